What follows belongs to an exercise in optimizing a design on an open flow for small area, a short achievable clock period and few clock cycles per item; a production flow would make more cautious choices. Where RTL was checked, it was by simulation tests only, not by an equivalence proof against the original. Order is by start time. A run may have started before the one above it ended, and the first run may already hold edits. Some runs may be left out. An edit can pass the tests and still lose a function that they never use. For runs 3 to 11, 14, 18, 19, 29 to 31 and 40 to 42, only the layout was checked, not whether the RTL still works. Power is estimated from default activity; no workload was simulated.

$ cat flow/run.sh
#!/bin/bash
# synth_recipe.tcl (not shown) runs the flow's synth.tcl, then flattens the netlist and writes it again
# the make line also repeats each setting of config.mk as NAME=value (left out here)
make -C /OpenROAD-flow-scripts/flow DESIGN_CONFIG=/design/flow/config.mk WORK_HOME=/design/flow/orfs CLKGATE_MAP_FILE= SYNTH_SCRIPT=/design/flow/synth_recipe.tcl finish
$ cat flow/config.mk
export PLATFORM = sky130hd
export DESIGN_NAME = decode_pipe_top
export DESIGN_NICKNAME = decode_pipe_top
export VERILOG_FILES = /design/flow/design.v
export SDC_FILE = /design/flow/constraint.sdc
export NUM_CORES = 4
export LEC_CHECK = 0
export CAP_MARGIN = 20
export CORE_MARGIN = 2
export CORE_UTILIZATION = 40
export SLEW_MARGIN = 20
$ cat flow/constraint.sdc
create_clock -name core_clock -period 5.5 [get_ports {clk}]
set_input_delay 1.1000 -clock core_clock [delete_from_list [all_inputs] [get_ports {clk}]]
set_output_delay 1.1000 -clock core_clock [all_outputs]
set_load 0.01 [all_outputs]
$ cat flow/design.v
`default_nettype none
package taurus_decode_pkg;
    localparam int xlen = 64;
    typedef enum logic [2:0] {
        fmt_r       = 3'd0,
        fmt_i       = 3'd1,
        fmt_s       = 3'd2,
        fmt_b       = 3'd3,
        fmt_u       = 3'd4,
        fmt_j       = 3'd5,
        fmt_illegal = 3'd6
    } inst_fmt_e;
    localparam logic [6:0] op_lui       = 7'b0110111;
    localparam logic [6:0] op_auipc     = 7'b0010111;
    localparam logic [6:0] op_jal       = 7'b1101111;
    localparam logic [6:0] op_jalr      = 7'b1100111;
    localparam logic [6:0] op_branch    = 7'b1100011;
    localparam logic [6:0] op_load      = 7'b0000011;
    localparam logic [6:0] op_store     = 7'b0100011;
    localparam logic [6:0] op_op_imm    = 7'b0010011;
    localparam logic [6:0] op_op        = 7'b0110011;
    localparam logic [6:0] op_op_imm_32 = 7'b0011011;
    localparam logic [6:0] op_op_32     = 7'b0111011;
    localparam logic [6:0] op_system    = 7'b1110011;
    typedef struct packed {
        logic [xlen-1:0] pc;
        logic [31:0]     inst;
        inst_fmt_e       fmt;
        logic [4:0]      rd;
    } decoded_t;
    typedef struct packed {
        logic [xlen-1:0] pc;
        logic [6:0]      opcode;
        inst_fmt_e       fmt;
        logic [4:0]      rd;
        logic [xlen-1:0] imm;
    } immed_t;
endpackage
`default_nettype wire
`timescale 1ns/1ps
`default_nettype none
module common_bypass_buffer #(
    parameter int width = 1
) (
    input  wire      clk,
    input  wire      reset,
    input  wire [width-1:0] prev_data,
    input  wire      prev_valid,
    output logic     prev_ready,
    output logic [width-1:0] next_data,
    output logic     next_valid,
    input  wire      next_ready
);
    logic [width-1:0] buffer_q;
    logic     buffer_en;
    logic     valid_q;
    assign buffer_en = !valid_q && prev_valid && !next_ready;
    always_ff @(posedge clk) begin
        if (buffer_en) begin
            buffer_q <= prev_data;
        end
    end
    always_ff @(posedge clk) begin
        if (reset) begin
            valid_q <= 1'b0;
        end else if (!valid_q) begin
            valid_q <= prev_valid && !next_ready;
        end else begin
            valid_q <= !next_ready;
        end
    end
    assign prev_ready = !valid_q;
    assign next_data  = valid_q ? buffer_q : prev_data;
    assign next_valid = valid_q || prev_valid;
endmodule
`default_nettype wire
`timescale 1ns/1ps
`default_nettype none
module decode_stage (
    input  wire             clk,
    input  wire             reset,
    input  wire             in_valid,
    output logic            in_ready,
    input  wire [taurus_decode_pkg::xlen-1:0]  in_pc,
    input  wire [31:0]      in_inst,
    output logic            out_valid,
    output taurus_decode_pkg::decoded_t        out_data,
    input  wire             out_ready
);
    taurus_decode_pkg::inst_fmt_e  fmt_d;
    logic [4:0] rd_d;
    logic [6:0] opcode;
    assign opcode = in_inst[6:0];
    always_comb begin
        case (opcode)
            taurus_decode_pkg::op_op, taurus_decode_pkg::op_op_32:                 fmt_d = taurus_decode_pkg::fmt_r;
            taurus_decode_pkg::op_op_imm, taurus_decode_pkg::op_op_imm_32, taurus_decode_pkg::op_load,
            taurus_decode_pkg::op_jalr, taurus_decode_pkg::op_system:              fmt_d = taurus_decode_pkg::fmt_i;
            taurus_decode_pkg::op_store:                        fmt_d = taurus_decode_pkg::fmt_s;
            taurus_decode_pkg::op_branch:                       fmt_d = taurus_decode_pkg::fmt_b;
            taurus_decode_pkg::op_lui, taurus_decode_pkg::op_auipc:                fmt_d = taurus_decode_pkg::fmt_u;
            taurus_decode_pkg::op_jal:                          fmt_d = taurus_decode_pkg::fmt_j;
            default:                         fmt_d = taurus_decode_pkg::fmt_illegal;
        endcase
        if (in_inst[1:0] != 2'b11) begin
            fmt_d = taurus_decode_pkg::fmt_illegal;
        end
    end
    assign rd_d = (fmt_d == taurus_decode_pkg::fmt_s || fmt_d == taurus_decode_pkg::fmt_b) ? 5'd0 : in_inst[11:7];
    assign in_ready = !out_valid || out_ready;
    always_ff @(posedge clk) begin
        if (reset) begin
            out_valid <= 1'b0;
        end else if (in_ready) begin
            out_valid <= in_valid;
        end
    end
    always_ff @(posedge clk) begin
        if (in_valid && in_ready) begin
            out_data.pc   <= in_pc;
            out_data.inst <= in_inst;
            out_data.fmt  <= fmt_d;
            out_data.rd   <= rd_d;
        end
    end
endmodule
`default_nettype wire
`timescale 1ns/1ps
`default_nettype none
module imm_gen_stage (
    input  wire            clk,
    input  wire            reset,
    input  wire            in_valid,
    output logic           in_ready,
    input  wire taurus_decode_pkg::decoded_t  in_data,
    output logic           out_valid,
    output taurus_decode_pkg::immed_t         out_data,
    input  wire            out_ready
);
    logic [31:0]     inst;
    logic [taurus_decode_pkg::xlen-1:0] imm_d;
    assign inst = in_data.inst;
    always_comb begin
        case (in_data.fmt)
            taurus_decode_pkg::fmt_i:   imm_d = {{(taurus_decode_pkg::xlen-12){inst[31]}}, inst[31:20]};
            taurus_decode_pkg::fmt_s:   imm_d = {{(taurus_decode_pkg::xlen-12){inst[31]}}, inst[31:25], inst[11:7]};
            taurus_decode_pkg::fmt_b:   imm_d = {{(taurus_decode_pkg::xlen-13){inst[31]}}, inst[31], inst[7],
                              inst[30:25], inst[11:8], 1'b0};
            taurus_decode_pkg::fmt_u:   imm_d = {{(taurus_decode_pkg::xlen-32){inst[31]}}, inst[31:12], 12'd0};
            taurus_decode_pkg::fmt_j:   imm_d = {{(taurus_decode_pkg::xlen-21){inst[31]}}, inst[31], inst[19:12],
                              inst[20], inst[30:21], 1'b0};
            default: imm_d = '0;
        endcase
    end
    assign in_ready = !out_valid || out_ready;
    always_ff @(posedge clk) begin
        if (reset) begin
            out_valid <= 1'b0;
        end else if (in_ready) begin
            out_valid <= in_valid;
        end
    end
    always_ff @(posedge clk) begin
        if (in_valid && in_ready) begin
            out_data.pc     <= in_data.pc;
            out_data.opcode <= inst[6:0];
            out_data.fmt    <= in_data.fmt;
            out_data.rd     <= in_data.rd;
            out_data.imm    <= imm_d;
        end
    end
endmodule
`default_nettype wire
`timescale 1ns/1ps
`default_nettype none
module target_calc_stage (
    input  wire             clk,
    input  wire             reset,
    input  wire             in_valid,
    output logic            in_ready,
    input  wire taurus_decode_pkg::immed_t     in_data,
    output logic            out_valid,
    output logic [taurus_decode_pkg::xlen-1:0] out_pc,
    output taurus_decode_pkg::inst_fmt_e       out_fmt,
    output logic [4:0]      out_rd,
    output logic [taurus_decode_pkg::xlen-1:0] out_imm,
    output logic [taurus_decode_pkg::xlen-1:0] out_target,
    input  wire             out_ready
);
    logic [taurus_decode_pkg::xlen-1:0] target_d;
    always_comb begin
        case (in_data.opcode)
            taurus_decode_pkg::op_branch, taurus_decode_pkg::op_jal, taurus_decode_pkg::op_auipc: target_d = in_data.pc + in_data.imm;
            taurus_decode_pkg::op_lui:                      target_d = in_data.imm;
            default:                     target_d = in_data.pc + 64'd4;
        endcase
    end
    assign in_ready = !out_valid || out_ready;
    always_ff @(posedge clk) begin
        if (reset) begin
            out_valid <= 1'b0;
        end else if (in_ready) begin
            out_valid <= in_valid;
        end
    end
    always_ff @(posedge clk) begin
        if (in_valid && in_ready) begin
            out_pc     <= in_data.pc;
            out_fmt    <= in_data.fmt;
            out_rd     <= in_data.rd;
            out_imm    <= in_data.imm;
            out_target <= target_d;
        end
    end
endmodule
`default_nettype wire
`timescale 1ns/1ps
`default_nettype none
module decode_pipe_top (
    input  wire             clk,
    input  wire             reset,
    input  wire             in_valid,
    output logic            in_ready,
    input  wire [taurus_decode_pkg::xlen-1:0]  in_pc,
    input  wire [31:0]      in_inst,
    output logic            out_valid,
    input  wire             out_ready,
    output logic [taurus_decode_pkg::xlen-1:0] out_pc,
    output taurus_decode_pkg::inst_fmt_e       out_fmt,
    output logic [4:0]      out_rd,
    output logic [taurus_decode_pkg::xlen-1:0] out_imm,
    output logic [taurus_decode_pkg::xlen-1:0] out_target
);
    taurus_decode_pkg::decoded_t dec_data, imm_in_data;
    logic     dec_valid, dec_ready;
    logic     imm_in_valid, imm_in_ready;
    taurus_decode_pkg::immed_t   imm_data, tgt_in_data;
    logic     imm_valid, imm_ready;
    logic     tgt_in_valid, tgt_in_ready;
    decode_stage u_decode (
        .clk       (clk),
        .reset     (reset),
        .in_valid  (in_valid),
        .in_ready  (in_ready),
        .in_pc     (in_pc),
        .in_inst   (in_inst),
        .out_valid (dec_valid),
        .out_data  (dec_data),
        .out_ready (dec_ready)
    );
    common_bypass_buffer #(
        .width (104)   
    ) buffer_a (
        .clk        (clk),
        .reset      (reset),
        .prev_data  (dec_data),
        .prev_valid (dec_valid),
        .prev_ready (dec_ready),
        .next_data  (imm_in_data),
        .next_valid (imm_in_valid),
        .next_ready (imm_in_ready)
    );
    imm_gen_stage u_imm_gen (
        .clk       (clk),
        .reset     (reset),
        .in_valid  (imm_in_valid),
        .in_ready  (imm_in_ready),
        .in_data   (imm_in_data),
        .out_valid (imm_valid),
        .out_data  (imm_data),
        .out_ready (imm_ready)
    );
    common_bypass_buffer #(
        .width (143)   
    ) buffer_b (
        .clk        (clk),
        .reset      (reset),
        .prev_data  (imm_data),
        .prev_valid (imm_valid),
        .prev_ready (imm_ready),
        .next_data  (tgt_in_data),
        .next_valid (tgt_in_valid),
        .next_ready (tgt_in_ready)
    );
    target_calc_stage u_target_calc (
        .clk        (clk),
        .reset      (reset),
        .in_valid   (tgt_in_valid),
        .in_ready   (tgt_in_ready),
        .in_data    (tgt_in_data),
        .out_valid  (out_valid),
        .out_pc     (out_pc),
        .out_fmt    (out_fmt),
        .out_rd     (out_rd),
        .out_imm    (out_imm),
        .out_target (out_target),
        .out_ready  (out_ready)
    );
endmodule
`default_nettype wire
==> impl_metrics.tcl, run 1 <==
set metrics [dict create \
    status "complete, no violations" \
    reg2regPathDepth 14 \
    die_width_um 266 \
    syn-instance-count 1934 \
    final_core_utilization_pct 49.1 \
    antenna_left 0 \
    synth-seq-area-share_pct 65.8 \
    crit_start "buffer_b.valid_q$_SDFF_PP0_" \
    die_area_mm2 0.0707 \
    synth-main-ff-cell "edfxtp_1" \
    critPathCaptureType "flip-flop" \
    grt_usage_pct 21.3 \
    clk_pin_slew_ps 60 \
    layout-drive-gt1-share_pct 13.4 \
    wl_met2_um 33200 \
    clock_skew_ps 30.2 \
    grt_pass1_vias 16949 \
    synth_edf_count 598 \
    switching_share_pct 23.2 \
    route.met3.wl_um 5100 \
    drt-total-wl_um 76700 \
    yosys.area.top_type_share_pct 65.4 \
    post-route-drc-count 0 \
    wl_per_cell_um 24.2 \
    power_density_mw_per_mm2 316 \
    place_area_mm2 0.0314 \
    setup_viol 0 \
    syn-num-nets 2099 \
    firstDrtPassIters 5 \
    critPathRequiredTime_ps 5950 \
    wl_met1_um 36200 \
    hold_buffers 0 \
    max_freq_mhz 206 \
    async_flop_share_pct 0 \
    p_leak_nw 11.3 \
    grt_pass1_wl_um 112000 \
    avgViaCountPerCell 5.48 \
    endpoint "u_target_calc.out_target[62]$_DFFE_PP_" \
    postCtsSetupRepairBufs 0 \
    p_switching_mw 2.45 \
    dpl.hpwl_um 56000 \
    ir_drop_v 0.000210 \
    final_nets 2392 \
    cap_violations 0 \
    core_area_mm2 0.0682 \
    area.growth.synth_to_final_pct 22.1 \
    period_share_pct 88.4 \
    p_seq_share_pct 49.8 \
    slew_violations 0 \
    fp.dieH_um 266 \
    worst_slew_pin_slew_ps 1060 \
    route.vias.total 17338 \
    comb_power_share_pct 8.7 \
    layout_common_cells "edfxtp_1, clkdlybuf4s50_1, mux2_2" \
    clk-insertion-delay-late_ps 610 \
    root_buffer "clkbuf_16" \
    yosysUniqueCellTypes 82 \
    r2r_slack_ps 640 \
    start_util_pct 40.2 \
    portBuffers 301 \
    rsz0062_at_grt "no" \
    clkSinkCount 603 \
    r2r_start "buffer_b.valid_q$_SDFF_PP0_" \
    clockBufferDepth 3 \
    grt_overflow_total 0 \
    post_cts_resized 0 \
    ys_ff_latch 603 \
    final.min_clock_period_ps 4860 \
    cts_tree "done" \
    reg2reg_to "u_target_calc.out_target[62]$_DFFE_PP_" \
    max-slew-margin-rel_pct 29.2 \
    final_hold_viol_count 0 \
    final_common_cell "edfxtp_1" \
    gp_congestion 0.915 \
    crit_type "flip-flop to flip-flop" \
    antenna_found_initial 5 \
    cp_max_fo 35 \
    cp.arrival_ps 5310 \
    yosys_warnings 5 \
    grt_max_degree 112 \
    pwr-share-clk_pct 41.5 \
    highest_layer "met5" \
    synthTopCellsByArea "edfxtp_1, mux2_2, ha_1, xnor2_1, mux2i_1" \
    syn-cell-area_mm2 0.0274 \
    internal_power_mw 8.13 \
    drtIter0Drc 1619 \
    num_rows 96 \
    finalInstanceArea_mm2 0.0335 \
    hold_path.class "flip-flop to flip-flop" \
    cp-start-kind "flip-flop" \
    syn_avg_cell_area_um2 14.2 \
    synth_top_cell_by_area "edfxtp_1" \
    cts_buffers 66 \
    ios 302 \
    htreeDepth 3 \
]
power groups by stage:
stage	registers [mW]	clock network (mW)	logic (mW)
floorplan	5.36	0	0.519
global placement	5.37	0	0.910
detailed placement	5.37	0	0.909
CTS	5.27	4.50	0.914
global route	5.28	4.67	0.995
finish	5.27	4.39	0.921
sequential cells by signal (all words and copies together), names as in the netlist:
register and cells:
buffer_b.buffer_q 111, u_imm_gen.out_data 111, buffer_a.buffer_q 104, u_decode.out_data 104, u_target_calc.out_pc 64, u_target_calc.out_target 64
u_target_calc.out_imm 32, u_target_calc.out_rd 5, u_target_calc.out_fmt 3, buffer_a.valid_q 1, buffer_b.valid_q 1, u_decode.out_valid 1
u_imm_gen.out_valid 1, u_target_calc.out_valid 1
layer usage:
metal	track usage, %	vias up
met5	0	-
met4	7.06	2
met3	3.91	102
met2	31.1	637
met1	31.9	8573
li1	-	8024
final cells by class:
| cell class | instances | area, um^2 |
|---|---|---|
| Fill cell | 5809 | 34700 |
| Sequential cell | 603 | 18100 |
| Timing Repair Buffer | 339 | 3360 |
| Antenna cell | 1 | 2.50 |
| Clock buffer | 78 | 1720 |
| Multi-Input combinational cell | 1168 | 8640 |
| Clock inverter | 42 | 438 |
| Tap cell | 882 | 1100 |
| Inverter | 49 | 184 |
critical path, cell delays in order, from the launching register on:
cell       delay (ps)
dfxtp_4           630
buf_12            280
mux2i_2           350
inv_1             150
ha_1              400
and4_1            260
nand4_1           100
or3_1             410
a2111oi_2         610
nor4b_1           140
buf_4             180
o211ai_1          310
nand3_1           230
or4_1             510
nand3_1           100
how the worst min path moves through the flow:
stage | from | endpoint | cells past startpoint
3_3_place_gp | u_imm_gen.out_data[25]$_DFFE_PP_ | buffer_b.buffer_q[25]$_DFFE_PP_ | 0
4_1_cts | u_decode.out_data[30]$_DFFE_PP_ | buffer_a.buffer_q[30]$_DFFE_PP_ | 0
6_report | u_imm_gen.out_data[73]$_DFFE_PP_ | buffer_b.buffer_q[73]$_DFFE_PP_ | 0
2_1_floorplan | u_imm_gen.out_data[113]$_DFFE_PP_ | buffer_b.buffer_q[113]$_DFFE_PP_ | 0
3_5_place_dp | u_imm_gen.out_data[2]$_DFFE_PP_ | buffer_b.buffer_q[2]$_DFFE_PP_ | 0
5_1_grt | u_imm_gen.out_data[135]$_DFFE_PP_ | buffer_b.buffer_q[135]$_DFFE_PP_ | 0
kinds of logic after synthesis:
group	after synthesis	synth area share, %
AOI/OAI and AO/OA	386	9.08
xor gates and xnor gates	112	3.58
adders and majority gates	65	2.99
buffers and inverters	163	2.87
DFF	603	65.8
muxes	206	8.19
and+or+nand+nor	399	7.48
cell usage after synthesis, types with 11 or more instances:
cell type  instances
a21o_1            29
a21oi_1          114
a22oi_1           13
a31oi_1           13
and2_1            12
and3_1            17
buf_2             11
buf_4             35
clkbuf_1          54
edfxtp_1         598
ha_1              64
inv_1             49
mux2_2           146
mux2i_1           59
nand2_1          120
nand2b_1          19
nand3_1           41
nand4_1           39
nor2_1            69
nor2b_1           13
nor3_1            15
o21ai_0           90
o221ai_1          34
xnor2_1           71
xor2_1            41
per-stage QoR:
step           TNS (ps)  total power [mW]  std cells  hold WS, ps  worst slack, ps
3_5_place_dp          0              6.28       3041          431              784
2_1_floorplan   -137610              5.88       1934          418            -1240
5_1_grt               0              10.9       3162          450              462
3_3_place_gp          0              6.28       3041          428              832
4_1_cts               0              10.7       3161          445              723
6_report              0              10.6       3162          443              638
Testbench counts, summed over its fixed seeds: cycles 9,178, items 8,000.
==> run 2: changes to the inputs <==
==> flow/design.v (replaced) <==
`default_nettype none
package taurus_decode_pkg;
    localparam int xlen = 64;
    typedef enum logic [2:0] {
        fmt_r       = 3'd0,
        fmt_i       = 3'd1,
        fmt_s       = 3'd2,
        fmt_b       = 3'd3,
        fmt_u       = 3'd4,
        fmt_j       = 3'd5,
        fmt_illegal = 3'd6
    } inst_fmt_e;
    localparam logic [6:0] op_lui       = 7'b0110111;
    localparam logic [6:0] op_auipc     = 7'b0010111;
    localparam logic [6:0] op_jal       = 7'b1101111;
    localparam logic [6:0] op_jalr      = 7'b1100111;
    localparam logic [6:0] op_branch    = 7'b1100011;
    localparam logic [6:0] op_load      = 7'b0000011;
    localparam logic [6:0] op_store     = 7'b0100011;
    localparam logic [6:0] op_op_imm    = 7'b0010011;
    localparam logic [6:0] op_op        = 7'b0110011;
    localparam logic [6:0] op_op_imm_32 = 7'b0011011;
    localparam logic [6:0] op_op_32     = 7'b0111011;
    localparam logic [6:0] op_system    = 7'b1110011;
    localparam logic [2:0] cls_r     = 3'd0;
    localparam logic [2:0] cls_i     = 3'd1;
    localparam logic [2:0] cls_s     = 3'd2;
    localparam logic [2:0] cls_b     = 3'd3;
    localparam logic [2:0] cls_lui   = 3'd4;
    localparam logic [2:0] cls_j     = 3'd5;
    localparam logic [2:0] cls_ill   = 3'd6;
    localparam logic [2:0] cls_auipc = 3'd7;
    localparam int entry_w = xlen + 25 + 3;
endpackage
`default_nettype wire
`timescale 1ns/1ps
`default_nettype none
module common_bypass_buffer #(
    parameter int width = 1
) (
    input  wire      clk,
    input  wire      reset,
    input  wire [width-1:0] prev_data,
    input  wire      prev_valid,
    output logic     prev_ready,
    output logic [width-1:0] next_data,
    output logic     next_valid,
    input  wire      next_ready
);
    logic [width-1:0] main_q, skid_q;
    logic             main_v, skid_v;
    assign prev_ready = !skid_v;
    assign next_valid = main_v;
    assign next_data  = main_q;
    always_ff @(posedge clk) begin
        if (!skid_v) begin
            skid_q <= prev_data;
        end
    end
    always_ff @(posedge clk) begin
        if (!main_v || next_ready) begin
            main_q <= skid_v ? skid_q : prev_data;
        end
    end
    always_ff @(posedge clk) begin
        if (reset) begin
            main_v <= 1'b0;
            skid_v <= 1'b0;
        end else begin
            if (!main_v || next_ready) begin
                main_v <= skid_v || prev_valid;
                skid_v <= 1'b0;
            end else if (!skid_v) begin
                skid_v <= prev_valid;
            end
        end
    end
endmodule
`default_nettype wire
`timescale 1ns/1ps
`default_nettype none
module decode_stage (
    input  wire  [31:0] in_inst,
    output logic [2:0]  out_cls
);
    always_comb begin
        case (in_inst[6:0])
            taurus_decode_pkg::op_op, taurus_decode_pkg::op_op_32:
                out_cls = taurus_decode_pkg::cls_r;
            taurus_decode_pkg::op_op_imm, taurus_decode_pkg::op_op_imm_32, taurus_decode_pkg::op_load,
            taurus_decode_pkg::op_jalr, taurus_decode_pkg::op_system:
                out_cls = taurus_decode_pkg::cls_i;
            taurus_decode_pkg::op_store:  out_cls = taurus_decode_pkg::cls_s;
            taurus_decode_pkg::op_branch: out_cls = taurus_decode_pkg::cls_b;
            taurus_decode_pkg::op_lui:    out_cls = taurus_decode_pkg::cls_lui;
            taurus_decode_pkg::op_auipc:  out_cls = taurus_decode_pkg::cls_auipc;
            taurus_decode_pkg::op_jal:    out_cls = taurus_decode_pkg::cls_j;
            default:                      out_cls = taurus_decode_pkg::cls_ill;
        endcase
    end
endmodule
`default_nettype wire
`timescale 1ns/1ps
`default_nettype none
module imm_gen_stage (
    input  wire  [2:0]  in_cls,
    input  wire  [31:7] inst,
    output taurus_decode_pkg::inst_fmt_e out_fmt,
    output logic [4:0]  out_rd,
    output logic [taurus_decode_pkg::xlen-1:0] out_imm
);
    always_comb begin
        case (in_cls)
            taurus_decode_pkg::cls_r:     out_fmt = taurus_decode_pkg::fmt_r;
            taurus_decode_pkg::cls_i:     out_fmt = taurus_decode_pkg::fmt_i;
            taurus_decode_pkg::cls_s:     out_fmt = taurus_decode_pkg::fmt_s;
            taurus_decode_pkg::cls_b:     out_fmt = taurus_decode_pkg::fmt_b;
            taurus_decode_pkg::cls_lui,
            taurus_decode_pkg::cls_auipc: out_fmt = taurus_decode_pkg::fmt_u;
            taurus_decode_pkg::cls_j:     out_fmt = taurus_decode_pkg::fmt_j;
            default:                      out_fmt = taurus_decode_pkg::fmt_illegal;
        endcase
    end
    assign out_rd = (in_cls == taurus_decode_pkg::cls_s || in_cls == taurus_decode_pkg::cls_b)
                    ? 5'd0 : inst[11:7];
    always_comb begin
        case (in_cls)
            taurus_decode_pkg::cls_i:   out_imm = {{52{inst[31]}}, inst[31:20]};
            taurus_decode_pkg::cls_s:   out_imm = {{52{inst[31]}}, inst[31:25], inst[11:7]};
            taurus_decode_pkg::cls_b:   out_imm = {{51{inst[31]}}, inst[31], inst[7],
                                                   inst[30:25], inst[11:8], 1'b0};
            taurus_decode_pkg::cls_lui,
            taurus_decode_pkg::cls_auipc: out_imm = {{32{inst[31]}}, inst[31:12], 12'd0};
            taurus_decode_pkg::cls_j:   out_imm = {{43{inst[31]}}, inst[31], inst[19:12],
                                                   inst[20], inst[30:21], 1'b0};
            default:                    out_imm = '0;
        endcase
    end
endmodule
`default_nettype wire
`timescale 1ns/1ps
`default_nettype none
module target_calc_stage (
    input  wire  [2:0]  in_cls,
    input  wire  [taurus_decode_pkg::xlen-1:0] in_pc,
    input  wire  [taurus_decode_pkg::xlen-1:0] in_imm,
    output logic [taurus_decode_pkg::xlen-1:0] out_target
);
    always_comb begin
        case (in_cls)
            taurus_decode_pkg::cls_b, taurus_decode_pkg::cls_j, taurus_decode_pkg::cls_auipc:
                out_target = in_pc + in_imm;
            taurus_decode_pkg::cls_lui:
                out_target = in_imm;
            default:
                out_target = in_pc + 64'd4;
        endcase
    end
endmodule
`default_nettype wire
`timescale 1ns/1ps
`default_nettype none
module decode_pipe_top (
    input  wire             clk,
    input  wire             reset,
    input  wire             in_valid,
    output logic            in_ready,
    input  wire [taurus_decode_pkg::xlen-1:0]  in_pc,
    input  wire [31:0]      in_inst,
    output logic            out_valid,
    input  wire             out_ready,
    output logic [taurus_decode_pkg::xlen-1:0] out_pc,
    output taurus_decode_pkg::inst_fmt_e       out_fmt,
    output logic [4:0]      out_rd,
    output logic [taurus_decode_pkg::xlen-1:0] out_imm,
    output logic [taurus_decode_pkg::xlen-1:0] out_target
);
    logic [2:0]  in_cls, q_cls;
    logic [31:7] q_inst;
    decode_stage u_decode (
        .in_inst (in_inst),
        .out_cls (in_cls)
    );
    common_bypass_buffer #(
        .width (taurus_decode_pkg::entry_w)
    ) u_buffer (
        .clk        (clk),
        .reset      (reset),
        .prev_data  ({in_pc, in_inst[31:7], in_cls}),
        .prev_valid (in_valid),
        .prev_ready (in_ready),
        .next_data  ({out_pc, q_inst, q_cls}),
        .next_valid (out_valid),
        .next_ready (out_ready)
    );
    imm_gen_stage u_imm_gen (
        .in_cls  (q_cls),
        .inst    (q_inst),
        .out_fmt (out_fmt),
        .out_rd  (out_rd),
        .out_imm (out_imm)
    );
    target_calc_stage u_target_calc (
        .in_cls     (q_cls),
        .in_pc      (out_pc),
        .in_imm     (out_imm),
        .out_target (out_target)
    );
endmodule
`default_nettype wire
==> impl_metrics.tcl, run 2 <==
set metrics [dict create \
    status "complete, but fails checks" \
    violations "negative setup slack" \
    yosysUniqueCellTypes 104 \
    ir_drop_v 0.000231 \
    power_density_mw_per_mm2 241 \
    wl_per_cell_um 21.5 \
    synth_common_cells "nand2_1, a21oi_1, nor2_1, dfxtp_1, edfxtp_1" \
    portBuffers 301 \
    final_common_cell "buf_4" \
    switching_share_pct 34.9 \
    internal_power_mw 3.15 \
    rsz0062_at_grt "yes" \
    p_switching_mw 1.69 \
    hold_ws_ps 473 \
    cp-start-kind "flip-flop" \
    route.vias.total 13857 \
    yosys_warnings 4 \
    placed_cells 2347 \
    slew_violations 0 \
    setup_viol 7 \
    pwr-share-clk_pct 25.8 \
    dpl.hpwl_um 39700 \
    ys_ff_latch 186 \
    syn-cell-area_mm2 0.0136 \
    grt_usage_pct 28.3 \
    antenna_cells 0 \
    p_seq_share_pct 34.6 \
    clk-insertion-delay-late_ps 460 \
    antenna_left 0 \
    comb_power_share_pct 39.6 \
    num_rows 67 \
    drt-total-wl_um 52600 \
    top_regs "u_buffer.main_q: 92 flops, u_buffer.skid_q: 92 flops" \
    clockBufferDepth 2 \
    synthTopCellsByArea "edfxtp_1, dfxtp_1, mux2_2, xnor2_1, a21oi_1" \
    clkSinkCount 186 \
    die_area_mm2 0.0355 \
    seqCellArea_mm2 0.00465 \
    area.growth.synth_to_final_pct 47.8 \
    layout_common_cells "buf_4, clkdlybuf4s50_1, nand2_1" \
    fillers 3021 \
    layout_setup_ws_ps -206 \
    crit_type "flip-flop to output port" \
    grt_max_degree 54 \
    layout-drive-gt1-share_pct 31.9 \
    synth-main-ff-cell "dfxtp_1" \
    stdcell_count 2440 \
    htreeDepth 4 \
    syn-instance-count 1507 \
    critPathRequiredTime_ps 4400 \
    synth_edf_count 92 \
    p_leak_nw 8.10 \
    worst_slew_pin_slew_ps 808 \
    fp.dieH_um 188 \
    root_buffer "clkbuf_16" \
    max-slew-margin-rel_pct 46.2 \
    gp_congestion 0.964 \
    synth_top_cell_by_area "edfxtp_1" \
    yosysMostFrequentCell "nand2_1" \
    antenna_found_initial 0 \
    ios 302 \
    cts_tree "done" \
    async_flop_share_pct 0 \
    final.min_clock_period_ps 5710 \
    post-route-drc-count 0 \
    tns_ps -666 \
    avgViaCountPerCell 5.68 \
    cap_violations 0 \
    r2r_slack_ps 3270 \
    cp_max_fo 5 \
    max_freq_mhz 175 \
    syn_avg_cell_area_um2 9.02 \
    multi_input_area_mm2 0.00901 \
    final_nets 2117 \
    clock_skew_ps 9.14 \
    drtIter0Drc 1229 \
    grt_overflow_total 0 \
    final_hold_viol_count 0 \
    cp.arrival_ps 4610 \
    grt_pass1_wl_um 77200 \
    core_area_mm2 0.0335 \
    firstDrtPassIters 6 \
    die_width_um 188 \
    critPathCaptureType "output port" \
    yosys.area.top_type_share_pct 20.3 \
    start_util_pct 40.6 \
    synth-seq-area-share_pct 34.2 \
    clk_pin_slew_ps 70 \
    syn-num-nets 1645 \
    hold_path.class "flip-flop to flip-flop" \
    grt_pass1_vias 12992 \
    cts_buffers 17 \
    period_share_pct 104 \
]
run 2: final timing paths:
kind | start | endpoint | depth (start not counted)
worst max register to register | u_buffer.skid_v$_SDFF_PP0_ | u_buffer.main_q[61]$_DFFE_PP_ | 2
worst min-delay path | u_buffer.skid_q[87]$_DFF_P_ | u_buffer.skid_q[87]$_DFF_P_ | 1
worst min register to register | u_buffer.skid_q[87]$_DFF_P_ | u_buffer.skid_q[87]$_DFF_P_ | 1
worst max-delay path | u_buffer.main_q[1]$_DFFE_PP_ | out_target[52] | 22
run 2: what timing repair did:
action	CTS	global route
gates cloned	0	1
hold buffers	0	0
setup endpoints to repair	48	48
pin swaps	46	69
setup buffers	26	37
resized for setup	166	176
run 2: per-layer routing:
metal	global-route usage (%)	share of wire, %
met1	42.1	47
met2	41.8	43
met3	4.75	7.8
met4	8.65	2.4
met5	0	0
run 2: cells by family after synthesis:
family          count (synthesis)  synth area share [%]
simple gates                  470                  17.6
compound gates                399                  21.0
flops                         186                  34.2
buf+inv                       170                  6.01
xor+xnor                      129                  8.42
mux                            95                  7.82
fa+ha+maj                      58                  5.01
run 2: stage by stage:
stage / util (%) / cell area [um^2] / total power, mW / worst slack [ps]
6_report: 59.9 / 20100 / 4.84 / -206
5_1_grt: 59.9 / 20100 / 5.05 / -339
3_5_place_dp: 54.3 / 18200 / 3.44 / -92.0
4_1_cts: 57.7 / 19300 / 4.73 / -151
2_1_floorplan: - / 13600 / 2.58 / -2.29
3_3_place_gp: 54.3 / 18200 / 3.43 / -33.2
run 2: cell type report:
class	count	area share, %
inverter	38	0.710
clock buffer	18	2.14
timing repair buffer	585	25.6
sequential	186	23.1
multi-input combinational	1151	44.8
clock inverter	14	0.759
tap	448	2.79
run 2: critical path: stages (launching register included):
cell	delay (ps)
edfxtp_1	420
buf_6	150
buf_6	120
nor2b_4	130
a2bb2oi_2	150
nor2_2	60
ha_2	210
ha_4	160
inv_2	40
o211ai_2	80
maj3_2	370
a21oi_4	200
o221ai_2	140
a41o_1	270
a41oi_2	260
buf_4	170
o21ai_4	60
a2111o_1	440
o21ai_2	100
buf_6	120
xnor2_2	50
a221o_1	310
buf_2	150
run 2: power groups by stage:
| stage | Sequential, mW | Combinational [mW] | Clock, mW |
|---|---|---|---|
| finish | 1.68 | 1.91 | 1.25 |
| global route | 1.69 | 2.04 | 1.32 |
| CTS | 1.67 | 1.78 | 1.27 |
| detailed placement | 1.70 | 1.74 | 0 |
| global placement | 1.70 | 1.73 | 0 |
| floorplan | 1.66 | 0.918 | 0 |
Testbench counts for the RTL of run 2, summed over its fixed seeds: cycles 9,165, items 8,000.
==> run 3: changes to the inputs <==
--- a/flow/design.v
+++ b/flow/design.v
@@ -31,27 +31,31 @@
     localparam logic [2:0] cls_ill   = 3'd6;
     localparam logic [2:0] cls_auipc = 3'd7;
     localparam int entry_w = xlen + 25 + 3;
+    localparam int record_w = entry_w + 31 + 1;
 endpackage
 `default_nettype wire
 `timescale 1ns/1ps
 `default_nettype none
 module common_bypass_buffer #(
-    parameter int width = 1
+    parameter int width      = 1,
+    parameter int main_width = 1
 ) (
     input  wire      clk,
     input  wire      reset,
     input  wire [width-1:0] prev_data,
     input  wire      prev_valid,
     output logic     prev_ready,
-    output logic [width-1:0] next_data,
+    output logic [width-1:0]      sel_data,
+    input  wire  [main_width-1:0] main_data,
+    output logic [main_width-1:0] next_data,
     output logic     next_valid,
     input  wire      next_ready
 );
-    logic [width-1:0] main_q, skid_q;
+    logic [width-1:0] skid_q;
     logic             main_v, skid_v;
     assign prev_ready = !skid_v;
     assign next_valid = main_v;
-    assign next_data  = main_q;
+    assign sel_data   = skid_v ? skid_q : prev_data;
     always_ff @(posedge clk) begin
         if (!skid_v) begin
             skid_q <= prev_data;
@@ -59,7 +63,7 @@
     end
     always_ff @(posedge clk) begin
         if (!main_v || next_ready) begin
-            main_q <= skid_v ? skid_q : prev_data;
+            next_data <= main_data;
         end
     end
     always_ff @(posedge clk) begin
@@ -142,20 +146,53 @@
 `default_nettype none
 module target_calc_stage (
     input  wire  [2:0]  in_cls,
-    input  wire  [taurus_decode_pkg::xlen-1:0] in_pc,
-    input  wire  [taurus_decode_pkg::xlen-1:0] in_imm,
-    output logic [taurus_decode_pkg::xlen-1:0] out_target
-);
+    input  wire  [31:0] in_pc,
+    input  wire  [31:7] inst,
+    output logic [31:1] out_target_lo,
+    output logic        out_step       
+);
+    logic        use_imm, is_lui;
+    logic [31:0] addend, base;
+    logic        sign;
+    logic        carry;
+    assign use_imm = in_cls == taurus_decode_pkg::cls_b || in_cls == taurus_decode_pkg::cls_j
+                  || in_cls == taurus_decode_pkg::cls_auipc || in_cls == taurus_decode_pkg::cls_lui;
+    assign is_lui  = in_cls == taurus_decode_pkg::cls_lui;
     always_comb begin
         case (in_cls)
-            taurus_decode_pkg::cls_b, taurus_decode_pkg::cls_j, taurus_decode_pkg::cls_auipc:
-                out_target = in_pc + in_imm;
-            taurus_decode_pkg::cls_lui:
-                out_target = in_imm;
-            default:
-                out_target = in_pc + 64'd4;
-        endcase
-    end
+            taurus_decode_pkg::cls_b:   addend = {{19{inst[31]}}, inst[31], inst[7],
+                                                  inst[30:25], inst[11:8], 1'b0};
+            taurus_decode_pkg::cls_j:   addend = {{11{inst[31]}}, inst[31], inst[19:12],
+                                                  inst[20], inst[30:21], 1'b0};
+            taurus_decode_pkg::cls_lui,
+            taurus_decode_pkg::cls_auipc: addend = {inst[31:12], 12'd0};
+            default:                    addend = 32'd4;
+        endcase
+    end
+    assign base = is_lui ? 32'd0 : in_pc;
+    assign sign = use_imm && inst[31];
+    assign {carry, out_target_lo} = {1'b0, base[31:1]} + {1'b0, addend[31:1]};
+    assign out_step = carry ^ sign;
+endmodule
+module target_hi_stage (
+    input  wire  [2:0]  in_cls,
+    input  wire  [63:32] in_pc,
+    input  wire         inst31,
+    input  wire         step,
+    output logic [63:32] out_target_hi
+);
+    logic        sign, is_lui;
+    logic [63:32] run;    
+    assign is_lui = in_cls == taurus_decode_pkg::cls_lui;
+    assign sign   = inst31 && (in_cls == taurus_decode_pkg::cls_b || in_cls == taurus_decode_pkg::cls_j
+                            || in_cls == taurus_decode_pkg::cls_auipc);
+    always_comb begin
+        run[32] = 1'b1;
+        for (int i = 33; i < 64; i++) begin
+            run[i] = run[i-1] && (in_pc[i-1] ^ sign);
+        end
+    end
+    assign out_target_hi = is_lui ? {32{inst31}} : in_pc ^ ({32{step}} & run);
 endmodule
 `default_nettype wire
 `timescale 1ns/1ps
@@ -175,21 +212,34 @@
     output logic [taurus_decode_pkg::xlen-1:0] out_imm,
     output logic [taurus_decode_pkg::xlen-1:0] out_target
 );
-    logic [2:0]  in_cls, q_cls;
-    logic [31:7] q_inst;
+    logic [2:0]  in_cls, s_cls, q_cls;
+    logic [63:0] s_pc;
+    logic [31:7] s_inst, q_inst;
+    logic [31:1] s_tlo, q_tlo;
+    logic        s_step, q_step;
     decode_stage u_decode (
         .in_inst (in_inst),
         .out_cls (in_cls)
     );
+    target_calc_stage u_target_calc (
+        .in_cls        (s_cls),
+        .in_pc         (s_pc[31:0]),
+        .inst          (s_inst),
+        .out_target_lo (s_tlo),
+        .out_step      (s_step)
+    );
     common_bypass_buffer #(
-        .width (taurus_decode_pkg::entry_w)
+        .width      (taurus_decode_pkg::entry_w),
+        .main_width (taurus_decode_pkg::record_w)
     ) u_buffer (
         .clk        (clk),
         .reset      (reset),
         .prev_data  ({in_pc, in_inst[31:7], in_cls}),
         .prev_valid (in_valid),
         .prev_ready (in_ready),
-        .next_data  ({out_pc, q_inst, q_cls}),
+        .sel_data   ({s_pc, s_inst, s_cls}),
+        .main_data  ({s_pc, s_inst, s_cls, s_tlo, s_step}),
+        .next_data  ({out_pc, q_inst, q_cls, q_tlo, q_step}),
         .next_valid (out_valid),
         .next_ready (out_ready)
     );
@@ -200,11 +250,14 @@
         .out_rd  (out_rd),
         .out_imm (out_imm)
     );
-    target_calc_stage u_target_calc (
-        .in_cls     (q_cls),
-        .in_pc      (out_pc),
-        .in_imm     (out_imm),
-        .out_target (out_target)
-    );
-endmodule
-`default_nettype wire
+    target_hi_stage u_target_hi (
+        .in_cls        (q_cls),
+        .in_pc         (out_pc[63:32]),
+        .inst31        (q_inst[31]),
+        .step          (q_step),
+        .out_target_hi (out_target[63:32])
+    );
+    assign out_target[31:1] = q_tlo;
+    assign out_target[0]    = out_pc[0] && q_cls != taurus_decode_pkg::cls_lui;
+endmodule
+`default_nettype wire
--- a/flow/config.mk
+++ b/flow/config.mk
@@ -8,4 +8,5 @@
 export CAP_MARGIN = 20
 export CORE_MARGIN = 2
 export CORE_UTILIZATION = 40
+export SETUP_SLACK_MARGIN = 2.2
 export SLEW_MARGIN = 20
==> impl_metrics.tcl, run 3 <==
set metrics [dict create \
    syn-instance-count 950 \
    worstPathCellList "buf_8, or3b_4, a21oi_4, nor2_4, a31oi_4, nand2b_4, nor2_4, buf_6, nor2b_4, ha_4, inv_2, fa_2, nor2b_4, o2111ai_4, a31oi_4, o221a_4, o211ai_1, a21o_1, o21a_1, nand3_2, o311ai_1" \
    drtIter0Drc 523 \
    avgViaCountPerCell 5.25 \
    layout-drive-gt1-share_pct 41.2 \
    r2r_start "u_buffer.skid_v$_SDFF_PP0_" \
    cp.arrival_ps 4660 \
    largest-register "u_buffer.next_data" \
    route.vias.total 9150 \
    status "complete, no violations" \
    cp-start-kind "input port" \
    critPathBufInv 3 \
    synth_edf_count 124 \
    largest_reg_flops 124 \
    placed_cells 1540 \
    grt_usage_pct 23.7 \
    num_rows 59 \
    fp.dieH_um 168 \
    grt_max_degree 70 \
    yosys.area.top_type_share_pct 34.8 \
    fillers 1984 \
    slew_violations 0 \
    crit_type "input port to flip-flop" \
    area.growth.synth_to_final_pct 63.0 \
    final_core_utilization_pct 66.7 \
    clkSinkCount 218 \
    layout_setup_ws_ps 1070 \
    ys_ff_latch 218 \
    hold_ws_ps 470 \
    hold_buffers 0 \
    top_regs "u_buffer.next_data: 124 flops, u_buffer.skid_q: 92 flops" \
    firstDrtPassIters 5 \
    period_share_pct 80.6 \
    worst_slew_pin_slew_ps 872 \
    gp_congestion 0.861 \
    async_flop_share_pct 0 \
    cts_tree "done" \
    cap_violations 0 \
    clock_skew_ps 10.2 \
    slowest_stage "or3b_4" \
    dpl.hpwl_um 23000 \
    yosysUniqueCellTypes 73 \
    synthTopCellsByArea "edfxtp_1, dfxtp_1, mux2_2, xnor2_1, ha_1" \
    synth_top_cell_by_area "edfxtp_1" \
    root_buffer "clkbuf_16" \
    post-route-drc-count 0 \
    critPathRequiredTime_ps 5730 \
    grt_pass1_vias 8932 \
    cts_buffers 25 \
    synth-main-ff-cell "edfxtp_1" \
    final.min_clock_period_ps 4430 \
    clockBufferDepth 3 \
    synth_common_cells "edfxtp_1, dfxtp_1, a21oi_1, mux2_2, xnor2_1" \
    antenna_left 0 \
    final_nets 1521 \
    clk-insertion-delay-late_ps 520 \
    ios 302 \
    clk_pin_slew_ps 60 \
    min_from "u_buffer.skid_q[87]$_DFF_P_" \
    grt_pass1_wl_um 52100 \
    core_area_mm2 0.0262 \
    portBuffers 301 \
    power_density_mw_per_mm2 269 \
    synth-seq-area-share_pct 52.3 \
    setup_viol 0 \
    ir_drop_v 0.000320 \
    layout_common_cells "clkdlybuf4s50_1, edfxtp_1, buf_4" \
    htreeDepth 1 \
    max_freq_mhz 226 \
    wl_per_cell_um 20.5 \
    crit_start "in_inst[2]" \
    critPathCaptureType "flip-flop" \
    syn_avg_cell_area_um2 11.3 \
    place_ws_ps -1.69 \
    die_width_um 168 \
    yosysMostFrequentCell "edfxtp_1" \
    stdcell_count 1744 \
    yosys_warnings 5 \
    start_util_pct 40.9 \
    syn-num-nets 1082 \
    drt-total-wl_um 35700 \
    rsz0062_at_grt "yes" \
    critical-path-top-delay-family "compound AO/OA/AOI/OAI gates" \
    p_leak_nw 7.25 \
    cp_slowest_stage_delay_ps 400 \
    hold_path.class "flip-flop to flip-flop" \
    final_common_cell "clkdlybuf4s50_1" \
    final_hold_viol_count 0 \
    max-slew-margin-rel_pct 41.8 \
    die_area_mm2 0.0281 \
    syn-cell-area_mm2 0.0107 \
    antenna_found_initial 3 \
    cp_max_fo 6 \
    grt_overflow_total 0 \
]
## run 3: cell types whose count changed in the layout (fill, tap and decap cells not counted), moves of 34 or more
cell,change
nand2_1,-82
a21oi_1,-34
nor2_1,-58
clkdlybuf4s50_1,-62
nand3_1,-42
buf_4,-144
## run 3: final cells by class
cell class	instances	area, um^2	area share [%]
multi-input combinational	639	6020	34.5
sequential	218	5610	32.1
timing repair buffer	475	4450	25.5
clock buffer	38	756	4.33
tap	335	419	2.40
inverter	30	115	0.659
clock inverter	7	87.6	0.501
antenna	2	5.00	0.0287
## run 3: path summary, 6_finish.rpt
check / endpoint / slack, ps / cells past startpoint
max: u_buffer.next_data[25]$_DFFE_PP_ / 1070 / 21
min: u_buffer.skid_q[87]$_DFF_P_ / 470 / 1
max reg2reg: u_buffer.next_data[31]$_DFFE_PP_ / 1410 / 20
min reg2reg: u_buffer.skid_q[87]$_DFF_P_ / 470 / 1
## run 3: kinds of logic after synthesis
kind of cell | Yosys count | synth area share (%)
AO/OA/AOI/OAI | 191 | 11.6
XOR/XNOR | 76 | 6.21
adder cells (fa/ha/maj) | 33 | 3.90
buffers and inverters | 100 | 4.83
flip-flops | 218 | 52.3
multiplexers | 91 | 9.32
AND/OR/NAND/NOR | 241 | 11.8
## run 3: timing repair
action | CTS | global route
gates resized for setup | 375 | 250
pin swaps | 124 | 104
cloned | 10 | 3
setup buffers | 82 | 62
setup endpoints to repair | 128 | 116
## run 3: power by group
group / switching, mW / leakage [nW] / total, mW / internal (mW)
clock network: 0.648 / 0.415 / 1.68 / 1.04
logic: 0.492 / 4.76 / 1.05 / 0.562
registers: 0.0808 / 2.08 / 1.96 / 1.88
## run 3: stage by stage
stage	power (mW)	TNS (ps)	area, um^2
global placement	2.86	0	14200
finish	4.70	0	17500
floorplan	2.41	0	11000
detailed placement	2.86	-1.69	14200
CTS	4.64	0	16500
global route	4.87	0	17500
## run 3: per-layer routing
metal / GRT usage (%) / vias to the layer above / share of wire, % / wire, um
met5: 0 / - / 0.036 / 13
met4: 5.90 / 2 / 1.9 / 677
met3: 5.58 / 54 / 7.3 / 2620
met2: 39.5 / 350 / 48 / 17000
met1: 31.1 / 4452 / 43 / 15400
li1: - / 4292 / - / -
==> run 4: changes to the inputs <==
--- a/flow/config.mk
+++ b/flow/config.mk
@@ -8,5 +8,4 @@
 export CAP_MARGIN = 20
 export CORE_MARGIN = 2
 export CORE_UTILIZATION = 40
-export SETUP_SLACK_MARGIN = 2.2
 export SLEW_MARGIN = 20
==> impl_metrics.tcl, run 4 <==
set metrics [dict create \
    num_rows 59 \
    antenna_found_initial 2 \
    setup_viol 0 \
    area.growth.synth_to_final_pct 40.6 \
    gp_congestion 0.917 \
    cp.arrival_ps 4060 \
    post_cts_resized 0 \
    clkSinkCount 218 \
    hold_buffers 0 \
    cap_violations 0 \
    grt_pass1_vias 8181 \
    syn-num-nets 1082 \
    final_common_cell "clkdlybuf4s50_1" \
    postCtsSetupRepairBufs 0 \
    grt_usage_pct 20.9 \
    clockBufferDepth 3 \
    fp.dieH_um 168 \
    clk-insertion-delay-late_ps 520 \
    grt_pass1_wl_um 46000 \
    route.vias.total 8175 \
    grt_max_degree 69 \
    ir_drop_v 0.000224 \
    portBuffers 301 \
    rsz0062_at_grt "no" \
    route.met3.wl_um 2340 \
    critPathRequiredTime_ps 4400 \
    post-route-drc-count 0 \
    syn-instance-count 950 \
    final.min_clock_period_ps 5160 \
    ys_ff_latch 218 \
    largest_reg_flops 124 \
    die_area_mm2 0.0281 \
    ios 302 \
    wl_met1_um 13100 \
    reg2regPathDepth 15 \
    max_freq_mhz 194 \
    htreeDepth 1 \
    drt-total-wl_um 29900 \
    max-slew-margin-rel_pct 34.3 \
    yosys.area.top_type_share_pct 34.8 \
    avgViaCountPerCell 5.03 \
    root_buffer "clkbuf_16" \
    yosysMostFrequentCell "edfxtp_1" \
    clk_pin_slew_ps 60 \
    whs_path_depth 1 \
    hold_path.class "flip-flop to flip-flop" \
    core_area_mm2 0.0262 \
    yosys_warnings 5 \
    dpl.hpwl_um 22800 \
    cts_buffers 24 \
    synthTopCellsByArea "edfxtp_1, dfxtp_1, mux2_2, xnor2_1, ha_1" \
    cp-start-kind "flip-flop" \
    power_density_mw_per_mm2 293 \
    place_ws_ps -153 \
    start_util_pct 40.9 \
    final_hold_viol_count 0 \
    power_mw 4.41 \
    synth-seq-area-share_pct 52.3 \
    layout_common_cells "clkdlybuf4s50_1, edfxtp_1, dfxtp_1" \
    yosysUniqueCellTypes 73 \
    wl_met2_um 14000 \
    clock_skew_ps 10.6 \
    grt_overflow_total 0 \
    cts_tree "done" \
    drtIter0Drc 424 \
    final_nets 1403 \
    layout_setup_ws_ps 338 \
    layout-drive-gt1-share_pct 14.9 \
    synth_common_cells "edfxtp_1, dfxtp_1, a21oi_1, mux2_2, xnor2_1" \
    synth_edf_count 124 \
    top_regs "u_buffer.next_data: 124 flops, u_buffer.skid_q: 92 flops" \
    slew_violations 0 \
    async_flop_share_pct 0 \
    largest-register "u_buffer.next_data" \
    period_share_pct 93.9 \
    antenna_left 0 \
    status "complete, no violations" \
    critPathCaptureType "output port" \
    synth_top_cell_by_area "edfxtp_1" \
    crit_type "flip-flop to output port" \
    p_leak_nw 5.89 \
    syn-cell-area_mm2 0.0107 \
    highest_layer "met5" \
    firstDrtPassIters 4 \
    worst_slew_pin_slew_ps 985 \
    wl_per_cell_um 18.4 \
    syn_avg_cell_area_um2 11.3 \
    die_width_um 168 \
    cp_max_fo 16 \
    synth-main-ff-cell "edfxtp_1" \
]
run 4: layout make-up:
class	count	area, um^2
inverter	30	113
antenna	1	2.50
sequential	218	5610
tap	335	419
clock buffer	36	727
timing repair buffer	365	3520
fill	2283	11100
clock inverter	8	67.6
multi-input combinational	632	4600
run 4: cells by family (layout without fill, tap and decap cells):
| logic type | Yosys count | count (layout) | share of synthesized area (%) |
|---|---|---|---|
| adder cells (fa/ha/maj) | 33 | 33 | 3.90 |
| XOR/XNOR | 76 | 76 | 6.21 |
| other | 0 | 1 | 0 |
| buffers and inverters | 100 | 439 | 4.83 |
| multiplexers | 91 | 91 | 9.32 |
| AO/OA/AOI/OAI | 191 | 191 | 11.6 |
| flip-flops | 218 | 218 | 52.3 |
| AND/OR/NAND/NOR | 241 | 241 | 11.8 |
run 4: worst max-delay path, stage by stage (launching register included):
cell and delay, ps:
edfxtp_1 570, o211ai_2 400, buf_4 330, or3_4 360, nor3_1 140, nor2_1 70
nor3_1 200, or4b_1 490, nor2_1 210, xnor2_1 90, a21oi_1 140, clkdlybuf4s50_1 550
run 4: stage by stage:
step           TNS, ps  instances  cell area (um^2)  utilization, %  hold WS [ps]
3_5_place_dp      -456       1580             14300            54.4           458
2_1_floorplan        0        950             10700               -           437
6_report             0       1625             15100            57.5           470
5_1_grt              0       1624             15100            57.5           483
4_1_cts              0       1624             15100            57.5           472
3_3_place_gp      -112       1580             14300            54.4           451
run 4: layer usage:
layer	GRT usage [%]	up-vias
met5	0	-
met4	4.01	2
met3	5.79	35
met2	35.3	274
met1	26.9	3820
li1	-	4044
run 4: where the power goes:
part / leakage (nW) / switching [mW] / internal, mW
combinational: 3.42 / 0.387 / 0.484
sequential: 2.08 / 0.0768 / 1.88
clock: 0.396 / 0.628 / 0.957
total: 5.89 / 1.09 / 3.32
run 4: final timing paths:
check	startpoint	end	slack, ps
max reg2reg	u_buffer.skid_v$_SDFF_PP0_	u_buffer.next_data[0]$_DFFE_PP_	1310
max	u_buffer.next_data[32]$_DFFE_PP_	out_target[63]	340
min	u_buffer.skid_q[62]$_DFF_P_	u_buffer.skid_q[62]$_DFF_P_	470
min reg2reg	u_buffer.skid_q[62]$_DFF_P_	u_buffer.skid_q[62]$_DFF_P_	470
==> run 5: changes to the inputs <==
--- a/flow/config.mk
+++ b/flow/config.mk
@@ -8,4 +8,5 @@
 export CAP_MARGIN = 20
 export CORE_MARGIN = 2
 export CORE_UTILIZATION = 40
+export SETUP_SLACK_MARGIN = 1.5
 export SLEW_MARGIN = 20
==> impl_metrics.tcl, run 5 <==
set metrics [dict create \
    status "complete, no violations" \
    ir_drop_v 0.000220 \
    worst_slew_pin_slew_ps 868 \
    multi_input_area_mm2 0.00569 \
    cts_tree "done" \
    hold_path.class "flip-flop to flip-flop" \
    grt_pass1_wl_um 49300 \
    die_width_um 168 \
    synthTopCellsByArea "edfxtp_1, dfxtp_1, mux2_2, xnor2_1, ha_1" \
    ios 302 \
    start_util_pct 40.9 \
    rsz0062_at_grt "yes" \
    fp.dieH_um 168 \
    avgViaCountPerCell 5.18 \
    core_area_mm2 0.0262 \
    grt_max_degree 63 \
    async_flop_share_pct 0 \
    largest-register "u_buffer.next_data" \
    root_buffer "clkbuf_16" \
    firstDrtPassIters 5 \
    layout_setup_ws_ps 1150 \
    fillers 2065 \
    dpl.hpwl_um 23100 \
    die_area_mm2 0.0281 \
    yosys_warnings 5 \
    place_ws_ps 83.8 \
    max_freq_mhz 230 \
    final_hold_viol_count 0 \
    antenna_found_initial 0 \
    post-route-drc-count 0 \
    yosysUniqueCellTypes 73 \
    final.min_clock_period_ps 4350 \
    max-slew-margin-rel_pct 42.1 \
    clk-insertion-delay-late_ps 530 \
    setup_viol 0 \
    clkSinkCount 218 \
    antenna_left 0 \
    syn_avg_cell_area_um2 11.3 \
    power_mw 4.53 \
    grt_overflow_total 0 \
    hold_ws_ps 470 \
    synth_edf_count 124 \
    top_regs "u_buffer.next_data: 124 flops, u_buffer.skid_q: 92 flops" \
    synth_common_cells "edfxtp_1, dfxtp_1, a21oi_1, mux2_2, xnor2_1" \
    cap_violations 0 \
    stdcell_count 1712 \
    gp_congestion 0.890 \
    area.growth.synth_to_final_pct 56.9 \
    route.vias.total 8874 \
    hold_buffers 0 \
    clk_pin_slew_ps 60 \
    wl_per_cell_um 19.7 \
    synth-main-ff-cell "edfxtp_1" \
    seqCellArea_mm2 0.00561 \
    grt_pass1_vias 8543 \
    cts_buffers 25 \
    htreeDepth 1 \
    crit_type "input port to flip-flop" \
    critPathCaptureType "flip-flop" \
    layout-drive-gt1-share_pct 33.0 \
    placed_cells 1542 \
    antenna_cells 0 \
    ys_ff_latch 218 \
    cp_max_fo 6 \
    num_rows 59 \
    layout_common_cells "clkdlybuf4s50_1, edfxtp_1, buf_4" \
    yosys.area.top_type_share_pct 34.8 \
    grt_usage_pct 22.5 \
    largest_reg_flops 124 \
    tns_ps 0 \
    portBuffers 301 \
    critPathRequiredTime_ps 5780 \
    drt-total-wl_um 33800 \
    syn-num-nets 1082 \
    p_leak_nw 6.65 \
    clock_skew_ps 30.2 \
    synth-seq-area-share_pct 52.3 \
    final_nets 1490 \
    yosysMostFrequentCell "edfxtp_1" \
    cp-start-kind "input port" \
    power_density_mw_per_mm2 270 \
    syn-instance-count 950 \
    period_share_pct 79.0 \
    clockBufferDepth 3 \
    synth_top_cell_by_area "edfxtp_1" \
    slew_violations 0 \
    drtIter0Drc 559 \
    syn-cell-area_mm2 0.0107 \
    cp.arrival_ps 4630 \
    final_common_cell "clkdlybuf4s50_1" \
]
-- run 5: cell counts after synthesis --
No cell type changed its count.
-- run 5: repair_timing --
action,in CTS,in global routing
cloned,1,1
resized for setup,246,133
setup buffers,85,37
pin swaps,112,81
endpoints found under the setup margin,97,93
-- run 5: worst max-delay path, cell delays in order --
cell and delay (ps):
buf_8 100, or3b_4 400, a21oi_4 180, nor2_4 60, a31oi_4 190, nand2b_4 200, nand2b_4 150, nor2b_4 170
buf_6 160, nor2_2 50, ha_1 290, a21oi_4 190, nand2_1 80, a41oi_2 250, nor2_4 80, buf_6 120
a21boi_4 160, nand4b_1 120, a41o_1 270, o31ai_2 210, xnor2_1 80
-- run 5: cells by family after synthesis --
logic type                 Yosys count  synth area share [%]
and+or+nand+nor                    241                  11.8
muxes                               91                  9.32
xor gates and xnor gates            76                  6.21
AOI/OAI and AO/OA                  191                  11.6
buffers and inverters              100                  4.83
adders and majority gates           33                  3.90
DFF                                218                  52.3
-- run 5: final timing paths --
kind	from	to	slack, ps	cells past startpoint
max	in_inst[4]	u_buffer.next_data[0]$_DFFE_PP_	1150	21
min	u_buffer.skid_q[66]$_DFF_P_	u_buffer.skid_q[66]$_DFF_P_	470	1
max reg2reg	u_buffer.skid_v$_SDFF_PP0_	u_buffer.next_data[25]$_DFFE_PP_	1340	19
min reg2reg	u_buffer.skid_q[66]$_DFF_P_	u_buffer.skid_q[66]$_DFF_P_	470	1
-- run 5: per-stage QoR --
| step | instance area (um^2) | util (%) |
|---|---|---|
| 3_5_place_dp | 14100 | 53.9 |
| 4_1_cts | 16000 | 61.0 |
| 5_1_grt | 16800 | 64.2 |
| 2_1_floorplan | 10900 | - |
| 6_report | 16800 | 64.2 |
| 3_3_place_gp | 14100 | 53.9 |
-- run 5: metal layers --
metal | track usage, % | part of all wire, %
met5 | 0 | 0
met4 | 4.95 | 1.9
met3 | 5.08 | 6.7
met2 | 37.7 | 47
met1 | 29.8 | 44
-- run 5: where the power goes --
| part | switching [mW] | internal, mW |
|---|---|---|
| combinational | 0.459 | 0.545 |
| clock | 0.640 | 0.927 |
| sequential | 0.0817 | 1.88 |
-- run 5: final cells by class --
class,instances,share of cell area [%]
clock inverter,3,0.119
inverter,30,0.670
multi-input combinational,634,33.8
timing repair buffer,449,25.0
tap,335,2.49
clock buffer,43,4.49
sequential,218,33.4
==> run 6: changes to the inputs <==
--- a/flow/design.v
+++ b/flow/design.v
@@ -45,6 +45,7 @@
     input  wire [width-1:0] prev_data,
     input  wire      prev_valid,
     output logic     prev_ready,
+    output logic                  sel_skid,
     output logic [width-1:0]      sel_data,
     input  wire  [main_width-1:0] main_data,
     output logic [main_width-1:0] next_data,
@@ -55,6 +56,7 @@
     logic             main_v, skid_v;
     assign prev_ready = !skid_v;
     assign next_valid = main_v;
+    assign sel_skid   = skid_v;
     assign sel_data   = skid_v ? skid_q : prev_data;
     always_ff @(posedge clk) begin
         if (!skid_v) begin
@@ -103,6 +105,21 @@
         endcase
     end
 endmodule
+module target_sel_stage (
+    input  wire        known,
+    input  wire  [2:0] cls,
+    input  wire  [6:2] op,
+    output logic [2:0] out_sel
+);
+    always_comb begin
+        if (known) begin
+            out_sel = {cls == taurus_decode_pkg::cls_b, cls == taurus_decode_pkg::cls_j,
+                       cls == taurus_decode_pkg::cls_lui};
+        end else begin
+            out_sel = {!op[2], op[2] && op[3], op[2] && !op[3] && op[5]};
+        end
+    end
+endmodule
 `default_nettype wire
 `timescale 1ns/1ps
 `default_nettype none
@@ -146,33 +163,32 @@
 `default_nettype none
 module target_calc_stage (
     input  wire  [2:0]  in_cls,
+    input  wire  [2:0]  in_sel,        
     input  wire  [31:0] in_pc,
     input  wire  [31:7] inst,
     output logic [31:1] out_target_lo,
     output logic        out_step       
 );
-    logic        use_imm, is_lui;
-    logic [31:0] addend, base;
-    logic        sign;
-    logic        carry;
+    logic        use_imm;
+    logic [31:1] addend, base, sum;
+    logic [31:2] link;
+    logic        sum_carry, link_carry;
     assign use_imm = in_cls == taurus_decode_pkg::cls_b || in_cls == taurus_decode_pkg::cls_j
                   || in_cls == taurus_decode_pkg::cls_auipc || in_cls == taurus_decode_pkg::cls_lui;
-    assign is_lui  = in_cls == taurus_decode_pkg::cls_lui;
-    always_comb begin
-        case (in_cls)
-            taurus_decode_pkg::cls_b:   addend = {{19{inst[31]}}, inst[31], inst[7],
-                                                  inst[30:25], inst[11:8], 1'b0};
-            taurus_decode_pkg::cls_j:   addend = {{11{inst[31]}}, inst[31], inst[19:12],
-                                                  inst[20], inst[30:21], 1'b0};
-            taurus_decode_pkg::cls_lui,
-            taurus_decode_pkg::cls_auipc: addend = {inst[31:12], 12'd0};
-            default:                    addend = 32'd4;
-        endcase
-    end
-    assign base = is_lui ? 32'd0 : in_pc;
-    assign sign = use_imm && inst[31];
-    assign {carry, out_target_lo} = {1'b0, base[31:1]} + {1'b0, addend[31:1]};
-    assign out_step = carry ^ sign;
+    always_comb begin
+        if (in_sel[2]) begin
+            addend = {{19{inst[31]}}, inst[31], inst[7], inst[30:25], inst[11:8]};
+        end else if (in_sel[1]) begin
+            addend = {{11{inst[31]}}, inst[31], inst[19:12], inst[20], inst[30:21]};
+        end else begin
+            addend = {inst[31:12], 11'd0};
+        end
+    end
+    assign base = in_sel[0] ? 31'd0 : in_pc[31:1];
+    assign {sum_carry, sum}   = {1'b0, base} + {1'b0, addend};
+    assign {link_carry, link} = {1'b0, in_pc[31:2]} + 31'd1;
+    assign out_target_lo = use_imm ? sum : {link, in_pc[1]};
+    assign out_step      = use_imm ? sum_carry ^ inst[31] : link_carry;
 endmodule
 module target_hi_stage (
     input  wire  [2:0]  in_cls,
@@ -217,12 +233,21 @@
     logic [31:7] s_inst, q_inst;
     logic [31:1] s_tlo, q_tlo;
     logic        s_step, q_step;
+    logic        s_known;
+    logic [2:0]  s_sel;
     decode_stage u_decode (
         .in_inst (in_inst),
         .out_cls (in_cls)
     );
+    target_sel_stage u_target_sel (
+        .known   (s_known),
+        .cls     (s_cls),
+        .op      (in_inst[6:2]),
+        .out_sel (s_sel)
+    );
     target_calc_stage u_target_calc (
         .in_cls        (s_cls),
+        .in_sel        (s_sel),
         .in_pc         (s_pc[31:0]),
         .inst          (s_inst),
         .out_target_lo (s_tlo),
@@ -237,6 +262,7 @@
         .prev_data  ({in_pc, in_inst[31:7], in_cls}),
         .prev_valid (in_valid),
         .prev_ready (in_ready),
+        .sel_skid   (s_known),
         .sel_data   ({s_pc, s_inst, s_cls}),
         .main_data  ({s_pc, s_inst, s_cls, s_tlo, s_step}),
         .next_data  ({out_pc, q_inst, q_cls, q_tlo, q_step}),
--- a/flow/config.mk
+++ b/flow/config.mk
@@ -8,5 +8,5 @@
 export CAP_MARGIN = 20
 export CORE_MARGIN = 2
 export CORE_UTILIZATION = 40
-export SETUP_SLACK_MARGIN = 1.5
+export SETUP_SLACK_MARGIN = 2.5
 export SLEW_MARGIN = 20
==> impl_metrics.tcl, run 6 <==
set metrics [dict create \
    final_hold_viol_count 0 \
    htreeDepth 1 \
    syn-instance-count 1105 \
    final_common_cell "clkdlybuf4s50_1" \
    clk-insertion-delay-late_ps 530 \
    tns_ps 0 \
    synth_common_cells "edfxtp_1, a21oi_1, dfxtp_1, nor2_1" \
    layout_setup_ws_ps 1230 \
    drtIter0Drc 600 \
    max-slew-margin-rel_pct 36.2 \
    largest-register "u_buffer.next_data" \
    grt_usage_pct 25.9 \
    min_from "u_buffer.skid_q[66]$_DFF_P_" \
    fillers 2161 \
    stdcell_count 2014 \
    gp_congestion 0.903 \
    top_regs "u_buffer.next_data: 124 flops, u_buffer.skid_q: 92 flops" \
    critPathCaptureType "output port" \
    reg2regPathDepth 17 \
    num_rows 62 \
    place_ws_ps 511 \
    area.growth.synth_to_final_pct 68.5 \
    yosys.area.top_type_share_pct 32.3 \
    syn-cell-area_mm2 0.0115 \
    die_area_mm2 0.0302 \
    setup_viol 0 \
    yosysMostFrequentCell "edfxtp_1" \
    clkSinkCount 218 \
    grt_pass1_vias 10329 \
    met3_usage_pct 4.82 \
    syn-num-nets 1238 \
    use_met2_pct 43.5 \
    status "complete, no violations" \
    period_share_pct 77.6 \
    synth_edf_count 124 \
    core_area_mm2 0.0285 \
    critical-path-top-delay-family "compound AO/OA/AOI/OAI gates" \
    hold_path.class "flip-flop to flip-flop" \
    layout-drive-gt1-share_pct 43.4 \
    path_depth 12 \
    fp.dieH_um 174 \
    post-route-drc-count 0 \
    cp_max_fo 11 \
    die_width_um 174 \
    cp_slowest_stage_delay_ps 420 \
    wl_per_cell_um 20.6 \
    met1_usage_pct 34.5 \
    final_core_utilization_pct 68.0 \
    r2r_slack_ps 1890 \
    route.vias.total 10420 \
    max_freq_mhz 234 \
    start_util_pct 40.4 \
    cp.arrival_ps 3170 \
    drt-total-wl_um 41400 \
    cts_buffers 26 \
    place_area_mm2 0.0151 \
    cap_violations 0 \
    power_density_mw_per_mm2 270 \
    layout_common_cells "clkdlybuf4s50_1, buf_4, edfxtp_1" \
    clk_pin_slew_ps 60 \
    firstDrtPassIters 5 \
    grt_overflow_total 0 \
    grt_pass1_wl_um 60900 \
    clockBufferDepth 3 \
    ys_ff_latch 218 \
    yosys_warnings 6 \
    cp-start-kind "flip-flop" \
    rsz0062_at_grt "yes" \
    reg2reg_to "u_buffer.next_data[27]$_DFFE_PP_" \
    syn_avg_cell_area_um2 10.4 \
    synthTopCellsByArea "edfxtp_1, dfxtp_1, mux2_2, xnor2_1, a21oi_1" \
    avgViaCountPerCell 5.17 \
    slew_violations 0 \
    antenna_found_initial 2 \
    crit_type "flip-flop to output port" \
    ir_drop_v 0.000232 \
    portBuffers 301 \
    p_leak_nw 7.87 \
    worst_slew_pin_slew_ps 956 \
    placed_cells 1731 \
    yosysUniqueCellTypes 75 \
    synth-seq-area-share_pct 48.6 \
    top_usage_layer "met2" \
    endpoint "out_target[62]" \
    cts_tree "done" \
    dpl.hpwl_um 25500 \
    finalInstanceArea_mm2 0.0194 \
    final_nets 1741 \
    critPathBufInv 3 \
    clock_skew_ps 8.14 \
    largest_reg_flops 124 \
    final.min_clock_period_ps 4270 \
    critPathRequiredTime_ps 4400 \
    worstPathCellList "o211a_1, buf_6, nor3_4, o221ai_2, a2111oi_4, nand2_2, a21oi_4, buf_4, nand2_1, xor2_1, a21oi_2, buf_2" \
    crit_start "u_buffer.next_data[33]$_DFFE_PP_" \
    r2r_start "u_buffer.skid_v$_SDFF_PP0_" \
    async_flop_share_pct 0 \
    hold_buffers 0 \
    ios 302 \
    synth-main-ff-cell "edfxtp_1" \
    antenna_left 0 \
    grt_max_degree 44 \
    root_buffer "clkbuf_16" \
    synth_top_cell_by_area "edfxtp_1" \
    slowest_stage "edfxtp_1" \
]
## run 6: cell count changes in the layout (fill, tap and decap cells not counted), sizes merged, moves of 14 or more
cell	change
clkdlybuf4s50	-87
a21oi	+33
mux2i	+27
nor2	+41
xor2	+18
buf	+164
nor2b	-28
dlygate4sd2	+14
inv	+24
## run 6: timing repair
item / 4_1_cts / 5_1_grt
gates cloned: 15 / 1
pin swaps: 118 / 97
resized for setup: 674 / 219
setup buffers: 166 / 51
endpoints found under the setup margin: 138 / 129
## run 6: kinds of logic after synthesis
| family | synth area share, % |
|---|---|
| AND/OR/NAND/NOR | 12.6 |
| AO/OA/AOI/OAI | 12.3 |
| flip-flops | 48.6 |
| buffers and inverters | 5.68 |
| multiplexers | 9.64 |
| XOR/XNOR | 7.37 |
| adder cells (fa/ha/maj) | 3.73 |
## run 6: metrics by stage
| stage | hold slack (ps) | total power [mW] |
|---|---|---|
| 4_1_cts | 471 | 5.10 |
| 3_3_place_gp | 451 | 3.05 |
| 2_1_floorplan | 442 | 2.58 |
| 5_1_grt | 485 | 5.45 |
| 6_report | 467 | 5.24 |
| 3_5_place_dp | 458 | 3.05 |
## run 6: worst min-delay path by stage
stage / slack [ps] / to / cells past startpoint
detailed placement: 460 / u_buffer.skid_q[68]$_DFF_P_ / 1
floorplan: 440 / u_buffer.skid_q[3]$_DFF_P_ / 2
finish: 470 / u_buffer.skid_q[66]$_DFF_P_ / 1
global placement: 450 / u_buffer.skid_q[91]$_DFF_P_ / 1
CTS: 470 / u_buffer.skid_q[86]$_DFF_P_ / 1
global route: 490 / u_buffer.skid_q[72]$_DFF_P_ / 1
## run 6: layout make-up
class                           count  area [um^2]  area share [%]
Sequential cell                   218         5610            28.9
Inverter                           56          214            1.10
Tap cell                          384          480            2.47
Clock buffer                       38          767            3.95
Clock inverter                     10          136           0.702
Timing Repair Buffer              544         5220            26.9
Multi-Input combinational cell    762         6990            36.0
Antenna cell                        2         5.00          0.0258
## run 6: power breakdown
group	internal (mW)	total, mW	switching, mW
registers	1.87	1.95	0.0826
clock network	1.11	1.79	0.685
logic	0.788	1.50	0.709
total	3.77	5.24	1.48
## run 6: per-layer routing
layer	routed length [um]	up-vias	share of wire (%)
met3	2570	60	6.2
met5	0	-	0
met1	18000	5063	43
met4	924	0	2.2
met2	19900	348	48
li1	-	4949	-
==> run 7: changes to the inputs <==
--- a/flow/design.v
+++ b/flow/design.v
@@ -31,7 +31,7 @@
     localparam logic [2:0] cls_ill   = 3'd6;
     localparam logic [2:0] cls_auipc = 3'd7;
     localparam int entry_w = xlen + 25 + 3;
-    localparam int record_w = entry_w + 31 + 1;
+    localparam int record_w = entry_w + 31 + 3;
 endpackage
 `default_nettype wire
 `timescale 1ns/1ps
@@ -167,7 +167,9 @@
     input  wire  [31:0] in_pc,
     input  wire  [31:7] inst,
     output logic [31:1] out_target_lo,
-    output logic        out_step       
+    output logic        out_inc,       
+    output logic        out_dec,       
+    output logic        out_lui        
 );
     logic        use_imm;
     logic [31:1] addend, base, sum;
@@ -185,30 +187,77 @@
         end
     end
     assign base = in_sel[0] ? 31'd0 : in_pc[31:1];
-    assign {sum_carry, sum}   = {1'b0, base} + {1'b0, addend};
+    prefix_adder #(.width(31)) u_add (
+        .a    (base),
+        .b    (addend),
+        .sum  (sum),
+        .cout (sum_carry)
+    );
     assign {link_carry, link} = {1'b0, in_pc[31:2]} + 31'd1;
     assign out_target_lo = use_imm ? sum : {link, in_pc[1]};
-    assign out_step      = use_imm ? sum_carry ^ inst[31] : link_carry;
+    assign out_inc = use_imm ? sum_carry && !inst[31] : link_carry;
+    assign out_dec = use_imm && !sum_carry && inst[31];
+    assign out_lui = in_cls == taurus_decode_pkg::cls_lui;
 endmodule
 module target_hi_stage (
-    input  wire  [2:0]  in_cls,
     input  wire  [63:32] in_pc,
-    input  wire         inst31,
-    input  wire         step,
+    input  wire          inst31,
+    input  wire          inc,
+    input  wire          dec,
+    input  wire          lui,
     output logic [63:32] out_target_hi
 );
-    logic        sign, is_lui;
-    logic [63:32] run;    
-    assign is_lui = in_cls == taurus_decode_pkg::cls_lui;
-    assign sign   = inst31 && (in_cls == taurus_decode_pkg::cls_b || in_cls == taurus_decode_pkg::cls_j
-                            || in_cls == taurus_decode_pkg::cls_auipc);
+    logic [63:32] ones, zeros;    
     always_comb begin
-        run[32] = 1'b1;
+        ones[32]  = 1'b1;
+        zeros[32] = 1'b1;
         for (int i = 33; i < 64; i++) begin
-            run[i] = run[i-1] && (in_pc[i-1] ^ sign);
+            ones[i]  = ones[i-1] && in_pc[i-1];
+            zeros[i] = zeros[i-1] && !in_pc[i-1];
+        end
+    end
+    assign out_target_hi = lui ? {32{inst31}}
+                               : in_pc ^ (({32{inc}} & ones) | ({32{dec}} & zeros));
+endmodule
+module prefix_adder #(
+    parameter int width = 8,
+    parameter int style = 0
+) (
+    input  wire  [width-1:0] a,
+    input  wire  [width-1:0] b,
+    output logic [width-1:0] sum,
+    output logic             cout
+);
+    localparam int levels = $clog2(width);
+    logic [width-1:0] g [0:levels];
+    logic [width-1:0] p [0:levels];
+    always_comb begin
+        g[0] = a & b;
+        p[0] = a ^ b;
+        for (int l = 0; l < levels; l++) begin
+            for (int i = 0; i < width; i++) begin
+                if (style == 0) begin
+                    if (i >= (1 << l)) begin
+                        g[l+1][i] = g[l][i] | (p[l][i] & g[l][i - (1 << l)]);
+                        p[l+1][i] = p[l][i] & p[l][i - (1 << l)];
+                    end else begin
+                        g[l+1][i] = g[l][i];
+                        p[l+1][i] = p[l][i];
+                    end
+                end else begin
+                    if ((i >> l) % 2 == 1) begin
+                        g[l+1][i] = g[l][i] | (p[l][i] & g[l][((i >> l) << l) - 1]);
+                        p[l+1][i] = p[l][i] & p[l][((i >> l) << l) - 1];
+                    end else begin
+                        g[l+1][i] = g[l][i];
+                        p[l+1][i] = p[l][i];
+                    end
+                end
+            end
         end
     end
-    assign out_target_hi = is_lui ? {32{inst31}} : in_pc ^ ({32{step}} & run);
+    assign sum  = p[0] ^ {g[levels][width-2:0], 1'b0};
+    assign cout = g[levels][width-1];
 endmodule
 `default_nettype wire
 `timescale 1ns/1ps
@@ -232,7 +281,7 @@
     logic [63:0] s_pc;
     logic [31:7] s_inst, q_inst;
     logic [31:1] s_tlo, q_tlo;
-    logic        s_step, q_step;
+    logic        s_inc, s_dec, s_lui, q_inc, q_dec, q_lui;
     logic        s_known;
     logic [2:0]  s_sel;
     decode_stage u_decode (
@@ -251,7 +300,9 @@
         .in_pc         (s_pc[31:0]),
         .inst          (s_inst),
         .out_target_lo (s_tlo),
-        .out_step      (s_step)
+        .out_inc       (s_inc),
+        .out_dec       (s_dec),
+        .out_lui       (s_lui)
     );
     common_bypass_buffer #(
         .width      (taurus_decode_pkg::entry_w),
@@ -264,8 +315,8 @@
         .prev_ready (in_ready),
         .sel_skid   (s_known),
         .sel_data   ({s_pc, s_inst, s_cls}),
-        .main_data  ({s_pc, s_inst, s_cls, s_tlo, s_step}),
-        .next_data  ({out_pc, q_inst, q_cls, q_tlo, q_step}),
+        .main_data  ({s_pc, s_inst, s_cls, s_tlo, s_inc, s_dec, s_lui}),
+        .next_data  ({out_pc, q_inst, q_cls, q_tlo, q_inc, q_dec, q_lui}),
         .next_valid (out_valid),
         .next_ready (out_ready)
     );
@@ -277,13 +328,14 @@
         .out_imm (out_imm)
     );
     target_hi_stage u_target_hi (
-        .in_cls        (q_cls),
         .in_pc         (out_pc[63:32]),
         .inst31        (q_inst[31]),
-        .step          (q_step),
+        .inc           (q_inc),
+        .dec           (q_dec),
+        .lui           (q_lui),
         .out_target_hi (out_target[63:32])
     );
     assign out_target[31:1] = q_tlo;
-    assign out_target[0]    = out_pc[0] && q_cls != taurus_decode_pkg::cls_lui;
+    assign out_target[0]    = out_pc[0] && !q_lui;
 endmodule
 `default_nettype wire
--- a/flow/config.mk
+++ b/flow/config.mk
@@ -8,5 +8,5 @@
 export CAP_MARGIN = 20
 export CORE_MARGIN = 2
 export CORE_UTILIZATION = 40
-export SETUP_SLACK_MARGIN = 2.5
+export SETUP_SLACK_MARGIN = 1.5
 export SLEW_MARGIN = 20
==> impl_metrics.tcl, run 7 <==
set metrics [dict create \
    status "complete, no violations" \
    ir_drop_v 0.000260 \
    pwr-share-clk_pct 34.5 \
    top_regs "u_buffer.next_data: 126 flops, u_buffer.skid_q: 92 flops" \
    firstDrtPassIters 5 \
    clkSinkCount 220 \
    syn-instance-count 1119 \
    max_freq_mhz 220 \
    drtIter0Drc 549 \
    htreeDepth 1 \
    hold_path.class "flip-flop to flip-flop" \
    setup_viol 0 \
    rsz0062_at_grt "yes" \
    yosysMostFrequentCell "edfxtp_1" \
    worst_slew_pin_slew_ps 899 \
    period_share_pct 82.5 \
    antenna_left 0 \
    r2r_start "u_buffer.skid_v$_SDFF_PP0_" \
    switching_share_pct 28.1 \
    cp-start-kind "input port" \
    reg2reg_to "u_buffer.next_data[29]$_DFFE_PP_" \
    min_from "u_buffer.skid_q[66]$_DFF_P_" \
    final_common_cell "clkdlybuf4s50_1" \
    multi_input_area_mm2 0.00603 \
    largest_reg_flops 126 \
    placed_cells 1761 \
    layout-drive-gt1-share_pct 23.7 \
    clockBufferDepth 3 \
    final.min_clock_period_ps 4540 \
    yosysUniqueCellTypes 72 \
    cts_tree "done" \
    clock_skew_ps 13.8 \
    whs_path_depth 1 \
    async_flop_share_pct 0 \
    ios 302 \
    die_area_mm2 0.0304 \
    final_hold_viol_count 0 \
    grt_pass1_vias 9637 \
    p_seq_share_pct 40.0 \
    r2r_slack_ps 1170 \
    syn_avg_cell_area_um2 10.4 \
    synth_top_cell_by_area "edfxtp_1" \
    reg2regPathDepth 18 \
    clk-insertion-delay-late_ps 520 \
    final_nets 1603 \
    largest-register "u_buffer.next_data" \
    critPathRequiredTime_ps 5850 \
    clk_pin_slew_ps 60 \
    crit_type "input port to flip-flop" \
    fillers 2413 \
    grt_overflow_total 0 \
    root_buffer "clkbuf_16" \
    slew_violations 0 \
    synth_common_cells "edfxtp_1, dfxtp_1, nor2_1, inv_1" \
    grt_pass1_wl_um 53800 \
    p_switching_mw 1.38 \
    power_density_mw_per_mm2 288 \
    post-route-drc-count 0 \
    avgViaCountPerCell 5.18 \
    synth-main-ff-cell "edfxtp_1" \
    synth-seq-area-share_pct 48.9 \
    start_util_pct 40.5 \
    gp_congestion 0.842 \
    hold_end "u_buffer.skid_q[66]$_DFF_P_" \
    ys_ff_latch 220 \
    seqCellArea_mm2 0.00567 \
    layout_common_cells "clkdlybuf4s50_1, edfxtp_1, dfxtp_1" \
    dpl.hpwl_um 24900 \
    comb_power_share_pct 25.5 \
    portBuffers 301 \
    route.vias.total 9711 \
    die_width_um 174 \
    yosys_warnings 9 \
    stdcell_count 1874 \
    p_leak_nw 6.62 \
    internal_power_mw 3.54 \
    yosys.area.top_type_share_pct 32.6 \
    drt-total-wl_um 35400 \
    antenna_found_initial 2 \
    cap_violations 0 \
    cp.arrival_ps 4890 \
    critPathCaptureType "flip-flop" \
    syn-cell-area_mm2 0.0116 \
    cts_buffers 25 \
    synth_edf_count 126 \
    wl_per_cell_um 18.9 \
    area.growth.synth_to_final_pct 47.1 \
    grt_max_degree 70 \
    grt_usage_pct 22.2 \
    cp_max_fo 8 \
    num_rows 62 \
    hold_buffers 0 \
    synthTopCellsByArea "edfxtp_1, dfxtp_1, mux2_2, xnor2_1, mux2i_1" \
    max-slew-margin-rel_pct 40.0 \
    fp.dieH_um 174 \
    syn-num-nets 1252 \
    core_area_mm2 0.0286 \
    hold_ws_ps 472 \
    power_mw 4.92 \
]
## run 7: cell families after synthesis
kind of cell             Yosys count  synth area share, %
AO/OA/AOI/OAI                    241                 13.0
XOR/XNOR                          79                 5.97
adder cells (fa/ha/maj)           34                 3.71
buffers and inverters            147                 6.03
flip-flops                       220                 48.9
multiplexers                     104                 9.58
AND/OR/NAND/NOR                  294                 12.8
## run 7: timing repair
action	4_1_cts	5_1_grt
setup buffers	48	17
setup endpoints to repair	88	89
gates resized for setup	189	83
pin swaps	67	51
cloned	1	0
## run 7: worst max-delay path, cell delays in order
cell and delay [ps]:
buf_8 110, nor2b_4 110, o31a_1 290, a2bb2oi_2 140
o22ai_2 110, and2_4 190, nor2b_4 220, o2bb2ai_4 240
buf_6 160, buf_12 90, buf_8 110, buf_4 120
nor2_4 40, ha_4 310, and2_1 140, o21ai_0 200
o311ai_4 310, or2_4 200, a31oi_4 100, or4b_1 480
o211ai_1 100
## run 7: worst max-delay path by stage
stage | to | from | slack, ps | cells past startpoint
2_1_floorplan | u_buffer.next_data[29]$_DFFE_PP_ | in_inst[2] | 750 | 18
3_3_place_gp | u_buffer.next_data[29]$_DFFE_PP_ | in_inst[5] | 80 | 19
3_5_place_dp | u_buffer.next_data[31]$_DFFE_PP_ | in_inst[6] | -20 | 18
4_1_cts | u_buffer.next_data[31]$_DFFE_PP_ | in_inst[5] | 1000 | 18
5_1_grt | u_buffer.next_data[29]$_DFFE_PP_ | in_inst[5] | 840 | 21
6_report | u_buffer.next_data[29]$_DFFE_PP_ | in_inst[5] | 960 | 21
## run 7: cell type report
type | instances | share of cell area [%]
Antenna cell | 2 | 0.0293
Timing Repair Buffer | 403 | 22.2
Clock buffer | 32 | 4.12
Sequential cell | 220 | 33.2
Multi-Input combinational cell | 753 | 35.4
Inverter | 67 | 1.47
Tap cell | 384 | 2.82
Clock inverter | 13 | 0.814
## run 7: power groups by stage
stage	sequential [mW]	clock [mW]	combinational, mW
after floorplan	2.02	0	0.582
after global placement	2.01	0	1.11
after detailed placement	2.01	0	1.12
after CTS	1.97	1.73	1.20
after global routing	1.98	1.81	1.35
final	1.97	1.70	1.26
## run 7: routing by layer
metal / GRT usage, % / up-vias / wire length (um)
li1: - / 4707 / -
met1: 29.1 / 4629 / 15400
met2: 37.9 / 319 / 16900
met3: 4.05 / 56 / 2320
met4: 5.67 / 0 / 809
met5: 0 / - / 0
## run 7: through the flow
step           instance area, um^2  worst slack, ps  util, %  setup TNS [ps]
3_5_place_dp                 15200            -20.0     53.1           -34.5
6_report                     17100              961     59.6               0
3_3_place_gp                 15200             84.3     53.1               0
2_1_floorplan                11900              749        -               0
4_1_cts                      16700              999     58.3               0
5_1_grt                      17100              835     59.6               0
==> run 8: changes to the inputs <==
--- a/flow/design.v
+++ b/flow/design.v
@@ -221,7 +221,7 @@
 endmodule
 module prefix_adder #(
     parameter int width = 8,
-    parameter int style = 0
+    parameter int style = 1
 ) (
     input  wire  [width-1:0] a,
     input  wire  [width-1:0] b,
==> impl_metrics.tcl, run 8 <==
set metrics [dict create \
    status "complete, no violations" \
    syn_avg_cell_area_um2 10.5 \
    ir_drop_v 0.000300 \
    p_leak_nw 6.80 \
    fp.dieH_um 174 \
    route.vias.total 9698 \
    hold_ws_ps 470 \
    critPathCaptureType "flip-flop" \
    ios 302 \
    max_freq_mhz 232 \
    reg2reg_to "u_buffer.next_data[33]$_DFFE_PP_" \
    yosysMostFrequentCell "edfxtp_1" \
    num_rows 62 \
    yosys.area.top_type_share_pct 32.7 \
    largest-register "u_buffer.next_data" \
    final_common_cell "clkdlybuf4s50_1" \
    grt_usage_pct 22.3 \
    r2r_start "u_buffer.skid_v$_SDFF_PP0_" \
    synth_edf_count 126 \
    syn-cell-area_mm2 0.0116 \
    grt_pass1_vias 9647 \
    area.growth.synth_to_final_pct 49.8 \
    power_density_mw_per_mm2 282 \
    wl_per_cell_um 18.7 \
    finalInstanceArea_mm2 0.0173 \
    dpl.hpwl_um 25000 \
    clk-insertion-delay-late_ps 540 \
    synth-seq-area-share_pct 48.9 \
    grt_overflow_total 0 \
    max-slew-margin-rel_pct 36.6 \
    clockBufferDepth 3 \
    cp-start-kind "input port" \
    setup_viol 0 \
    clk_pin_slew_ps 60 \
    clock_skew_ps 18.3 \
    synth-main-ff-cell "edfxtp_1" \
    die_width_um 174 \
    period_share_pct 78.4 \
    layout_setup_ws_ps 1190 \
    layout_common_cells "clkdlybuf4s50_1, edfxtp_1, dfxtp_1" \
    syn-num-nets 1237 \
    syn-instance-count 1101 \
    antenna_left 0 \
    htreeDepth 1 \
    start_util_pct 40.5 \
    largest_reg_flops 126 \
    core_area_mm2 0.0286 \
    grt_pass1_wl_um 53600 \
    drt-total-wl_um 35100 \
    hold_end "u_buffer.skid_q[77]$_DFF_P_" \
    root_buffer "clkbuf_16" \
    top_regs "u_buffer.next_data: 126 flops, u_buffer.skid_q: 92 flops" \
    crit_type "input port to flip-flop" \
    final_nets 1608 \
    synthTopCellsByArea "edfxtp_1, dfxtp_1, mux2_2, mux2i_1, ha_1" \
    cts_tree "done" \
    clkSinkCount 220 \
    min_from "u_buffer.skid_q[77]$_DFF_P_" \
    final.min_clock_period_ps 4310 \
    async_flop_share_pct 0 \
    yosysUniqueCellTypes 73 \
    grt_max_degree 129 \
    portBuffers 301 \
    slew_violations 0 \
    rsz0062_at_grt "yes" \
    stdcell_count 1877 \
    antenna_found_initial 1 \
    hold_buffers 0 \
    synth_common_cells "edfxtp_1, dfxtp_1, nor2_1, inv_1, o21ai_0" \
    yosys_warnings 9 \
    final_hold_viol_count 0 \
    layout-drive-gt1-share_pct 24.9 \
    gp_congestion 0.924 \
    place_ws_ps -102 \
    synth_top_cell_by_area "edfxtp_1" \
    post-route-drc-count 0 \
    die_area_mm2 0.0303 \
    drtIter0Drc 472 \
    critPathRequiredTime_ps 5780 \
    whs_path_depth 1 \
    cp_max_fo 7 \
    cts_buffers 26 \
    firstDrtPassIters 5 \
    cp.arrival_ps 4590 \
    cap_violations 0 \
    reg2regPathDepth 15 \
    power_mw 4.89 \
    place_area_mm2 0.0151 \
    avgViaCountPerCell 5.17 \
    hold_path.class "flip-flop to flip-flop" \
    ys_ff_latch 220 \
    worst_slew_pin_slew_ps 926 \
    placed_cells 1751 \
    r2r_slack_ps 1370 \
]
run 8: changes by cell type in the layout (fill, tap and decap cells not counted), moves of 6 or more:
cell	change
o21ai_1	-15
a21oi_1	-17
mux2_2	-6
xnor2_1	-9
nand3b_1	+7
and3_1	-9
nand2_2	-6
buf_6	+29
o21ai_0	+8
ha_4	-7
run 8: cells by family after synthesis:
kind of cell / count (synthesis) / share of synthesized area, %
flops: 220 / 48.9
compound gates: 223 / 12.5
xor+xnor: 67 / 5.07
simple gates: 305 / 13.9
fa+ha+maj: 37 / 4.30
buf+inv: 149 / 6.07
mux: 100 / 9.18
run 8: layer usage:
layer  part of all wire, %  track usage (%)
met4                   1.7             5.46
met1                    42             27.8
met3                   5.9             4.09
met2                    51             40.0
met5                     0                0
run 8: worst max-delay path by stage:
stage | startpoint | endpoint | slack [ps]
after floorplan | in_inst[2] | u_buffer.next_data[32]$_DFFE_PP_ | 640
after global placement | in_inst[3] | u_buffer.next_data[22]$_DFFE_PP_ | -30
after detailed placement | in_inst[4] | u_buffer.next_data[22]$_DFFE_PP_ | -100
after CTS | u_buffer.next_data[94]$_DFFE_PP_ | out_target[58] | 1060
after global routing | in_inst[4] | u_buffer.next_data[26]$_DFFE_PP_ | 1040
final | in_inst[4] | u_buffer.next_data[26]$_DFFE_PP_ | 1190
run 8: power by group:
group / leakage, nW / internal [mW] / switching (mW)
sequential: 2.10 / 1.89 / 0.0864
clock: 0.410 / 1.02 / 0.692
combinational: 4.29 / 0.619 / 0.576
run 8: area by class of cell:
class                      instances  area, um^2
antenna                            1        2.50
clock inverter                    13         135
inverter                          68         255
tap                              384         480
fill                            2366       11300
clock buffer                      35         726
sequential                       220        5670
timing repair buffer             424        4040
multi-input combinational        732        6040
run 8: per-stage QoR:
step	setup TNS [ps]	utilization (%)
4_1_cts	0	58.9
5_1_grt	0	60.6
2_1_floorplan	0	-
6_report	0	60.6
3_5_place_dp	-132	52.8
3_3_place_gp	-30.4	52.8
run 8: worst max-delay path, cell delays in order:
cell and delay (ps):
buf_8 100, and2_4 160, o41ai_4 330, a22oi_2 90, o211ai_1 190, nor2_1 120
a21o_2 250, nor2_1 130, ha_2 210, inv_2 40, fa_2 360, nor2b_4 130
o31a_1 210, o41ai_4 100, buf_6 170, a211oi_4 310, buf_6 160, nor3_4 40
nor4_2 280, nor3b_1 90
run 8: what timing repair did:
action	CTS	global route
gates resized for setup	250	93
endpoints found under the setup margin	108	77
gates cloned	0	0
setup buffers	61	16
pin swaps	70	53
==> run 9: changes to the inputs <==
--- a/flow/design.v
+++ b/flow/design.v
@@ -46,6 +46,7 @@
     input  wire      prev_valid,
     output logic     prev_ready,
     output logic                  sel_skid,
+    output logic [width-1:0]      skid_data,
     output logic [width-1:0]      sel_data,
     input  wire  [main_width-1:0] main_data,
     output logic [main_width-1:0] next_data,
@@ -57,6 +58,7 @@
     assign prev_ready = !skid_v;
     assign next_valid = main_v;
     assign sel_skid   = skid_v;
+    assign skid_data  = skid_q;
     assign sel_data   = skid_v ? skid_q : prev_data;
     always_ff @(posedge clk) begin
         if (!skid_v) begin
@@ -161,42 +163,51 @@
 `default_nettype wire
 `timescale 1ns/1ps
 `default_nettype none
+module target_operand_stage (
+    input  wire  [2:0]  in_sel,
+    input  wire  [31:1] in_pc,
+    input  wire  [31:7] inst,
+    output logic [31:1] out_base,
+    output logic [31:1] out_addend
+);
+    always_comb begin
+        if (in_sel[2]) begin
+            out_addend = {{19{inst[31]}}, inst[31], inst[7], inst[30:25], inst[11:8]};
+        end else if (in_sel[1]) begin
+            out_addend = {{11{inst[31]}}, inst[31], inst[19:12], inst[20], inst[30:21]};
+        end else begin
+            out_addend = {inst[31:12], 11'd0};
+        end
+    end
+    assign out_base = in_sel[0] ? 31'd0 : in_pc;
+endmodule
 module target_calc_stage (
     input  wire  [2:0]  in_cls,
-    input  wire  [2:0]  in_sel,        
-    input  wire  [31:0] in_pc,
-    input  wire  [31:7] inst,
+    input  wire  [31:1] in_base,
+    input  wire  [31:1] in_addend,
+    input  wire  [31:1] in_pc,
+    input  wire         inst31,
     output logic [31:1] out_target_lo,
     output logic        out_inc,       
     output logic        out_dec,       
     output logic        out_lui        
 );
     logic        use_imm;
-    logic [31:1] addend, base, sum;
+    logic [31:1] sum;
     logic [31:2] link;
     logic        sum_carry, link_carry;
     assign use_imm = in_cls == taurus_decode_pkg::cls_b || in_cls == taurus_decode_pkg::cls_j
                   || in_cls == taurus_decode_pkg::cls_auipc || in_cls == taurus_decode_pkg::cls_lui;
-    always_comb begin
-        if (in_sel[2]) begin
-            addend = {{19{inst[31]}}, inst[31], inst[7], inst[30:25], inst[11:8]};
-        end else if (in_sel[1]) begin
-            addend = {{11{inst[31]}}, inst[31], inst[19:12], inst[20], inst[30:21]};
-        end else begin
-            addend = {inst[31:12], 11'd0};
-        end
-    end
-    assign base = in_sel[0] ? 31'd0 : in_pc[31:1];
     prefix_adder #(.width(31)) u_add (
-        .a    (base),
-        .b    (addend),
+        .a    (in_base),
+        .b    (in_addend),
         .sum  (sum),
         .cout (sum_carry)
     );
     assign {link_carry, link} = {1'b0, in_pc[31:2]} + 31'd1;
     assign out_target_lo = use_imm ? sum : {link, in_pc[1]};
-    assign out_inc = use_imm ? sum_carry && !inst[31] : link_carry;
-    assign out_dec = use_imm && !sum_carry && inst[31];
+    assign out_inc = use_imm ? sum_carry && !inst31 : link_carry;
+    assign out_dec = use_imm && !sum_carry && inst31;
     assign out_lui = in_cls == taurus_decode_pkg::cls_lui;
 endmodule
 module target_hi_stage (
@@ -208,16 +219,38 @@
     output logic [63:32] out_target_hi
 );
     logic [63:32] ones, zeros;    
+    prefix_and #(.width(32)) u_ones (
+        .a   (in_pc),
+        .all (ones)
+    );
+    prefix_and #(.width(32)) u_zeros (
+        .a   (~in_pc),
+        .all (zeros)
+    );
+    assign out_target_hi = lui ? {32{inst31}}
+                               : in_pc ^ (({32{inc}} & ones) | ({32{dec}} & zeros));
+endmodule
+module prefix_and #(
+    parameter int width = 8
+) (
+    input  wire  [width-1:0] a,
+    output logic [width-1:0] all
+);
+    localparam int levels = $clog2(width);
+    logic [width-1:0] t [0:levels];
     always_comb begin
-        ones[32]  = 1'b1;
-        zeros[32] = 1'b1;
-        for (int i = 33; i < 64; i++) begin
-            ones[i]  = ones[i-1] && in_pc[i-1];
-            zeros[i] = zeros[i-1] && !in_pc[i-1];
+        t[0] = {a[width-2:0], 1'b1};
+        for (int l = 0; l < levels; l++) begin
+            for (int i = 0; i < width; i++) begin
+                if (i >= (1 << l)) begin
+                    t[l+1][i] = t[l][i] & t[l][i - (1 << l)];
+                end else begin
+                    t[l+1][i] = t[l][i];
+                end
+            end
         end
     end
-    assign out_target_hi = lui ? {32{inst31}}
-                               : in_pc ^ (({32{inc}} & ones) | ({32{dec}} & zeros));
+    assign all = t[levels];
 endmodule
 module prefix_adder #(
     parameter int width = 8,
@@ -283,22 +316,49 @@
     logic [31:1] s_tlo, q_tlo;
     logic        s_inc, s_dec, s_lui, q_inc, q_dec, q_lui;
     logic        s_known;
-    logic [2:0]  s_sel;
+    logic [63:0] k_pc;
+    logic [31:7] k_inst;
+    logic [2:0]  k_cls;
+    logic [2:0]  in_sel, k_sel;
+    logic [31:1] in_base, in_addend, k_base, k_addend, s_base, s_addend;
     decode_stage u_decode (
         .in_inst (in_inst),
         .out_cls (in_cls)
     );
-    target_sel_stage u_target_sel (
-        .known   (s_known),
-        .cls     (s_cls),
+    target_sel_stage u_in_sel (
+        .known   (1'b0),
+        .cls     (in_cls),
         .op      (in_inst[6:2]),
-        .out_sel (s_sel)
+        .out_sel (in_sel)
+    );
+    target_operand_stage u_in_operand (
+        .in_sel     (in_sel),
+        .in_pc      (in_pc[31:1]),
+        .inst       (in_inst[31:7]),
+        .out_base   (in_base),
+        .out_addend (in_addend)
+    );
+    target_sel_stage u_skid_sel (
+        .known   (1'b1),
+        .cls     (k_cls),
+        .op      (5'd0),
+        .out_sel (k_sel)
+    );
+    target_operand_stage u_skid_operand (
+        .in_sel     (k_sel),
+        .in_pc      (k_pc[31:1]),
+        .inst       (k_inst),
+        .out_base   (k_base),
+        .out_addend (k_addend)
     );
+    assign s_base   = s_known ? k_base : in_base;
+    assign s_addend = s_known ? k_addend : in_addend;
     target_calc_stage u_target_calc (
         .in_cls        (s_cls),
-        .in_sel        (s_sel),
-        .in_pc         (s_pc[31:0]),
-        .inst          (s_inst),
+        .in_base       (s_base),
+        .in_addend     (s_addend),
+        .in_pc         (s_pc[31:1]),
+        .inst31        (s_inst[31]),
         .out_target_lo (s_tlo),
         .out_inc       (s_inc),
         .out_dec       (s_dec),
@@ -314,6 +374,7 @@
         .prev_valid (in_valid),
         .prev_ready (in_ready),
         .sel_skid   (s_known),
+        .skid_data  ({k_pc, k_inst, k_cls}),
         .sel_data   ({s_pc, s_inst, s_cls}),
         .main_data  ({s_pc, s_inst, s_cls, s_tlo, s_inc, s_dec, s_lui}),
         .next_data  ({out_pc, q_inst, q_cls, q_tlo, q_inc, q_dec, q_lui}),
==> flow/flow/run.sh (new file) <==
#!/bin/bash
# The standard layout (standard.sh), with two changes: the port buffers
# are the smallest buffer cell, and full adders are left to ABC instead of
# being extracted into adder cells before it. Each tool's output is in the
# ORFS logs under orfs/logs; make's own output is in standard.log.
bash standard.sh BUFFER_PORTS_ARGS="-buffer_cell sky130_fd_sc_hd__buf_1" ADDER_MAP_FILE= finish > standard.log 2>&1
==> flow/standard.sh (new file) <==
#!/bin/bash
# synth_recipe.tcl (not shown) runs the flow's synth.tcl, then flattens the netlist and writes it again
# the make line also repeats each setting of config.mk as NAME=value (left out here)
make -C /OpenROAD-flow-scripts/flow DESIGN_CONFIG=/design/flow/config.mk WORK_HOME=/design/flow/orfs CLKGATE_MAP_FILE= SYNTH_SCRIPT=/design/flow/synth_recipe.tcl "${@:-finish}"
removed: flow/run.sh
==> impl_metrics.tcl, run 9 <==
set metrics [dict create \
    status "complete, no violations" \
    largest_reg_flops 126 \
    synth-seq-area-share_pct 46.4 \
    syn_avg_cell_area_um2 9.95 \
    fillers 2851 \
    crit_type "flip-flop to output port" \
    cp-start-kind "flip-flop" \
    crit_top_cell "or3_4" \
    htreeDepth 1 \
    ios 302 \
    core_area_mm2 0.0299 \
    final_hold_viol_count 0 \
    gp_congestion 0.910 \
    synth_comb_area_leader "simple AND/OR/NAND/NOR gates" \
    final_nets 1624 \
    final_core_utilization_pct 51.1 \
    antenna_left 0 \
    yosysMostFrequentCell "edfxtp_1" \
    power_density_mw_per_mm2 298 \
    p_leak_nw 5.72 \
    syn-num-nets 1327 \
    synth-simple-area-share_pct 16.5 \
    async_flop_share_pct 0 \
    synth-main-ff-cell "edfxtp_1" \
    rsz0062_at_grt "yes" \
    clock_skew_ps 23.9 \
    post-route-drc-count 0 \
    worst_slew_pin_slew_ps 1050 \
    worstPathCellList "or4b_4, nor4_4, nand4_1, nor3_2, and3_4, nand3_4, or3_4, or3_4, nor3_4, mux2_4, xnor2_1, o21ai_1, buf_2" \
    clockBufferDepth 3 \
    synth_compound_area_share_pct 16.3 \
    cp_max_fo 2 \
    yosys_warnings 10 \
    firstDrtPassIters 5 \
    critPathCaptureType "output port" \
    drt-total-wl_um 37900 \
    wl_per_cell_um 19.6 \
    critical-path-top-delay-family "simple AND/OR/NAND/NOR gates" \
    cts_buffers 25 \
    synth_xor_area_share_pct 7.03 \
    drtIter0Drc 530 \
    avgViaCountPerCell 5.43 \
    whs_path_depth 1 \
    final.min_clock_period_ps 4960 \
    root_buffer "clkbuf_16" \
    fp.dieH_um 179 \
    grt_pass1_wl_um 55200 \
    setup_viol 0 \
    clk_pin_slew_ps 60 \
    top_regs "u_buffer.next_data: 126 flops, u_buffer.skid_q: 92 flops" \
    yosysUniqueCellTypes 89 \
    die_width_um 179 \
    layout-drive-gt1-share_pct 19.1 \
    ir_drop_v 0.000245 \
    cp_slowest_stage_delay_ps 590 \
    grt_pass1_vias 9939 \
    ys_ff_latch 220 \
    synth_top_cell_by_area "edfxtp_1" \
    cp.arrival_ps 3860 \
    yosys.area.top_type_share_pct 31.0 \
    route.vias.total 10511 \
    max_freq_mhz 201 \
    synthTopCellsByArea "edfxtp_1, dfxtp_1, mux2_2, xnor2_1, nand2_1" \
    synthAdderAreaFrac_pct 1.10 \
    slew_violations 0 \
    die_area_mm2 0.0319 \
    path_depth 13 \
    grt_overflow_total 0 \
    critPathBufInv 1 \
    max-slew-margin-rel_pct 30.1 \
    start_util_pct 40.9 \
    portBuffers 301 \
    grt_max_degree 50 \
    slowest_stage "or4b_4" \
    tns_ps 0 \
    syn-instance-count 1227 \
    area.growth.synth_to_final_pct 25.1 \
    dpl.hpwl_um 27600 \
    final_common_cell "buf_1" \
    layout_common_cells "buf_1, edfxtp_1, nand2_1" \
    cts_tree "done" \
    synth_edf_count 126 \
    cap_violations 0 \
    num_rows 63 \
    clk-insertion-delay-late_ps 540 \
    period_share_pct 90.2 \
    clkSinkCount 220 \
    hold_path.class "flip-flop to flip-flop" \
    grt_usage_pct 22.4 \
    antenna_found_initial 7 \
    syn-cell-area_mm2 0.0122 \
    reg2regPathDepth 13 \
    critPathRequiredTime_ps 4400 \
    synth_common_cells "edfxtp_1, nand2_1, dfxtp_1, nor2_1, a21oi_1" \
    largest-register "u_buffer.next_data" \
    synth.area.mux_share_pct 6.53 \
]
-- run 9: changes by cell type after synthesis, moves of 14 or more --
cell,delta
ha_1,-31
o22ai_1,+16
inv_1,-15
mux2i_1,-39
xor2_1,+17
nand2_1,+57
xnor2_1,+14
a21oi_1,+16
-- run 9: where the power goes --
group	leakage, nW	internal, mW	switching [mW]
combinational	3.22	0.362	0.549
sequential	2.10	1.89	0.0936
clock	0.406	0.991	0.663
-- run 9: cell type report --
| cell class | instances | area (um^2) | area share, % |
|---|---|---|---|
| multi-input cells | 863 | 6400 | 41.9 |
| flip-flops and latches | 220 | 5680 | 37.2 |
| repair buffers | 360 | 1670 | 10.9 |
| clock buffers | 36 | 707 | 4.63 |
| well taps | 390 | 488 | 3.20 |
| inverters | 54 | 205 | 1.34 |
| clock inverters | 10 | 116 | 0.762 |
| diodes | 4 | 10.0 | 0.0655 |
-- run 9: worst register-to-register path: cells and delay by family (launching register included) --
kind | cells | cell delay [ps]
AOI/OAI and AO/OA | 8 | 1780
adders and majority gates | 2 | 670
buffers and inverters | 1 | 320
DFF | 1 | 540
and+or+nand+nor | 2 | 320
-- run 9: kinds of logic after synthesis --
logic type / after synthesis
simple gates: 386
compound gates: 293
flops: 220
buf+inv: 145
xor+xnor: 98
mux: 72
fa+ha+maj: 13
-- run 9: path summary, 6_finish.rpt --
| kind | startpoint | endpoint | slack (ps) |
|---|---|---|---|
| min | u_buffer.skid_q[81]$_DFF_P_ | u_buffer.skid_q[81]$_DFF_P_ | 470 |
| min reg2reg | u_buffer.skid_q[81]$_DFF_P_ | u_buffer.skid_q[81]$_DFF_P_ | 470 |
| max | u_buffer.next_data[94]$_DFFE_PP_ | out_target[63] | 540 |
| max reg2reg | u_buffer.skid_v$_SDFF_PP0_ | u_buffer.next_data[18]$_DFFE_PP_ | 1620 |
-- run 9: metal layers --
metal	part of all wire, %	track usage (%)	wire length [um]
met4	1.9	5.39	728
met3	7.1	4.69	2700
met2	50	40.2	18800
met1	41	27.5	15600
met5	0.12	0	44
-- run 9: stage by stage --
step,cells,cell area [um^2],power [mW],setup slack (ps),hold slack (ps)
after floorplan,1227,12400,2.58,1200,446
after global placement,1841,13600,2.84,536,450
after detailed placement,1841,13600,2.85,447,458
after CTS,1910,14700,4.55,340,471
after global routing,1934,15300,4.76,333,480
final,1937,15300,4.55,537,470
-- run 9: timing repair --
action / in CTS / in global routing
endpoints found under the hold margin: 0 / 0
gates resized for setup: 47 / 79
gates cloned: 1 / 0
hold buffers: 0 / 0
pin swaps: 15 / 37
setup endpoints to repair: 80 / 69
setup buffers: 22 / 23
==> run 10: changes to the inputs <==
==> flow/run.sh (new file) <==
#!/bin/bash
# synth_recipe.tcl (not shown) runs the flow's synth.tcl, then flattens the netlist and writes it again
# the make line also repeats each setting of config.mk as NAME=value (left out here)
make -C /OpenROAD-flow-scripts/flow DESIGN_CONFIG=/design/flow/config.mk WORK_HOME=/design/flow/orfs CLKGATE_MAP_FILE= SYNTH_SCRIPT=/design/flow/synth_recipe.tcl finish
removed: flow/flow/run.sh
removed: flow/standard.sh
==> impl_metrics.tcl, run 10 <==
set metrics [dict create \
    route.vias.total 9949 \
    portBuffers 301 \
    dpl.hpwl_um 26700 \
    drt-total-wl_um 35800 \
    clkSinkCount 220 \
    place_area_mm2 0.0151 \
    final_nets 1614 \
    hold_path.class "flip-flop to flip-flop" \
    ios 302 \
    fillers 2627 \
    worst_slew_pin_slew_ps 1020 \
    stdcell_count 1888 \
    wl_per_cell_um 19.0 \
    antenna_left 0 \
    max_freq_mhz 246 \
    syn-cell-area_mm2 0.0119 \
    grt_pass1_wl_um 54800 \
    largest_reg_flops 126 \
    top_regs "u_buffer.next_data: 126 flops, u_buffer.skid_q: 92 flops" \
    syn-instance-count 1185 \
    placed_cells 1801 \
    r2r_start "u_buffer.skid_q[1]$_DFF_P_" \
    clockBufferDepth 3 \
    ir_drop_v 0.000183 \
    yosys_warnings 10 \
    clk-insertion-delay-late_ps 530 \
    wl_met2_um 16700 \
    yosysUniqueCellTypes 78 \
    yosysMostFrequentCell "nand2_1" \
    drtIter0Drc 706 \
    cap_violations 0 \
    synth-main-ff-cell "edfxtp_1" \
    period_share_pct 73.9 \
    multi_input_area_mm2 0.00594 \
    yosys.area.top_type_share_pct 31.8 \
    syn-num-nets 1321 \
    min_from "u_buffer.skid_q[28]$_DFF_P_" \
    place_ws_ps 436 \
    clk_pin_slew_ps 60 \
    cts_tree "done" \
    antenna_found_initial 1 \
    final_hold_viol_count 0 \
    htreeDepth 1 \
    clock_skew_ps 15.3 \
    firstDrtPassIters 5 \
    highest_layer "met4" \
    layout-drive-gt1-share_pct 17.1 \
    final.min_clock_period_ps 4060 \
    synth-seq-area-share_pct 47.6 \
    grt_max_degree 80 \
    grt_overflow_total 0 \
    setup_viol 0 \
    p_leak_nw 6.38 \
    slew_violations 0 \
    rsz0062_at_grt "yes" \
    layout_common_cells "clkdlybuf4s50_1, nand2_1, edfxtp_1" \
    root_buffer "clkbuf_16" \
    area.growth.synth_to_final_pct 38.6 \
    critPathCaptureType "output port" \
    max-slew-margin-rel_pct 31.9 \
    layout_setup_ws_ps 1440 \
    die_area_mm2 0.0311 \
    cp.arrival_ps 2960 \
    start_util_pct 40.3 \
    synth_common_cells "nand2_1, edfxtp_1, dfxtp_1, nor2_1, a21oi_1" \
    crit_start "u_buffer.next_data[1]$_DFFE_PP_" \
    hold_buffers 0 \
    power_density_mw_per_mm2 287 \
    wl_met1_um 15600 \
    tns_ps 0 \
    fp.dieH_um 176 \
    cts_buffers 25 \
    die_width_um 176 \
    grt_pass1_vias 9688 \
    ys_ff_latch 220 \
    final_core_utilization_pct 55.9 \
    num_rows 63 \
    power_mw 4.72 \
    cp_max_fo 6 \
    largest-register "u_buffer.next_data" \
    core_area_mm2 0.0295 \
    final_common_cell "clkdlybuf4s50_1" \
    post-route-drc-count 0 \
    grt_usage_pct 22.4 \
    finalInstanceArea_mm2 0.0165 \
    gp_congestion 0.896 \
    crit_type "flip-flop to output port" \
    route.met3.wl_um 2360 \
    critPathRequiredTime_ps 4400 \
    synth_edf_count 126 \
    avgViaCountPerCell 5.27 \
    hold_ws_ps 469 \
    synthTopCellsByArea "edfxtp_1, dfxtp_1, mux2_2, nand2_1, xnor2_1" \
    status "complete, no violations" \
    syn_avg_cell_area_um2 10.0 \
    cp-start-kind "flip-flop" \
    synth_top_cell_by_area "edfxtp_1" \
    seqCellArea_mm2 0.00567 \
    async_flop_share_pct 0 \
]
run 10: changes by cell type in the layout (fill, tap and decap cells not counted), moves of 11 or more:
cell / change
nand2_1: +23
xnor2_1: -11
buf_1: -278
clkdlybuf4s50_1: +271
ha_1: +28
o22ai_1: +28
nor2_1: -23
run 10: worst max-delay path, stage by stage (launching register included):
cell,delay [ps]
edfxtp_1,480
or4b_4,530
nor4_4,210
and4_4,320
nand4_4,160
buf_4,200
o31ai_4,170
xnor2_1,150
o21ai_1,70
buf_2,160
run 10: cells by family (layout without fill, tap and decap cells):
logic type | Yosys count | after routing | synth area share [%]
compound gates | 275 | 275 | 14.8
fa+ha+maj | 36 | 36 | 4.10
mux | 75 | 75 | 6.93
xor+xnor | 71 | 71 | 5.23
other cells | 0 | 1 | 0
simple gates | 372 | 372 | 15.7
buf+inv | 136 | 448 | 5.61
flops | 220 | 220 | 47.6
run 10: repair_timing:
| item | CTS | global route |
|---|---|---|
| endpoints found under the setup margin | 97 | 98 |
| setup buffers | 25 | 15 |
| resized for setup | 128 | 55 |
| pin swaps | 14 | 12 |
run 10: path summary, 6_finish.rpt:
path | cells past startpoint | to | slack, ps
max | 9 | out_target[62] | 1440
min | 1 | u_buffer.skid_q[28]$_DFF_P_ | 470
max reg2reg | 15 | u_buffer.next_data[12]$_DFFE_PP_ | 1660
min reg2reg | 1 | u_buffer.skid_q[28]$_DFF_P_ | 470
run 10: final cells by class:
cell class	instances	area share, %
tap	390	2.96
sequential	220	34.4
timing repair buffer	356	20.4
clock buffer	36	4.48
inverter	46	1.05
clock inverter	10	0.668
antenna	1	0.0152
multi-input combinational	829	36.1
run 10: report_power, final:
group	switching (mW)	internal (mW)
clock network	0.662	1.03
logic	0.517	0.527
registers	0.0970	1.89
run 10: per-layer routing:
metal  vias to the layer above  GRT usage [%]
li1                       4859              -
met1                      4663           29.5
met2                       365           37.8
met3                        62           3.66
met4                         0           7.27
met5                         -              0
==> run 11: changes to the inputs <==
--- a/flow/design.v
+++ b/flow/design.v
@@ -31,7 +31,7 @@
     localparam logic [2:0] cls_ill   = 3'd6;
     localparam logic [2:0] cls_auipc = 3'd7;
     localparam int entry_w = xlen + 25 + 3;
-    localparam int record_w = entry_w + 31 + 3;
+    localparam int record_w = entry_w + xlen;
 endpackage
 `default_nettype wire
 `timescale 1ns/1ps
@@ -185,19 +185,19 @@
     input  wire  [2:0]  in_cls,
     input  wire  [31:1] in_base,
     input  wire  [31:1] in_addend,
-    input  wire  [31:1] in_pc,
+    input  wire  [taurus_decode_pkg::xlen-1:0] in_pc,
     input  wire         inst31,
-    output logic [31:1] out_target_lo,
-    output logic        out_inc,       
-    output logic        out_dec,       
-    output logic        out_lui        
+    output logic [taurus_decode_pkg::xlen-1:0] out_target
 );
-    logic        use_imm;
+    logic        use_imm, is_lui;
     logic [31:1] sum;
     logic [31:2] link;
     logic        sum_carry, link_carry;
+    logic        inc, dec;
+    logic [63:32] ones, zeros;    
     assign use_imm = in_cls == taurus_decode_pkg::cls_b || in_cls == taurus_decode_pkg::cls_j
                   || in_cls == taurus_decode_pkg::cls_auipc || in_cls == taurus_decode_pkg::cls_lui;
+    assign is_lui  = in_cls == taurus_decode_pkg::cls_lui;
     prefix_adder #(.width(31)) u_add (
         .a    (in_base),
         .b    (in_addend),
@@ -205,30 +205,20 @@
         .cout (sum_carry)
     );
     assign {link_carry, link} = {1'b0, in_pc[31:2]} + 31'd1;
-    assign out_target_lo = use_imm ? sum : {link, in_pc[1]};
-    assign out_inc = use_imm ? sum_carry && !inst31 : link_carry;
-    assign out_dec = use_imm && !sum_carry && inst31;
-    assign out_lui = in_cls == taurus_decode_pkg::cls_lui;
-endmodule
-module target_hi_stage (
-    input  wire  [63:32] in_pc,
-    input  wire          inst31,
-    input  wire          inc,
-    input  wire          dec,
-    input  wire          lui,
-    output logic [63:32] out_target_hi
-);
-    logic [63:32] ones, zeros;    
+    assign out_target[31:1] = use_imm ? sum : {link, in_pc[1]};
+    assign out_target[0]    = in_pc[0] && !is_lui;
+    assign inc = use_imm ? sum_carry && !inst31 : link_carry;
+    assign dec = use_imm && !sum_carry && inst31;
     prefix_and #(.width(32)) u_ones (
-        .a   (in_pc),
+        .a   (in_pc[63:32]),
         .all (ones)
     );
     prefix_and #(.width(32)) u_zeros (
-        .a   (~in_pc),
+        .a   (~in_pc[63:32]),
         .all (zeros)
     );
-    assign out_target_hi = lui ? {32{inst31}}
-                               : in_pc ^ (({32{inc}} & ones) | ({32{dec}} & zeros));
+    assign out_target[63:32] = is_lui ? {32{inst31}}
+                                      : in_pc[63:32] ^ (({32{inc}} & ones) | ({32{dec}} & zeros));
 endmodule
 module prefix_and #(
     parameter int width = 8
@@ -313,9 +303,8 @@
     logic [2:0]  in_cls, s_cls, q_cls;
     logic [63:0] s_pc;
     logic [31:7] s_inst, q_inst;
-    logic [31:1] s_tlo, q_tlo;
-    logic        s_inc, s_dec, s_lui, q_inc, q_dec, q_lui;
-    logic        s_known;
+    logic [63:0] s_target;
+        logic        s_known;
     logic [63:0] k_pc;
     logic [31:7] k_inst;
     logic [2:0]  k_cls;
@@ -357,12 +346,9 @@
         .in_cls        (s_cls),
         .in_base       (s_base),
         .in_addend     (s_addend),
-        .in_pc         (s_pc[31:1]),
+        .in_pc         (s_pc),
         .inst31        (s_inst[31]),
-        .out_target_lo (s_tlo),
-        .out_inc       (s_inc),
-        .out_dec       (s_dec),
-        .out_lui       (s_lui)
+        .out_target    (s_target)
     );
     common_bypass_buffer #(
         .width      (taurus_decode_pkg::entry_w),
@@ -376,8 +362,8 @@
         .sel_skid   (s_known),
         .skid_data  ({k_pc, k_inst, k_cls}),
         .sel_data   ({s_pc, s_inst, s_cls}),
-        .main_data  ({s_pc, s_inst, s_cls, s_tlo, s_inc, s_dec, s_lui}),
-        .next_data  ({out_pc, q_inst, q_cls, q_tlo, q_inc, q_dec, q_lui}),
+        .main_data  ({s_pc, s_inst, s_cls, s_target}),
+        .next_data  ({out_pc, q_inst, q_cls, out_target}),
         .next_valid (out_valid),
         .next_ready (out_ready)
     );
@@ -388,15 +374,5 @@
         .out_rd  (out_rd),
         .out_imm (out_imm)
     );
-    target_hi_stage u_target_hi (
-        .in_pc         (out_pc[63:32]),
-        .inst31        (q_inst[31]),
-        .inc           (q_inc),
-        .dec           (q_dec),
-        .lui           (q_lui),
-        .out_target_hi (out_target[63:32])
-    );
-    assign out_target[31:1] = q_tlo;
-    assign out_target[0]    = out_pc[0] && !q_lui;
 endmodule
 `default_nettype wire
==> flow/flow/run.sh (new file) <==
#!/bin/bash
# The standard layout (standard.sh), with two changes: the port buffers
# are the smallest buffer cell, and full adders are left to ABC instead of
# being extracted into adder cells before it. Each tool's output is in the
# ORFS logs under orfs/logs; make's own output is in standard.log.
bash standard.sh BUFFER_PORTS_ARGS="-buffer_cell sky130_fd_sc_hd__buf_1" ADDER_MAP_FILE= finish > standard.log 2>&1
==> flow/standard.sh (new file) <==
#!/bin/bash
# synth_recipe.tcl (not shown) runs the flow's synth.tcl, then flattens the netlist and writes it again
# the make line also repeats each setting of config.mk as NAME=value (left out here)
make -C /OpenROAD-flow-scripts/flow DESIGN_CONFIG=/design/flow/config.mk WORK_HOME=/design/flow/orfs CLKGATE_MAP_FILE= SYNTH_SCRIPT=/design/flow/synth_recipe.tcl "${@:-finish}"
removed: flow/run.sh
==> impl_metrics.tcl, run 11 <==
set metrics [dict create \
    fillers 3201 \
    die_width_um 192 \
    largest-register "u_buffer.next_data" \
    syn-cell-area_mm2 0.0141 \
    final_hold_viol_count 0 \
    yosysMostFrequentCell "edfxtp_1" \
    cts_tree "done" \
    fp.dieH_um 192 \
    power_density_mw_per_mm2 287 \
    num_rows 68 \
    clock_skew_ps 22.3 \
    yosys.area.top_type_share_pct 33.3 \
    clk-insertion-delay-late_ps 570 \
    async_flop_share_pct 0 \
    syn-num-nets 1526 \
    synthTopCellsByArea "edfxtp_1, dfxtp_1, nand2_1, mux2_2, xnor2_1" \
    hold_buffers 0 \
    cap_violations 0 \
    worst_slew_pin_slew_ps 1130 \
    max_freq_mhz 243 \
    cp.arrival_ps 4520 \
    setup_viol 0 \
    ios 302 \
    route.vias.total 12550 \
    ir_drop_v 0.000240 \
    antenna_found_initial 4 \
    clkSinkCount 250 \
    p_leak_nw 6.67 \
    hold_ws_ps 487 \
    synth_top_cell_by_area "edfxtp_1" \
    final_common_cell "buf_1" \
    wl_per_cell_um 20.4 \
    htreeDepth 1 \
    layout-drive-gt1-share_pct 19.4 \
    drtIter0Drc 927 \
    firstDrtPassIters 5 \
    layout_common_cells "buf_1, edfxtp_1, nand2_1" \
    grt_pass1_wl_um 66400 \
    yosysUniqueCellTypes 88 \
    grt_overflow_total 0 \
    die_area_mm2 0.0367 \
    final.min_clock_period_ps 4110 \
    gp_congestion 0.882 \
    post-route-drc-count 0 \
    multi_input_area_mm2 0.00752 \
    start_util_pct 40.7 \
    critPathCaptureType "flip-flop" \
    synth-main-ff-cell "edfxtp_1" \
    placed_cells 2102 \
    cp_max_fo 8 \
    stdcell_count 2232 \
    yosys_warnings 10 \
    largest_reg_flops 156 \
    seqCellArea_mm2 0.00658 \
    clockBufferDepth 3 \
    portBuffers 301 \
    dpl.hpwl_um 31900 \
    cp-start-kind "input port" \
    slew_violations 0 \
    reg2regPathDepth 17 \
    drt-total-wl_um 45400 \
    period_share_pct 74.8 \
    antenna_left 0 \
    critPathRequiredTime_ps 5900 \
    crit_type "input port to flip-flop" \
    syn-instance-count 1426 \
    place_ws_ps 325 \
    root_buffer "clkbuf_16" \
    hold_path.class "flip-flop to flip-flop" \
    ys_ff_latch 250 \
    final_nets 1854 \
    grt_usage_pct 23.4 \
    top_regs "u_buffer.next_data: 156 flops, u_buffer.skid_q: 92 flops" \
    layout_setup_ws_ps 1390 \
    core_area_mm2 0.0346 \
    area.growth.synth_to_final_pct 28.1 \
    rsz0062_at_grt "yes" \
    max-slew-margin-rel_pct 24.3 \
    whs_path_depth 1 \
    status "complete, no violations" \
    synth-seq-area-share_pct 46.6 \
    cts_buffers 28 \
    tns_ps 0 \
    grt_max_degree 95 \
    grt_pass1_vias 11761 \
    power_mw 5.18 \
    syn_avg_cell_area_um2 9.88 \
    clk_pin_slew_ps 60 \
    synth_common_cells "edfxtp_1, nand2_1, dfxtp_1, nor2_1, a21oi_1" \
    avgViaCountPerCell 5.62 \
    synth_edf_count 156 \
]
[run 11: changes by cell type after synthesis, sizes merged, moves of 17 or more]
cell,delta
o21ai,-23
a211oi,+18
edfxtp,+30
and2,+17
ha,-31
nand2b,+24
mux2,-17
[run 11: power breakdown]
| group | internal [mW] | total [mW] | leakage (nW) | switching (mW) |
|---|---|---|---|---|
| registers | 2.17 | 2.25 | 2.40 | 0.0724 |
| logic | 0.403 | 1.05 | 3.80 | 0.645 |
| clock network | 1.09 | 1.89 | 0.460 | 0.799 |
[run 11: critical path, cell delays in order]
cell and delay, ps:
buf_6 90, and3b_2 240, buf_12 160, buf_12 150, o22a_2 240, or4_4 580
o311ai_4 120, nor4_4 90, nand4_1 190, buf_4 140, and3_4 280, a21oi_4 80
buf_12 150, buf_6 110, o211ai_1 290, mux2_4 340, a211oi_2 140
[run 11: cell families after synthesis]
group / synth area share, %
buffers and inverters: 6.01
multiplexers: 5.79
XOR/XNOR: 4.47
AND/OR/NAND/NOR: 18.5
flip-flops: 46.6
adder cells (fa/ha/maj): 0.853
AO/OA/AOI/OAI: 17.7
[run 11: repair_timing]
item	CTS	global route
setup buffers	47	24
pin swaps	31	66
gates cloned	2	4
endpoints found under the setup margin	46	44
gates resized for setup	80	78
[run 11: final cells by class]
class,instances,share of cell area (%)
Multi-Input combinational cell,1011,41.6
Sequential cell,250,36.4
Timing Repair Buffer,406,12.3
Clock buffer,40,4.53
Tap cell,455,3.15
Inverter,57,1.23
Clock inverter,12,0.645
Antenna cell,1,0.0139
[run 11: path summary, 6_finish.rpt]
| check | from | endpoint | slack, ps |
|---|---|---|---|
| setup / recovery | in_inst[5] | u_buffer.next_data[56]$_DFFE_PP_ | 1390 |
| hold reg to reg | u_buffer.skid_q[28]$_DFF_P_ | u_buffer.skid_q[28]$_DFF_P_ | 490 |
| setup reg to reg | u_buffer.skid_v$_SDFF_PP0_ | u_buffer.next_data[56]$_DFFE_PP_ | 1410 |
| hold / removal | u_buffer.skid_q[28]$_DFF_P_ | u_buffer.skid_q[28]$_DFF_P_ | 490 |
[run 11: per-stage QoR]
stage / util [%] / cell area, um^2
CTS: 50.3 / 17400
global placement: 45.2 / 15600
detailed placement: 45.2 / 15600
global route: 52.1 / 18000
finish: 52.1 / 18000
floorplan: - / 14300
[run 11: per-layer routing]
metal	up-vias	track usage (%)	wire length, um
met5	-	0	41
met2	442	40.1	22200
li1	5964	-	-
met4	6	9.91	1930
met1	6028	28.8	18500
met3	110	4.39	2760
==> run 12: changes to the inputs <==
--- a/flow/design.v
+++ b/flow/design.v
@@ -31,7 +31,17 @@
     localparam logic [2:0] cls_ill   = 3'd6;
     localparam logic [2:0] cls_auipc = 3'd7;
     localparam int entry_w = xlen + 25 + 3;
-    localparam int record_w = entry_w + xlen;
+    localparam int record_w = entry_w + 31 + 3;
+    function automatic integer ceil_log2(input integer n);
+        integer r, i;
+        begin
+            r = 0;
+            for (i = 0; i < 31; i = i + 1) begin
+                if ((1 << i) < n) r = i + 1;
+            end
+            ceil_log2 = r;
+        end
+    endfunction
 endpackage
 `default_nettype wire
 `timescale 1ns/1ps
@@ -185,19 +195,19 @@
     input  wire  [2:0]  in_cls,
     input  wire  [31:1] in_base,
     input  wire  [31:1] in_addend,
-    input  wire  [taurus_decode_pkg::xlen-1:0] in_pc,
+    input  wire  [31:1] in_pc,
     input  wire         inst31,
-    output logic [taurus_decode_pkg::xlen-1:0] out_target
+    output logic [31:1] out_target_lo,
+    output logic        out_inc,       
+    output logic        out_dec,       
+    output logic        out_lui        
 );
-    logic        use_imm, is_lui;
+    logic        use_imm;
     logic [31:1] sum;
     logic [31:2] link;
     logic        sum_carry, link_carry;
-    logic        inc, dec;
-    logic [63:32] ones, zeros;    
     assign use_imm = in_cls == taurus_decode_pkg::cls_b || in_cls == taurus_decode_pkg::cls_j
                   || in_cls == taurus_decode_pkg::cls_auipc || in_cls == taurus_decode_pkg::cls_lui;
-    assign is_lui  = in_cls == taurus_decode_pkg::cls_lui;
     prefix_adder #(.width(31)) u_add (
         .a    (in_base),
         .b    (in_addend),
@@ -205,20 +215,30 @@
         .cout (sum_carry)
     );
     assign {link_carry, link} = {1'b0, in_pc[31:2]} + 31'd1;
-    assign out_target[31:1] = use_imm ? sum : {link, in_pc[1]};
-    assign out_target[0]    = in_pc[0] && !is_lui;
-    assign inc = use_imm ? sum_carry && !inst31 : link_carry;
-    assign dec = use_imm && !sum_carry && inst31;
+    assign out_target_lo = use_imm ? sum : {link, in_pc[1]};
+    assign out_inc = use_imm ? sum_carry && !inst31 : link_carry;
+    assign out_dec = use_imm && !sum_carry && inst31;
+    assign out_lui = in_cls == taurus_decode_pkg::cls_lui;
+endmodule
+module target_hi_stage (
+    input  wire  [63:32] in_pc,
+    input  wire          inst31,
+    input  wire          inc,
+    input  wire          dec,
+    input  wire          lui,
+    output logic [63:32] out_target_hi
+);
+    logic [63:32] ones, zeros;    
     prefix_and #(.width(32)) u_ones (
-        .a   (in_pc[63:32]),
+        .a   (in_pc),
         .all (ones)
     );
     prefix_and #(.width(32)) u_zeros (
-        .a   (~in_pc[63:32]),
+        .a   (~in_pc),
         .all (zeros)
     );
-    assign out_target[63:32] = is_lui ? {32{inst31}}
-                                      : in_pc[63:32] ^ (({32{inc}} & ones) | ({32{dec}} & zeros));
+    assign out_target_hi = lui ? {32{inst31}}
+                               : in_pc ^ (({32{inc}} & ones) | ({32{dec}} & zeros));
 endmodule
 module prefix_and #(
     parameter int width = 8
@@ -226,7 +246,7 @@
     input  wire  [width-1:0] a,
     output logic [width-1:0] all
 );
-    localparam int levels = $clog2(width);
+    localparam int levels = taurus_decode_pkg::ceil_log2(width);
     logic [width-1:0] t [0:levels];
     always_comb begin
         t[0] = {a[width-2:0], 1'b1};
@@ -251,7 +271,7 @@
     output logic [width-1:0] sum,
     output logic             cout
 );
-    localparam int levels = $clog2(width);
+    localparam int levels = taurus_decode_pkg::ceil_log2(width);
     logic [width-1:0] g [0:levels];
     logic [width-1:0] p [0:levels];
     always_comb begin
@@ -303,8 +323,9 @@
     logic [2:0]  in_cls, s_cls, q_cls;
     logic [63:0] s_pc;
     logic [31:7] s_inst, q_inst;
-    logic [63:0] s_target;
-        logic        s_known;
+    logic [31:1] s_tlo, q_tlo;
+    logic        s_inc, s_dec, s_lui, q_inc, q_dec, q_lui;
+    logic        s_known;
     logic [63:0] k_pc;
     logic [31:7] k_inst;
     logic [2:0]  k_cls;
@@ -346,9 +367,12 @@
         .in_cls        (s_cls),
         .in_base       (s_base),
         .in_addend     (s_addend),
-        .in_pc         (s_pc),
+        .in_pc         (s_pc[31:1]),
         .inst31        (s_inst[31]),
-        .out_target    (s_target)
+        .out_target_lo (s_tlo),
+        .out_inc       (s_inc),
+        .out_dec       (s_dec),
+        .out_lui       (s_lui)
     );
     common_bypass_buffer #(
         .width      (taurus_decode_pkg::entry_w),
@@ -362,8 +386,8 @@
         .sel_skid   (s_known),
         .skid_data  ({k_pc, k_inst, k_cls}),
         .sel_data   ({s_pc, s_inst, s_cls}),
-        .main_data  ({s_pc, s_inst, s_cls, s_target}),
-        .next_data  ({out_pc, q_inst, q_cls, out_target}),
+        .main_data  ({s_pc, s_inst, s_cls, s_tlo, s_inc, s_dec, s_lui}),
+        .next_data  ({out_pc, q_inst, q_cls, q_tlo, q_inc, q_dec, q_lui}),
         .next_valid (out_valid),
         .next_ready (out_ready)
     );
@@ -374,5 +398,15 @@
         .out_rd  (out_rd),
         .out_imm (out_imm)
     );
+    target_hi_stage u_target_hi (
+        .in_pc         (out_pc[63:32]),
+        .inst31        (q_inst[31]),
+        .inc           (q_inc),
+        .dec           (q_dec),
+        .lui           (q_lui),
+        .out_target_hi (out_target[63:32])
+    );
+    assign out_target[31:1] = q_tlo;
+    assign out_target[0]    = out_pc[0] && !q_lui;
 endmodule
 `default_nettype wire
==> flow/run.sh (new file) <==
#!/bin/bash
# synth_recipe.tcl (not shown) runs the flow's synth.tcl, then flattens the netlist and writes it again
# the make line also repeats each setting of config.mk as NAME=value (left out here)
make -C /OpenROAD-flow-scripts/flow DESIGN_CONFIG=/design/flow/config.mk WORK_HOME=/design/flow/orfs CLKGATE_MAP_FILE= SYNTH_SCRIPT=/design/flow/synth_recipe.tcl finish
removed: flow/flow/run.sh
removed: flow/standard.sh
==> impl_metrics.tcl, run 12 <==
set metrics [dict create \
    top_regs "u_buffer.next_data: 126 flops, u_buffer.skid_q: 92 flops" \
    cp.arrival_ps 2960 \
    critPathCaptureType "output port" \
    tns_ps 0 \
    synth-main-ff-cell "edfxtp_1" \
    synth-seq-area-share_pct 47.6 \
    synth_comb_area_leader "simple AND/OR/NAND/NOR gates" \
    cap_violations 0 \
    synth_edf_count 126 \
    gp_congestion 0.896 \
    syn-cell-area_mm2 0.0119 \
    drtIter0Drc 706 \
    rsz0062_at_grt "yes" \
    clk-insertion-delay-late_ps 530 \
    portBuffers 301 \
    setup_viol 0 \
    finalInstanceArea_mm2 0.0165 \
    die_area_mm2 0.0311 \
    async_flop_share_pct 0 \
    yosys_warnings 10 \
    clockBufferDepth 3 \
    dpl.hpwl_um 26700 \
    post-route-drc-count 0 \
    drt-total-wl_um 35800 \
    place_ws_ps 436 \
    synth_xor_area_share_pct 5.23 \
    period_share_pct 73.9 \
    power_density_mw_per_mm2 287 \
    hold_path.class "flip-flop to flip-flop" \
    layout-drive-gt1-share_pct 17.1 \
    layout_setup_ws_ps 1440 \
    crit_type "flip-flop to output port" \
    worst_slew_pin_slew_ps 1020 \
    wl_per_cell_um 19.0 \
    ys_ff_latch 220 \
    cts_buffers 25 \
    final_nets 1614 \
    synthTopCellsByArea "edfxtp_1, dfxtp_1, mux2_2, nand2_1, xnor2_1" \
    die_width_um 176 \
    antenna_left 0 \
    min_from "u_buffer.skid_q[28]$_DFF_P_" \
    clk_pin_slew_ps 60 \
    syn_avg_cell_area_um2 10.0 \
    critPathRequiredTime_ps 4400 \
    start_util_pct 40.3 \
    largest_reg_flops 126 \
    syn-instance-count 1185 \
    final_common_cell "clkdlybuf4s50_1" \
    final.min_clock_period_ps 4060 \
    layout_common_cells "clkdlybuf4s50_1, nand2_1, edfxtp_1" \
    synth_compound_area_share_pct 14.8 \
    antenna_found_initial 1 \
    grt_overflow_total 0 \
    p_leak_nw 6.38 \
    root_buffer "clkbuf_16" \
    ios 302 \
    synth-simple-area-share_pct 15.7 \
    area.growth.synth_to_final_pct 38.6 \
    fp.dieH_um 176 \
    syn-num-nets 1321 \
    hold_buffers 0 \
    place_area_mm2 0.0151 \
    clock_skew_ps 15.3 \
    placed_cells 1801 \
    final_hold_viol_count 0 \
    synth_top_cell_by_area "edfxtp_1" \
    route.vias.total 9949 \
    avgViaCountPerCell 5.27 \
    power_mw 4.72 \
    r2r_start "u_buffer.skid_q[1]$_DFF_P_" \
    firstDrtPassIters 5 \
    ir_drop_v 0.000183 \
    num_rows 63 \
    max-slew-margin-rel_pct 31.9 \
    htreeDepth 1 \
    yosysUniqueCellTypes 78 \
    grt_pass1_wl_um 54800 \
    cp-start-kind "flip-flop" \
    hold_ws_ps 469 \
    synth_common_cells "nand2_1, edfxtp_1, dfxtp_1, nor2_1, a21oi_1" \
    synthAdderAreaFrac_pct 4.10 \
    largest-register "u_buffer.next_data" \
    core_area_mm2 0.0295 \
    grt_usage_pct 22.4 \
    grt_max_degree 80 \
    crit_start "u_buffer.next_data[1]$_DFFE_PP_" \
    yosysMostFrequentCell "nand2_1" \
    grt_pass1_vias 9688 \
    synth.area.mux_share_pct 6.93 \
    status "complete, no violations" \
    yosys.area.top_type_share_pct 31.8 \
    clkSinkCount 220 \
    max_freq_mhz 246 \
    cp_max_fo 6 \
    slew_violations 0 \
    cts_tree "done" \
    stdcell_count 1888 \
    final_core_utilization_pct 55.9 \
]
## run 12: path summary, 6_finish.rpt
path                                           end  slack, ps  cells past startpoint
setup / recovery                    out_target[62]       1440                      9
hold / removal         u_buffer.skid_q[28]$_DFF_P_        470                      1
setup reg to reg  u_buffer.next_data[12]$_DFFE_PP_       1660                     15
hold reg to reg        u_buffer.skid_q[28]$_DFF_P_        470                      1
## run 12: kinds of logic (layout without fill, tap and decap cells)
kind of cell	count (synthesis)	after routing
AND/OR/NAND/NOR	372	372
AO/OA/AOI/OAI	275	275
flip-flops	220	220
buffers and inverters	136	448
multiplexers	75	75
XOR/XNOR	71	71
adder cells (fa/ha/maj)	36	36
other	0	1
## run 12: final cells by class
type                       instances  area [um^2]
antenna                            1         2.50
clock buffer                      36          738
timing repair buffer             356         3360
inverter                          46          173
fill                            2627        13000
clock inverter                    10          110
multi-input combinational        829         5940
sequential                       220         5670
tap                              390          488
## run 12: critical path, cell delays in order, from the launching register on
cell and delay, ps:
edfxtp_1 480, or4b_4 530, nor4_4 210, and4_4 320, nand4_4 160, buf_4 200, o31ai_4 170, xnor2_1 150
o21ai_1 70, buf_2 160
## run 12: what timing repair did
| action | in CTS | in global routing |
|---|---|---|
| setup endpoints to repair | 97 | 98 |
| pin swaps | 14 | 12 |
| cloned | 0 | 0 |
| resized for setup | 128 | 55 |
| setup buffers | 25 | 15 |
## run 12: power by group
group          internal (mW)  switching [mW]  total, mW  leakage (nW)
logic                  0.527           0.517       1.04          3.86
clock network           1.03           0.662       1.69         0.419
registers               1.89          0.0970       1.99          2.10
total                   3.45            1.28       4.72          6.38
## run 12: routing by layer
metal | wire, um | up-vias | GRT usage (%) | share of wire (%)
met5 | 0 | - | 0 | 0
met4 | 1160 | 0 | 7.27 | 3.2
met3 | 2360 | 62 | 3.66 | 6.6
met2 | 16700 | 365 | 37.8 | 47
met1 | 15600 | 4663 | 29.5 | 43
li1 | - | 4859 | - | -
Testbench counts for the RTL of run 12, summed over its fixed seeds: cycles 9,165, items 8,000.
==> run 13: changes to the inputs <==
==> flow/flow/run.sh (new file) <==
#!/bin/bash
# The standard layout (standard.sh) with three changes:
#  - the port buffers are the smallest buffer cell (buf_1), resized later as
#    timing needs;
#  - full adders are left to ABC instead of being extracted into adder cells;
#  - the slow stacked AND/OR cells are kept out of mapping and resizing, on
#    top of the platform's own don't-use list.
# Each tool's full output is in the ORFS logs under orfs/logs; make's own
# output is in standard.log.
PLATFORM_DONT_USE="sky130_fd_sc_hd__probe_p_8 sky130_fd_sc_hd__probec_p_8 sky130_fd_sc_hd__lpflow_bleeder_1 sky130_fd_sc_hd__lpflow_clkbufkapwr_1 sky130_fd_sc_hd__lpflow_clkbufkapwr_16 sky130_fd_sc_hd__lpflow_clkbufkapwr_2 sky130_fd_sc_hd__lpflow_clkbufkapwr_4 sky130_fd_sc_hd__lpflow_clkbufkapwr_8 sky130_fd_sc_hd__lpflow_clkinvkapwr_1 sky130_fd_sc_hd__lpflow_clkinvkapwr_16 sky130_fd_sc_hd__lpflow_clkinvkapwr_2 sky130_fd_sc_hd__lpflow_clkinvkapwr_4 sky130_fd_sc_hd__lpflow_clkinvkapwr_8 sky130_fd_sc_hd__lpflow_decapkapwr_12 sky130_fd_sc_hd__lpflow_decapkapwr_3 sky130_fd_sc_hd__lpflow_decapkapwr_4 sky130_fd_sc_hd__lpflow_decapkapwr_6 sky130_fd_sc_hd__lpflow_decapkapwr_8 sky130_fd_sc_hd__lpflow_inputiso0n_1 sky130_fd_sc_hd__lpflow_inputiso0p_1 sky130_fd_sc_hd__lpflow_inputiso1n_1 sky130_fd_sc_hd__lpflow_inputiso1p_1 sky130_fd_sc_hd__lpflow_inputisolatch_1 sky130_fd_sc_hd__lpflow_isobufsrc_1 sky130_fd_sc_hd__lpflow_isobufsrc_16 sky130_fd_sc_hd__lpflow_isobufsrc_2 sky130_fd_sc_hd__lpflow_isobufsrc_4 sky130_fd_sc_hd__lpflow_isobufsrc_8 sky130_fd_sc_hd__lpflow_isobufsrckapwr_16 sky130_fd_sc_hd__lpflow_lsbuf_lh_hl_isowell_tap_1 sky130_fd_sc_hd__lpflow_lsbuf_lh_hl_isowell_tap_2 sky130_fd_sc_hd__lpflow_lsbuf_lh_hl_isowell_tap_4 sky130_fd_sc_hd__lpflow_lsbuf_lh_isowell_4 sky130_fd_sc_hd__lpflow_lsbuf_lh_isowell_tap_1 sky130_fd_sc_hd__lpflow_lsbuf_lh_isowell_tap_2 sky130_fd_sc_hd__lpflow_lsbuf_lh_isowell_tap_4"
SLOW=""
for c in a2111o a311o a32o a41o and4 and4b and4bb o2111a o311a o32a o41a or3 or3b or4 or4b or4bb maj3; do
  for n in 1 2 4; do SLOW="$SLOW sky130_fd_sc_hd__${c}_$n"; done
done
bash standard.sh BUFFER_PORTS_ARGS="-buffer_cell sky130_fd_sc_hd__buf_1" ADDER_MAP_FILE= \
  DONT_USE_CELLS="$PLATFORM_DONT_USE$SLOW" finish > standard.log 2>&1
==> flow/standard.sh (new file) <==
#!/bin/bash
# synth_recipe.tcl (not shown) runs the flow's synth.tcl, then flattens the netlist and writes it again
# the make line also repeats each setting of config.mk as NAME=value (left out here)
make -C /OpenROAD-flow-scripts/flow DESIGN_CONFIG=/design/flow/config.mk WORK_HOME=/design/flow/orfs CLKGATE_MAP_FILE= SYNTH_SCRIPT=/design/flow/synth_recipe.tcl "${@:-finish}"
removed: flow/run.sh
==> impl_metrics.tcl, run 13 <==
set metrics [dict create \
    status "complete, no violations" \
    layout-drive-gt1-share_pct 16.8 \
    firstDrtPassIters 5 \
    final_hold_viol_count 0 \
    antenna_found_initial 1 \
    grt_usage_pct 21.6 \
    finalInstanceArea_mm2 0.0151 \
    setup_viol 0 \
    cap_violations 0 \
    clkSinkCount 220 \
    synth-seq-area-share_pct 46.2 \
    yosys_warnings 10 \
    yosys.area.top_type_share_pct 30.8 \
    top_regs "u_buffer.next_data: 126 flops, u_buffer.skid_q: 92 flops" \
    rsz0062_at_grt "yes" \
    gp_congestion 0.910 \
    yosysMostFrequentCell "nand2_1" \
    r2r_slack_ps 1810 \
    route.vias.total 10569 \
    drt-total-wl_um 37500 \
    final_common_cell "buf_1" \
    syn_avg_cell_area_um2 9.82 \
    start_util_pct 40.3 \
    avgViaCountPerCell 5.39 \
    max-slew-margin-rel_pct 32.6 \
    core_area_mm2 0.0304 \
    grt_max_degree 96 \
    cts_buffers 26 \
    place_area_mm2 0.0136 \
    worst_slew_pin_slew_ps 1010 \
    root_buffer "clkbuf_16" \
    final.min_clock_period_ps 4570 \
    layout_common_cells "buf_1, nand2_1, edfxtp_1" \
    tns_ps 0 \
    critPathBufInv 1 \
    grt_pass1_wl_um 53800 \
    clockBufferDepth 3 \
    hold_path.class "flip-flop to flip-flop" \
    cp.arrival_ps 3470 \
    syn-cell-area_mm2 0.0123 \
    critPathCaptureType "output port" \
    post-route-drc-count 0 \
    cp-start-kind "flip-flop" \
    ys_ff_latch 220 \
    worstPathCellList "nor4b_4, nand4_1, nor4bb_4, nand4_1, nor2_1, nand2_1, nor3_2, nand2_1, nor3_2, mux2i_1, xor2_1, o21ai_1, buf_2" \
    power_mw 4.69 \
    p_leak_nw 5.67 \
    wl_per_cell_um 19.1 \
    ir_drop_v 0.000220 \
    synth-main-ff-cell "edfxtp_1" \
    synth_common_cells "nand2_1, edfxtp_1, dfxtp_1, o21ai_0, nor2_1" \
    critPathRequiredTime_ps 4400 \
    crit_type "flip-flop to output port" \
    power_density_mw_per_mm2 310 \
    syn-num-nets 1350 \
    syn-instance-count 1250 \
    num_rows 64 \
    antenna_cells 0 \
    largest_reg_flops 126 \
    cp_slowest_stage_delay_ps 470 \
    period_share_pct 83.0 \
    clk_pin_slew_ps 60 \
    slew_violations 0 \
    synth_top_cell_by_area "edfxtp_1" \
    cp_max_fo 4 \
    synthTopCellsByArea "edfxtp_1, dfxtp_1, mux2_2, xnor2_1, nand2_1" \
    portBuffers 301 \
    largest-register "u_buffer.next_data" \
    clk-insertion-delay-late_ps 530 \
    die_width_um 179 \
    clock_skew_ps 20.9 \
    async_flop_share_pct 0 \
    grt_overflow_total 0 \
    grt_pass1_vias 9780 \
    max_freq_mhz 219 \
    hold_buffers 0 \
    fp.dieH_um 179 \
    die_area_mm2 0.0321 \
    antenna_left 0 \
    cts_tree "done" \
    synth_edf_count 126 \
    area.growth.synth_to_final_pct 23.1 \
    drtIter0Drc 718 \
    final_nets 1645 \
    dpl.hpwl_um 27100 \
    ios 302 \
    critical-path-top-delay-family "simple AND/OR/NAND/NOR gates" \
    slowest_stage "edfxtp_1" \
    yosysUniqueCellTypes 79 \
    htreeDepth 1 \
]
[run 13: cell count changes in the layout (fill, tap and decap cells not counted), moves of 9 or more]
| cell | previous run | this run |
|---|---|---|
| and2_1 | 14 | 28 |
| buf_1 | 0 | 281 |
| clkdlybuf4s50_1 | 271 | 0 |
| ha_1 | 28 | 0 |
| nand2b_1 | 11 | 26 |
| nand3b_1 | 8 | 22 |
| nor2_1 | 59 | 72 |
| o21ai_0 | 43 | 78 |
| o21ai_1 | 19 | 10 |
| o22ai_1 | 38 | 17 |
| or2_2 | 3 | 17 |
| xnor2_1 | 45 | 63 |
[run 13: per-layer routing]
layer  vias to the layer above  share of wire, %  global-route usage, %
li1                       5084                 -                      -
met1                      5051                42                   27.6
met2                       385                49                   38.4
met3                        47               7.0                   3.73
met4                         2               1.9                   4.50
met5                         -             0.035                      0
[run 13: layout make-up]
cell class	count	area (um^2)
fill	2903	15300
multi-input combinational	897	6220
sequential	220	5670
timing repair buffer	355	1640
clock buffer	37	774
tap	396	495
inverter	45	169
clock inverter	11	144
[run 13: kinds of logic (layout without fill, tap and decap cells)]
family | count (synthesis) | in the layout | synth area share, %
xor gates and xnor gates | 100 | 100 | 7.26
and+or+nand+nor | 422 | 423 | 17.8
DFF | 220 | 220 | 46.2
AOI/OAI and AO/OA | 298 | 298 | 16.5
muxes | 76 | 76 | 6.78
buffers and inverters | 134 | 448 | 5.48
[run 13: repair_timing]
item / CTS / global route
pin swaps: 16 / 9
cloned: 0 / 3
endpoints found under the setup margin: 28 / 46
resized for setup: 35 / 43
setup buffers: 20 / 16
[run 13: power by group]
group          switching, mW  internal (mW)
clock network          0.692           1.12
registers             0.0988           1.89
logic                  0.528          0.349
[run 13: worst paths after layout]
| kind | startpoint | to | cells past startpoint |
|---|---|---|---|
| worst min-delay path | u_buffer.skid_q[60]$_DFF_P_ | u_buffer.skid_q[60]$_DFF_P_ | 1 |
| worst max register to register | u_buffer.skid_v$_SDFF_PP0_ | u_buffer.next_data[1]$_DFFE_PP_ | 13 |
| worst min register to register | u_buffer.skid_q[60]$_DFF_P_ | u_buffer.skid_q[60]$_DFF_P_ | 1 |
| worst max-delay path | u_buffer.next_data[95]$_DFFE_PP_ | out_target[63] | 13 |
[run 13: through the flow]
step           instances  hold slack, ps  utilization [%]  worst slack, ps
6_report            1961             473             49.7              933
5_1_grt             1961             483             49.7              684
4_1_cts             1942             475             48.6              921
3_5_place_dp        1874             460             44.6              848
3_3_place_gp        1874             450             44.6              923
2_1_floorplan       1250             446                -             1510
==> run 14: changes to the inputs <==
--- a/flow/design.v
+++ b/flow/design.v
@@ -31,7 +31,7 @@
     localparam logic [2:0] cls_ill   = 3'd6;
     localparam logic [2:0] cls_auipc = 3'd7;
     localparam int entry_w = xlen + 25 + 3;
-    localparam int record_w = entry_w + 31 + 3;
+    localparam int record_w = entry_w + xlen;
     function automatic integer ceil_log2(input integer n);
         integer r, i;
         begin
@@ -195,19 +195,19 @@
     input  wire  [2:0]  in_cls,
     input  wire  [31:1] in_base,
     input  wire  [31:1] in_addend,
-    input  wire  [31:1] in_pc,
+    input  wire  [taurus_decode_pkg::xlen-1:0] in_pc,
     input  wire         inst31,
-    output logic [31:1] out_target_lo,
-    output logic        out_inc,       
-    output logic        out_dec,       
-    output logic        out_lui        
+    output logic [taurus_decode_pkg::xlen-1:0] out_target
 );
-    logic        use_imm;
+    logic        use_imm, is_lui;
     logic [31:1] sum;
     logic [31:2] link;
     logic        sum_carry, link_carry;
+    logic        inc, dec;
+    logic [63:32] ones, zeros;    
     assign use_imm = in_cls == taurus_decode_pkg::cls_b || in_cls == taurus_decode_pkg::cls_j
                   || in_cls == taurus_decode_pkg::cls_auipc || in_cls == taurus_decode_pkg::cls_lui;
+    assign is_lui  = in_cls == taurus_decode_pkg::cls_lui;
     prefix_adder #(.width(31)) u_add (
         .a    (in_base),
         .b    (in_addend),
@@ -215,30 +215,20 @@
         .cout (sum_carry)
     );
     assign {link_carry, link} = {1'b0, in_pc[31:2]} + 31'd1;
-    assign out_target_lo = use_imm ? sum : {link, in_pc[1]};
-    assign out_inc = use_imm ? sum_carry && !inst31 : link_carry;
-    assign out_dec = use_imm && !sum_carry && inst31;
-    assign out_lui = in_cls == taurus_decode_pkg::cls_lui;
-endmodule
-module target_hi_stage (
-    input  wire  [63:32] in_pc,
-    input  wire          inst31,
-    input  wire          inc,
-    input  wire          dec,
-    input  wire          lui,
-    output logic [63:32] out_target_hi
-);
-    logic [63:32] ones, zeros;    
+    assign out_target[31:1] = use_imm ? sum : {link, in_pc[1]};
+    assign out_target[0]    = in_pc[0] && !is_lui;
+    assign inc = use_imm ? sum_carry && !inst31 : link_carry;
+    assign dec = use_imm && !sum_carry && inst31;
     prefix_and #(.width(32)) u_ones (
-        .a   (in_pc),
+        .a   (in_pc[63:32]),
         .all (ones)
     );
     prefix_and #(.width(32)) u_zeros (
-        .a   (~in_pc),
+        .a   (~in_pc[63:32]),
         .all (zeros)
     );
-    assign out_target_hi = lui ? {32{inst31}}
-                               : in_pc ^ (({32{inc}} & ones) | ({32{dec}} & zeros));
+    assign out_target[63:32] = is_lui ? {32{inst31}}
+                                      : in_pc[63:32] ^ (({32{inc}} & ones) | ({32{dec}} & zeros));
 endmodule
 module prefix_and #(
     parameter int width = 8
@@ -323,9 +313,8 @@
     logic [2:0]  in_cls, s_cls, q_cls;
     logic [63:0] s_pc;
     logic [31:7] s_inst, q_inst;
-    logic [31:1] s_tlo, q_tlo;
-    logic        s_inc, s_dec, s_lui, q_inc, q_dec, q_lui;
-    logic        s_known;
+    logic [63:0] s_target;
+        logic        s_known;
     logic [63:0] k_pc;
     logic [31:7] k_inst;
     logic [2:0]  k_cls;
@@ -367,12 +356,9 @@
         .in_cls        (s_cls),
         .in_base       (s_base),
         .in_addend     (s_addend),
-        .in_pc         (s_pc[31:1]),
+        .in_pc         (s_pc),
         .inst31        (s_inst[31]),
-        .out_target_lo (s_tlo),
-        .out_inc       (s_inc),
-        .out_dec       (s_dec),
-        .out_lui       (s_lui)
+        .out_target    (s_target)
     );
     common_bypass_buffer #(
         .width      (taurus_decode_pkg::entry_w),
@@ -386,8 +372,8 @@
         .sel_skid   (s_known),
         .skid_data  ({k_pc, k_inst, k_cls}),
         .sel_data   ({s_pc, s_inst, s_cls}),
-        .main_data  ({s_pc, s_inst, s_cls, s_tlo, s_inc, s_dec, s_lui}),
-        .next_data  ({out_pc, q_inst, q_cls, q_tlo, q_inc, q_dec, q_lui}),
+        .main_data  ({s_pc, s_inst, s_cls, s_target}),
+        .next_data  ({out_pc, q_inst, q_cls, out_target}),
         .next_valid (out_valid),
         .next_ready (out_ready)
     );
@@ -398,15 +384,5 @@
         .out_rd  (out_rd),
         .out_imm (out_imm)
     );
-    target_hi_stage u_target_hi (
-        .in_pc         (out_pc[63:32]),
-        .inst31        (q_inst[31]),
-        .inc           (q_inc),
-        .dec           (q_dec),
-        .lui           (q_lui),
-        .out_target_hi (out_target[63:32])
-    );
-    assign out_target[31:1] = q_tlo;
-    assign out_target[0]    = out_pc[0] && !q_lui;
 endmodule
 `default_nettype wire
==> impl_metrics.tcl, run 14 <==
set metrics [dict create \
    hold_ws_ps 497 \
    clockBufferDepth 3 \
    r2r_start "u_buffer.skid_q[0]$_DFF_P_" \
    p_leak_nw 6.61 \
    max-slew-margin-rel_pct 32.5 \
    fp.dieH_um 195 \
    crit_start "in_inst[3]" \
    portBuffers 301 \
    async_flop_share_pct 0 \
    syn-cell-area_mm2 0.0146 \
    drtIter0Drc 1052 \
    critPathRequiredTime_ps 5800 \
    clk_pin_slew_ps 70 \
    internal_power_mw 3.69 \
    worst_slew_pin_slew_ps 1010 \
    largest_reg_flops 156 \
    p_seq_share_pct 43.1 \
    switching_share_pct 29.4 \
    core_area_mm2 0.0357 \
    status "complete, no violations" \
    synthTopCellsByArea "edfxtp_1, dfxtp_1, nand2_1, xnor2_1, a21oi_1" \
    yosys.area.top_type_share_pct 32.2 \
    start_util_pct 40.7 \
    period_share_pct 71.5 \
    layout_common_cells "buf_1, nand2_1, edfxtp_1" \
    synth_top_cell_by_area "edfxtp_1" \
    post-route-drc-count 0 \
    largest-register "u_buffer.next_data" \
    final_core_utilization_pct 50.7 \
    firstDrtPassIters 5 \
    gp_congestion 0.899 \
    critPathCaptureType "flip-flop" \
    avgViaCountPerCell 5.64 \
    cp_max_fo 8 \
    synth_edf_count 156 \
    die_area_mm2 0.0379 \
    clock_skew_ps 11.5 \
    dpl.hpwl_um 33000 \
    ir_drop_v 0.000223 \
    route.vias.total 12865 \
    clk-insertion-delay-late_ps 560 \
    synth-seq-area-share_pct 45.1 \
    tns_ps 0 \
    crit_type "input port to flip-flop" \
    yosys_warnings 10 \
    cts_tree "done" \
    top_regs "u_buffer.next_data: 156 flops, u_buffer.skid_q: 92 flops" \
    antenna_left 0 \
    synth_common_cells "edfxtp_1, nand2_1, dfxtp_1, nor2_1, a21oi_1" \
    syn_avg_cell_area_um2 9.80 \
    slew_violations 0 \
    r2r_slack_ps 1610 \
    stdcell_count 2280 \
    power_density_mw_per_mm2 288 \
    yosysUniqueCellTypes 96 \
    root_buffer "clkbuf_16" \
    placed_cells 2168 \
    cts_buffers 27 \
    comb_power_share_pct 20.7 \
    cap_violations 0 \
    power_mw 5.22 \
    final_nets 1890 \
    rsz0062_at_grt "yes" \
    hold_buffers 0 \
    syn-num-nets 1585 \
    cp.arrival_ps 4230 \
    grt_max_degree 87 \
    ios 302 \
    reg2reg_to "u_buffer.next_data[38]$_DFFE_PP_" \
    p_switching_mw 1.53 \
    reg2regPathDepth 14 \
    antenna_found_initial 9 \
    cp-start-kind "input port" \
    pwr-share-clk_pct 36.3 \
    grt_overflow_total 0 \
    min_from "u_buffer.skid_q[10]$_DFF_P_" \
    grt_pass1_vias 11989 \
    grt_pass1_wl_um 68300 \
    final_common_cell "buf_1" \
    area.growth.synth_to_final_pct 24.4 \
    fillers 3375 \
    die_width_um 195 \
    setup_viol 0 \
    layout-drive-gt1-share_pct 17.7 \
    synth-main-ff-cell "edfxtp_1" \
    final_hold_viol_count 0 \
    drt-total-wl_um 45900 \
    htreeDepth 1 \
    whs_path_depth 1 \
    ys_ff_latch 250 \
    clkSinkCount 250 \
    wl_per_cell_um 20.1 \
    hold_end "u_buffer.skid_q[10]$_DFF_P_" \
    grt_usage_pct 22.8 \
    max_freq_mhz 254 \
    syn-instance-count 1485 \
    hold_path.class "flip-flop to flip-flop" \
    final.min_clock_period_ps 3930 \
    num_rows 69 \
]
run 14: cell count changes in the layout (fill, tap and decap cells not counted), sizes merged, moves of 19 or more:
cell / previous run / this run
buf: 343 / 378
o21ai: 90 / 57
edfxtp: 126 / 156
nand2: 130 / 158
nor3: 18 / 46
a211oi: 6 / 33
mux2: 57 / 30
a21oi: 54 / 79
inv: 47 / 66
nor4: 6 / 25
xor2: 35 / 16
run 14: metrics by stage:
stage	worst slack, ps	cell area (um^2)
after floorplan	1400	14800
after detailed placement	338	16000
after global placement	471	16000
after global routing	1430	18100
final	1570	18100
after CTS	1450	17300
run 14: power by group through the flow:
stage          clock [mW]  sequential (mW)  combinational (mW)
5_1_grt              2.00             2.27                1.17
2_1_floorplan           0             2.32               0.640
3_3_place_gp            0             2.29               0.957
6_report             1.89             2.25                1.08
4_1_cts              1.93             2.25                1.00
3_5_place_dp            0             2.29               0.966
run 14: kinds of logic (layout without fill, tap and decap cells):
kind of cell / Yosys count / count (layout) / synth area share, %
simple gates: 546 / 547 / 20.0
xor+xnor: 68 / 68 / 4.35
flops: 250 / 250 / 45.1
buf+inv: 172 / 496 / 6.47
other cells: 0 / 8 / 0
compound gates: 382 / 383 / 19.2
mux: 67 / 67 / 4.87
run 14: layer usage:
layer,GRT usage (%),share of wire [%],vias to the layer above
met4,7.21,2.9,6
met2,38.0,47,487
met5,0.128,0.091,-
met1,29.9,43,6172
met3,4.29,7.1,87
li1,-,-,6113
run 14: cell type report:
cell class | instances | area, um^2 | area share (%)
Clock buffer | 30 | 697 | 3.85
Inverter | 65 | 246 | 1.36
Tap cell | 461 | 577 | 3.19
Clock inverter | 20 | 223 | 1.23
Sequential cell | 250 | 6580 | 36.3
Timing Repair Buffer | 381 | 1920 | 10.6
Antenna cell | 8 | 20.0 | 0.111
Multi-Input combinational cell | 1065 | 7850 | 43.4
run 14: critical path, stage by stage:
cell and delay [ps]:
clkbuf_4 140, and3b_2 290, buf_12 150, buf_6 160, o22ai_4 110, a31oi_2 240, a21oi_1 90, a211oi_2 390
nor4_4 110, a2111oi_4 380, buf_4 210, a21oi_2 80, or2_4 330, a2111oi_4 350, a211oi_1 80
run 14: repair_timing:
action                                  CTS  global route
resized for setup                        43            89
setup buffers                            20            30
pin swaps                                 7            38
gates cloned                              2             2
endpoints found under the setup margin   47            46
run 14: worst max-delay path by stage:
stage	endpoint	slack, ps	depth (start not counted)
finish	u_buffer.next_data[50]$_DFFE_PP_	1570	15
global route	u_buffer.next_data[22]$_DFFE_PP_	1430	15
CTS	u_buffer.next_data[38]$_DFFE_PP_	1450	14
detailed placement	u_buffer.next_data[45]$_DFFE_PP_	340	13
global placement	u_buffer.next_data[50]$_DFFE_PP_	470	13
floorplan	u_buffer.next_data[48]$_DFFE_PP_	1400	16
==> run 15: changes to the inputs <==
==> flow/design.v: back to that of run 12 <==
==> flow/run.sh (new file) <==
#!/bin/bash
# synth_recipe.tcl (not shown) runs the flow's synth.tcl, then flattens the netlist and writes it again
# the make line also repeats each setting of config.mk as NAME=value (left out here)
make -C /OpenROAD-flow-scripts/flow DESIGN_CONFIG=/design/flow/config.mk WORK_HOME=/design/flow/orfs CLKGATE_MAP_FILE= SYNTH_SCRIPT=/design/flow/synth_recipe.tcl finish
--- a/flow/config.mk
+++ b/flow/config.mk
@@ -7,6 +7,8 @@
 export LEC_CHECK = 0
 export CAP_MARGIN = 20
 export CORE_MARGIN = 2
-export CORE_UTILIZATION = 40
+export CORE_UTILIZATION = 60
+export CTS_BUF_LIST = sky130_fd_sc_hd__clkbuf_4 sky130_fd_sc_hd__clkbuf_8
+export CTS_CLUSTER_SIZE = 30
 export SETUP_SLACK_MARGIN = 1.5
 export SLEW_MARGIN = 20
removed: flow/flow/run.sh
removed: flow/standard.sh
==> impl_metrics.tcl, run 15 <==
set metrics [dict create \
    syn-instance-count 1185 \
    reg2reg_to "u_buffer.next_data[2]$_DFFE_PP_" \
    max-slew-margin-rel_pct 30.3 \
    hold_end "u_buffer.skid_q[66]$_DFF_P_" \
    max_freq_mhz 235 \
    yosys_warnings 10 \
    reg2regPathDepth 12 \
    multi_input_area_mm2 0.00592 \
    drt-total-wl_um 38200 \
    firstDrtPassIters 6 \
    cp.arrival_ps 3150 \
    antenna_found_initial 1 \
    fillers 1112 \
    clkSinkCount 220 \
    synthTopCellsByArea "edfxtp_1, dfxtp_1, mux2_2, nand2_1, xnor2_1" \
    worst_slew_pin_slew_ps 1050 \
    htreeDepth 2 \
    synth-seq-area-share_pct 47.6 \
    power_density_mw_per_mm2 279 \
    r2r_slack_ps 1660 \
    post-route-drc-count 0 \
    drtIter0Drc 991 \
    area.growth.synth_to_final_pct 37.2 \
    cp_max_fo 5 \
    portBuffers 301 \
    layout_common_cells "clkdlybuf4s50_1, nand2_1, edfxtp_1" \
    gp_congestion 0.941 \
    root_buffer "clkbuf_8" \
    clk_pin_slew_ps 60 \
    fp.dieH_um 145 \
    synth_common_cells "nand2_1, edfxtp_1, dfxtp_1, nor2_1, a21oi_1" \
    hold_path.class "flip-flop to flip-flop" \
    die_width_um 145 \
    grt_pass1_wl_um 54100 \
    avgViaCountPerCell 6.02 \
    grt_max_degree 75 \
    min_from "u_buffer.skid_q[66]$_DFF_P_" \
    period_share_pct 77.2 \
    ir_drop_v 0.000226 \
    p_leak_nw 6.43 \
    whs_path_depth 1 \
    ios 302 \
    final_hold_viol_count 0 \
    stdcell_count 1795 \
    syn-num-nets 1321 \
    grt_pass1_vias 10088 \
    core_area_mm2 0.0195 \
    async_flop_share_pct 0 \
    synth_top_cell_by_area "edfxtp_1" \
    largest-register "u_buffer.next_data" \
    critPathRequiredTime_ps 4400 \
    tns_ps 0 \
    ys_ff_latch 220 \
    dpl.hpwl_um 24900 \
    die_area_mm2 0.0210 \
    final_core_utilization_pct 83.8 \
    syn_avg_cell_area_um2 10.0 \
    num_rows 51 \
    final_nets 1637 \
    r2r_start "u_buffer.skid_v$_SDFF_PP0_" \
    yosysUniqueCellTypes 78 \
    power_mw 4.55 \
    seqCellArea_mm2 0.00567 \
    largest_reg_flops 126 \
    layout-drive-gt1-share_pct 18.6 \
    layout_setup_ws_ps 1250 \
    setup_viol 0 \
    status "complete, no violations" \
    rsz0062_at_grt "yes" \
    route.met3.wl_um 3810 \
    slew_violations 0 \
    grt_usage_pct 33.6 \
    antenna_left 0 \
    clk-insertion-delay-late_ps 540 \
    start_util_pct 61.1 \
    final.min_clock_period_ps 4250 \
    clock_skew_ps 16.9 \
    wl_met2_um 18900 \
    wl_met1_um 13800 \
    cts_tree "done" \
    placed_cells 1676 \
    route.vias.total 10808 \
    cap_violations 0 \
    crit_type "flip-flop to output port" \
    syn-cell-area_mm2 0.0119 \
    grt_overflow_total 0 \
    critPathCaptureType "output port" \
    cp-start-kind "flip-flop" \
    clockBufferDepth 3 \
    highest_layer "met4" \
    synth-main-ff-cell "edfxtp_1" \
    top_regs "u_buffer.next_data: 126 flops, u_buffer.skid_q: 92 flops" \
    yosys.area.top_type_share_pct 31.8 \
    synth_edf_count 126 \
    wl_per_cell_um 21.3 \
    yosysMostFrequentCell "nand2_1" \
    final_common_cell "clkdlybuf4s50_1" \
    cts_buffers 36 \
    place_ws_ps 493 \
]
[run 15: cell count changes after synthesis, sizes merged, moves of 16 or more]
cell	change
nand2b	-32
ha	+31
a211oi	-30
edfxtp	-30
mux2	+29
nor2	-25
nor3	-22
buf	-21
mux2i	-21
nand2	-21
inv	-19
nand3	-18
nand3b	-17
nor4	-16
[run 15: critical path, cell delays in order (launching register included)]
cell and delay (ps):
edfxtp_1 480, buf_4 200, nor4_4 350, and4b_2 350, and4_4 270, buf_4 130, buf_6 80, buf_6 90
nand3_4 90, o2bb2ai_4 160, xnor2_2 80, o21ai_1 170, buf_2 170
[run 15: repair_timing]
item,CTS,global route
gates resized for setup,137,49
pin swaps,20,26
setup buffers,32,20
hold buffers,0,0
cloned,0,0
setup endpoints to repair,98,56
[run 15: where the power goes]
group          internal (mW)  total (mW)  switching [mW]
combinational          0.523        1.06           0.538
sequential              1.89        1.99          0.0991
clock                  0.835        1.50           0.664
[run 15: final cells by class]
class	instances	area share, %
repair buffers	368	21.2
flip-flops and latches	220	34.8
inverters	46	1.06
clock inverters	14	0.752
multi-input cells	829	36.3
well taps	265	2.03
diodes	2	0.0307
clock buffers	51	3.84
[run 15: cell families (layout without fill, tap and decap cells)]
family	Yosys count	count (layout)	synth area share, %
simple gates	372	372	15.7
compound gates	275	275	14.8
flops	220	220	47.6
buf+inv	136	479	5.61
mux	75	75	6.93
xor+xnor	71	71	5.23
fa+ha+maj	36	36	4.10
other cells	0	2	0
[run 15: how the worst max path moves through the flow]
stage | start | end
6_report | u_buffer.next_data[106]$_DFFE_PP_ | out_target[57]
5_1_grt | u_buffer.next_data[106]$_DFFE_PP_ | out_target[57]
4_1_cts | u_buffer.next_data[95]$_DFFE_PP_ | out_target[63]
3_5_place_dp | in_inst[3] | u_buffer.next_data[2]$_DFFE_PP_
3_3_place_gp | in_inst[3] | u_buffer.next_data[2]$_DFFE_PP_
2_1_floorplan | in_inst[3] | u_buffer.next_data[12]$_DFFE_PP_
[run 15: layer usage]
metal / vias to the layer above / global-route usage (%)
li1: 4897 / -
met5: - / 0
met1: 5081 / 40.1
met4: 0 / 15.0
met2: 680 / 57.6
met3: 150 / 8.09
[run 15: through the flow]
| step | instance area, um^2 | hold slack, ps |
|---|---|---|
| 2_1_floorplan | 12000 | 446 |
| 3_3_place_gp | 14900 | 451 |
| 3_5_place_dp | 14900 | 459 |
| 4_1_cts | 16000 | 473 |
| 5_1_grt | 16300 | 482 |
| 6_report | 16300 | 472 |
Testbench counts for the RTL of run 15, summed over its fixed seeds: cycles 9,165, items 8,000.
==> run 16: changes to the inputs <==
==> flow/flow/run.sh (new file) <==
#!/bin/bash
# The standard layout (standard.sh) with three changes:
#  - the port buffers are the smallest buffer cell (buf_1), resized later as
#    timing needs;
#  - full adders are left to ABC instead of being extracted into adder cells;
#  - the upper-half and lower-half target logic are mapped on their own, so
#    that ABC keeps their depth short;
#  - the slow stacked AND/OR cells are kept out of mapping and resizing, on
#    top of the platform's own don't-use list.
# Each tool's full output is in the ORFS logs under orfs/logs; make's own
# output is in standard.log.
PLATFORM_DONT_USE="sky130_fd_sc_hd__probe_p_8 sky130_fd_sc_hd__probec_p_8 sky130_fd_sc_hd__lpflow_bleeder_1 sky130_fd_sc_hd__lpflow_clkbufkapwr_1 sky130_fd_sc_hd__lpflow_clkbufkapwr_16 sky130_fd_sc_hd__lpflow_clkbufkapwr_2 sky130_fd_sc_hd__lpflow_clkbufkapwr_4 sky130_fd_sc_hd__lpflow_clkbufkapwr_8 sky130_fd_sc_hd__lpflow_clkinvkapwr_1 sky130_fd_sc_hd__lpflow_clkinvkapwr_16 sky130_fd_sc_hd__lpflow_clkinvkapwr_2 sky130_fd_sc_hd__lpflow_clkinvkapwr_4 sky130_fd_sc_hd__lpflow_clkinvkapwr_8 sky130_fd_sc_hd__lpflow_decapkapwr_12 sky130_fd_sc_hd__lpflow_decapkapwr_3 sky130_fd_sc_hd__lpflow_decapkapwr_4 sky130_fd_sc_hd__lpflow_decapkapwr_6 sky130_fd_sc_hd__lpflow_decapkapwr_8 sky130_fd_sc_hd__lpflow_inputiso0n_1 sky130_fd_sc_hd__lpflow_inputiso0p_1 sky130_fd_sc_hd__lpflow_inputiso1n_1 sky130_fd_sc_hd__lpflow_inputiso1p_1 sky130_fd_sc_hd__lpflow_inputisolatch_1 sky130_fd_sc_hd__lpflow_isobufsrc_1 sky130_fd_sc_hd__lpflow_isobufsrc_16 sky130_fd_sc_hd__lpflow_isobufsrc_2 sky130_fd_sc_hd__lpflow_isobufsrc_4 sky130_fd_sc_hd__lpflow_isobufsrc_8 sky130_fd_sc_hd__lpflow_isobufsrckapwr_16 sky130_fd_sc_hd__lpflow_lsbuf_lh_hl_isowell_tap_1 sky130_fd_sc_hd__lpflow_lsbuf_lh_hl_isowell_tap_2 sky130_fd_sc_hd__lpflow_lsbuf_lh_hl_isowell_tap_4 sky130_fd_sc_hd__lpflow_lsbuf_lh_isowell_4 sky130_fd_sc_hd__lpflow_lsbuf_lh_isowell_tap_1 sky130_fd_sc_hd__lpflow_lsbuf_lh_isowell_tap_2 sky130_fd_sc_hd__lpflow_lsbuf_lh_isowell_tap_4"
SLOW=""
for c in a2111o a311o a32o a41o and4 and4b and4bb o2111a o311a o32a o41a or3 or3b or4 or4b or4bb maj3; do
  for n in 1 2 4; do SLOW="$SLOW sky130_fd_sc_hd__${c}_$n"; done
done
bash standard.sh BUFFER_PORTS_ARGS="-buffer_cell sky130_fd_sc_hd__buf_1" ADDER_MAP_FILE= \
  DONT_USE_CELLS="$PLATFORM_DONT_USE$SLOW" SYNTH_KEEP_MODULES="target_hi_stage target_calc_stage" finish > standard.log 2>&1
==> flow/standard.sh (new file) <==
#!/bin/bash
# synth_recipe.tcl (not shown) runs the flow's synth.tcl, then flattens the netlist and writes it again
# the make line also repeats each setting of config.mk as NAME=value (left out here)
make -C /OpenROAD-flow-scripts/flow DESIGN_CONFIG=/design/flow/config.mk WORK_HOME=/design/flow/orfs CLKGATE_MAP_FILE= SYNTH_SCRIPT=/design/flow/synth_recipe.tcl "${@:-finish}"
--- a/flow/config.mk
+++ b/flow/config.mk
@@ -7,8 +7,6 @@
 export LEC_CHECK = 0
 export CAP_MARGIN = 20
 export CORE_MARGIN = 2
-export CORE_UTILIZATION = 60
-export CTS_BUF_LIST = sky130_fd_sc_hd__clkbuf_4 sky130_fd_sc_hd__clkbuf_8
-export CTS_CLUSTER_SIZE = 30
+export CORE_UTILIZATION = 40
 export SETUP_SLACK_MARGIN = 1.5
 export SLEW_MARGIN = 20
removed: flow/run.sh
==> impl_metrics.tcl, run 16 <==
set metrics [dict create \
    status "complete, no violations" \
    synth_compound_area_share_pct 15.2 \
    start_util_pct 40.6 \
    area.growth.synth_to_final_pct 21.7 \
    hold_ws_ps 468 \
    wl_per_cell_um 18.8 \
    die_area_mm2 0.0325 \
    synth_common_cells "nand2_1, edfxtp_1, dfxtp_1, nor2_1" \
    grt_max_degree 52 \
    critical-path-top-delay-family "compound AO/OA/AOI/OAI gates" \
    clkSinkCount 220 \
    cp_max_fo 10 \
    grt_pass1_wl_um 55300 \
    layout_common_cells "buf_1, nand2_1, edfxtp_1" \
    synth_comb_area_leader "simple AND/OR/NAND/NOR gates" \
    yosysUniqueCellTypes 88 \
    dpl.hpwl_um 26900 \
    rsz0062_at_grt "no" \
    hold_path.class "flip-flop to flip-flop" \
    grt_usage_pct 21.3 \
    post-route-drc-count 0 \
    grt_overflow_total 0 \
    yosysMostFrequentCell "nand2_1" \
    yosys_warnings 10 \
    largest-register "u_buffer.next_data" \
    final.min_clock_period_ps 3920 \
    ir_drop_v 0.000205 \
    layout-drive-gt1-share_pct 16.7 \
    synth.area.mux_share_pct 5.90 \
    clk-insertion-delay-late_ps 520 \
    fp.dieH_um 180 \
    worst_slew_pin_slew_ps 931 \
    drtIter0Drc 752 \
    slowest_stage "o22ai_1" \
    syn-instance-count 1276 \
    critPathBufInv 4 \
    cts_buffers 25 \
    final_core_utilization_pct 49.4 \
    root_buffer "clkbuf_16" \
    crit_top_cell "a21oi_1" \
    final_hold_viol_count 0 \
    grt_pass1_vias 9898 \
    cp_slowest_stage_delay_ps 510 \
    htreeDepth 1 \
    hold_buffers 0 \
    synth_xor_area_share_pct 7.12 \
    top_regs "u_buffer.next_data: 126 flops, u_buffer.skid_q: 92 flops" \
    cts_tree "done" \
    firstDrtPassIters 5 \
    synthAdderAreaFrac_pct 0 \
    power_density_mw_per_mm2 307 \
    clk_pin_slew_ps 60 \
    setup_viol 0 \
    synthTopCellsByArea "edfxtp_1, dfxtp_1, nand2_1, mux2_2, xnor2_1" \
    drt-total-wl_um 36800 \
    crit_type "input port to flip-flop" \
    final_common_cell "buf_1" \
    avgViaCountPerCell 5.44 \
    portBuffers 301 \
    p_leak_nw 5.66 \
    cap_violations 0 \
    antenna_found_initial 1 \
    synth_top_cell_by_area "edfxtp_1" \
    r2r_start "u_buffer.skid_q[2]$_DFF_P_" \
    antenna_cells 0 \
    crit_start "in_inst[2]" \
    slew_violations 0 \
    critPathRequiredTime_ps 5760 \
    clock_skew_ps 10.3 \
    syn-cell-area_mm2 0.0124 \
    tns_ps 0 \
    worstPathCellList "clkbuf_2, buf_6, nor2b_2, and2_4, buf_12, o22ai_1, a31oi_2, o31ai_1, o221ai_1, nand3_1, a221oi_2, buf_4, o21ai_2, a21oi_1, o31ai_2, xnor2_1, a21oi_1" \
    critPathCaptureType "flip-flop" \
    core_area_mm2 0.0306 \
    fillers 2932 \
    max-slew-margin-rel_pct 37.8 \
    ys_ff_latch 220 \
    ios 302 \
    synth-simple-area-share_pct 20.4 \
    synth-main-ff-cell "edfxtp_1" \
    cp-start-kind "input port" \
    synth-seq-area-share_pct 45.6 \
    clockBufferDepth 3 \
    period_share_pct 71.3 \
    syn-num-nets 1376 \
    async_flop_share_pct 0 \
    antenna_left 0 \
    die_width_um 180 \
    min_from "u_buffer.skid_q[69]$_DFF_P_" \
    cp.arrival_ps 4180 \
    route.vias.total 10634 \
    synth_edf_count 126 \
    max_freq_mhz 255 \
    gp_congestion 0.863 \
    final_nets 1641 \
    syn_avg_cell_area_um2 9.73 \
    largest_reg_flops 126 \
    num_rows 64 \
    yosys.area.top_type_share_pct 30.5 \
]
## run 16: through the flow
| step | instance area (um^2) | setup slack, ps | instances | power, mW |
|---|---|---|---|---|
| 2_1_floorplan | 12400 | 1500 | 1276 | 2.61 |
| 3_3_place_gp | 13600 | 771 | 1891 | 2.86 |
| 3_5_place_dp | 13600 | 749 | 1891 | 2.87 |
| 4_1_cts | 14600 | 1500 | 1940 | 4.63 |
| 5_1_grt | 15100 | 1470 | 1955 | 4.84 |
| 6_report | 15100 | 1580 | 1955 | 4.64 |
## run 16: cell families after synthesis
group           Yosys count
mux                      66
xor+xnor                101
simple gates            478
flops                   220
compound gates          284
buf+inv                 127
## run 16: repair_timing
item / in CTS / in global routing
gates resized for setup: 20 / 71
pin swaps: 4 / 16
cloned: 1 / 2
setup buffers: 3 / 13
setup endpoints to repair: 24 / 29
## run 16: per-layer routing
metal / share of wire, % / up-vias / wire, um / track usage [%]
met5: 0.035 / - / 13 / 0
met4: 2.8 / 2 / 1030 / 6.81
met3: 6.1 / 62 / 2230 / 3.74
met2: 47 / 380 / 17200 / 35.2
met1: 44 / 5066 / 16300 / 28.3
li1: - / 5124 / - / -
## run 16: layout make-up
class	count	area (um^2)	share of cell area [%]
clock buffers	34	689	4.56
repair buffers	339	1490	9.85
well taps	396	495	3.28
inverters	26	103	0.679
clock inverters	11	161	1.07
multi-input cells	929	6500	43.0
flip-flops and latches	220	5670	37.5
## run 16: worst paths after layout
path | end | slack [ps] | depth (start not counted)
worst max-delay path | u_buffer.next_data[32]$_DFFE_PP_ | 1580 | 17
worst min-delay path | u_buffer.skid_q[69]$_DFF_P_ | 470 | 1
worst max register to register | u_buffer.next_data[10]$_DFFE_PP_ | 1660 | 15
worst min register to register | u_buffer.skid_q[69]$_DFF_P_ | 470 | 1
## run 16: per-module statistics from Yosys (local to each module, per instance)
module / copies in the design / area (um^2) / flip-flops and latches / cells inside
decode_pipe_top: 1 / 8490 / 220 / 668
target_calc_stage: 1 / 2410 / 0 / 376
target_hi_stage: 1 / 1520 / 0 / 232
## run 16: where the power goes
part	internal [mW]	total, mW	switching [mW]
logic	0.350	0.920	0.569
registers	1.89	1.99	0.0988
clock network	1.06	1.73	0.666
total	3.31	4.64	1.33
==> run 17: changes to the inputs <==
--- a/flow/config.mk
+++ b/flow/config.mk
@@ -8,5 +8,5 @@
 export CAP_MARGIN = 20
 export CORE_MARGIN = 2
 export CORE_UTILIZATION = 40
-export SETUP_SLACK_MARGIN = 1.5
+export SETUP_SLACK_MARGIN = 2.2
 export SLEW_MARGIN = 20
==> impl_metrics.tcl, run 17 <==
set metrics [dict create \
    layout_common_cells "buf_1, nand2_1, buf_4" \
    rsz0062_at_grt "yes" \
    critPathCaptureType "output port" \
    yosys.area.top_type_share_pct 30.5 \
    worst_slew_pin_slew_ps 827 \
    post-route-drc-count 0 \
    top_regs "u_buffer.next_data: 126 flops, u_buffer.skid_q: 92 flops" \
    cp-start-kind "flip-flop" \
    slowest_stage "edfxtp_1" \
    power_density_mw_per_mm2 283 \
    route.vias.total 11710 \
    antenna_left 0 \
    htreeDepth 1 \
    largest-register "u_buffer.next_data" \
    layout_setup_ws_ps 1740 \
    die_width_um 180 \
    hold_buffers 0 \
    clk-insertion-delay-late_ps 520 \
    max_freq_mhz 266 \
    syn_avg_cell_area_um2 9.73 \
    place_area_mm2 0.0138 \
    layout-drive-gt1-share_pct 32.2 \
    start_util_pct 40.6 \
    wl_per_cell_um 20.0 \
    critPathBufInv 3 \
    largest_reg_flops 126 \
    clk_pin_slew_ps 60 \
    yosysMostFrequentCell "nand2_1" \
    final_nets 1793 \
    power_mw 4.89 \
    final_core_utilization_pct 56.5 \
    critPathRequiredTime_ps 4400 \
    finalInstanceArea_mm2 0.0173 \
    synth_comb_area_leader "simple AND/OR/NAND/NOR gates" \
    gp_congestion 0.923 \
    cts_buffers 25 \
    place_ws_ps 834 \
    drtIter0Drc 1154 \
    stdcell_count 2107 \
    critical-path-top-delay-family "simple AND/OR/NAND/NOR gates" \
    area.growth.synth_to_final_pct 39.2 \
    worstPathCellList "nor4b_4, buf_4, nor4bb_4, buf_4, nand4_1, a211o_1, o211ai_2, buf_2" \
    slew_violations 0 \
    cp_max_fo 5 \
    fp.dieH_um 180 \
    ys_ff_latch 220 \
    p_leak_nw 6.79 \
    clock_skew_ps 20.7 \
    grt_max_degree 52 \
    status "complete, no violations" \
    setup_viol 0 \
    final.min_clock_period_ps 3760 \
    core_area_mm2 0.0306 \
    synth_common_cells "nand2_1, edfxtp_1, dfxtp_1, nor2_1" \
    grt_overflow_total 0 \
    clkSinkCount 220 \
    synth_xor_area_share_pct 7.12 \
    cp.arrival_ps 2660 \
    tns_ps 0 \
    antenna_found_initial 4 \
    placed_cells 1889 \
    synthTopCellsByArea "edfxtp_1, dfxtp_1, nand2_1, mux2_2, xnor2_1" \
    dpl.hpwl_um 27500 \
    cts_tree "done" \
    final_common_cell "buf_1" \
    synth-main-ff-cell "edfxtp_1" \
    crit_top_cell "buf_4" \
    hold_path.class "flip-flop to flip-flop" \
    r2r_slack_ps 1910 \
    cap_violations 0 \
    firstDrtPassIters 5 \
    final_hold_viol_count 0 \
    clockBufferDepth 3 \
    drt-total-wl_um 42100 \
    ir_drop_v 0.000247 \
    ios 302 \
    syn-num-nets 1376 \
    period_share_pct 68.4 \
    synth-simple-area-share_pct 20.4 \
    crit_type "flip-flop to output port" \
    yosys_warnings 10 \
    yosysUniqueCellTypes 88 \
    grt_pass1_vias 10859 \
    max-slew-margin-rel_pct 44.9 \
    root_buffer "clkbuf_16" \
    portBuffers 301 \
    synth_compound_area_share_pct 15.2 \
    cp_slowest_stage_delay_ps 510 \
    num_rows 64 \
    synth.area.mux_share_pct 5.90 \
    avgViaCountPerCell 5.56 \
    synth_top_cell_by_area "edfxtp_1" \
    grt_usage_pct 24.2 \
    async_flop_share_pct 0 \
    die_area_mm2 0.0325 \
    syn-instance-count 1276 \
    syn-cell-area_mm2 0.0124 \
    synth_edf_count 126 \
    synthAdderAreaFrac_pct 0 \
    synth-seq-area-share_pct 45.6 \
    grt_pass1_wl_um 62700 \
    hold_ws_ps 468 \
]
[run 17: cell counts after synthesis]
Identical to the previous run, type by type.
[run 17: cell type report]
cell class | count | area, um^2
clock buffer | 31 | 648
multi-input combinational | 930 | 7340
timing repair buffer | 490 | 2850
inverter | 26 | 104
sequential | 220 | 5670
tap | 396 | 495
clock inverter | 12 | 171
fill | 2675 | 13300
antenna | 2 | 5.00
[run 17: Yosys stat by module, one instance, submodules excluded]
module             copies in the design  area (um^2)  flops+latches
decode_pipe_top                       1         8490            220
target_calc_stage                     1         2410              0
target_hi_stage                       1         1520              0
[run 17: what timing repair did]
item / in CTS / in global routing
setup buffers: 105 / 63
pin swaps: 78 / 95
endpoints found under the setup margin: 107 / 96
cloned: 5 / 0
resized for setup: 200 / 117
[run 17: cells by family (layout without fill, tap and decap cells)]
family                    after synthesis  in the layout
AOI/OAI and AO/OA                     284            284
xor gates and xnor gates              101            101
buffers and inverters                 127            559
DFF                                   220            220
muxes                                  66             66
other                                   0              2
and+or+nand+nor                       478            479
[run 17: path summary, 6_finish.rpt]
| check | from | to | cells past startpoint |
|---|---|---|---|
| max reg2reg | u_buffer.skid_q[2]$_DFF_P_ | u_buffer.next_data[29]$_DFFE_PP_ | 16 |
| min | u_buffer.skid_q[70]$_DFF_P_ | u_buffer.skid_q[70]$_DFF_P_ | 1 |
| min reg2reg | u_buffer.skid_q[70]$_DFF_P_ | u_buffer.skid_q[70]$_DFF_P_ | 1 |
| max | u_buffer.next_data[96]$_DFFE_PP_ | out_target[62] | 8 |
[run 17: worst reg2reg max path, stage by stage (launching register included)]
cell	delay, ps
dfxtp_1	440
nor2b_4	280
buf_4	160
and2_4	320
o22ai_4	120
or2_4	260
a311oi_4	330
buf_6	170
nor4_4	50
o21ai_2	170
buf_4	140
nand2b_4	80
a31o_4	270
a21oi_4	200
o221ai_2	110
o311ai_1	130
a211oi_1	100
[run 17: report_power, final]
| group | switching [mW] | total (mW) | internal, mW | leakage, nW |
|---|---|---|---|---|
| clock network | 0.676 | 1.70 | 1.02 | 0.394 |
| logic | 0.689 | 1.20 | 0.512 | 4.29 |
| registers | 0.0917 | 1.99 | 1.89 | 2.10 |
| total | 1.46 | 4.89 | 3.43 | 6.79 |
[run 17: metal layers]
| layer | routed length (um) | global-route usage, % |
|---|---|---|
| met1 | 17100 | 31.5 |
| met2 | 20600 | 41.8 |
| met3 | 3230 | 3.96 |
| met4 | 1160 | 6.32 |
| met5 | 27 | 0 |
==> run 18: changes to the inputs <==
--- a/flow/design.v
+++ b/flow/design.v
@@ -228,17 +228,12 @@
     input  wire          lui,
     output logic [63:32] out_target_hi
 );
-    logic [63:32] ones, zeros;    
-    prefix_and #(.width(32)) u_ones (
-        .a   (in_pc),
-        .all (ones)
+    logic [63:32] run;    
+    prefix_and #(.width(32)) u_run (
+        .a   (in_pc ^ {32{dec}}),
+        .all (run)
     );
-    prefix_and #(.width(32)) u_zeros (
-        .a   (~in_pc),
-        .all (zeros)
-    );
-    assign out_target_hi = lui ? {32{inst31}}
-                               : in_pc ^ (({32{inc}} & ones) | ({32{dec}} & zeros));
+    assign out_target_hi = lui ? {32{inst31}} : in_pc ^ ({32{inc || dec}} & run);
 endmodule
 module prefix_and #(
     parameter int width = 8
@@ -252,8 +247,8 @@
         t[0] = {a[width-2:0], 1'b1};
         for (int l = 0; l < levels; l++) begin
             for (int i = 0; i < width; i++) begin
-                if (i >= (1 << l)) begin
-                    t[l+1][i] = t[l][i] & t[l][i - (1 << l)];
+                if ((i >> l) % 2 == 1) begin
+                    t[l+1][i] = t[l][i] & t[l][((i >> l) << l) - 1];
                 end else begin
                     t[l+1][i] = t[l][i];
                 end
--- a/flow/config.mk
+++ b/flow/config.mk
@@ -8,5 +8,5 @@
 export CAP_MARGIN = 20
 export CORE_MARGIN = 2
 export CORE_UTILIZATION = 40
-export SETUP_SLACK_MARGIN = 2.2
+export SETUP_SLACK_MARGIN = 1.0
 export SLEW_MARGIN = 20
==> impl_metrics.tcl, run 18 <==
set metrics [dict create \
    tns_ps 0 \
    root_buffer "clkbuf_16" \
    syn-cell-area_mm2 0.0123 \
    fp.dieH_um 179 \
    cp_max_fo 31 \
    status "complete, no violations" \
    largest_reg_flops 126 \
    critPathBufInv 4 \
    hold_buffers 0 \
    antenna_found_initial 5 \
    hold_end "u_buffer.skid_q[74]$_DFF_P_" \
    slowest_stage "edfxtp_1" \
    synth_common_cells "nand2_1, edfxtp_1, dfxtp_1, nor2_1, a21oi_1" \
    syn-num-nets 1348 \
    async_flop_share_pct 0 \
    route.vias.total 10215 \
    post-route-drc-count 0 \
    area.growth.synth_to_final_pct 18.6 \
    p_leak_nw 5.46 \
    clock_skew_ps 26.3 \
    yosysMostFrequentCell "nand2_1" \
    largest-register "u_buffer.next_data" \
    grt_pass1_vias 9361 \
    drt-total-wl_um 34500 \
    yosysUniqueCellTypes 84 \
    r2r_slack_ps 1410 \
    max_freq_mhz 238 \
    grt_max_degree 129 \
    crit_top_cell "buf_4" \
    portBuffers 301 \
    cts_tree "done" \
    yosys_warnings 10 \
    num_rows 64 \
    synth-main-ff-cell "edfxtp_1" \
    clockBufferDepth 3 \
    cp-start-kind "flip-flop" \
    clk-insertion-delay-late_ps 540 \
    max-slew-margin-rel_pct 40.1 \
    period_share_pct 76.4 \
    setup_viol 0 \
    finalInstanceArea_mm2 0.0145 \
    firstDrtPassIters 5 \
    path_depth 9 \
    grt_usage_pct 20.7 \
    grt_pass1_wl_um 51800 \
    cp_slowest_stage_delay_ps 470 \
    clkSinkCount 220 \
    reg2regPathDepth 13 \
    crit_type "flip-flop to output port" \
    grt_overflow_total 0 \
    critPathRequiredTime_ps 4400 \
    ir_drop_v 0.000199 \
    yosys.area.top_type_share_pct 30.9 \
    reg2reg_to "u_buffer.next_data[2]$_DFFE_PP_" \
    avgViaCountPerCell 5.31 \
    ios 302 \
    top_regs "u_buffer.next_data: 126 flops, u_buffer.skid_q: 92 flops" \
    drtIter0Drc 658 \
    htreeDepth 1 \
    slew_violations 0 \
    syn-instance-count 1248 \
    stdcell_count 1922 \
    worst_slew_pin_slew_ps 898 \
    ys_ff_latch 220 \
    hold_ws_ps 469 \
    synthTopCellsByArea "edfxtp_1, dfxtp_1, mux2_2, nand2_1, xnor2_1" \
    hold_path.class "flip-flop to flip-flop" \
    wl_per_cell_um 17.9 \
    antenna_left 0 \
    cp.arrival_ps 3100 \
    layout_common_cells "buf_1, nand2_1, edfxtp_1" \
    layout-drive-gt1-share_pct 12.9 \
    final_nets 1603 \
    place_area_mm2 0.0135 \
    core_area_mm2 0.0303 \
    rsz0062_at_grt "no" \
    die_area_mm2 0.0321 \
    r2r_start "u_buffer.skid_v$_SDFF_PP0_" \
    crit_start "u_buffer.next_data[1]$_DFFE_PP_" \
    cts_buffers 26 \
    final_common_cell "buf_1" \
    gp_congestion 0.863 \
    die_width_um 179 \
    clk_pin_slew_ps 60 \
    syn_avg_cell_area_um2 9.82 \
    critPathCaptureType "output port" \
    dpl.hpwl_um 25500 \
    worstPathCellList "buf_4, buf_4, and3b_1, a22oi_1, nor4b_4, buf_4, a211oi_1, a311oi_1, buf_1" \
    critical-path-top-delay-family "buffers and inverters" \
    start_util_pct 40.4 \
    final_hold_viol_count 0 \
    synth_top_cell_by_area "edfxtp_1" \
    whs_path_depth 1 \
    placed_cells 1865 \
    final_core_utilization_pct 47.9 \
    synth_edf_count 126 \
    cap_violations 0 \
    synth-seq-area-share_pct 46.2 \
    final.min_clock_period_ps 4200 \
    power_density_mw_per_mm2 326 \
    min_from "u_buffer.skid_q[74]$_DFF_P_" \
]
[run 18: cell types whose count changed in the layout (fill, tap and decap cells not counted), sizes merged, moves of 6 or more]
cell   delta
a31o     +11
buf     -164
a22oi     +6
and3     -10
a31oi    +12
o21ai    -12
nor2     -10
nand3    -16
inv       +8
xnor2     +6
nand2     -7
a21oi    +10
[run 18: Yosys stat by module (local to each module, per instance)]
module | cell area (um^2) | times used | cells inside | flip-flops and latches
decode_pipe_top | 8490 | 1 | 668 | 220
target_calc_stage | 2410 | 1 | 376 | 0
target_hi_stage | 1370 | 1 | 204 | 0
[run 18: layer usage]
layer	track usage, %	vias up	wire [um]
li1	-	5003	-
met1	26.9	4867	14800
met5	0	-	27
met4	3.79	4	400
met3	3.80	32	2430
met2	36.3	309	16800
[run 18: metrics by stage]
step           power (mW)  setup slack (ps)
5_1_grt              4.98              1010
3_3_place_gp         2.87               768
4_1_cts              4.80              1230
2_1_floorplan        2.62              1490
3_5_place_dp         2.88               742
6_report             4.75              1300
[run 18: what timing repair did]
| item | CTS | global route |
|---|---|---|
| pin swaps | 1 | 0 |
| setup endpoints to repair | 8 | 4 |
| setup buffers | 6 | 0 |
| resized for setup | 0 | 3 |
[run 18: how the worst max path moves through the flow]
stage / to / slack [ps]
2_1_floorplan: u_buffer.next_data[17]$_DFFE_PP_ / 1490
3_3_place_gp: u_buffer.next_data[2]$_DFFE_PP_ / 770
3_5_place_dp: u_buffer.next_data[2]$_DFFE_PP_ / 740
4_1_cts: out_target[49] / 1230
5_1_grt: u_buffer.next_data[2]$_DFFE_PP_ / 1010
6_report: out_target[49] / 1300
[run 18: kinds of logic (layout without fill, tap and decap cells)]
logic type,count (synthesis),count (layout),synth area share [%]
multiplexers,65,65,5.92
AND/OR/NAND/NOR,432,432,18.8
AO/OA/AOI/OAI,295,295,16.0
flip-flops,220,220,46.2
other,0,3,0
buffers and inverters,130,405,5.55
XOR/XNOR,106,106,7.57
[run 18: report_power, final]
| part | switching (mW) | total, mW | internal (mW) |
|---|---|---|---|
| clock | 0.686 | 1.90 | 1.21 |
| sequential | 0.0862 | 1.98 | 1.89 |
| combinational | 0.543 | 0.870 | 0.328 |
| total | 1.31 | 4.75 | 3.43 |
[run 18: final cells by class]
class                   count  area (um^2)
multi-input cells         898         5950
clock buffers              35          767
flip-flops and latches    220         5670
repair buffers            324         1330
fillers                  2932        15800
clock inverters            13          201
well taps                 396          495
diodes                      3         7.51
inverters                  33          124
==> run 19: changes to the inputs <==
--- a/flow/config.mk
+++ b/flow/config.mk
@@ -8,5 +8,5 @@
 export CAP_MARGIN = 20
 export CORE_MARGIN = 2
 export CORE_UTILIZATION = 40
-export SETUP_SLACK_MARGIN = 1.0
+export SETUP_SLACK_MARGIN = 1.5
 export SLEW_MARGIN = 20
==> impl_metrics.tcl, run 19 <==
set metrics [dict create \
    status "complete, no violations" \
    synth_top_cell_by_area "edfxtp_1" \
    critPathRequiredTime_ps 5740 \
    gp_congestion 0.912 \
    synth_edf_count 126 \
    portBuffers 301 \
    syn-instance-count 1248 \
    clock_skew_ps 9.59 \
    clk-insertion-delay-late_ps 530 \
    worstPathCellList "buf_2, nor2b_4, and2_4, buf_12, o22ai_4, xnor2_1, nand4b_1, nor4_4, o21ai_1, nand2b_2, o2bb2ai_2, o21ai_1, a31oi_2, xor2_1, a21oi_1" \
    largest-register "u_buffer.next_data" \
    grt_overflow_total 0 \
    grt_usage_pct 21.2 \
    setup_viol 0 \
    syn-num-nets 1348 \
    ys_ff_latch 220 \
    yosysUniqueCellTypes 84 \
    fp.dieH_um 179 \
    die_area_mm2 0.0321 \
    die_width_um 179 \
    critical-path-top-delay-family "simple AND/OR/NAND/NOR gates" \
    synth-seq-area-share_pct 46.2 \
    async_flop_share_pct 0 \
    cp_slowest_stage_delay_ps 460 \
    ir_drop_v 0.000225 \
    drtIter0Drc 627 \
    yosysMostFrequentCell "nand2_1" \
    grt_pass1_wl_um 52900 \
    crit_top_cell "o21ai_1" \
    wl_per_cell_um 18.6 \
    synth_common_cells "nand2_1, edfxtp_1, dfxtp_1, nor2_1, a21oi_1" \
    slowest_stage "nor4_4" \
    core_area_mm2 0.0303 \
    largest_reg_flops 126 \
    ios 302 \
    yosys.area.top_type_share_pct 30.9 \
    cp-start-kind "input port" \
    top_usage_layer "met2" \
    htreeDepth 1 \
    final_hold_viol_count 0 \
    antenna_found_initial 3 \
    drt-total-wl_um 36000 \
    synthTopCellsByArea "edfxtp_1, dfxtp_1, mux2_2, nand2_1, xnor2_1" \
    antenna_left 0 \
    cts_buffers 26 \
    use_met2_pct 36.9 \
    p_leak_nw 5.64 \
    num_rows 64 \
    place_area_mm2 0.0135 \
    cts_tree "done" \
    final_common_cell "buf_1" \
    tns_ps 0 \
    finalInstanceArea_mm2 0.0151 \
    max_freq_mhz 258 \
    max-slew-margin-rel_pct 41.3 \
    worst_slew_pin_slew_ps 880 \
    fillers 2885 \
    cp_max_fo 10 \
    period_share_pct 70.4 \
    layout-drive-gt1-share_pct 17.6 \
    slew_violations 0 \
    hold_path.class "flip-flop to flip-flop" \
    syn_avg_cell_area_um2 9.82 \
    clk_pin_slew_ps 60 \
    yosys_warnings 10 \
    met3_usage_pct 4.03 \
    avgViaCountPerCell 5.39 \
    start_util_pct 40.4 \
    power_density_mw_per_mm2 312 \
    route.vias.total 10405 \
    post-route-drc-count 0 \
    final.min_clock_period_ps 3870 \
    met1_usage_pct 26.9 \
    synth-main-ff-cell "edfxtp_1" \
    root_buffer "clkbuf_16" \
    area.growth.synth_to_final_pct 22.9 \
    firstDrtPassIters 5 \
    critPathCaptureType "flip-flop" \
    cap_violations 0 \
    dpl.hpwl_um 26100 \
    clockBufferDepth 3 \
    critPathBufInv 2 \
    crit_type "input port to flip-flop" \
    top_regs "u_buffer.next_data: 126 flops, u_buffer.skid_q: 92 flops" \
    cp.arrival_ps 4110 \
    clkSinkCount 220 \
    final_nets 1615 \
    rsz0062_at_grt "yes" \
    grt_pass1_vias 9572 \
    syn-cell-area_mm2 0.0123 \
    grt_max_degree 53 \
    layout_common_cells "buf_1, nand2_1, edfxtp_1" \
]
==> run 19: cell counts after synthesis <==
Identical to the previous run, type by type.
==> run 19: layer usage <==
metal | vias to the layer above | routed length [um]
met1 | 4948 | 15000
met3 | 56 | 2730
met2 | 361 | 17300
li1 | 5036 | -
met4 | 4 | 897
met5 | - | 27
==> run 19: path summary, 6_finish.rpt <==
path	startpoint	to	slack (ps)	cells past startpoint
setup / recovery	in_inst[2]	u_buffer.next_data[24]$_DFFE_PP_	1630	15
hold / removal	u_buffer.skid_q[79]$_DFF_P_	u_buffer.skid_q[79]$_DFF_P_	470	1
setup reg to reg	u_buffer.skid_q[2]$_DFF_P_	u_buffer.next_data[24]$_DFFE_PP_	1670	14
hold reg to reg	u_buffer.skid_q[79]$_DFF_P_	u_buffer.skid_q[79]$_DFF_P_	470	1
==> run 19: modules after synthesis (local to each module, per instance) <==
module	cells	flops+latches	area [um^2]
decode_pipe_top	668	220	8490
target_calc_stage	376	0	2410
target_hi_stage	204	0	1370
==> run 19: layout make-up <==
| cell class | count | area [um^2] | share of cell area, % |
|---|---|---|---|
| Multi-Input combinational cell | 898 | 6380 | 42.3 |
| Sequential cell | 220 | 5670 | 37.6 |
| Timing Repair Buffer | 336 | 1470 | 9.77 |
| Clock buffer | 39 | 835 | 5.54 |
| Tap cell | 396 | 495 | 3.29 |
| Inverter | 33 | 133 | 0.880 |
| Clock inverter | 9 | 86.3 | 0.573 |
| Antenna cell | 1 | 2.50 | 0.0166 |
==> run 19: stage by stage <==
step                      setup WS (ps)  util, %  power, mW  hold slack, ps  std cells
after floorplan                    1500        -       2.62             446       1248
after global placement              868     44.5       2.87             451       1866
after detailed placement            734     44.5       2.88             458       1866
after CTS                          1500     48.0       4.69             471       1921
after global routing               1420     49.7       4.91             487       1932
final                              1630     49.7       4.70             470       1932
==> run 19: cells by family (layout without fill, tap and decap cells) <==
group                  after synthesis  in the layout  synth area share (%)
buffers and inverters              130            417                  5.55
flip-flops                         220            220                  46.2
AO/OA/AOI/OAI                      295            295                  16.0
AND/OR/NAND/NOR                    432            432                  18.8
XOR/XNOR                           106            106                  7.57
multiplexers                        65             65                  5.92
other                                0              1                     0
==> run 19: repair_timing <==
item,CTS,global route
pin swaps,3,15
cloned,1,1
setup endpoints to repair,43,46
gates resized for setup,22,83
hold buffers,0,0
setup buffers,6,9
==> run 19: power breakdown <==
| group | switching (mW) | leakage [nW] | internal [mW] | total, mW |
|---|---|---|---|---|
| registers | 0.0891 | 2.10 | 1.89 | 1.98 |
| logic | 0.577 | 3.09 | 0.357 | 0.933 |
| clock network | 0.689 | 0.445 | 1.10 | 1.79 |
==> run 20: changes to the inputs <==
--- a/flow/design.v
+++ b/flow/design.v
@@ -30,8 +30,8 @@
     localparam logic [2:0] cls_j     = 3'd5;
     localparam logic [2:0] cls_ill   = 3'd6;
     localparam logic [2:0] cls_auipc = 3'd7;
-    localparam int entry_w = xlen + 25 + 3;
-    localparam int record_w = entry_w + 31 + 3;
+    localparam int entry_w = xlen + 25 + 3 + 3;
+    localparam int record_w = entry_w - 3 + 31 + 3;
     function automatic integer ceil_log2(input integer n);
         integer r, i;
         begin
@@ -55,8 +55,6 @@
     input  wire [width-1:0] prev_data,
     input  wire      prev_valid,
     output logic     prev_ready,
-    output logic                  sel_skid,
-    output logic [width-1:0]      skid_data,
     output logic [width-1:0]      sel_data,
     input  wire  [main_width-1:0] main_data,
     output logic [main_width-1:0] next_data,
@@ -67,8 +65,6 @@
     logic             main_v, skid_v;
     assign prev_ready = !skid_v;
     assign next_valid = main_v;
-    assign sel_skid   = skid_v;
-    assign skid_data  = skid_q;
     assign sel_data   = skid_v ? skid_q : prev_data;
     always_ff @(posedge clk) begin
         if (!skid_v) begin
@@ -118,19 +114,12 @@
     end
 endmodule
 module target_sel_stage (
-    input  wire        known,
-    input  wire  [2:0] cls,
-    input  wire  [6:2] op,
+    input  wire        op5,
+    input  wire        op3,
+    input  wire        op2,
     output logic [2:0] out_sel
 );
-    always_comb begin
-        if (known) begin
-            out_sel = {cls == taurus_decode_pkg::cls_b, cls == taurus_decode_pkg::cls_j,
-                       cls == taurus_decode_pkg::cls_lui};
-        end else begin
-            out_sel = {!op[2], op[2] && op[3], op[2] && !op[3] && op[5]};
-        end
-    end
+    assign out_sel = {!op2, op2 && op3, op2 && !op3 && op5};
 endmodule
 `default_nettype wire
 `timescale 1ns/1ps
@@ -320,44 +309,26 @@
     logic [31:7] s_inst, q_inst;
     logic [31:1] s_tlo, q_tlo;
     logic        s_inc, s_dec, s_lui, q_inc, q_dec, q_lui;
-    logic        s_known;
-    logic [63:0] k_pc;
-    logic [31:7] k_inst;
-    logic [2:0]  k_cls;
-    logic [2:0]  in_sel, k_sel;
-    logic [31:1] in_base, in_addend, k_base, k_addend, s_base, s_addend;
+    logic [2:0]  s_op;      
+    logic [2:0]  s_sel;
+    logic [31:1] s_base, s_addend;
     decode_stage u_decode (
         .in_inst (in_inst),
         .out_cls (in_cls)
     );
-    target_sel_stage u_in_sel (
-        .known   (1'b0),
-        .cls     (in_cls),
-        .op      (in_inst[6:2]),
-        .out_sel (in_sel)
-    );
-    target_operand_stage u_in_operand (
-        .in_sel     (in_sel),
-        .in_pc      (in_pc[31:1]),
-        .inst       (in_inst[31:7]),
-        .out_base   (in_base),
-        .out_addend (in_addend)
-    );
-    target_sel_stage u_skid_sel (
-        .known   (1'b1),
-        .cls     (k_cls),
-        .op      (5'd0),
-        .out_sel (k_sel)
+    target_sel_stage u_target_sel (
+        .op5     (s_op[2]),
+        .op3     (s_op[1]),
+        .op2     (s_op[0]),
+        .out_sel (s_sel)
     );
-    target_operand_stage u_skid_operand (
-        .in_sel     (k_sel),
-        .in_pc      (k_pc[31:1]),
-        .inst       (k_inst),
-        .out_base   (k_base),
-        .out_addend (k_addend)
+    target_operand_stage u_operand (
+        .in_sel     (s_sel),
+        .in_pc      (s_pc[31:1]),
+        .inst       (s_inst),
+        .out_base   (s_base),
+        .out_addend (s_addend)
     );
-    assign s_base   = s_known ? k_base : in_base;
-    assign s_addend = s_known ? k_addend : in_addend;
     target_calc_stage u_target_calc (
         .in_cls        (s_cls),
         .in_base       (s_base),
@@ -375,12 +346,10 @@
     ) u_buffer (
         .clk        (clk),
         .reset      (reset),
-        .prev_data  ({in_pc, in_inst[31:7], in_cls}),
+        .prev_data  ({in_pc, in_inst[31:7], in_cls, in_inst[5], in_inst[3:2]}),
         .prev_valid (in_valid),
         .prev_ready (in_ready),
-        .sel_skid   (s_known),
-        .skid_data  ({k_pc, k_inst, k_cls}),
-        .sel_data   ({s_pc, s_inst, s_cls}),
+        .sel_data   ({s_pc, s_inst, s_cls, s_op}),
         .main_data  ({s_pc, s_inst, s_cls, s_tlo, s_inc, s_dec, s_lui}),
         .next_data  ({out_pc, q_inst, q_cls, q_tlo, q_inc, q_dec, q_lui}),
         .next_valid (out_valid),
--- a/flow/config.mk
+++ b/flow/config.mk
@@ -7,6 +7,6 @@
 export LEC_CHECK = 0
 export CAP_MARGIN = 20
 export CORE_MARGIN = 2
-export CORE_UTILIZATION = 40
+export CORE_UTILIZATION = 65
 export SETUP_SLACK_MARGIN = 1.5
 export SLEW_MARGIN = 20
==> impl_metrics.tcl, run 20 <==
set metrics [dict create \
    grt_max_degree 71 \
    critPathRequiredTime_ps 5710 \
    avgViaCountPerCell 5.95 \
    ios 302 \
    max_freq_mhz 252 \
    grt_overflow_total 0 \
    cts_buffers 22 \
    clk-insertion-delay-late_ps 510 \
    clkSinkCount 223 \
    yosysUniqueCellTypes 86 \
    die_area_mm2 0.0197 \
    clk_pin_slew_ps 60 \
    core_area_mm2 0.0181 \
    wl_per_cell_um 19.1 \
    drt-total-wl_um 31900 \
    cp_max_fo 14 \
    p_leak_nw 5.33 \
    htreeDepth 1 \
    largest-register "u_buffer.next_data" \
    antenna_cells 0 \
    slew_violations 0 \
    gp_congestion 0.931 \
    synth_edf_count 126 \
    post-route-drc-count 0 \
    final_common_cell "buf_1" \
    syn-instance-count 1149 \
    grt_pass1_vias 9107 \
    layout-drive-gt1-share_pct 18.2 \
    route.vias.total 9946 \
    antenna_left 0 \
    synth_top_cell_by_area "edfxtp_1" \
    synth-seq-area-share_pct 47.4 \
    syn_avg_cell_area_um2 10.5 \
    start_util_pct 66.8 \
    grt_pass1_wl_um 47000 \
    clock_skew_ps 15.6 \
    synth-main-ff-cell "edfxtp_1" \
    syn-num-nets 1249 \
    largest_reg_flops 126 \
    yosysMostFrequentCell "edfxtp_1" \
    final_nets 1527 \
    drtIter0Drc 757 \
    finalInstanceArea_mm2 0.0145 \
    synth_common_cells "edfxtp_1, dfxtp_1, nor2_1, mux2_2, nand2_1" \
    clockBufferDepth 3 \
    layout_common_cells "buf_1, edfxtp_1, dfxtp_1" \
    tns_ps 0 \
    yosys.area.top_type_share_pct 31.3 \
    final.min_clock_period_ps 3960 \
    firstDrtPassIters 7 \
    hold_ws_ps 472 \
    place_area_mm2 0.0130 \
    critPathCaptureType "flip-flop" \
    ir_drop_v 0.000273 \
    hold_buffers 0 \
    hold_path.class "flip-flop to flip-flop" \
    grt_usage_pct 29.4 \
    syn-cell-area_mm2 0.0121 \
    synthTopCellsByArea "edfxtp_1, dfxtp_1, mux2_2, xnor2_1, xor2_1" \
    antenna_found_initial 1 \
    power_mw 4.45 \
    area.growth.synth_to_final_pct 19.6 \
    async_flop_share_pct 0 \
    period_share_pct 72.1 \
    cp.arrival_ps 4170 \
    yosys_warnings 9 \
    power_density_mw_per_mm2 308 \
    top_regs "u_buffer.next_data: 126 flops, u_buffer.skid_q: 95 flops" \
    cp-start-kind "input port" \
    max-slew-margin-rel_pct 37.2 \
    rsz0062_at_grt "no" \
    final_hold_viol_count 0 \
    crit_type "input port to flip-flop" \
    cap_violations 0 \
    cts_tree "done" \
    num_rows 49 \
    worst_slew_pin_slew_ps 937 \
    status "complete, no violations" \
    final_core_utilization_pct 79.9 \
    root_buffer "clkbuf_16" \
    portBuffers 301 \
    setup_viol 0 \
    dpl.hpwl_um 21800 \
    fp.dieH_um 140 \
    die_width_um 140 \
    ys_ff_latch 223 \
]
[run 20: changes by cell type in the layout (fill, tap and decap cells not counted), sizes merged, moves of 12 or more]
cell,previous run,this run
nor2,73,91
o22ai,40,4
mux2,60,88
nor3,31,19
nand2,175,68
a21boi,3,34
a22oi,22,9
[run 20: per-module statistics from Yosys, one instance, submodules excluded]
module	cell area (um^2)	flip-flops and latches	copies in the design
target_calc_stage	2410	0	1
target_hi_stage	1370	0	1
decode_pipe_top	8310	223	1
[run 20: through the flow]
| step | setup slack, ps | instances |
|---|---|---|
| floorplan | 1520 | 1149 |
| global placement | 813 | 1598 |
| detailed placement | 654 | 1598 |
| CTS | 1510 | 1644 |
| global route | 1410 | 1672 |
| finish | 1540 | 1672 |
[run 20: logic make-up after synthesis]
family	after synthesis	synth area share (%)
muxes	99	9.17
xor gates and xnor gates	105	7.61
buffers and inverters	132	6.13
DFF	223	47.4
AOI/OAI and AO/OA	265	14.7
and+or+nand+nor	325	15.0
[run 20: worst paths after layout]
check / startpoint / endpoint / slack (ps) / cells past startpoint
setup / recovery: in_inst[2] / u_buffer.next_data[24]$_DFFE_PP_ / 1540 / 17
hold / removal: u_buffer.skid_q[67]$_DFF_P_ / u_buffer.skid_q[67]$_DFF_P_ / 470 / 1
setup reg to reg: u_buffer.skid_v$_SDFF_PP0_ / u_buffer.next_data[24]$_DFFE_PP_ / 1650 / 17
hold reg to reg: u_buffer.skid_q[67]$_DFF_P_ / u_buffer.skid_q[67]$_DFF_P_ / 470 / 1
[run 20: timing repair]
item	in CTS	in global routing
setup buffers	6	24
setup endpoints to repair	46	24
resized for setup	16	79
cloned	0	4
pin swaps	1	19
[run 20: critical path: stages]
cell and delay (ps):
buf_2 150, nand2b_1 130, and2_4 220, inv_2 160, nor2_4 80, buf_4 160
nor2_2 210, a22oi_1 140, o21ai_0 300, o21ai_0 180, nand3_1 210, nand2b_2 210
o2bb2ai_2 200, nand2_1 170, a31oi_4 240, xor2_1 190, a21oi_1 90
[run 20: final cells by class]
type                    instances  area [um^2]
clock buffers                  34          647
inverters                      43          161
clock inverters                 6         82.6
repair buffers                342         1600
well taps                     229          287
fillers                      1227         3630
multi-input cells             795         5950
flip-flops and latches        223         5730
[run 20: report_power, final]
group | internal [mW] | switching (mW) | total, mW
clock network | 0.904 | 0.610 | 1.51
logic | 0.373 | 0.578 | 0.951
registers | 1.91 | 0.0760 | 1.99
[run 20: per-layer routing]
layer  global-route usage [%]  vias up  part of all wire [%]
met5                        0        -                 0.025
met4                     10.7        2                   3.1
met3                     5.40       71                   8.2
met2                     49.4      460                    49
met1                     38.3     4724                    40
li1                         -     4689                     -
Testbench counts for the RTL of run 20, summed over its fixed seeds: cycles 9,165, items 8,000.
==> run 21: changes to the inputs <==
--- a/flow/config.mk
+++ b/flow/config.mk
@@ -8,5 +8,5 @@
 export CAP_MARGIN = 20
 export CORE_MARGIN = 2
 export CORE_UTILIZATION = 65
-export SETUP_SLACK_MARGIN = 1.5
+export SETUP_SLACK_MARGIN = 1.8
 export SLEW_MARGIN = 20
==> impl_metrics.tcl, run 21 <==
set metrics [dict create \
    synth.area.mux_share_pct 9.17 \
    portBuffers 301 \
    critical-path-top-delay-family "compound AO/OA/AOI/OAI gates" \
    drt-total-wl_um 34200 \
    clockBufferDepth 3 \
    final_common_cell "buf_1" \
    drtIter0Drc 846 \
    largest_reg_flops 126 \
    yosys.area.top_type_share_pct 31.3 \
    dpl.hpwl_um 21600 \
    final.min_clock_period_ps 3880 \
    grt_pass1_vias 9536 \
    critPathRequiredTime_ps 5810 \
    hold_path.class "flip-flop to flip-flop" \
    yosys_warnings 9 \
    ir_drop_v 0.000327 \
    start_util_pct 66.8 \
    layout_setup_ws_ps 1620 \
    crit_type "input port to flip-flop" \
    area.growth.synth_to_final_pct 25.6 \
    ys_ff_latch 223 \
    clk_pin_slew_ps 60 \
    gp_congestion 0.926 \
    place_ws_ps 830 \
    slowest_stage "o21a_1" \
    finalInstanceArea_mm2 0.0152 \
    synth-main-ff-cell "edfxtp_1" \
    rsz0062_at_grt "yes" \
    syn-num-nets 1249 \
    grt_max_degree 54 \
    ios 302 \
    max_freq_mhz 257 \
    synthTopCellsByArea "edfxtp_1, dfxtp_1, mux2_2, xnor2_1, xor2_1" \
    clock_skew_ps 8.77 \
    num_rows 49 \
    cts_tree "done" \
    synth_compound_area_share_pct 14.7 \
    avgViaCountPerCell 5.96 \
    cp_slowest_stage_delay_ps 290 \
    wl_per_cell_um 19.9 \
    cp.arrival_ps 4200 \
    final_nets 1577 \
    stdcell_count 1722 \
    die_width_um 140 \
    firstDrtPassIters 5 \
    die_area_mm2 0.0197 \
    synthAdderAreaFrac_pct 0 \
    clk-insertion-delay-late_ps 500 \
    setup_viol 0 \
    yosysUniqueCellTypes 86 \
    final_hold_viol_count 0 \
    fillers 1060 \
    worst_slew_pin_slew_ps 867 \
    worstPathCellList "buf_4, o21ai_4, buf_12, buf_12, buf_12, a21boi_4, buf_4, a22o_1, a31oi_2, buf_4, a31oi_1, o31ai_1, nand2_1, o21a_1, nor3_1, a21oi_1, xnor2_1, o21ai_0" \
    root_buffer "clkbuf_16" \
    route.vias.total 10258 \
    post-route-drc-count 0 \
    clkSinkCount 223 \
    p_leak_nw 5.72 \
    placed_cells 1604 \
    largest-register "u_buffer.next_data" \
    syn_avg_cell_area_um2 10.5 \
    power_mw 4.60 \
    max-slew-margin-rel_pct 41.6 \
    reg2regPathDepth 15 \
    critPathCaptureType "flip-flop" \
    fp.dieH_um 140 \
    multi_input_area_mm2 0.00622 \
    place_area_mm2 0.0132 \
    htreeDepth 1 \
    synth_xor_area_share_pct 7.61 \
    layout_common_cells "buf_1, edfxtp_1, dfxtp_1" \
    syn-cell-area_mm2 0.0121 \
    cap_violations 0 \
    status "complete, no violations" \
    power_density_mw_per_mm2 303 \
    critPathBufInv 6 \
    async_flop_share_pct 0 \
    top_regs "u_buffer.next_data: 126 flops, u_buffer.skid_q: 95 flops" \
    core_area_mm2 0.0181 \
    syn-instance-count 1149 \
    yosysMostFrequentCell "edfxtp_1" \
    synth-simple-area-share_pct 15.0 \
    antenna_found_initial 1 \
    grt_usage_pct 31.7 \
    layout-drive-gt1-share_pct 24.6 \
    synth-seq-area-share_pct 47.4 \
    cp_max_fo 8 \
    whs_path_depth 1 \
    cts_buffers 23 \
    hold_ws_ps 474 \
    grt_pass1_wl_um 50400 \
    seqCellArea_mm2 0.00573 \
    cp-start-kind "input port" \
    synth_common_cells "edfxtp_1, dfxtp_1, nor2_1, mux2_2, nand2_1" \
    final_core_utilization_pct 83.9 \
    tns_ps 0 \
    synth_edf_count 126 \
    synth_comb_area_leader "simple AND/OR/NAND/NOR gates" \
    grt_overflow_total 0 \
    period_share_pct 70.6 \
    synth_top_cell_by_area "edfxtp_1" \
    slew_violations 0 \
    antenna_left 0 \
    path_depth 18 \
]
run 21: cell count changes in the layout (fill, tap and decap cells not counted), moves of 7 or more:
cell     change
buf_6        +7
nor2_2       +7
buf_4       +46
a21oi_2      +7
buf_1       -12
run 21: cell type report:
cell class,count,area share (%)
clock inverters,4,0.305
diodes,1,0.0165
repair buffers,390,13.2
well taps,229,1.89
clock buffers,36,4.78
flip-flops and latches,223,37.8
inverters,43,1.09
multi-input cells,796,41.0
run 21: timing repair:
item / in CTS / in global routing
setup buffers: 31 / 40
pin swaps: 17 / 39
hold endpoints to repair: 0 / 0
endpoints found under the setup margin: 51 / 82
hold buffers: 0 / 0
gates cloned: 5 / 1
gates resized for setup: 41 / 106
run 21: per-layer routing:
metal	wire, um	GRT usage, %
met5	0	0
met4	1400	12.1
met3	2680	5.03
met2	17000	55.2
met1	13100	40.0
run 21: cell families (layout without fill, tap and decap cells):
family	after synthesis	after routing
buf+inv	132	473
compound gates	265	265
other cells	0	1
mux	99	101
simple gates	325	325
flops	223	223
xor+xnor	105	105
run 21: power breakdown:
| part | switching [mW] | total [mW] | internal (mW) |
|---|---|---|---|
| clock | 0.608 | 1.56 | 0.947 |
| sequential | 0.0757 | 1.99 | 1.91 |
| combinational | 0.619 | 1.05 | 0.431 |
| total | 1.30 | 4.60 | 3.29 |
run 21: final timing paths:
| path | slack (ps) | end | from |
|---|---|---|---|
| setup / recovery | 1620 | u_buffer.next_data[14]$_DFFE_PP_ | in_inst[3] |
| hold / removal | 470 | u_buffer.skid_q[67]$_DFF_P_ | u_buffer.skid_q[67]$_DFF_P_ |
| setup reg to reg | 1660 | u_buffer.next_data[24]$_DFFE_PP_ | u_buffer.skid_v$_SDFF_PP0_ |
| hold reg to reg | 470 | u_buffer.skid_q[67]$_DFF_P_ | u_buffer.skid_q[67]$_DFF_P_ |
run 21: Yosys stat by module (local to each module, per instance):
module / flip-flops and latches / times used / area, um^2 / cells
decode_pipe_top: 223 / 1 / 8310 / 569
target_hi_stage: 0 / 1 / 1370 / 204
target_calc_stage: 0 / 1 / 2410 / 376
==> run 22: changes to the inputs <==
--- a/flow/config.mk
+++ b/flow/config.mk
@@ -8,5 +8,7 @@
 export CAP_MARGIN = 20
 export CORE_MARGIN = 2
 export CORE_UTILIZATION = 65
-export SETUP_SLACK_MARGIN = 1.8
+export CTS_CLUSTER_DIAMETER = 100
+export CTS_CLUSTER_SIZE = 25
+export SETUP_SLACK_MARGIN = 1.5
 export SLEW_MARGIN = 20
==> impl_metrics.tcl, run 22 <==
set metrics [dict create \
    status "complete, no violations" \
    yosys.area.top_type_share_pct 31.3 \
    internal_power_mw 2.73 \
    layout_common_cells "buf_1, edfxtp_1, dfxtp_1" \
    syn-cell-area_mm2 0.0121 \
    clock_skew_ps 18.0 \
    grt_pass1_vias 8865 \
    top_regs "u_buffer.next_data: 126 flops, u_buffer.skid_q: 95 flops" \
    final_nets 1515 \
    cp_max_fo 13 \
    gp_congestion 0.931 \
    layout_setup_ws_ps 1550 \
    clk-insertion-delay-late_ps 470 \
    fillers 1301 \
    grt_max_degree 71 \
    layout-drive-gt1-share_pct 16.4 \
    root_buffer "clkbuf_16" \
    drt-total-wl_um 30700 \
    whs_path_depth 1 \
    power_density_mw_per_mm2 277 \
    yosysUniqueCellTypes 86 \
    seqCellArea_mm2 0.00573 \
    cts_buffers 12 \
    yosysMostFrequentCell "edfxtp_1" \
    grt_overflow_total 0 \
    finalInstanceArea_mm2 0.0140 \
    setup_viol 0 \
    die_area_mm2 0.0197 \
    htreeDepth 1 \
    portBuffers 301 \
    r2r_slack_ps 1640 \
    min_from "u_buffer.skid_q[65]$_DFF_P_" \
    slew_violations 0 \
    p_switching_mw 1.14 \
    hold_buffers 0 \
    r2r_start "u_buffer.skid_v$_SDFF_PP0_" \
    cp-start-kind "input port" \
    pwr-share-clk_pct 24.6 \
    clk_pin_slew_ps 100 \
    ios 302 \
    critPathRequiredTime_ps 5730 \
    drtIter0Drc 770 \
    antenna_left 0 \
    switching_share_pct 29.5 \
    synth-seq-area-share_pct 47.4 \
    hold_ws_ps 481 \
    multi_input_area_mm2 0.00591 \
    final_hold_viol_count 0 \
    comb_power_share_pct 24.2 \
    start_util_pct 66.8 \
    reg2regPathDepth 12 \
    yosys_warnings 9 \
    post-route-drc-count 0 \
    period_share_pct 71.8 \
    hold_end "u_buffer.skid_q[65]$_DFF_P_" \
    synthTopCellsByArea "edfxtp_1, dfxtp_1, mux2_2, xnor2_1, xor2_1" \
    clockBufferDepth 3 \
    synth_common_cells "edfxtp_1, dfxtp_1, nor2_1, mux2_2, nand2_1" \
    dpl.hpwl_um 21800 \
    max_freq_mhz 253 \
    synth-main-ff-cell "edfxtp_1" \
    core_area_mm2 0.0181 \
    avgViaCountPerCell 5.86 \
    cp_slowest_stage_delay_ps 410 \
    p_seq_share_pct 51.2 \
    ys_ff_latch 223 \
    slowest_stage "a311oi_4" \
    reg2reg_to "u_buffer.next_data[29]$_DFFE_PP_" \
    tns_ps 0 \
    grt_usage_pct 29.0 \
    rsz0062_at_grt "yes" \
    syn-instance-count 1149 \
    final.min_clock_period_ps 3950 \
    fp.dieH_um 140 \
    antenna_found_initial 0 \
    firstDrtPassIters 5 \
    largest-register "u_buffer.next_data" \
    num_rows 49 \
    final_common_cell "buf_1" \
    place_area_mm2 0.0130 \
    stdcell_count 1651 \
    crit_top_cell "o21ai_1" \
    final_core_utilization_pct 77.3 \
    critPathCaptureType "flip-flop" \
    largest_reg_flops 126 \
    route.vias.total 9683 \
    synth_edf_count 126 \
    worst_slew_pin_slew_ps 920 \
    syn_avg_cell_area_um2 10.5 \
    cp.arrival_ps 4180 \
    synth_top_cell_by_area "edfxtp_1" \
    die_width_um 140 \
    ir_drop_v 0.000324 \
    p_leak_nw 5.12 \
    syn-num-nets 1249 \
    crit_type "input port to flip-flop" \
    async_flop_share_pct 0 \
    hold_path.class "flip-flop to flip-flop" \
    area.growth.synth_to_final_pct 15.8 \
    wl_per_cell_um 18.6 \
    power_mw 3.88 \
    clkSinkCount 223 \
    grt_pass1_wl_um 46300 \
    cap_violations 0 \
    max-slew-margin-rel_pct 38.4 \
    place_ws_ps 654 \
    placed_cells 1598 \
    worstPathCellList "buf_2, nand2b_1, o21ai_4, buf_12, a21boi_1, a31o_2, a311oi_4, nor4_4, o21ai_1, nand2b_1, buf_4, a21o_1, and2_1, o21ai_1, xnor2_1, o21ai_1" \
    cts_tree "done" \
]
## run 22: cell counts after synthesis
Identical to the previous run, type by type.
## run 22: worst max path at each step
stage	from	to	slack, ps	depth (start not counted)
floorplan	in_inst[5]	u_buffer.next_data[24]$_DFFE_PP_	1520	14
global placement	in_inst[2]	u_buffer.next_data[2]$_DFFE_PP_	810	16
detailed placement	in_inst[2]	u_buffer.next_data[2]$_DFFE_PP_	650	16
CTS	in_inst[5]	u_buffer.next_data[2]$_DFFE_PP_	1500	13
global route	in_inst[2]	u_buffer.next_data[29]$_DFFE_PP_	1360	16
finish	in_inst[2]	u_buffer.next_data[21]$_DFFE_PP_	1550	16
## run 22: kinds of logic after synthesis
group	after synthesis	share of synthesized area, %
muxes	99	9.17
DFF	223	47.4
buffers and inverters	132	6.13
and+or+nand+nor	325	15.0
AOI/OAI and AO/OA	265	14.7
xor gates and xnor gates	105	7.61
## run 22: layout make-up
class | count | share of cell area (%)
inverter | 43 | 1.15
tap | 229 | 2.05
timing repair buffer | 340 | 11.0
sequential | 223 | 41.0
clock buffer | 20 | 2.59
multi-input combinational | 795 | 42.2
antenna | 1 | 0.0179
## run 22: Yosys stat by module, one instance, submodules excluded
| module | area, um^2 | cells |
|---|---|---|
| target_hi_stage | 1370 | 204 |
| target_calc_stage | 2410 | 376 |
| decode_pipe_top | 8310 | 569 |
## run 22: critical path: cells and delay by family
family | cells | cell delay, ps
AOI/OAI and AO/OA | 8 | 1780
xor gates and xnor gates | 1 | 160
buffers and inverters | 3 | 540
and+or+nand+nor | 4 | 580
## run 22: power by group through the flow
stage	clock, mW	sequential, mW	combinational (mW)
floorplan	0	2.04	0.602
finish	0.956	1.98	0.938
detailed placement	0	2.03	0.842
global route	1.02	2.00	1.02
global placement	0	2.02	0.829
CTS	0.973	1.99	0.863
## run 22: layer usage
layer / routed length, um / global-route usage, % / vias to the layer above / part of all wire [%]
li1: - / - / 4651 / -
met1: 12700 / 38.6 / 4583 / 41
met2: 14900 / 49.1 / 387 / 49
met3: 2190 / 4.51 / 62 / 7.1
met4: 884 / 8.77 / 0 / 2.9
met5: 0 / 0 / - / 0
## run 22: what timing repair did
action | 4_1_cts | 5_1_grt
setup buffers | 6 | 22
gates cloned | 0 | 3
resized for setup | 18 | 61
pin swaps | 1 | 9
endpoints found under the setup margin | 46 | 28
==> run 23: changes to the inputs <==
--- a/flow/flow/run.sh
+++ b/flow/flow/run.sh
@@ -15,4 +15,4 @@
   for n in 1 2 4; do SLOW="$SLOW sky130_fd_sc_hd__${c}_$n"; done
 done
 bash standard.sh BUFFER_PORTS_ARGS="-buffer_cell sky130_fd_sc_hd__buf_1" ADDER_MAP_FILE= \
-  DONT_USE_CELLS="$PLATFORM_DONT_USE$SLOW" SYNTH_KEEP_MODULES="target_hi_stage target_calc_stage" finish > standard.log 2>&1
+  SYNTH_KEEP_MODULES="target_hi_stage target_calc_stage" finish > standard.log 2>&1
==> impl_metrics.tcl, run 23 <==
set metrics [dict create \
    cts_buffers 12 \
    yosys_warnings 9 \
    avgViaCountPerCell 5.83 \
    whs_path_depth 1 \
    r2r_start "u_buffer.skid_v$_SDFF_PP0_" \
    ys_ff_latch 223 \
    fillers 1181 \
    grt_pass1_vias 8429 \
    top_regs "u_buffer.next_data: 126 flops, u_buffer.skid_q: 95 flops" \
    cts_tree "done" \
    crit_type "flip-flop to output port" \
    core_area_mm2 0.0174 \
    comb_power_share_pct 23.2 \
    antenna_found_initial 0 \
    p_seq_share_pct 51.9 \
    synth-seq-area-share_pct 49.5 \
    power_mw 3.82 \
    firstDrtPassIters 5 \
    syn-cell-area_mm2 0.0116 \
    final_nets 1446 \
    pwr-share-clk_pct 24.9 \
    layout-drive-gt1-share_pct 18.5 \
    hold_buffers 0 \
    post-route-drc-count 0 \
    yosysMostFrequentCell "edfxtp_1" \
    clockBufferDepth 3 \
    cp_slowest_stage_delay_ps 640 \
    max-slew-margin-rel_pct 27.8 \
    clock_skew_ps 13.5 \
    syn-num-nets 1160 \
    setup_viol 0 \
    cp.arrival_ps 3220 \
    drt-total-wl_um 29600 \
    reg2reg_to "u_buffer.next_data[14]$_DFFE_PP_" \
    gp_congestion 0.891 \
    final.min_clock_period_ps 4320 \
    die_area_mm2 0.0189 \
    dpl.hpwl_um 20400 \
    cap_violations 0 \
    worst_slew_pin_slew_ps 1080 \
    die_width_um 137 \
    power_density_mw_per_mm2 281 \
    synth_top_cell_by_area "edfxtp_1" \
    start_util_pct 66.7 \
    switching_share_pct 28.6 \
    ios 302 \
    hold_end "u_buffer.skid_q[73]$_DFF_P_" \
    grt_pass1_wl_um 43000 \
    drtIter0Drc 642 \
    clk-insertion-delay-late_ps 480 \
    antenna_left 0 \
    yosysUniqueCellTypes 79 \
    cp_max_fo 6 \
    slowest_stage "or4_2" \
    wl_per_cell_um 18.8 \
    max_freq_mhz 231 \
    critPathCaptureType "output port" \
    largest_reg_flops 126 \
    route.vias.total 9195 \
    p_switching_mw 1.09 \
    final_core_utilization_pct 78.5 \
    layout_common_cells "buf_1, edfxtp_1, dfxtp_1" \
    area.growth.synth_to_final_pct 17.7 \
    r2r_slack_ps 1550 \
    ir_drop_v 0.000311 \
    hold_path.class "flip-flop to flip-flop" \
    p_leak_nw 4.96 \
    critPathRequiredTime_ps 4400 \
    slew_violations 0 \
    clkSinkCount 223 \
    internal_power_mw 2.73 \
    syn-instance-count 1060 \
    synth-main-ff-cell "edfxtp_1" \
    synth_common_cells "edfxtp_1, dfxtp_1, mux2_2, nor2_1, xnor2_1" \
    period_share_pct 78.6 \
    status "complete, no violations" \
    grt_usage_pct 29.3 \
    final_common_cell "buf_1" \
    rsz0062_at_grt "yes" \
    worstPathCellList "or4b_4, o32a_1, buf_4, or4_2, o31ai_1, a31oi_1, buf_2" \
    largest-register "u_buffer.next_data" \
    syn_avg_cell_area_um2 10.9 \
    grt_overflow_total 0 \
    tns_ps 0 \
    fp.dieH_um 137 \
    yosys.area.top_type_share_pct 32.7 \
    synthTopCellsByArea "edfxtp_1, dfxtp_1, mux2_2, xnor2_1, a21oi_1" \
    portBuffers 301 \
    htreeDepth 1 \
    antenna_cells 0 \
    clk_pin_slew_ps 90 \
    cp-start-kind "flip-flop" \
    async_flop_share_pct 0 \
    final_hold_viol_count 0 \
    grt_max_degree 53 \
    num_rows 48 \
    min_from "u_buffer.skid_q[73]$_DFF_P_" \
    hold_ws_ps 479 \
    synth_edf_count 126 \
    reg2regPathDepth 13 \
    root_buffer "clkbuf_16" \
]
## run 23: routing by layer
metal,GRT usage (%),share of wire (%),routed length (um),up-vias
met3,4.56,7.2,2150,49
li1,-,-,-,4385
met2,52.4,51,15000,362
met4,8.93,2.4,701,0
met5,0,0,0,-
met1,36.5,40,11800,4399
## run 23: layout make-up
class / instances / area [um^2] / share of cell area (%)
Tap cell: 225 / 282 / 2.07
Sequential cell: 223 / 5730 / 42.0
Timing Repair Buffer: 355 / 1670 / 12.2
Inverter: 26 / 97.6 / 0.716
Multi-Input combinational cell: 728 / 5500 / 40.3
Clock buffer: 19 / 358 / 2.63
## run 23: kinds of logic (layout without fill, tap and decap cells)
family                   count (synthesis)  after routing  share of synthesized area, %
AND/OR/NAND/NOR                        264            267                          12.0
AO/OA/AOI/OAI                          230            230                          13.1
flip-flops                             223            223                          49.5
buffers and inverters                  113            400                          5.64
XOR/XNOR                               107            107                          8.10
multiplexers                           104            105                          9.96
adder cells (fa/ha/maj)                 19             19                          1.72
## run 23: worst max path at each step
stage | start | slack [ps] | end
floorplan | in_inst[2] | 1280 | u_buffer.next_data[29]$_DFFE_PP_
global placement | in_inst[2] | 550 | u_buffer.next_data[24]$_DFFE_PP_
detailed placement | in_inst[2] | 450 | u_buffer.next_data[25]$_DFFE_PP_
CTS | u_buffer.next_data[96]$_DFFE_PP_ | 1150 | out_target[53]
global route | u_buffer.next_data[95]$_DFFE_PP_ | 1100 | out_target[57]
finish | u_buffer.next_data[95]$_DFFE_PP_ | 1180 | out_target[56]
## run 23: what timing repair did
action,in CTS,in global routing
resized for setup,47,44
setup endpoints to repair,36,31
pin swaps,21,22
setup buffers,25,15
gates cloned,3,2
## run 23: through the flow
step | cells | instance area, um^2 | worst slack (ps)
6_report | 1576 | 13600 | 1180
5_1_grt | 1576 | 13600 | 1100
4_1_cts | 1559 | 13300 | 1150
3_5_place_dp | 1512 | 12600 | 452
3_3_place_gp | 1512 | 12600 | 547
2_1_floorplan | 1060 | 11600 | 1280
## run 23: worst max-delay path, delay by kind of cell (launching register included)
kind,cells,cell delay (ps)
flops,1,390
buf+inv,2,390
compound gates,3,780
simple gates,2,1190
## run 23: modules after synthesis, one instance, submodules excluded
module | copies in the design | cells | flops+latches | cell area, um^2
target_hi_stage | 1 | 186 | 0 | 1200
target_calc_stage | 1 | 306 | 0 | 2080
decode_pipe_top | 1 | 568 | 223 | 8300
## run 23: power by group through the flow
stage	combinational, mW	clock (mW)	sequential (mW)
floorplan	0.563	0	2.04
global route	0.967	1.02	2.00
CTS	0.842	0.969	1.98
global placement	0.783	0	2.02
finish	0.887	0.952	1.98
detailed placement	0.795	0	2.02
==> run 24: changes to the inputs <==
--- a/flow/flow/run.sh
+++ b/flow/flow/run.sh
@@ -15,4 +15,4 @@
   for n in 1 2 4; do SLOW="$SLOW sky130_fd_sc_hd__${c}_$n"; done
 done
 bash standard.sh BUFFER_PORTS_ARGS="-buffer_cell sky130_fd_sc_hd__buf_1" ADDER_MAP_FILE= \
-  SYNTH_KEEP_MODULES="target_hi_stage target_calc_stage" finish > standard.log 2>&1
+  DONT_USE_CELLS="$PLATFORM_DONT_USE$SLOW" SYNTH_KEEP_MODULES="target_hi_stage target_calc_stage" finish > standard.log 2>&1
--- a/flow/config.mk
+++ b/flow/config.mk
@@ -10,5 +10,5 @@
 export CORE_UTILIZATION = 65
 export CTS_CLUSTER_DIAMETER = 100
 export CTS_CLUSTER_SIZE = 25
-export SETUP_SLACK_MARGIN = 1.5
+export SETUP_SLACK_MARGIN = 1.8
 export SLEW_MARGIN = 20
==> impl_metrics.tcl, run 24 <==
set metrics [dict create \
    clkSinkCount 223 \
    core_area_mm2 0.0181 \
    gp_congestion 0.926 \
    slowest_stage "edfxtp_1" \
    largest-register "u_buffer.next_data" \
    final_nets 1554 \
    power_density_mw_per_mm2 271 \
    multi_input_area_mm2 0.00621 \
    yosys_warnings 9 \
    final.min_clock_period_ps 3700 \
    clock_skew_ps 14.6 \
    firstDrtPassIters 5 \
    largest_reg_flops 126 \
    reg2reg_to "u_buffer.next_data[32]$_DFFE_PP_" \
    hold_buffers 0 \
    setup_viol 0 \
    crit_type "flip-flop to output port" \
    worstPathCellList "buf_12, and3b_1, a22oi_2, nor4b_4, buf_4, buf_6, a31oi_1, o31a_1, buf_1" \
    synth_edf_count 126 \
    area.growth.synth_to_final_pct 21.6 \
    grt_pass1_wl_um 48500 \
    wl_per_cell_um 19.2 \
    final_hold_viol_count 0 \
    synth-seq-area-share_pct 47.4 \
    grt_usage_pct 30.5 \
    synth_top_cell_by_area "edfxtp_1" \
    die_width_um 140 \
    yosys.area.top_type_share_pct 31.3 \
    avgViaCountPerCell 5.91 \
    synthTopCellsByArea "edfxtp_1, dfxtp_1, mux2_2, xnor2_1, xor2_1" \
    drt-total-wl_um 32500 \
    cap_violations 0 \
    r2r_start "u_buffer.skid_v$_SDFF_PP0_" \
    layout-drive-gt1-share_pct 23.0 \
    die_area_mm2 0.0197 \
    syn-instance-count 1149 \
    post-route-drc-count 0 \
    min_from "u_buffer.skid_q[77]$_DFF_P_" \
    synth_common_cells "edfxtp_1, dfxtp_1, nor2_1, mux2_2, nand2_1" \
    crit_start "u_buffer.next_data[1]$_DFFE_PP_" \
    r2r_slack_ps 1870 \
    slew_violations 0 \
    met1_usage_pct 38.6 \
    cp_max_fo 13 \
    worst_slew_pin_slew_ps 839 \
    critPathCaptureType "output port" \
    ir_drop_v 0.000334 \
    async_flop_share_pct 0 \
    use_met2_pct 53.6 \
    top_regs "u_buffer.next_data: 126 flops, u_buffer.skid_q: 95 flops" \
    antenna_found_initial 1 \
    start_util_pct 66.8 \
    num_rows 49 \
    synth-main-ff-cell "edfxtp_1" \
    cp_slowest_stage_delay_ps 450 \
    yosysMostFrequentCell "edfxtp_1" \
    portBuffers 301 \
    fp.dieH_um 140 \
    critPathRequiredTime_ps 4400 \
    fillers 1139 \
    max-slew-margin-rel_pct 43.5 \
    period_share_pct 67.3 \
    clockBufferDepth 3 \
    antenna_left 0 \
    final_common_cell "buf_1" \
    status "complete, no violations" \
    seqCellArea_mm2 0.00573 \
    route.vias.total 9989 \
    endpoint "out_target[53]" \
    cts_buffers 12 \
    cp-start-kind "flip-flop" \
    dpl.hpwl_um 21600 \
    hold_ws_ps 481 \
    cts_tree "done" \
    tns_ps 0 \
    reg2regPathDepth 17 \
    yosysUniqueCellTypes 86 \
    top_usage_layer "met2" \
    p_leak_nw 5.47 \
    grt_overflow_total 0 \
    ys_ff_latch 223 \
    rsz0062_at_grt "yes" \
    grt_max_degree 54 \
    ios 302 \
    max_freq_mhz 270 \
    final_core_utilization_pct 81.3 \
    met3_usage_pct 4.99 \
    layout_common_cells "buf_1, edfxtp_1, dfxtp_1" \
    cp.arrival_ps 2600 \
    hold_path.class "flip-flop to flip-flop" \
    syn-cell-area_mm2 0.0121 \
    syn_avg_cell_area_um2 10.5 \
    power_mw 3.98 \
    root_buffer "clkbuf_16" \
    clk_pin_slew_ps 100 \
    syn-num-nets 1249 \
    clk-insertion-delay-late_ps 480 \
    grt_pass1_vias 9305 \
    drtIter0Drc 726 \
    htreeDepth 1 \
]
## run 24: final cells by class
type                    instances  share of cell area (%)
diodes                          1                  0.0170
clock buffers                  20                    2.46
multi-input cells             795                    42.3
well taps                     229                    1.95
repair buffers                379                    13.2
inverters                      43                    1.11
flip-flops and latches        223                    39.0
## run 24: layer usage
layer	part of all wire, %	wire, um	vias up
met5	0	0	-
met2	50	16300	446
li1	-	-	4718
met4	3.4	1110	0
met1	39	12600	4745
met3	7.6	2480	80
## run 24: modules after synthesis (local to each module, per instance)
module             area [um^2]  times used  cells inside
target_calc_stage         2410           1           376
decode_pipe_top           8310           1           569
target_hi_stage           1370           1           204
## run 24: cell families after synthesis
logic type | after synthesis | synth area share, %
and+or+nand+nor | 325 | 15.0
AOI/OAI and AO/OA | 265 | 14.7
DFF | 223 | 47.4
buffers and inverters | 132 | 6.13
xor gates and xnor gates | 105 | 7.61
muxes | 99 | 9.17
## run 24: what timing repair did
action / 4_1_cts / 5_1_grt
cloned: 5 / 0
pin swaps: 16 / 47
resized for setup: 46 / 106
setup buffers: 25 / 35
endpoints found under the setup margin: 51 / 77
## run 24: how the worst min path moves through the flow
stage / end / cells after the start
floorplan: u_buffer.skid_q[31]$_DFF_P_ / 1
global placement: u_buffer.skid_q[69]$_DFF_P_ / 1
detailed placement: u_buffer.skid_q[82]$_DFF_P_ / 1
CTS: u_buffer.skid_q[82]$_DFF_P_ / 1
global route: u_buffer.skid_q[79]$_DFF_P_ / 1
finish: u_buffer.skid_q[77]$_DFF_P_ / 1
## run 24: through the flow
step / instance area [um^2] / cells / worst slack (ps)
after floorplan: 12200 / 1149 / 1740
after global placement: 13200 / 1604 / 1000
after CTS: 14100 / 1654 / 1790
after global routing: 14700 / 1690 / 1660
final: 14700 / 1690 / 1800
after detailed placement: 13200 / 1604 / 830
## run 24: critical path, delay by kind of cell (launching register included)
family	cells	cell delay [ps]
and+or+nand+nor	2	530
buffers and inverters	4	620
DFF	1	450
AOI/OAI and AO/OA	3	520
## run 24: where the power goes
group          switching [mW]  total [mW]  internal (mW)
clock network           0.505       0.960          0.455
logic                   0.609        1.04          0.427
registers              0.0734        1.98           1.91
total                    1.19        3.98           2.79
==> run 25: changes to the inputs <==
--- a/flow/config.mk
+++ b/flow/config.mk
@@ -5,10 +5,11 @@
 export SDC_FILE = /design/flow/constraint.sdc
 export NUM_CORES = 4
 export LEC_CHECK = 0
+export ABC_AREA = 1
 export CAP_MARGIN = 20
 export CORE_MARGIN = 2
 export CORE_UTILIZATION = 65
 export CTS_CLUSTER_DIAMETER = 100
 export CTS_CLUSTER_SIZE = 25
-export SETUP_SLACK_MARGIN = 1.8
+export SETUP_SLACK_MARGIN = 1.5
 export SLEW_MARGIN = 20
==> impl_metrics.tcl, run 25 <==
set metrics [dict create \
    synth_edf_count 126 \
    syn_avg_cell_area_um2 7.28 \
    grt_pass1_wl_um 51000 \
    synth_top_cell_by_area "edfxtp_1" \
    hold_ws_ps 457 \
    cts_tree "done" \
    max-slew-margin-rel_pct 28.4 \
    largest_reg_flops 126 \
    cap_violations 0 \
    clk-insertion-delay-late_ps 480 \
    post-route-drc-count 0 \
    crit_type "flip-flop to output port" \
    synth_common_cells "nand2_1, inv_1, nor2_1, edfxtp_1, nand3_1" \
    syn-cell-area_mm2 0.0127 \
    stdcell_count 2258 \
    fillers 1615 \
    ir_drop_v 0.000368 \
    final_nets 2085 \
    wl_per_cell_um 14.7 \
    grt_overflow_total 0 \
    die_area_mm2 0.0207 \
    tns_ps 0 \
    top_regs "u_buffer.next_data: 126 flops, u_buffer.skid_q: 95 flops" \
    antenna_found_initial 3 \
    layout_common_cells "nand2_1, buf_1, inv_1" \
    yosys_warnings 9 \
    grt_usage_pct 30.9 \
    yosysMostFrequentCell "nand2_1" \
    die_width_um 144 \
    route.vias.total 11782 \
    slew_violations 0 \
    num_rows 51 \
    p_leak_nw 6.90 \
    worstPathCellList "buf_16, nand2_1, o21ai_0, a21oi_4, nand3_1, nand2_1, nand3_1, nand2_1, buf_1" \
    fp.dieH_um 144 \
    grt_max_degree 129 \
    cp_slowest_stage_delay_ps 650 \
    cts_buffers 12 \
    area.growth.synth_to_final_pct 11.0 \
    placed_cells 2231 \
    max_freq_mhz 262 \
    syn-instance-count 1746 \
    layout-drive-gt1-share_pct 6.93 \
    clock_skew_ps 18.9 \
    critPathRequiredTime_ps 4400 \
    critical-path-top-delay-family "compound AO/OA/AOI/OAI gates" \
    drtIter0Drc 866 \
    setup_viol 0 \
    crit_top_cell "nand2_1" \
    async_flop_share_pct 0 \
    place_ws_ps 1420 \
    clk_pin_slew_ps 100 \
    firstDrtPassIters 5 \
    cp-start-kind "flip-flop" \
    yosys.area.top_type_share_pct 29.8 \
    htreeDepth 1 \
    cp.arrival_ps 2720 \
    slowest_stage "a21oi_4" \
    portBuffers 301 \
    final_core_utilization_pct 73.0 \
    worst_slew_pin_slew_ps 1070 \
    antenna_left 0 \
    clkSinkCount 223 \
    finalInstanceArea_mm2 0.0141 \
    root_buffer "clkbuf_16" \
    cp_max_fo 34 \
    gp_congestion 0.957 \
    yosysUniqueCellTypes 49 \
    syn-num-nets 1846 \
    core_area_mm2 0.0193 \
    dpl.hpwl_um 24100 \
    largest-register "u_buffer.next_data" \
    power_density_mw_per_mm2 278 \
    place_area_mm2 0.0137 \
    power_mw 3.92 \
    drt-total-wl_um 33200 \
    start_util_pct 65.7 \
    ys_ff_latch 223 \
    final_common_cell "nand2_1" \
    grt_pass1_vias 10475 \
    synth-seq-area-share_pct 45.1 \
    ios 302 \
    final_hold_viol_count 0 \
    layout_setup_ws_ps 1680 \
    clockBufferDepth 3 \
    synth-main-ff-cell "edfxtp_1" \
    rsz0062_at_grt "yes" \
    hold_path.class "flip-flop to flip-flop" \
    synthTopCellsByArea "edfxtp_1, nand2_1, dfxtp_1, inv_1, nand3_1" \
    final.min_clock_period_ps 3820 \
    critPathCaptureType "output port" \
    status "complete, no violations" \
    avgViaCountPerCell 5.22 \
    period_share_pct 69.4 \
    critPathBufInv 2 \
]
-- run 25: cell count changes after synthesis, sizes merged, moves of 32 or more --
cell	change
mux2	-87
xnor2	-54
nand2	+632
nor2	+80
inv	+179
a21boi	-32
o21ai	+33
a21oi	-33
nand3	+100
-- run 25: worst min-delay path: stages, from the launching register on --
cell	delay [ps]
dfxtp_1	320
nand2_1	40
nand2_1	70
-- run 25: cells by family after synthesis --
logic type	synth area share, %
AO/OA/AOI/OAI	6.21
XOR/XNOR	1.63
flip-flops	45.1
AND/OR/NAND/NOR	35.8
buffers and inverters	11.3
-- run 25: metal layers --
metal  GRT usage (%)  vias to the layer above  part of all wire, %
li1                -                     5952                    -
met1            40.1                     5243                   41
met2            52.0                      511                   47
met3            4.63                       76                  8.1
met4            12.8                        0                  3.9
met5               0                        -                    0
-- run 25: worst paths after layout --
check	from	depth (start not counted)	end	slack, ps
hold reg to reg	u_buffer.skid_q[84]$_DFF_P_	2	u_buffer.skid_q[84]$_DFF_P_	460
hold / removal	u_buffer.skid_q[84]$_DFF_P_	2	u_buffer.skid_q[84]$_DFF_P_	460
setup reg to reg	u_buffer.skid_v$_SDFF_PP0_	18	u_buffer.next_data[29]$_DFFE_PP_	1840
setup / recovery	u_buffer.next_data[1]$_DFFE_PP_	9	out_target[63]	1680
-- run 25: layout make-up --
class	instances	area [um^2]	share of cell area (%)
diodes	3	7.51	0.0532
clock buffers	19	358	2.54
inverters	225	850	6.02
multi-input cells	1214	5580	39.6
flip-flops and latches	223	5730	40.6
well taps	265	332	2.35
repair buffers	309	1250	8.87
-- run 25: where the power goes --
part	total, mW	internal, mW	switching, mW	leakage [nW]
clock	0.959	0.453	0.506	0.173
combinational	0.965	0.288	0.676	4.60
sequential	2.00	1.92	0.0730	2.13
total	3.92	2.66	1.26	6.90
-- run 25: per-module statistics from Yosys, one instance, submodules excluded --
module             times used  cells inside  flip-flops and latches
target_hi_stage             1           349                       0
decode_pipe_top             1           816                     223
target_calc_stage           1           581                       0
-- run 25: timing repair --
| action | 4_1_cts | 5_1_grt |
|---|---|---|
| endpoints found under the setup margin | 19 | 29 |
| hold buffers | 0 | 0 |
| setup buffers | 2 | 2 |
| cloned | 1 | 0 |
| pin swaps | 1 | 1 |
| gates resized for setup | 1 | 4 |
==> run 26: changes to the inputs <==
--- a/flow/flow/run.sh
+++ b/flow/flow/run.sh
@@ -1,9 +1,10 @@
 #!/bin/bash
-# The standard layout (standard.sh) with three changes:
+# The standard layout (standard.sh) with four changes:
 #  - the port buffers are the smallest buffer cell (buf_1), resized later as
 #    timing needs;
 #  - full adders are left to ABC instead of being extracted into adder cells;
-#  - the upper-half and lower-half target logic are mapped on their own, so
+#  - the upper-half and lower-half target logic and the adder operands are
+#    mapped on their own (kept as modules through ABC, flattened after), so
 #    that ABC keeps their depth short;
 #  - the slow stacked AND/OR cells are kept out of mapping and resizing, on
 #    top of the platform's own don't-use list.
@@ -15,4 +16,4 @@
   for n in 1 2 4; do SLOW="$SLOW sky130_fd_sc_hd__${c}_$n"; done
 done
 bash standard.sh BUFFER_PORTS_ARGS="-buffer_cell sky130_fd_sc_hd__buf_1" ADDER_MAP_FILE= \
-  DONT_USE_CELLS="$PLATFORM_DONT_USE$SLOW" SYNTH_KEEP_MODULES="target_hi_stage target_calc_stage" finish > standard.log 2>&1
+  DONT_USE_CELLS="$PLATFORM_DONT_USE$SLOW" SYNTH_KEEP_MODULES="target_hi_stage target_calc_stage target_operand_stage" finish > standard.log 2>&1
--- a/flow/config.mk
+++ b/flow/config.mk
@@ -5,11 +5,10 @@
 export SDC_FILE = /design/flow/constraint.sdc
 export NUM_CORES = 4
 export LEC_CHECK = 0
-export ABC_AREA = 1
 export CAP_MARGIN = 20
 export CORE_MARGIN = 2
 export CORE_UTILIZATION = 65
 export CTS_CLUSTER_DIAMETER = 100
 export CTS_CLUSTER_SIZE = 25
-export SETUP_SLACK_MARGIN = 1.5
+export SETUP_SLACK_MARGIN = 1.8
 export SLEW_MARGIN = 20
==> impl_metrics.tcl, run 26 <==
set metrics [dict create \
    avgViaCountPerCell 6.00 \
    hold_buffers 0 \
    clock_skew_ps 26.6 \
    final_common_cell "buf_1" \
    setup_viol 0 \
    placed_cells 1590 \
    tns_ps 0 \
    top_regs "u_buffer.next_data: 126 flops, u_buffer.skid_q: 95 flops" \
    cts_tree "done" \
    yosysUniqueCellTypes 88 \
    syn-num-nets 1230 \
    layout_common_cells "buf_1, edfxtp_1, dfxtp_1" \
    yosysMostFrequentCell "edfxtp_1" \
    fp.dieH_um 141 \
    ys_ff_latch 223 \
    synth-seq-area-share_pct 47.0 \
    clockBufferDepth 3 \
    gp_congestion 0.928 \
    final_nets 1550 \
    multi_input_area_mm2 0.00648 \
    grt_pass1_wl_um 47100 \
    critPathRequiredTime_ps 5710 \
    worstPathCellList "buf_8, mux2_4, nor3b_4, buf_6, buf_12, nor2b_4, buf_4, and2_1, a311oi_4, buf_4, nor3_4, o31ai_1, nand2_1, o21a_1, nor3_1, a21oi_1, xnor2_1, o21ai_0" \
    dpl.hpwl_um 20900 \
    portBuffers 301 \
    route.vias.total 10150 \
    drt-total-wl_um 33400 \
    largest-register "u_buffer.next_data" \
    die_width_um 141 \
    die_area_mm2 0.0199 \
    cp_slowest_stage_delay_ps 310 \
    grt_pass1_vias 9083 \
    grt_max_degree 129 \
    firstDrtPassIters 5 \
    cts_buffers 12 \
    final.min_clock_period_ps 4100 \
    start_util_pct 65.6 \
    crit_type "input port to flip-flop" \
    status "complete, no violations" \
    critPathBufInv 5 \
    synth_edf_count 126 \
    yosys_warnings 9 \
    yosys.area.top_type_share_pct 31.0 \
    drtIter0Drc 728 \
    root_buffer "clkbuf_16" \
    worst_slew_pin_slew_ps 881 \
    final_hold_viol_count 0 \
    grt_usage_pct 29.4 \
    p_leak_nw 5.82 \
    synth-main-ff-cell "edfxtp_1" \
    crit_top_cell "buf_4" \
    layout-drive-gt1-share_pct 26.9 \
    synth_top_cell_by_area "edfxtp_1" \
    syn_avg_cell_area_um2 10.8 \
    htreeDepth 1 \
    max-slew-margin-rel_pct 41.3 \
    hold_ws_ps 478 \
    clkSinkCount 223 \
    cp-start-kind "input port" \
    hold_path.class "flip-flop to flip-flop" \
    post-route-drc-count 0 \
    core_area_mm2 0.0186 \
    cp.arrival_ps 4310 \
    critPathCaptureType "flip-flop" \
    num_rows 50 \
    antenna_found_initial 1 \
    antenna_left 0 \
    syn-cell-area_mm2 0.0122 \
    synthTopCellsByArea "edfxtp_1, dfxtp_1, mux2_2, xnor2_1, xor2_1" \
    rsz0062_at_grt "yes" \
    cp_max_fo 8 \
    period_share_pct 74.6 \
    clk-insertion-delay-late_ps 480 \
    slowest_stage "a311oi_4" \
    slew_violations 0 \
    ios 302 \
    seqCellArea_mm2 0.00573 \
    cap_violations 0 \
    stdcell_count 1691 \
    async_flop_share_pct 0 \
    grt_overflow_total 0 \
    synth_common_cells "edfxtp_1, dfxtp_1, mux2_2, xnor2_1, nor2_1" \
    critical-path-top-delay-family "compound AO/OA/AOI/OAI gates" \
    max_freq_mhz 244 \
    fillers 1154 \
    power_mw 4.07 \
    ir_drop_v 0.000243 \
    largest_reg_flops 126 \
    clk_pin_slew_ps 90 \
    wl_per_cell_um 19.7 \
    power_density_mw_per_mm2 269 \
    syn-instance-count 1130 \
    area.growth.synth_to_final_pct 24.3 \
]
## run 26: cell type report
| class | instances | area share [%] |
|---|---|---|
| Antenna cell | 1 | 0.0165 |
| Clock buffer | 20 | 2.39 |
| Inverter | 50 | 1.25 |
| Multi-Input combinational cell | 771 | 42.8 |
| Sequential cell | 223 | 37.8 |
| Tap cell | 234 | 1.93 |
| Timing Repair Buffer | 392 | 13.8 |
## run 26: final timing paths
path | from | end | slack, ps | cells past startpoint
max | in_inst[3] | u_buffer.next_data[14]$_DFFE_PP_ | 1400 | 18
max reg2reg | u_buffer.skid_v$_SDFF_PP0_ | u_buffer.next_data[14]$_DFFE_PP_ | 1480 | 14
min reg2reg | u_buffer.skid_q[92]$_DFF_P_ | u_buffer.skid_q[92]$_DFF_P_ | 480 | 1
min | u_buffer.skid_q[92]$_DFF_P_ | u_buffer.skid_q[92]$_DFF_P_ | 480 | 1
## run 26: kinds of logic after synthesis
logic type             Yosys count  share of synthesized area, %
AO/OA/AOI/OAI                  241                          13.4
flip-flops                     223                          47.0
multiplexers                   100                          9.76
XOR/XNOR                       106                          7.68
buffers and inverters          136                          6.46
AND/OR/NAND/NOR                324                          15.8
## run 26: stage by stage
step	setup WS [ps]	utilization (%)	cell area, um^2
finish	1400	81.5	15200
global route	1370	81.5	15100
CTS	1760	77.3	14400
global placement	609	71.8	13300
floorplan	1600	-	12400
detailed placement	449	71.8	13300
## run 26: timing repair
action / CTS / global route
resized for setup: 86 / 110
endpoints found under the setup margin: 56 / 40
pin swaps: 29 / 60
cloned: 4 / 2
setup buffers: 36 / 38
## run 26: layer usage
metal | vias up | track usage (%) | wire (um)
li1 | 4669 | - | -
met1 | 4837 | 37.9 | 12900
met2 | 527 | 51.4 | 16600
met3 | 117 | 4.18 | 2380
met4 | 0 | 9.84 | 1580
met5 | - | 0 | 0
## run 26: report_power, final
part           internal [mW]  switching (mW)  total, mW
logic                  0.473           0.643       1.12
registers               1.91          0.0803       1.99
clock network          0.455           0.511      0.966
## run 26: Yosys stat by module, one instance, submodules excluded
module	copies in the design	cells inside	flops+latches
decode_pipe_top	1	469	223
target_calc_stage	1	376	0
target_hi_stage	1	204	0
target_operand_stage	1	81	0
==> run 27: changes to the inputs <==
--- a/flow/flow/run.sh
+++ b/flow/flow/run.sh
@@ -3,8 +3,7 @@
 #  - the port buffers are the smallest buffer cell (buf_1), resized later as
 #    timing needs;
 #  - full adders are left to ABC instead of being extracted into adder cells;
-#  - the upper-half and lower-half target logic and the adder operands are
-#    mapped on their own (kept as modules through ABC, flattened after), so
+#  - the upper-half and lower-half target logic are mapped on their own, so
 #    that ABC keeps their depth short;
 #  - the slow stacked AND/OR cells are kept out of mapping and resizing, on
 #    top of the platform's own don't-use list.
@@ -16,4 +15,4 @@
   for n in 1 2 4; do SLOW="$SLOW sky130_fd_sc_hd__${c}_$n"; done
 done
 bash standard.sh BUFFER_PORTS_ARGS="-buffer_cell sky130_fd_sc_hd__buf_1" ADDER_MAP_FILE= \
-  DONT_USE_CELLS="$PLATFORM_DONT_USE$SLOW" SYNTH_KEEP_MODULES="target_hi_stage target_calc_stage target_operand_stage" finish > standard.log 2>&1
+  DONT_USE_CELLS="$PLATFORM_DONT_USE$SLOW" SYNTH_KEEP_MODULES="target_hi_stage target_calc_stage" finish > standard.log 2>&1
--- a/flow/config.mk
+++ b/flow/config.mk
@@ -5,10 +5,11 @@
 export SDC_FILE = /design/flow/constraint.sdc
 export NUM_CORES = 4
 export LEC_CHECK = 0
+export ABC_AREA = 1
 export CAP_MARGIN = 20
 export CORE_MARGIN = 2
 export CORE_UTILIZATION = 65
 export CTS_CLUSTER_DIAMETER = 100
 export CTS_CLUSTER_SIZE = 25
-export SETUP_SLACK_MARGIN = 1.8
+export SETUP_SLACK_MARGIN = 2.1
 export SLEW_MARGIN = 20
==> impl_metrics.tcl, run 27 <==
set metrics [dict create \
    status "complete, no violations" \
    clkSinkCount 223 \
    grt_pass1_wl_um 53100 \
    cts_tree "done" \
    root_buffer "clkbuf_16" \
    ir_drop_v 0.000367 \
    layout-drive-gt1-share_pct 11.9 \
    cp_max_fo 24 \
    critPathCaptureType "output port" \
    finalInstanceArea_mm2 0.0148 \
    yosysUniqueCellTypes 49 \
    fillers 1507 \
    slew_violations 0 \
    antenna_left 0 \
    fp.dieH_um 144 \
    setup_viol 0 \
    power_density_mw_per_mm2 272 \
    reg2regPathDepth 18 \
    syn-cell-area_mm2 0.0127 \
    cp.arrival_ps 2480 \
    start_util_pct 65.7 \
    final_core_utilization_pct 76.3 \
    grt_max_degree 129 \
    layout_setup_ws_ps 1920 \
    rsz0062_at_grt "yes" \
    max-slew-margin-rel_pct 31.9 \
    synth-seq-area-share_pct 45.1 \
    route.vias.total 12151 \
    async_flop_share_pct 0 \
    cap_violations 0 \
    place_ws_ps 1420 \
    hold_end "u_buffer.skid_q[78]$_DFF_P_" \
    syn_avg_cell_area_um2 7.28 \
    synth_edf_count 126 \
    stdcell_count 2287 \
    wl_per_cell_um 15.4 \
    num_rows 51 \
    hold_ws_ps 458 \
    layout_common_cells "nand2_1, buf_1, inv_1" \
    dpl.hpwl_um 24100 \
    tns_ps 0 \
    p_leak_nw 7.22 \
    final.min_clock_period_ps 3580 \
    ios 302 \
    core_area_mm2 0.0193 \
    hold_path.class "flip-flop to flip-flop" \
    final_common_cell "nand2_1" \
    ys_ff_latch 223 \
    largest-register "u_buffer.next_data" \
    portBuffers 301 \
    drtIter0Drc 933 \
    grt_pass1_vias 10805 \
    wl_met2_um 16900 \
    yosysMostFrequentCell "nand2_1" \
    final_nets 2114 \
    place_area_mm2 0.0137 \
    post-route-drc-count 0 \
    htreeDepth 1 \
    r2r_slack_ps 2330 \
    final_hold_viol_count 0 \
    grt_usage_pct 32.3 \
    drt-total-wl_um 35300 \
    antenna_found_initial 3 \
    synth-main-ff-cell "edfxtp_1" \
    die_width_um 144 \
    synth_top_cell_by_area "edfxtp_1" \
    yosys_warnings 9 \
    clock_skew_ps 17.5 \
    critPathRequiredTime_ps 4400 \
    yosys.area.top_type_share_pct 29.8 \
    area.growth.synth_to_final_pct 16.1 \
    highest_layer "met4" \
    max_freq_mhz 279 \
    grt_overflow_total 0 \
    clk_pin_slew_ps 90 \
    hold_buffers 0 \
    clk-insertion-delay-late_ps 480 \
    power_mw 4.01 \
    crit_type "flip-flop to output port" \
    clockBufferDepth 3 \
    cts_buffers 12 \
    synth_common_cells "nand2_1, inv_1, nor2_1, edfxtp_1, nand3_1" \
    die_area_mm2 0.0207 \
    multi_input_area_mm2 0.00586 \
    largest_reg_flops 126 \
    synthTopCellsByArea "edfxtp_1, nand2_1, dfxtp_1, inv_1, nand3_1" \
    period_share_pct 65.1 \
    min_from "u_buffer.skid_q[78]$_DFF_P_" \
    avgViaCountPerCell 5.31 \
    reg2reg_to "u_buffer.next_data[29]$_DFFE_PP_" \
    syn-num-nets 1846 \
    syn-instance-count 1746 \
    wl_met1_um 14400 \
    cp-start-kind "flip-flop" \
    route.met3.wl_um 2830 \
    whs_path_depth 2 \
    placed_cells 2231 \
    seqCellArea_mm2 0.00573 \
    gp_congestion 0.957 \
    firstDrtPassIters 5 \
    worst_slew_pin_slew_ps 1020 \
    top_regs "u_buffer.next_data: 126 flops, u_buffer.skid_q: 95 flops" \
    r2r_start "u_buffer.skid_v$_SDFF_PP0_" \
]
==> run 27: layout make-up <==
| class | instances | area share, % |
|---|---|---|
| flip-flops and latches | 223 | 38.8 |
| repair inverters | 1 | 0.0509 |
| multi-input cells | 1217 | 39.8 |
| inverters | 225 | 5.89 |
| diodes | 3 | 0.0509 |
| well taps | 265 | 2.25 |
| clock buffers | 19 | 2.43 |
| repair buffers | 334 | 10.7 |
==> run 27: timing repair <==
item / 4_1_cts / 5_1_grt
resized for setup: 65 / 70
setup endpoints to repair: 105 / 109
setup buffers: 18 / 10
cloned: 4 / 2
hold endpoints to repair: 0 / 0
pin swaps: 7 / 14
==> run 27: worst max-delay path by stage <==
stage	end	depth (start not counted)	start	slack, ps
3_3_place_gp	out_target[53]	11	u_buffer.next_data[1]$_DFFE_PP_	1310
6_report	out_target[53]	13	u_buffer.next_data[1]$_DFFE_PP_	1920
3_5_place_dp	u_buffer.next_data[8]$_DFFE_PP_	15	in_inst[2]	1420
2_1_floorplan	u_buffer.next_data[32]$_DFFE_PP_	19	in_inst[3]	2340
5_1_grt	out_target[48]	13	u_buffer.next_data[1]$_DFFE_PP_	1800
4_1_cts	out_target[51]	14	u_buffer.next_data[1]$_DFFE_PP_	1980
==> run 27: cells by family (layout without fill, tap and decap cells) <==
| logic type | count (synthesis) | count (layout) | synth area share (%) |
|---|---|---|---|
| simple gates | 1055 | 1058 | 35.8 |
| buf+inv | 310 | 579 | 11.3 |
| flops | 223 | 223 | 45.1 |
| compound gates | 136 | 137 | 6.21 |
| xor+xnor | 22 | 22 | 1.63 |
| other cells | 0 | 3 | 0 |
==> run 27: metal layers <==
| metal | track usage [%] | vias to the layer above |
|---|---|---|
| met4 | 13.3 | 0 |
| met3 | 4.47 | 92 |
| met2 | 55.5 | 561 |
| met1 | 41.3 | 5480 |
| li1 | - | 6018 |
| met5 | 0 | - |
==> run 27: report_power, final <==
group	leakage [nW]	switching (mW)	total, mW	internal, mW
Clock	0.173	0.507	0.960	0.453
Sequential	2.13	0.0736	2.00	1.92
Combinational	4.92	0.722	1.06	0.335
Total	7.22	1.30	4.01	2.71
==> run 27: Yosys stat by module, one instance, submodules excluded <==
module,cells inside,flops+latches
decode_pipe_top,816,223
target_calc_stage,581,0
target_hi_stage,349,0
==> run 27: worst max-delay path, stage by stage (launching register included) <==
cell and delay [ps]:
edfxtp_1 400, buf_6 160, buf_16 160, nand2_2 60, nand2_2 70, nor2_4 180, nand3_4 160, nor2_4 200
clkbuf_16 190, nand3_2 60, nand2_1 80, nand3_1 70, nand2_1 70, buf_2 150
==> run 28: changes to the inputs <==
--- a/flow/config.mk
+++ b/flow/config.mk
@@ -11,5 +11,5 @@
 export CORE_UTILIZATION = 65
 export CTS_CLUSTER_DIAMETER = 100
 export CTS_CLUSTER_SIZE = 25
-export SETUP_SLACK_MARGIN = 2.1
+export SETUP_SLACK_MARGIN = 1.8
 export SLEW_MARGIN = 20
==> impl_metrics.tcl, run 28 <==
set metrics [dict create \
    gp_congestion 0.957 \
    synth-main-ff-cell "edfxtp_1" \
    pwr-share-clk_pct 24.3 \
    largest_reg_flops 126 \
    setup_viol 0 \
    syn-cell-area_mm2 0.0127 \
    drt-total-wl_um 34100 \
    cts_buffers 12 \
    slew_violations 0 \
    finalInstanceArea_mm2 0.0143 \
    status "complete, no violations" \
    final_hold_viol_count 0 \
    crit_type "flip-flop to output port" \
    whs_path_depth 2 \
    portBuffers 301 \
    multi_input_area_mm2 0.00564 \
    grt_usage_pct 31.6 \
    firstDrtPassIters 5 \
    avgViaCountPerCell 5.28 \
    ys_ff_latch 223 \
    yosysUniqueCellTypes 49 \
    cp-start-kind "flip-flop" \
    area.growth.synth_to_final_pct 12.8 \
    die_area_mm2 0.0207 \
    grt_pass1_vias 10574 \
    drtIter0Drc 861 \
    highest_layer "met4" \
    synth_top_cell_by_area "edfxtp_1" \
    seqCellArea_mm2 0.00573 \
    final_common_cell "nand2_1" \
    cts_tree "done" \
    reg2regPathDepth 18 \
    critPathRequiredTime_ps 4400 \
    clkSinkCount 223 \
    start_util_pct 65.7 \
    synthTopCellsByArea "edfxtp_1, nand2_1, dfxtp_1, inv_1, nand3_1" \
    layout_common_cells "nand2_1, buf_1, inv_1" \
    post-route-drc-count 0 \
    grt_pass1_wl_um 51900 \
    power_density_mw_per_mm2 276 \
    antenna_found_initial 3 \
    yosysMostFrequentCell "nand2_1" \
    die_width_um 144 \
    clockBufferDepth 3 \
    route.met3.wl_um 2840 \
    final_nets 2100 \
    route.vias.total 11996 \
    clk_pin_slew_ps 100 \
    wl_met2_um 16000 \
    dpl.hpwl_um 24100 \
    cap_violations 0 \
    grt_overflow_total 0 \
    clock_skew_ps 16.2 \
    num_rows 51 \
    rsz0062_at_grt "yes" \
    switching_share_pct 32.2 \
    synth_common_cells "nand2_1, inv_1, nor2_1, edfxtp_1, nand3_1" \
    largest-register "u_buffer.next_data" \
    antenna_left 0 \
    clk-insertion-delay-late_ps 470 \
    yosys_warnings 9 \
    yosys.area.top_type_share_pct 29.8 \
    power_mw 3.96 \
    place_area_mm2 0.0137 \
    htreeDepth 1 \
    async_flop_share_pct 0 \
    tns_ps 0 \
    comb_power_share_pct 25.3 \
    root_buffer "clkbuf_16" \
    fillers 1583 \
    grt_max_degree 129 \
    p_leak_nw 7.03 \
    place_ws_ps 1420 \
    layout_setup_ws_ps 1860 \
    final.min_clock_period_ps 3640 \
    syn_avg_cell_area_um2 7.28 \
    max_freq_mhz 275 \
    fp.dieH_um 144 \
    cp_max_fo 16 \
    ios 302 \
    layout-drive-gt1-share_pct 8.63 \
    synth_edf_count 126 \
    p_switching_mw 1.28 \
    wl_met1_um 13900 \
    synth-seq-area-share_pct 45.1 \
    max-slew-margin-rel_pct 30.4 \
    worst_slew_pin_slew_ps 1040 \
    period_share_pct 66.2 \
    syn-num-nets 1846 \
    critPathCaptureType "output port" \
    ir_drop_v 0.000367 \
    top_regs "u_buffer.next_data: 126 flops, u_buffer.skid_q: 95 flops" \
    internal_power_mw 2.68 \
    p_seq_share_pct 50.4 \
    syn-instance-count 1746 \
    cp.arrival_ps 2540 \
    core_area_mm2 0.0193 \
    wl_per_cell_um 15.0 \
    hold_path.class "flip-flop to flip-flop" \
    hold_buffers 0 \
]
==> run 28: per-stage QoR <==
step	std cells	util, %	hold WS [ps]
after floorplan	1746	-	414
after global placement	2230	70.5	423
after detailed placement	2231	70.6	432
after CTS	2260	73.2	456
after global routing	2273	74.1	477
final	2273	74.1	459
==> run 28: worst paths after layout <==
| check | start | to | slack (ps) |
|---|---|---|---|
| max | u_buffer.next_data[1]$_DFFE_PP_ | out_target[62] | 1860 |
| min reg2reg | u_buffer.skid_q[69]$_DFF_P_ | u_buffer.skid_q[69]$_DFF_P_ | 460 |
| min | u_buffer.skid_q[69]$_DFF_P_ | u_buffer.skid_q[69]$_DFF_P_ | 460 |
| max reg2reg | u_buffer.skid_v$_SDFF_PP0_ | u_buffer.next_data[29]$_DFFE_PP_ | 2100 |
==> run 28: cell families (layout without fill, tap and decap cells) <==
logic type	count (synthesis)	in the layout	synth area share (%)
AOI/OAI and AO/OA	136	138	6.21
DFF	223	223	45.1
buffers and inverters	310	566	11.3
and+or+nand+nor	1055	1056	35.8
xor gates and xnor gates	22	22	1.63
other	0	3	0
==> run 28: critical path: stages, from the launching register on <==
cell	delay [ps]
edfxtp_1	400
buf_6	160
buf_6	130
buf_4	140
nand2_1	70
nand3_1	80
nor2_1	140
nand2_2	140
nor2_4	150
buf_12	150
nand4_1	90
nand3_1	130
nand2_1	100
clkbuf_2	170
==> run 28: power by group through the flow <==
stage               clock network (mW)  registers (mW)  logic, mW
finish                           0.961            2.00       1.00
global route                      1.02            2.01       1.12
CTS                              0.979            2.00      0.967
detailed placement                   0            2.03      0.946
global placement                     0            2.03      0.916
floorplan                            0            2.05      0.668
==> run 28: area by class of cell <==
cell class / instances / share of cell area, %
diodes: 3 / 0.0524
clock buffers: 19 / 2.50
inverters: 225 / 5.97
flip-flops and latches: 223 / 40.0
multi-input cells: 1216 / 39.4
repair inverters: 3 / 0.122
repair buffers: 319 / 9.65
well taps: 265 / 2.31
==> run 28: per-module statistics from Yosys (local to each module, per instance) <==
module | cells | times used | area (um^2)
decode_pipe_top | 816 | 1 | 8330
target_calc_stage | 581 | 1 | 2710
target_hi_stage | 349 | 1 | 1660
==> run 28: layer usage <==
metal	GRT usage (%)	vias up
li1	-	5992
met1	40.4	5395
met2	53.3	524
met3	5.10	85
met4	13.2	0
met5	0	-
==> run 28: repair_timing <==
item	4_1_cts	5_1_grt
setup buffers	7	7
gates resized for setup	7	43
setup endpoints to repair	79	97
gates cloned	3	3
pin swaps	2	4
==> run 29: changes to the inputs <==
--- a/flow/design.v
+++ b/flow/design.v
@@ -31,7 +31,7 @@
     localparam logic [2:0] cls_ill   = 3'd6;
     localparam logic [2:0] cls_auipc = 3'd7;
     localparam int entry_w = xlen + 25 + 3 + 3;
-    localparam int record_w = entry_w - 3 + 31 + 3;
+    localparam int record_w = entry_w - 3 + 31 + 8;
     function automatic integer ceil_log2(input integer n);
         integer r, i;
         begin
@@ -184,17 +184,19 @@
     input  wire  [2:0]  in_cls,
     input  wire  [31:1] in_base,
     input  wire  [31:1] in_addend,
-    input  wire  [31:1] in_pc,
+    input  wire  [63:1] in_pc,
     input  wire         inst31,
     output logic [31:1] out_target_lo,
-    output logic        out_inc,       
-    output logic        out_dec,       
+    output logic        out_step,      
+    output logic [5:0]  out_len,       
     output logic        out_lui        
 );
     logic        use_imm;
     logic [31:1] sum;
     logic [31:2] link;
     logic        sum_carry, link_carry;
+    logic        neg;
+    logic [63:32] run;    
     assign use_imm = in_cls == taurus_decode_pkg::cls_b || in_cls == taurus_decode_pkg::cls_j
                   || in_cls == taurus_decode_pkg::cls_auipc || in_cls == taurus_decode_pkg::cls_lui;
     prefix_adder #(.width(31)) u_add (
@@ -205,24 +207,35 @@
     );
     assign {link_carry, link} = {1'b0, in_pc[31:2]} + 31'd1;
     assign out_target_lo = use_imm ? sum : {link, in_pc[1]};
-    assign out_inc = use_imm ? sum_carry && !inst31 : link_carry;
-    assign out_dec = use_imm && !sum_carry && inst31;
-    assign out_lui = in_cls == taurus_decode_pkg::cls_lui;
+    assign neg      = use_imm && inst31;
+    assign out_step = use_imm ? sum_carry ^ inst31 : link_carry;
+    assign out_lui  = in_cls == taurus_decode_pkg::cls_lui;
+    prefix_and #(.width(32)) u_run (
+        .a   (in_pc[63:32] ^ {32{neg}}),
+        .all (run)
+    );
+    always_comb begin
+        out_len = 6'd32;
+        for (int i = 31; i >= 0; i--) begin
+            if (!run[32 + i]) out_len = 6'(i);
+        end
+    end
 endmodule
 module target_hi_stage (
     input  wire  [63:32] in_pc,
     input  wire          inst31,
-    input  wire          inc,
-    input  wire          dec,
+    input  wire          step,
+    input  wire  [5:0]   len,
     input  wire          lui,
     output logic [63:32] out_target_hi
 );
-    logic [63:32] run;    
-    prefix_and #(.width(32)) u_run (
-        .a   (in_pc ^ {32{dec}}),
-        .all (run)
-    );
-    assign out_target_hi = lui ? {32{inst31}} : in_pc ^ ({32{inc || dec}} & run);
+    logic [63:32] flip;
+    always_comb begin
+        for (int i = 0; i < 32; i++) begin
+            flip[32 + i] = step && (6'(i) < len);
+        end
+    end
+    assign out_target_hi = lui ? {32{inst31}} : in_pc ^ flip;
 endmodule
 module prefix_and #(
     parameter int width = 8
@@ -308,7 +321,8 @@
     logic [63:0] s_pc;
     logic [31:7] s_inst, q_inst;
     logic [31:1] s_tlo, q_tlo;
-    logic        s_inc, s_dec, s_lui, q_inc, q_dec, q_lui;
+    logic        s_step, s_lui, q_step, q_lui;
+    logic [5:0]  s_len, q_len;
     logic [2:0]  s_op;      
     logic [2:0]  s_sel;
     logic [31:1] s_base, s_addend;
@@ -333,11 +347,11 @@
         .in_cls        (s_cls),
         .in_base       (s_base),
         .in_addend     (s_addend),
-        .in_pc         (s_pc[31:1]),
+        .in_pc         (s_pc[63:1]),
         .inst31        (s_inst[31]),
         .out_target_lo (s_tlo),
-        .out_inc       (s_inc),
-        .out_dec       (s_dec),
+        .out_step      (s_step),
+        .out_len       (s_len),
         .out_lui       (s_lui)
     );
     common_bypass_buffer #(
@@ -350,8 +364,8 @@
         .prev_valid (in_valid),
         .prev_ready (in_ready),
         .sel_data   ({s_pc, s_inst, s_cls, s_op}),
-        .main_data  ({s_pc, s_inst, s_cls, s_tlo, s_inc, s_dec, s_lui}),
-        .next_data  ({out_pc, q_inst, q_cls, q_tlo, q_inc, q_dec, q_lui}),
+        .main_data  ({s_pc, s_inst, s_cls, s_tlo, s_step, s_len, s_lui}),
+        .next_data  ({out_pc, q_inst, q_cls, q_tlo, q_step, q_len, q_lui}),
         .next_valid (out_valid),
         .next_ready (out_ready)
     );
@@ -365,8 +379,8 @@
     target_hi_stage u_target_hi (
         .in_pc         (out_pc[63:32]),
         .inst31        (q_inst[31]),
-        .inc           (q_inc),
-        .dec           (q_dec),
+        .step          (q_step),
+        .len           (q_len),
         .lui           (q_lui),
         .out_target_hi (out_target[63:32])
     );
==> impl_metrics.tcl, run 29 <==
set metrics [dict create \
    status "complete, no violations" \
    antenna_left 0 \
    p_leak_nw 7.66 \
    power_density_mw_per_mm2 269 \
    yosys.area.top_type_share_pct 30.7 \
    cts_buffers 13 \
    avgViaCountPerCell 5.54 \
    synth-main-ff-cell "edfxtp_1" \
    grt_pass1_vias 11200 \
    syn-cell-area_mm2 0.0128 \
    root_buffer "clkbuf_16" \
    antenna_found_initial 0 \
    critPathBufInv 7 \
    num_rows 51 \
    cp_max_fo 5 \
    largest-register "u_buffer.next_data" \
    grt_overflow_total 0 \
    seqCellArea_mm2 0.00588 \
    yosysUniqueCellTypes 58 \
    place_ws_ps 476 \
    async_flop_share_pct 0 \
    r2r_slack_ps 1570 \
    max-slew-margin-rel_pct 26.5 \
    synth_common_cells "nand2_1, inv_1, nor2_1, edfxtp_1, nand3_1" \
    fillers 1219 \
    dpl.hpwl_um 24400 \
    clk_pin_slew_ps 100 \
    ir_drop_v 0.000311 \
    start_util_pct 66.1 \
    hold_path.class "flip-flop to flip-flop" \
    clockBufferDepth 3 \
    final_nets 2161 \
    worst_slew_pin_slew_ps 1100 \
    area.growth.synth_to_final_pct 25.2 \
    die_area_mm2 0.0209 \
    grt_max_degree 134 \
    largest_reg_flops 131 \
    yosysMostFrequentCell "nand2_1" \
    layout_common_cells "nand2_1, buf_1, inv_1" \
    synth_edf_count 131 \
    crit_type "input port to flip-flop" \
    layout-drive-gt1-share_pct 17.0 \
    ys_ff_latch 228 \
    syn-instance-count 1727 \
    tns_ps 0 \
    multi_input_area_mm2 0.00636 \
    final_hold_viol_count 0 \
    critPathCaptureType "flip-flop" \
    power_mw 4.32 \
    wl_per_cell_um 16.9 \
    top_regs "u_buffer.next_data: 131 flops, u_buffer.skid_q: 95 flops" \
    cts_tree "done" \
    cp_slowest_stage_delay_ps 250 \
    rsz0062_at_grt "yes" \
    layout_setup_ws_ps 1470 \
    portBuffers 301 \
    critPathRequiredTime_ps 5730 \
    critical-path-top-delay-family "simple AND/OR/NAND/NOR gates" \
    cp-start-kind "input port" \
    core_area_mm2 0.0194 \
    cp.arrival_ps 4260 \
    yosys_warnings 11 \
    max_freq_mhz 248 \
    htreeDepth 1 \
    clock_skew_ps 22.0 \
    synth_top_cell_by_area "edfxtp_1" \
    cap_violations 0 \
    clk-insertion-delay-late_ps 490 \
    firstDrtPassIters 8 \
    die_width_um 144 \
    syn-num-nets 1827 \
    grt_usage_pct 33.3 \
    period_share_pct 73.3 \
    ios 302 \
    fp.dieH_um 144 \
    slowest_stage "or2_4" \
    route.vias.total 12932 \
    gp_congestion 0.921 \
    synthTopCellsByArea "edfxtp_1, nand2_1, dfxtp_1, inv_1, nand3_1" \
    grt_pass1_wl_um 54600 \
    final.min_clock_period_ps 4030 \
    drtIter0Drc 1042 \
    clkSinkCount 228 \
    setup_viol 0 \
    syn_avg_cell_area_um2 7.42 \
    slew_violations 0 \
    crit_top_cell "nand2_1" \
    synth-seq-area-share_pct 45.9 \
    final_common_cell "nand2_1" \
    drt-total-wl_um 39600 \
    post-route-drc-count 0 \
]
## run 29: changes by cell type after synthesis, moves of 8 or more
| cell | delta |
|---|---|
| nand3b_1 | +13 |
| nand4_1 | -12 |
| nand3_1 | +12 |
| nand2_2 | -20 |
| nand2_1 | -29 |
| a21oi_1 | +8 |
| xor2_1 | +12 |
| nor2_2 | -11 |
## run 29: worst register-to-register path, delay by kind of cell, from the launching register on
family                 cells  cell delay [ps]
AND/OR/NAND/NOR           14             1270
flip-flops                 1              400
buffers and inverters      6              870
AO/OA/AOI/OAI              6              900
XOR/XNOR                   1              210
## run 29: power by group
part	switching [mW]	internal (mW)
sequential	0.0744	1.97
combinational	0.798	0.430
clock	0.557	0.487
total	1.43	2.89
## run 29: per-stage QoR
| stage | hold WS, ps | cells | instance area, um^2 | utilization, % |
|---|---|---|---|---|
| finish | 470 | 2335 | 16000 | 82.7 |
| global route | 502 | 2333 | 16000 | 82.7 |
| CTS | 463 | 2298 | 15200 | 78.4 |
| detailed placement | 441 | 2219 | 14000 | 72.1 |
| global placement | 431 | 2219 | 14000 | 72.1 |
| floorplan | 418 | 1727 | 13000 | - |
## run 29: layer usage
layer	global-route usage [%]	up-vias	share of wire, %
met2	55.7	737	48
li1	-	6135	-
met3	4.90	164	8.2
met4	15.2	0	4.8
met5	0	-	0
met1	42.9	5896	39
## run 29: worst paths after layout
kind,start,to,depth (start not counted)
min,u_buffer.skid_q[94]$_DFF_P_,u_buffer.skid_q[94]$_DFF_P_,2
max reg2reg,u_buffer.skid_v$_SDFF_PP0_,u_buffer.next_data[30]$_DFFE_PP_,27
min reg2reg,u_buffer.skid_q[94]$_DFF_P_,u_buffer.skid_q[94]$_DFF_P_,2
max,in_inst[2],u_buffer.next_data[30]$_DFFE_PP_,28
## run 29: per-module statistics from Yosys (local to each module, per instance)
module	copies in the design	area [um^2]	flops+latches
decode_pipe_top	1	8500	228
target_calc_stage	1	3200	0
target_hi_stage	1	1110	0
## run 29: timing repair
item | 4_1_cts | 5_1_grt
pin swaps | 44 | 78
hold buffers | 0 | 0
cloned | 2 | 4
resized for setup | 99 | 142
setup buffers | 55 | 31
endpoints found under the setup margin | 68 | 63
hold endpoints to repair | 0 | 0
## run 29: cells by family after synthesis
| logic type | share of synthesized area (%) |
|---|---|
| flops | 45.9 |
| compound gates | 7.56 |
| buf+inv | 10.9 |
| simple gates | 33.6 |
| xor+xnor | 2.05 |
## run 29: final cells by class
class	instances	area share (%)
inverters	225	5.51
multi-input cells	1193	39.7
clock inverters	2	0.179
flip-flops and latches	228	36.6
clock buffers	20	2.32
diodes	2	0.0312
repair buffers	400	13.6
well taps	265	2.07
==> run 30: changes to the inputs <==
--- a/flow/config.mk
+++ b/flow/config.mk
@@ -11,5 +11,5 @@
 export CORE_UTILIZATION = 65
 export CTS_CLUSTER_DIAMETER = 100
 export CTS_CLUSTER_SIZE = 25
-export SETUP_SLACK_MARGIN = 1.8
+export SETUP_SLACK_MARGIN = 2.1
 export SLEW_MARGIN = 20
==> impl_metrics.tcl, run 30 <==
set metrics [dict create \
    max-slew-margin-rel_pct 31.2 \
    route.vias.total 13205 \
    ir_drop_v 0.000240 \
    ys_ff_latch 228 \
    root_buffer "clkbuf_16" \
    grt_usage_pct 33.8 \
    drtIter0Drc 1138 \
    gp_congestion 0.910 \
    fillers 1193 \
    hold_path.class "flip-flop to flip-flop" \
    status "complete, no violations" \
    slowest_stage "nor2_2" \
    ios 302 \
    wl_per_cell_um 17.5 \
    max_freq_mhz 245 \
    setup_viol 0 \
    place_ws_ps 367 \
    final_hold_viol_count 0 \
    synth_top_cell_by_area "edfxtp_1" \
    p_seq_share_pct 47.7 \
    grt_pass1_wl_um 55700 \
    portBuffers 301 \
    core_area_mm2 0.0194 \
    syn-instance-count 1727 \
    final_common_cell "nand2_1" \
    largest_reg_flops 131 \
    grt_overflow_total 0 \
    clock_skew_ps 27.3 \
    num_rows 51 \
    period_share_pct 74.3 \
    cts_tree "done" \
    post-route-drc-count 0 \
    largest-register "u_buffer.next_data" \
    die_width_um 144 \
    p_leak_nw 7.68 \
    stdcell_count 2342 \
    switching_share_pct 33.3 \
    avgViaCountPerCell 5.64 \
    antenna_found_initial 1 \
    cts_buffers 13 \
    final.min_clock_period_ps 4090 \
    clockBufferDepth 3 \
    slew_violations 0 \
    grt_pass1_vias 11289 \
    pwr-share-clk_pct 23.7 \
    critPathRequiredTime_ps 5740 \
    cp.arrival_ps 4330 \
    cp_max_fo 6 \
    clkSinkCount 228 \
    firstDrtPassIters 9 \
    async_flop_share_pct 0 \
    final_nets 2169 \
    cp-start-kind "input port" \
    layout_common_cells "nand2_1, buf_1, inv_1" \
    hold_ws_ps 482 \
    cap_violations 0 \
    syn-cell-area_mm2 0.0128 \
    fp.dieH_um 144 \
    synthTopCellsByArea "edfxtp_1, nand2_1, dfxtp_1, inv_1, nand3_1" \
    yosys.area.top_type_share_pct 30.7 \
    syn-num-nets 1827 \
    layout-drive-gt1-share_pct 16.9 \
    start_util_pct 66.1 \
    syn_avg_cell_area_um2 7.42 \
    htreeDepth 1 \
    dpl.hpwl_um 25000 \
    synth_edf_count 131 \
    comb_power_share_pct 28.7 \
    layout_setup_ws_ps 1410 \
    grt_max_degree 134 \
    drt-total-wl_um 40900 \
    critPathCaptureType "flip-flop" \
    power_density_mw_per_mm2 267 \
    tns_ps 0 \
    yosys_warnings 11 \
    crit_type "input port to flip-flop" \
    cp_slowest_stage_delay_ps 310 \
    clk-insertion-delay-late_ps 490 \
    synth-main-ff-cell "edfxtp_1" \
    crit_top_cell "nand2_1" \
    antenna_left 0 \
    p_switching_mw 1.43 \
    area.growth.synth_to_final_pct 25.1 \
    internal_power_mw 2.86 \
    synth-seq-area-share_pct 45.9 \
    synth_common_cells "nand2_1, inv_1, nor2_1, edfxtp_1, nand3_1" \
    hold_buffers 0 \
    yosysUniqueCellTypes 58 \
    clk_pin_slew_ps 100 \
    yosysMostFrequentCell "nand2_1" \
    placed_cells 2222 \
    worst_slew_pin_slew_ps 1030 \
    final_core_utilization_pct 82.6 \
    rsz0062_at_grt "yes" \
    top_regs "u_buffer.next_data: 131 flops, u_buffer.skid_q: 95 flops" \
    die_area_mm2 0.0209 \
]
## run 30: power groups by stage
stage	combinational, mW	clock (mW)	sequential [mW]
final	1.23	1.01	2.04
after global routing	1.33	1.08	2.06
after CTS	1.06	1.02	2.04
after detailed placement	0.943	0	2.08
after global placement	0.924	0	2.07
after floorplan	0.660	0	2.10
## run 30: logic make-up after synthesis
kind of cell / Yosys count / synth area share (%)
buf+inv: 309 / 10.9
simple gates: 1002 / 33.6
flops: 228 / 45.9
xor+xnor: 30 / 2.05
compound gates: 158 / 7.56
## run 30: metal layers
metal  vias up  routed length, um  track usage (%)
li1       6148                  -                -
met1      6017              15200             42.9
met2       831              19500             57.4
met3       209               3980             5.66
met4         0               2220             14.5
met5         -                  0                0
## run 30: through the flow
stage	power (mW)	instance area, um^2
after global routing	4.47	16000
after global placement	3.00	14000
after detailed placement	3.02	14000
after floorplan	2.76	13000
after CTS	4.12	15300
final	4.29	16000
## run 30: worst max-delay path, delay by kind of cell
kind	cells	cell delay, ps
and+or+nand+nor	29	2540
buffers and inverters	6	570
AOI/OAI and AO/OA	1	120
## run 30: worst paths after layout
path | startpoint | endpoint | slack [ps] | depth (start not counted)
hold reg to reg | u_buffer.skid_q[23]$_DFF_P_ | u_buffer.skid_q[23]$_DFF_P_ | 480 | 2
hold / removal | u_buffer.skid_q[23]$_DFF_P_ | u_buffer.skid_q[23]$_DFF_P_ | 480 | 2
setup reg to reg | u_buffer.skid_v$_SDFF_PP0_ | u_buffer.next_data[38]$_DFFE_PP_ | 1730 | 26
setup / recovery | in_inst[0] | u_buffer.next_data[1]$_DFFE_PP_ | 1410 | 36
## run 30: repair_timing
action / 4_1_cts / 5_1_grt
endpoints found under the setup margin: 72 / 81
pin swaps: 56 / 63
hold endpoints to repair: 0 / 0
cloned: 5 / 1
setup buffers: 53 / 38
resized for setup: 114 / 106
## run 30: area by class of cell
cell class / count / area [um^2] / area share (%)
repair buffers: 407 / 2230 / 13.9
multi-input cells: 1193 / 6320 / 39.4
diodes: 1 / 2.50 / 0.0156
clock inverters: 2 / 38.8 / 0.242
inverters: 225 / 877 / 5.47
repair inverters: 1 / 5.00 / 0.0312
flip-flops and latches: 228 / 5880 / 36.7
clock buffers: 20 / 352 / 2.19
well taps: 265 / 332 / 2.07
## run 30: modules after synthesis, one instance, submodules excluded
module	copies in the design	cells	cell area, um^2
target_hi_stage	1	232	1110
decode_pipe_top	1	823	8500
target_calc_stage	1	672	3200
==> run 31: changes to the inputs <==
--- a/flow/design.v
+++ b/flow/design.v
@@ -184,19 +184,16 @@
     input  wire  [2:0]  in_cls,
     input  wire  [31:1] in_base,
     input  wire  [31:1] in_addend,
-    input  wire  [63:1] in_pc,
+    input  wire  [31:1] in_pc,
     input  wire         inst31,
     output logic [31:1] out_target_lo,
     output logic        out_step,      
-    output logic [5:0]  out_len,       
     output logic        out_lui        
 );
     logic        use_imm;
     logic [31:1] sum;
     logic [31:2] link;
     logic        sum_carry, link_carry;
-    logic        neg;
-    logic [63:32] run;    
     assign use_imm = in_cls == taurus_decode_pkg::cls_b || in_cls == taurus_decode_pkg::cls_j
                   || in_cls == taurus_decode_pkg::cls_auipc || in_cls == taurus_decode_pkg::cls_lui;
     prefix_adder #(.width(31)) u_add (
@@ -207,11 +204,21 @@
     );
     assign {link_carry, link} = {1'b0, in_pc[31:2]} + 31'd1;
     assign out_target_lo = use_imm ? sum : {link, in_pc[1]};
-    assign neg      = use_imm && inst31;
     assign out_step = use_imm ? sum_carry ^ inst31 : link_carry;
     assign out_lui  = in_cls == taurus_decode_pkg::cls_lui;
+endmodule
+module target_len_stage (
+    input  wire  [2:0]   in_cls,
+    input  wire  [63:32] in_pc,
+    input  wire          inst31,
+    output logic [5:0]   out_len
+);
+    logic        neg;
+    logic [63:32] run;    
+    assign neg = inst31 && (in_cls == taurus_decode_pkg::cls_b || in_cls == taurus_decode_pkg::cls_j
+                         || in_cls == taurus_decode_pkg::cls_auipc || in_cls == taurus_decode_pkg::cls_lui);
     prefix_and #(.width(32)) u_run (
-        .a   (in_pc[63:32] ^ {32{neg}}),
+        .a   (in_pc ^ {32{neg}}),
         .all (run)
     );
     always_comb begin
@@ -347,13 +354,18 @@
         .in_cls        (s_cls),
         .in_base       (s_base),
         .in_addend     (s_addend),
-        .in_pc         (s_pc[63:1]),
+        .in_pc         (s_pc[31:1]),
         .inst31        (s_inst[31]),
         .out_target_lo (s_tlo),
         .out_step      (s_step),
-        .out_len       (s_len),
         .out_lui       (s_lui)
     );
+    target_len_stage u_target_len (
+        .in_cls  (s_cls),
+        .in_pc   (s_pc[63:32]),
+        .inst31  (s_inst[31]),
+        .out_len (s_len)
+    );
     common_bypass_buffer #(
         .width      (taurus_decode_pkg::entry_w),
         .main_width (taurus_decode_pkg::record_w)
--- a/flow/flow/run.sh
+++ b/flow/flow/run.sh
@@ -3,8 +3,9 @@
 #  - the port buffers are the smallest buffer cell (buf_1), resized later as
 #    timing needs;
 #  - full adders are left to ABC instead of being extracted into adder cells;
-#  - the upper-half and lower-half target logic are mapped on their own, so
-#    that ABC keeps their depth short;
+#  - the target logic (lower half, upper half and the count of upper-half
+#    bits a carry flips) is mapped module by module (kept as modules through
+#    ABC, flattened after), so that ABC keeps its depth short;
 #  - the slow stacked AND/OR cells are kept out of mapping and resizing, on
 #    top of the platform's own don't-use list.
 # Each tool's full output is in the ORFS logs under orfs/logs; make's own
@@ -15,4 +16,4 @@
   for n in 1 2 4; do SLOW="$SLOW sky130_fd_sc_hd__${c}_$n"; done
 done
 bash standard.sh BUFFER_PORTS_ARGS="-buffer_cell sky130_fd_sc_hd__buf_1" ADDER_MAP_FILE= \
-  DONT_USE_CELLS="$PLATFORM_DONT_USE$SLOW" SYNTH_KEEP_MODULES="target_hi_stage target_calc_stage" finish > standard.log 2>&1
+  DONT_USE_CELLS="$PLATFORM_DONT_USE$SLOW" SYNTH_KEEP_MODULES="target_hi_stage target_calc_stage target_len_stage" finish > standard.log 2>&1
--- a/flow/config.mk
+++ b/flow/config.mk
@@ -11,5 +11,5 @@
 export CORE_UTILIZATION = 65
 export CTS_CLUSTER_DIAMETER = 100
 export CTS_CLUSTER_SIZE = 25
-export SETUP_SLACK_MARGIN = 2.1
+export SETUP_SLACK_MARGIN = 1.8
 export SLEW_MARGIN = 20
==> impl_metrics.tcl, run 31 <==
set metrics [dict create \
    status "complete, no violations" \
    wl_met1_um 15200 \
    grt_usage_pct 32.4 \
    ios 302 \
    cap_violations 0 \
    crit_top_cell "nand2_1" \
    die_area_mm2 0.0216 \
    critPathRequiredTime_ps 5740 \
    grt_pass1_vias 11330 \
    setup_viol 0 \
    htreeDepth 1 \
    final_nets 2218 \
    clk-insertion-delay-late_ps 480 \
    num_rows 52 \
    yosys.area.top_type_share_pct 29.6 \
    layout_common_cells "nand2_1, buf_1, inv_1" \
    portBuffers 301 \
    highest_layer "met4" \
    worst_slew_pin_slew_ps 1030 \
    place_ws_ps 490 \
    cts_tree "done" \
    ir_drop_v 0.000279 \
    clock_skew_ps 26.5 \
    syn-cell-area_mm2 0.0133 \
    largest_reg_flops 131 \
    fp.dieH_um 147 \
    final.min_clock_period_ps 3870 \
    syn-instance-count 1846 \
    cts_buffers 13 \
    grt_max_degree 134 \
    placed_cells 2341 \
    syn-num-nets 1946 \
    final_common_cell "nand2_1" \
    tns_ps 0 \
    clockBufferDepth 3 \
    crit_type "input port to flip-flop" \
    ys_ff_latch 228 \
    async_flop_share_pct 0 \
    slowest_stage "a21oi_4" \
    synth_top_cell_by_area "edfxtp_1" \
    drt-total-wl_um 37500 \
    p_leak_nw 7.51 \
    max_freq_mhz 258 \
    route.met3.wl_um 2570 \
    route.vias.total 12931 \
    synth_common_cells "nand2_1, inv_1, nand3_1, nor2_1, edfxtp_1" \
    hold_ws_ps 486 \
    r2r_slack_ps 2060 \
    synth-seq-area-share_pct 44.2 \
    wl_met2_um 18200 \
    cp_max_fo 6 \
    antenna_found_initial 2 \
    start_util_pct 65.9 \
    synth_edf_count 131 \
    grt_pass1_wl_um 56400 \
    core_area_mm2 0.0202 \
    power_density_mw_per_mm2 266 \
    hold_path.class "flip-flop to flip-flop" \
    stdcell_count 2396 \
    die_width_um 147 \
    layout_setup_ws_ps 1630 \
    critPathCaptureType "flip-flop" \
    cp-start-kind "input port" \
    root_buffer "clkbuf_16" \
    post-route-drc-count 0 \
    final_hold_viol_count 0 \
    yosysUniqueCellTypes 54 \
    avgViaCountPerCell 5.40 \
    period_share_pct 70.4 \
    cp.arrival_ps 4110 \
    antenna_left 0 \
    wl_per_cell_um 15.6 \
    final_core_utilization_pct 76.8 \
    slew_violations 0 \
    largest-register "u_buffer.next_data" \
    area.growth.synth_to_final_pct 16.5 \
    clkSinkCount 228 \
    grt_overflow_total 0 \
    yosysMostFrequentCell "nand2_1" \
    fillers 1501 \
    hold_buffers 0 \
    firstDrtPassIters 7 \
    yosys_warnings 11 \
    gp_congestion 0.926 \
    syn_avg_cell_area_um2 7.20 \
    drtIter0Drc 1063 \
    synthTopCellsByArea "edfxtp_1, nand2_1, dfxtp_1, inv_1, nand3_1" \
    dpl.hpwl_um 26200 \
    layout-drive-gt1-share_pct 10.3 \
    synth-main-ff-cell "edfxtp_1" \
    cp_slowest_stage_delay_ps 240 \
    max-slew-margin-rel_pct 31.4 \
    top_regs "u_buffer.next_data: 131 flops, u_buffer.skid_q: 95 flops" \
    clk_pin_slew_ps 100 \
    rsz0062_at_grt "yes" \
]
[run 31: cell families after synthesis]
kind of cell	share of synthesized area [%]
compound gates	7.03
xor+xnor	1.98
simple gates	36.0
buf+inv	10.8
flops	44.2
[run 31: per-layer routing]
layer	GRT usage (%)	up-vias
met5	0	-
met4	11.5	0
met3	3.54	110
met2	56.1	580
met1	42.4	5888
li1	-	6353
[run 31: stage by stage]
step                power, mW  instance area (um^2)
floorplan                2.79                 13400
global placement         3.04                 14400
detailed placement       3.07                 14400
CTS                      4.07                 15100
global route             4.31                 15500
finish                   4.11                 15500
[run 31: final timing paths]
path / cells past startpoint / endpoint / from
max: 30 / u_buffer.next_data[2]$_DFFE_PP_ / in_inst[1]
min: 2 / u_buffer.skid_q[21]$_DFF_P_ / u_buffer.skid_q[21]$_DFF_P_
max reg2reg: 23 / u_buffer.next_data[2]$_DFFE_PP_ / u_buffer.skid_v$_SDFF_PP0_
min reg2reg: 2 / u_buffer.skid_q[21]$_DFF_P_ / u_buffer.skid_q[21]$_DFF_P_
[run 31: what timing repair did]
action	4_1_cts	5_1_grt
setup endpoints to repair	62	31
gates resized for setup	68	54
pin swaps	33	29
gates cloned	0	3
setup buffers	12	17
[run 31: modules after synthesis, one instance, submodules excluded]
module	cells	flip-flops and latches	copies in the design	area (um^2)
target_hi_stage	232	0	1	1090
target_calc_stage	597	0	1	2780
target_len_stage	194	0	1	925
decode_pipe_top	823	228	1	8500
[run 31: area by class of cell]
class / count / area (um^2) / area share (%)
Timing Repair Buffer: 335 / 1530 / 9.86
Multi-Input combinational cell: 1296 / 6390 / 41.2
Tap cell: 270 / 338 / 2.18
Inverter: 243 / 971 / 6.27
Timing Repair inverter: 1 / 5.00 / 0.0323
Sequential cell: 228 / 5880 / 37.9
Clock inverter: 1 / 30.0 / 0.194
Antenna cell: 2 / 5.00 / 0.0323
Clock buffer: 20 / 352 / 2.27
[run 31: power breakdown]
part           internal, mW  leakage, nW  switching (mW)  total [mW]
logic                 0.331         5.15           0.741        1.07
registers              1.97         2.18          0.0689        2.04
clock network         0.457        0.180           0.547        1.00
[run 31: worst max-delay path, delay by kind of cell]
kind | cells | cell delay [ps]
compound gates | 3 | 460
xor+xnor | 1 | 170
buf+inv | 3 | 420
simple gates | 23 | 1930
==> run 32: changes to the inputs <==
==> flow/design.v: back to that of run 20 <==
--- a/flow/flow/run.sh
+++ b/flow/flow/run.sh
@@ -3,9 +3,8 @@
 #  - the port buffers are the smallest buffer cell (buf_1), resized later as
 #    timing needs;
 #  - full adders are left to ABC instead of being extracted into adder cells;
-#  - the target logic (lower half, upper half and the count of upper-half
-#    bits a carry flips) is mapped module by module (kept as modules through
-#    ABC, flattened after), so that ABC keeps its depth short;
+#  - the upper-half and lower-half target logic are mapped on their own, so
+#    that ABC keeps their depth short;
 #  - the slow stacked AND/OR cells are kept out of mapping and resizing, on
 #    top of the platform's own don't-use list.
 # Each tool's full output is in the ORFS logs under orfs/logs; make's own
@@ -16,4 +15,4 @@
   for n in 1 2 4; do SLOW="$SLOW sky130_fd_sc_hd__${c}_$n"; done
 done
 bash standard.sh BUFFER_PORTS_ARGS="-buffer_cell sky130_fd_sc_hd__buf_1" ADDER_MAP_FILE= \
-  DONT_USE_CELLS="$PLATFORM_DONT_USE$SLOW" SYNTH_KEEP_MODULES="target_hi_stage target_calc_stage target_len_stage" finish > standard.log 2>&1
+  DONT_USE_CELLS="$PLATFORM_DONT_USE$SLOW" SYNTH_KEEP_MODULES="target_hi_stage target_calc_stage" finish > standard.log 2>&1
--- a/flow/config.mk
+++ b/flow/config.mk
@@ -11,5 +11,5 @@
 export CORE_UTILIZATION = 65
 export CTS_CLUSTER_DIAMETER = 100
 export CTS_CLUSTER_SIZE = 25
-export SETUP_SLACK_MARGIN = 1.8
+export SETUP_SLACK_MARGIN = 1.95
 export SLEW_MARGIN = 20
==> impl_metrics.tcl, run 32 <==
set metrics [dict create \
    cts_tree "done" \
    max-slew-margin-rel_pct 31.6 \
    ios 302 \
    max_freq_mhz 281 \
    wl_met1_um 14200 \
    syn-instance-count 1746 \
    synth_top_cell_by_area "edfxtp_1" \
    async_flop_share_pct 0 \
    area.growth.synth_to_final_pct 14.7 \
    syn-num-nets 1846 \
    crit_type "flip-flop to output port" \
    critPathCaptureType "output port" \
    layout-drive-gt1-share_pct 10.6 \
    wl_per_cell_um 15.2 \
    p_leak_nw 7.15 \
    layout_setup_ws_ps 1940 \
    cap_violations 0 \
    yosys_warnings 9 \
    ir_drop_v 0.000367 \
    avgViaCountPerCell 5.29 \
    grt_pass1_vias 10609 \
    route.vias.total 12045 \
    yosys.area.top_type_share_pct 29.8 \
    worst_slew_pin_slew_ps 1030 \
    syn-cell-area_mm2 0.0127 \
    cp_max_fo 11 \
    grt_pass1_wl_um 52300 \
    wl_met2_um 16300 \
    place_area_mm2 0.0137 \
    clk_pin_slew_ps 100 \
    drt-total-wl_um 34600 \
    fp.dieH_um 144 \
    synth_common_cells "nand2_1, inv_1, nor2_1, edfxtp_1, nand3_1" \
    final_hold_viol_count 0 \
    multi_input_area_mm2 0.00576 \
    synth-seq-area-share_pct 45.1 \
    cp_slowest_stage_delay_ps 400 \
    final_core_utilization_pct 75.4 \
    die_width_um 144 \
    grt_usage_pct 31.8 \
    die_area_mm2 0.0207 \
    hold_path.class "flip-flop to flip-flop" \
    ys_ff_latch 223 \
    slew_violations 0 \
    grt_overflow_total 0 \
    cp-start-kind "flip-flop" \
    cp.arrival_ps 2460 \
    seqCellArea_mm2 0.00573 \
    place_ws_ps 1420 \
    drtIter0Drc 933 \
    rsz0062_at_grt "yes" \
    synth_edf_count 126 \
    clkSinkCount 223 \
    placed_cells 2231 \
    clock_skew_ps 18.8 \
    root_buffer "clkbuf_16" \
    grt_max_degree 129 \
    stdcell_count 2279 \
    slowest_stage "edfxtp_1" \
    num_rows 51 \
    final_nets 2106 \
    worstPathCellList "buf_6, buf_8, buf_6, nand2_4, nand3_2, nor2_2, nand2_2, buf_6, nor2_4, buf_12, nand4_1, nand3_1, nand2_1, buf_2" \
    critPathRequiredTime_ps 4400 \
    largest_reg_flops 126 \
    yosysMostFrequentCell "nand2_1" \
    setup_viol 0 \
    highest_layer "met4" \
    syn_avg_cell_area_um2 7.28 \
    finalInstanceArea_mm2 0.0146 \
    htreeDepth 1 \
    clk-insertion-delay-late_ps 480 \
    crit_top_cell "buf_6" \
    synth-main-ff-cell "edfxtp_1" \
    largest-register "u_buffer.next_data" \
    dpl.hpwl_um 24100 \
    reg2regPathDepth 18 \
    firstDrtPassIters 7 \
    status "complete, no violations" \
    fillers 1542 \
    power_density_mw_per_mm2 273 \
    route.met3.wl_um 2660 \
    whs_path_depth 2 \
    antenna_found_initial 3 \
    final_common_cell "nand2_1" \
    portBuffers 301 \
    synthTopCellsByArea "edfxtp_1, nand2_1, dfxtp_1, inv_1, nand3_1" \
    start_util_pct 65.7 \
    power_mw 3.98 \
    tns_ps 0 \
    clockBufferDepth 3 \
    yosysUniqueCellTypes 49 \
    antenna_left 0 \
    hold_ws_ps 459 \
    post-route-drc-count 0 \
    gp_congestion 0.957 \
    period_share_pct 64.8 \
    cts_buffers 12 \
    final.min_clock_period_ps 3560 \
    layout_common_cells "nand2_1, buf_1, inv_1" \
    core_area_mm2 0.0193 \
    top_regs "u_buffer.next_data: 126 flops, u_buffer.skid_q: 95 flops" \
]
==> run 32: changes by cell type after synthesis, moves of 12 or more <==
cell / delta
nand2_1: -39
nand3_1: -34
inv_1: -18
nand4_1: +16
nand2_2: +12
==> run 32: what timing repair did <==
action,CTS,global route
setup buffers,10,10
hold buffers,0,0
pin swaps,4,18
cloned,4,2
gates resized for setup,38,67
setup endpoints to repair,94,90
==> run 32: per-layer routing <==
layer  up-vias  global-route usage [%]
li1       5996                       -
met1      5423                    40.9
met2       540                    53.9
met3        86                    4.73
met4         0                    13.6
met5         -                       0
==> run 32: area by class of cell <==
type	count	area share (%)
inverter	225	5.97
tap	265	2.28
timing repair buffer	327	10.3
timing repair inverter	1	0.0515
clock buffer	19	2.46
antenna	3	0.0515
sequential	223	39.3
multi-input combinational	1216	39.5
==> run 32: path summary, 6_finish.rpt <==
| kind | start | to | slack [ps] |
|---|---|---|---|
| setup / recovery | u_buffer.next_data[1]$_DFFE_PP_ | out_target[52] | 1940 |
| hold / removal | u_buffer.skid_q[69]$_DFF_P_ | u_buffer.skid_q[69]$_DFF_P_ | 460 |
| setup reg to reg | u_buffer.skid_v$_SDFF_PP0_ | u_buffer.next_data[21]$_DFFE_PP_ | 2230 |
| hold reg to reg | u_buffer.skid_q[69]$_DFF_P_ | u_buffer.skid_q[69]$_DFF_P_ | 460 |
==> run 32: kinds of logic (layout without fill, tap and decap cells) <==
| family | after synthesis | after routing | share of synthesized area, % |
|---|---|---|---|
| flops | 223 | 223 | 45.1 |
| xor+xnor | 22 | 22 | 1.63 |
| simple gates | 1055 | 1057 | 35.8 |
| compound gates | 136 | 137 | 6.21 |
| other cells | 0 | 3 | 0 |
| buf+inv | 310 | 572 | 11.3 |
==> run 32: Yosys stat by module, one instance, submodules excluded <==
module	flip-flops and latches	cells	copies in the design
target_calc_stage	0	581	1
target_hi_stage	0	349	1
decode_pipe_top	223	816	1
==> run 32: critical path: cells and delay by family (launching register included) <==
kind | cells | cell delay [ps]
DFF | 1 | 400
and+or+nand+nor | 8 | 700
buffers and inverters | 6 | 880
==> run 32: power by group <==
part	switching (mW)	leakage, nW	total [mW]	internal [mW]
clock network	0.506	0.173	0.959	0.453
registers	0.0734	2.13	2.00	1.92
logic	0.707	4.85	1.03	0.321
Testbench counts for the RTL of run 32, summed over its fixed seeds: cycles 9,165, items 8,000.
==> run 33: changes to the inputs <==
--- a/flow/config.mk
+++ b/flow/config.mk
@@ -8,8 +8,8 @@
 export ABC_AREA = 1
 export CAP_MARGIN = 20
 export CORE_MARGIN = 2
-export CORE_UTILIZATION = 65
+export CORE_UTILIZATION = 75
 export CTS_CLUSTER_DIAMETER = 100
 export CTS_CLUSTER_SIZE = 25
-export SETUP_SLACK_MARGIN = 1.95
+export SETUP_SLACK_MARGIN = 1.8
 export SLEW_MARGIN = 20
==> impl_metrics.tcl, run 33 <==
set metrics [dict create \
    num_rows 47 \
    worst_slew_pin_slew_ps 1040 \
    final_common_cell "nand2_1" \
    yosysMostFrequentCell "nand2_1" \
    portBuffers 301 \
    fp.dieH_um 134 \
    htreeDepth 1 \
    drt-total-wl_um 36400 \
    cap_violations 0 \
    hold_path.class "flip-flop to flip-flop" \
    final_hold_viol_count 0 \
    antenna_left 0 \
    top_regs "u_buffer.next_data: 126 flops, u_buffer.skid_q: 95 flops" \
    cp.arrival_ps 2630 \
    cp-start-kind "flip-flop" \
    grt_max_degree 129 \
    stdcell_count 2226 \
    gp_congestion 0.974 \
    status "complete, no violations" \
    grt_overflow_total 0 \
    grt_usage_pct 37.8 \
    clk-insertion-delay-late_ps 470 \
    largest-register "u_buffer.next_data" \
    use_met2_pct 64.1 \
    async_flop_share_pct 0 \
    die_width_um 134 \
    final_core_utilization_pct 86.1 \
    yosys_warnings 9 \
    clock_skew_ps 16.6 \
    syn-instance-count 1746 \
    yosys.area.top_type_share_pct 29.8 \
    avgViaCountPerCell 5.67 \
    firstDrtPassIters 8 \
    synth_edf_count 126 \
    syn-cell-area_mm2 0.0127 \
    synth_common_cells "nand2_1, inv_1, nor2_1, edfxtp_1, nand3_1" \
    finalInstanceArea_mm2 0.0143 \
    core_area_mm2 0.0166 \
    cp_max_fo 17 \
    layout_common_cells "nand2_1, buf_1, inv_1" \
    drtIter0Drc 1311 \
    period_share_pct 67.8 \
    ios 302 \
    cts_buffers 12 \
    p_leak_nw 7.02 \
    root_buffer "clkbuf_16" \
    post-route-drc-count 0 \
    crit_type "flip-flop to output port" \
    area.growth.synth_to_final_pct 12.3 \
    cts_tree "done" \
    placed_cells 2187 \
    critPathCaptureType "output port" \
    die_area_mm2 0.0180 \
    largest_reg_flops 126 \
    seqCellArea_mm2 0.00573 \
    met1_usage_pct 48.1 \
    slew_violations 0 \
    synth-seq-area-share_pct 45.1 \
    dpl.hpwl_um 24300 \
    synth-main-ff-cell "edfxtp_1" \
    met3_usage_pct 6.35 \
    syn_avg_cell_area_um2 7.28 \
    yosysUniqueCellTypes 49 \
    max_freq_mhz 268 \
    critPathRequiredTime_ps 4400 \
    multi_input_area_mm2 0.00568 \
    layout-drive-gt1-share_pct 8.78 \
    grt_pass1_vias 11325 \
    clockBufferDepth 3 \
    ir_drop_v 0.000373 \
    clk_pin_slew_ps 100 \
    final.min_clock_period_ps 3730 \
    tns_ps 0 \
    final_nets 2098 \
    route.vias.total 12616 \
    max-slew-margin-rel_pct 30.5 \
    grt_pass1_wl_um 54700 \
    wl_per_cell_um 16.3 \
    syn-num-nets 1846 \
    ys_ff_latch 223 \
    setup_viol 0 \
    antenna_found_initial 2 \
    place_area_mm2 0.0136 \
    top_usage_layer "met2" \
    synthTopCellsByArea "edfxtp_1, nand2_1, dfxtp_1, inv_1, nand3_1" \
    synth_top_cell_by_area "edfxtp_1" \
    rsz0062_at_grt "yes" \
    fillers 999 \
    power_density_mw_per_mm2 280 \
    start_util_pct 76.6 \
    hold_ws_ps 465 \
    clkSinkCount 223 \
]
[run 33: final timing paths]
path                                                 startpoint                              end  slack, ps  cells after the start
worst min-delay path                u_buffer.skid_q[76]$_DFF_P_      u_buffer.skid_q[76]$_DFF_P_        470                      2
worst max-delay path            u_buffer.next_data[1]$_DFFE_PP_                   out_target[45]       1770                     11
worst max register to register       u_buffer.skid_v$_SDFF_PP0_  u_buffer.next_data[1]$_DFFE_PP_       2170                     17
worst min register to register      u_buffer.skid_q[76]$_DFF_P_      u_buffer.skid_q[76]$_DFF_P_        470                      2
[run 33: cell families after synthesis]
family	after synthesis	share of synthesized area, %
and+or+nand+nor	1055	35.8
buffers and inverters	310	11.3
DFF	223	45.1
AOI/OAI and AO/OA	136	6.21
xor gates and xnor gates	22	1.63
[run 33: metal layers]
metal	routed length, um	share of wire (%)
met4	1980	5.4
met2	17400	48
met1	13300	36
met3	3770	10
met5	12	0.033
[run 33: cell type report]
| type | count | area share (%) |
|---|---|---|
| tap | 220 | 1.93 |
| sequential | 223 | 40.1 |
| timing repair buffer | 319 | 9.55 |
| multi-input combinational | 1217 | 39.8 |
| antenna | 2 | 0.0351 |
| inverter | 225 | 6.02 |
| clock buffer | 20 | 2.53 |
[run 33: critical path: stages (launching register included)]
cell	delay (ps)
edfxtp_1	470
buf_4	180
clkbuf_16	180
nand2_1	60
nand2_1	80
nor2_2	180
nand3_1	160
nor2_4	280
nand3_1	130
nand3_2	150
nand2_1	90
buf_2	180
[run 33: metrics by stage]
stage	worst slack, ps	total power [mW]
after global placement	1620	2.94
after global routing	1650	4.15
after floorplan	2340	2.72
after CTS	1810	3.93
after detailed placement	1500	2.98
final	1770	3.99
[run 33: power by group]
part	internal (mW)	switching [mW]	leakage, nW	total, mW
combinational	0.304	0.714	4.72	1.02
clock	0.456	0.520	0.174	0.976
sequential	1.92	0.0769	2.13	2.00
[run 33: timing repair]
action,in CTS,in global routing
hold buffers,0,0
cloned,2,3
endpoints found under the setup margin,54,44
gates resized for setup,7,40
setup buffers,4,8
pin swaps,2,5
[run 33: per-module statistics from Yosys (local to each module, per instance)]
module,area [um^2],cells inside,flip-flops and latches
target_hi_stage,1660,349,0
decode_pipe_top,8330,816,223
target_calc_stage,2710,581,0
==> run 34: changes to the inputs <==
--- a/flow/flow/run.sh
+++ b/flow/flow/run.sh
@@ -15,4 +15,4 @@
   for n in 1 2 4; do SLOW="$SLOW sky130_fd_sc_hd__${c}_$n"; done
 done
 bash standard.sh BUFFER_PORTS_ARGS="-buffer_cell sky130_fd_sc_hd__buf_1" ADDER_MAP_FILE= \
-  DONT_USE_CELLS="$PLATFORM_DONT_USE$SLOW" SYNTH_KEEP_MODULES="target_hi_stage target_calc_stage" finish > standard.log 2>&1
+  SYNTH_KEEP_MODULES="target_hi_stage target_calc_stage" finish > standard.log 2>&1
--- a/flow/config.mk
+++ b/flow/config.mk
@@ -8,7 +8,7 @@
 export ABC_AREA = 1
 export CAP_MARGIN = 20
 export CORE_MARGIN = 2
-export CORE_UTILIZATION = 75
+export CORE_UTILIZATION = 65
 export CTS_CLUSTER_DIAMETER = 100
 export CTS_CLUSTER_SIZE = 25
 export SETUP_SLACK_MARGIN = 1.8
==> impl_metrics.tcl, run 34 <==
set metrics [dict create \
    final_hold_viol_count 0 \
    synth-seq-area-share_pct 44.9 \
    synth-main-ff-cell "edfxtp_1" \
    antenna_found_initial 3 \
    synthAdderAreaFrac_pct 0 \
    largest-register "u_buffer.next_data" \
    cts_tree "done" \
    yosysMostFrequentCell "nand2_1" \
    crit_top_cell "nand2_1" \
    grt_pass1_vias 10515 \
    cp-start-kind "flip-flop" \
    p_leak_nw 7.05 \
    final_common_cell "nand2_1" \
    cp_slowest_stage_delay_ps 420 \
    route.vias.total 12022 \
    clock_skew_ps 17.3 \
    internal_power_mw 2.67 \
    ys_ff_latch 223 \
    fp.dieH_um 144 \
    slowest_stage "edfxtp_1" \
    critPathRequiredTime_ps 4400 \
    top_regs "u_buffer.next_data: 126 flops, u_buffer.skid_q: 95 flops" \
    die_width_um 144 \
    post-route-drc-count 0 \
    multi_input_area_mm2 0.00567 \
    largest_reg_flops 126 \
    syn-num-nets 1862 \
    p_switching_mw 1.25 \
    cp_max_fo 11 \
    synth_compound_area_share_pct 6.14 \
    seqCellArea_mm2 0.00573 \
    max-slew-margin-rel_pct 32.4 \
    layout-drive-gt1-share_pct 7.39 \
    start_util_pct 65.9 \
    clk_pin_slew_ps 100 \
    crit_type "flip-flop to output port" \
    synth_comb_area_leader "simple AND/OR/NAND/NOR gates" \
    syn-cell-area_mm2 0.0127 \
    critPathBufInv 4 \
    grt_overflow_total 0 \
    firstDrtPassIters 7 \
    hold_ws_ps 455 \
    num_rows 51 \
    place_ws_ps 1350 \
    portBuffers 301 \
    drtIter0Drc 876 \
    synthTopCellsByArea "edfxtp_1, nand2_1, dfxtp_1, inv_1, nand3_1" \
    async_flop_share_pct 0 \
    critical-path-top-delay-family "simple AND/OR/NAND/NOR gates" \
    dpl.hpwl_um 24700 \
    antenna_left 0 \
    power_density_mw_per_mm2 275 \
    clkSinkCount 223 \
    p_seq_share_pct 50.7 \
    area.growth.synth_to_final_pct 12.1 \
    power_mw 3.93 \
    grt_max_degree 129 \
    grt_usage_pct 31.4 \
    ios 302 \
    critPathCaptureType "output port" \
    grt_pass1_wl_um 52100 \
    status "complete, no violations" \
    final.min_clock_period_ps 3560 \
    yosys.area.top_type_share_pct 29.7 \
    cap_violations 0 \
    max_freq_mhz 281 \
    hold_buffers 0 \
    wl_per_cell_um 14.8 \
    synth_edf_count 126 \
    syn-instance-count 1762 \
    cts_buffers 12 \
    avgViaCountPerCell 5.27 \
    comb_power_share_pct 25.0 \
    synth_xor_area_share_pct 1.63 \
    fillers 1580 \
    cp.arrival_ps 2460 \
    rsz0062_at_grt "no" \
    clk-insertion-delay-late_ps 480 \
    drt-total-wl_um 33900 \
    setup_viol 0 \
    gp_congestion 0.954 \
    syn_avg_cell_area_um2 7.23 \
    switching_share_pct 31.9 \
    yosysUniqueCellTypes 48 \
    pwr-share-clk_pct 24.3 \
    die_area_mm2 0.0207 \
    worstPathCellList "buf_4, buf_4, nand2_1, inv_1, nor2_1, nand2_1, nor2_4, nand2_4, nor2_1, nand3_1, nand2_1, nand3_1, nand2_1, clkbuf_2" \
    worst_slew_pin_slew_ps 1010 \
    period_share_pct 64.8 \
    slew_violations 0 \
    final_nets 2110 \
    synth.area.mux_share_pct 0 \
    synth_common_cells "nand2_1, inv_1, nor2_1, edfxtp_1, nand3_1" \
    core_area_mm2 0.0193 \
    root_buffer "clkbuf_16" \
    ir_drop_v 0.000286 \
    clockBufferDepth 3 \
    tns_ps 0 \
    hold_path.class "flip-flop to flip-flop" \
    synth-simple-area-share_pct 35.9 \
    layout_setup_ws_ps 1940 \
    yosys_warnings 9 \
    layout_common_cells "nand2_1, buf_1, inv_1" \
    synth_top_cell_by_area "edfxtp_1" \
    htreeDepth 1 \
]
[run 34: per-module statistics from Yosys (local to each module, per instance)]
module / area, um^2 / cells inside / flops+latches / copies in the design
target_hi_stage: 1660 / 349 / 0 / 1
decode_pipe_top: 8330 / 816 / 223 / 1
target_calc_stage: 2750 / 597 / 0 / 1
[run 34: power groups by stage]
stage                     sequential (mW)  combinational, mW  clock [mW]
final                                1.99              0.982       0.956
after global routing                 2.01               1.10        1.02
after CTS                            1.99              0.952       0.969
after detailed placement             2.03              0.935           0
after global placement               2.03              0.917           0
after floorplan                      2.05              0.665           0
[run 34: worst min-delay path, stage by stage, from the launching register on]
cell	delay, ps
dfxtp_1	320
nand2_1	40
nand2_1	70
[run 34: worst paths after layout]
path / startpoint / to / slack (ps) / depth (start not counted)
max: u_buffer.next_data[1]$_DFFE_PP_ / out_target[58] / 1940 / 14
min: u_buffer.skid_q[67]$_DFF_P_ / u_buffer.skid_q[67]$_DFF_P_ / 460 / 2
min reg2reg: u_buffer.skid_q[67]$_DFF_P_ / u_buffer.skid_q[67]$_DFF_P_ / 460 / 2
max reg2reg: u_buffer.skid_v$_SDFF_PP0_ / u_buffer.next_data[23]$_DFFE_PP_ / 2120 / 19
[run 34: through the flow]
stage          utilization (%)  instance area [um^2]  instances
2_1_floorplan                -                 12700       1762
3_3_place_gp              70.7                 13700       2248
3_5_place_dp              70.8                 13700       2248
4_1_cts                   73.0                 14100       2273
5_1_grt                   73.9                 14300       2283
6_report                  73.9                 14300       2283
[run 34: layout make-up]
| class | instances | area share [%] |
|---|---|---|
| Antenna cell | 2 | 0.0350 |
| Clock buffer | 20 | 2.53 |
| Inverter | 230 | 6.13 |
| Multi-Input combinational cell | 1227 | 39.7 |
| Sequential cell | 223 | 40.1 |
| Tap cell | 265 | 2.32 |
| Timing Repair Buffer | 316 | 9.21 |
[run 34: kinds of logic (layout without fill, tap and decap cells)]
group / after synthesis / in the layout
xor gates and xnor gates: 22 / 22
buffers and inverters: 315 / 566
other: 0 / 2
DFF: 223 / 223
AOI/OAI and AO/OA: 135 / 137
and+or+nand+nor: 1067 / 1068
[run 34: routing by layer]
layer | track usage, % | routed length, um | part of all wire (%)
met1 | 41.3 | 14000 | 41
met2 | 54.6 | 16300 | 48
met3 | 3.74 | 2620 | 7.7
met4 | 9.80 | 917 | 2.7
met5 | 0 | 9 | 0.027
[run 34: timing repair]
| item | CTS | global route |
|---|---|---|
| setup endpoints to repair | 82 | 78 |
| cloned | 1 | 2 |
| gates resized for setup | 3 | 28 |
| setup buffers | 4 | 6 |
| pin swaps | 1 | 3 |
==> run 35: changes to the inputs <==
--- a/flow/flow/run.sh
+++ b/flow/flow/run.sh
@@ -15,4 +15,4 @@
   for n in 1 2 4; do SLOW="$SLOW sky130_fd_sc_hd__${c}_$n"; done
 done
 bash standard.sh BUFFER_PORTS_ARGS="-buffer_cell sky130_fd_sc_hd__buf_1" ADDER_MAP_FILE= \
-  SYNTH_KEEP_MODULES="target_hi_stage target_calc_stage" finish > standard.log 2>&1
+  DONT_USE_CELLS="$PLATFORM_DONT_USE$SLOW" SYNTH_KEEP_MODULES="target_hi_stage target_calc_stage" finish > standard.log 2>&1
--- a/flow/config.mk
+++ b/flow/config.mk
@@ -9,7 +9,8 @@
 export CAP_MARGIN = 20
 export CORE_MARGIN = 2
 export CORE_UTILIZATION = 65
+export CTS_BUF_LIST = sky130_fd_sc_hd__clkbuf_8 sky130_fd_sc_hd__clkbuf_16
 export CTS_CLUSTER_DIAMETER = 100
-export CTS_CLUSTER_SIZE = 25
+export CTS_CLUSTER_SIZE = 20
 export SETUP_SLACK_MARGIN = 1.8
 export SLEW_MARGIN = 20
==> impl_metrics.tcl, run 35 <==
set metrics [dict create \
    worst_slew_pin_slew_ps 1030 \
    max_freq_mhz 276 \
    portBuffers 301 \
    status "complete, no violations" \
    yosys_warnings 9 \
    slew_violations 0 \
    clk_pin_slew_ps 90 \
    area.growth.synth_to_final_pct 13.3 \
    reg2regPathDepth 20 \
    layout-drive-gt1-share_pct 8.12 \
    crit_top_cell "nand2_1" \
    power_density_mw_per_mm2 281 \
    root_buffer "clkbuf_16" \
    core_area_mm2 0.0193 \
    syn-instance-count 1746 \
    num_rows 51 \
    period_share_pct 65.8 \
    r2r_start "u_buffer.skid_v$_SDFF_PP0_" \
    hold_buffers 0 \
    clock_skew_ps 20.2 \
    hold_end "u_buffer.skid_q[69]$_DFF_P_" \
    rsz0062_at_grt "yes" \
    fp.dieH_um 144 \
    syn-cell-area_mm2 0.0127 \
    fillers 1574 \
    yosysUniqueCellTypes 49 \
    drtIter0Drc 900 \
    largest-register "u_buffer.next_data" \
    htreeDepth 1 \
    cap_violations 0 \
    drt-total-wl_um 34200 \
    cp_slowest_stage_delay_ps 400 \
    die_area_mm2 0.0207 \
    synth_common_cells "nand2_1, inv_1, nor2_1, edfxtp_1, nand3_1" \
    grt_pass1_wl_um 52100 \
    max-slew-margin-rel_pct 31.4 \
    layout_common_cells "nand2_1, buf_1, inv_1" \
    clockBufferDepth 3 \
    r2r_slack_ps 2120 \
    setup_viol 0 \
    antenna_found_initial 2 \
    grt_pass1_vias 10664 \
    grt_usage_pct 31.7 \
    dpl.hpwl_um 24100 \
    multi_input_area_mm2 0.00566 \
    avgViaCountPerCell 5.23 \
    clk-insertion-delay-late_ps 480 \
    p_leak_nw 7.07 \
    antenna_left 0 \
    synth_edf_count 126 \
    critPathCaptureType "output port" \
    reg2reg_to "u_buffer.next_data[31]$_DFFE_PP_" \
    synthTopCellsByArea "edfxtp_1, nand2_1, dfxtp_1, inv_1, nand3_1" \
    cp_max_fo 7 \
    placed_cells 2231 \
    cts_tree "done" \
    final_common_cell "nand2_1" \
    firstDrtPassIters 8 \
    critical-path-top-delay-family "simple AND/OR/NAND/NOR gates" \
    die_width_um 144 \
    wl_per_cell_um 15.0 \
    async_flop_share_pct 0 \
    post-route-drc-count 0 \
    yosys.area.top_type_share_pct 29.8 \
    ios 302 \
    final_hold_viol_count 0 \
    hold_ws_ps 454 \
    final_core_utilization_pct 74.5 \
    grt_overflow_total 0 \
    top_regs "u_buffer.next_data: 126 flops, u_buffer.skid_q: 95 flops" \
    min_from "u_buffer.skid_q[69]$_DFF_P_" \
    place_area_mm2 0.0137 \
    ir_drop_v 0.000340 \
    cp.arrival_ps 2520 \
    cts_buffers 15 \
    route.vias.total 11904 \
    synth-main-ff-cell "edfxtp_1" \
    gp_congestion 0.957 \
    worstPathCellList "buf_6, buf_6, nand2_1, nand2_1, nor2_4, nand3_1, nor2_4, nand3_1, nand2_1, nand3_1, nand2_1, clkbuf_2" \
    crit_type "flip-flop to output port" \
    critPathRequiredTime_ps 4400 \
    finalInstanceArea_mm2 0.0144 \
    final.min_clock_period_ps 3620 \
    clkSinkCount 223 \
    yosysMostFrequentCell "nand2_1" \
    syn-num-nets 1846 \
    ys_ff_latch 223 \
    grt_max_degree 129 \
    hold_path.class "flip-flop to flip-flop" \
    slowest_stage "edfxtp_1" \
    critPathBufInv 3 \
    seqCellArea_mm2 0.00573 \
    cp-start-kind "flip-flop" \
    start_util_pct 65.7 \
    stdcell_count 2274 \
    final_nets 2099 \
    tns_ps 0 \
    whs_path_depth 2 \
    synth_top_cell_by_area "edfxtp_1" \
    synth-seq-area-share_pct 45.1 \
    largest_reg_flops 126 \
    syn_avg_cell_area_um2 7.28 \
]
## run 35: worst max path at each step
stage	startpoint	endpoint	slack [ps]	cells after the start
floorplan	in_inst[3]	u_buffer.next_data[32]$_DFFE_PP_	2340	19
detailed placement	in_inst[2]	u_buffer.next_data[8]$_DFFE_PP_	1420	15
global placement	u_buffer.next_data[1]$_DFFE_PP_	out_target[53]	1310	11
global route	u_buffer.next_data[1]$_DFFE_PP_	out_target[62]	1780	12
finish	u_buffer.next_data[1]$_DFFE_PP_	out_target[62]	1880	12
CTS	u_buffer.next_data[1]$_DFFE_PP_	out_target[58]	1810	13
## run 35: logic make-up (layout without fill, tap and decap cells)
| logic type | Yosys count | in the layout | synth area share [%] |
|---|---|---|---|
| simple gates | 1055 | 1056 | 35.8 |
| buf+inv | 310 | 568 | 11.3 |
| xor+xnor | 22 | 22 | 1.63 |
| flops | 223 | 223 | 45.1 |
| compound gates | 136 | 138 | 6.21 |
| other cells | 0 | 2 | 0 |
## run 35: where the power goes
group | internal [mW] | switching [mW] | total [mW]
registers | 1.92 | 0.0721 | 2.00
clock network | 0.507 | 0.553 | 1.06
logic | 0.301 | 0.693 | 0.994
## run 35: final cells by class
cell class	count	share of cell area (%)
repair inverters	1	0.0521
multi-input cells	1216	39.3
clock inverters	10	0.374
repair buffers	317	9.56
diodes	2	0.0348
clock buffers	15	2.61
well taps	265	2.30
inverters	225	5.96
flip-flops and latches	223	39.8
## run 35: metal layers
layer	vias to the layer above	part of all wire [%]	GRT usage, %
met5	-	0	0
li1	5992	-	-
met3	87	8.3	4.97
met1	5276	41	40.9
met4	0	3.9	12.2
met2	549	47	53.8
## run 35: worst reg2reg max path, cell delays in order (launching register included)
cell	delay (ps)
dfxtp_4	520
buf_12	290
nand2_1	140
o21ai_2	170
nor2_8	110
inv_2	270
nand2_4	190
o21ai_2	120
inv_1	50
nand2_1	50
nand2_1	90
nor2_1	180
nand2_1	70
nand2_1	150
nand2_1	70
nand2_1	250
a21oi_1	150
nand2_1	100
nand2_1	50
nand3_1	70
nand2_1	50
## run 35: per-module statistics from Yosys (local to each module, per instance)
module             flops+latches  cells
target_hi_stage                0    349
decode_pipe_top              223    816
target_calc_stage              0    581
## run 35: repair_timing
item,CTS,global route
gates cloned,3,2
endpoints found under the setup margin,77,95
pin swaps,2,5
resized for setup,8,30
setup buffers,7,4
hold endpoints to repair,0,0
## run 35: through the flow
stage	total power, mW	setup WS [ps]
after floorplan	2.72	2340
after detailed placement	2.98	1420
after global placement	2.95	1310
final	4.05	1880
after global routing	4.24	1780
after CTS	4.03	1810
==> run 36: changes to the inputs <==
--- a/flow/design.v
+++ b/flow/design.v
@@ -217,12 +217,17 @@
     input  wire          lui,
     output logic [63:32] out_target_hi
 );
-    logic [63:32] run;    
-    prefix_and #(.width(32)) u_run (
-        .a   (in_pc ^ {32{dec}}),
-        .all (run)
+    logic [63:32] ones, zeros;    
+    prefix_and #(.width(32)) u_ones (
+        .a   (in_pc),
+        .all (ones)
     );
-    assign out_target_hi = lui ? {32{inst31}} : in_pc ^ ({32{inc || dec}} & run);
+    prefix_and #(.width(32)) u_zeros (
+        .a   (~in_pc),
+        .all (zeros)
+    );
+    assign out_target_hi = lui ? {32{inst31}}
+                               : in_pc ^ (({32{inc}} & ones) | ({32{dec}} & zeros));
 endmodule
 module prefix_and #(
     parameter int width = 8
--- a/flow/config.mk
+++ b/flow/config.mk
@@ -9,8 +9,7 @@
 export CAP_MARGIN = 20
 export CORE_MARGIN = 2
 export CORE_UTILIZATION = 65
-export CTS_BUF_LIST = sky130_fd_sc_hd__clkbuf_8 sky130_fd_sc_hd__clkbuf_16
 export CTS_CLUSTER_DIAMETER = 100
-export CTS_CLUSTER_SIZE = 20
+export CTS_CLUSTER_SIZE = 25
 export SETUP_SLACK_MARGIN = 1.8
 export SLEW_MARGIN = 20
==> impl_metrics.tcl, run 36 <==
set metrics [dict create \
    p_leak_nw 6.95 \
    syn-cell-area_mm2 0.0127 \
    final_hold_viol_count 0 \
    final_nets 2118 \
    clkSinkCount 223 \
    switching_share_pct 31.6 \
    cp.arrival_ps 2370 \
    avgViaCountPerCell 5.19 \
    r2r_slack_ps 2120 \
    clk_pin_slew_ps 100 \
    area.growth.synth_to_final_pct 11.7 \
    synthTopCellsByArea "edfxtp_1, nand2_1, dfxtp_1, inv_1, nand3_1" \
    setup_viol 0 \
    hold_path.class "flip-flop to flip-flop" \
    crit_type "flip-flop to output port" \
    pwr-share-clk_pct 25.2 \
    ios 302 \
    cp_slowest_stage_delay_ps 520 \
    final_common_cell "nand2_1" \
    ys_ff_latch 223 \
    syn-instance-count 1769 \
    tns_ps 0 \
    synth_edf_count 126 \
    placed_cells 2262 \
    route.met3.wl_um 2770 \
    rsz0062_at_grt "yes" \
    grt_pass1_wl_um 50800 \
    firstDrtPassIters 6 \
    gp_congestion 0.928 \
    critical-path-top-delay-family "simple AND/OR/NAND/NOR gates" \
    core_area_mm2 0.0193 \
    power_mw 3.88 \
    layout-drive-gt1-share_pct 6.67 \
    root_buffer "clkbuf_16" \
    antenna_found_initial 1 \
    worst_slew_pin_slew_ps 1000 \
    grt_pass1_vias 10540 \
    synth-seq-area-share_pct 45.2 \
    clock_skew_ps 30.8 \
    cts_tree "done" \
    crit_top_cell "nand2_1" \
    wl_per_cell_um 14.4 \
    internal_power_mw 2.65 \
    async_flop_share_pct 0 \
    slowest_stage "edfxtp_1" \
    max_freq_mhz 288 \
    grt_overflow_total 0 \
    yosysUniqueCellTypes 50 \
    period_share_pct 63.0 \
    critPathRequiredTime_ps 4400 \
    die_width_um 144 \
    critPathBufInv 2 \
    power_density_mw_per_mm2 274 \
    worstPathCellList "inv_2, nand2_1, nor2_1, nand2_2, nor2_4, nand2_1, nand3_1, nand3_1, nand2_1, buf_1" \
    top_regs "u_buffer.next_data: 126 flops, u_buffer.skid_q: 95 flops" \
    grt_usage_pct 30.6 \
    cp-start-kind "flip-flop" \
    fillers 1631 \
    cap_violations 0 \
    yosys_warnings 9 \
    num_rows 51 \
    wl_met1_um 13900 \
    antenna_left 0 \
    syn_avg_cell_area_um2 7.17 \
    wl_met2_um 15400 \
    drtIter0Drc 823 \
    status "complete, no violations" \
    grt_max_degree 129 \
    ir_drop_v 0.000322 \
    post-route-drc-count 0 \
    dpl.hpwl_um 23700 \
    synth-main-ff-cell "edfxtp_1" \
    clk-insertion-delay-late_ps 490 \
    highest_layer "met4" \
    syn-num-nets 1869 \
    route.vias.total 11894 \
    start_util_pct 65.8 \
    largest_reg_flops 126 \
    htreeDepth 1 \
    fp.dieH_um 144 \
    portBuffers 301 \
    yosys.area.top_type_share_pct 29.8 \
    yosysMostFrequentCell "nand2_1" \
    comb_power_share_pct 23.4 \
    synth_common_cells "nand2_1, inv_1, nor2_1, nand3_1, edfxtp_1" \
    cts_buffers 12 \
    clockBufferDepth 3 \
    max-slew-margin-rel_pct 33.3 \
    die_area_mm2 0.0206 \
    synth_top_cell_by_area "edfxtp_1" \
    stdcell_count 2290 \
    hold_buffers 0 \
    slew_violations 0 \
    cp_max_fo 10 \
    critPathCaptureType "output port" \
    final.min_clock_period_ps 3470 \
    p_switching_mw 1.23 \
    largest-register "u_buffer.next_data" \
    drt-total-wl_um 33000 \
    layout_common_cells "nand2_1, buf_1, inv_1" \
    p_seq_share_pct 51.4 \
]
[run 36: final timing paths]
kind                                      endpoint  cells after the start                        startpoint
setup / recovery                    out_target[60]                     10  u_buffer.next_data[94]$_DFFE_PP_
hold / removal         u_buffer.skid_q[67]$_DFF_P_                      2       u_buffer.skid_q[67]$_DFF_P_
setup reg to reg  u_buffer.next_data[32]$_DFFE_PP_                     18        u_buffer.skid_v$_SDFF_PP0_
hold reg to reg        u_buffer.skid_q[67]$_DFF_P_                      2       u_buffer.skid_q[67]$_DFF_P_
[run 36: what timing repair did]
action,CTS,global route
setup endpoints to repair,65,70
cloned,0,1
gates resized for setup,4,14
setup buffers,1,5
hold endpoints to repair,0,0
[run 36: modules after synthesis, one instance, submodules excluded]
| module | flip-flops and latches | copies in the design | cell area [um^2] | cells inside |
|---|---|---|---|---|
| decode_pipe_top | 223 | 1 | 8330 | 816 |
| target_calc_stage | 0 | 1 | 2710 | 581 |
| target_hi_stage | 0 | 1 | 1630 | 372 |
[run 36: cell type report]
type                            count  area, um^2  area share, %
Multi-Input combinational cell   1247        5640           39.8
Clock buffer                       20         362           2.55
Antenna cell                        1        2.50         0.0177
Inverter                          223         858           6.06
Timing Repair Buffer              310        1230           8.67
Timing Repair inverter              1        7.51         0.0530
Tap cell                          265         332           2.34
Sequential cell                   223        5730           40.5
[run 36: layer usage]
metal  track usage (%)  vias up
met2              51.6      498
met3              4.20       63
li1                  -     6032
met5                 0        -
met1              41.0     5301
met4              9.96        0
[run 36: tightest hold or removal path, cell delays in order, from the launching register on]
cell and delay (ps):
dfxtp_1 320, nand2_1 40, nand2_1 70
[run 36: kinds of logic (layout without fill, tap and decap cells)]
| kind of cell | after synthesis | after routing | synth area share (%) |
|---|---|---|---|
| AO/OA/AOI/OAI | 136 | 136 | 6.22 |
| buffers and inverters | 299 | 554 | 10.7 |
| AND/OR/NAND/NOR | 1093 | 1093 | 36.6 |
| XOR/XNOR | 18 | 18 | 1.36 |
| other | 0 | 1 | 0 |
| flip-flops | 223 | 223 | 45.2 |
[run 36: stage by stage]
step | utilization [%] | setup WS (ps) | hold WS, ps | area [um^2]
after floorplan | - | 2340 | 414 | 12700
after global placement | 70.9 | 1280 | 423 | 13700
after detailed placement | 70.9 | 1150 | 435 | 13700
after CTS | 73.0 | 1820 | 459 | 14100
after global routing | 73.5 | 1790 | 481 | 14200
final | 73.5 | 2030 | 455 | 14200
[run 36: power by group through the flow]
stage	logic (mW)	clock network [mW]	registers, mW
after floorplan	0.612	0	2.05
after global placement	0.867	0	2.03
after detailed placement	0.882	0	2.03
after CTS	0.889	0.990	1.99
after global routing	1.02	1.05	2.01
final	0.907	0.977	1.99
Testbench counts for the RTL of run 36, summed over its fixed seeds: cycles 9,165, items 8,000.
==> run 37: changes to the inputs <==
--- a/flow/flow/run.sh
+++ b/flow/flow/run.sh
@@ -15,4 +15,4 @@
   for n in 1 2 4; do SLOW="$SLOW sky130_fd_sc_hd__${c}_$n"; done
 done
 bash standard.sh BUFFER_PORTS_ARGS="-buffer_cell sky130_fd_sc_hd__buf_1" ADDER_MAP_FILE= \
-  DONT_USE_CELLS="$PLATFORM_DONT_USE$SLOW" SYNTH_KEEP_MODULES="target_hi_stage target_calc_stage" finish > standard.log 2>&1
+  SYNTH_KEEP_MODULES="target_hi_stage target_calc_stage" finish > standard.log 2>&1
==> impl_metrics.tcl, run 37 <==
set metrics [dict create \
    synth-seq-area-share_pct 45.0 \
    max-slew-margin-rel_pct 29.4 \
    slowest_stage "edfxtp_1" \
    syn-cell-area_mm2 0.0127 \
    ir_drop_v 0.000312 \
    cts_tree "done" \
    die_width_um 144 \
    crit_top_cell "nand2_1" \
    tns_ps 0 \
    power_density_mw_per_mm2 275 \
    clock_skew_ps 27.2 \
    drt-total-wl_um 35200 \
    route.vias.total 12176 \
    yosys_warnings 9 \
    layout_setup_ws_ps 2010 \
    largest_reg_flops 126 \
    synth_edf_count 126 \
    grt_pass1_wl_um 54800 \
    r2r_slack_ps 2030 \
    final_common_cell "nand2_1" \
    synth_top_cell_by_area "edfxtp_1" \
    worstPathCellList "inv_1, nand2_1, nor2_1, nand2_2, nor2_4, nand2_1, nand3_1, nand3_1, nand2_1, buf_1" \
    place_area_mm2 0.0137 \
    cap_violations 0 \
    p_leak_nw 7.04 \
    drtIter0Drc 911 \
    hold_ws_ps 456 \
    placed_cells 2280 \
    p_switching_mw 1.25 \
    stdcell_count 2306 \
    synth-main-ff-cell "edfxtp_1" \
    finalInstanceArea_mm2 0.0142 \
    clockBufferDepth 3 \
    gp_congestion 0.964 \
    start_util_pct 65.8 \
    cp_max_fo 10 \
    seqCellArea_mm2 0.00573 \
    internal_power_mw 2.65 \
    yosysMostFrequentCell "nand2_1" \
    power_mw 3.91 \
    clkSinkCount 223 \
    syn-num-nets 1885 \
    worst_slew_pin_slew_ps 1060 \
    critPathRequiredTime_ps 4400 \
    post-route-drc-count 0 \
    layout-drive-gt1-share_pct 5.98 \
    rsz0062_at_grt "no" \
    yosysUniqueCellTypes 49 \
    final_hold_viol_count 0 \
    fillers 1626 \
    status "complete, no violations" \
    critical-path-top-delay-family "simple AND/OR/NAND/NOR gates" \
    syn_avg_cell_area_um2 7.12 \
    ys_ff_latch 223 \
    die_area_mm2 0.0207 \
    clk_pin_slew_ps 110 \
    async_flop_share_pct 0 \
    antenna_found_initial 1 \
    cp-start-kind "flip-flop" \
    critPathBufInv 2 \
    cp_slowest_stage_delay_ps 480 \
    area.growth.synth_to_final_pct 11.5 \
    ios 302 \
    layout_common_cells "nand2_1, buf_1, inv_1" \
    hold_path.class "flip-flop to flip-flop" \
    slew_violations 0 \
    setup_viol 0 \
    syn-instance-count 1785 \
    pwr-share-clk_pct 25.3 \
    final_core_utilization_pct 73.4 \
    comb_power_share_pct 23.6 \
    root_buffer "clkbuf_16" \
    avgViaCountPerCell 5.28 \
    max_freq_mhz 286 \
    crit_type "flip-flop to output port" \
    multi_input_area_mm2 0.00566 \
    htreeDepth 1 \
    largest-register "u_buffer.next_data" \
    grt_pass1_vias 11151 \
    final.min_clock_period_ps 3490 \
    portBuffers 301 \
    num_rows 51 \
    period_share_pct 63.5 \
    synth_common_cells "nand2_1, inv_1, nor2_1, nand3_1, edfxtp_1" \
    yosys.area.top_type_share_pct 29.8 \
    cts_buffers 12 \
    core_area_mm2 0.0193 \
    critPathCaptureType "output port" \
    place_ws_ps 1380 \
    p_seq_share_pct 51.1 \
    dpl.hpwl_um 25800 \
    grt_max_degree 129 \
    grt_usage_pct 33.4 \
    grt_overflow_total 0 \
    fp.dieH_um 144 \
    final_nets 2134 \
    antenna_left 0 \
    wl_per_cell_um 15.3 \
    clk-insertion-delay-late_ps 490 \
    synthTopCellsByArea "edfxtp_1, nand2_1, dfxtp_1, inv_1, nand3_1" \
    cp.arrival_ps 2390 \
    firstDrtPassIters 5 \
    switching_share_pct 32.1 \
    top_regs "u_buffer.next_data: 126 flops, u_buffer.skid_q: 95 flops" \
]
## run 37: changes by cell type in the layout (fill, tap and decap cells not counted), moves of 3 or more
cell        before  now
inv_1          207  217
nor2_1         165  168
inv_2           11    7
o21ai_0         57   60
clkinvlp_4       3    0
nand2_1        685  693
nor3_1          18   26
## run 37: logic make-up (layout without fill, tap and decap cells)
family | Yosys count | count (layout) | share of synthesized area, %
simple gates | 1105 | 1105 | 36.7
compound gates | 135 | 135 | 6.14
xor+xnor | 18 | 18 | 1.36
buf+inv | 304 | 559 | 10.8
other cells | 0 | 1 | 0
flops | 223 | 223 | 45.0
## run 37: cell type report
type,count,share of cell area [%]
antenna,1,0.0176
clock buffer,20,2.55
inverter,228,6.08
multi-input combinational,1258,39.9
sequential,223,40.4
tap,265,2.34
timing repair buffer,311,8.73
## run 37: worst paths after layout
check / start / end / cells past startpoint
setup reg to reg: u_buffer.skid_v$_SDFF_PP0_ / u_buffer.next_data[20]$_DFFE_PP_ / 21
setup / recovery: u_buffer.next_data[99]$_DFFE_PP_ / out_target[63] / 10
hold / removal: u_buffer.skid_q[83]$_DFF_P_ / u_buffer.skid_q[83]$_DFF_P_ / 2
hold reg to reg: u_buffer.skid_q[83]$_DFF_P_ / u_buffer.skid_q[83]$_DFF_P_ / 2
## run 37: what timing repair did
| action | 4_1_cts | 5_1_grt |
|---|---|---|
| gates resized for setup | 2 | 16 |
| hold buffers | 0 | 0 |
| endpoints found under the setup margin | 50 | 57 |
| endpoints found under the hold margin | 0 | 0 |
| setup buffers | 2 | 2 |
| pin swaps | 0 | 1 |
| gates cloned | 0 | 0 |
## run 37: tightest hold or removal path, cell delays in order, from the launching register on
cell and delay (ps):
dfxtp_1 320, nand2_1 40, nand2_1 70
## run 37: per-layer routing
| metal | part of all wire, % | up-vias | track usage, % |
|---|---|---|---|
| li1 | - | 6078 | - |
| met3 | 7.7 | 91 | 4.90 |
| met4 | 3.6 | 0 | 12.7 |
| met1 | 41 | 5500 | 41.9 |
| met2 | 48 | 507 | 58.3 |
| met5 | 0 | - | 0 |
## run 37: power by group through the flow
stage	combinational (mW)	clock [mW]	sequential [mW]
after floorplan	0.609	0	2.05
after global placement	0.881	0	2.03
after detailed placement	0.900	0	2.03
after CTS	0.906	0.990	1.99
after global routing	1.04	1.04	2.01
final	0.924	0.988	1.99
## run 37: modules after synthesis, one instance, submodules excluded
| module | cell area [um^2] | cells inside | copies in the design |
|---|---|---|---|
| target_hi_stage | 1630 | 372 | 1 |
| decode_pipe_top | 8330 | 816 | 1 |
| target_calc_stage | 2750 | 597 | 1 |
==> run 38: changes to the inputs <==
--- a/flow/flow/run.sh
+++ b/flow/flow/run.sh
@@ -15,4 +15,4 @@
   for n in 1 2 4; do SLOW="$SLOW sky130_fd_sc_hd__${c}_$n"; done
 done
 bash standard.sh BUFFER_PORTS_ARGS="-buffer_cell sky130_fd_sc_hd__buf_1" ADDER_MAP_FILE= \
-  SYNTH_KEEP_MODULES="target_hi_stage target_calc_stage" finish > standard.log 2>&1
+  DONT_USE_CELLS="$PLATFORM_DONT_USE$SLOW" SYNTH_KEEP_MODULES="target_hi_stage target_calc_stage" finish > standard.log 2>&1
--- a/flow/config.mk
+++ b/flow/config.mk
@@ -11,5 +11,5 @@
 export CORE_UTILIZATION = 65
 export CTS_CLUSTER_DIAMETER = 100
 export CTS_CLUSTER_SIZE = 25
-export SETUP_SLACK_MARGIN = 1.8
+export SETUP_SLACK_MARGIN = 2.2
 export SLEW_MARGIN = 20
==> impl_metrics.tcl, run 38 <==
set metrics [dict create \
    layout-drive-gt1-share_pct 10.3 \
    dpl.hpwl_um 23700 \
    stdcell_count 2323 \
    synth-main-ff-cell "edfxtp_1" \
    post-route-drc-count 0 \
    r2r_start "u_buffer.skid_v$_SDFF_PP0_" \
    largest_reg_flops 126 \
    synth_common_cells "nand2_1, inv_1, nor2_1, nand3_1, edfxtp_1" \
    cp-start-kind "flip-flop" \
    cts_tree "done" \
    root_buffer "clkbuf_16" \
    cp.arrival_ps 2220 \
    yosys.area.top_type_share_pct 29.8 \
    die_area_mm2 0.0206 \
    synth_edf_count 126 \
    ys_ff_latch 223 \
    portBuffers 301 \
    p_leak_nw 7.22 \
    critPathCaptureType "output port" \
    crit_type "flip-flop to output port" \
    crit_start "u_buffer.next_data[109]$_DFFE_PP_" \
    syn_avg_cell_area_um2 7.17 \
    grt_overflow_total 0 \
    place_ws_ps 1150 \
    grt_pass1_wl_um 52000 \
    drt-total-wl_um 34500 \
    max-slew-margin-rel_pct 33.5 \
    ir_drop_v 0.000322 \
    clockBufferDepth 3 \
    avgViaCountPerCell 5.23 \
    endpoint "out_target[52]" \
    antenna_found_initial 2 \
    async_flop_share_pct 0 \
    reg2reg_to "u_buffer.next_data[20]$_DFFE_PP_" \
    final_nets 2150 \
    syn-cell-area_mm2 0.0127 \
    clock_skew_ps 34.4 \
    final_hold_viol_count 0 \
    start_util_pct 65.8 \
    die_width_um 144 \
    r2r_slack_ps 2340 \
    power_density_mw_per_mm2 268 \
    comb_power_share_pct 24.6 \
    synth-seq-area-share_pct 45.2 \
    syn-instance-count 1769 \
    power_mw 3.94 \
    largest-register "u_buffer.next_data" \
    cap_violations 0 \
    final_common_cell "nand2_1" \
    synth_top_cell_by_area "edfxtp_1" \
    yosysMostFrequentCell "nand2_1" \
    placed_cells 2262 \
    num_rows 51 \
    cp_max_fo 5 \
    area.growth.synth_to_final_pct 15.8 \
    grt_pass1_vias 10775 \
    final.min_clock_period_ps 3320 \
    wl_per_cell_um 14.8 \
    final_core_utilization_pct 76.2 \
    core_area_mm2 0.0193 \
    ios 302 \
    firstDrtPassIters 6 \
    cts_buffers 12 \
    slew_violations 0 \
    hold_path.class "flip-flop to flip-flop" \
    route.vias.total 12148 \
    yosys_warnings 9 \
    layout_common_cells "nand2_1, buf_1, inv_1" \
    clkSinkCount 223 \
    synthTopCellsByArea "edfxtp_1, nand2_1, dfxtp_1, inv_1, nand3_1" \
    max_freq_mhz 301 \
    drtIter0Drc 833 \
    internal_power_mw 2.68 \
    clk-insertion-delay-late_ps 490 \
    switching_share_pct 31.9 \
    tns_ps 0 \
    layout_setup_ws_ps 2180 \
    fp.dieH_um 144 \
    p_switching_mw 1.26 \
    grt_max_degree 129 \
    hold_ws_ps 456 \
    critPathRequiredTime_ps 4400 \
    yosysUniqueCellTypes 50 \
    place_area_mm2 0.0137 \
    antenna_left 0 \
    finalInstanceArea_mm2 0.0147 \
    fillers 1526 \
    grt_usage_pct 31.5 \
    syn-num-nets 1869 \
    top_regs "u_buffer.next_data: 126 flops, u_buffer.skid_q: 95 flops" \
    htreeDepth 1 \
    gp_congestion 0.928 \
    period_share_pct 60.4 \
    clk_pin_slew_ps 100 \
    reg2regPathDepth 18 \
    setup_viol 0 \
    p_seq_share_pct 50.6 \
    pwr-share-clk_pct 24.8 \
    worst_slew_pin_slew_ps 998 \
    status "complete, no violations" \
    rsz0062_at_grt "yes" \
]
[run 38: cell types whose count changed in the layout (fill, tap and decap cells not counted), moves of 11 or more]
cell | before | now
buf_4 | 5 | 29
nor2_1 | 168 | 153
buf_1 | 299 | 288
nand2_1 | 693 | 676
inv_1 | 217 | 204
[run 38: worst min path at each step]
stage,startpoint,end,slack (ps),depth (start not counted)
finish,u_buffer.skid_q[67]$_DFF_P_,u_buffer.skid_q[67]$_DFF_P_,460,2
global route,u_buffer.skid_q[85]$_DFF_P_,u_buffer.skid_q[85]$_DFF_P_,480,2
CTS,u_buffer.skid_q[67]$_DFF_P_,u_buffer.skid_q[67]$_DFF_P_,460,2
detailed placement,u_buffer.skid_q[67]$_DFF_P_,u_buffer.skid_q[67]$_DFF_P_,430,2
global placement,u_buffer.skid_q[93]$_DFF_P_,u_buffer.skid_q[93]$_DFF_P_,420,2
floorplan,u_buffer.skid_q[93]$_DFF_P_,u_buffer.skid_q[93]$_DFF_P_,410,2
[run 38: power by group through the flow]
stage	Combinational [mW]	Sequential (mW)	Clock [mW]
after floorplan	0.612	2.05	0
final	0.967	1.99	0.978
after CTS	0.907	1.99	0.990
after global placement	0.867	2.03	0
after global routing	1.08	2.01	1.05
after detailed placement	0.882	2.03	0
[run 38: area by class of cell]
class                      instances  area [um^2]  share of cell area, %
multi-input combinational       1249         5840                   39.8
sequential                       223         5730                   39.0
timing repair buffer             339         1520                   10.3
inverter                         223          877                   5.98
clock buffer                      20          362                   2.46
tap                              265          332                   2.26
timing repair inverter             2         15.0                  0.102
antenna                            2         5.00                 0.0341
[run 38: Yosys stat by module (local to each module, per instance)]
module             flops+latches  copies in the design
decode_pipe_top              223                     1
target_calc_stage              0                     1
target_hi_stage                0                     1
[run 38: what timing repair did]
item,4_1_cts,5_1_grt
setup endpoints to repair,110,109
gates resized for setup,28,66
setup buffers,15,20
hold buffers,0,0
pin swaps,3,7
cloned,2,2
[run 38: kinds of logic (layout without fill, tap and decap cells)]
group / Yosys count / after routing / synth area share [%]
xor+xnor: 18 / 18 / 1.36
buf+inv: 299 / 584 / 10.7
compound gates: 136 / 136 / 6.22
flops: 223 / 223 / 45.2
other cells: 0 / 2 / 0
simple gates: 1093 / 1095 / 36.6
[run 38: metal layers]
layer	track usage [%]	routed length, um	vias up
met1	41.5	14300	5467
met5	0	0	-
met2	53.0	16300	502
li1	-	-	6101
met3	4.60	2750	78
met4	11.8	1080	0
[run 38: worst max-delay path, stage by stage, from the launching register on]
cell and delay (ps):
edfxtp_1 480, buf_4 180, nor2_1 190, nand3_2 150, nor2_1 170, nand3_1 140
nand3_1 110, nand3_1 100, nand2_1 80, buf_1 150
==> run 39: changes to the inputs <==
--- a/flow/config.mk
+++ b/flow/config.mk
@@ -11,5 +11,5 @@
 export CORE_UTILIZATION = 65
 export CTS_CLUSTER_DIAMETER = 100
 export CTS_CLUSTER_SIZE = 25
-export SETUP_SLACK_MARGIN = 2.2
+export SETUP_SLACK_MARGIN = 2.0
 export SLEW_MARGIN = 20
==> impl_metrics.tcl, run 39 <==
set metrics [dict create \
    synth_compound_area_share_pct 6.22 \
    layout_common_cells "nand2_1, buf_1, inv_1" \
    num_rows 51 \
    rsz0062_at_grt "yes" \
    avgViaCountPerCell 5.22 \
    worstPathCellList "inv_1, nand2_1, nor2_2, nand2_4, nor2_4, buf_4, nor2_1, nand2_1, nand3_1, nand2_1, buf_1" \
    synthAdderAreaFrac_pct 0 \
    status "complete, no violations" \
    synth-seq-area-share_pct 45.2 \
    cap_violations 0 \
    grt_overflow_total 0 \
    synth_top_cell_by_area "edfxtp_1" \
    area.growth.synth_to_final_pct 13.2 \
    ir_drop_v 0.000322 \
    hold_path.class "flip-flop to flip-flop" \
    slowest_stage "edfxtp_1" \
    tns_ps 0 \
    clk-insertion-delay-late_ps 490 \
    clk_pin_slew_ps 100 \
    final_core_utilization_pct 74.5 \
    gp_congestion 0.928 \
    cp_max_fo 5 \
    wl_per_cell_um 14.6 \
    yosysMostFrequentCell "nand2_1" \
    yosys.area.top_type_share_pct 29.8 \
    max-slew-margin-rel_pct 33.7 \
    critPathCaptureType "output port" \
    synth_comb_area_leader "simple AND/OR/NAND/NOR gates" \
    grt_max_degree 129 \
    layout-drive-gt1-share_pct 7.80 \
    die_area_mm2 0.0206 \
    max_freq_mhz 294 \
    synth-simple-area-share_pct 36.6 \
    antenna_left 0 \
    final.min_clock_period_ps 3400 \
    grt_usage_pct 31.0 \
    antenna_found_initial 1 \
    p_leak_nw 7.06 \
    top_regs "u_buffer.next_data: 126 flops, u_buffer.skid_q: 95 flops" \
    start_util_pct 65.8 \
    grt_pass1_vias 10585 \
    firstDrtPassIters 5 \
    synth_edf_count 126 \
    grt_pass1_wl_um 51300 \
    cp.arrival_ps 2300 \
    final_hold_viol_count 0 \
    syn-num-nets 1869 \
    slew_violations 0 \
    setup_viol 0 \
    hold_buffers 0 \
    yosysUniqueCellTypes 50 \
    drtIter0Drc 939 \
    die_width_um 144 \
    htreeDepth 1 \
    post-route-drc-count 0 \
    synth.area.mux_share_pct 0 \
    ios 302 \
    syn-cell-area_mm2 0.0127 \
    final_nets 2132 \
    clock_skew_ps 34.9 \
    largest_reg_flops 126 \
    cp-start-kind "flip-flop" \
    syn-instance-count 1769 \
    route.vias.total 12021 \
    yosys_warnings 9 \
    crit_type "flip-flop to output port" \
    largest-register "u_buffer.next_data" \
    synth_common_cells "nand2_1, inv_1, nor2_1, nand3_1, edfxtp_1" \
    async_flop_share_pct 0 \
    clockBufferDepth 3 \
    dpl.hpwl_um 23700 \
    root_buffer "clkbuf_16" \
    period_share_pct 61.8 \
    hold_ws_ps 455 \
    portBuffers 301 \
    drt-total-wl_um 33700 \
    final_common_cell "nand2_1" \
    synth_xor_area_share_pct 1.36 \
    core_area_mm2 0.0193 \
    synth-main-ff-cell "edfxtp_1" \
    crit_top_cell "nand2_1" \
    ys_ff_latch 223 \
    cp_slowest_stage_delay_ps 460 \
    fp.dieH_um 144 \
    worst_slew_pin_slew_ps 994 \
    clkSinkCount 223 \
    power_density_mw_per_mm2 271 \
    syn_avg_cell_area_um2 7.17 \
    cts_buffers 12 \
    cts_tree "done" \
    critPathRequiredTime_ps 4400 \
    synthTopCellsByArea "edfxtp_1, nand2_1, dfxtp_1, inv_1, nand3_1" \
]
## run 39: per-module statistics from Yosys (local to each module, per instance)
module             copies in the design  area (um^2)  flops+latches  cells
target_calc_stage                     1         2710              0    581
target_hi_stage                       1         1630              0    372
decode_pipe_top                       1         8330            223    816
## run 39: kinds of logic after synthesis
| kind of cell | Yosys count |
|---|---|
| AO/OA/AOI/OAI | 136 |
| XOR/XNOR | 18 |
| buffers and inverters | 299 |
| flip-flops | 223 |
| AND/OR/NAND/NOR | 1093 |
## run 39: routing by layer
metal / share of wire [%] / vias up / wire length (um) / global-route usage (%)
met2: 47 / 517 / 15900 / 52.1
met4: 2.9 / 0 / 961 / 10.4
met1: 42 / 5384 / 14000 / 41.5
li1: - / 6054 / - / -
met3: 8.5 / 66 / 2870 / 4.27
met5: 0 / - / 0 / 0
## run 39: power breakdown
group / switching (mW) / total, mW / internal [mW]
sequential: 0.0698 / 1.99 / 1.92
combinational: 0.641 / 0.918 / 0.278
clock: 0.525 / 0.981 / 0.456
## run 39: final timing paths
check | startpoint | end | slack [ps] | cells past startpoint
min | u_buffer.skid_q[67]$_DFF_P_ | u_buffer.skid_q[67]$_DFF_P_ | 460 | 2
max reg2reg | u_buffer.skid_v$_SDFF_PP0_ | u_buffer.next_data[1]$_DFFE_PP_ | 2280 | 16
min reg2reg | u_buffer.skid_q[67]$_DFF_P_ | u_buffer.skid_q[67]$_DFF_P_ | 460 | 2
max | u_buffer.next_data[99]$_DFFE_PP_ | out_target[47] | 2100 | 11
## run 39: critical path: cells and delay by family, from the launching register on
kind,cells,cell delay [ps]
simple gates,8,870
buf+inv,3,470
flops,1,460
## run 39: area by class of cell
type,count,area (um^2)
Multi-Input combinational cell,1250,5740
Sequential cell,223,5730
Fill cell,1604,4920
Timing Repair Buffer,321,1320
Inverter,223,870
Clock buffer,20,362
Tap cell,265,332
Timing Repair inverter,1,7.51
Antenna cell,1,2.50
## run 39: metrics by stage
stage	instances	area [um^2]	worst slack [ps]	power, mW
after floorplan	1769	12700	2340	2.67
after global placement	2262	13700	1280	2.89
after detailed placement	2262	13700	1150	2.91
after CTS	2285	14100	2010	3.88
after global routing	2304	14400	1970	4.09
final	2304	14400	2100	3.89
## run 39: timing repair
action | in CTS | in global routing
cloned | 1 | 3
pin swaps | 0 | 3
setup buffers | 2 | 15
resized for setup | 10 | 36
setup endpoints to repair | 79 | 89
==> run 40: changes to the inputs <==
--- a/flow/design.v
+++ b/flow/design.v
@@ -30,8 +30,8 @@
     localparam logic [2:0] cls_j     = 3'd5;
     localparam logic [2:0] cls_ill   = 3'd6;
     localparam logic [2:0] cls_auipc = 3'd7;
-    localparam int entry_w = xlen + 25 + 3 + 3;
-    localparam int record_w = entry_w - 3 + 31 + 3;
+    localparam int entry_w = xlen + 25 + 3 + 1 + 3;
+    localparam int record_w = entry_w - 4 + 31 + 3;
     function automatic integer ceil_log2(input integer n);
         integer r, i;
         begin
@@ -95,10 +95,18 @@
 `default_nettype none
 module decode_stage (
     input  wire  [31:0] in_inst,
-    output logic [2:0]  out_cls
+    output logic [2:0]  out_cls,
+    output logic        out_use_imm    
 );
     always_comb begin
         case (in_inst[6:0])
+            taurus_decode_pkg::op_branch, taurus_decode_pkg::op_jal,
+            taurus_decode_pkg::op_auipc, taurus_decode_pkg::op_lui: out_use_imm = 1'b1;
+            default:                                                out_use_imm = 1'b0;
+        endcase
+    end
+    always_comb begin
+        case (in_inst[6:0])
             taurus_decode_pkg::op_op, taurus_decode_pkg::op_op_32:
                 out_cls = taurus_decode_pkg::cls_r;
             taurus_decode_pkg::op_op_imm, taurus_decode_pkg::op_op_imm_32, taurus_decode_pkg::op_load,
@@ -182,6 +190,7 @@
 endmodule
 module target_calc_stage (
     input  wire  [2:0]  in_cls,
+    input  wire         in_use_imm,    
     input  wire  [31:1] in_base,
     input  wire  [31:1] in_addend,
     input  wire  [31:1] in_pc,
@@ -195,8 +204,7 @@
     logic [31:1] sum;
     logic [31:2] link;
     logic        sum_carry, link_carry;
-    assign use_imm = in_cls == taurus_decode_pkg::cls_b || in_cls == taurus_decode_pkg::cls_j
-                  || in_cls == taurus_decode_pkg::cls_auipc || in_cls == taurus_decode_pkg::cls_lui;
+    assign use_imm = in_use_imm;
     prefix_adder #(.width(31)) u_add (
         .a    (in_base),
         .b    (in_addend),
@@ -310,6 +318,7 @@
     output logic [taurus_decode_pkg::xlen-1:0] out_target
 );
     logic [2:0]  in_cls, s_cls, q_cls;
+    logic        in_use_imm, s_use_imm;
     logic [63:0] s_pc;
     logic [31:7] s_inst, q_inst;
     logic [31:1] s_tlo, q_tlo;
@@ -319,7 +328,8 @@
     logic [31:1] s_base, s_addend;
     decode_stage u_decode (
         .in_inst (in_inst),
-        .out_cls (in_cls)
+        .out_cls     (in_cls),
+        .out_use_imm (in_use_imm)
     );
     target_sel_stage u_target_sel (
         .op5     (s_op[2]),
@@ -336,6 +346,7 @@
     );
     target_calc_stage u_target_calc (
         .in_cls        (s_cls),
+        .in_use_imm    (s_use_imm),
         .in_base       (s_base),
         .in_addend     (s_addend),
         .in_pc         (s_pc[31:1]),
@@ -351,10 +362,10 @@
     ) u_buffer (
         .clk        (clk),
         .reset      (reset),
-        .prev_data  ({in_pc, in_inst[31:7], in_cls, in_inst[5], in_inst[3:2]}),
+        .prev_data  ({in_pc, in_inst[31:7], in_cls, in_use_imm, in_inst[5], in_inst[3:2]}),
         .prev_valid (in_valid),
         .prev_ready (in_ready),
-        .sel_data   ({s_pc, s_inst, s_cls, s_op}),
+        .sel_data   ({s_pc, s_inst, s_cls, s_use_imm, s_op}),
         .main_data  ({s_pc, s_inst, s_cls, s_tlo, s_inc, s_dec, s_lui}),
         .next_data  ({out_pc, q_inst, q_cls, q_tlo, q_inc, q_dec, q_lui}),
         .next_valid (out_valid),
--- a/flow/config.mk
+++ b/flow/config.mk
@@ -11,5 +11,5 @@
 export CORE_UTILIZATION = 65
 export CTS_CLUSTER_DIAMETER = 100
 export CTS_CLUSTER_SIZE = 25
-export SETUP_SLACK_MARGIN = 2.0
+export SETUP_SLACK_MARGIN = 1.8
 export SLEW_MARGIN = 20
==> impl_metrics.tcl, run 40 <==
set metrics [dict create \
    status "complete, no violations" \
    fp.dieH_um 144 \
    layout-drive-gt1-share_pct 5.89 \
    min_from "u_buffer.skid_q[82]$_DFF_P_" \
    place_ws_ps 1460 \
    die_area_mm2 0.0207 \
    synth_xor_area_share_pct 1.44 \
    critPathRequiredTime_ps 4400 \
    antenna_left 0 \
    gp_congestion 0.938 \
    cp.arrival_ps 2400 \
    cap_violations 0 \
    yosysUniqueCellTypes 52 \
    rsz0062_at_grt "yes" \
    start_util_pct 65.8 \
    yosys.area.top_type_share_pct 29.7 \
    dpl.hpwl_um 24900 \
    area.growth.synth_to_final_pct 11.6 \
    clk_pin_slew_ps 90 \
    portBuffers 301 \
    final.min_clock_period_ps 3500 \
    max-slew-margin-rel_pct 28.5 \
    yosysMostFrequentCell "nand2_1" \
    num_rows 51 \
    synthTopCellsByArea "edfxtp_1, nand2_1, dfxtp_1, inv_1, nor2_1" \
    top_regs "u_buffer.next_data: 126 flops, u_buffer.skid_q: 96 flops" \
    final_nets 2131 \
    final_common_cell "nand2_1" \
    grt_max_degree 129 \
    setup_viol 0 \
    finalInstanceArea_mm2 0.0142 \
    period_share_pct 63.7 \
    synth_comb_area_leader "simple AND/OR/NAND/NOR gates" \
    async_flop_share_pct 0 \
    synthAdderAreaFrac_pct 0 \
    syn-cell-area_mm2 0.0127 \
    cp-start-kind "flip-flop" \
    max_freq_mhz 286 \
    tns_ps 0 \
    route.vias.total 12098 \
    layout_setup_ws_ps 2000 \
    clk-insertion-delay-late_ps 480 \
    placed_cells 2277 \
    clock_skew_ps 15.4 \
    crit_start "u_buffer.next_data[36]$_DFFE_PP_" \
    slew_violations 0 \
    grt_usage_pct 30.9 \
    power_mw 3.79 \
    stdcell_count 2304 \
    synth.area.mux_share_pct 0 \
    power_density_mw_per_mm2 267 \
    largest_reg_flops 126 \
    hold_ws_ps 460 \
    cp_max_fo 11 \
    ir_drop_v 0.000295 \
    crit_type "flip-flop to output port" \
    post-route-drc-count 0 \
    clkSinkCount 224 \
    avgViaCountPerCell 5.25 \
    cts_tree "done" \
    grt_pass1_vias 10656 \
    grt_overflow_total 0 \
    synth_top_cell_by_area "edfxtp_1" \
    place_area_mm2 0.0138 \
    synth_common_cells "nand2_1, inv_1, nor2_1, nand3_1, edfxtp_1" \
    antenna_found_initial 2 \
    synth_edf_count 126 \
    core_area_mm2 0.0193 \
    final_core_utilization_pct 73.4 \
    ys_ff_latch 224 \
    syn-num-nets 1883 \
    largest-register "u_buffer.next_data" \
    drtIter0Drc 830 \
    clockBufferDepth 3 \
    p_leak_nw 6.97 \
    die_width_um 144 \
    r2r_start "u_buffer.skid_v$_SDFF_PP0_" \
    critPathCaptureType "output port" \
    htreeDepth 1 \
    synth-main-ff-cell "edfxtp_1" \
    cts_buffers 12 \
    hold_buffers 0 \
    final_hold_viol_count 0 \
    wl_per_cell_um 14.5 \
    fillers 1665 \
    syn-instance-count 1783 \
    yosys_warnings 9 \
    syn_avg_cell_area_um2 7.14 \
    layout_common_cells "nand2_1, buf_1, inv_1" \
    root_buffer "clkbuf_16" \
    drt-total-wl_um 33500 \
    synth_compound_area_share_pct 6.02 \
    ios 302 \
    worst_slew_pin_slew_ps 1070 \
    synth-simple-area-share_pct 36.8 \
    grt_pass1_wl_um 50900 \
    synth-seq-area-share_pct 45.1 \
    hold_path.class "flip-flop to flip-flop" \
    firstDrtPassIters 6 \
]
==> run 40: repair_timing <==
action                                  4_1_cts  5_1_grt
setup buffers                                 1        4
gates resized for setup                       2       13
endpoints found under the setup margin       55       69
==> run 40: logic make-up after synthesis <==
family	count (synthesis)
AND/OR/NAND/NOR	1096
buffers and inverters	303
XOR/XNOR	21
AO/OA/AOI/OAI	139
flip-flops	224
==> run 40: modules after synthesis (local to each module, per instance) <==
module	copies in the design	flops+latches	cell area [um^2]
decode_pipe_top	1	224	8260
target_hi_stage	1	0	1630
target_calc_stage	1	0	2840
==> run 40: path summary, 6_finish.rpt <==
path | to | slack [ps] | cells past startpoint
setup / recovery | out_imm[30] | 2000 | 6
hold reg to reg | u_buffer.skid_q[82]$_DFF_P_ | 460 | 2
hold / removal | u_buffer.skid_q[82]$_DFF_P_ | 460 | 2
setup reg to reg | u_buffer.next_data[32]$_DFFE_PP_ | 2080 | 21
==> run 40: routing by layer <==
metal	track usage (%)	part of all wire (%)	up-vias
met5	0	0	-
met4	10.4	3.1	0
met3	3.90	7.1	71
met2	54.5	48	472
met1	39.4	42	5480
li1	-	-	6075
==> run 40: cell type report <==
type / count / area, um^2 / share of cell area, %
multi-input combinational: 1256 / 5700 / 40.1
sequential: 224 / 5750 / 40.5
inverter: 227 / 853 / 6.01
timing repair buffer: 310 / 1210 / 8.54
antenna: 2 / 5.00 / 0.0352
tap: 265 / 332 / 2.33
clock buffer: 20 / 352 / 2.48
==> run 40: power by group <==
part | leakage, nW | total [mW] | internal [mW] | switching, mW
Combinational | 4.66 | 0.857 | 0.255 | 0.602
Sequential | 2.14 | 1.98 | 1.91 | 0.0647
Clock | 0.168 | 0.951 | 0.443 | 0.508
==> run 40: worst max-delay path, stage by stage (launching register included) <==
cell      delay (ps)
edfxtp_1         500
nor2_1           440
inv_1            220
nand2_1          150
nand2_1          230
o21ai_0          160
buf_1            230
==> run 41: changes to the inputs <==
--- a/flow/design.v
+++ b/flow/design.v
@@ -31,7 +31,7 @@
     localparam logic [2:0] cls_ill   = 3'd6;
     localparam logic [2:0] cls_auipc = 3'd7;
     localparam int entry_w = xlen + 25 + 3 + 1 + 3;
-    localparam int record_w = entry_w - 4 + 31 + 3;
+    localparam int record_w = entry_w - 4 + 5 + 31 + 3;
     function automatic integer ceil_log2(input integer n);
         integer r, i;
         begin
@@ -132,8 +132,19 @@
 `default_nettype wire
 `timescale 1ns/1ps
 `default_nettype none
+module imm_sel_stage (
+    input  wire  [2:0] in_cls,
+    output logic [4:0] out_sel
+);
+    assign out_sel = {in_cls == taurus_decode_pkg::cls_i,
+                      in_cls == taurus_decode_pkg::cls_s,
+                      in_cls == taurus_decode_pkg::cls_b,
+                      in_cls == taurus_decode_pkg::cls_lui || in_cls == taurus_decode_pkg::cls_auipc,
+                      in_cls == taurus_decode_pkg::cls_j};
+endmodule
 module imm_gen_stage (
     input  wire  [2:0]  in_cls,
+    input  wire  [4:0]  in_sel,
     input  wire  [31:7] inst,
     output taurus_decode_pkg::inst_fmt_e out_fmt,
     output logic [4:0]  out_rd,
@@ -151,21 +162,12 @@
             default:                      out_fmt = taurus_decode_pkg::fmt_illegal;
         endcase
     end
-    assign out_rd = (in_cls == taurus_decode_pkg::cls_s || in_cls == taurus_decode_pkg::cls_b)
-                    ? 5'd0 : inst[11:7];
-    always_comb begin
-        case (in_cls)
-            taurus_decode_pkg::cls_i:   out_imm = {{52{inst[31]}}, inst[31:20]};
-            taurus_decode_pkg::cls_s:   out_imm = {{52{inst[31]}}, inst[31:25], inst[11:7]};
-            taurus_decode_pkg::cls_b:   out_imm = {{51{inst[31]}}, inst[31], inst[7],
-                                                   inst[30:25], inst[11:8], 1'b0};
-            taurus_decode_pkg::cls_lui,
-            taurus_decode_pkg::cls_auipc: out_imm = {{32{inst[31]}}, inst[31:12], 12'd0};
-            taurus_decode_pkg::cls_j:   out_imm = {{43{inst[31]}}, inst[31], inst[19:12],
-                                                   inst[20], inst[30:21], 1'b0};
-            default:                    out_imm = '0;
-        endcase
-    end
+    assign out_rd = (in_sel[3] || in_sel[2]) ? 5'd0 : inst[11:7];
+    assign out_imm = ({64{in_sel[4]}} & {{52{inst[31]}}, inst[31:20]})
+                   | ({64{in_sel[3]}} & {{52{inst[31]}}, inst[31:25], inst[11:7]})
+                   | ({64{in_sel[2]}} & {{51{inst[31]}}, inst[31], inst[7], inst[30:25], inst[11:8], 1'b0})
+                   | ({64{in_sel[1]}} & {{32{inst[31]}}, inst[31:12], 12'd0})
+                   | ({64{in_sel[0]}} & {{43{inst[31]}}, inst[31], inst[19:12], inst[20], inst[30:21], 1'b0});
 endmodule
 `default_nettype wire
 `timescale 1ns/1ps
@@ -319,6 +321,7 @@
 );
     logic [2:0]  in_cls, s_cls, q_cls;
     logic        in_use_imm, s_use_imm;
+    logic [4:0]  s_isel, q_isel;
     logic [63:0] s_pc;
     logic [31:7] s_inst, q_inst;
     logic [31:1] s_tlo, q_tlo;
@@ -356,6 +359,10 @@
         .out_dec       (s_dec),
         .out_lui       (s_lui)
     );
+    imm_sel_stage u_imm_sel (
+        .in_cls  (s_cls),
+        .out_sel (s_isel)
+    );
     common_bypass_buffer #(
         .width      (taurus_decode_pkg::entry_w),
         .main_width (taurus_decode_pkg::record_w)
@@ -366,13 +373,14 @@
         .prev_valid (in_valid),
         .prev_ready (in_ready),
         .sel_data   ({s_pc, s_inst, s_cls, s_use_imm, s_op}),
-        .main_data  ({s_pc, s_inst, s_cls, s_tlo, s_inc, s_dec, s_lui}),
-        .next_data  ({out_pc, q_inst, q_cls, q_tlo, q_inc, q_dec, q_lui}),
+        .main_data  ({s_pc, s_inst, s_cls, s_isel, s_tlo, s_inc, s_dec, s_lui}),
+        .next_data  ({out_pc, q_inst, q_cls, q_isel, q_tlo, q_inc, q_dec, q_lui}),
         .next_valid (out_valid),
         .next_ready (out_ready)
     );
     imm_gen_stage u_imm_gen (
         .in_cls  (q_cls),
+        .in_sel  (q_isel),
         .inst    (q_inst),
         .out_fmt (out_fmt),
         .out_rd  (out_rd),
--- a/flow/config.mk
+++ b/flow/config.mk
@@ -11,5 +11,5 @@
 export CORE_UTILIZATION = 65
 export CTS_CLUSTER_DIAMETER = 100
 export CTS_CLUSTER_SIZE = 25
-export SETUP_SLACK_MARGIN = 1.8
+export SETUP_SLACK_MARGIN = 2.0
 export SLEW_MARGIN = 20
==> impl_metrics.tcl, run 41 <==
set metrics [dict create \
    layout_common_cells "nand2_1, buf_1, inv_1" \
    firstDrtPassIters 6 \
    syn-cell-area_mm2 0.0131 \
    gp_congestion 0.954 \
    synth_edf_count 131 \
    p_leak_nw 7.17 \
    cp_slowest_stage_delay_ps 490 \
    clk-insertion-delay-late_ps 500 \
    root_buffer "clkbuf_16" \
    r2r_start "u_buffer.skid_v$_SDFF_PP0_" \
    top_regs "u_buffer.next_data: 131 flops, u_buffer.skid_q: 96 flops" \
    rsz0062_at_grt "yes" \
    status "complete, no violations" \
    synth_top_cell_by_area "edfxtp_1" \
    final_common_cell "nand2_1" \
    layout-drive-gt1-share_pct 8.17 \
    clockBufferDepth 3 \
    min_from "u_buffer.skid_q[64]$_DFF_P_" \
    antenna_found_initial 1 \
    period_share_pct 61.4 \
    slew_violations 0 \
    synth-seq-area-share_pct 45.2 \
    crit_start "u_buffer.next_data[106]$_DFFE_PP_" \
    tns_ps 0 \
    hold_path.class "flip-flop to flip-flop" \
    hold_buffers 0 \
    yosysMostFrequentCell "nand2_1" \
    crit_type "flip-flop to output port" \
    drt-total-wl_um 36000 \
    cap_violations 0 \
    drtIter0Drc 1096 \
    grt_pass1_vias 11104 \
    portBuffers 301 \
    route.vias.total 12438 \
    worstPathCellList "nor2_2, nand2_2, inv_2, nand2_2, nor2_4, buf_4, nor2_1, nand2_1, nand3_1, nand2_1, buf_1" \
    area.growth.synth_to_final_pct 13.1 \
    post-route-drc-count 0 \
    synthTopCellsByArea "edfxtp_1, nand2_1, dfxtp_1, inv_1, nor2_1" \
    start_util_pct 66.6 \
    clkSinkCount 229 \
    final_hold_viol_count 0 \
    die_area_mm2 0.0212 \
    cts_buffers 13 \
    final_core_utilization_pct 75.3 \
    clk_pin_slew_ps 90 \
    hold_ws_ps 457 \
    ios 302 \
    num_rows 51 \
    cp.arrival_ps 2280 \
    whs_path_depth 2 \
    syn-num-nets 1901 \
    async_flop_share_pct 0 \
    syn-instance-count 1801 \
    core_area_mm2 0.0196 \
    critPathRequiredTime_ps 4400 \
    critPathCaptureType "output port" \
    cts_tree "done" \
    worst_slew_pin_slew_ps 739 \
    die_width_um 146 \
    largest_reg_flops 131 \
    hold_end "u_buffer.skid_q[64]$_DFF_P_" \
    largest-register "u_buffer.next_data" \
    synth_common_cells "nand2_1, inv_1, nor2_1, edfxtp_1, nand3_1" \
    grt_max_degree 90 \
    yosys.area.top_type_share_pct 30.1 \
    grt_overflow_total 0 \
    clock_skew_ps 26.6 \
    syn_avg_cell_area_um2 7.25 \
    grt_usage_pct 32.4 \
    reg2reg_to "u_buffer.next_data[32]$_DFFE_PP_" \
    fillers 1567 \
    yosys_warnings 9 \
    yosysUniqueCellTypes 54 \
    dpl.hpwl_um 25900 \
    htreeDepth 1 \
    ir_drop_v 0.000386 \
    power_density_mw_per_mm2 269 \
    max-slew-margin-rel_pct 50.8 \
    antenna_left 0 \
    ys_ff_latch 229 \
    cp_max_fo 5 \
    setup_viol 0 \
    final.min_clock_period_ps 3380 \
    max_freq_mhz 296 \
    wl_per_cell_um 15.4 \
    final_nets 2162 \
    grt_pass1_wl_um 56300 \
    slowest_stage "edfxtp_1" \
    cp-start-kind "flip-flop" \
    synth-main-ff-cell "edfxtp_1" \
    avgViaCountPerCell 5.32 \
    r2r_slack_ps 2270 \
    reg2regPathDepth 20 \
    fp.dieH_um 146 \
]
-- run 41: worst max-delay path by stage --
stage,to,depth (start not counted)
after floorplan,u_buffer.next_data[27]$_DFFE_PP_,20
after global placement,u_buffer.next_data[32]$_DFFE_PP_,17
after detailed placement,u_buffer.next_data[32]$_DFFE_PP_,20
after CTS,out_target[63],11
after global routing,out_target[63],11
final,out_target[47],11
-- run 41: where the power goes --
group | internal (mW) | leakage (nW) | switching, mW
Sequential | 1.95 | 2.19 | 0.0684
Combinational | 0.281 | 4.79 | 0.653
Clock | 0.461 | 0.184 | 0.560
-- run 41: worst max-delay path, delay by kind of cell (launching register included) --
kind	cells	cell delay, ps
and+or+nand+nor	8	880
DFF	1	490
buffers and inverters	3	430
-- run 41: cells by family (layout without fill, tap and decap cells) --
logic type      count (synthesis)  after routing  synth area share [%]
simple gates                 1096           1098                  36.1
flops                         229            229                  45.2
other cells                     0              2                     0
buf+inv                       305            571                  10.6
compound gates                150            150                  6.77
xor+xnor                       21             21                  1.41
-- run 41: modules after synthesis (local to each module, per instance) --
module,cell area [um^2],flip-flops and latches
target_hi_stage,1630,0
target_calc_stage,2840,0
decode_pipe_top,8580,229
-- run 41: metrics by stage --
step / setup WS, ps / power, mW / std cells / cell area, um^2
2_1_floorplan: 2350 / 2.71 / 1801 / 13100
3_3_place_gp: 1550 / 2.93 / 2293 / 14000
3_5_place_dp: 1480 / 2.95 / 2293 / 14000
4_1_cts: 2020 / 3.96 / 2319 / 14500
5_1_grt: 1980 / 4.17 / 2335 / 14800
6_report: 2120 / 3.98 / 2336 / 14800
-- run 41: layout make-up --
class,instances,area (um^2),area share [%]
Multi-Input combinational cell,1269,5910,40.1
Sequential cell,229,5900,40.0
Timing Repair Buffer,322,1350,9.13
Inverter,227,872,5.91
Clock buffer,20,352,2.38
Tap cell,265,332,2.25
Clock inverter,2,38.8,0.263
Antenna cell,2,5.00,0.0339
-- run 41: per-layer routing --
layer / track usage, % / wire length [um] / vias to the layer above
met5: 0 / 0 / -
met4: 10.5 / 1230 / 0
met3: 4.58 / 3090 / 70
met2: 54.9 / 17000 / 576
met1: 43.3 / 14700 / 5617
li1: - / - / 6175
-- run 41: timing repair --
| action | CTS | global route |
|---|---|---|
| setup buffers | 4 | 13 |
| gates cloned | 0 | 2 |
| pin swaps | 1 | 8 |
| setup endpoints to repair | 63 | 65 |
| resized for setup | 6 | 41 |
==> run 42: changes to the inputs <==
--- a/flow/config.mk
+++ b/flow/config.mk
@@ -11,5 +11,5 @@
 export CORE_UTILIZATION = 65
 export CTS_CLUSTER_DIAMETER = 100
 export CTS_CLUSTER_SIZE = 25
-export SETUP_SLACK_MARGIN = 2.0
+export SETUP_SLACK_MARGIN = 1.8
 export SLEW_MARGIN = 20
==> impl_metrics.tcl, run 42 <==
set metrics [dict create \
    syn-num-nets 1901 \
    period_share_pct 64.7 \
    yosys.area.top_type_share_pct 30.1 \
    largest-register "u_buffer.next_data" \
    syn-instance-count 1801 \
    slew_violations 0 \
    route.vias.total 12373 \
    cts_tree "done" \
    drt-total-wl_um 35400 \
    yosys_warnings 9 \
    ir_drop_v 0.000387 \
    cp_max_fo 14 \
    path_depth 10 \
    firstDrtPassIters 6 \
    grt_overflow_total 0 \
    avgViaCountPerCell 5.32 \
    synth_edf_count 131 \
    endpoint "out_target[43]" \
    start_util_pct 66.6 \
    r2r_slack_ps 2140 \
    yosysUniqueCellTypes 54 \
    critPathCaptureType "output port" \
    synthTopCellsByArea "edfxtp_1, nand2_1, dfxtp_1, inv_1, nor2_1" \
    cp_slowest_stage_delay_ps 470 \
    rsz0062_at_grt "yes" \
    dpl.hpwl_um 25900 \
    grt_max_degree 90 \
    ys_ff_latch 229 \
    hold_ws_ps 457 \
    hold_path.class "flip-flop to flip-flop" \
    final.min_clock_period_ps 3560 \
    status "complete, no violations" \
    syn-cell-area_mm2 0.0131 \
    critPathBufInv 3 \
    num_rows 51 \
    use_met2_pct 54.5 \
    top_regs "u_buffer.next_data: 131 flops, u_buffer.skid_q: 96 flops" \
    syn_avg_cell_area_um2 7.25 \
    cts_buffers 13 \
    antenna_left 0 \
    synth_top_cell_by_area "edfxtp_1" \
    drtIter0Drc 977 \
    layout_common_cells "nand2_1, buf_1, inv_1" \
    r2r_start "u_buffer.skid_v$_SDFF_PP0_" \
    grt_pass1_wl_um 56100 \
    crit_type "flip-flop to output port" \
    final_hold_viol_count 0 \
    critical-path-top-delay-family "simple AND/OR/NAND/NOR gates" \
    clockBufferDepth 3 \
    synth-seq-area-share_pct 45.2 \
    ios 302 \
    grt_pass1_vias 11069 \
    cp-start-kind "flip-flop" \
    cap_violations 0 \
    root_buffer "clkbuf_16" \
    met3_usage_pct 4.70 \
    yosysMostFrequentCell "nand2_1" \
    post-route-drc-count 0 \
    met1_usage_pct 43.1 \
    area.growth.synth_to_final_pct 11.6 \
    htreeDepth 1 \
    clk-insertion-delay-late_ps 490 \
    async_flop_share_pct 0 \
    max_freq_mhz 281 \
    min_from "u_buffer.skid_q[64]$_DFF_P_" \
    antenna_found_initial 1 \
    synth_common_cells "nand2_1, inv_1, nor2_1, edfxtp_1, nand3_1" \
    max-slew-margin-rel_pct 30.2 \
    die_area_mm2 0.0212 \
    reg2regPathDepth 20 \
    critPathRequiredTime_ps 4400 \
    core_area_mm2 0.0196 \
    final_common_cell "nand2_1" \
    crit_start "u_buffer.next_data[100]$_DFFE_PP_" \
    power_density_mw_per_mm2 272 \
    clock_skew_ps 24.5 \
    cp.arrival_ps 2460 \
    tns_ps 0 \
    top_usage_layer "met2" \
    crit_top_cell "nand2_1" \
    wl_per_cell_um 15.2 \
    worstPathCellList "inv_1, nand2_1, nor2_1, nand2_2, inv_2, nand2_1, nand3_1, nand2_1, o21ai_0, buf_1" \
    worst_slew_pin_slew_ps 1050 \
    slowest_stage "edfxtp_1" \
    grt_usage_pct 32.3 \
    hold_buffers 0 \
    p_leak_nw 7.10 \
    synth-main-ff-cell "edfxtp_1" \
    clk_pin_slew_ps 90 \
    final_nets 2153 \
    portBuffers 301 \
    largest_reg_flops 131 \
    clkSinkCount 229 \
    setup_viol 0 \
    fp.dieH_um 146 \
    layout-drive-gt1-share_pct 6.84 \
    die_width_um 146 \
    reg2reg_to "u_buffer.next_data[32]$_DFFE_PP_" \
    gp_congestion 0.954 \
]
run 42: cell counts after synthesis:
Identical to the previous run, type by type.
run 42: worst min-delay path by stage:
| stage | endpoint | slack (ps) | cells past startpoint |
|---|---|---|---|
| final | u_buffer.skid_q[64]$_DFF_P_ | 460 | 2 |
| after global routing | u_buffer.skid_q[93]$_DFF_P_ | 470 | 2 |
| after CTS | u_buffer.skid_q[80]$_DFF_P_ | 460 | 2 |
| after detailed placement | u_buffer.skid_q[64]$_DFF_P_ | 430 | 2 |
| after global placement | u_buffer.skid_q[83]$_DFF_P_ | 430 | 2 |
| after floorplan | u_buffer.skid_q[32]$_DFF_P_ | 420 | 2 |
run 42: report_power, final:
part           internal [mW]  total [mW]  switching [mW]
registers               1.95        2.02          0.0683
clock network          0.461        1.02           0.556
logic                  0.272       0.916           0.644
total                   2.69        3.95            1.27
run 42: per-layer routing:
metal	vias up	share of wire [%]
li1	6153	-
met1	5596	41
met2	541	47
met3	83	8.0
met4	0	3.6
met5	-	0
run 42: timing repair:
item                                    4_1_cts  5_1_grt
setup buffers                                 1        8
gates cloned                                  0        1
gates resized for setup                       1       12
pin swaps                                     0        3
endpoints found under the setup margin       18       62
run 42: worst min-delay path: cells and delay by family, from the launching register on:
family | cells | cell delay [ps]
AND/OR/NAND/NOR | 2 | 110
flip-flops | 1 | 320
run 42: per-module statistics from Yosys, one instance, submodules excluded:
module             cells  flops+latches
decode_pipe_top      834            229
target_calc_stage    595              0
target_hi_stage      372              0
run 42: per-stage QoR:
step	utilization, %	power (mW)	area, um^2	worst slack (ps)	std cells
after floorplan	-	2.71	13100	2350	1801
after global placement	71.7	2.93	14000	1550	2293
after detailed placement	71.7	2.95	14000	1480	2293
after CTS	73.8	3.96	14500	1850	2316
after global routing	74.3	4.15	14600	1770	2326
final	74.4	3.95	14600	1940	2327
run 42: cell type report:
| class | count | area, um^2 |
|---|---|---|
| clock buffer | 20 | 352 |
| sequential | 229 | 5900 |
| inverter | 227 | 861 |
| clock inverter | 2 | 38.8 |
| antenna | 2 | 5.00 |
| multi-input combinational | 1268 | 5830 |
| tap | 265 | 332 |
| timing repair buffer | 314 | 1250 |
| fill | 1590 | 5020 |
run 42: kinds of logic after synthesis:
family | share of synthesized area [%]
buffers and inverters | 10.6
and+or+nand+nor | 36.1
xor gates and xnor gates | 1.41
DFF | 45.2
AOI/OAI and AO/OA | 6.77

## what the ideal ports hide
The flow's constraints put no driver on any port. The routed layouts listed below were extracted and timed again, unchanged, in two steps.
Step 1 sets driving cells, clkbuf_16 on the clock port and buf_2 on the other inputs (assumed; they add their load-dependent delay and slew).
Step 2 adds t to the input delays and takes it off the output delays; t is the mean of the earliest and latest rising clock arrival at the registers after step 1. Input paths then give back, and output paths get back, about the clock's delay inside the block.
Three values: ideal ports, drivers, drivers and shift; two values: the first two.
| run | shift t [ns] | setup WS [ns] | worst setup path after step 2 | slew at the worst register clock pin (ns) | cell pins on the clock port's net |
|---|---|---|---|---|---|
| run 1 | 0.656 | 0.638 / 0.638 / 0.638 | register to register | 0.06 / 0.06 | 1 |
| run 2 | 0.504 | -0.206 / -0.257 / 0.247 | register to output | 0.08 / 0.08 | 1 |
| run 3 | 0.561 | 1.068 / 1.074 / 0.513 | input to register | 0.06 / 0.06 | 1 |
| run 4 | 0.558 | 0.338 / 0.290 / -0.183 | input to register | 0.06 / 0.06 | 1 |
| run 5 | 0.568 | 1.152 / 1.148 / 0.581 | input to register | 0.06 / 0.06 | 1 |
| run 6 | 0.575 | 1.230 / 1.178 / 1.212 | input to register | 0.06 / 0.06 | 1 |
| run 7 | 0.558 | 0.961 / 0.953 / 0.395 | input to register | 0.07 / 0.07 | 1 |
| run 8 | 0.579 | 1.189 / 1.148 / 0.612 | input to register | 0.06 / 0.06 | 1 |
| run 9 | 0.575 | 0.537 / 0.488 / 1.041 | input to register | 0.06 / 0.06 | 1 |
| run 10 | 0.572 | 1.437 / 1.386 / 1.047 | input to register | 0.07 / 0.07 | 1 |
| run 11 | 0.609 | 1.386 / 1.377 / 0.768 | input to register | 0.07 / 0.07 | 1 |
| run 12 | 0.572 | 1.437 / 1.386 / 1.047 | input to register | 0.07 / 0.07 | 1 |
| run 13 | 0.571 | 0.933 / 0.883 / 1.136 | input to register | 0.06 / 0.06 | 1 |
| run 14 | 0.610 | 1.570 / 1.574 / 0.964 | input to register | 0.07 / 0.07 | 1 |
| run 15 | 0.581 | 1.252 / 1.207 / 1.023 | input to register | 0.07 / 0.07 | 1 |
| run 16 | 0.564 | 1.581 / 1.608 / 1.044 | input to register | 0.07 / 0.07 | 1 |
| run 17 | 0.562 | 1.739 / 1.691 / 1.243 | input to register | 0.07 / 0.07 | 1 |
| run 18 | 0.576 | 1.300 / 1.251 / 0.782 | input to register | 0.07 / 0.07 | 1 |
| run 19 | 0.577 | 1.629 / 1.579 / 1.078 | input to register | 0.06 / 0.06 | 1 |
| run 20 | 0.540 | 1.537 / 1.535 / 0.995 | input to register | 0.07 / 0.07 | 1 |
| run 21 | 0.544 | 1.616 / 1.588 / 1.044 | input to register | 0.06 / 0.06 | 1 |
| run 22 | 0.508 | 1.550 / 1.543 / 1.034 | input to register | 0.10 / 0.10 | 1 |
| run 23 | 0.515 | 1.178 / 1.132 / 0.940 | input to register | 0.10 / 0.10 | 1 |
| run 24 | 0.515 | 1.796 / 1.750 / 1.273 | input to register | 0.10 / 0.10 | 1 |
| run 25 | 0.512 | 1.682 / 1.635 / 1.397 | input to register | 0.10 / 0.10 | 1 |
| run 26 | 0.517 | 1.395 / 1.390 / 0.873 | input to register | 0.11 / 0.11 | 1 |
| run 27 | 0.514 | 1.920 / 1.873 / 1.805 | input to register | 0.10 / 0.10 | 1 |
| run 28 | 0.512 | 1.861 / 1.815 / 1.594 | input to register | 0.10 / 0.10 | 1 |
| run 29 | 0.524 | 1.468 / 1.456 / 0.932 | input to register | 0.10 / 0.10 | 1 |
| run 30 | 0.522 | 1.412 / 1.392 / 0.870 | input to register | 0.10 / 0.10 | 1 |
| run 31 | 0.510 | 1.627 / 1.634 / 1.123 | input to register | 0.10 / 0.10 | 1 |
| run 32 | 0.513 | 1.937 / 1.891 / 1.753 | input to register | 0.10 / 0.10 | 1 |
| run 33 | 0.510 | 1.773 / 1.730 / 1.578 | input to register | 0.11 / 0.11 | 1 |
| run 34 | 0.515 | 1.937 / 1.888 / 1.556 | input to register | 0.10 / 0.10 | 1 |
| run 35 | 0.516 | 1.882 / 1.834 / 1.588 | input to register | 0.09 / 0.09 | 1 |
| run 36 | 0.519 | 2.032 / 1.987 / 1.571 | input to register | 0.10 / 0.10 | 1 |
| run 37 | 0.528 | 2.007 / 1.958 / 1.604 | input to register | 0.11 / 0.11 | 1 |
| run 38 | 0.521 | 2.177 / 2.131 / 1.780 | input to register | 0.10 / 0.10 | 1 |
| run 39 | 0.520 | 2.100 / 2.054 / 1.727 | input to register | 0.10 / 0.10 | 1 |
| run 40 | 0.512 | 1.998 / 1.954 / 1.663 | input to register | 0.10 / 0.10 | 1 |
| run 41 | 0.530 | 2.122 / 2.074 / 1.708 | input to register | 0.10 / 0.10 | 1 |
| run 42 | 0.528 | 1.943 / 1.896 / 1.589 | input to register | 0.10 / 0.10 | 1 |
Met with ideal ports but missed after step 2: setup timing in run 4. For run 11, which loses most, drivers alone change the setup slack by -0.009 ns; drivers and shift together by -0.618 ns.
